This design comes from an exercise in tuning for small area and a short achievable clock period on the open sky130 flow, not from production work.
Where RTL was checked, it was by simulation tests only, not by an equivalence proof against the original.
Order is by start time. A run may have started before the one above it ended, and the first run may already hold edits.
Some runs may be left out. An edit can pass the tests and still lose a function that they never use.
For runs 4 to 7, 10, 12 to 16, 20, 25 and 36, only the layout was checked, not whether the RTL still works.
Power and IR drop assume default switching activity.

`design/flow/constraint.sdc`:
```
create_clock -name core_clock -period 7.0 [get_ports {clk_i}]
set_input_delay 1.4000 -clock core_clock [delete_from_list [all_inputs] [get_ports {clk_i}]]
set_output_delay 1.4000 -clock core_clock [all_outputs]
set_load 0.01 [all_outputs]
```
`design/flow/config.mk`:
```
export PLATFORM = sky130hd
export DESIGN_NAME = bpu_top
export DESIGN_NICKNAME = bpu_top
export VERILOG_FILES = /design/flow/design.v
export SDC_FILE = /design/flow/constraint.sdc
export NUM_CORES = 4
export LEC_CHECK = 0
export CAP_MARGIN = 20
export CORE_MARGIN = 2
export CORE_UTILIZATION = 40
export SLEW_MARGIN = 20
```
`design/flow/design.v`:
```
package fetch_pkg;
   localparam int XLEN = 32;
   typedef struct packed {
      logic [XLEN-1:0] pc;
      logic [XLEN-1:0] target;
      logic            taken;
      logic            mispredict;
   } resolution_t;
endpackage
module branch_predictor #(
   parameter int BHT_BITS = 8,
   parameter int BTB_BITS = 4,
   parameter int HLEN     = 4
) (
   input  logic              clk_i,
   input  logic              rst_i,
   input  logic [fetch_pkg::XLEN-1:0] curr_pc_i,
   output logic              pred_taken_o,
   output logic [fetch_pkg::XLEN-1:0] pred_target_o,
   output logic              btb_hit_o,
   input  logic              res_valid_i,
   input  fetch_pkg::resolution_t res_i,
   output logic [31:0]       mispred_cnt_o
);
   localparam int BHT_N = 1 << BHT_BITS;
   localparam int BTB_N = 1 << BTB_BITS;
   localparam int TAG_W = fetch_pkg::XLEN - BTB_BITS - 2;
   if (HLEN < 1 || HLEN > BHT_BITS) begin : g_bad_hlen
      $error("HLEN must lie in 1..BHT_BITS");
   end
   logic [BHT_N-1:0][1:0] bht_q;
   logic [BHT_N-1:0][1:0] bht_d;
   logic [BTB_N-1:0]    btb_valid_q, btb_valid_d;
   logic [BTB_N-1:0][TAG_W-1:0] btb_tag_q;
   logic [BTB_N-1:0][TAG_W-1:0] btb_tag_d;
   logic [BTB_N-1:0][fetch_pkg::XLEN-1:0] btb_target_q;
   logic [BTB_N-1:0][fetch_pkg::XLEN-1:0] btb_target_d;
   logic [31:0]         mispred_cnt_q, mispred_cnt_d;
   logic [BHT_BITS-1:0] lk_bht_idx, up_bht_idx;
   logic [BTB_BITS-1:0] lk_btb_idx, up_btb_idx;
   logic [1:0]          up_ctr;
   logic                unused_pc_lsbs;
   assign unused_pc_lsbs = ^res_i.pc[1:0];
   assign lk_btb_idx     = curr_pc_i[BTB_BITS+1:2];
   assign up_btb_idx     = res_i.pc[BTB_BITS+1:2];
   assign up_ctr         = bht_q[up_bht_idx];
   assign mispred_cnt_o  = mispred_cnt_q;
   logic [HLEN-1:0] ghr_q, ghr_d;
   assign lk_bht_idx = curr_pc_i[BHT_BITS+1:2] ^ BHT_BITS'(ghr_q);
   assign up_bht_idx = res_i.pc[BHT_BITS+1:2] ^ BHT_BITS'(ghr_q);
   always_comb begin
      btb_hit_o     = btb_valid_q[lk_btb_idx] && (btb_tag_q[lk_btb_idx] == curr_pc_i[fetch_pkg::XLEN-1:BTB_BITS+2]);
      pred_taken_o  = btb_hit_o && bht_q[lk_bht_idx][1];
      pred_target_o = pred_taken_o ? btb_target_q[lk_btb_idx] : curr_pc_i + fetch_pkg::XLEN'(4);
   end
   always_comb begin
      bht_d         = bht_q;
      btb_valid_d   = btb_valid_q;
      btb_tag_d     = btb_tag_q;
      btb_target_d  = btb_target_q;
      mispred_cnt_d = mispred_cnt_q;
      ghr_d         = ghr_q;
      if (res_valid_i) begin
         bht_d[up_bht_idx] = res_i.taken ? ((up_ctr == 2'b11) ? 2'b11 : up_ctr + 2'd1)
                                         : ((up_ctr == 2'b00) ? 2'b00 : up_ctr - 2'd1);
         if (res_i.taken) begin
            btb_valid_d[up_btb_idx]  = 1'b1;
            btb_tag_d[up_btb_idx]    = res_i.pc[fetch_pkg::XLEN-1:BTB_BITS+2];
            btb_target_d[up_btb_idx] = res_i.target;
         end
         mispred_cnt_d = res_i.mispredict ? mispred_cnt_q + 32'd1 : mispred_cnt_q;
         ghr_d = HLEN'({ghr_q, res_i.taken});
      end
   end
   always_ff @(posedge clk_i or posedge rst_i) begin
      if (rst_i) begin
         for (int i = 0; i < BHT_N; i++) bht_q[i] <= 2'b01;
         btb_valid_q   <= '0;
         mispred_cnt_q <= '0;
         ghr_q         <= '0;
      end else begin
         bht_q         <= bht_d;
         btb_valid_q   <= btb_valid_d;
         mispred_cnt_q <= mispred_cnt_d;
         ghr_q         <= ghr_d;
      end
   end
   always_ff @(posedge clk_i) begin
      btb_tag_q    <= btb_tag_d;
      btb_target_q <= btb_target_d;
   end
endmodule
module bpu_top (
   input  logic        clk_i,
   input  logic        rst_i,
   input  logic [31:0] curr_pc_i,
   output logic        pred_taken_o,
   output logic [31:0] pred_target_o,
   output logic        btb_hit_o,
   input  logic        res_valid_i,
   input  logic [31:0] res_pc_i,
   input  logic [31:0] res_target_i,
   input  logic        res_taken_i,
   input  logic        res_mispredict_i,
   output logic [31:0] mispred_cnt_o
);
   fetch_pkg::resolution_t res;
   assign res.pc         = res_pc_i;
   assign res.target     = res_target_i;
   assign res.taken      = res_taken_i;
   assign res.mispredict = res_mispredict_i;
   branch_predictor u_bp (
      .clk_i        (clk_i),
      .rst_i        (rst_i),
      .curr_pc_i    (curr_pc_i),
      .pred_taken_o (pred_taken_o),
      .pred_target_o(pred_target_o),
      .btb_hit_o    (btb_hit_o),
      .res_valid_i  (res_valid_i),
      .res_i        (res),
      .mispred_cnt_o(mispred_cnt_o)
   );
endmodule
```
`design/flow/run.sh`:
```
#!/bin/bash
# synth_recipe.tcl (not shown) runs the flow's synth.tcl, then flattens the netlist and writes it again
# the make line also repeats each setting of config.mk as NAME=value (left out here)
make -C /OpenROAD-flow-scripts/flow DESIGN_CONFIG=/design/flow/config.mk WORK_HOME=/design/flow/orfs CLKGATE_MAP_FILE= SYNTH_SCRIPT=/design/flow/synth_recipe.tcl finish
```
==> results of run 1 <==
metrics by stage:
step / worst slack, ns / instances / total power [mW] / area (um2)
6_report: 0.1495 / 10320 / 28.02 / 94930
5_1_grt: 0.04582 / 10314 / 28.85 / 94910
4_1_cts: 0.1153 / 10299 / 27.86 / 94790
3_5_place_dp: 0.1374 / 9984 / 18.77 / 89130
3_3_place_gp: 0.09257 / 9983 / 18.62 / 89100
2_1_floorplan: -9.032 / 7258 / 15.90 / 83700
what timing repair did:
action                                  in CTS  in global routing
hold buffers                                 0                  0
endpoints found under the setup margin       0                 16
setup buffers                                0                  4
hold endpoints to repair                     0                  0
gates resized for setup                      0                  1
state kept, by name (all words and copies together), names as in the netlist:
signal	flops
u_bp.bht_q	512
u_bp.btb_target_q	512
u_bp.btb_tag_q	416
u_bp.mispred_cnt_q	32
u_bp.btb_valid_q	16
u_bp.ghr_q	4
metal layers:
metal,up-vias,part of all wire [%]
met5,-,0.017
met4,6,5.0
met3,707,10
met2,3854,45
met1,33234,39
li1,27638,-
cells by family after synthesis:
family,after synthesis,synth area share [%]
and+or+nand+nor,2568,12.22
AOI/OAI and AO/OA,1735,15.43
DFF,1492,50.56
muxes,716,16.22
buffers and inverters,611,3.974
xor gates and xnor gates,109,1.177
adders and majority gates,27,0.4128
power by group through the flow:
| stage | combinational, mW | clock [mW] | sequential (mW) |
|---|---|---|---|
| final | 7.51 | 9.15 | 11.4 |
| after global routing | 7.80 | 9.60 | 11.4 |
| after CTS | 7.29 | 9.24 | 11.3 |
| after detailed placement | 7.28 | 0 | 11.5 |
| after global placement | 7.18 | 0 | 11.4 |
| after floorplan | 4.52 | 0 | 11.4 |
layout make-up:
cell class,instances,area share (%)
Antenna cell,14,0.03691
Clock buffer,239,5.047
Clock inverter,76,0.9147
Inverter,42,0.1753
Multi-Input combinational cell,5155,40.48
Sequential cell,1492,44.56
Tap cell,2788,3.675
Timing Repair Buffer,514,5.112
Yosys cell counts (32+ instances only):
library cell,n
nand2_1,1557
edfxtp_1,928
nor2_1,732
o21ai_0,548
mux4_2,466
clkbuf_1,328
dfrtp_1,308
a31oi_1,273
dfstp_2,256
o31ai_2,249
o2bb2ai_1,167
mux2_2,145
a22o_1,126
a21oi_1,85
nand3_1,84
xnor2_1,79
buf_2,71
a22oi_1,64
mux2i_1,61
buf_4,48
nor3_1,45
buf_1,42
inv_1,40
o22ai_1,40
buf_6,33
and3_1,32
how the worst max path moves through the flow:
stage | start | to | slack [ns] | cells after the start
after floorplan | res_valid_i | u_bp.btb_tag_q[0] | -9.03 | 3
after global placement | curr_pc_i[2] | pred_target_o[31] | 0.09 | 14
after detailed placement | curr_pc_i[2] | pred_target_o[31] | 0.14 | 14
after CTS | curr_pc_i[2] | pred_target_o[31] | 0.12 | 14
after global routing | curr_pc_i[2] | pred_target_o[21] | 0.05 | 14
final | curr_pc_i[2] | pred_target_o[13] | 0.15 | 14
critical path: cells and delay by family:
kind	cells	cell delay [ns]
xor gates and xnor gates	1	0.33
buffers and inverters	5	1.42
muxes	2	0.88
and+or+nand+nor	4	0.62
AOI/OAI and AO/OA	2	0.71
==> impl_metrics.toml, run 1 <==
[run_status]
status = "finished clean"

[final_layout]
areaGrowthSynthToFinish_pct = 13.46
fillers = 18764
layout_common_cells = "nand2_1 (1530), edfxtp_1 (928), nor2_1 (723)"
utilization_pct = 45.75
regArea_mm2 = 0.04230
layout-drive-gt1-share_pct = 24.57
nNetsFinal = 7505
final_common_cell = "nand2_1"
multi_input_area_mm2 = 0.03842

[yosys]
syn_avg_cell_area_um2 = 11.53
yosys.area.top_type = "edfxtp_1"
yosys-top-cells-area = "edfxtp_1 (33%), mux4_2 (13%), dfrtp_1 (9.2%)"
ys_ff_latch = 1492
yosysTopAreaCellShare_pct = 33.31
syn_nets = 7386
synthArstFlopShare_pct = 37.80
synth_ff_type = "edfxtp_1"
seq_area_frac_synth_pct = 50.56
synthCells = 7258
yosys.cell_types.count = 97
yosysWarnings = 1
netlist_area_mm2 = 0.08366
synth_edf_count = 928

[floorplan]
die_y_um = 461.3
die_area_mm2 = 0.2128
fp.coreArea_mm2 = 0.2075
num_rows = 167
start_util_pct = 40.32
die_x_um = 461.3
io_pins = 167

[pwr]
p_sw_share_pct = 34.16
ir_drop_mv = 0.2906
powerDensity_mw_per_mm2 = 295.1
switching_power_mw = 9.570
p_leak_nw = 34.16
combPwrFrac_pct = 26.8
clkPwrFrac_pct = 32.6
power.share.sequential_pct = 40.6
intPower_mw = 18.45

[sta]
hold_viol = 0
drv_slew = 0
max_slew_margin_pct = 9.982
worst_slew_pin_slew_ns = 1.350
fmax_mhz = 146.0
skew_ns = 0.06612
setup_violations = 0
grt_setup_unrepaired = "false"
post-route-min-period_ns = 6.851
period_share_pct = 97.86
tns_ns = 0
whs_ns = 0.4550

[global_routing]
grt_pass1_vias = 63177
grt_max_degree = 257
grt.met3_usage_pct = 6.568
grt.busiest_layer = "met2"
grt_overflow_total = 0
antenna_found_initial = 20
use_met2_pct = 43.40
grt_pass1_wl_mm = 446.1
grt.total_usage_pct = 28.56
grtUsageMet1_pct = 38.63

[critical_path]
crit_top_cell = "buf_4"
cp_slowest_cell = "mux4_2"
r2r_start = "u_bp.ghr_q[0]"
r2r_slack_ns = 1.86
reg2reg_to = "u_bp.bht_q[368]"
crit_required_ns = 5.60
cp.arrival_ns = 5.45
critPathMaxFanout = 21
worst-r2r-cell-count = 11
start_kind = "primary input"
max_stage_delay_ns = 0.54
end_kind = "output port"
path_cells = "buf_8 -> buf_4 -> mux4_2 -> nor2b_1 -> a211oi_1 -> a21oi_1 -> xnor2_1 -> nand4_1 -> nor3_1 -> buf_4 -> nand4_4 -> buf_12 -> mux2_4 -> clkdlybuf4s50_1"
path_class = "primary input to output port"

[job]
drv_cap = 0

[place]
place_congestion = 0.9955
port_buffers = 164
dp_hpwl_mm = 205.4

[clock_network]
cts-root-buf = "clkbuf_16"
clk_latency_ns = 0.87
cts_tree = "done"
clock_sinks = 1492
htree_levels = 4
cts_max_path_buffers = 3
clk_pin_slew_ns = 0.06
cts_made_buffers = 172

[route]
drt_first_pass_iters = 7
wl_per_cell_um = 30.02
routed-via-count = 65439
avgViaCountPerCell = 6.341
drt_iter0_drc = 9040
detail-route-antenna-nets = 0
drc = 0
drt-total-wl_mm = 309.8

[hold_path]
min_to = "u_bp.btb_valid_q[11]"
hp-start = "u_bp.btb_valid_q[11]"
hold_depth = 1
hp-class = "register to register"
==> run 2, diff against run 1 <==
==> design/flow/design.v (replaced) <==
module branch_predictor (
   input  logic        clk_i,
   input  logic        rst_i,
   input  logic [31:0] curr_pc_i,
   output logic        pred_taken_o,
   output logic [31:0] pred_target_o,
   output logic        btb_hit_o,
   input  logic        res_valid_i,
   input  logic [31:0] res_pc_i,
   input  logic [31:0] res_target_i,
   input  logic        res_taken_i,
   input  logic        res_mispredict_i,
   output logic [31:0] mispred_cnt_o
);
   logic [15:0][15:0] bht_hi_q, bht_lo_q;    
   logic [15:0]       bht_row_valid_q;
   logic [15:0]       btb_valid_q;
   logic [15:0][25:0] btb_tag_q;
   logic [15:0][31:0] btb_target_q;
   logic [3:0]        ghr_q;
   logic [31:0]       cnt_q;
   logic [3:0]  lk_idx, lk_row, lk_col;
   logic [15:0] tag_match;
   logic        bht_bit;
   assign lk_idx = curr_pc_i[5:2];
   assign lk_row = curr_pc_i[9:6];
   assign lk_col = curr_pc_i[5:2] ^ ghr_q;
   always_comb begin
      for (int e = 0; e < 16; e++)
         tag_match[e] = btb_valid_q[e] && (btb_tag_q[e] == curr_pc_i[31:6]) && (lk_idx == 4'(e));
   end
   assign btb_hit_o = |tag_match;
   assign bht_bit       = bht_row_valid_q[lk_row] && bht_hi_q[lk_row][lk_col];
   assign pred_taken_o  = btb_hit_o && bht_bit;
   assign pred_target_o = pred_taken_o ? btb_target_q[lk_idx] : curr_pc_i + 32'd4;
   assign mispred_cnt_o = cnt_q;
   logic [3:0]  up_row, up_col;
   logic        old_hi, old_lo, new_hi, new_lo;
   logic [15:0] col_hit, col_d_hi, col_d_lo;
   assign up_row = res_pc_i[9:6];
   assign up_col = res_pc_i[5:2] ^ ghr_q;
   assign old_hi = bht_row_valid_q[up_row] ?  bht_hi_q[up_row][up_col] : 1'b0;
   assign old_lo = bht_row_valid_q[up_row] ?  bht_lo_q[up_row][up_col] : 1'b1;
   assign new_hi = (old_hi & old_lo) | (res_taken_i & (old_hi | old_lo));
   assign new_lo = (old_hi & ~old_lo) | (res_taken_i & (old_hi | ~old_lo));
   always_comb begin
      for (int c = 0; c < 16; c++) begin
         col_hit[c]  = (up_col == 4'(c));
         col_d_hi[c] = col_hit[c] & new_hi;
         col_d_lo[c] = ~col_hit[c] | new_lo;
      end
   end
   for (genvar r = 0; r < 16; r++) begin : g_bht_row
      logic row_we;
      assign row_we = res_valid_i && (up_row == 4'(r));
      always_ff @(posedge clk_i or posedge rst_i) begin
         if (rst_i) bht_row_valid_q[r] <= 1'b0;
         else if (row_we) bht_row_valid_q[r] <= 1'b1;
      end
      for (genvar c = 0; c < 16; c++) begin : g_bht_col
         always_ff @(posedge clk_i) begin
            if (row_we && (col_hit[c] || !bht_row_valid_q[r])) begin
               bht_hi_q[r][c] <= col_d_hi[c];
               bht_lo_q[r][c] <= col_d_lo[c];
            end
         end
      end
   end
   logic [3:0] up_btb;
   assign up_btb = res_pc_i[5:2];
   for (genvar e = 0; e < 16; e++) begin : g_btb
      logic we;
      assign we = res_valid_i && res_taken_i && (up_btb == 4'(e));
      always_ff @(posedge clk_i or posedge rst_i) begin
         if (rst_i) btb_valid_q[e] <= 1'b0;
         else if (we) btb_valid_q[e] <= 1'b1;
      end
      always_ff @(posedge clk_i) begin
         if (we) begin
            btb_tag_q[e]    <= res_pc_i[31:6];
            btb_target_q[e] <= res_target_i;
         end
      end
   end
   always_ff @(posedge clk_i or posedge rst_i) begin
      if (rst_i) begin
         ghr_q <= '0;
         cnt_q <= '0;
      end else if (res_valid_i) begin
         ghr_q <= {ghr_q[2:0], res_taken_i};
         if (res_mispredict_i) cnt_q <= cnt_q + 32'd1;
      end
   end
endmodule
module bpu_top (
   input  logic        clk_i,
   input  logic        rst_i,
   input  logic [31:0] curr_pc_i,
   output logic        pred_taken_o,
   output logic [31:0] pred_target_o,
   output logic        btb_hit_o,
   input  logic        res_valid_i,
   input  logic [31:0] res_pc_i,
   input  logic [31:0] res_target_i,
   input  logic        res_taken_i,
   input  logic        res_mispredict_i,
   output logic [31:0] mispred_cnt_o
);
   branch_predictor u_bp (.*);
endmodule
--- a/design/flow/config.mk
+++ b/design/flow/config.mk
@@ -10,2 +10,3 @@
 export CORE_UTILIZATION = 40
+export SETUP_SLACK_MARGIN = 3.5
 export SLEW_MARGIN = 20
==> impl_metrics.toml, run 2 <==
[critical_path]
path_cells = "buf_12 -> xor2_4 -> buf_12 -> buf_12 -> mux4_2 -> mux4_2 -> mux2i_4 -> a211o_1 -> a2111oi_4 -> a21oi_1 -> or3_4 -> buf_12 -> buf_6 -> buf_12 -> buf_16 -> mux2_4 -> buf_6"
crit_required_ns = 5.60
crit_buf_inv = 8
crit_top_cell = "buf_12"
reg2reg_to = "u_bp.bht_hi_q[215]"
cp_slowest_cell = "or3_4"
end_kind = "output port"
critPathLaunch = "curr_pc_i[2]"
r2r_slack_ns = 2.81
start_kind = "primary input"
crit_end = "pred_target_o[16]"
critical-path-top-delay-family = "buffers and inverters"
path_class = "primary input to output port"
cp.arrival_ns = 4.92
path_depth = 17
critPathMaxFanout = 7
max_stage_delay_ns = 0.35
worst-r2r-cell-count = 16
r2r_start = "u_bp.ghr_q[2]"

[route]
wl_per_cell_um = 33.22
avgViaCountPerCell = 6.045
drt_first_pass_iters = 6
detail-route-antenna-nets = 0
routed-via-count = 38468
drc = 0
drt-total-wl_mm = 211.4
drt_iter0_drc = 5434

[final_layout]
nNetsFinal = 4254
final_common_cell = "edfxtp_1"
regArea_mm2 = 0.04495
largest_reg_flops = 512
regMostFlops = "u_bp.btb_target_q"
areaGrowthSynthToFinish_pct = 25.10
layout-drive-gt1-share_pct = 32.07
layout_common_cells = "edfxtp_1 (1440), mux4_2 (350), xnor2_1 (315)"
multi_input_area_mm2 = 0.01963
largestRegisters = "u_bp.btb_target_q x512, u_bp.btb_tag_q x416"
fillers = 12810
utilization_pct = 50.46

[floorplan]
die_area_mm2 = 0.1633
fp.coreArea_mm2 = 0.1587
io_pins = 167
num_rows = 146
die_y_um = 404.1
start_util_pct = 40.34
die_x_um = 404.1

[global_routing]
grt_overflow_total = 0
grt_pass1_wl_mm = 291.6
grt.total_usage_pct = 25.60
antenna_found_initial = 11
grt_max_degree = 103
grt_pass1_vias = 37233

[sta]
skew_ns = 0.09043
drv_slew = 0
worst_slew_pin_slew_ns = 1.231
fmax_mhz = 158.3
period_share_pct = 90.27
hold_viol = 0
setup_violations = 0
tns_ns = 0
post-route-min-period_ns = 6.319
max_slew_margin_pct = 17.92
grt_setup_unrepaired = "true"

[yosys]
ys_top_cells_by_count = "edfxtp_1 (1440), mux4_2 (350), xnor2_1 (325)"
seq_area_frac_synth_pct = 70.19
yosys-top-cells-area = "edfxtp_1 (68%), mux4_2 (12%), xnor2_1 (4.4%)"
synthCells = 3617
yosys.cell_types.count = 57
syn_avg_cell_area_um2 = 17.70
yosysTopAreaCellShare_pct = 67.53
synth.most_common_cell = "edfxtp_1"
netlist_area_mm2 = 0.06403
syn_nets = 3723
synthArstFlopShare_pct = 4.509
yosysWarnings = 1
synth_edf_count = 1440
synth_ff_type = "edfxtp_1"
ys_ff_latch = 1508
yosys.area.top_type = "edfxtp_1"

[clock_network]
clk_latency_ns = 0.82
cts_tree = "done"
clk_pin_slew_ns = 0.06
cts_max_path_buffers = 3
cts_made_buffers = 162
cts-root-buf = "clkbuf_16"
hold_buffers = 0
clock_sinks = 1508
htree_levels = 4

[pwr]
powerDensity_mw_per_mm2 = 278.2
ir_drop_mv = 0.2577
p_leak_nw = 25.96

[hold_path]
hp-class = "register to register"

[place]
dp_hpwl_mm = 119.0
port_buffers = 164
place_congestion = 0.9486

[run_status]
status = "finished clean"

[job]
drv_cap = 0
## run 2: changes by cell type in the layout (fill, tap and decap cells not counted), moves of 242 or more
cell / change
nand2_1: -1447
nor2_1: -639
o21ai_0: -544
edfxtp_1: +512
a31oi_1: -273
dfstp_2: -256
o31ai_2: -250
dfrtp_1: -242
## run 2: cell type report
cell class	instances	share of cell area, %
diodes	7	0.02187
clock inverters	93	1.221
repair buffers	599	9.436
well taps	2072	3.236
multi-input cells	1865	24.50
inverters	12	0.06560
clock buffers	208	5.403
flip-flops and latches	1508	56.11
## run 2: kinds of logic (layout without fill, tap and decap cells)
family | count (synthesis) | count (layout) | synth area share [%]
muxes | 413 | 413 | 13.54
buffers and inverters | 252 | 912 | 1.688
AOI/OAI and AO/OA | 330 | 330 | 2.814
xor gates and xnor gates | 490 | 490 | 6.749
and+or+nand+nor | 617 | 623 | 4.893
DFF | 1508 | 1508 | 70.19
other | 0 | 7 | 0
adders and majority gates | 7 | 9 | 0.1329
## run 2: worst min path at each step
stage,slack (ns),to,cells after the start,from
2_1_floorplan,0.44,u_bp.btb_valid_q[0],1,u_bp.btb_valid_q[0]
3_3_place_gp,0.45,u_bp.btb_valid_q[10],1,u_bp.btb_valid_q[10]
3_5_place_dp,0.45,u_bp.btb_valid_q[10],1,u_bp.btb_valid_q[10]
4_1_cts,0.47,u_bp.btb_valid_q[8],1,u_bp.btb_valid_q[8]
5_1_grt,0.48,u_bp.btb_valid_q[3],1,u_bp.btb_valid_q[3]
6_report,0.47,u_bp.btb_valid_q[8],1,u_bp.btb_valid_q[8]
## run 2: through the flow
step           total power [mW]  hold slack, ns  worst slack (ns)  instance area, um2  std cells
6_report                  22.29          0.4660            0.6811               80100       6364
5_1_grt                   22.81          0.4835            0.6453               80090       6358
4_1_cts                   22.18          0.4684            0.8046               79690       6337
3_5_place_dp              13.01          0.4533            0.1113               69780       5819
3_3_place_gp              13.00          0.4509           0.09863               69770       5818
2_1_floorplan             11.83          0.4392             1.532               64520       3617
## run 2: what timing repair did
item,CTS,global route
setup endpoints to repair,1476,967
setup buffers,159,16
hold endpoints to repair,0,0
gates cloned,58,3
resized for setup,640,59
pin swaps,104,35
## run 2: where the power goes
part	internal (mW)	total (mW)	leakage (nW)	switching [mW]
Clock	4.77	8.49	2.56	3.72
Sequential	10.1	10.2	13.7	0.118
Combinational	1.54	3.61	9.66	2.08
## run 2: routing by layer
layer / track usage [%] / wire length (um)
met3: 6.671 / 22760
met1: 34.39 / 80890
met5: 0 / 39
met2: 39.94 / 98780
met4: 10.10 / 8953
==> run 3, diff against run 2 <==
--- a/design/flow/config.mk
+++ b/design/flow/config.mk
@@ -10,3 +10,3 @@
 export CORE_UTILIZATION = 40
-export SETUP_SLACK_MARGIN = 3.5
+export SETUP_SLACK_MARGIN = 2.5
 export SLEW_MARGIN = 20
==> impl_metrics.toml, run 3 <==
[final_layout]
largestRegisters = "u_bp.btb_target_q x512, u_bp.btb_tag_q x416"
areaGrowthSynthToFinish_pct = 20.00
regMostFlops = "u_bp.btb_target_q"
layout-drive-gt1-share_pct = 26.26
finalNonFillerCells = 6237
final_common_cell = "edfxtp_1"
layout_common_cells = "edfxtp_1 (1440), mux4_2 (353), xnor2_1 (322)"
nNetsFinal = 4132
largest_reg_flops = 512

[pwr]
intPower_mw = 15.83
p_leak_nw = 24.57
switching_power_mw = 5.473
clkPwrFrac_pct = 38.3
power_mw = 21.30
ir_drop_mv = 0.2667
combPwrFrac_pct = 13.7
p_sw_share_pct = 25.70
powerDensity_mw_per_mm2 = 277.2
power.share.sequential_pct = 48.0

[hold_path]
hp-class = "register to register"
hp-start = "u_bp.btb_valid_q[11]"

[sta]
drv_slew = 0
hold_viol = 0
layout_setup_ws_ns = 0.7658
post-route-min-period_ns = 6.234
worst_slew_pin_slew_ns = 1.226
setup_violations = 0
fmax_mhz = 160.4
whs_ns = 0.4638
period_share_pct = 89.06
skew_ns = 0.04025
max_slew_margin_pct = 18.08
tns_ns = 0
grt_setup_unrepaired = "true"

[global_routing]
grt_pass1_wl_mm = 274.0
grt_pass1_vias = 36247
grt.total_usage_pct = 23.79
grt_max_degree = 105
antenna_found_initial = 9
grt_overflow_total = 0

[floorplan]
start_util_pct = 40.34
num_rows = 146
die_y_um = 404.1
io_pins = 167
die_x_um = 404.1
die_area_mm2 = 0.1633
fp.coreArea_mm2 = 0.1587

[critical_path]
path_cells = "buf_16 -> xor2_4 -> buf_12 -> buf_16 -> mux4_2 -> mux2i_1 -> o22ai_1 -> nor3_2 -> a2111oi_4 -> a21oi_2 -> or3_4 -> buf_12 -> buf_12 -> buf_12 -> mux2_4 -> buf_6"
path_depth = 16
critPathLaunch = "curr_pc_i[2]"
r2r_slack_ns = 2.90
crit_top_cell = "buf_12"
crit_required_ns = 5.60
cp.arrival_ns = 4.83
path_class = "primary input to output port"
max_stage_delay_ns = 0.52
critPathMaxFanout = 12
crit_buf_inv = 7
reg2reg_to = "u_bp.bht_lo_q[172]"
end_kind = "output port"
cp_slowest_cell = "mux4_2"
critical-path-top-delay-family = "multiplexers"
start_kind = "primary input"
worst-r2r-cell-count = 12
crit_end = "pred_target_o[12]"
r2r_start = "u_bp.ghr_q[0]"

[route]
wl_per_cell_um = 31.40
avgViaCountPerCell = 5.875
drc = 0
drt_iter0_drc = 4592
detail-route-antenna-nets = 0
drt-total-wl_mm = 195.8
drt_first_pass_iters = 6
routed-via-count = 36641

[yosys]
yosys-top-cells-area = "edfxtp_1 (68%), mux4_2 (12%), xnor2_1 (4.4%)"
synthArstFlopShare_pct = 4.509
synth_edf_count = 1440
synth-simple-area-share_pct = 4.893
synth_xor_area_share_pct = 6.749
syn_nets = 3723
ys_ff_latch = 1508
yosys.cell_types.count = 57
netlist_area_mm2 = 0.06403
synthMuxAreaShare_pct = 13.54
synth.most_common_cell = "edfxtp_1"
ys_top_cells_by_count = "edfxtp_1 (1440), mux4_2 (350), xnor2_1 (325)"
synthCells = 3617
synth_comb_area_leader = "multiplexers"
yosysTopAreaCellShare_pct = 67.53
synth_ff_type = "edfxtp_1"
yosys.area.top_type = "edfxtp_1"
synth_compound_area_share_pct = 2.814
syn_avg_cell_area_um2 = 17.70
synthAdderAreaFrac_pct = 0.1329
yosysWarnings = 1
seq_area_frac_synth_pct = 70.19

[place]
dp_hpwl_mm = 118.6
dp_slack_ns = 0.1334
placedCellCount = 5839
port_buffers = 164
place_congestion = 0.9258

[job]
drv_cap = 0

[clock_network]
clk_latency_ns = 0.80
cts_tree = "done"
cts_made_buffers = 160
clock_sinks = 1508
hold_buffers = 0
htree_levels = 4
clk_pin_slew_ns = 0.06
cts-root-buf = "clkbuf_16"
cts_max_path_buffers = 3

[run_status]
status = "finished clean"
-- run 3: through the flow --
stage	area, um2	util (%)
final	76840	48.40
after global routing	76830	48.40
after CTS	76210	48.01
after detailed placement	70090	44.15
after global placement	70090	44.15
after floorplan	64380	-
-- run 3: cell type report --
cell class / instances / area, um2
clock inverter: 80 / 805.8
fill: 13183 / 81910
antenna: 3 / 7.507
clock buffer: 218 / 4242
inverter: 12 / 48.80
tap: 2072 / 2592
sequential: 1508 / 44940
timing repair buffer: 487 / 5413
multi-input combinational: 1857 / 18780
-- run 3: kinds of logic after synthesis --
group / Yosys count
DFF: 1508
and+or+nand+nor: 617
xor gates and xnor gates: 490
muxes: 413
AOI/OAI and AO/OA: 330
buffers and inverters: 252
adders and majority gates: 7
-- run 3: repair_timing --
action	4_1_cts	5_1_grt
endpoints found under the setup margin	546	538
resized for setup	230	69
pin swaps	19	21
setup buffers	58	29
gates cloned	6	3
endpoints found under the hold margin	0	0
-- run 3: worst min path at each step --
stage	endpoint	cells past startpoint	slack, ns
finish	u_bp.btb_valid_q[11]	1	0.46
global route	u_bp.btb_valid_q[9]	1	0.48
CTS	u_bp.btb_valid_q[5]	1	0.47
detailed placement	u_bp.btb_valid_q[5]	1	0.45
global placement	u_bp.btb_valid_q[2]	1	0.45
floorplan	u_bp.btb_valid_q[0]	1	0.44
-- run 3: power by group through the flow --
stage | clock (mW) | combinational [mW] | sequential, mW
final | 8.16 | 2.91 | 10.2
after global routing | 8.62 | 3.02 | 10.2
after CTS | 8.26 | 2.80 | 10.2
after detailed placement | 0 | 2.64 | 10.4
after global placement | 0 | 2.63 | 10.4
after floorplan | 0 | 1.51 | 10.3
-- run 3: metal layers --
| metal | part of all wire [%] | global-route usage, % | wire length [um] |
|---|---|---|---|
| met2 | 49 | 38.73 | 95230 |
| met1 | 40 | 32.28 | 77930 |
| met5 | 0.023 | 0 | 46 |
| met3 | 8.7 | 4.932 | 17090 |
| met4 | 2.8 | 7.162 | 5542 |
==> run 4, diff against run 3 <==
--- a/design/flow/design.v
+++ b/design/flow/design.v
@@ -1 +1,21 @@
+module bp_dec4 (
+   input  logic [3:0]  a_i,
+   output logic [15:0] y_o
+);
+   always_comb for (int i = 0; i < 16; i++) y_o[i] = (a_i == 4'(i));
+endmodule
+module bp_tag_eq (
+   input  logic [25:0] tag_i,
+   input  logic [25:0] pc_tag_i,
+   output logic        eq_o
+);
+   assign eq_o = (tag_i == pc_tag_i);
+endmodule
+module bp_sel16 (
+   input  logic [15:0] d_i,
+   input  logic [15:0] sel_i,
+   output logic        y_o
+);
+   assign y_o = |(d_i & sel_i);
+endmodule
 module branch_predictor (
@@ -21,16 +41,31 @@
    logic [31:0]       cnt_q;
-   logic [3:0]  lk_idx, lk_row, lk_col;
-   logic [15:0] tag_match;
-   logic        bht_bit;
+   logic [3:0]        lk_idx;
+   logic [15:0]       lk_dec, lk_row_dec, lk_col_dec, tag_eq;
+   logic              btb_hit;
+   logic [15:0][15:0] bht_hi_t;              
+   logic [15:0]       bht_row;               
+   logic              row_valid, bht_bit_raw, bht_bit;
+   logic [31:0]       pc_plus4, target_if_hit;
    assign lk_idx = curr_pc_i[5:2];
-   assign lk_row = curr_pc_i[9:6];
-   assign lk_col = curr_pc_i[5:2] ^ ghr_q;
-   always_comb begin
-      for (int e = 0; e < 16; e++)
-         tag_match[e] = btb_valid_q[e] && (btb_tag_q[e] == curr_pc_i[31:6]) && (lk_idx == 4'(e));
+   bp_dec4 u_lk_dec  (.a_i(lk_idx),                  .y_o(lk_dec));
+   bp_dec4 u_row_dec (.a_i(curr_pc_i[9:6]),          .y_o(lk_row_dec));
+   bp_dec4 u_col_dec (.a_i(curr_pc_i[5:2] ^ ghr_q),  .y_o(lk_col_dec));
+   for (genvar e = 0; e < 16; e++) begin : g_lk_btb
+      bp_tag_eq u_eq (.tag_i(btb_tag_q[e]), .pc_tag_i(curr_pc_i[31:6]), .eq_o(tag_eq[e]));
    end
-   assign btb_hit_o = |tag_match;
-   assign bht_bit       = bht_row_valid_q[lk_row] && bht_hi_q[lk_row][lk_col];
-   assign pred_taken_o  = btb_hit_o && bht_bit;
-   assign pred_target_o = pred_taken_o ? btb_target_q[lk_idx] : curr_pc_i + 32'd4;
+   bp_sel16 u_hit (.d_i(tag_eq), .sel_i(lk_dec & btb_valid_q), .y_o(btb_hit));
+   assign btb_hit_o = btb_hit;
+   for (genvar c = 0; c < 16; c++) begin : g_lk_col
+      for (genvar r = 0; r < 16; r++) begin : g_t
+         assign bht_hi_t[c][r] = bht_hi_q[r][c];
+      end
+      bp_sel16 u_row (.d_i(bht_hi_t[c]), .sel_i(lk_row_dec), .y_o(bht_row[c]));
+   end
+   bp_sel16 u_row_valid (.d_i(bht_row_valid_q), .sel_i(lk_row_dec), .y_o(row_valid));
+   bp_sel16 u_col       (.d_i(bht_row),         .sel_i(lk_col_dec), .y_o(bht_bit_raw));
+   assign bht_bit = row_valid && bht_bit_raw;
+   assign pc_plus4      = curr_pc_i + 32'd4;
+   assign target_if_hit = bht_bit ? btb_target_q[lk_idx] : pc_plus4;
+   assign pred_taken_o  = btb_hit && bht_bit;
+   assign pred_target_o = btb_hit ? target_if_hit : pc_plus4;
    assign mispred_cnt_o = cnt_q;
--- a/design/flow/config.mk
+++ b/design/flow/config.mk
@@ -9,4 +9,5 @@
 export CORE_MARGIN = 2
-export CORE_UTILIZATION = 40
+export CORE_UTILIZATION = 60
 export SETUP_SLACK_MARGIN = 2.5
 export SLEW_MARGIN = 20
+export SYNTH_HIERARCHICAL = 1
==> impl_metrics.toml, run 4 <==
[critical_path]
cp.arrival_ns = 4.66
cp_slowest_cell = "and4_2"
crit_top_cell = "buf_6"
max_stage_delay_ns = 0.34
r2r_start = "u_bp.ghr_q[0]"
critPathMaxFanout = 17
reg2reg_to = "u_bp.bht_hi_q[41]"
end_kind = "output port"
r2r_slack_ns = 2.84
worst-r2r-cell-count = 13
crit_required_ns = 5.60
path_cells = "buf_6 -> and4_2 -> buf_4 -> a22o_1 -> a221oi_2 -> nand4_1 -> a22o_1 -> a221oi_2 -> nand4_1 -> nand3_2 -> inv_4 -> buf_6 -> buf_12 -> clkbuf_16 -> o21ai_4 -> buf_6"
start_kind = "primary input"
path_class = "primary input to output port"

[sta]
max_slew_margin_pct = 15.75
setup_violations = 0
period_share_pct = 86.60
worst_slew_pin_slew_ns = 1.260
grt_setup_unrepaired = "true"
drv_slew = 0
hold_viol = 0
tns_ns = 0
skew_ns = 0.02789
fmax_mhz = 165.0
post-route-min-period_ns = 6.062

[final_layout]
layout_common_cells = "edfxtp_1 (1440), a21oi_1 (283), xor2_1 (279)"
areaGrowthSynthToFinish_pct = 19.63
regMostFlops = "u_bp.btb_target_q"
largestRegisters = "u_bp.btb_target_q x512, u_bp.btb_tag_q x416"
regArea_mm2 = 0.04494
largest_reg_flops = 512
final_common_cell = "edfxtp_1"
multi_input_area_mm2 = 0.01985
fillers = 6475
nNetsFinal = 4232
stdcell_area_mm2 = 0.07706
layout-drive-gt1-share_pct = 28.26

[clock_network]
htree_levels = 4
cts-root-buf = "clkbuf_16"
cts_tree = "done"
cts_made_buffers = 150
clk_pin_slew_ns = 0.06
cts_max_path_buffers = 3
clock_sinks = 1508
hold_buffers = 0
clk_latency_ns = 0.78

[run_status]
status = "finished clean"

[yosys]
yosysTopAreaCellShare_pct = 67.13
syn_nets = 3755
yosys-top-cells-area = "edfxtp_1 (67%), mux4_2 (9.2%), xor2_1 (3.9%)"
syn_avg_cell_area_um2 = 17.64
synthArstFlopShare_pct = 4.509
synthCells = 3652
yosysWarnings = 8
ys_ff_latch = 1508
synth_ff_type = "edfxtp_1"
synth_edf_count = 1440
yosys.cell_types.count = 63
seq_area_frac_synth_pct = 69.77
synth.most_common_cell = "edfxtp_1"
ys_top_cells_by_count = "edfxtp_1 (1440), xor2_1 (286), a21oi_1 (285)"
netlist_area_mm2 = 0.06442
yosys.area.top_type = "edfxtp_1"

[hold_path]
min_to = "u_bp.cnt_q[31]"
hp-start = "u_bp.cnt_q[31]"
hp-class = "register to register"
hold_depth = 1

[route]
avgViaCountPerCell = 6.890
wl_per_cell_um = 35.14
drt-total-wl_mm = 198.7
detail-route-antenna-nets = 0
drt_iter0_drc = 5601
routed-via-count = 38956
drt_first_pass_iters = 6
drc = 0

[pwr]
ir_drop_mv = 0.3096
powerDensity_mw_per_mm2 = 271.8
p_leak_nw = 25.35

[place]
place_congestion = 1.037
dp_hpwl_mm = 122.3
port_buffers = 164
dpl_cell_area_mm2 = 0.06961

[global_routing]
grt_overflow_total = 0
antenna_found_initial = 15
grt.total_usage_pct = 36.02
grt_pass1_wl_mm = 279.0
grt_max_degree = 69
grt_pass1_vias = 38307

[floorplan]
num_rows = 120
die_x_um = 331.7
start_util_pct = 60.34
die_y_um = 331.7
fp.coreArea_mm2 = 0.1068
die_area_mm2 = 0.1100
io_pins = 167

[job]
drv_cap = 0
[run 4: layer usage]
| metal | share of wire, % | routed length, um | GRT usage (%) | up-vias |
|---|---|---|---|---|
| met2 | 45 | 89940 | 53.16 | 2742 |
| met1 | 38 | 75670 | 51.14 | 20109 |
| met4 | 3.4 | 6729 | 12.50 | 12 |
| met5 | 0.039 | 77 | 0 | - |
| li1 | - | - | - | 15664 |
| met3 | 13 | 26280 | 11.68 | 429 |
[run 4: repair_timing]
action	4_1_cts	5_1_grt
gates cloned	14	3
gates resized for setup	318	99
pin swaps	83	64
endpoints found under the setup margin	546	562
setup buffers	75	25
[run 4: worst max-delay path by stage]
stage | start | endpoint | depth (start not counted)
2_1_floorplan | res_valid_i | u_bp.btb_tag_q[312] | 4
3_3_place_gp | curr_pc_i[7] | pred_target_o[23] | 17
3_5_place_dp | curr_pc_i[7] | pred_target_o[30] | 17
4_1_cts | curr_pc_i[7] | pred_target_o[25] | 18
5_1_grt | curr_pc_i[8] | pred_target_o[25] | 18
6_report | curr_pc_i[6] | pred_target_o[29] | 16
[run 4: cells by family after synthesis]
group / count (synthesis) / share of synthesized area, %
buffers and inverters: 193 / 1.492
multiplexers: 306 / 10.27
flip-flops: 1508 / 69.77
AND/OR/NAND/NOR: 638 / 5.876
adder cells (fa/ha/maj): 2 / 0.03884
XOR/XNOR: 487 / 6.645
AO/OA/AOI/OAI: 518 / 5.907
[run 4: stage by stage]
stage | hold WS (ns) | utilization, % | worst slack (ns) | power (mW) | cells
detailed placement | 0.4445 | 65.21 | 0.01655 | 12.81 | 5261
global route | 0.4672 | 72.18 | 0.9442 | 21.40 | 5650
finish | 0.4643 | 72.19 | 0.9378 | 20.95 | 5654
CTS | 0.4592 | 71.46 | 0.9615 | 20.85 | 5619
floorplan | 0.4301 | - | 1.892 | 11.62 | 3652
global placement | 0.4426 | 65.19 | 0.03964 | 12.77 | 5260
[run 4: critical path: cells and delay by family]
family	cells	cell delay (ns)
buffers and inverters	7	1.02
AND/OR/NAND/NOR	4	1.03
AO/OA/AOI/OAI	5	1.16
[run 4: where the power goes]
part	internal [mW]	total, mW	leakage (nW)	switching (mW)
registers	10.1	10.1	13.7	0.0771
logic	1.01	2.80	9.24	1.79
clock network	4.58	8.00	2.38	3.42
total	15.7	20.9	25.4	5.29
[run 4: area by class of cell]
class / count / share of cell area (%)
Inverter: 13 / 0.06819
Multi-Input combinational cell: 1951 / 25.75
Clock buffer: 178 / 5.075
Clock inverter: 91 / 1.260
Sequential cell: 1508 / 58.32
Timing Repair Buffer: 505 / 7.227
Tap cell: 1403 / 2.278
Antenna cell: 5 / 0.01624
[run 4: modules after synthesis, one instance, submodules excluded, excerpt]
module | cells | flops+latches | area [um2]
bp_dec4 | 20 | 0 | 276.5
bp_sel16 | 9 | 0 | 101.3
bp_tag_eq | 35 | 0 | 287.8
branch_predictor | 2861 | 1508 | 57060
==> run 5, diff against run 4 <==
--- a/design/flow/config.mk
+++ b/design/flow/config.mk
@@ -9,3 +9,3 @@
 export CORE_MARGIN = 2
-export CORE_UTILIZATION = 60
+export CORE_UTILIZATION = 40
 export SETUP_SLACK_MARGIN = 2.5
==> impl_metrics.toml, run 5 <==
[critical_path]
cp.arrival_ns = 4.58
critPathMaxFanout = 9
max_stage_delay_ns = 0.44
end_kind = "output port"
path_cells = "buf_16 -> buf_6 -> and4b_4 -> buf_12 -> buf_16 -> a22o_1 -> a221oi_2 -> nand4_1 -> a221oi_2 -> nand4_1 -> nand3_4 -> inv_8 -> buf_12 -> buf_16 -> buf_6 -> o21ai_2 -> buf_2"
crit_required_ns = 5.60
start_kind = "primary input"
path_class = "primary input to output port"
cp_slowest_cell = "a221oi_2"
crit_top_cell = "buf_16"

[clock_network]
cts_max_path_buffers = 3
clock_sinks = 1508
htree_levels = 4
cts_made_buffers = 158
clk_latency_ns = 0.82
cts_tree = "done"
cts-root-buf = "clkbuf_16"
clk_pin_slew_ns = 0.06

[sta]
grt_setup_unrepaired = "true"
drv_slew = 0
max_slew_margin_pct = 17.72
hold_viol = 0
tns_ns = 0
period_share_pct = 85.40
fmax_mhz = 167.3
whs_ns = 0.4578
post-route-min-period_ns = 5.978
skew_ns = 0.04324
worst_slew_pin_slew_ns = 1.231
setup_violations = 0

[global_routing]
grt_overflow_total = 0
grt_max_degree = 80
grt_pass1_wl_mm = 279.7
grt.total_usage_pct = 24.16
grt_pass1_vias = 37003
antenna_found_initial = 23

[pwr]
ir_drop_mv = 0.2732
powerDensity_mw_per_mm2 = 270.1
p_leak_nw = 25.23

[yosys]
ys_top_cells_by_count = "edfxtp_1 (1440), xor2_1 (286), a21oi_1 (285)"
synth_edf_count = 1440
synthArstFlopShare_pct = 4.509
ys_ff_latch = 1508
synth_ff_type = "edfxtp_1"
synth.most_common_cell = "edfxtp_1"
syn_avg_cell_area_um2 = 17.64
netlist_area_mm2 = 0.06442
seq_area_frac_synth_pct = 69.77
yosysTopAreaCellShare_pct = 67.13
synthCells = 3652
yosys-top-cells-area = "edfxtp_1 (67%), mux4_2 (9.2%), xor2_1 (3.9%)"
yosysWarnings = 8
yosys.cell_types.count = 63
syn_nets = 3755
yosys.area.top_type = "edfxtp_1"

[floorplan]
io_pins = 167
fp.coreArea_mm2 = 0.1602
num_rows = 147
start_util_pct = 40.21
die_x_um = 405.3
die_area_mm2 = 0.1643
die_y_um = 405.3

[final_layout]
layout_common_cells = "edfxtp_1 (1440), a21oi_1 (284), xor2_1 (281)"
fillers = 13347
nNetsFinal = 4199
regMostFlops = "u_bp.btb_target_q"
largestRegisters = "u_bp.btb_target_q x512, u_bp.btb_tag_q x416"
layout-drive-gt1-share_pct = 26.68
largest_reg_flops = 512
areaGrowthSynthToFinish_pct = 20.95
final_common_cell = "edfxtp_1"

[place]
place_congestion = 0.9708
dp_hpwl_mm = 120.8
port_buffers = 164

[job]
drv_cap = 0

[route]
wl_per_cell_um = 31.24
drt_iter0_drc = 4510
drt-total-wl_mm = 199.6
avgViaCountPerCell = 5.874
routed-via-count = 37526
detail-route-antenna-nets = 0
drc = 0
drt_first_pass_iters = 6

[hold_path]
hp-class = "register to register"

[run_status]
status = "finished clean"
-- run 5: cell counts after synthesis --
No cell type changed its count.
-- run 5: power by group --
| part | internal (mW) | leakage [nW] | switching (mW) |
|---|---|---|---|
| Sequential | 10.1 | 13.7 | 0.0880 |
| Combinational | 0.994 | 9.04 | 1.68 |
| Clock | 4.66 | 2.46 | 3.56 |
-- run 5: what timing repair did --
action / CTS / global route
gates resized for setup: 346 / 43
setup buffers: 69 / 2
pin swaps: 93 / 12
cloned: 21 / 1
setup endpoints to repair: 546 / 544
hold buffers: 0 / 0
-- run 5: final timing paths --
| check | cells after the start | slack [ns] | endpoint | start |
|---|---|---|---|---|
| max | 17 | 1.02 | pred_target_o[27] | curr_pc_i[6] |
| min | 1 | 0.46 | u_bp.btb_valid_q[1] | u_bp.btb_valid_q[1] |
| max reg2reg | 13 | 2.73 | u_bp.bht_hi_q[49] | u_bp.ghr_q[0] |
| min reg2reg | 1 | 0.46 | u_bp.btb_valid_q[1] | u_bp.btb_valid_q[1] |
| max in group asynchronous | 3 | 4.93 | u_bp.btb_valid_q[3] | rst_i |
| min in group asynchronous | 2 | 1.05 | u_bp.cnt_q[25] | rst_i |
-- run 5: final cells by class --
class                   instances  area (um2)  share of cell area, %
diodes                          8       20.02                0.02569
inverters                      13       57.56                0.07387
flip-flops and latches       1508       44940                  57.68
clock buffers                 203        4257                  5.463
multi-input cells            1952       19700                  25.28
repair buffers                463        5431                  6.971
clock inverters                81       803.3                  1.031
well taps                    2160        2703                  3.469
-- run 5: logic make-up after synthesis --
logic type      count (synthesis)  synth area share (%)
flops                        1508                 69.77
simple gates                  638                 5.876
compound gates                518                 5.907
xor+xnor                      487                 6.645
mux                           306                 10.27
buf+inv                       193                 1.492
fa+ha+maj                       2               0.03884
-- run 5: critical path, delay by kind of cell --
kind / cells / cell delay (ns)
buffers and inverters: 9 / 1.19
AOI/OAI and AO/OA: 4 / 0.95
and+or+nand+nor: 4 / 1.01
-- run 5: per-stage QoR --
stage	utilization, %	cells	total power [mW]	instance area, um2	setup WS [ns]
finish	48.63	6388	21.05	77910	1.022
global route	48.63	6383	21.61	77900	1.014
CTS	48.46	6377	21.10	77640	1.101
detailed placement	44.02	6003	12.79	70510	0.07517
global placement	44.00	6001	12.77	70480	0.1065
floorplan	-	3652	11.62	64790	1.892
-- run 5: per-module statistics from Yosys (local to each module, per instance), a selection --
module | cells inside | area, um2
bp_tag_eq | 35 | 287.8
bp_dec4 | 20 | 276.5
branch_predictor | 2861 | 57060
bp_sel16 | 9 | 101.3
-- run 5: per-layer routing --
layer	share of wire [%]	up-vias	routed length, um	global-route usage [%]
met5	0.059	-	117	0
met4	3.9	20	7690	8.811
met3	9.0	398	17980	5.447
met2	47	1827	92870	37.77
met1	41	19659	80930	33.15
li1	-	15622	-	-
==> run 6, diff against run 5 <==
--- a/design/flow/config.mk
+++ b/design/flow/config.mk
@@ -10,2 +10,3 @@
 export CORE_UTILIZATION = 40
+export PLACE_DENSITY = 0.85
 export SETUP_SLACK_MARGIN = 2.5
==> impl_metrics.toml, run 6 <==
[run_status]
status = "finished clean"

[yosys]
synth.most_common_cell = "edfxtp_1"
ys_ff_latch = 1508
syn_nets = 3755
synth_edf_count = 1440
ys_top_cells_by_count = "edfxtp_1 (1440), xor2_1 (286), a21oi_1 (285)"
netlist_area_mm2 = 0.06442
yosys.cell_types.count = 63
seq_area_frac_synth_pct = 69.77
synthArstFlopShare_pct = 4.509
yosys.area.top_type = "edfxtp_1"
syn_avg_cell_area_um2 = 17.64
yosysTopAreaCellShare_pct = 67.13
synthCells = 3652
yosysWarnings = 8
synth_ff_type = "edfxtp_1"
yosys-top-cells-area = "edfxtp_1 (67%), mux4_2 (9.2%), xor2_1 (3.9%)"

[critical_path]
start_kind = "primary input"
crit_top_cell = "buf_12"
worst-r2r-cell-count = 13
crit_required_ns = 5.60
path_depth = 15
max_stage_delay_ns = 0.45
critical-path-top-delay-family = "simple AND/OR/NAND/NOR gates"
critPathMaxFanout = 14
crit_buf_inv = 6
path_class = "primary input to output port"
end_kind = "output port"
cp_slowest_cell = "and4_2"
path_cells = "buf_12 -> and4_2 -> buf_12 -> a22o_1 -> a221oi_2 -> nand4_1 -> a22o_1 -> a221oi_2 -> nand4_1 -> nand3_4 -> inv_8 -> buf_12 -> clkbuf_16 -> o21ai_4 -> buf_6"
cp.arrival_ns = 4.81

[route]
drt_first_pass_iters = 17
drc = 0
drt-total-wl_mm = 219.1
wl_per_cell_um = 34.07
drt_iter0_drc = 7134
avgViaCountPerCell = 6.408
routed-via-count = 41204
detail-route-antenna-nets = 0

[place]
dp_slack_ns = 0.2317
port_buffers = 164
placedCellCount = 5986
place_congestion = 1.059
dp_hpwl_mm = 119.7

[final_layout]
finalNonFillerCells = 6430
largestRegisters = "u_bp.btb_target_q x512, u_bp.btb_tag_q x416"
layout_common_cells = "edfxtp_1 (1440), a21oi_1 (279), xor2_1 (276)"
final_common_cell = "edfxtp_1"
largest_reg_flops = 512
regMostFlops = "u_bp.btb_target_q"
layout-drive-gt1-share_pct = 28.13
areaGrowthSynthToFinish_pct = 20.88
nNetsFinal = 4243

[global_routing]
grt.met3_usage_pct = 8.708
grt.busiest_layer = "met2"
grt_max_degree = 67
antenna_found_initial = 20
grt.total_usage_pct = 24.55
grt_pass1_wl_mm = 287.5
grtUsageMet1_pct = 30.08
use_met2_pct = 37.86
grt_pass1_vias = 39314
grt_overflow_total = 0

[sta]
worst_slew_pin_slew_ns = 1.206
skew_ns = 0.06177
layout_setup_ws_ns = 0.7914
setup_violations = 0
max_slew_margin_pct = 19.34
tns_ns = 0
hold_viol = 0
post-route-min-period_ns = 6.209
fmax_mhz = 161.1
drv_slew = 0
grt_setup_unrepaired = "true"
period_share_pct = 88.69

[clock_network]
cts-root-buf = "clkbuf_16"
clk_pin_slew_ns = 0.05
cts_max_path_buffers = 3
clk_latency_ns = 0.83
hold_buffers = 0
cts_made_buffers = 153
cts_tree = "done"
clock_sinks = 1508
htree_levels = 4

[pwr]
intPower_mw = 15.56
combPwrFrac_pct = 13.1
ir_drop_mv = 0.2846
power.share.sequential_pct = 47.9
p_leak_nw = 25.20
switching_power_mw = 5.690
clkPwrFrac_pct = 39.0
powerDensity_mw_per_mm2 = 272.8
p_sw_share_pct = 26.78

[floorplan]
die_x_um = 405.3
start_util_pct = 40.21
io_pins = 167
die_y_um = 405.3
die_area_mm2 = 0.1643
fp.coreArea_mm2 = 0.1602
num_rows = 147

[hold_path]
hold_depth = 1
hp-class = "register to register"

[job]
drv_cap = 0
-- run 6: routing by layer --
layer,vias up,wire length [um]
li1,15656,-
met1,20574,70600
met2,4005,99730
met3,949,32570
met4,20,15870
met5,-,299
-- run 6: logic make-up (layout without fill, tap and decap cells) --
group / count (synthesis) / count (layout) / share of synthesized area, %
compound gates: 518 / 518 / 5.907
buf+inv: 193 / 803 / 1.492
xor+xnor: 487 / 487 / 6.645
other cells: 0 / 8 / 0
mux: 306 / 306 / 10.27
flops: 1508 / 1508 / 69.77
fa+ha+maj: 2 / 2 / 0.03884
simple gates: 638 / 638 / 5.876
-- run 6: worst paths after layout --
kind | end | slack [ns] | start
setup reg to reg | u_bp.bht_lo_q[18] | 2.61 | u_bp.ghr_q[0]
setup / recovery | pred_target_o[10] | 0.79 | curr_pc_i[8]
max in group asynchronous | u_bp.cnt_q[5] | 4.90 | rst_i
hold reg to reg | u_bp.btb_valid_q[8] | 0.46 | u_bp.btb_valid_q[8]
hold / removal | u_bp.btb_valid_q[8] | 0.46 | u_bp.btb_valid_q[8]
min in group asynchronous | u_bp.cnt_q[26] | 1.01 | rst_i
-- run 6: power groups by stage --
stage / clock network, mW / logic (mW) / registers (mW)
after floorplan: 0 / 1.30 / 10.3
after global placement: 0 / 2.38 / 10.3
after detailed placement: 0 / 2.41 / 10.3
after CTS: 8.22 / 2.53 / 10.2
after global routing: 8.61 / 2.81 / 10.2
final: 8.29 / 2.79 / 10.2
-- run 6: per-module statistics from Yosys (local to each module, per instance), excerpt --
module            times used  flops+latches
bp_dec4                    3              0
bp_sel16                  19              0
bp_tag_eq                 16              0
branch_predictor           1           1508
-- run 6: per-stage QoR --
stage,area (um2),power (mW),utilization (%),hold WS (ns)
2_1_floorplan,64790,11.62,-,0.4301
3_3_place_gp,70020,12.71,43.71,0.4423
3_5_place_dp,70020,12.75,43.71,0.4448
4_1_cts,76360,20.91,47.66,0.4582
5_1_grt,77860,21.60,48.60,0.4813
6_report,77870,21.25,48.61,0.4565
-- run 6: area by class of cell --
type	instances	area, um2
fill	12333	82330
sequential	1508	44940
multi-input combinational	1951	19780
timing repair buffer	513	5333
clock buffer	196	4040
tap	2160	2703
clock inverter	81	992.2
inverter	13	58.81
antenna	8	20.02
-- run 6: timing repair --
item | in CTS | in global routing
gates cloned | 10 | 5
setup buffers | 48 | 94
endpoints found under the setup margin | 546 | 546
pin swaps | 66 | 69
resized for setup | 298 | 138
==> run 7, diff against run 6 <==
--- a/design/flow/config.mk
+++ b/design/flow/config.mk
@@ -10,3 +10,3 @@
 export CORE_UTILIZATION = 40
-export PLACE_DENSITY = 0.85
+export CTS_BUF_LIST = sky130_fd_sc_hd__clkbuf_4 sky130_fd_sc_hd__clkbuf_8
 export SETUP_SLACK_MARGIN = 2.5
==> impl_metrics.toml, run 7 <==
[yosys]
syn_avg_cell_area_um2 = 17.64
seq_area_frac_synth_pct = 69.77
synthArstFlopShare_pct = 4.509
netlist_area_mm2 = 0.06442
synth.most_common_cell = "edfxtp_1"
synthCells = 3652
yosys.area.top_type = "edfxtp_1"
ys_top_cells_by_count = "edfxtp_1 (1440), xor2_1 (286), a21oi_1 (285)"
synth_xor_area_share_pct = 6.645
synth-simple-area-share_pct = 5.876
synthAdderAreaFrac_pct = 0.03885
syn_nets = 3755
yosysWarnings = 8
synth_comb_area_leader = "multiplexers"
synth_compound_area_share_pct = 5.907
yosys.cell_types.count = 63
synthMuxAreaShare_pct = 10.27
ys_ff_latch = 1508
yosysTopAreaCellShare_pct = 67.13
synth_ff_type = "edfxtp_1"
synth_edf_count = 1440
yosys-top-cells-area = "edfxtp_1 (67%), mux4_2 (9.2%), xor2_1 (3.9%)"

[sta]
hold_viol = 0
layout_setup_ws_ns = 1.079
setup_violations = 0
period_share_pct = 84.59
skew_ns = 0.05732
grt_setup_unrepaired = "true"
worst_slew_pin_slew_ns = 1.220
drv_slew = 0
fmax_mhz = 168.9
max_slew_margin_pct = 18.45
post-route-min-period_ns = 5.921
tns_ns = 0

[final_layout]
layout-drive-gt1-share_pct = 30.05
final_common_cell = "edfxtp_1"
largestRegisters = "u_bp.btb_target_q x512, u_bp.btb_tag_q x416"
nNetsFinal = 4306
largest_reg_flops = 512
stdcell_area_mm2 = 0.07780
layout_common_cells = "edfxtp_1 (1440), a21oi_1 (284), xor2_1 (280)"
regMostFlops = "u_bp.btb_target_q"
areaGrowthSynthToFinish_pct = 20.77
utilization_pct = 48.56

[global_routing]
antenna_found_initial = 17
grt_overflow_total = 0
grt_pass1_vias = 37797
grt.total_usage_pct = 24.27
grt_max_degree = 80
grt_pass1_wl_mm = 281.4

[job]
drv_cap = 0

[clock_network]
cts_max_path_buffers = 3
hold_buffers = 0
clk_pin_slew_ns = 0.06
htree_levels = 4
clock_sinks = 1508
cts-root-buf = "clkbuf_8"
cts_tree = "done"
cts_made_buffers = 238
clk_latency_ns = 1.01

[floorplan]
die_area_mm2 = 0.1643
num_rows = 147
die_y_um = 405.3
start_util_pct = 40.21
fp.coreArea_mm2 = 0.1602
io_pins = 167
die_x_um = 405.3

[pwr]
clkPwrFrac_pct = 36.9
intPower_mw = 14.95
powerDensity_mw_per_mm2 = 260.9
p_leak_nw = 25.37
ir_drop_mv = 0.2415
power.share.sequential_pct = 50.1
switching_power_mw = 5.350
power_mw = 20.30
p_sw_share_pct = 26.36
combPwrFrac_pct = 13.1

[place]
port_buffers = 164
dpl_cell_area_mm2 = 0.07051
place_congestion = 0.9708
dp_slack_ns = 0.07517
dp_hpwl_mm = 120.8

[route]
drt_first_pass_iters = 6
wl_per_cell_um = 30.64
detail-route-antenna-nets = 0
drc = 0
avgViaCountPerCell = 5.797
drt-total-wl_mm = 201.4
routed-via-count = 38099
drt_iter0_drc = 4444

[critical_path]
cp_slowest_cell = "a221oi_2"
worst-r2r-cell-count = 12
cp.arrival_ns = 4.52
start_kind = "primary input"
critPathMaxFanout = 16
max_stage_delay_ns = 0.37
r2r_start = "u_bp.ghr_q[0]"
r2r_slack_ns = 2.70
path_class = "primary input to output port"
path_cells = "buf_6 -> and4bb_4 -> buf_12 -> buf_4 -> a22o_1 -> a221oi_2 -> nand4_1 -> a221oi_2 -> nand4_1 -> nand3_4 -> buf_4 -> buf_8 -> nand2_1 -> nand2_4 -> clkdlybuf4s15_2"
crit_required_ns = 5.60
end_kind = "output port"
reg2reg_to = "u_bp.bht_hi_q[124]"
crit_end = "pred_target_o[3]"
critPathLaunch = "curr_pc_i[9]"

[run_status]
status = "finished clean"

[hold_path]
hp-class = "register to register"
==> run 7: cell types whose count changed in the layout (fill, tap and decap cells not counted), sizes merged, moves of 4 or more <==
cell,delta
clkdlybuf4s15,+6
dlymetal6s2s,-8
clkbuf,+130
diode,+4
inv,+5
bufbuf,+7
bufinv,-5
clkinv,+28
buf,-27
==> run 7: how the worst min path moves through the flow <==
stage	from	end	slack (ns)	cells past startpoint
final	u_bp.btb_valid_q[1]	u_bp.btb_valid_q[1]	0.46	1
after global routing	u_bp.btb_valid_q[14]	u_bp.btb_valid_q[14]	0.47	1
after detailed placement	u_bp.btb_valid_q[14]	u_bp.btb_valid_q[14]	0.45	1
after global placement	u_bp.btb_valid_q[14]	u_bp.btb_valid_q[14]	0.44	1
after floorplan	u_bp.btb_valid_q[0]	u_bp.btb_valid_q[0]	0.43	1
after CTS	u_bp.btb_valid_q[14]	u_bp.btb_valid_q[14]	0.46	1
==> run 7: cell families after synthesis <==
kind of cell	count (synthesis)
xor gates and xnor gates	487
buffers and inverters	193
and+or+nand+nor	638
adders and majority gates	2
muxes	306
DFF	1508
AOI/OAI and AO/OA	518
==> run 7: layer usage <==
| layer | wire [um] | track usage (%) | part of all wire [%] |
|---|---|---|---|
| met1 | 80750 | 32.92 | 40 |
| met2 | 93320 | 37.71 | 46 |
| met3 | 18640 | 5.486 | 9.3 |
| met4 | 8646 | 10.26 | 4.3 |
| met5 | 28 | 0 | 0.014 |
==> run 7: power groups by stage <==
stage               logic [mW]  registers, mW  clock network (mW)
floorplan                 1.30           10.3                   0
global placement          2.44           10.3                   0
detailed placement        2.45           10.3                   0
CTS                       2.57           10.2                7.62
global route              2.74           10.2                8.00
finish                    2.66           10.2                7.48
==> run 7: timing repair <==
item,CTS,global route
pin swaps,91,27
hold endpoints to repair,0,0
gates cloned,19,3
resized for setup,326,92
endpoints found under the setup margin,546,544
setup buffers,71,27
==> run 7: stage by stage <==
stage | std cells | hold slack (ns)
floorplan | 3652 | 0.4301
global placement | 6001 | 0.4425
detailed placement | 6003 | 0.4452
CTS | 6530 | 0.4600
global route | 6566 | 0.4696
finish | 6572 | 0.4566
==> run 7: Yosys stat by module (local to each module, per instance), a selection <==
module            cell area [um2]  cells  flip-flops and latches
branch_predictor            57060   2861                    1508
bp_dec4                     276.5     20                       0
bp_sel16                    101.3      9                       0
bp_tag_eq                   287.8     35                       0
==> run 7: critical path: cells and delay by family <==
family          cells  cell delay [ns]
compound gates      3             0.85
buf+inv             6             1.00
simple gates        6             1.24
==> run 7: area by class of cell <==
type,instances,area (um2)
fillers,13472,82400
flip-flops and latches,1508,44940
multi-input cells,1952,19700
repair buffers,490,5625
clock buffers,329,4021
well taps,2160,2703
clock inverters,108,720.7
inverters,13,57.56
diodes,12,30.03
==> run 8, diff against run 7 <==
--- a/design/flow/design.v
+++ b/design/flow/design.v
@@ -13,2 +13,9 @@
 endmodule
+module bp_sel16_part (
+   input  logic [15:0] d_i,
+   input  logic [15:0] sel_i,
+   output logic [3:0]  part_o
+);
+   always_comb for (int i = 0; i < 4; i++) part_o[i] = |(d_i[4*i +: 4] & sel_i[4*i +: 4]);
+endmodule
 module bp_sel16 (
@@ -19,2 +26,12 @@
    assign y_o = |(d_i & sel_i);
+endmodule
+module bp_out8 (
+   input  logic [3:0] hit_part_i,
+   input  logic [3:0] bht_part_i,
+   input  logic       row_valid_i,
+   input  logic [7:0] target_i,
+   input  logic [7:0] pc_plus4_i,
+   output logic [7:0] y_o
+);
+   assign y_o = ((|hit_part_i) && (|bht_part_i) && row_valid_i) ? target_i : pc_plus4_i;
 endmodule
@@ -42,11 +59,10 @@
    logic [3:0]        lk_idx;
-   logic [15:0]       lk_dec, lk_row_dec, lk_col_dec, tag_eq;
-   logic              btb_hit;
+   logic [15:0]       lk_dec, lk_col_dec, tag_eq;
+   logic [3:0]        hit_part, bht_part;
    logic [15:0][15:0] bht_hi_t;              
    logic [15:0]       bht_row;               
-   logic              row_valid, bht_bit_raw, bht_bit;
-   logic [31:0]       pc_plus4, target_if_hit;
+   logic              row_valid;
+   logic [31:0]       pc_plus4, btb_target_sel;
    assign lk_idx = curr_pc_i[5:2];
    bp_dec4 u_lk_dec  (.a_i(lk_idx),                  .y_o(lk_dec));
-   bp_dec4 u_row_dec (.a_i(curr_pc_i[9:6]),          .y_o(lk_row_dec));
    bp_dec4 u_col_dec (.a_i(curr_pc_i[5:2] ^ ghr_q),  .y_o(lk_col_dec));
@@ -55,17 +71,31 @@
    end
-   bp_sel16 u_hit (.d_i(tag_eq), .sel_i(lk_dec & btb_valid_q), .y_o(btb_hit));
-   assign btb_hit_o = btb_hit;
-   for (genvar c = 0; c < 16; c++) begin : g_lk_col
-      for (genvar r = 0; r < 16; r++) begin : g_t
-         assign bht_hi_t[c][r] = bht_hi_q[r][c];
+   bp_sel16_part u_hit (.d_i(tag_eq), .sel_i(lk_dec & btb_valid_q), .part_o(hit_part));
+   assign btb_hit_o = |hit_part;
+   for (genvar g = 0; g < 4; g++) begin : g_lk_rowgrp
+      logic [15:0] row_dec;
+      bp_dec4 u_row_dec (.a_i(curr_pc_i[9:6]), .y_o(row_dec));
+      for (genvar c = 4*g; c < 4*g + 4; c++) begin : g_lk_col
+         for (genvar r = 0; r < 16; r++) begin : g_t
+            assign bht_hi_t[c][r] = bht_hi_q[r][c];
+         end
+         bp_sel16 u_row (.d_i(bht_hi_t[c]), .sel_i(row_dec), .y_o(bht_row[c]));
       end
-      bp_sel16 u_row (.d_i(bht_hi_t[c]), .sel_i(lk_row_dec), .y_o(bht_row[c]));
+      if (g == 0) begin : g_rv
+         bp_sel16 u_row_valid (.d_i(bht_row_valid_q), .sel_i(row_dec), .y_o(row_valid));
+      end
    end
-   bp_sel16 u_row_valid (.d_i(bht_row_valid_q), .sel_i(lk_row_dec), .y_o(row_valid));
-   bp_sel16 u_col       (.d_i(bht_row),         .sel_i(lk_col_dec), .y_o(bht_bit_raw));
-   assign bht_bit = row_valid && bht_bit_raw;
-   assign pc_plus4      = curr_pc_i + 32'd4;
-   assign target_if_hit = bht_bit ? btb_target_q[lk_idx] : pc_plus4;
-   assign pred_taken_o  = btb_hit && bht_bit;
-   assign pred_target_o = btb_hit ? target_if_hit : pc_plus4;
+   bp_sel16_part u_col (.d_i(bht_row), .sel_i(lk_col_dec), .part_o(bht_part));
+   assign pc_plus4     = curr_pc_i + 32'd4;
+   assign pred_taken_o = (|hit_part) && (|bht_part) && row_valid;
+   for (genvar g = 0; g < 4; g++) begin : g_out
+      bp_out8 u_out (
+         .hit_part_i (hit_part),
+         .bht_part_i (bht_part),
+         .row_valid_i(row_valid),
+         .target_i   (btb_target_sel[8*g +: 8]),
+         .pc_plus4_i (pc_plus4[8*g +: 8]),
+         .y_o        (pred_target_o[8*g +: 8])
+      );
+   end
+   assign btb_target_sel = btb_target_q[lk_idx];
    assign mispred_cnt_o = cnt_q;
--- a/design/flow/config.mk
+++ b/design/flow/config.mk
@@ -10,3 +10,2 @@
 export CORE_UTILIZATION = 40
-export CTS_BUF_LIST = sky130_fd_sc_hd__clkbuf_4 sky130_fd_sc_hd__clkbuf_8
 export SETUP_SLACK_MARGIN = 2.5
==> impl_metrics.toml, run 8 <==
[run_status]
status = "finished clean"

[sta]
skew_ns = 0.04839
post-route-min-period_ns = 5.690
max_slew_margin_pct = 18.87
fmax_mhz = 175.7
drv_slew = 0
setup_violations = 0
grt_setup_unrepaired = "true"
whs_ns = 0.4569
period_share_pct = 81.29
hold_viol = 0
worst_slew_pin_slew_ns = 1.214

[clock_network]
clk_latency_ns = 0.81
cts-root-buf = "clkbuf_16"
htree_levels = 4
cts_made_buffers = 159
cts_tree = "done"
clk_pin_slew_ns = 0.06
cts_max_path_buffers = 3
clock_sinks = 1508
hold_buffers = 0

[global_routing]
antenna_found_initial = 12
grt.busiest_layer = "met2"
grt.total_usage_pct = 24.82
use_met2_pct = 38.28
grt_pass1_wl_mm = 294.8
grt_max_degree = 87
grt.met3_usage_pct = 5.086
grt_overflow_total = 0
grt_pass1_vias = 38225
grtUsageMet1_pct = 34.51

[pwr]
ir_drop_mv = 0.2791
intPower_mw = 16.09
switching_power_mw = 5.686
power.share.sequential_pct = 46.8
clkPwrFrac_pct = 39.0
p_sw_share_pct = 26.11
power_mw = 21.77
combPwrFrac_pct = 14.2
powerDensity_mw_per_mm2 = 270.0
p_leak_nw = 26.36

[critical_path]
cp_slowest_cell = "mux2_4"
max_stage_delay_ns = 0.30
cp.arrival_ns = 4.29
worst-r2r-cell-count = 14
critical-path-top-delay-family = "simple AND/OR/NAND/NOR gates"
crit_required_ns = 5.60
path_depth = 15
end_kind = "output port"
path_class = "primary input to output port"
crit_buf_inv = 6
path_cells = "buf_16 -> buf_16 -> buf_8 -> and4b_2 -> a22o_1 -> a221oi_2 -> nand4_1 -> a22oi_2 -> nand2_4 -> nor4_4 -> nor2_2 -> buf_12 -> buf_8 -> mux2_4 -> buf_6"
reg2reg_to = "u_bp.bht_hi_q[30]"
r2r_start = "u_bp.ghr_q[1]"
critPathMaxFanout = 7
start_kind = "primary input"
r2r_slack_ns = 2.64

[floorplan]
start_util_pct = 40.24
die_y_um = 408.4
die_x_um = 408.4
num_rows = 148
io_pins = 167
fp.coreArea_mm2 = 0.1626
die_area_mm2 = 0.1668

[final_layout]
nNetsFinal = 4353
multi_input_area_mm2 = 0.02102
regMostFlops = "u_bp.btb_target_q"
fillers = 13445
layout_common_cells = "edfxtp_1 (1440), a21oi_1 (268), xor2_1 (262)"
final_common_cell = "edfxtp_1"
layout-drive-gt1-share_pct = 29.50
largestRegisters = "u_bp.btb_target_q x512, u_bp.btb_tag_q x416"
areaGrowthSynthToFinish_pct = 23.27
regArea_mm2 = 0.04494
stdcell_area_mm2 = 0.08065
largest_reg_flops = 512

[place]
dp_hpwl_mm = 124.2
port_buffers = 164
dpl_cell_area_mm2 = 0.07167
place_congestion = 0.9696

[route]
drt_iter0_drc = 4889
wl_per_cell_um = 32.43
avgViaCountPerCell = 6.006
detail-route-antenna-nets = 0
drt-total-wl_mm = 212.6
drc = 0
drt_first_pass_iters = 6
routed-via-count = 39377

[yosys]
yosysTopAreaCellShare_pct = 66.09
synthCells = 3721
yosysWarnings = 9
synth_comb_area_leader = "multiplexers"
syn_avg_cell_area_um2 = 17.58
syn_nets = 3824
synth_edf_count = 1440
synth.most_common_cell = "edfxtp_1"
synth_compound_area_share_pct = 6.389
netlist_area_mm2 = 0.06543
synthArstFlopShare_pct = 4.509
yosys-top-cells-area = "edfxtp_1 (66%), mux4_2 (8.4%), xor2_1 (3.7%)"
synth_ff_type = "edfxtp_1"
synthMuxAreaShare_pct = 10.24
ys_top_cells_by_count = "edfxtp_1 (1440), xor2_1 (279), a21oi_1 (270)"
ys_ff_latch = 1508
synthAdderAreaFrac_pct = 0.03825
synth_xor_area_share_pct = 6.542
yosys.area.top_type = "edfxtp_1"
seq_area_frac_synth_pct = 68.69
yosys.cell_types.count = 75
synth-simple-area-share_pct = 6.527

[hold_path]
hold_depth = 1
hp-class = "register to register"
min_to = "u_bp.btb_valid_q[3]"
hp-start = "u_bp.btb_valid_q[3]"

[job]
drv_cap = 0
run 8: changes by cell type in the layout (fill, tap and decap cells not counted), moves of 27 or more:
cell	previous run	this run
buf_4	202	245
nor2_1	89	49
nand2_1	100	128
mux2_4	0	31
clkbuf_1	0	37
mux2i_1	22	63
clkinv_1	59	32
clkbuf_8	248	3
clkbuf_4	82	4
clkbuf_16	3	170
run 8: cell families after synthesis:
family	Yosys count
AOI/OAI and AO/OA	550
xor gates and xnor gates	487
adders and majority gates	2
buffers and inverters	195
DFF	1508
muxes	351
and+or+nand+nor	628
run 8: worst register-to-register path: stages (launching register included):
cell and delay [ns]:
dfrtp_1 0.69, xor2_4 0.24, buf_6 0.24, buf_16 0.25, mux4_2 0.34, o22a_1 0.24, o2111ai_1 0.16, a32o_1 0.32
or4_4 0.44, a21oi_4 0.25, o21ai_2 0.13, buf_12 0.17, buf_4 0.17, a211oi_4 0.34, buf_6 0.22
run 8: how the worst max path moves through the flow:
stage / from / endpoint / slack, ns
global placement: curr_pc_i[18] / pred_target_o[18] / -0.04
CTS: curr_pc_i[9] / pred_target_o[4] / 1.37
global route: curr_pc_i[9] / pred_target_o[6] / 1.25
finish: curr_pc_i[9] / pred_target_o[6] / 1.31
floorplan: curr_pc_i[3] / pred_target_o[15] / 2.19
detailed placement: curr_pc_i[18] / pred_target_o[7] / -0.08
run 8: routing by layer:
layer  vias to the layer above  routed length [um]  part of all wire, %
met4                         4                9707                  4.6
met3                       445               19710                  9.3
met2                      2218               97450                   46
met1                     20544               85710                   40
met5                         -                  21               0.0099
li1                      16166                   -                    -
run 8: final cells by class:
| type | count | area share (%) |
|---|---|---|
| flip-flops and latches | 1508 | 55.72 |
| clock inverters | 89 | 1.300 |
| repair buffers | 555 | 8.285 |
| clock buffers | 201 | 5.219 |
| well taps | 2175 | 3.374 |
| inverters | 7 | 0.03413 |
| diodes | 2 | 0.006205 |
| multi-input cells | 2019 | 26.06 |
run 8: per-stage QoR:
| step | utilization (%) | setup WS (ns) | std cells | TNS [ns] |
|---|---|---|---|---|
| floorplan | - | 2.194 | 3721 | 0 |
| global placement | 44.06 | -0.04099 | 6090 | -0.1575 |
| detailed placement | 44.08 | -0.07647 | 6091 | -0.5362 |
| CTS | 48.90 | 1.374 | 6495 | 0 |
| global route | 49.61 | 1.255 | 6555 | 0 |
| finish | 49.61 | 1.310 | 6556 | 0 |
run 8: repair_timing:
action,4_1_cts,5_1_grt
pin swaps,110,46
gates resized for setup,448,115
setup buffers,83,47
gates cloned,31,10
setup endpoints to repair,546,366
run 8: power groups by stage:
stage          Combinational [mW]  Clock, mW  Sequential, mW
5_1_grt                      3.16       8.97            10.2
3_3_place_gp                 2.63          0            10.4
2_1_floorplan                1.37          0            10.3
3_5_place_dp                 2.64          0            10.4
4_1_cts                      2.90       8.63            10.2
6_report                     3.08       8.50            10.2
run 8: per-module statistics from Yosys, one instance, submodules excluded, a selection:
module / area [um2] / times used / cells / flops+latches
branch_predictor: 56820 / 1 / 2820 / 1508
bp_tag_eq: 287.8 / 16 / 35 / 0
bp_dec4: 276.5 / 6 / 20 / 0
bp_out8: 118.9 / 4 / 11 / 0
bp_sel16: 101.3 / 17 / 9 / 0
bp_sel16_part: 75.07 / 2 / 12 / 0
==> run 9, diff against run 8 <==
--- a/design/flow/config.mk
+++ b/design/flow/config.mk
@@ -10,2 +10,4 @@
 export CORE_UTILIZATION = 40
+export CTS_CLUSTER_DIAMETER = 50
+export CTS_CLUSTER_SIZE = 30
 export SETUP_SLACK_MARGIN = 2.5
==> impl_metrics.toml, run 9 <==
[place]
dp_slack_ns = -0.07647
place_congestion = 0.9696
port_buffers = 164
dp_hpwl_mm = 124.2

[yosys]
netlist_area_mm2 = 0.06543
yosys.cell_types.count = 75
yosysWarnings = 9
syn_nets = 3824
ys_top_cells_by_count = "edfxtp_1 (1440), xor2_1 (279), a21oi_1 (270)"
yosysTopAreaCellShare_pct = 66.09
synth_ff_type = "edfxtp_1"
yosys.area.top_type = "edfxtp_1"
ys_ff_latch = 1508
synthArstFlopShare_pct = 4.509
synthCells = 3721
seq_area_frac_synth_pct = 68.69
synth_edf_count = 1440
yosys-top-cells-area = "edfxtp_1 (66%), mux4_2 (8.4%), xor2_1 (3.7%)"
synth.most_common_cell = "edfxtp_1"
syn_avg_cell_area_um2 = 17.58

[critical_path]
crit_required_ns = 5.60
path_cells = "buf_16 -> buf_12 -> buf_16 -> buf_12 -> and4bb_2 -> a221oi_2 -> nand4_1 -> a22oi_2 -> nand2_4 -> nor4_4 -> nor2_2 -> buf_12 -> buf_8 -> mux2_4 -> buf_6"
cp.arrival_ns = 4.33
start_kind = "primary input"
end_kind = "output port"
cp_slowest_cell = "a221oi_2"
critical-path-top-delay-family = "simple AND/OR/NAND/NOR gates"
crit_buf_inv = 7
crit_top_cell = "buf_12"
path_class = "primary input to output port"
max_stage_delay_ns = 0.33
critPathMaxFanout = 8
r2r_slack_ns = 2.69

[floorplan]
io_pins = 167
start_util_pct = 40.24
die_area_mm2 = 0.1668
fp.coreArea_mm2 = 0.1626
die_y_um = 408.4
num_rows = 148
die_x_um = 408.4

[sta]
post-route-min-period_ns = 5.734
skew_ns = 0.08355
layout_setup_ws_ns = 1.266
hold_viol = 0
period_share_pct = 81.91
worst_slew_pin_slew_ns = 1.206
grt_setup_unrepaired = "true"
whs_ns = 0.4578
setup_violations = 0
drv_slew = 0
fmax_mhz = 174.4
tns_ns = 0
max_slew_margin_pct = 19.38

[final_layout]
largest_reg_flops = 512
layout-drive-gt1-share_pct = 30.60
largestRegisters = "u_bp.btb_target_q x512, u_bp.btb_tag_q x416"
layout_common_cells = "edfxtp_1 (1440), a21oi_1 (268), xor2_1 (247)"
final_common_cell = "edfxtp_1"
fillers = 13430
nNetsFinal = 4333
utilization_pct = 49.61
areaGrowthSynthToFinish_pct = 23.28
regMostFlops = "u_bp.btb_target_q"

[hold_path]
hp-class = "register to register"

[route]
drt_first_pass_iters = 6
drt-total-wl_mm = 211.1
detail-route-antenna-nets = 0
drt_iter0_drc = 4989
routed-via-count = 39212
drc = 0
wl_per_cell_um = 32.35
avgViaCountPerCell = 6.009

[clock_network]
cts_max_path_buffers = 3
clock_sinks = 1508
cts_made_buffers = 140
clk_latency_ns = 0.80
cts-root-buf = "clkbuf_16"
cts_tree = "done"
clk_pin_slew_ns = 0.06
hold_buffers = 0
htree_levels = 4

[global_routing]
grt.total_usage_pct = 24.86
grt_max_degree = 87
grt_pass1_vias = 38402
antenna_found_initial = 6
grt_pass1_wl_mm = 295.5
grt_overflow_total = 0

[pwr]
powerDensity_mw_per_mm2 = 267.6
p_leak_nw = 26.18
ir_drop_mv = 0.2532

[job]
drv_cap = 0

[run_status]
status = "finished clean"
-- run 9: routing by layer --
layer  share of wire, %  global-route usage [%]
met4                4.1                   9.219
met1                 40                   34.50
met3                9.2                   5.047
met2                 46                   38.78
met5             0.0057                       0
-- run 9: layout make-up --
cell class	instances	area (um2)	area share [%]
Multi-Input combinational cell	2019	21090	26.14
Clock buffer	154	3627	4.497
Antenna cell	1	2.502	0.003102
Sequential cell	1508	44940	55.72
Tap cell	2175	2721	3.374
Timing Repair Buffer	554	6768	8.391
Clock inverter	108	1481	1.837
Inverter	7	27.53	0.03413
-- run 9: timing repair --
item / in CTS / in global routing
endpoints found under the hold margin: 0 / 0
setup buffers: 106 / 29
gates cloned: 32 / 4
resized for setup: 502 / 84
pin swaps: 107 / 44
setup endpoints to repair: 546 / 377
-- run 9: Yosys stat by module, one instance, submodules excluded, excerpt --
module            times used  cell area [um2]
branch_predictor           1            56820
bp_tag_eq                 16            287.8
bp_dec4                    6            276.5
bp_out8                    4            118.9
bp_sel16                  17            101.3
bp_sel16_part              2            75.07
-- run 9: through the flow --
step / instances / total power, mW / cell area [um2]
floorplan: 3721 / 11.69 / 65870
CTS: 6491 / 21.55 / 79870
finish: 6526 / 21.58 / 80660
global route: 6525 / 22.13 / 80660
detailed placement: 6091 / 13.01 / 71670
global placement: 6090 / 13.00 / 71640
-- run 9: path summary, 6_finish.rpt --
check                               startpoint              endpoint  cells after the start
hold reg to reg            u_bp.btb_valid_q[9]   u_bp.btb_valid_q[9]                      1
hold / removal             u_bp.btb_valid_q[9]   u_bp.btb_valid_q[9]                      1
setup reg to reg                 u_bp.ghr_q[1]     u_bp.bht_hi_q[59]                     14
max in group asynchronous                rst_i  u_bp.btb_valid_q[14]                      3
setup / recovery                  curr_pc_i[9]      pred_target_o[6]                     15
min in group asynchronous                rst_i        u_bp.cnt_q[16]                      2
-- run 9: kinds of logic after synthesis --
logic type	count (synthesis)	synth area share, %
AO/OA/AOI/OAI	550	6.389
adder cells (fa/ha/maj)	2	0.03824
flip-flops	1508	68.69
XOR/XNOR	487	6.542
buffers and inverters	195	1.576
multiplexers	351	10.24
AND/OR/NAND/NOR	628	6.527
-- run 9: power breakdown --
| part | internal (mW) | switching (mW) |
|---|---|---|
| Combinational | 1.20 | 1.89 |
| Sequential | 10.1 | 0.130 |
| Clock | 4.41 | 3.91 |
| Total | 15.7 | 5.92 |
==> run 10, diff against run 9 <==
--- a/design/flow/design.v
+++ b/design/flow/design.v
@@ -19,2 +19,9 @@
    always_comb for (int i = 0; i < 4; i++) part_o[i] = |(d_i[4*i +: 4] & sel_i[4*i +: 4]);
+endmodule
+module bp_mux16 (
+   input  logic [15:0] d_i,
+   input  logic [3:0]  sel_i,
+   output logic        y_o
+);
+   assign y_o = d_i[sel_i];
 endmodule
@@ -73,15 +80,9 @@
    assign btb_hit_o = |hit_part;
-   for (genvar g = 0; g < 4; g++) begin : g_lk_rowgrp
-      logic [15:0] row_dec;
-      bp_dec4 u_row_dec (.a_i(curr_pc_i[9:6]), .y_o(row_dec));
-      for (genvar c = 4*g; c < 4*g + 4; c++) begin : g_lk_col
-         for (genvar r = 0; r < 16; r++) begin : g_t
-            assign bht_hi_t[c][r] = bht_hi_q[r][c];
-         end
-         bp_sel16 u_row (.d_i(bht_hi_t[c]), .sel_i(row_dec), .y_o(bht_row[c]));
+   for (genvar c = 0; c < 16; c++) begin : g_lk_col
+      for (genvar r = 0; r < 16; r++) begin : g_t
+         assign bht_hi_t[c][r] = bht_hi_q[r][c];
       end
-      if (g == 0) begin : g_rv
-         bp_sel16 u_row_valid (.d_i(bht_row_valid_q), .sel_i(row_dec), .y_o(row_valid));
-      end
+      bp_mux16 u_row (.d_i(bht_hi_t[c]), .sel_i(curr_pc_i[9:6]), .y_o(bht_row[c]));
    end
+   bp_mux16 u_row_valid (.d_i(bht_row_valid_q), .sel_i(curr_pc_i[9:6]), .y_o(row_valid));
    bp_sel16_part u_col (.d_i(bht_row), .sel_i(lk_col_dec), .part_o(bht_part));
--- a/design/flow/config.mk
+++ b/design/flow/config.mk
@@ -10,4 +10,2 @@
 export CORE_UTILIZATION = 40
-export CTS_CLUSTER_DIAMETER = 50
-export CTS_CLUSTER_SIZE = 30
 export SETUP_SLACK_MARGIN = 2.5
==> impl_metrics.toml, run 10 <==
[run_status]
status = "finished clean"

[floorplan]
fp.coreArea_mm2 = 0.1608
start_util_pct = 40.37
die_y_um = 406.8
num_rows = 147
die_x_um = 406.8
die_area_mm2 = 0.1655
io_pins = 167

[yosys]
synth_edf_count = 1440
synthArstFlopShare_pct = 4.509
syn_nets = 3710
yosys-top-cells-area = "edfxtp_1 (67%), mux4_2 (8.4%), xor2_1 (3.8%)"
synth.most_common_cell = "edfxtp_1"
ys_top_cells_by_count = "edfxtp_1 (1440), xor2_1 (279), a21oi_1 (270)"
seq_area_frac_synth_pct = 69.25
yosysWarnings = 9
ys_ff_latch = 1508
yosys.cell_types.count = 73
yosys.area.top_type = "edfxtp_1"
yosysTopAreaCellShare_pct = 66.63
synth_ff_type = "edfxtp_1"
netlist_area_mm2 = 0.06490
syn_avg_cell_area_um2 = 17.99
synthCells = 3607

[global_routing]
antenna_found_initial = 13
grtUsageMet1_pct = 33.71
grt_pass1_vias = 37318
grt_max_degree = 71
use_met2_pct = 37.02
grt.total_usage_pct = 23.99
grt_pass1_wl_mm = 280.5
grt_overflow_total = 0
grt.met3_usage_pct = 5.227
grt.busiest_layer = "met2"

[sta]
grt_setup_unrepaired = "true"
max_slew_margin_pct = 17.00
fmax_mhz = 177.0
period_share_pct = 80.69
tns_ns = 0
whs_ns = 0.4587
drv_slew = 0
hold_viol = 0
skew_ns = 0.06445
worst_slew_pin_slew_ns = 1.242
post-route-min-period_ns = 5.648
setup_violations = 0

[critical_path]
end_kind = "output port"
cp_slowest_cell = "mux4_1"
critPathMaxFanout = 8
crit_required_ns = 5.60
start_kind = "primary input"
path_class = "primary input to output port"
max_stage_delay_ns = 0.57
cp.arrival_ns = 4.25
path_cells = "buf_16 -> buf_16 -> mux4_1 -> mux2i_2 -> mux2i_1 -> a22oi_1 -> nand2_2 -> buf_6 -> nor4_4 -> nor2_2 -> buf_12 -> mux2_4 -> buf_6"

[pwr]
ir_drop_mv = 0.2561
intPower_mw = 16.06
clkPwrFrac_pct = 39.3
p_leak_nw = 26.13
p_sw_share_pct = 25.89
combPwrFrac_pct = 13.9
switching_power_mw = 5.608
power.share.sequential_pct = 46.9
powerDensity_mw_per_mm2 = 270.1

[route]
drt_iter0_drc = 4639
wl_per_cell_um = 31.03
drc = 0
detail-route-antenna-nets = 0
routed-via-count = 37794
drt_first_pass_iters = 6
drt-total-wl_mm = 199.1
avgViaCountPerCell = 5.891

[final_layout]
largestRegisters = "u_bp.btb_target_q x512, u_bp.btb_tag_q x416"
largest_reg_flops = 512
nNetsFinal = 4222
final_common_cell = "edfxtp_1"
layout_common_cells = "edfxtp_1 (1440), mux4_2 (278), a21oi_1 (267)"
utilization_pct = 49.90
areaGrowthSynthToFinish_pct = 23.59
regMostFlops = "u_bp.btb_target_q"
layout-drive-gt1-share_pct = 29.16

[place]
port_buffers = 164
dp_hpwl_mm = 117.1
place_congestion = 0.9754

[clock_network]
clk_pin_slew_ns = 0.05
hold_buffers = 0
cts_made_buffers = 160
cts_tree = "done"
clock_sinks = 1508
clk_latency_ns = 0.81
cts_max_path_buffers = 3
cts-root-buf = "clkbuf_16"
htree_levels = 4

[job]
drv_cap = 0

[hold_path]
hp-class = "register to register"
-- run 10: cell types whose count changed in the layout (fill, tap and decap cells not counted), sizes merged, moves of 16 or more --
cell and delta:
nand4 -17, and4bb -24, a221oi -68, mux4 +68
clkinv +26, nor4b -16, buf -26, and4b -16
clkbuf +44, a22o -68, mux2i +51, inv -41
-- run 10: cell families after synthesis --
| kind of cell | Yosys count | share of synthesized area (%) |
|---|---|---|
| adders and majority gates | 2 | 0.03855 |
| AOI/OAI and AO/OA | 414 | 3.950 |
| muxes | 470 | 13.86 |
| xor gates and xnor gates | 487 | 6.596 |
| buffers and inverters | 179 | 1.311 |
| and+or+nand+nor | 547 | 4.990 |
| DFF | 1508 | 69.25 |
-- run 10: per-module statistics from Yosys, one instance, submodules excluded, excerpt --
| module | times used | cells inside | cell area, um2 | flip-flops and latches |
|---|---|---|---|---|
| branch_predictor | 1 | 2820 | 56820 | 1508 |
| bp_tag_eq | 16 | 35 | 287.8 | 0 |
| bp_dec4 | 2 | 20 | 276.5 | 0 |
| bp_mux16 | 17 | 7 | 135.1 | 0 |
| bp_out8 | 4 | 11 | 118.9 | 0 |
| bp_sel16_part | 2 | 12 | 75.07 | 0 |
-- run 10: stage by stage --
| stage | power [mW] | setup slack, ns | cell area (um2) | instances |
|---|---|---|---|---|
| final | 21.66 | 1.352 | 80210 | 6416 |
| after global routing | 22.26 | 1.274 | 80210 | 6415 |
| after global placement | 12.86 | 0.1664 | 70840 | 5952 |
| after detailed placement | 12.88 | 0.1492 | 70930 | 5955 |
| after floorplan | 11.66 | 2.194 | 65340 | 3607 |
| after CTS | 21.69 | 1.369 | 79610 | 6394 |
-- run 10: layer usage --
layer,wire length (um),vias to the layer above
li1,-,15592
met1,81880,19902
met2,91740,1923
met3,18180,367
met4,7190,10
met5,69,-
-- run 10: cell type report --
| cell class | count | area, um2 |
|---|---|---|
| fill | 13315 | 80540 |
| timing repair buffer | 522 | 6277 |
| sequential | 1508 | 44940 |
| clock inverter | 93 | 1089 |
| multi-input combinational | 1920 | 20940 |
| tap | 2160 | 2703 |
| clock buffer | 203 | 4227 |
| antenna | 3 | 7.507 |
| inverter | 7 | 27.53 |
-- run 10: path summary, 6_finish.rpt --
check	slack (ns)	startpoint	cells past startpoint	to
worst min-delay path	0.46	u_bp.btb_valid_q[5]	1	u_bp.btb_valid_q[5]
worst max register to register	2.76	u_bp.ghr_q[0]	13	u_bp.bht_hi_q[45]
worst max-delay path	1.35	curr_pc_i[6]	13	pred_target_o[4]
min in group asynchronous	1.02	rst_i	2	u_bp.cnt_q[19]
max in group asynchronous	4.85	rst_i	3	u_bp.btb_valid_q[11]
worst min register to register	0.46	u_bp.btb_valid_q[5]	1	u_bp.btb_valid_q[5]
-- run 10: critical path: cells and delay by family --
family	cells	cell delay, ns
multiplexers	4	1.24
buffers and inverters	5	0.80
AND/OR/NAND/NOR	3	0.52
AO/OA/AOI/OAI	1	0.24
-- run 10: timing repair --
item,CTS,global route
gates resized for setup,577,90
gates cloned,30,0
setup buffers,113,16
setup endpoints to repair,673,294
endpoints found under the hold margin,0,0
pin swaps,121,46
-- run 10: power groups by stage --
stage               logic [mW]  registers (mW)  clock network (mW)
finish                    3.00            10.2                8.51
global route              3.09            10.2                9.00
CTS                       2.91            10.2                8.63
detailed placement        2.54            10.3                   0
global placement          2.53            10.3                   0
floorplan                 1.35            10.3                   0
==> run 11, diff against run 10 <==
--- a/design/flow/design.v
+++ b/design/flow/design.v
@@ -19,9 +19,2 @@
    always_comb for (int i = 0; i < 4; i++) part_o[i] = |(d_i[4*i +: 4] & sel_i[4*i +: 4]);
-endmodule
-module bp_mux16 (
-   input  logic [15:0] d_i,
-   input  logic [3:0]  sel_i,
-   output logic        y_o
-);
-   assign y_o = d_i[sel_i];
 endmodule
@@ -80,9 +73,15 @@
    assign btb_hit_o = |hit_part;
-   for (genvar c = 0; c < 16; c++) begin : g_lk_col
-      for (genvar r = 0; r < 16; r++) begin : g_t
-         assign bht_hi_t[c][r] = bht_hi_q[r][c];
+   for (genvar g = 0; g < 4; g++) begin : g_lk_rowgrp
+      logic [15:0] row_dec;
+      bp_dec4 u_row_dec (.a_i(curr_pc_i[9:6]), .y_o(row_dec));
+      for (genvar c = 4*g; c < 4*g + 4; c++) begin : g_lk_col
+         for (genvar r = 0; r < 16; r++) begin : g_t
+            assign bht_hi_t[c][r] = bht_hi_q[r][c];
+         end
+         bp_sel16 u_row (.d_i(bht_hi_t[c]), .sel_i(row_dec), .y_o(bht_row[c]));
       end
-      bp_mux16 u_row (.d_i(bht_hi_t[c]), .sel_i(curr_pc_i[9:6]), .y_o(bht_row[c]));
+      if (g == 0) begin : g_rv
+         bp_sel16 u_row_valid (.d_i(bht_row_valid_q), .sel_i(row_dec), .y_o(row_valid));
+      end
    end
-   bp_mux16 u_row_valid (.d_i(bht_row_valid_q), .sel_i(curr_pc_i[9:6]), .y_o(row_valid));
    bp_sel16_part u_col (.d_i(bht_row), .sel_i(lk_col_dec), .part_o(bht_part));
--- a/design/flow/config.mk
+++ b/design/flow/config.mk
@@ -10,2 +10,4 @@
 export CORE_UTILIZATION = 40
+export CTS_CLUSTER_DIAMETER = 60
+export CTS_CLUSTER_SIZE = 40
 export SETUP_SLACK_MARGIN = 2.5
==> impl_metrics.toml, run 11 <==
[critical_path]
start_kind = "primary input"
crit_required_ns = 5.60
reg2reg_to = "u_bp.bht_hi_q[11]"
path_class = "primary input to output port"
end_kind = "output port"
worst-r2r-cell-count = 14
r2r_start = "u_bp.ghr_q[1]"
r2r_slack_ns = 2.69
critPathMaxFanout = 7
cp.arrival_ns = 4.35

[sta]
period_share_pct = 82.15
tns_ns = 0
grt_setup_unrepaired = "true"
skew_ns = 0.06182
max_slew_margin_pct = 17.09
layout_setup_ws_ns = 1.250
drv_slew = 0
setup_violations = 0
worst_slew_pin_slew_ns = 1.241
hold_viol = 0
post-route-min-period_ns = 5.750
fmax_mhz = 173.9

[floorplan]
die_x_um = 408.4
num_rows = 148
die_y_um = 408.4
start_util_pct = 40.24
fp.coreArea_mm2 = 0.1626
die_area_mm2 = 0.1668
io_pins = 167

[yosys]
ys_top_cells_by_count = "edfxtp_1 (1440), xor2_1 (279), a21oi_1 (270)"
yosys.area.top_type = "edfxtp_1"
synth_edf_count = 1440
synth.most_common_cell = "edfxtp_1"
yosys-top-cells-area = "edfxtp_1 (66%), mux4_2 (8.4%), xor2_1 (3.7%)"
synthArstFlopShare_pct = 4.509
yosysTopAreaCellShare_pct = 66.09
syn_avg_cell_area_um2 = 17.58
synthCells = 3721
seq_area_frac_synth_pct = 68.69
syn_nets = 3824
yosys.cell_types.count = 75
yosysWarnings = 9
synth_ff_type = "edfxtp_1"
netlist_area_mm2 = 0.06543
ys_ff_latch = 1508

[global_routing]
grt_pass1_vias = 37837
grt_pass1_wl_mm = 292.8
grt_max_degree = 87
antenna_found_initial = 12
grt.total_usage_pct = 24.57
grt_overflow_total = 0

[route]
drt_first_pass_iters = 5
routed-via-count = 38745
drt-total-wl_mm = 208.8
wl_per_cell_um = 32.38
avgViaCountPerCell = 6.008
drc = 0
detail-route-antenna-nets = 0
drt_iter0_drc = 4761

[pwr]
powerDensity_mw_per_mm2 = 256.9
p_sw_share_pct = 27.70
ir_drop_mv = 0.2257
clkPwrFrac_pct = 35.0
switching_power_mw = 5.642
p_leak_nw = 25.60
combPwrFrac_pct = 15.0
power.share.sequential_pct = 49.9
intPower_mw = 14.73

[clock_network]
clk_pin_slew_ns = 0.07
cts_tree = "done"
clock_sinks = 1508
clk_latency_ns = 0.79
cts_made_buffers = 111
htree_levels = 3
cts-root-buf = "clkbuf_16"
hold_buffers = 0
cts_max_path_buffers = 3

[place]
dp_hpwl_mm = 124.2
dp_slack_ns = -0.07647
placedCellCount = 6091
place_congestion = 0.9696
port_buffers = 164

[final_layout]
fillers = 13548
layout_common_cells = "edfxtp_1 (1440), a21oi_1 (268), xor2_1 (253)"
largestRegisters = "u_bp.btb_target_q x512, u_bp.btb_tag_q x416"
final_common_cell = "edfxtp_1"
finalNonFillerCells = 6449
areaGrowthSynthToFinish_pct = 21.16
nNetsFinal = 4279
regMostFlops = "u_bp.btb_target_q"
layout-drive-gt1-share_pct = 29.25
largest_reg_flops = 512

[hold_path]
hp-start = "u_bp.btb_valid_q[3]"
hp-class = "register to register"
min_to = "u_bp.btb_valid_q[3]"
hold_depth = 1

[run_status]
status = "finished clean"

[job]
drv_cap = 0
-- run 11: worst max-delay path by stage --
stage | from | endpoint | slack (ns) | cells after the start
floorplan | curr_pc_i[3] | pred_target_o[15] | 2.19 | 11
global placement | curr_pc_i[18] | pred_target_o[18] | -0.04 | 14
detailed placement | curr_pc_i[18] | pred_target_o[7] | -0.08 | 14
CTS | curr_pc_i[7] | pred_target_o[4] | 1.35 | 15
global route | curr_pc_i[9] | pred_target_o[6] | 1.19 | 15
finish | curr_pc_i[9] | pred_target_o[6] | 1.25 | 15
-- run 11: final cells by class --
type	instances	area [um2]	share of cell area (%)
repair buffers	529	6421	8.100
well taps	2175	2721	3.433
flip-flops and latches	1508	44940	56.69
clock buffers	117	2821	3.559
multi-input cells	2019	21040	26.54
inverters	7	27.53	0.03472
clock inverters	93	1295	1.634
diodes	1	2.502	0.003157
-- run 11: repair_timing --
action	in CTS	in global routing
resized for setup	524	49
setup buffers	92	19
endpoints found under the setup margin	546	495
cloned	31	4
pin swaps	116	13
-- run 11: critical path, stage by stage --
cell and delay [ns]:
buf_16 0.15, buf_16 0.17, buf_8 0.13, and4b_2 0.24
a22o_1 0.22, a221oi_2 0.29, nand4_1 0.22, a22oi_2 0.25
nand2_4 0.14, nor4_4 0.29, nor2_2 0.09, buf_12 0.16
buf_8 0.13, mux2_4 0.30, buf_6 0.12
-- run 11: cell families after synthesis --
family          Yosys count  synth area share [%]
flops                  1508                 68.69
simple gates            628                 6.527
compound gates          550                 6.389
xor+xnor                487                 6.542
mux                     351                 10.24
buf+inv                 195                 1.576
fa+ha+maj                 2               0.03824
-- run 11: routing by layer --
| layer | up-vias | track usage (%) | part of all wire, % |
|---|---|---|---|
| li1 | 15999 | - | - |
| met1 | 20264 | 34.37 | 41 |
| met2 | 2052 | 38.35 | 46 |
| met3 | 422 | 4.693 | 8.4 |
| met4 | 8 | 8.856 | 4.3 |
| met5 | - | 0 | 0.028 |
-- run 11: through the flow --
stage	utilization, %	hold slack (ns)	power (mW)	instance area (um2)
3_5_place_dp	44.08	0.4445	13.01	71670
6_report	48.76	0.4611	20.37	79270
2_1_floorplan	-	0.4301	11.69	65870
4_1_cts	48.42	0.4630	20.34	78730
5_1_grt	48.76	0.4720	20.89	79270
3_3_place_gp	44.06	0.4425	13.00	71640
-- run 11: power groups by stage --
| stage | sequential, mW | clock (mW) | combinational [mW] |
|---|---|---|---|
| 6_report | 10.2 | 7.13 | 3.06 |
| 4_1_cts | 10.2 | 7.25 | 2.92 |
| 3_3_place_gp | 10.4 | 0 | 2.63 |
| 2_1_floorplan | 10.3 | 0 | 1.37 |
| 5_1_grt | 10.2 | 7.56 | 3.15 |
| 3_5_place_dp | 10.4 | 0 | 2.64 |
-- run 11: modules after synthesis, one instance, submodules excluded, excerpt --
module,flops+latches,times used,area (um2)
bp_dec4,0,6,276.5
bp_sel16,0,17,101.3
bp_tag_eq,0,16,287.8
branch_predictor,1508,1,56820
bp_out8,0,4,118.9
bp_sel16_part,0,2,75.07
==> run 12, diff against run 11 <==
--- a/design/flow/design.v
+++ b/design/flow/design.v
@@ -19,2 +19,9 @@
    always_comb for (int i = 0; i < 4; i++) part_o[i] = |(d_i[4*i +: 4] & sel_i[4*i +: 4]);
+endmodule
+module bp_mux16 (
+   input  logic [15:0] d_i,
+   input  logic [3:0]  sel_i,
+   output logic        y_o
+);
+   assign y_o = d_i[sel_i];
 endmodule
@@ -73,15 +80,9 @@
    assign btb_hit_o = |hit_part;
-   for (genvar g = 0; g < 4; g++) begin : g_lk_rowgrp
-      logic [15:0] row_dec;
-      bp_dec4 u_row_dec (.a_i(curr_pc_i[9:6]), .y_o(row_dec));
-      for (genvar c = 4*g; c < 4*g + 4; c++) begin : g_lk_col
-         for (genvar r = 0; r < 16; r++) begin : g_t
-            assign bht_hi_t[c][r] = bht_hi_q[r][c];
-         end
-         bp_sel16 u_row (.d_i(bht_hi_t[c]), .sel_i(row_dec), .y_o(bht_row[c]));
+   for (genvar c = 0; c < 16; c++) begin : g_lk_col
+      for (genvar r = 0; r < 16; r++) begin : g_t
+         assign bht_hi_t[c][r] = bht_hi_q[r][c];
       end
-      if (g == 0) begin : g_rv
-         bp_sel16 u_row_valid (.d_i(bht_row_valid_q), .sel_i(row_dec), .y_o(row_valid));
-      end
+      bp_mux16 u_row (.d_i(bht_hi_t[c]), .sel_i(curr_pc_i[9:6]), .y_o(bht_row[c]));
    end
+   bp_mux16 u_row_valid (.d_i(bht_row_valid_q), .sel_i(curr_pc_i[9:6]), .y_o(row_valid));
    bp_sel16_part u_col (.d_i(bht_row), .sel_i(lk_col_dec), .part_o(bht_part));
==> design/flow/flow/run.sh (new file) <==
#!/bin/bash
# Standard layout (standard.sh: ORFS from synthesis to the final layout), with
# clock tree synthesis told not to add dummy balancing loads to the clock tree.
set -euo pipefail
cd "$(dirname "$0")/.."
bash standard.sh \
   CTS_ARGS="-sink_clustering_enable -repair_clock_nets -dont_use_dummy_load" \
   finish > flow_make.log 2>&1
==> design/flow/standard.sh (new file) <==
#!/bin/bash
# synth_recipe.tcl (not shown) runs the flow's synth.tcl, then flattens the netlist and writes it again
# the make line also repeats each setting of config.mk as NAME=value (left out here)
make -C /OpenROAD-flow-scripts/flow DESIGN_CONFIG=/design/flow/config.mk WORK_HOME=/design/flow/orfs CLKGATE_MAP_FILE= SYNTH_SCRIPT=/design/flow/synth_recipe.tcl "${@:-finish}"
--- a/design/flow/config.mk
+++ b/design/flow/config.mk
@@ -10,4 +10,2 @@
 export CORE_UTILIZATION = 40
-export CTS_CLUSTER_DIAMETER = 60
-export CTS_CLUSTER_SIZE = 40
 export SETUP_SLACK_MARGIN = 2.5
removed: design/flow/run.sh
==> impl_metrics.toml, run 12 <==
[run_status]
status = "finished clean"

[critical_path]
cp.arrival_ns = 4.23
r2r_slack_ns = 2.74
end_kind = "output port"
critical-path-top-delay-family = "multiplexers"
path_cells = "buf_16 -> buf_12 -> buf_16 -> mux4_2 -> mux2i_2 -> mux2i_1 -> a22oi_2 -> nand2_4 -> buf_6 -> nor4_4 -> nor2_2 -> buf_12 -> mux2_4 -> buf_6"
start_kind = "primary input"
path_class = "primary input to output port"
cp_slowest_cell = "mux4_2"
crit_buf_inv = 6
crit_required_ns = 5.60
critPathMaxFanout = 8
max_stage_delay_ns = 0.52

[place]
placedCellCount = 5955
port_buffers = 164
dp_hpwl_mm = 117.1
place_congestion = 0.9754
dpl_cell_area_mm2 = 0.07093

[clock_network]
clk_pin_slew_ns = 0.05
cts-root-buf = "clkbuf_16"
cts_made_buffers = 160
hold_buffers = 0
cts_max_path_buffers = 3
clock_sinks = 1508
htree_levels = 4
clk_latency_ns = 0.76
cts_tree = "done"

[final_layout]
layout-drive-gt1-share_pct = 28.67
finalNonFillerCells = 6272
regArea_mm2 = 0.04494
fillers = 13371
utilization_pct = 48.97
regMostFlops = "u_bp.btb_target_q"
final_common_cell = "edfxtp_1"
largest_reg_flops = 512
stdcell_area_mm2 = 0.07872
layout_common_cells = "edfxtp_1 (1440), mux4_2 (292), a21oi_1 (267)"
areaGrowthSynthToFinish_pct = 21.30
largestRegisters = "u_bp.btb_target_q x512, u_bp.btb_tag_q x416"
multi_input_area_mm2 = 0.02079
nNetsFinal = 4214

[floorplan]
die_x_um = 406.8
start_util_pct = 40.37
num_rows = 147
die_y_um = 406.8
io_pins = 167
fp.coreArea_mm2 = 0.1608
die_area_mm2 = 0.1655

[global_routing]
antenna_found_initial = 11
grtUsageMet1_pct = 33.42
use_met2_pct = 36.95
grt_pass1_vias = 37156
grt.total_usage_pct = 23.83
grt_max_degree = 71
grt.busiest_layer = "met2"
grt_pass1_wl_mm = 278.7
grt_overflow_total = 0
grt.met3_usage_pct = 5.454

[sta]
max_slew_margin_pct = 18.12
post-route-min-period_ns = 5.631
grt_setup_unrepaired = "true"
hold_viol = 0
drv_slew = 0
worst_slew_pin_slew_ns = 1.225
period_share_pct = 80.44
fmax_mhz = 177.6
setup_violations = 0
skew_ns = 0.07503
tns_ns = 0

[route]
wl_per_cell_um = 31.58
drc = 0
detail-route-antenna-nets = 0
avgViaCountPerCell = 5.974
routed-via-count = 37468
drt_first_pass_iters = 6
drt_iter0_drc = 4672
drt-total-wl_mm = 198.0

[yosys]
synthCells = 3607
yosysWarnings = 9
yosysTopAreaCellShare_pct = 66.63
syn_avg_cell_area_um2 = 17.99
synth.most_common_cell = "edfxtp_1"
ys_ff_latch = 1508
seq_area_frac_synth_pct = 69.25
ys_top_cells_by_count = "edfxtp_1 (1440), xor2_1 (279), a21oi_1 (270)"
netlist_area_mm2 = 0.06490
yosys-top-cells-area = "edfxtp_1 (67%), mux4_2 (8.4%), xor2_1 (3.8%)"
yosys.cell_types.count = 73
syn_nets = 3710
yosys.area.top_type = "edfxtp_1"
synth_ff_type = "edfxtp_1"
synthArstFlopShare_pct = 4.509
synth_edf_count = 1440

[hold_path]
hp-class = "register to register"

[pwr]
p_leak_nw = 25.45
powerDensity_mw_per_mm2 = 257.7
ir_drop_mv = 0.2551

[job]
drv_cap = 0
[run 12: cell count changes in the layout (fill, tap and decap cells not counted), moves of 17 or more]
cell / change
and4bb_1: -19
nand4_1: -17
clkinv_8: -18
mux2i_2: +19
mux4_2: +48
mux4_1: +20
buf_4: -17
clkbuf_16: +47
a22o_1: -68
a221oi_2: -64
[run 12: where the power goes]
part	internal [mW]	switching, mW	total (mW)
combinational	1.16	1.82	2.98
sequential	10.1	0.0894	10.2
clock	3.98	3.17	7.15
total	15.2	5.08	20.3
[run 12: what timing repair did]
action                                 CTS  global route
setup buffers                          111             9
setup endpoints to repair              706           165
cloned                                  28             3
endpoints found under the hold margin    0             0
gates resized for setup                592            87
pin swaps                              126            45
[run 12: worst paths after layout]
check,from,endpoint,cells after the start
setup / recovery,curr_pc_i[6],pred_target_o[24],14
hold / removal,u_bp.btb_valid_q[5],u_bp.btb_valid_q[5],1
setup reg to reg,u_bp.ghr_q[0],u_bp.bht_hi_q[47],13
hold reg to reg,u_bp.btb_valid_q[5],u_bp.btb_valid_q[5],1
max in group asynchronous,rst_i,u_bp.btb_valid_q[11],3
min in group asynchronous,rst_i,u_bp.cnt_q[19],2
[run 12: kinds of logic (layout without fill, tap and decap cells)]
family / count (synthesis) / in the layout / share of synthesized area [%]
AOI/OAI and AO/OA: 414 / 414 / 3.950
xor gates and xnor gates: 487 / 487 / 6.596
adders and majority gates: 2 / 2 / 0.03855
buffers and inverters: 179 / 681 / 1.311
DFF: 1508 / 1508 / 69.25
muxes: 470 / 470 / 13.86
other: 0 / 3 / 0
and+or+nand+nor: 547 / 547 / 4.990
[run 12: Yosys stat by module (local to each module, per instance), a selection]
module | cells | flops+latches | times used
bp_dec4 | 20 | 0 | 2
bp_mux16 | 7 | 0 | 17
bp_out8 | 11 | 0 | 4
bp_sel16_part | 12 | 0 | 2
bp_tag_eq | 35 | 0 | 16
branch_predictor | 2820 | 1508 | 1
[run 12: worst register-to-register path, cell delays in order, from the launching register on]
cell and delay (ns):
dfrtp_1 0.65, xor2_4 0.20, buf_12 0.14, buf_16 0.27
mux4_2 0.42, o22ai_1 0.21, o31ai_1 0.26, nand2_1 0.09
or4_4 0.57, a21oi_4 0.33, o21ai_4 0.15, buf_4 0.22
a211oi_2 0.23, buf_4 0.30
[run 12: routing by layer]
layer / wire length [um] / up-vias
met3: 18320 / 383
met5: 72 / -
li1: - / 15427
met1: 81190 / 19736
met4: 6828 / 10
met2: 91630 / 1912
[run 12: area by class of cell]
class | count | share of cell area (%)
inverter | 7 | 0.03497
tap | 2160 | 3.433
sequential | 1508 | 57.09
timing repair buffer | 514 | 7.936
clock buffer | 160 | 5.086
antenna | 3 | 0.009536
multi-input combinational | 1920 | 26.41
[run 12: stage by stage]
stage / worst slack [ns] / hold WS (ns) / total power, mW
2_1_floorplan: 2.194 / 0.4301 / 11.66
3_3_place_gp: 0.1664 / 0.4424 / 12.86
3_5_place_dp: 0.1492 / 0.4431 / 12.88
4_1_cts: 1.399 / 0.4561 / 20.32
5_1_grt: 1.292 / 0.4758 / 20.84
6_report: 1.370 / 0.4584 / 20.29
==> run 13, diff against run 12 <==
--- a/design/flow/flow/run.sh
+++ b/design/flow/flow/run.sh
@@ -6,3 +6,3 @@
 bash standard.sh \
-   CTS_ARGS="-sink_clustering_enable -repair_clock_nets -dont_use_dummy_load" \
+   CTS_ARGS="-sink_clustering_enable -repair_clock_nets -dont_use_dummy_load -sink_clustering_size 40 -sink_clustering_max_diameter 60" \
    finish > flow_make.log 2>&1
--- a/design/flow/config.mk
+++ b/design/flow/config.mk
@@ -10,2 +10,4 @@
 export CORE_UTILIZATION = 40
+export CTS_CLUSTER_DIAMETER = 60
+export CTS_CLUSTER_SIZE = 40
 export SETUP_SLACK_MARGIN = 2.5
==> impl_metrics.toml, run 13 <==
[run_status]
status = "finished clean"

[sta]
fmax_mhz = 177.5
max_slew_margin_pct = 18.87
period_share_pct = 80.49
hold_viol = 0
whs_ns = 0.4562
tns_ns = 0
grt_setup_unrepaired = "true"
skew_ns = 0.09532
drv_slew = 0
worst_slew_pin_slew_ns = 1.214
post-route-min-period_ns = 5.634
setup_violations = 0

[pwr]
intPower_mw = 14.05
power_mw = 18.89
p_sw_share_pct = 25.61
combPwrFrac_pct = 16.0
clkPwrFrac_pct = 30.3
power.share.sequential_pct = 53.7
powerDensity_mw_per_mm2 = 243.1
ir_drop_mv = 0.1883
p_leak_nw = 24.96
switching_power_mw = 4.838

[global_routing]
antenna_found_initial = 13
grt_overflow_total = 0
grt.total_usage_pct = 23.74
grt_max_degree = 71
grt_pass1_wl_mm = 277.8
grt_pass1_vias = 36478

[yosys]
synth_xor_area_share_pct = 6.596
netlist_area_mm2 = 0.06490
ys_ff_latch = 1508
seq_area_frac_synth_pct = 69.25
synth-simple-area-share_pct = 4.990
syn_avg_cell_area_um2 = 17.99
synth_ff_type = "edfxtp_1"
synth_compound_area_share_pct = 3.950
syn_nets = 3710
yosys-top-cells-area = "edfxtp_1 (67%), mux4_2 (8.4%), xor2_1 (3.8%)"
yosysTopAreaCellShare_pct = 66.63
synth_comb_area_leader = "multiplexers"
ys_top_cells_by_count = "edfxtp_1 (1440), xor2_1 (279), a21oi_1 (270)"
yosysWarnings = 9
synth.most_common_cell = "edfxtp_1"
synthMuxAreaShare_pct = 13.86
synthArstFlopShare_pct = 4.509
yosys.area.top_type = "edfxtp_1"
synth_edf_count = 1440
synthAdderAreaFrac_pct = 0.03856
synthCells = 3607
yosys.cell_types.count = 73

[hold_path]
min_to = "u_bp.btb_valid_q[0]"
hp-class = "register to register"
hold_depth = 1
hp-start = "u_bp.btb_valid_q[0]"

[clock_network]
clk_latency_ns = 0.76
cts-root-buf = "clkbuf_16"
clock_sinks = 1508
cts_made_buffers = 113
clk_pin_slew_ns = 0.04
cts_tree = "done"
hold_buffers = 0
cts_max_path_buffers = 3
htree_levels = 3

[final_layout]
largestRegisters = "u_bp.btb_target_q x512, u_bp.btb_tag_q x416"
regMostFlops = "u_bp.btb_target_q"
utilization_pct = 48.35
areaGrowthSynthToFinish_pct = 19.78
regArea_mm2 = 0.04494
fillers = 13470
final_common_cell = "edfxtp_1"
layout-drive-gt1-share_pct = 27.60
multi_input_area_mm2 = 0.02093
finalNonFillerCells = 6222
nNetsFinal = 4166
layout_common_cells = "edfxtp_1 (1440), mux4_2 (280), a21oi_1 (267)"
largest_reg_flops = 512

[route]
routed-via-count = 37255
detail-route-antenna-nets = 0
met1Wirelength_mm = 81.53
drt_iter0_drc = 4489
avgViaCountPerCell = 5.988
drt-total-wl_mm = 197.5
highest_layer = "met5"
drc = 0
drt_first_pass_iters = 6
routed-wl-met2_mm = 91.12
wl_per_cell_um = 31.74
route.met3.wl_mm = 17.50

[floorplan]
die_y_um = 406.8
die_area_mm2 = 0.1655
start_util_pct = 40.37
die_x_um = 406.8
num_rows = 147
fp.coreArea_mm2 = 0.1608
io_pins = 167

[critical_path]
start_kind = "primary input"
critPathMaxFanout = 8
path_class = "primary input to output port"
reg2reg_to = "u_bp.bht_hi_q[12]"
worst-r2r-cell-count = 13
r2r_start = "u_bp.ghr_q[0]"
cp.arrival_ns = 4.23
r2r_slack_ns = 2.79
crit_required_ns = 5.60
end_kind = "output port"

[place]
place_congestion = 0.9754
port_buffers = 164
dp_hpwl_mm = 117.1
placedCellCount = 5955

[job]
drv_cap = 0
-- run 13: area by class of cell --
| type | count | share of cell area [%] |
|---|---|---|
| Tap cell | 2160 | 3.477 |
| Timing Repair Buffer | 513 | 8.106 |
| Antenna cell | 1 | 0.003219 |
| Multi-Input combinational cell | 1920 | 26.92 |
| Sequential cell | 1508 | 57.82 |
| Clock buffer | 113 | 3.638 |
| Inverter | 7 | 0.03541 |
-- run 13: critical path, stage by stage --
cell	delay (ns)
buf_16	0.15
clkbuf_16	0.20
mux4_2	0.52
mux2i_2	0.26
mux2i_1	0.13
a22oi_2	0.24
nand2_4	0.16
buf_12	0.16
nor4_4	0.26
nor2_2	0.07
buf_12	0.16
mux2_4	0.33
buf_6	0.13
-- run 13: logic make-up after synthesis --
family / count (synthesis)
AO/OA/AOI/OAI: 414
XOR/XNOR: 487
adder cells (fa/ha/maj): 2
buffers and inverters: 179
flip-flops: 1508
multiplexers: 470
AND/OR/NAND/NOR: 547
-- run 13: power by group through the flow --
stage                     registers (mW)  clock network, mW  logic, mW
after global placement              10.3                  0       2.53
final                               10.1               5.73       3.02
after global routing                10.2               6.13       3.11
after floorplan                     10.3                  0       1.35
after CTS                           10.1               5.84       2.91
after detailed placement            10.3                  0       2.54
-- run 13: worst max path at each step --
stage | startpoint | endpoint | slack [ns] | depth (start not counted)
6_report | curr_pc_i[6] | pred_target_o[4] | 1.37 | 13
5_1_grt | curr_pc_i[18] | pred_target_o[4] | 1.33 | 16
4_1_cts | curr_pc_i[6] | pred_target_o[4] | 1.42 | 14
3_5_place_dp | curr_pc_i[25] | pred_target_o[3] | 0.15 | 14
3_3_place_gp | curr_pc_i[25] | pred_target_o[3] | 0.17 | 13
2_1_floorplan | curr_pc_i[3] | pred_target_o[15] | 2.19 | 11
-- run 13: modules after synthesis (local to each module, per instance), a selection --
module	area (um2)	copies in the design	cells
bp_sel16_part	75.07	2	12
bp_tag_eq	287.8	16	35
branch_predictor	56820	1	2820
bp_mux16	135.1	17	7
bp_dec4	276.5	2	20
bp_out8	118.9	4	11
-- run 13: repair_timing --
action                                  4_1_cts  5_1_grt
setup buffers                               108        8
pin swaps                                   128       42
endpoints found under the setup margin      706      290
cloned                                       31        3
endpoints found under the hold margin         0        0
gates resized for setup                     591       92
-- run 13: stage by stage --
step	area, um2	setup WS (ns)
after floorplan	65340	2.194
after global placement	70840	0.1664
after detailed placement	70930	0.1492
after CTS	77180	1.419
after global routing	77730	1.329
final	77730	1.366
-- run 13: routing by layer --
metal	global-route usage, %	up-vias
li1	-	15340
met1	33.43	19710
met2	36.83	1812
met3	4.999	377
met4	7.869	16
met5	0	-
==> run 14, diff against run 13 <==
--- a/design/flow/design.v
+++ b/design/flow/design.v
@@ -6,8 +6,59 @@
 endmodule
-module bp_tag_eq (
+module bp_eq2 (
+   input  logic [1:0] a_i,
+   input  logic [1:0] b_i,
+   output logic       y_o
+);
+   assign y_o = (a_i == b_i);
+endmodule
+module bp_nand3 (
+   input  logic a_i, b_i, c_i,
+   output logic y_o
+);
+   assign y_o = !(a_i && b_i && c_i);
+endmodule
+module bp_nand2 (
+   input  logic a_i, b_i,
+   output logic y_o
+);
+   assign y_o = !(a_i && b_i);
+endmodule
+module bp_nor3 (
+   input  logic a_i, b_i, c_i,
+   output logic y_o
+);
+   assign y_o = !(a_i || b_i || c_i);
+endmodule
+module bp_nor2 (
+   input  logic a_i, b_i,
+   output logic y_o
+);
+   assign y_o = !(a_i || b_i);
+endmodule
+module bp_nand4 (
+   input  logic a_i, b_i, c_i, d_i,
+   output logic y_o
+);
+   assign y_o = !(a_i && b_i && c_i && d_i);
+endmodule
+module bp_tag_hit_n (
+   input  logic        en_i,
    input  logic [25:0] tag_i,
    input  logic [25:0] pc_tag_i,
-   output logic        eq_o
-);
-   assign eq_o = (tag_i == pc_tag_i);
+   output logic        hit_n_o
+);
+   logic [12:0] eq2;         
+   logic [4:0]  ne;          
+   logic        eq_a, eq_b;
+   for (genvar i = 0; i < 13; i++) begin : g_eq2
+      bp_eq2 u_eq2 (.a_i(tag_i[2*i +: 2]), .b_i(pc_tag_i[2*i +: 2]), .y_o(eq2[i]));
+   end
+   bp_nand3 u_ne0 (.a_i(eq2[0]),  .b_i(eq2[1]),  .c_i(eq2[2]), .y_o(ne[0]));
+   bp_nand3 u_ne1 (.a_i(eq2[3]),  .b_i(eq2[4]),  .c_i(eq2[5]), .y_o(ne[1]));
+   bp_nand3 u_ne2 (.a_i(eq2[6]),  .b_i(eq2[7]),  .c_i(eq2[8]), .y_o(ne[2]));
+   bp_nand2 u_ne3 (.a_i(eq2[9]),  .b_i(eq2[10]),               .y_o(ne[3]));
+   bp_nand2 u_ne4 (.a_i(eq2[11]), .b_i(eq2[12]),               .y_o(ne[4]));
+   bp_nor3  u_eqa (.a_i(ne[0]), .b_i(ne[1]), .c_i(ne[2]), .y_o(eq_a));
+   bp_nor2  u_eqb (.a_i(ne[3]), .b_i(ne[4]),              .y_o(eq_b));
+   bp_nand3 u_hit (.a_i(eq_a), .b_i(eq_b), .c_i(en_i), .y_o(hit_n_o));
 endmodule
@@ -66,3 +117,3 @@
    logic [3:0]        lk_idx;
-   logic [15:0]       lk_dec, lk_col_dec, tag_eq;
+   logic [15:0]       lk_dec, lk_col_dec, entry_hit_n;
    logic [3:0]        hit_part, bht_part;
@@ -76,5 +127,16 @@
    for (genvar e = 0; e < 16; e++) begin : g_lk_btb
-      bp_tag_eq u_eq (.tag_i(btb_tag_q[e]), .pc_tag_i(curr_pc_i[31:6]), .eq_o(tag_eq[e]));
-   end
-   bp_sel16_part u_hit (.d_i(tag_eq), .sel_i(lk_dec & btb_valid_q), .part_o(hit_part));
+      bp_tag_hit_n u_hit (
+         .en_i    (btb_valid_q[e] && lk_dec[e]),
+         .tag_i   (btb_tag_q[e]),
+         .pc_tag_i(curr_pc_i[31:6]),
+         .hit_n_o (entry_hit_n[e])
+      );
+   end
+   for (genvar i = 0; i < 4; i++) begin : g_hit_part
+      bp_nand4 u_part (
+         .a_i(entry_hit_n[4*i]),   .b_i(entry_hit_n[4*i+1]),
+         .c_i(entry_hit_n[4*i+2]), .d_i(entry_hit_n[4*i+3]),
+         .y_o(hit_part[i])
+      );
+   end
    assign btb_hit_o = |hit_part;
==> design/flow/run.sh (new file) <==
#!/bin/bash
# synth_recipe.tcl (not shown) runs the flow's synth.tcl, then flattens the netlist and writes it again
# the make line also repeats each setting of config.mk as NAME=value (left out here)
make -C /OpenROAD-flow-scripts/flow DESIGN_CONFIG=/design/flow/config.mk WORK_HOME=/design/flow/orfs CLKGATE_MAP_FILE= SYNTH_SCRIPT=/design/flow/synth_recipe.tcl finish
--- a/design/flow/config.mk
+++ b/design/flow/config.mk
@@ -10,4 +10,2 @@
 export CORE_UTILIZATION = 40
-export CTS_CLUSTER_DIAMETER = 60
-export CTS_CLUSTER_SIZE = 40
 export SETUP_SLACK_MARGIN = 2.5
removed: design/flow/flow/run.sh
removed: design/flow/standard.sh
==> impl_metrics.toml, run 14 <==
[clock_network]
cts-root-buf = "clkbuf_16"
clk_latency_ns = 0.81
cts_tree = "done"
cts_max_path_buffers = 3
clock_sinks = 1508
cts_made_buffers = 159
clk_pin_slew_ns = 0.06
hold_buffers = 0
htree_levels = 4

[yosys]
ys_ff_latch = 1508
synth.most_common_cell = "edfxtp_1"
yosys-top-cells-area = "edfxtp_1 (66%), mux4_2 (9.7%), xor2_1 (5.9%)"
syn_nets = 3830
synthCells = 3727
synth_ff_type = "edfxtp_1"
synth_edf_count = 1440
yosys.area.top_type = "edfxtp_1"
ys_top_cells_by_count = "edfxtp_1 (1440), xor2_1 (438), nor2_1 (317)"
syn_avg_cell_area_um2 = 17.49
synthArstFlopShare_pct = 4.509
yosysTopAreaCellShare_pct = 66.34
yosysWarnings = 9
netlist_area_mm2 = 0.06518
yosys.cell_types.count = 68
seq_area_frac_synth_pct = 68.95

[critical_path]
critical-path-top-delay-family = "multiplexers"
cp.arrival_ns = 4.35
max_stage_delay_ns = 0.39
worst-r2r-cell-count = 14
critPathLaunch = "curr_pc_i[7]"
path_class = "primary input to output port"
end_kind = "output port"
path_cells = "buf_12 -> buf_8 -> mux4_2 -> mux2i_1 -> mux2i_1 -> a22oi_1 -> nand2_2 -> nor4_4 -> nor2_4 -> buf_12 -> buf_6 -> mux2_4 -> buf_6"
crit_required_ns = 5.60
path_depth = 13
crit_buf_inv = 5
critPathMaxFanout = 28
r2r_start = "u_bp.ghr_q[0]"
start_kind = "primary input"
cp_slowest_cell = "mux4_2"

[place]
dp_hpwl_mm = 114.1
port_buffers = 164
place_congestion = 0.9875
dpl_cell_area_mm2 = 0.07040

[job]
drv_cap = 0

[sta]
setup_violations = 0
skew_ns = 0.06940
post-route-min-period_ns = 5.752
worst_slew_pin_slew_ns = 1.182
grt_setup_unrepaired = "true"
tns_ns = 0
max_slew_margin_pct = 20.96
period_share_pct = 82.17
drv_slew = 0
fmax_mhz = 173.9
hold_viol = 0

[route]
drc = 0
drt_first_pass_iters = 5
routed-via-count = 37452
avgViaCountPerCell = 5.778
wl_per_cell_um = 30.30
drt-total-wl_mm = 196.4
detail-route-antenna-nets = 0
drt_iter0_drc = 4398

[hold_path]
hp-class = "register to register"
hold_depth = 1
hp-start = "u_bp.btb_valid_q[15]"

[global_routing]
grt_pass1_wl_mm = 273.1
grt_max_degree = 107
grt_pass1_vias = 36549
grt_overflow_total = 0
grt.total_usage_pct = 22.80
antenna_found_initial = 14

[final_layout]
regMostFlops = "u_bp.btb_target_q"
largestRegisters = "u_bp.btb_target_q x512, u_bp.btb_tag_q x416"
stdcell_area_mm2 = 0.07850
utilization_pct = 48.39
final_common_cell = "edfxtp_1"
nNetsFinal = 4281
layout_common_cells = "edfxtp_1 (1440), xor2_1 (426), mux4_2 (306)"
areaGrowthSynthToFinish_pct = 20.44
largest_reg_flops = 512
layout-drive-gt1-share_pct = 25.46

[pwr]
p_leak_nw = 26.10
ir_drop_mv = 0.2633
powerDensity_mw_per_mm2 = 268.8

[floorplan]
io_pins = 167
fp.coreArea_mm2 = 0.1622
die_area_mm2 = 0.1662
die_y_um = 407.7
num_rows = 148
die_x_um = 407.7
start_util_pct = 40.18

[run_status]
status = "finished clean"
-- run 14: cell type report --
class                      instances  area, um2
multi-input combinational       2048      20460
antenna                            3      7.507
fill                           13609      83710
sequential                      1508      44940
clock inverter                    78      743.2
tap                             2175       2721
inverter                           7      27.53
timing repair buffer             454       5413
clock buffer                     209       4188
-- run 14: through the flow --
| step | instances | setup slack, ns | hold WS, ns | power [mW] |
|---|---|---|---|---|
| after floorplan | 3727 | 0.7700 | 0.4309 | 11.64 |
| after global placement | 6042 | 0.2608 | 0.4437 | 12.75 |
| after detailed placement | 6042 | 0.1922 | 0.4449 | 12.77 |
| after CTS | 6430 | 1.266 | 0.4592 | 21.03 |
| after global routing | 6479 | 1.168 | 0.4618 | 21.69 |
| final | 6482 | 1.248 | 0.4582 | 21.10 |
-- run 14: worst register-to-register path: stages, from the launching register on --
cell and delay, ns:
dfrtp_1 0.55, xnor2_4 0.39, buf_12 0.23, buf_12 0.14, buf_16 0.16, buf_12 0.13
mux4_2 0.51, a22oi_1 0.41, nand4_1 0.17, nand3_1 0.18, nor3_2 0.08, or3_4 0.41
maj3_4 0.42, buf_4 0.21, nand3_2 0.23
-- run 14: path summary, 6_finish.rpt --
kind | endpoint | slack, ns
max | pred_target_o[16] | 1.25
min | u_bp.btb_valid_q[15] | 0.46
max reg2reg | u_bp.bht_lo_q[151] | 2.59
min reg2reg | u_bp.btb_valid_q[15] | 0.46
max in group asynchronous | u_bp.bht_row_valid_q[9] | 4.81
min in group asynchronous | u_bp.btb_valid_q[1] | 1.07
-- run 14: logic make-up after synthesis --
family / count (synthesis) / synth area share (%)
fa+ha+maj: 3 / 0.05566
xor+xnor: 487 / 6.556
mux: 454 / 14.25
buf+inv: 178 / 1.288
compound gates: 327 / 2.851
simple gates: 770 / 6.047
flops: 1508 / 68.95
-- run 14: metal layers --
layer  wire [um]  GRT usage [%]
met2       93650          36.53
met4        6276          6.769
met5          51              0
met3       17520          5.404
met1       78920          31.01
-- run 14: repair_timing --
item,4_1_cts,5_1_grt
pin swaps,44,31
cloned,17,20
gates resized for setup,383,169
endpoints found under the setup margin,689,505
setup buffers,84,28
-- run 14: power breakdown --
| group | total, mW | switching (mW) | internal, mW |
|---|---|---|---|
| Combinational | 2.96 | 1.83 | 1.13 |
| Sequential | 10.2 | 0.0867 | 10.1 |
| Clock | 7.99 | 3.61 | 4.38 |
| Total | 21.1 | 5.53 | 15.6 |
-- run 14: Yosys stat by module, one instance, submodules excluded, excerpt --
module	flip-flops and latches	cells inside	copies in the design	area [um2]
bp_mux16	0	7	17	135.1
bp_nor2	0	1	16	3.754
bp_out8	0	11	4	118.9
bp_nand3	0	1	64	5.005
bp_dec4	0	20	2	276.5
bp_eq2	0	3	208	21.27
bp_nand2	0	1	32	3.754
bp_sel16_part	0	12	1	75.07
==> run 15, diff against run 14 <==
==> design/flow/design.v: back to that of run 10 <==
==> design/flow/flow/run.sh (new file) <==
#!/bin/bash
# Standard layout (standard.sh: ORFS from synthesis to the final layout), with
# clock tree synthesis told not to add dummy balancing loads to the clock tree.
set -euo pipefail
cd "$(dirname "$0")/.."
bash standard.sh \
   CTS_ARGS="-sink_clustering_enable -repair_clock_nets -dont_use_dummy_load -sink_clustering_size 60 -sink_clustering_max_diameter 75" \
   finish > flow_make.log 2>&1
==> design/flow/standard.sh (new file) <==
#!/bin/bash
# synth_recipe.tcl (not shown) runs the flow's synth.tcl, then flattens the netlist and writes it again
# the make line also repeats each setting of config.mk as NAME=value (left out here)
make -C /OpenROAD-flow-scripts/flow DESIGN_CONFIG=/design/flow/config.mk WORK_HOME=/design/flow/orfs CLKGATE_MAP_FILE= SYNTH_SCRIPT=/design/flow/synth_recipe.tcl "${@:-finish}"
--- a/design/flow/config.mk
+++ b/design/flow/config.mk
@@ -10,2 +10,4 @@
 export CORE_UTILIZATION = 40
+export CTS_CLUSTER_DIAMETER = 60
+export CTS_CLUSTER_SIZE = 40
 export SETUP_SLACK_MARGIN = 2.5
removed: design/flow/run.sh
==> impl_metrics.toml, run 15 <==
[global_routing]
grt_overflow_total = 0
grt_pass1_vias = 36326
grt_max_degree = 71
antenna_found_initial = 11
grt.total_usage_pct = 23.69
grt_pass1_wl_mm = 277.1

[critical_path]
path_class = "primary input to output port"
crit_required_ns = 5.60
start_kind = "primary input"
critPathMaxFanout = 8
max_stage_delay_ns = 0.56
reg2reg_to = "u_bp.bht_hi_q[196]"
worst-r2r-cell-count = 15
cp_slowest_cell = "mux4_1"
critical-path-top-delay-family = "multiplexers"
r2r_slack_ns = 2.72
r2r_start = "u_bp.ghr_q[0]"
end_kind = "output port"
cp.arrival_ns = 4.23
path_cells = "buf_16 -> buf_12 -> buf_16 -> buf_4 -> mux4_1 -> mux2i_2 -> mux2i_2 -> o41ai_4 -> nor2_2 -> buf_12 -> mux2_4 -> buf_6"
crit_buf_inv = 6

[route]
met1Wirelength_mm = 82.32
detail-route-antenna-nets = 0
drt-total-wl_mm = 197.4
drc = 0
avgViaCountPerCell = 5.973
route.met3.wl_mm = 17.12
routed-wl-met2_mm = 91.49
wl_per_cell_um = 31.75
drt_iter0_drc = 4453
routed-via-count = 37131
drt_first_pass_iters = 8
highest_layer = "met5"

[yosys]
synth.most_common_cell = "edfxtp_1"
yosys.cell_types.count = 73
yosys.area.top_type = "edfxtp_1"
yosysWarnings = 9
syn_nets = 3710
ys_top_cells_by_count = "edfxtp_1 (1440), xor2_1 (279), a21oi_1 (270)"
synthCells = 3607
syn_avg_cell_area_um2 = 17.99
netlist_area_mm2 = 0.06490
yosys-top-cells-area = "edfxtp_1 (67%), mux4_2 (8.4%), xor2_1 (3.8%)"
ys_ff_latch = 1508
seq_area_frac_synth_pct = 69.25
synthArstFlopShare_pct = 4.509
synth_ff_type = "edfxtp_1"
synth_edf_count = 1440
yosysTopAreaCellShare_pct = 66.63

[final_layout]
fillers = 13535
finalNonFillerCells = 6216
regMostFlops = "u_bp.btb_target_q"
layout_common_cells = "edfxtp_1 (1440), mux4_2 (281), a21oi_1 (267)"
layout-drive-gt1-share_pct = 27.81
largest_reg_flops = 512
final_common_cell = "edfxtp_1"
largestRegisters = "u_bp.btb_target_q x512, u_bp.btb_tag_q x416"
nNetsFinal = 4158
areaGrowthSynthToFinish_pct = 19.19
utilization_pct = 48.12

[job]
drv_cap = 0

[run_status]
status = "finished clean"

[hold_path]
hp-start = "u_bp.btb_valid_q[5]"
hold_depth = 1
hp-class = "register to register"
min_to = "u_bp.btb_valid_q[5]"

[floorplan]
num_rows = 147
io_pins = 167
die_x_um = 406.8
fp.coreArea_mm2 = 0.1608
start_util_pct = 40.37
die_area_mm2 = 0.1655
die_y_um = 406.8

[sta]
setup_violations = 0
post-route-min-period_ns = 5.631
hold_viol = 0
drv_slew = 0
whs_ns = 0.4602
skew_ns = 0.09695
period_share_pct = 80.44
worst_slew_pin_slew_ns = 1.222
tns_ns = 0
grt_setup_unrepaired = "true"
fmax_mhz = 177.6
max_slew_margin_pct = 18.32

[pwr]
ir_drop_mv = 0.1911
p_leak_nw = 24.75
powerDensity_mw_per_mm2 = 237.7

[clock_network]
cts_made_buffers = 94
clock_sinks = 1508
cts-root-buf = "clkbuf_16"
htree_levels = 3
hold_buffers = 0
clk_latency_ns = 0.75
cts_max_path_buffers = 3
clk_pin_slew_ns = 0.07
cts_tree = "done"

[place]
placedCellCount = 5955
place_congestion = 0.9754
dp_hpwl_mm = 117.1
port_buffers = 164
run 15: changes by cell type in the layout (fill, tap and decap cells not counted), sizes merged, moves of 14 or more:
cell | previous run | this run
nor3 | 27 | 13
nor2 | 321 | 66
clkinv | 67 | 1
xnor2 | 48 | 207
mux4 | 353 | 317
mux2i | 63 | 115
o2111ai | 1 | 19
buf | 322 | 396
clkbuf | 231 | 100
nand3 | 117 | 66
a211oi | 0 | 19
xor2 | 439 | 280
nor4 | 12 | 93
nand4 | 32 | 48
run 15: final cells by class:
cell class                      instances  area [um2]  share of cell area, %
Antenna cell                            3       7.507               0.009706
Clock buffer                           94        2352                  3.041
Inverter                                7       27.53                0.03559
Multi-Input combinational cell       1920       21000                  27.15
Sequential cell                      1508       44940                  58.11
Tap cell                             2160        2703                  3.494
Timing Repair Buffer                  524        6315                  8.164
run 15: modules after synthesis, one instance, submodules excluded, excerpt:
module / cells / times used / cell area [um2]
bp_tag_eq: 35 / 16 / 287.8
bp_dec4: 20 / 2 / 276.5
bp_out8: 11 / 4 / 118.9
bp_sel16_part: 12 / 2 / 75.07
bp_mux16: 7 / 17 / 135.1
branch_predictor: 2820 / 1 / 56820
run 15: logic make-up after synthesis:
logic type	Yosys count	synth area share, %
flops	1508	69.25
simple gates	547	4.990
xor+xnor	487	6.596
mux	470	13.86
compound gates	414	3.950
buf+inv	179	1.311
fa+ha+maj	2	0.03855
run 15: worst reg2reg max path: stages (launching register included):
cell	delay (ns)
dfrtp_1	0.56
xnor2_4	0.33
buf_6	0.20
bufbuf_16	0.33
mux2i_2	0.27
o21ai_1	0.15
or4_4	0.57
a221oi_2	0.20
a311oi_1	0.09
nand4b_1	0.26
buf_4	0.20
nor3_4	0.18
buf_4	0.16
buf_12	0.16
a211oi_4	0.05
buf_6	0.23
run 15: how the worst max path moves through the flow:
stage / from / to / slack [ns] / depth (start not counted)
global placement: curr_pc_i[25] / pred_target_o[3] / 0.17 / 13
CTS: curr_pc_i[6] / pred_target_o[4] / 1.40 / 14
floorplan: curr_pc_i[3] / pred_target_o[15] / 2.19 / 11
finish: curr_pc_i[6] / pred_target_o[4] / 1.37 / 12
detailed placement: curr_pc_i[25] / pred_target_o[3] / 0.15 / 14
global route: curr_pc_i[6] / pred_target_o[12] / 1.33 / 12
run 15: repair_timing:
action / CTS / global route
pin swaps: 130 / 44
gates cloned: 33 / 1
endpoints found under the setup margin: 706 / 327
setup buffers: 108 / 19
resized for setup: 590 / 113
run 15: power by group:
part,leakage [nW],switching [mW],internal [mW]
Clock,1.16,2.83,2.37
Combinational,9.86,1.85,1.20
Sequential,13.7,0.0890,10.0
run 15: through the flow:
step | power, mW | worst slack (ns) | cell area (um2)
after floorplan | 11.66 | 2.194 | 65340
after global placement | 12.86 | 0.1664 | 70840
after detailed placement | 12.88 | 0.1492 | 70930
after CTS | 18.36 | 1.399 | 76600
after global routing | 18.88 | 1.334 | 77340
final | 18.38 | 1.370 | 77350
run 15: layer usage:
layer  vias to the layer above  GRT usage, %
met2                      1803         36.92
met4                         6         6.771
li1                      15283             -
met5                         -             0
met3                       314         5.011
met1                     19725         33.62
==> run 16, diff against run 15 <==
==> design/flow/design.v: back to that of run 14 <==
==> design/flow/flow/run.sh (replaced) <==
#!/bin/bash
# Standard layout (standard.sh: ORFS from synthesis to the final layout), with
# clock tree synthesis told not to add dummy balancing loads to the clock tree.
set -euo pipefail
cd "$(dirname "$0")/.."
bash standard.sh \
   CTS_ARGS="-sink_clustering_enable -repair_clock_nets -dont_use_dummy_load -sink_clustering_size 40 -sink_clustering_max_diameter 60" \
   finish > flow_make.log 2>&1
==> impl_metrics.toml, run 16 <==
[pwr]
powerDensity_mw_per_mm2 = 245.7
clkPwrFrac_pct = 29.9
p_sw_share_pct = 25.71
intPower_mw = 13.93
combPwrFrac_pct = 16.0
p_leak_nw = 25.00
switching_power_mw = 4.822
power.share.sequential_pct = 54.1
power_mw = 18.75
ir_drop_mv = 0.2012

[critical_path]
crit_top_cell = "buf_6"
start_kind = "primary input"
crit_end = "pred_target_o[16]"
critPathLaunch = "curr_pc_i[6]"
worst-r2r-cell-count = 13
reg2reg_to = "u_bp.bht_lo_q[113]"
crit_required_ns = 5.60
cp.arrival_ns = 4.36
path_class = "primary input to output port"
max_stage_delay_ns = 0.52
end_kind = "output port"
r2r_start = "u_bp.ghr_q[0]"
path_cells = "buf_16 -> buf_16 -> mux4_2 -> mux2i_2 -> mux2i_1 -> a22oi_1 -> nand2_4 -> buf_6 -> nor4_4 -> nor2_4 -> buf_12 -> buf_6 -> mux2_4 -> buf_6"
cp_slowest_cell = "mux4_2"
r2r_slack_ns = 2.62
critPathMaxFanout = 8

[global_routing]
grt_max_degree = 107
grt_pass1_wl_mm = 269.8
grt_overflow_total = 0
grt.total_usage_pct = 22.54
antenna_found_initial = 10
grt_pass1_vias = 35886

[floorplan]
fp.coreArea_mm2 = 0.1622
num_rows = 148
start_util_pct = 40.18
io_pins = 167
die_x_um = 407.7
die_y_um = 407.7
die_area_mm2 = 0.1662

[place]
place_congestion = 0.9875
dp_hpwl_mm = 114.1
placedCellCount = 6042
port_buffers = 164

[yosys]
synthCells = 3727
yosysWarnings = 9
ys_ff_latch = 1508
synth_edf_count = 1440
yosys-top-cells-area = "edfxtp_1 (66%), mux4_2 (9.7%), xor2_1 (5.9%)"
synthArstFlopShare_pct = 4.509
syn_nets = 3830
synth.most_common_cell = "edfxtp_1"
synth_ff_type = "edfxtp_1"
yosys.cell_types.count = 68
ys_top_cells_by_count = "edfxtp_1 (1440), xor2_1 (438), nor2_1 (317)"
seq_area_frac_synth_pct = 68.95
netlist_area_mm2 = 0.06518
yosysTopAreaCellShare_pct = 66.34
syn_avg_cell_area_um2 = 17.49
yosys.area.top_type = "edfxtp_1"

[clock_network]
clock_sinks = 1508
clk_pin_slew_ns = 0.06
clk_latency_ns = 0.75
htree_levels = 3
cts_made_buffers = 109
cts_tree = "done"
cts-root-buf = "clkbuf_16"
cts_max_path_buffers = 3

[final_layout]
regMostFlops = "u_bp.btb_target_q"
final_common_cell = "edfxtp_1"
largestRegisters = "u_bp.btb_target_q x512, u_bp.btb_tag_q x416"
utilization_pct = 47.05
largest_reg_flops = 512
layout-drive-gt1-share_pct = 24.07
nNetsFinal = 4223
areaGrowthSynthToFinish_pct = 17.10
layout_common_cells = "edfxtp_1 (1440), xor2_1 (431), mux4_2 (326)"
finalNonFillerCells = 6298

[sta]
period_share_pct = 82.24
tns_ns = 0
setup_violations = 0
grt_setup_unrepaired = "true"
hold_viol = 0
post-route-min-period_ns = 5.757
drv_slew = 0
worst_slew_pin_slew_ns = 1.205
skew_ns = 0.09459
max_slew_margin_pct = 19.45
fmax_mhz = 173.7

[route]
route.met3.wl_mm = 16.50
detail-route-antenna-nets = 0
routed-wl-met2_mm = 92.06
met1Wirelength_mm = 78.17
drc = 0
routed-via-count = 36836
wl_per_cell_um = 30.79
drt_iter0_drc = 4773
drt_first_pass_iters = 8
drt-total-wl_mm = 193.9
highest_layer = "met5"
avgViaCountPerCell = 5.849

[hold_path]
hp-class = "register to register"
hp-start = "u_bp.btb_valid_q[15]"

[job]
drv_cap = 0

[run_status]
status = "finished clean"
## run 16: layout make-up
class,instances,area [um2]
fillers,13816,85890
repair buffers,445,5503
flip-flops and latches,1508,44940
well taps,2175,2721
inverters,7,27.53
diodes,5,12.51
multi-input cells,2049,20390
clock buffers,109,2728
## run 16: cell families after synthesis
| family | count (synthesis) | synth area share [%] |
|---|---|---|
| AOI/OAI and AO/OA | 327 | 2.851 |
| xor gates and xnor gates | 487 | 6.556 |
| buffers and inverters | 178 | 1.288 |
| DFF | 1508 | 68.95 |
| and+or+nand+nor | 770 | 6.047 |
| adders and majority gates | 3 | 0.05566 |
| muxes | 454 | 14.25 |
## run 16: worst max-delay path, delay by kind of cell
family	cells	cell delay [ns]
buffers and inverters	6	0.85
muxes	4	1.24
and+or+nand+nor	3	0.56
AOI/OAI and AO/OA	1	0.29
## run 16: repair_timing
item	CTS	global route
endpoints found under the hold margin	0	0
setup buffers	86	16
pin swaps	42	15
setup endpoints to repair	776	542
resized for setup	438	112
cloned	23	16
hold buffers	0	0
## run 16: per-layer routing
metal	vias up	GRT usage [%]
met5	-	0
met4	4	7.586
met3	344	4.158
met2	1837	36.28
met1	19310	30.93
li1	15341	-
## run 16: worst min-delay path by stage
stage          depth (start not counted)                    to
2_1_floorplan                          1   u_bp.btb_valid_q[0]
3_3_place_gp                           1   u_bp.btb_valid_q[8]
3_5_place_dp                           1  u_bp.btb_valid_q[14]
4_1_cts                                1  u_bp.btb_valid_q[15]
5_1_grt                                1  u_bp.btb_valid_q[14]
6_report                               1  u_bp.btb_valid_q[15]
## run 16: modules after synthesis (local to each module, per instance), a selection
module         flip-flops and latches  cells inside  times used
bp_eq2                              0             3         208
bp_nor3                             0             1          16
bp_dec4                             0            20           2
bp_out8                             0            11           4
bp_mux16                            0             7          17
bp_nor2                             0             1          16
bp_sel16_part                       0            12           1
bp_nand2                            0             1          32
bp_nand4                            0             1           4
bp_nand3                            0             1          64
## run 16: power by group through the flow
stage	clock network [mW]	logic [mW]	registers [mW]
after global routing	6.01	3.09	10.2
after global placement	0	2.42	10.3
after CTS	5.73	2.76	10.1
after detailed placement	0	2.43	10.3
after floorplan	0	1.32	10.3
final	5.61	3.00	10.1
## run 16: stage by stage
step	cell area, um2	setup slack (ns)	hold slack [ns]
finish	76320	1.243	0.4581
global route	76310	1.162	0.4647
CTS	75470	1.263	0.4597
detailed placement	70400	0.1922	0.4449
global placement	70400	0.2608	0.4437
floorplan	65420	0.7700	0.4309
==> run 17, diff against run 16 <==
--- a/design/flow/design.v
+++ b/design/flow/design.v
@@ -85,3 +85,3 @@
 endmodule
-module bp_out8 (
+module bp_out4 (
    input  logic [3:0] hit_part_i,
@@ -89,7 +89,19 @@
    input  logic       row_valid_i,
-   input  logic [7:0] target_i,
-   input  logic [7:0] pc_plus4_i,
-   output logic [7:0] y_o
-);
-   assign y_o = ((|hit_part_i) && (|bht_part_i) && row_valid_i) ? target_i : pc_plus4_i;
+   input  logic [3:0] target_n_i,
+   input  logic [3:0] pc_plus4_n_i,
+   output logic [3:0] y_o
+);
+   logic taken;
+   assign taken = (|hit_part_i) && (|bht_part_i) && row_valid_i;
+   for (genvar i = 0; i < 4; i++) begin : g_bit
+      bp_mux2i u_mux (.s_i(taken), .a0_i(pc_plus4_n_i[i]), .a1_i(target_n_i[i]), .y_o(y_o[i]));
+   end
+endmodule
+module bp_mux2i (
+   input  logic s_i,
+   input  logic a0_i,
+   input  logic a1_i,
+   output logic y_o
+);
+   assign y_o = !(s_i ? a1_i : a0_i);
 endmodule
@@ -152,10 +164,10 @@
    assign pred_taken_o = (|hit_part) && (|bht_part) && row_valid;
-   for (genvar g = 0; g < 4; g++) begin : g_out
-      bp_out8 u_out (
-         .hit_part_i (hit_part),
-         .bht_part_i (bht_part),
-         .row_valid_i(row_valid),
-         .target_i   (btb_target_sel[8*g +: 8]),
-         .pc_plus4_i (pc_plus4[8*g +: 8]),
-         .y_o        (pred_target_o[8*g +: 8])
+   for (genvar g = 0; g < 8; g++) begin : g_out
+      bp_out4 u_out (
+         .hit_part_i  (hit_part),
+         .bht_part_i  (bht_part),
+         .row_valid_i (row_valid),
+         .target_n_i  (~btb_target_sel[4*g +: 4]),
+         .pc_plus4_n_i(~pc_plus4[4*g +: 4]),
+         .y_o         (pred_target_o[4*g +: 4])
       );
==> impl_metrics.toml, run 17 <==
[critical_path]
worst-r2r-cell-count = 13
crit_required_ns = 5.60
end_kind = "output port"
start_kind = "primary input"
critPathMaxFanout = 7
path_class = "primary input to output port"
cp.arrival_ns = 4.13

[yosys]
synth_edf_count = 1440
yosysTopAreaCellShare_pct = 65.87
synth_xor_area_share_pct = 6.537
syn_avg_cell_area_um2 = 16.29
syn_nets = 4134
synth.most_common_cell = "edfxtp_1"
yosys.area.top_type = "edfxtp_1"
ys_ff_latch = 1508
netlist_area_mm2 = 0.06565
ys_top_cells_by_count = "edfxtp_1 (1440), xor2_1 (450), nor2_1 (344)"
synth_compound_area_share_pct = 4.143
yosys-top-cells-area = "edfxtp_1 (66%), mux4_2 (6.0%), xor2_1 (6.0%)"
synth_comb_area_leader = "multiplexers"
synthArstFlopShare_pct = 4.509
seq_area_frac_synth_pct = 68.46
yosys.cell_types.count = 59
synthMuxAreaShare_pct = 12.69
synth_ff_type = "edfxtp_1"
synthCells = 4031
synthAdderAreaFrac_pct = 0.05527
yosysWarnings = 9
synth-simple-area-share_pct = 6.652

[global_routing]
grt_max_degree = 62
grt_pass1_wl_mm = 279.6
grt_pass1_vias = 37247
grt.total_usage_pct = 23.22
antenna_found_initial = 13
grt_overflow_total = 0

[final_layout]
nNetsFinal = 4544
largest_reg_flops = 512
areaGrowthSynthToFinish_pct = 18.22
largestRegisters = "u_bp.btb_target_q x512, u_bp.btb_tag_q x416"
multi_input_area_mm2 = 0.02114
fillers = 13729
final_common_cell = "edfxtp_1"
layout-drive-gt1-share_pct = 21.90
regMostFlops = "u_bp.btb_target_q"
finalNonFillerCells = 6616
regArea_mm2 = 0.04494
layout_common_cells = "edfxtp_1 (1440), xor2_1 (442), nor2_1 (316)"

[sta]
grt_setup_unrepaired = "true"
drv_slew = 0
setup_violations = 0
skew_ns = 0.1143
tns_ns = 0
max_slew_margin_pct = 18.05
hold_viol = 0
post-route-min-period_ns = 5.531
period_share_pct = 79.02
fmax_mhz = 180.8
worst_slew_pin_slew_ns = 1.226

[pwr]
combPwrFrac_pct = 16.3
powerDensity_mw_per_mm2 = 244.8
power_mw = 19.00
clkPwrFrac_pct = 30.3
p_sw_share_pct = 25.83
switching_power_mw = 4.906
intPower_mw = 14.09
ir_drop_mv = 0.2094
power.share.sequential_pct = 53.4
p_leak_nw = 25.87

[floorplan]
die_area_mm2 = 0.1674
start_util_pct = 40.29
die_x_um = 409.1
num_rows = 148
fp.coreArea_mm2 = 0.1630
die_y_um = 409.1
io_pins = 167

[clock_network]
hold_buffers = 0
cts_max_path_buffers = 3
clk_latency_ns = 0.77
cts_tree = "done"
cts_made_buffers = 114
clock_sinks = 1508
htree_levels = 3
cts-root-buf = "clkbuf_16"
clk_pin_slew_ns = 0.05

[route]
drt-total-wl_mm = 198.5
wl_per_cell_um = 30.00
drc = 0
avgViaCountPerCell = 5.818
routed-via-count = 38495
detail-route-antenna-nets = 0
drt_iter0_drc = 4739
drt_first_pass_iters = 6

[place]
port_buffers = 164
place_congestion = 0.9541
placedCellCount = 6352
dp_hpwl_mm = 117.9

[job]
drv_cap = 0

[hold_path]
hp-class = "register to register"
hold_depth = 1

[run_status]
status = "finished clean"
-- run 17: cell types whose count changed after synthesis, moves of 25 or more --
cell      before  now
a21oi_1      260  285
mux2i_1       63  216
mux4_2       280  176
nand2_1      132  212
nor2_1       317  344
o21ai_0        3   39
o221ai_1       3   68
-- run 17: worst max-delay path, cell delays in order --
cell	delay, ns
buf_16	0.17
buf_16	0.18
mux4_2	0.54
mux2i_2	0.22
mux2i_1	0.14
a22oi_2	0.26
buf_4	0.17
buf_8	0.14
nand2_8	0.08
nor4_4	0.16
nor2_2	0.06
buf_6	0.15
mux2i_4	0.24
buf_2	0.18
-- run 17: worst paths after layout --
| check | endpoint | from | slack, ns |
|---|---|---|---|
| setup reg to reg | u_bp.bht_lo_q[169] | u_bp.ghr_q[0] | 2.71 |
| max in group asynchronous | u_bp.cnt_q[1] | rst_i | 4.90 |
| min in group asynchronous | u_bp.cnt_q[31] | rst_i | 1.02 |
| setup / recovery | pred_target_o[14] | curr_pc_i[6] | 1.47 |
| hold / removal | u_bp.btb_valid_q[4] | u_bp.btb_valid_q[4] | 0.46 |
| hold reg to reg | u_bp.btb_valid_q[4] | u_bp.btb_valid_q[4] | 0.46 |
-- run 17: kinds of logic (layout without fill, tap and decap cells) --
family | Yosys count | count (layout)
buffers and inverters | 203 | 601
multiplexers | 493 | 493
adder cells (fa/ha/maj) | 3 | 5
other | 0 | 2
flip-flops | 1508 | 1508
XOR/XNOR | 487 | 487
AO/OA/AOI/OAI | 458 | 458
AND/OR/NAND/NOR | 879 | 887
-- run 17: through the flow --
stage | worst slack (ns) | instance area (um2) | hold WS (ns) | util [%]
after floorplan | 2.064 | 66020 | 0.4309 | -
after global placement | 0.4299 | 71140 | 0.4425 | 43.66
after detailed placement | 0.4359 | 71190 | 0.4449 | 43.69
after CTS | 1.514 | 77130 | 0.4592 | 47.33
after global routing | 1.407 | 77600 | 0.4732 | 47.62
final | 1.469 | 77610 | 0.4593 | 47.63
-- run 17: Yosys stat by module (local to each module, per instance), a selection --
module / copies in the design / area [um2] / cells
bp_nor2: 16 / 3.754 / 1
branch_predictor: 1 / 57140 / 3048
bp_out4: 8 / 18.77 / 3
bp_nand4: 4 / 6.256 / 1
bp_nor3: 16 / 10.01 / 1
bp_nand3: 64 / 5.005 / 1
bp_dec4: 2 / 276.5 / 20
bp_mux16: 17 / 135.1 / 7
bp_sel16_part: 1 / 75.07 / 12
-- run 17: final cells by class --
class                           count  area share (%)
Sequential cell                  1508           57.91
Multi-Input combinational cell   2330           27.24
Timing Repair Buffer              476           7.605
Clock buffer                      114           3.676
Tap cell                         2175           3.507
Inverter                           11         0.05481
Antenna cell                        2        0.006449
-- run 17: routing by layer --
layer | track usage, % | routed length, um | vias to the layer above
li1 | - | - | 16363
met1 | 31.34 | 78890 | 19863
met2 | 36.98 | 93060 | 1887
met3 | 4.661 | 18030 | 374
met4 | 9.128 | 8443 | 8
met5 | 0 | 42 | -
-- run 17: what timing repair did --
item                                    4_1_cts  5_1_grt
pin swaps                                    84       30
setup buffers                                87       13
endpoints found under the setup margin      546      546
gates cloned                                 44        2
gates resized for setup                     529       74
-- run 17: power groups by stage --
| stage | sequential (mW) | combinational, mW | clock (mW) |
|---|---|---|---|
| 4_1_cts | 10.1 | 2.96 | 5.85 |
| 3_5_place_dp | 10.3 | 2.55 | 0 |
| 5_1_grt | 10.2 | 3.21 | 6.15 |
| 3_3_place_gp | 10.3 | 2.54 | 0 |
| 6_report | 10.1 | 3.10 | 5.75 |
| 2_1_floorplan | 10.3 | 1.41 | 0 |
==> run 18, diff against run 17 <==
--- a/design/flow/config.mk
+++ b/design/flow/config.mk
@@ -12,3 +12,3 @@
 export CTS_CLUSTER_SIZE = 40
-export SETUP_SLACK_MARGIN = 2.5
+export SETUP_SLACK_MARGIN = 3.5
 export SLEW_MARGIN = 20
==> impl_metrics.toml, run 18 <==
[critical_path]
r2r_slack_ns = 2.81
critPathMaxFanout = 7
path_class = "primary input to output port"
cp.arrival_ns = 4.35
worst-r2r-cell-count = 16
crit_required_ns = 5.60
end_kind = "output port"
r2r_start = "u_bp.ghr_q[0]"
start_kind = "primary input"
reg2reg_to = "u_bp.bht_lo_q[181]"

[global_routing]
grt.total_usage_pct = 24.51
grt_overflow_total = 0
grt_pass1_vias = 38869
grt_pass1_wl_mm = 293.5
grt_max_degree = 55
antenna_found_initial = 13

[pwr]
clkPwrFrac_pct = 29.1
power.share.sequential_pct = 51.5
intPower_mw = 14.43
p_leak_nw = 26.74
combPwrFrac_pct = 19.4
ir_drop_mv = 0.2010
p_sw_share_pct = 26.70
powerDensity_mw_per_mm2 = 246.3
switching_power_mw = 5.254

[yosys]
synth.most_common_cell = "edfxtp_1"
synthArstFlopShare_pct = 4.509
yosys.area.top_type = "edfxtp_1"
syn_nets = 4134
yosysTopAreaCellShare_pct = 65.87
yosysWarnings = 9
synthCells = 4031
synth_ff_type = "edfxtp_1"
ys_ff_latch = 1508
synth_edf_count = 1440
seq_area_frac_synth_pct = 68.46
ys_top_cells_by_count = "edfxtp_1 (1440), xor2_1 (450), nor2_1 (344)"
yosys.cell_types.count = 59
netlist_area_mm2 = 0.06565
yosys-top-cells-area = "edfxtp_1 (66%), mux4_2 (6.0%), xor2_1 (6.0%)"
syn_avg_cell_area_um2 = 16.29

[route]
drt_iter0_drc = 5058
wl_per_cell_um = 31.01
drt-total-wl_mm = 209.3
drc = 0
avgViaCountPerCell = 5.889
drt_first_pass_iters = 6
detail-route-antenna-nets = 0
routed-via-count = 39736

[clock_network]
cts-root-buf = "clkbuf_16"
htree_levels = 3
cts_tree = "done"
cts_made_buffers = 112
hold_buffers = 0
clk_latency_ns = 0.77
clock_sinks = 1508
cts_max_path_buffers = 3
clk_pin_slew_ns = 0.07

[final_layout]
stdcell_area_mm2 = 0.07988
layout-drive-gt1-share_pct = 26.78
regArea_mm2 = 0.04494
nNetsFinal = 4671
regMostFlops = "u_bp.btb_target_q"
multi_input_area_mm2 = 0.02190
largest_reg_flops = 512
areaGrowthSynthToFinish_pct = 21.68
final_common_cell = "edfxtp_1"
fillers = 13583
largestRegisters = "u_bp.btb_target_q x512, u_bp.btb_tag_q x416"
layout_common_cells = "edfxtp_1 (1440), xor2_1 (441), nor2_1 (303)"

[floorplan]
die_area_mm2 = 0.1674
start_util_pct = 40.29
num_rows = 148
io_pins = 167
die_x_um = 409.1
die_y_um = 409.1
fp.coreArea_mm2 = 0.1630

[hold_path]
hp-start = "u_bp.btb_valid_q[3]"
hp-class = "register to register"
hold_depth = 1
min_to = "u_bp.btb_valid_q[3]"

[sta]
setup_violations = 0
drv_slew = 0
period_share_pct = 82.16
skew_ns = 0.1176
tns_ns = 0
worst_slew_pin_slew_ns = 1.205
fmax_mhz = 173.9
hold_viol = 0
max_slew_margin_pct = 19.60
post-route-min-period_ns = 5.751
grt_setup_unrepaired = "true"

[place]
port_buffers = 164
place_congestion = 0.9869
dp_hpwl_mm = 119.2
dpl_cell_area_mm2 = 0.07146

[run_status]
status = "finished clean"

[job]
drv_cap = 0
run 18: worst max-delay path, stage by stage:
cell	delay, ns
buf_16	0.14
buf_4	0.13
buf_6	0.10
mux4_2	0.52
mux2i_2	0.18
mux2i_1	0.17
a22oi_2	0.28
buf_4	0.16
buf_6	0.15
nand2_8	0.08
nor4_4	0.30
nor2_1	0.10
buf_4	0.19
buf_6	0.12
mux2i_1	0.13
buf_2	0.15
run 18: power groups by stage:
stage	clock network [mW]	logic, mW	registers, mW
after floorplan	0	1.49	10.3
after global placement	0	2.57	10.3
after detailed placement	0	2.59	10.3
after CTS	5.83	3.54	10.1
after global routing	6.11	3.90	10.2
final	5.73	3.81	10.1
run 18: area by class of cell:
type	instances	share of cell area (%)
tap	2175	3.407
clock buffer	112	3.508
sequential	1508	56.26
inverter	11	0.05325
antenna	7	0.02193
timing repair buffer	585	9.332
multi-input combinational	2350	27.42
run 18: metal layers:
layer | global-route usage (%) | wire length [um] | part of all wire [%]
met2 | 39.43 | 98800 | 47
met4 | 8.843 | 8236 | 3.9
met5 | 0 | 45 | 0.022
met1 | 32.47 | 82180 | 39
met3 | 5.769 | 20020 | 9.6
run 18: worst max path at each step:
stage                             start                 to  slack (ns)  cells after the start
final                      curr_pc_i[6]  pred_target_o[27]        1.25                     16
after global routing       curr_pc_i[6]  pred_target_o[14]        1.21                     17
after CTS                  curr_pc_i[6]  pred_target_o[11]        1.37                     16
after detailed placement  curr_pc_i[11]   pred_target_o[9]        0.30                     12
after global placement    curr_pc_i[11]   pred_target_o[9]        0.31                     12
after floorplan            curr_pc_i[5]   pred_target_o[0]        2.30                     11
run 18: timing repair:
item                                    4_1_cts  5_1_grt
gates resized for setup                     593      141
pin swaps                                    72       51
gates cloned                                 75        3
setup buffers                               175       40
endpoints found under the setup margin     1585      765
run 18: cell families (layout without fill, tap and decap cells):
| kind of cell | Yosys count | after routing | share of synthesized area (%) |
|---|---|---|---|
| and+or+nand+nor | 879 | 909 | 6.652 |
| xor gates and xnor gates | 487 | 487 | 6.537 |
| AOI/OAI and AO/OA | 458 | 458 | 4.143 |
| other | 0 | 7 | 0 |
| adders and majority gates | 3 | 3 | 0.05526 |
| buffers and inverters | 203 | 708 | 1.466 |
| DFF | 1508 | 1508 | 68.46 |
| muxes | 493 | 493 | 12.69 |
run 18: per-module statistics from Yosys, one instance, submodules excluded, excerpt:
module         area (um2)  cells inside  flops+latches
bp_nor3             10.01             1              0
bp_sel16_part       75.07            12              0
bp_dec4             276.5            20              0
bp_mux2i            10.01             1              0
bp_out4             18.77             3              0
bp_mux16            135.1             7              0
run 18: through the flow:
stage	utilization (%)	std cells	hold slack, ns	worst slack, ns	power (mW)
detailed placement	43.85	6336	0.4422	0.3013	12.92
floorplan	-	4031	0.4280	2.298	11.80
finish	49.02	6748	0.4587	1.249	19.68
CTS	48.49	6698	0.4588	1.375	19.51
global placement	43.82	6334	0.4442	0.3145	12.90
global route	49.01	6743	0.4612	1.207	20.17
==> run 19, diff against run 18 <==
--- a/design/flow/config.mk
+++ b/design/flow/config.mk
@@ -12,3 +12,3 @@
 export CTS_CLUSTER_SIZE = 40
-export SETUP_SLACK_MARGIN = 3.5
+export SETUP_SLACK_MARGIN = 1.5
 export SLEW_MARGIN = 20
==> impl_metrics.toml, run 19 <==
[floorplan]
die_area_mm2 = 0.1674
fp.coreArea_mm2 = 0.1630
die_y_um = 409.1
io_pins = 167
num_rows = 148
die_x_um = 409.1
start_util_pct = 40.29

[yosys]
ys_top_cells_by_count = "edfxtp_1 (1440), xor2_1 (450), nor2_1 (344)"
syn_avg_cell_area_um2 = 16.29
yosysWarnings = 9
yosys.area.top_type = "edfxtp_1"
seq_area_frac_synth_pct = 68.46
netlist_area_mm2 = 0.06565
syn_nets = 4134
synthCells = 4031
synth_ff_type = "edfxtp_1"
synthArstFlopShare_pct = 4.509
yosys.cell_types.count = 59
synth_edf_count = 1440
synth.most_common_cell = "edfxtp_1"
yosysTopAreaCellShare_pct = 65.87
ys_ff_latch = 1508
yosys-top-cells-area = "edfxtp_1 (66%), mux4_2 (6.0%), xor2_1 (6.0%)"

[final_layout]
largest_reg_flops = 512
utilization_pct = 46.31
areaGrowthSynthToFinish_pct = 14.94
largestRegisters = "u_bp.btb_target_q x512, u_bp.btb_tag_q x416"
layout-drive-gt1-share_pct = 18.06
regMostFlops = "u_bp.btb_target_q"
finalNonFillerCells = 6514
nNetsFinal = 4441
layout_common_cells = "edfxtp_1 (1440), xor2_1 (449), nor2_1 (317)"
final_common_cell = "edfxtp_1"

[job]
drv_cap = 0

[global_routing]
grt.total_usage_pct = 22.36
grt_max_degree = 107
antenna_found_initial = 14
grt_pass1_wl_mm = 270.5
grt_pass1_vias = 36942
grt_overflow_total = 0

[pwr]
p_leak_nw = 24.87
ir_drop_mv = 0.2123
powerDensity_mw_per_mm2 = 245.2

[sta]
max_slew_margin_pct = 20.19
worst_slew_pin_slew_ns = 1.193
tns_ns = 0
drv_slew = 0
post-route-min-period_ns = 5.649
hold_viol = 0
setup_violations = 0
grt_setup_unrepaired = "true"
skew_ns = 0.1078
fmax_mhz = 177.0
period_share_pct = 80.70

[route]
avgViaCountPerCell = 5.791
drc = 0
wl_per_cell_um = 29.27
drt_iter0_drc = 4135
detail-route-antenna-nets = 0
routed-via-count = 37723
drt-total-wl_mm = 190.7
drt_first_pass_iters = 6

[place]
placedCellCount = 6333
dp_hpwl_mm = 114.2
place_congestion = 0.9567
port_buffers = 164

[clock_network]
cts_tree = "done"
htree_levels = 3
cts_max_path_buffers = 3
clock_sinks = 1508
clk_pin_slew_ns = 0.05
cts-root-buf = "clkbuf_16"
hold_buffers = 0
clk_latency_ns = 0.77
cts_made_buffers = 109

[critical_path]
path_class = "primary input to output port"
cp.arrival_ns = 4.25
critPathMaxFanout = 8
start_kind = "primary input"
crit_required_ns = 5.60
end_kind = "output port"

[hold_path]
hp-class = "register to register"

[run_status]
status = "finished clean"
[run 19: worst max-delay path, stage by stage]
cell and delay (ns):
buf_16 0.16, buf_16 0.15, buf_12 0.15, mux4_2 0.55
mux2i_4 0.18, mux2i_2 0.12, a22oi_2 0.25, nand2_4 0.16
buf_12 0.19, nor4_4 0.21, nor2_2 0.08, buf_6 0.16
mux2i_4 0.28, buf_6 0.15
[run 19: timing repair]
action	in CTS	in global routing
endpoints found under the setup margin	34	428
cloned	18	0
setup buffers	41	9
resized for setup	349	47
pin swaps	39	19
[run 19: cell families after synthesis]
logic type,synth area share (%)
and+or+nand+nor,6.652
muxes,12.69
xor gates and xnor gates,6.537
AOI/OAI and AO/OA,4.143
DFF,68.46
adders and majority gates,0.05526
buffers and inverters,1.466
[run 19: layout make-up]
| cell class | instances | area (um2) |
|---|---|---|
| Fill cell | 14046 | 87500 |
| Sequential cell | 1508 | 44940 |
| Multi-Input combinational cell | 2323 | 20730 |
| Timing Repair Buffer | 385 | 4288 |
| Clock buffer | 109 | 2728 |
| Tap cell | 2175 | 2721 |
| Inverter | 11 | 42.54 |
| Antenna cell | 3 | 7.507 |
[run 19: metal layers]
| layer | vias up | wire length, um | track usage [%] |
|---|---|---|---|
| met5 | - | 81 | 0 |
| met4 | 14 | 7231 | 8.291 |
| met3 | 340 | 15300 | 4.360 |
| met2 | 1540 | 90840 | 36.14 |
| met1 | 19654 | 77210 | 30.00 |
| li1 | 16175 | - | - |
[run 19: through the flow]
stage	area, um2	hold WS [ns]	total power, mW	setup WS (ns)
after floorplan	65670	0.4309	11.66	1.697
after global placement	70750	0.4428	12.78	0.2819
after detailed placement	70790	0.4464	12.80	0.2938
after CTS	75100	0.4599	18.50	1.399
after global routing	75450	0.4816	19.04	1.295
final	75460	0.4566	18.50	1.351
[run 19: final timing paths]
path	from	to	slack [ns]	cells after the start
setup / recovery	curr_pc_i[6]	pred_target_o[15]	1.35	14
hold / removal	u_bp.btb_valid_q[4]	u_bp.btb_valid_q[4]	0.46	1
setup reg to reg	u_bp.ghr_q[0]	u_bp.bht_lo_q[125]	2.51	11
hold reg to reg	u_bp.btb_valid_q[4]	u_bp.btb_valid_q[4]	0.46	1
max in group asynchronous	rst_i	u_bp.btb_valid_q[4]	4.79	3
min in group asynchronous	rst_i	u_bp.cnt_q[28]	0.93	2
[run 19: modules after synthesis (local to each module, per instance), excerpt]
module            times used  flops+latches  cell area [um2]  cells inside
bp_dec4                    2              0            276.5            20
bp_eq2                   208              0            21.27             3
bp_mux16                  17              0            135.1             7
bp_mux2i                  32              0            10.01             1
bp_nand2                  32              0            3.754             1
bp_nand3                  64              0            5.005             1
bp_nand4                   4              0            6.256             1
bp_nor2                   16              0            3.754             1
bp_nor3                   16              0            10.01             1
bp_out4                    8              0            18.77             3
bp_sel16_part              1              0            75.07            12
branch_predictor           1           1508            57140          3048
[run 19: power by group]
group | leakage [nW] | internal [mW] | total (mW) | switching, mW
Sequential | 13.7 | 10.1 | 10.1 | 0.0746
Combinational | 9.82 | 0.983 | 2.77 | 1.78
Clock | 1.34 | 2.73 | 5.60 | 2.88
Total | 24.9 | 13.8 | 18.5 | 4.74
==> run 20, diff against run 19 <==
--- a/design/flow/design.v
+++ b/design/flow/design.v
@@ -130,3 +130,3 @@
    logic [15:0]       lk_dec, lk_col_dec, entry_hit_n;
-   logic [3:0]        hit_part, bht_part;
+   logic [1:0][3:0]   hit_part, bht_part;   
    logic [15:0][15:0] bht_hi_t;              
@@ -146,10 +146,12 @@
    end
-   for (genvar i = 0; i < 4; i++) begin : g_hit_part
-      bp_nand4 u_part (
-         .a_i(entry_hit_n[4*i]),   .b_i(entry_hit_n[4*i+1]),
-         .c_i(entry_hit_n[4*i+2]), .d_i(entry_hit_n[4*i+3]),
-         .y_o(hit_part[i])
-      );
-   end
-   assign btb_hit_o = |hit_part;
+   for (genvar h = 0; h < 2; h++) begin : g_hit_half
+      for (genvar i = 0; i < 4; i++) begin : g_hit_part
+         bp_nand4 u_part (
+            .a_i(entry_hit_n[4*i]),   .b_i(entry_hit_n[4*i+1]),
+            .c_i(entry_hit_n[4*i+2]), .d_i(entry_hit_n[4*i+3]),
+            .y_o(hit_part[h][i])
+         );
+      end
+   end
+   assign btb_hit_o = |hit_part[0];
    for (genvar c = 0; c < 16; c++) begin : g_lk_col
@@ -161,9 +163,11 @@
    bp_mux16 u_row_valid (.d_i(bht_row_valid_q), .sel_i(curr_pc_i[9:6]), .y_o(row_valid));
-   bp_sel16_part u_col (.d_i(bht_row), .sel_i(lk_col_dec), .part_o(bht_part));
+   for (genvar h = 0; h < 2; h++) begin : g_col_half
+      bp_sel16_part u_col (.d_i(bht_row), .sel_i(lk_col_dec), .part_o(bht_part[h]));
+   end
    assign pc_plus4     = curr_pc_i + 32'd4;
-   assign pred_taken_o = (|hit_part) && (|bht_part) && row_valid;
+   assign pred_taken_o = (|hit_part[0]) && (|bht_part[0]) && row_valid;
    for (genvar g = 0; g < 8; g++) begin : g_out
       bp_out4 u_out (
-         .hit_part_i  (hit_part),
-         .bht_part_i  (bht_part),
+         .hit_part_i  (hit_part[g/4]),
+         .bht_part_i  (bht_part[g/4]),
          .row_valid_i (row_valid),
--- a/design/flow/config.mk
+++ b/design/flow/config.mk
@@ -12,3 +12,3 @@
 export CTS_CLUSTER_SIZE = 40
-export SETUP_SLACK_MARGIN = 1.5
+export SETUP_SLACK_MARGIN = 2.5
 export SLEW_MARGIN = 20
==> impl_metrics.toml, run 20 <==
[run_status]
status = "finished clean"

[clock_network]
cts_max_path_buffers = 3
cts_tree = "done"
cts-root-buf = "clkbuf_16"
hold_buffers = 0
htree_levels = 3
clock_sinks = 1508
clk_latency_ns = 0.77
clk_pin_slew_ns = 0.06
cts_made_buffers = 110

[global_routing]
grt.total_usage_pct = 23.08
grt_overflow_total = 0
grt_pass1_wl_mm = 278.8
antenna_found_initial = 15
grt_pass1_vias = 37757
grt_max_degree = 63

[pwr]
p_leak_nw = 25.72
powerDensity_mw_per_mm2 = 243.3
ir_drop_mv = 0.1996

[critical_path]
reg2reg_to = "u_bp.bht_hi_q[229]"
max_stage_delay_ns = 0.52
path_cells = "buf_16 -> buf_8 -> buf_16 -> mux4_2 -> mux2i_2 -> mux2i_4 -> a22oi_2 -> nand2_2 -> buf_6 -> nor4_4 -> nor2_2 -> buf_12 -> mux2i_4 -> buf_6"
path_class = "primary input to output port"
cp_slowest_cell = "mux4_2"
r2r_slack_ns = 2.73
critPathMaxFanout = 8
end_kind = "output port"
cp.arrival_ns = 4.21
start_kind = "primary input"
worst-r2r-cell-count = 13
crit_required_ns = 5.60
r2r_start = "u_bp.ghr_q[0]"

[final_layout]
areaGrowthSynthToFinish_pct = 18.07
layout_common_cells = "edfxtp_1 (1440), xor2_1 (438), nor2_1 (318)"
regMostFlops = "u_bp.btb_target_q"
final_common_cell = "edfxtp_1"
utilization_pct = 47.64
nNetsFinal = 4544
layout-drive-gt1-share_pct = 22.71
largest_reg_flops = 512
fillers = 13784
largestRegisters = "u_bp.btb_target_q x512, u_bp.btb_tag_q x416"

[route]
drt-total-wl_mm = 198.7
wl_per_cell_um = 30.02
drt_first_pass_iters = 9
drt_iter0_drc = 4799
avgViaCountPerCell = 5.853
detail-route-antenna-nets = 0
drc = 0
routed-via-count = 38744

[yosys]
synth_ff_type = "edfxtp_1"
syn_nets = 4150
syn_avg_cell_area_um2 = 16.25
ys_top_cells_by_count = "edfxtp_1 (1440), xor2_1 (450), nor2_1 (344)"
yosys.area.top_type = "edfxtp_1"
yosys.cell_types.count = 59
yosys-top-cells-area = "edfxtp_1 (66%), mux4_2 (6.0%), xor2_1 (6.0%)"
synth_edf_count = 1440
ys_ff_latch = 1508
seq_area_frac_synth_pct = 68.36
synthCells = 4047
yosysWarnings = 9
yosysTopAreaCellShare_pct = 65.77
synthArstFlopShare_pct = 4.509
synth.most_common_cell = "edfxtp_1"
netlist_area_mm2 = 0.06575

[sta]
tns_ns = 0
hold_viol = 0
drv_slew = 0
fmax_mhz = 178.3
max_slew_margin_pct = 15.96
grt_setup_unrepaired = "true"
worst_slew_pin_slew_ns = 1.256
skew_ns = 0.1132
post-route-min-period_ns = 5.608
period_share_pct = 80.12
setup_violations = 0

[floorplan]
num_rows = 148
die_area_mm2 = 0.1676
fp.coreArea_mm2 = 0.1630
start_util_pct = 40.35
die_x_um = 409.4
io_pins = 167
die_y_um = 409.4

[hold_path]
hold_depth = 1
hp-start = "u_bp.btb_valid_q[15]"
hp-class = "register to register"
min_to = "u_bp.btb_valid_q[15]"

[job]
drv_cap = 0

[place]
dp_hpwl_mm = 118.2
port_buffers = 164
place_congestion = 0.9494
-- run 20: cell count changes after synthesis --
cell,previous run,this run
nand4_1,23,27
a22oi_1,12,20
nand2_1,212,216
-- run 20: modules after synthesis, one instance, submodules excluded, excerpt --
module         cells  copies in the design
bp_mux16           7                    17
bp_nand2           1                    32
bp_nand4           1                     8
bp_nor2            1                    16
bp_dec4           20                     2
bp_sel16_part     12                     2
-- run 20: cell families after synthesis --
kind of cell,after synthesis,synth area share (%)
AO/OA/AOI/OAI,466,4.228
buffers and inverters,203,1.463
flip-flops,1508,68.36
AND/OR/NAND/NOR,887,6.702
adder cells (fa/ha/maj),3,0.05518
XOR/XNOR,487,6.527
multiplexers,493,12.67
-- run 20: where the power goes --
part / total, mW / leakage [nW] / switching, mW / internal (mW)
clock network: 5.63 / 1.36 / 2.88 / 2.75
logic: 3.10 / 10.7 / 1.92 / 1.19
registers: 10.1 / 13.7 / 0.0928 / 10.1
-- run 20: worst max-delay path: cells and delay by family --
kind | cells | cell delay, ns
simple gates | 3 | 0.48
mux | 4 | 1.23
compound gates | 1 | 0.19
buf+inv | 6 | 0.86
-- run 20: routing by layer --
| metal | routed length (um) | track usage, % | part of all wire [%] | vias up |
|---|---|---|---|---|
| met3 | 17610 | 4.758 | 8.9 | 375 |
| li1 | - | - | - | 16400 |
| met4 | 8154 | 8.862 | 4.1 | 4 |
| met2 | 94310 | 36.83 | 47 | 1887 |
| met1 | 78620 | 31.08 | 40 | 20078 |
| met5 | 31 | 0 | 0.016 | - |
-- run 20: metrics by stage --
stage | setup slack [ns] | hold slack [ns] | instances | power [mW] | instance area (um2)
after CTS | 1.471 | 0.4608 | 6594 | 18.81 | 77130
after global routing | 1.342 | 0.4705 | 6615 | 19.40 | 77610
final | 1.392 | 0.4613 | 6620 | 18.88 | 77630
after floorplan | 2.064 | 0.4309 | 4047 | 11.73 | 66120
after detailed placement | 0.2949 | 0.4463 | 6360 | 12.88 | 71220
after global placement | 0.3266 | 0.4432 | 6358 | 12.85 | 71170
-- run 20: repair_timing --
action,CTS,global route
setup endpoints to repair,547,546
setup buffers,88,11
cloned,36,9
endpoints found under the hold margin,0,0
pin swaps,101,43
gates resized for setup,564,87
-- run 20: final cells by class --
cell class	count	area (um2)	share of cell area (%)
Sequential cell	1508	44940	57.90
Inverter	11	42.54	0.05480
Timing Repair Buffer	466	5717	7.364
Antenna cell	6	15.01	0.01934
Tap cell	2175	2721	3.506
Multi-Input combinational cell	2344	21440	27.61
Clock buffer	110	2753	3.546
-- run 20: worst max path at each step --
stage                                      to         start  depth (start not counted)  slack, ns
after floorplan           u_bp.btb_tag_q[312]   res_pc_i[2]                          3       2.06
after global placement       pred_target_o[9]  curr_pc_i[6]                         12       0.33
after detailed placement     pred_target_o[9]  curr_pc_i[6]                         12       0.29
after CTS                   pred_target_o[24]  curr_pc_i[6]                         14       1.47
after global routing        pred_target_o[12]  curr_pc_i[6]                         14       1.34
final                       pred_target_o[10]  curr_pc_i[6]                         14       1.39
==> run 21, diff against run 20 <==
--- a/design/flow/design.v
+++ b/design/flow/design.v
@@ -130,3 +130,3 @@
    logic [15:0]       lk_dec, lk_col_dec, entry_hit_n;
-   logic [1:0][3:0]   hit_part, bht_part;   
+   logic [3:0]        hit_part, bht_part;
    logic [15:0][15:0] bht_hi_t;              
@@ -146,12 +146,10 @@
    end
-   for (genvar h = 0; h < 2; h++) begin : g_hit_half
-      for (genvar i = 0; i < 4; i++) begin : g_hit_part
-         bp_nand4 u_part (
-            .a_i(entry_hit_n[4*i]),   .b_i(entry_hit_n[4*i+1]),
-            .c_i(entry_hit_n[4*i+2]), .d_i(entry_hit_n[4*i+3]),
-            .y_o(hit_part[h][i])
-         );
-      end
-   end
-   assign btb_hit_o = |hit_part[0];
+   for (genvar i = 0; i < 4; i++) begin : g_hit_part
+      bp_nand4 u_part (
+         .a_i(entry_hit_n[4*i]),   .b_i(entry_hit_n[4*i+1]),
+         .c_i(entry_hit_n[4*i+2]), .d_i(entry_hit_n[4*i+3]),
+         .y_o(hit_part[i])
+      );
+   end
+   assign btb_hit_o = |hit_part;
    for (genvar c = 0; c < 16; c++) begin : g_lk_col
@@ -163,11 +161,9 @@
    bp_mux16 u_row_valid (.d_i(bht_row_valid_q), .sel_i(curr_pc_i[9:6]), .y_o(row_valid));
-   for (genvar h = 0; h < 2; h++) begin : g_col_half
-      bp_sel16_part u_col (.d_i(bht_row), .sel_i(lk_col_dec), .part_o(bht_part[h]));
-   end
+   bp_sel16_part u_col (.d_i(bht_row), .sel_i(lk_col_dec), .part_o(bht_part));
    assign pc_plus4     = curr_pc_i + 32'd4;
-   assign pred_taken_o = (|hit_part[0]) && (|bht_part[0]) && row_valid;
+   assign pred_taken_o = (|hit_part) && (|bht_part) && row_valid;
    for (genvar g = 0; g < 8; g++) begin : g_out
       bp_out4 u_out (
-         .hit_part_i  (hit_part[g/4]),
-         .bht_part_i  (bht_part[g/4]),
+         .hit_part_i  (hit_part),
+         .bht_part_i  (bht_part),
          .row_valid_i (row_valid),
--- a/design/flow/config.mk
+++ b/design/flow/config.mk
@@ -12,3 +12,3 @@
 export CTS_CLUSTER_SIZE = 40
-export SETUP_SLACK_MARGIN = 2.5
+export SETUP_SLACK_MARGIN = 0.5
 export SLEW_MARGIN = 20
==> impl_metrics.toml, run 21 <==
[sta]
period_share_pct = 91.56
drv_slew = 0
fmax_mhz = 156.0
whs_ns = 0.4529
post-route-min-period_ns = 6.409
setup_violations = 0
max_slew_margin_pct = 15.74
tns_ns = 0
skew_ns = 0.1213
worst_slew_pin_slew_ns = 1.260
hold_viol = 0
grt_setup_unrepaired = "false"

[critical_path]
path_cells = "buf_8 -> buf_12 -> mux4_1 -> mux2i_1 -> mux2i_1 -> a22oi_1 -> nand2_1 -> buf_4 -> nor4_1 -> nor2_1 -> buf_4 -> mux2i_2 -> clkdlybuf4s50_1"
start_kind = "primary input"
cp.arrival_ns = 5.01
path_class = "primary input to output port"
cp_slowest_cell = "mux4_1"
end_kind = "output port"
crit_required_ns = 5.60
max_stage_delay_ns = 0.63
critPathMaxFanout = 20

[yosys]
yosys-top-cells-area = "edfxtp_1 (66%), mux4_2 (6.0%), xor2_1 (6.0%)"
ys_ff_latch = 1508
netlist_area_mm2 = 0.06565
synth.most_common_cell = "edfxtp_1"
ys_top_cells_by_count = "edfxtp_1 (1440), xor2_1 (450), nor2_1 (344)"
yosys.area.top_type = "edfxtp_1"
synth_ff_type = "edfxtp_1"
synthArstFlopShare_pct = 4.509
syn_avg_cell_area_um2 = 16.29
synthCells = 4031
yosysTopAreaCellShare_pct = 65.87
synth_edf_count = 1440
yosysWarnings = 9
syn_nets = 4134
yosys.cell_types.count = 59
seq_area_frac_synth_pct = 68.46

[floorplan]
die_x_um = 409.1
die_y_um = 409.1
die_area_mm2 = 0.1674
num_rows = 148
start_util_pct = 40.29
io_pins = 167
fp.coreArea_mm2 = 0.1630

[clock_network]
cts_setup_buffers = 0
cts-root-buf = "clkbuf_16"
clock_sinks = 1508
clk_pin_slew_ns = 0.04
htree_levels = 3
cts_max_path_buffers = 3
cts_tree = "done"
cts_made_buffers = 110
clk_latency_ns = 0.78

[global_routing]
grt_pass1_wl_mm = 266.9
grt_max_degree = 85
antenna_found_initial = 14
grt_pass1_vias = 36624
grt.total_usage_pct = 22.00
grt_overflow_total = 0

[route]
avgViaCountPerCell = 5.776
drt-total-wl_mm = 187.3
drt_iter0_drc = 4220
wl_per_cell_um = 28.90
routed-via-count = 37420
detail-route-antenna-nets = 0
drt_first_pass_iters = 6
drc = 0

[pwr]
power_mw = 18.29
p_leak_nw = 24.23
ir_drop_mv = 0.1883
powerDensity_mw_per_mm2 = 247.3

[final_layout]
areaGrowthSynthToFinish_pct = 12.62
largestRegisters = "u_bp.btb_target_q x512, u_bp.btb_tag_q x416"
final_common_cell = "edfxtp_1"
stdcell_area_mm2 = 0.07394
nNetsFinal = 4404
layout-drive-gt1-share_pct = 14.45
regMostFlops = "u_bp.btb_target_q"
layout_common_cells = "edfxtp_1 (1440), xor2_1 (449), nor2_1 (330)"
largest_reg_flops = 512

[run_status]
status = "finished clean"

[place]
dp_hpwl_mm = 117.5
place_congestion = 0.9387
port_buffers = 164
dpl_cell_area_mm2 = 0.07094

[hold_path]
hp-class = "register to register"

[job]
drv_cap = 0
## run 21: cells by family (layout without fill, tap and decap cells)
| kind of cell | Yosys count | count (layout) | share of synthesized area (%) |
|---|---|---|---|
| adder cells (fa/ha/maj) | 3 | 3 | 0.05526 |
| flip-flops | 1508 | 1508 | 68.46 |
| AND/OR/NAND/NOR | 879 | 879 | 6.652 |
| other | 0 | 5 | 0 |
| multiplexers | 493 | 493 | 12.69 |
| AO/OA/AOI/OAI | 458 | 458 | 4.143 |
| XOR/XNOR | 487 | 487 | 6.537 |
| buffers and inverters | 203 | 471 | 1.466 |
## run 21: what timing repair did
| item | CTS | global route |
|---|---|---|
| gates cloned | 0 | 1 |
| pin swaps | 0 | 0 |
| hold buffers | 0 | 0 |
| gates resized for setup | 13 | 23 |
| endpoints found under the setup margin | 15 | 27 |
## run 21: final timing paths
kind                                     start                      end  slack (ns)  depth (start not counted)
setup / recovery                  curr_pc_i[6]        pred_target_o[17]        0.59                         13
max in group asynchronous                rst_i  u_bp.bht_row_valid_q[1]        4.90                          3
setup reg to reg                 u_bp.ghr_q[2]       u_bp.bht_lo_q[112]        2.36                         10
hold reg to reg            u_bp.btb_valid_q[7]      u_bp.btb_valid_q[7]        0.45                          1
hold / removal             u_bp.btb_valid_q[7]      u_bp.btb_valid_q[7]        0.45                          1
min in group asynchronous                rst_i  u_bp.bht_row_valid_q[2]        0.98                          2
## run 21: critical path, delay by kind of cell
kind	cells	cell delay, ns
AO/OA/AOI/OAI	1	0.23
buffers and inverters	5	1.43
AND/OR/NAND/NOR	3	0.53
multiplexers	4	1.37
## run 21: power by group
part	internal (mW)	switching, mW
combinational	0.867	1.66
clock	2.75	2.87
sequential	10.1	0.0810
## run 21: modules after synthesis (local to each module, per instance), a selection
module | flip-flops and latches | copies in the design | cells inside
bp_dec4 | 0 | 2 | 20
bp_nand3 | 0 | 64 | 1
bp_nand4 | 0 | 4 | 1
branch_predictor | 1508 | 1 | 3048
bp_nor2 | 0 | 16 | 1
bp_nor3 | 0 | 16 | 1
bp_nand2 | 0 | 32 | 1
bp_out4 | 0 | 8 | 3
## run 21: metrics by stage
| step | util [%] | std cells | worst slack, ns |
|---|---|---|---|
| floorplan | - | 4031 | 0.5519 |
| global route | 45.37 | 6475 | 0.5119 |
| finish | 45.37 | 6479 | 0.5910 |
| detailed placement | 43.54 | 6362 | 0.2626 |
| global placement | 43.52 | 6360 | 0.2500 |
| CTS | 45.25 | 6472 | 0.4992 |
## run 21: layer usage
| metal | wire, um | GRT usage [%] | vias to the layer above |
|---|---|---|---|
| met5 | 71 | 0 | - |
| met4 | 7570 | 8.076 | 12 |
| met3 | 15980 | 4.545 | 329 |
| met2 | 87510 | 34.77 | 1666 |
| met1 | 76140 | 30.08 | 19345 |
| li1 | - | - | 16068 |
## run 21: area by class of cell
cell class | instances | area, um2
fillers | 14175 | 89020
flip-flops and latches | 1508 | 44940
multi-input cells | 2320 | 20030
repair buffers | 350 | 3437
clock buffers | 110 | 2753
well taps | 2175 | 2721
inverters | 11 | 42.54
diodes | 5 | 12.51
==> run 22, diff against run 21 <==
--- a/design/flow/config.mk
+++ b/design/flow/config.mk
@@ -12,3 +12,3 @@
 export CTS_CLUSTER_SIZE = 40
-export SETUP_SLACK_MARGIN = 0.5
+export SETUP_SLACK_MARGIN = 2.0
 export SLEW_MARGIN = 20
==> impl_metrics.toml, run 22 <==
[floorplan]
fp.coreArea_mm2 = 0.1630
die_y_um = 409.1
io_pins = 167
die_x_um = 409.1
die_area_mm2 = 0.1674
num_rows = 148
start_util_pct = 40.29

[yosys]
yosys.area.top_type = "edfxtp_1"
synth_edf_count = 1440
yosysWarnings = 9
synth_ff_type = "edfxtp_1"
yosysTopAreaCellShare_pct = 65.87
syn_nets = 4134
synthArstFlopShare_pct = 4.509
yosys-top-cells-area = "edfxtp_1 (66%), mux4_2 (6.0%), xor2_1 (6.0%)"
netlist_area_mm2 = 0.06565
seq_area_frac_synth_pct = 68.46
synth.most_common_cell = "edfxtp_1"
yosys.cell_types.count = 59
ys_ff_latch = 1508
ys_top_cells_by_count = "edfxtp_1 (1440), xor2_1 (450), nor2_1 (344)"
syn_avg_cell_area_um2 = 16.29
synthCells = 4031

[final_layout]
layout-drive-gt1-share_pct = 20.49
finalNonFillerCells = 6594
nNetsFinal = 4521
layout_common_cells = "edfxtp_1 (1440), xor2_1 (443), nor2_1 (324)"
multi_input_area_mm2 = 0.02057
regMostFlops = "u_bp.btb_target_q"
regArea_mm2 = 0.04494
fillers = 13897
areaGrowthSynthToFinish_pct = 16.76
final_common_cell = "edfxtp_1"
largestRegisters = "u_bp.btb_target_q x512, u_bp.btb_tag_q x416"
largest_reg_flops = 512

[critical_path]
path_class = "primary input to output port"
r2r_slack_ns = 2.65
reg2reg_to = "u_bp.bht_lo_q[3]"
start_kind = "primary input"
end_kind = "output port"
cp.arrival_ns = 4.24
r2r_start = "u_bp.ghr_q[0]"
crit_required_ns = 5.60
worst-r2r-cell-count = 11
critPathMaxFanout = 8

[pwr]
powerDensity_mw_per_mm2 = 244.0
p_leak_nw = 25.54
ir_drop_mv = 0.1940
power_mw = 18.70

[hold_path]
min_to = "u_bp.btb_valid_q[0]"
hold_depth = 1
hp-class = "register to register"
hp-start = "u_bp.btb_valid_q[0]"

[sta]
skew_ns = 0.09619
whs_ns = 0.4598
fmax_mhz = 177.3
hold_viol = 0
tns_ns = 0
setup_violations = 0
max_slew_margin_pct = 17.94
grt_setup_unrepaired = "true"
period_share_pct = 80.58
worst_slew_pin_slew_ns = 1.228
drv_slew = 0
post-route-min-period_ns = 5.641

[clock_network]
hold_buffers = 0
clk_latency_ns = 0.75
cts-root-buf = "clkbuf_16"
cts_made_buffers = 112
cts_max_path_buffers = 3
clock_sinks = 1508
clk_pin_slew_ns = 0.05
htree_levels = 3
cts_tree = "done"

[global_routing]
antenna_found_initial = 13
grt_overflow_total = 0
grt.total_usage_pct = 22.98
grt_pass1_wl_mm = 277.0
grt_max_degree = 116
grt_pass1_vias = 37322

[route]
wl_per_cell_um = 29.64
detail-route-antenna-nets = 0
drc = 0
drt-total-wl_mm = 195.4
routed-via-count = 38041
drt_first_pass_iters = 6
avgViaCountPerCell = 5.769
drt_iter0_drc = 4586

[place]
placedCellCount = 6366
port_buffers = 164
place_congestion = 0.9547
dp_hpwl_mm = 117.1

[job]
drv_cap = 0

[run_status]
status = "finished clean"
[run 22: cell types whose count changed in the layout (fill, tap and decap cells not counted), moves of 32 or more]
cell,change
buf_2,+32
clkdlybuf4s50_1,-55
buf_6,+37
buf_12,+42
mux4_2,+40
mux4_1,-40
[run 22: layout make-up]
cell class | count | area share, %
timing repair buffer | 462 | 7.260
clock buffer | 112 | 3.656
inverter | 11 | 0.05550
sequential | 1508 | 58.63
antenna | 3 | 0.009794
tap | 2175 | 3.550
multi-input combinational | 2323 | 26.84
[run 22: per-module statistics from Yosys (local to each module, per instance), a selection]
module | flops+latches | cell area, um2
bp_dec4 | 0 | 276.5
bp_eq2 | 0 | 21.27
bp_mux16 | 0 | 135.1
bp_mux2i | 0 | 10.01
bp_nand2 | 0 | 3.754
bp_nand3 | 0 | 5.005
bp_nand4 | 0 | 6.256
bp_nor2 | 0 | 3.754
bp_nor3 | 0 | 10.01
bp_out4 | 0 | 18.77
bp_sel16_part | 0 | 75.07
branch_predictor | 1508 | 57140
[run 22: power breakdown]
| group | total [mW] | internal, mW | switching [mW] |
|---|---|---|---|
| Clock | 5.69 | 2.80 | 2.89 |
| Combinational | 2.88 | 1.08 | 1.80 |
| Sequential | 10.1 | 10.1 | 0.0769 |
| Total | 18.7 | 13.9 | 4.77 |
[run 22: per-stage QoR]
stage	setup WS, ns	cell area [um2]	utilization [%]
CTS	1.405	76230	46.78
finish	1.359	76650	47.04
global route	1.271	76640	47.03
global placement	0.3517	71210	43.70
floorplan	2.021	65700	-
detailed placement	0.3200	71300	43.75
[run 22: cell families after synthesis]
group                      count (synthesis)  synth area share, %
DFF                                     1508                68.46
buffers and inverters                    203                1.466
and+or+nand+nor                          879                6.652
muxes                                    493                12.69
xor gates and xnor gates                 487                6.537
adders and majority gates                  3              0.05526
AOI/OAI and AO/OA                        458                4.143
[run 22: critical path, stage by stage]
cell and delay (ns):
buf_16 0.17, buf_12 0.13, buf_16 0.13, mux4_2 0.52, mux2i_2 0.21, mux2i_1 0.13, a22oi_2 0.26, nand2_4 0.20
nor4_4 0.33, nor2_2 0.09, buf_6 0.16, mux2i_1 0.16, buf_4 0.19, buf_6 0.11
[run 22: worst max path at each step]
stage / to / slack, ns / startpoint / cells past startpoint
6_report: pred_target_o[11] / 1.36 / curr_pc_i[6] / 14
5_1_grt: pred_target_o[17] / 1.27 / curr_pc_i[6] / 14
4_1_cts: pred_target_o[10] / 1.41 / curr_pc_i[6] / 12
3_5_place_dp: pred_target_o[10] / 0.32 / curr_pc_i[6] / 12
3_3_place_gp: pred_target_o[10] / 0.35 / curr_pc_i[6] / 12
2_1_floorplan: pred_target_o[0] / 2.02 / curr_pc_i[2] / 11
[run 22: timing repair]
item | CTS | global route
pin swaps | 66 | 29
endpoints found under the setup margin | 546 | 462
cloned | 29 | 0
setup buffers | 66 | 14
endpoints found under the hold margin | 0 | 0
resized for setup | 468 | 57
[run 22: layer usage]
layer	up-vias	track usage [%]	wire length (um)	part of all wire, %
met5	-	0	37	0.019
met4	6	8.310	7435	3.8
met3	325	4.507	15830	8.1
met2	1625	37.12	93330	48
met1	19796	30.92	78780	40
li1	16289	-	-	-
==> run 23, diff against run 22 <==
--- a/design/flow/design.v
+++ b/design/flow/design.v
@@ -130,3 +130,3 @@
    logic [15:0]       lk_dec, lk_col_dec, entry_hit_n;
-   logic [3:0]        hit_part, bht_part;
+   logic [1:0][3:0]   hit_part, bht_part;   
    logic [15:0][15:0] bht_hi_t;              
@@ -146,10 +146,12 @@
    end
-   for (genvar i = 0; i < 4; i++) begin : g_hit_part
-      bp_nand4 u_part (
-         .a_i(entry_hit_n[4*i]),   .b_i(entry_hit_n[4*i+1]),
-         .c_i(entry_hit_n[4*i+2]), .d_i(entry_hit_n[4*i+3]),
-         .y_o(hit_part[i])
-      );
-   end
-   assign btb_hit_o = |hit_part;
+   for (genvar h = 0; h < 2; h++) begin : g_hit_half
+      for (genvar i = 0; i < 4; i++) begin : g_hit_part
+         bp_nand4 u_part (
+            .a_i(entry_hit_n[4*i]),   .b_i(entry_hit_n[4*i+1]),
+            .c_i(entry_hit_n[4*i+2]), .d_i(entry_hit_n[4*i+3]),
+            .y_o(hit_part[h][i])
+         );
+      end
+   end
+   assign btb_hit_o = |hit_part[0];
    for (genvar c = 0; c < 16; c++) begin : g_lk_col
@@ -161,9 +163,11 @@
    bp_mux16 u_row_valid (.d_i(bht_row_valid_q), .sel_i(curr_pc_i[9:6]), .y_o(row_valid));
-   bp_sel16_part u_col (.d_i(bht_row), .sel_i(lk_col_dec), .part_o(bht_part));
+   for (genvar h = 0; h < 2; h++) begin : g_col_half
+      bp_sel16_part u_col (.d_i(bht_row), .sel_i(lk_col_dec), .part_o(bht_part[h]));
+   end
    assign pc_plus4     = curr_pc_i + 32'd4;
-   assign pred_taken_o = (|hit_part) && (|bht_part) && row_valid;
+   assign pred_taken_o = (|hit_part[0]) && (|bht_part[0]) && row_valid;
    for (genvar g = 0; g < 8; g++) begin : g_out
       bp_out4 u_out (
-         .hit_part_i  (hit_part),
-         .bht_part_i  (bht_part),
+         .hit_part_i  (hit_part[g/4]),
+         .bht_part_i  (bht_part[g/4]),
          .row_valid_i (row_valid),
@@ -178,9 +182,11 @@
    logic        old_hi, old_lo, new_hi, new_lo;
-   logic [15:0] col_hit, col_d_hi, col_d_lo;
+   logic [15:0] col_hit, col_we, col_d_hi, col_d_lo;
+   logic        up_row_valid;
    assign up_row = res_pc_i[9:6];
    assign up_col = res_pc_i[5:2] ^ ghr_q;
-   assign old_hi = bht_row_valid_q[up_row] ?  bht_hi_q[up_row][up_col] : 1'b0;
-   assign old_lo = bht_row_valid_q[up_row] ?  bht_lo_q[up_row][up_col] : 1'b1;
+   assign old_hi = up_row_valid ? bht_hi_q[up_row][up_col] : 1'b0;
+   assign old_lo = up_row_valid ? bht_lo_q[up_row][up_col] : 1'b1;
    assign new_hi = (old_hi & old_lo) | (res_taken_i & (old_hi | old_lo));
    assign new_lo = (old_hi & ~old_lo) | (res_taken_i & (old_hi | ~old_lo));
+   assign up_row_valid = bht_row_valid_q[up_row];
    always_comb begin
@@ -188,2 +194,3 @@
          col_hit[c]  = (up_col == 4'(c));
+         col_we[c]   = col_hit[c] || !up_row_valid;
          col_d_hi[c] = col_hit[c] & new_hi;
@@ -201,3 +208,3 @@
          always_ff @(posedge clk_i) begin
-            if (row_we && (col_hit[c] || !bht_row_valid_q[r])) begin
+            if (row_we && col_we[c]) begin
                bht_hi_q[r][c] <= col_d_hi[c];
--- a/design/flow/config.mk
+++ b/design/flow/config.mk
@@ -9,6 +9,6 @@
 export CORE_MARGIN = 2
-export CORE_UTILIZATION = 40
+export CORE_UTILIZATION = 55
 export CTS_CLUSTER_DIAMETER = 60
 export CTS_CLUSTER_SIZE = 40
-export SETUP_SLACK_MARGIN = 2.0
+export SETUP_SLACK_MARGIN = 1.5
 export SLEW_MARGIN = 20
==> impl_metrics.toml, run 23 <==
[run_status]
status = "finished clean"

[yosys]
yosys-top-cells-area = "edfxtp_1 (66%), mux4_2 (6.1%), xor2_1 (6.1%)"
synthCells = 4037
synth-simple-area-share_pct = 8.412
syn_nets = 4140
synth.most_common_cell = "edfxtp_1"
yosys.cell_types.count = 63
ys_top_cells_by_count = "edfxtp_1 (1440), nor2_1 (677), xor2_1 (453)"
synthMuxAreaShare_pct = 12.74
yosys.area.top_type = "edfxtp_1"
yosysWarnings = 9
synthArstFlopShare_pct = 4.509
synth_comb_area_leader = "multiplexers"
yosysTopAreaCellShare_pct = 66.17
synth_ff_type = "edfxtp_1"
ys_ff_latch = 1508
netlist_area_mm2 = 0.06535
synth_compound_area_share_pct = 2.079
seq_area_frac_synth_pct = 68.78
synth_xor_area_share_pct = 6.596
synth_edf_count = 1440
synthAdderAreaFrac_pct = 0.05553
syn_avg_cell_area_um2 = 16.19

[sta]
tns_ns = 0
whs_ns = 0.4576
period_share_pct = 80.30
worst_slew_pin_slew_ns = 1.187
post-route-min-period_ns = 5.621
setup_violations = 0
layout_setup_ws_ns = 1.379
fmax_mhz = 177.9
drv_slew = 0
hold_viol = 0
max_slew_margin_pct = 20.66
skew_ns = 0.05672
grt_setup_unrepaired = "true"

[pwr]
power.share.sequential_pct = 53.4
p_leak_nw = 25.75
switching_power_mw = 4.696
powerDensity_mw_per_mm2 = 252.2
p_sw_share_pct = 24.64
ir_drop_mv = 0.2441
power_mw = 19.05
clkPwrFrac_pct = 32.6
combPwrFrac_pct = 14.1
intPower_mw = 14.36

[clock_network]
cts_max_path_buffers = 3
cts_made_buffers = 130
cts_tree = "done"
cts-root-buf = "clkbuf_16"
clk_latency_ns = 0.76
clk_pin_slew_ns = 0.04
clock_sinks = 1508
htree_levels = 4

[route]
wl_per_cell_um = 30.29
drt_first_pass_iters = 6
routed-via-count = 37097
avgViaCountPerCell = 6.196
detail-route-antenna-nets = 0
drc = 0
drt_iter0_drc = 3530
drt-total-wl_mm = 181.4

[hold_path]
hp-start = "u_bp.btb_valid_q[14]"
hp-class = "register to register"
min_to = "u_bp.btb_valid_q[14]"
hold_depth = 1

[global_routing]
grt_overflow_total = 0
grt_pass1_wl_mm = 258.8
grt_pass1_vias = 36477
grt_max_degree = 79
antenna_found_initial = 3
grt.total_usage_pct = 29.87

[final_layout]
layout-drive-gt1-share_pct = 20.21
stdcell_area_mm2 = 0.07554
largest_reg_flops = 512
layout_common_cells = "edfxtp_1 (1440), nor2_1 (631), xor2_1 (453)"
utilization_pct = 64.06
finalNonFillerCells = 5987
largestRegisters = "u_bp.btb_target_q x512, u_bp.btb_tag_q x416"
regMostFlops = "u_bp.btb_target_q"
final_common_cell = "edfxtp_1"
nNetsFinal = 4553
areaGrowthSynthToFinish_pct = 15.60

[critical_path]
start_kind = "primary input"
r2r_start = "u_bp.ghr_q[0]"
critPathMaxFanout = 5
end_kind = "output port"
reg2reg_to = "u_bp.bht_lo_q[161]"
crit_required_ns = 5.60
r2r_slack_ns = 2.44
cp.arrival_ns = 4.22
path_class = "primary input to output port"
worst-r2r-cell-count = 11

[place]
place_congestion = 0.9509
dp_slack_ns = 0.2202
port_buffers = 164
placedCellCount = 5775
dp_hpwl_mm = 114.1
dpl_cell_area_mm2 = 0.07021

[floorplan]
num_rows = 126
fp.coreArea_mm2 = 0.1179
die_area_mm2 = 0.1216
die_y_um = 348.7
io_pins = 167
start_util_pct = 55.41
die_x_um = 348.7

[job]
drv_cap = 0
## run 23: cell types whose count changed after synthesis, moves of 16 or more
cell,previous run,this run
nor2_1,344,677
a21oi_1,285,6
buf_1,40,14
mux2_2,30,4
and2_1,19,35
mux2i_1,216,232
## run 23: repair_timing
| item | in CTS | in global routing |
|---|---|---|
| gates resized for setup | 373 | 96 |
| gates cloned | 13 | 3 |
| endpoints found under the setup margin | 34 | 34 |
| setup buffers | 45 | 18 |
| pin swaps | 54 | 32 |
| hold buffers | 0 | 0 |
## run 23: power by group through the flow
stage	combinational [mW]	clock, mW	sequential (mW)
4_1_cts	2.61	6.31	10.2
2_1_floorplan	1.32	0	10.3
3_3_place_gp	2.39	0	10.4
5_1_grt	2.81	6.61	10.2
6_report	2.68	6.20	10.2
3_5_place_dp	2.41	0	10.4
## run 23: per-module statistics from Yosys (local to each module, per instance), a selection
module / times used / cell area (um2)
bp_nor3: 16 / 10.01
bp_dec4: 2 / 276.5
bp_nand3: 64 / 5.005
bp_eq2: 208 / 21.27
bp_nand4: 8 / 6.256
bp_mux16: 17 / 135.1
bp_nand2: 32 / 3.754
bp_nor2: 16 / 3.754
branch_predictor: 1 / 56740
bp_out4: 8 / 18.77
bp_sel16_part: 2 / 75.07
bp_mux2i: 32 / 10.01
## run 23: kinds of logic (layout without fill, tap and decap cells)
family / after synthesis / count (layout)
AO/OA/AOI/OAI: 181 / 181
XOR/XNOR: 487 / 487
multiplexers: 488 / 488
flip-flops: 1508 / 1508
adder cells (fa/ha/maj): 3 / 3
other: 0 / 3
AND/OR/NAND/NOR: 1200 / 1200
buffers and inverters: 170 / 581
## run 23: cell type report
cell class	count	area (um2)
well taps	1536	1922
repair buffers	434	4790
inverters	17	65.06
clock buffers	130	3253
fillers	8618	42380
diodes	3	7.507
flip-flops and latches	1508	44940
multi-input cells	2359	20560
## run 23: worst max-delay path by stage
| stage | start | endpoint | slack (ns) | depth (start not counted) |
|---|---|---|---|---|
| 5_1_grt | curr_pc_i[6] | pred_target_o[11] | 1.31 | 16 |
| 3_5_place_dp | curr_pc_i[29] | pred_target_o[0] | 0.22 | 12 |
| 6_report | curr_pc_i[6] | pred_target_o[11] | 1.38 | 16 |
| 2_1_floorplan | curr_pc_i[2] | pred_target_o[0] | 1.56 | 11 |
| 4_1_cts | curr_pc_i[17] | pred_target_o[31] | 1.47 | 13 |
| 3_3_place_gp | curr_pc_i[29] | pred_target_o[0] | 0.25 | 12 |
## run 23: per-layer routing
layer	global-route usage, %	part of all wire, %	vias to the layer above
met5	0	0.015	-
li1	-	-	16135
met1	40.00	40	19172
met4	12.34	4.4	4
met3	4.450	6.5	321
met2	49.43	49	1465
## run 23: worst max-delay path, stage by stage
cell     delay (ns)
buf_16         0.14
buf_12         0.14
buf_16         0.13
buf_12         0.11
mux4_2         0.50
mux2i_2        0.21
mux2i_4        0.15
a22oi_2        0.20
nand2_2        0.12
buf_6          0.15
nor4_4         0.28
nor2_4         0.07
buf_12         0.15
mux2i_1        0.15
buf_4          0.19
buf_6          0.11
==> run 24, diff against run 23 <==
--- a/design/flow/config.mk
+++ b/design/flow/config.mk
@@ -7,5 +7,5 @@
 export LEC_CHECK = 0
-export CAP_MARGIN = 20
+export CAP_MARGIN = 0
 export CORE_MARGIN = 2
-export CORE_UTILIZATION = 55
+export CORE_UTILIZATION = 40
 export CTS_CLUSTER_DIAMETER = 60
@@ -13,3 +13,3 @@
 export SETUP_SLACK_MARGIN = 1.5
-export SLEW_MARGIN = 20
+export SLEW_MARGIN = 0
 export SYNTH_HIERARCHICAL = 1
==> impl_metrics.toml, run 24 <==
[run_status]
status = "finished clean"

[yosys]
synth_comb_area_leader = "multiplexers"
synth_ff_type = "edfxtp_1"
yosys-top-cells-area = "edfxtp_1 (66%), mux4_2 (6.1%), xor2_1 (6.1%)"
synth_edf_count = 1440
netlist_area_mm2 = 0.06535
synth_compound_area_share_pct = 2.079
ys_ff_latch = 1508
synthArstFlopShare_pct = 4.509
yosys.cell_types.count = 63
yosysTopAreaCellShare_pct = 66.17
yosysWarnings = 9
syn_avg_cell_area_um2 = 16.19
synthCells = 4037
synth_xor_area_share_pct = 6.596
synth-simple-area-share_pct = 8.412
synth.most_common_cell = "edfxtp_1"
seq_area_frac_synth_pct = 68.78
ys_top_cells_by_count = "edfxtp_1 (1440), nor2_1 (677), xor2_1 (453)"
synthMuxAreaShare_pct = 12.74
yosys.area.top_type = "edfxtp_1"
syn_nets = 4140
synthAdderAreaFrac_pct = 0.05553

[final_layout]
largestRegisters = "u_bp.btb_target_q x512, u_bp.btb_tag_q x416"
final_common_cell = "edfxtp_1"
finalNonFillerCells = 6579
stdcell_area_mm2 = 0.07555
layout-drive-gt1-share_pct = 19.00
largest_reg_flops = 512
nNetsFinal = 4505
fillers = 14046
areaGrowthSynthToFinish_pct = 15.62
regMostFlops = "u_bp.btb_target_q"
layout_common_cells = "edfxtp_1 (1440), nor2_1 (644), xor2_1 (452)"

[critical_path]
r2r_start = "u_bp.ghr_q[2]"
cp_slowest_cell = "mux4_2"
cp.arrival_ns = 4.22
path_cells = "buf_16 -> buf_16 -> mux4_2 -> mux2i_2 -> mux2i_4 -> a22oi_2 -> nand2_2 -> buf_6 -> nor4_4 -> nor2_2 -> buf_12 -> mux2i_4 -> buf_2"
end_kind = "output port"
path_class = "primary input to output port"
r2r_slack_ns = 2.45
crit_end = "pred_target_o[13]"
max_stage_delay_ns = 0.55
critPathLaunch = "curr_pc_i[6]"
reg2reg_to = "u_bp.bht_lo_q[205]"
critical-path-top-delay-family = "multiplexers"
critPathMaxFanout = 8
path_depth = 13
crit_buf_inv = 5
crit_required_ns = 5.60
worst-r2r-cell-count = 10
start_kind = "primary input"

[sta]
post-route-min-period_ns = 5.616
period_share_pct = 80.23
setup_violations = 0
grt_setup_unrepaired = "true"
hold_viol = 0
fmax_mhz = 178.1
whs_ns = 0.4579
tns_ns = 0
max_slew_margin_pct = 14.54
worst_slew_pin_slew_ns = 1.279
drv_slew = 0
skew_ns = 0.1241

[place]
placedCellCount = 6395
dpl_cell_area_mm2 = 0.07068
port_buffers = 164
dp_hpwl_mm = 112.9
place_congestion = 0.9075

[clock_network]
clk_latency_ns = 0.76
clock_sinks = 1508
clk_pin_slew_ns = 0.05
cts_tree = "done"
hold_buffers = 0
cts-root-buf = "clkbuf_16"
cts_made_buffers = 112
htree_levels = 3
cts_max_path_buffers = 3

[route]
drt_iter0_drc = 3963
wl_per_cell_um = 27.92
drt-total-wl_mm = 183.7
detail-route-antenna-nets = 0
avgViaCountPerCell = 5.613
drc = 0
drt_first_pass_iters = 5
routed-via-count = 36927

[global_routing]
grt_pass1_vias = 36326
grt_max_degree = 69
use_met2_pct = 35.05
antenna_found_initial = 14
grt_pass1_wl_mm = 263.1
grtUsageMet1_pct = 29.50
grt.total_usage_pct = 21.67
grt.met3_usage_pct = 4.138
grt_overflow_total = 0
grt.busiest_layer = "met2"

[floorplan]
num_rows = 148
die_y_um = 408.2
die_area_mm2 = 0.1666
die_x_um = 408.2
fp.coreArea_mm2 = 0.1626
io_pins = 167
start_util_pct = 40.19

[pwr]
p_leak_nw = 25.54
ir_drop_mv = 0.2082
power_mw = 18.47
powerDensity_mw_per_mm2 = 244.5

[hold_path]
hp-class = "register to register"

[job]
drv_cap = 0
[run 24: cell counts after synthesis]
No cell type changed its count.
[run 24: cell families (layout without fill, tap and decap cells)]
logic type,count (synthesis),count (layout)
other,0,4
adder cells (fa/ha/maj),3,3
multiplexers,488,488
buffers and inverters,170,533
XOR/XNOR,487,487
AND/OR/NAND/NOR,1200,1200
AO/OA/AOI/OAI,181,181
flip-flops,1508,1508
[run 24: worst min-delay path by stage]
stage | startpoint | endpoint | slack [ns] | cells after the start
2_1_floorplan | u_bp.btb_valid_q[0] | u_bp.btb_valid_q[0] | 0.43 | 1
3_3_place_gp | u_bp.btb_valid_q[15] | u_bp.btb_valid_q[15] | 0.44 | 1
3_5_place_dp | u_bp.btb_valid_q[10] | u_bp.btb_valid_q[10] | 0.44 | 1
4_1_cts | u_bp.btb_valid_q[10] | u_bp.btb_valid_q[10] | 0.46 | 1
5_1_grt | u_bp.btb_valid_q[10] | u_bp.btb_valid_q[10] | 0.47 | 1
6_report | u_bp.btb_valid_q[10] | u_bp.btb_valid_q[10] | 0.46 | 1
[run 24: per-module statistics from Yosys (local to each module, per instance), a selection]
module / area [um2] / cells
bp_dec4: 276.5 / 20
bp_eq2: 21.27 / 3
bp_mux16: 135.1 / 7
bp_nand2: 3.754 / 1
bp_nand4: 6.256 / 1
bp_nor2: 3.754 / 1
bp_nor3: 10.01 / 1
bp_sel16_part: 75.07 / 12
branch_predictor: 56740 / 3038
[run 24: what timing repair did]
item,4_1_cts,5_1_grt
endpoints found under the hold margin,0,0
setup endpoints to repair,130,218
gates resized for setup,406,51
gates cloned,23,3
setup buffers,34,8
pin swaps,71,18
[run 24: power by group]
part,internal (mW),leakage (nW),switching (mW)
registers,10.1,13.7,0.0836
logic,0.994,10.5,1.64
clock network,2.80,1.38,2.89
[run 24: metal layers]
metal,wire [um],vias to the layer above
li1,-,16049
met1,76080,19175
met2,87820,1401
met3,13040,296
met4,6723,6
met5,33,-
[run 24: metrics by stage]
step                      utilization (%)  worst slack (ns)
after floorplan                         -             1.559
after global placement              43.47            0.3516
after detailed placement            43.47            0.3269
after CTS                           46.34             1.392
after global routing                46.47             1.284
final                               46.47             1.384
[run 24: layout make-up]
| type | count | area (um2) | share of cell area, % |
|---|---|---|---|
| repair buffers | 404 | 4543 | 6.013 |
| well taps | 2175 | 2721 | 3.602 |
| inverters | 17 | 63.81 | 0.08446 |
| multi-input cells | 2359 | 20470 | 27.09 |
| clock buffers | 112 | 2803 | 3.710 |
| flip-flops and latches | 1508 | 44940 | 59.48 |
| diodes | 4 | 10.01 | 0.01325 |
==> run 25, diff against run 24 <==
--- a/design/flow/design.v
+++ b/design/flow/design.v
@@ -71,2 +71,15 @@
 endmodule
+module bp_bht_quad (
+   input  logic [3:0][15:0] hi_i,       
+   input  logic [3:0]       row_en_i,
+   input  logic [15:0]      col_en_i,
+   output logic             y_o
+);
+   always_comb begin
+      y_o = 1'b0;
+      for (int r = 0; r < 4; r++)
+         for (int c = 0; c < 16; c++)
+            y_o = y_o | (row_en_i[r] & col_en_i[c] & hi_i[r][c]);
+   end
+endmodule
 module bp_mux16 (
@@ -88,3 +101,2 @@
    input  logic [3:0] bht_part_i,
-   input  logic       row_valid_i,
    input  logic [3:0] target_n_i,
@@ -94,3 +106,3 @@
    logic taken;
-   assign taken = (|hit_part_i) && (|bht_part_i) && row_valid_i;
+   assign taken = (|hit_part_i) && (|bht_part_i);
    for (genvar i = 0; i < 4; i++) begin : g_bit
@@ -130,6 +142,5 @@
    logic [15:0]       lk_dec, lk_col_dec, entry_hit_n;
-   logic [1:0][3:0]   hit_part, bht_part;   
-   logic [15:0][15:0] bht_hi_t;              
-   logic [15:0]       bht_row;               
-   logic              row_valid;
+   logic [1:0][3:0]   hit_part;             
+   logic [3:0]        bht_part;
+   logic [15:0]       lk_row_dec, lk_row_en;
    logic [31:0]       pc_plus4, btb_target_sel;
@@ -156,14 +167,14 @@
    assign btb_hit_o = |hit_part[0];
-   for (genvar c = 0; c < 16; c++) begin : g_lk_col
-      for (genvar r = 0; r < 16; r++) begin : g_t
-         assign bht_hi_t[c][r] = bht_hi_q[r][c];
-      end
-      bp_mux16 u_row (.d_i(bht_hi_t[c]), .sel_i(curr_pc_i[9:6]), .y_o(bht_row[c]));
-   end
-   bp_mux16 u_row_valid (.d_i(bht_row_valid_q), .sel_i(curr_pc_i[9:6]), .y_o(row_valid));
-   for (genvar h = 0; h < 2; h++) begin : g_col_half
-      bp_sel16_part u_col (.d_i(bht_row), .sel_i(lk_col_dec), .part_o(bht_part[h]));
+   bp_dec4 u_row_dec (.a_i(curr_pc_i[9:6]), .y_o(lk_row_dec));
+   assign lk_row_en = lk_row_dec & bht_row_valid_q;
+   for (genvar q = 0; q < 4; q++) begin : g_bht_quad
+      bp_bht_quad u_quad (
+         .hi_i    (bht_hi_q[4*q +: 4]),
+         .row_en_i(lk_row_en[4*q +: 4]),
+         .col_en_i(lk_col_dec),
+         .y_o     (bht_part[q])
+      );
    end
    assign pc_plus4     = curr_pc_i + 32'd4;
-   assign pred_taken_o = (|hit_part[0]) && (|bht_part[0]) && row_valid;
+   assign pred_taken_o = (|hit_part[0]) && (|bht_part);
    for (genvar g = 0; g < 8; g++) begin : g_out
@@ -171,4 +182,3 @@
          .hit_part_i  (hit_part[g/4]),
-         .bht_part_i  (bht_part[g/4]),
-         .row_valid_i (row_valid),
+         .bht_part_i  (bht_part),
          .target_n_i  (~btb_target_sel[4*g +: 4]),
--- a/design/flow/config.mk
+++ b/design/flow/config.mk
@@ -7,3 +7,3 @@
 export LEC_CHECK = 0
-export CAP_MARGIN = 0
+export CAP_MARGIN = 20
 export CORE_MARGIN = 2
@@ -13,3 +13,3 @@
 export SETUP_SLACK_MARGIN = 1.5
-export SLEW_MARGIN = 0
+export SLEW_MARGIN = 20
 export SYNTH_HIERARCHICAL = 1
==> impl_metrics.toml, run 25 <==
[run_status]
status = "finished clean"

[final_layout]
utilization_pct = 46.74
final_common_cell = "edfxtp_1"
layout-drive-gt1-share_pct = 18.82
layout_common_cells = "edfxtp_1 (1440), nor2_1 (663), xor2_1 (447)"
stdcell_area_mm2 = 0.07496
areaGrowthSynthToFinish_pct = 16.05
largestRegisters = "u_bp.btb_target_q x512, u_bp.btb_tag_q x416"
regMostFlops = "u_bp.btb_target_q"
nNetsFinal = 4631
largest_reg_flops = 512

[floorplan]
fp.coreArea_mm2 = 0.1604
start_util_pct = 40.27
die_y_um = 405.8
io_pins = 167
num_rows = 147
die_area_mm2 = 0.1647
die_x_um = 405.8

[sta]
skew_ns = 0.1114
period_share_pct = 91.68
setup_violations = 0
tns_ns = 0
hold_viol = 0
fmax_mhz = 155.8
max_slew_margin_pct = 26.50
layout_setup_ws_ns = 0.5822
post-route-min-period_ns = 6.418
grt_setup_unrepaired = "true"
drv_slew = 0
worst_slew_pin_slew_ns = 1.098

[critical_path]
worst-r2r-cell-count = 12
path_class = "primary input to output port"
cp_slowest_cell = "xor2_4"
r2r_start = "u_bp.ghr_q[0]"
path_cells = "buf_8 -> xor2_4 -> and4b_2 -> buf_4 -> a22o_1 -> a221oi_2 -> nand4_1 -> a22oi_1 -> buf_4 -> nand3_4 -> buf_12 -> buf_8 -> buf_6 -> nor4_4 -> nor2_4 -> mux2i_1 -> buf_2"
cp.arrival_ns = 5.02
critPathMaxFanout = 7
max_stage_delay_ns = 0.38
crit_required_ns = 5.60
end_kind = "output port"
start_kind = "primary input"
reg2reg_to = "u_bp.bht_hi_q[208]"
r2r_slack_ns = 2.15

[hold_path]
hold_depth = 1
hp-class = "register to register"
min_to = "u_bp.btb_valid_q[10]"
hp-start = "u_bp.btb_valid_q[10]"

[yosys]
ys_ff_latch = 1508
netlist_area_mm2 = 0.06459
synth_edf_count = 1440
yosys-top-cells-area = "edfxtp_1 (67%), mux4_2 (6.4%), xor2_1 (6.1%)"
seq_area_frac_synth_pct = 69.58
synth_ff_type = "edfxtp_1"
yosysTopAreaCellShare_pct = 66.95
synthCells = 4083
synthArstFlopShare_pct = 4.509
yosys.cell_types.count = 64
ys_top_cells_by_count = "edfxtp_1 (1440), nor2_1 (683), xor2_1 (452)"
syn_avg_cell_area_um2 = 15.82
synth.most_common_cell = "edfxtp_1"
yosys.area.top_type = "edfxtp_1"
syn_nets = 4186
yosysWarnings = 9

[route]
drt-total-wl_mm = 193.7
drt_iter0_drc = 4868
drc = 0
avgViaCountPerCell = 5.757
wl_per_cell_um = 28.94
detail-route-antenna-nets = 0
routed-via-count = 38532
drt_first_pass_iters = 5

[global_routing]
grt_pass1_vias = 37629
antenna_found_initial = 12
grt_overflow_total = 0
grt.total_usage_pct = 23.25
grt_max_degree = 103
grt_pass1_wl_mm = 274.8

[place]
place_congestion = 0.9453
port_buffers = 164
dpl_cell_area_mm2 = 0.07070
dp_hpwl_mm = 124.1
dp_slack_ns = -0.2573

[clock_network]
clock_sinks = 1508
cts_tree = "done"
htree_levels = 3
clk_pin_slew_ns = 0.05
cts_max_path_buffers = 3
clk_latency_ns = 0.76
cts-root-buf = "clkbuf_16"
cts_made_buffers = 111

[pwr]
ir_drop_mv = 0.1947
p_leak_nw = 25.25
powerDensity_mw_per_mm2 = 250.3

[job]
drv_cap = 0
run 25: repair_timing:
action                                  CTS  global route
gates resized for setup                 236            78
hold buffers                              0             0
setup buffers                            43            40
endpoints found under the setup margin  195           175
pin swaps                                31            27
hold endpoints to repair                  0             0
gates cloned                              1             0
run 25: routing by layer:
metal	vias to the layer above	global-route usage [%]	wire, um
met5	-	0	47
li1	16382	-	-
met1	19989	31.85	79940
met2	1781	37.15	91050
met4	6	8.341	7394
met3	374	4.331	15260
run 25: through the flow:
stage	hold WS (ns)	power, mW	std cells
global placement	0.4420	13.01	6488
global route	0.4705	19.30	6690
CTS	0.4572	18.75	6643
detailed placement	0.4449	13.03	6488
finish	0.4566	18.76	6693
floorplan	0.4309	11.72	4083
run 25: cell type report:
cell class | count | area (um2)
repair buffers | 490 | 4926
fillers | 13816 | 85430
multi-input cells | 2403 | 19530
inverters | 14 | 53.80
well taps | 2160 | 2703
flip-flops and latches | 1508 | 44940
clock buffers | 111 | 2778
diodes | 7 | 17.52
run 25: cells by family after synthesis:
group	share of synthesized area, %
adder cells (fa/ha/maj)	0.07360
AND/OR/NAND/NOR	9.108
buffers and inverters	1.341
multiplexers	9.376
flip-flops	69.58
AO/OA/AOI/OAI	3.876
XOR/XNOR	6.644
run 25: critical path: cells and delay by family:
kind                   cells  cell delay [ns]
AO/OA/AOI/OAI              3             0.64
AND/OR/NAND/NOR            5             1.27
buffers and inverters      7             1.05
multiplexers               1             0.23
XOR/XNOR                   1             0.38
run 25: report_power, final:
| part | internal (mW) | total, mW | switching, mW |
|---|---|---|---|
| Combinational | 1.09 | 2.93 | 1.84 |
| Sequential | 10.1 | 10.2 | 0.0875 |
| Clock | 2.77 | 5.67 | 2.90 |
| Total | 13.9 | 18.8 | 4.83 |
run 25: worst max-delay path by stage:
stage,cells after the start,start,slack (ns),end
global placement,15,curr_pc_i[4],-0.26,pred_target_o[31]
finish,17,curr_pc_i[2],0.58,pred_target_o[25]
CTS,19,curr_pc_i[5],0.61,pred_target_o[31]
global route,19,curr_pc_i[5],0.54,pred_target_o[28]
detailed placement,15,curr_pc_i[4],-0.26,pred_target_o[31]
floorplan,14,curr_pc_i[3],1.48,pred_target_o[0]
run 25: Yosys stat by module (local to each module, per instance), a selection:
module,times used,cells inside,flip-flops and latches,cell area (um2)
branch_predictor,1,3039,1508,56740
bp_out4,8,3,0,16.27
bp_eq2,208,3,0,21.27
bp_bht_quad,4,42,0,357.8
bp_nor2,16,1,0,3.754
bp_nor3,16,1,0,10.01
bp_nand3,64,1,0,5.005
bp_mux2i,32,1,0,10.01
bp_nand4,8,1,0,6.256
bp_dec4,3,20,0,276.5
bp_nand2,32,1,0,3.754
==> run 26, diff against run 25 <==
==> design/flow/design.v: back to that of run 23 <==
==> impl_metrics.toml, run 26 <==
[yosys]
syn_avg_cell_area_um2 = 16.19
yosys.area.top_type = "edfxtp_1"
synthAdderAreaFrac_pct = 0.05553
synthArstFlopShare_pct = 4.509
synthCells = 4037
ys_ff_latch = 1508
yosys.cell_types.count = 63
synth_compound_area_share_pct = 2.079
yosys-top-cells-area = "edfxtp_1 (66%), mux4_2 (6.1%), xor2_1 (6.1%)"
yosysWarnings = 9
netlist_area_mm2 = 0.06535
syn_nets = 4140
ys_top_cells_by_count = "edfxtp_1 (1440), nor2_1 (677), xor2_1 (453)"
seq_area_frac_synth_pct = 68.78
synth_xor_area_share_pct = 6.596
yosysTopAreaCellShare_pct = 66.17
synth-simple-area-share_pct = 8.412
synth_edf_count = 1440
synthMuxAreaShare_pct = 12.74
synth_comb_area_leader = "multiplexers"
synth_ff_type = "edfxtp_1"
synth.most_common_cell = "edfxtp_1"

[global_routing]
antenna_found_initial = 13
grt_overflow_total = 0
grt_max_degree = 69
grt.total_usage_pct = 21.80
grt_pass1_wl_mm = 264.6
grt_pass1_vias = 36693

[route]
drt_iter0_drc = 4182
drt-total-wl_mm = 186.2
routed-via-count = 37378
avgViaCountPerCell = 5.653
detail-route-antenna-nets = 0
wl_per_cell_um = 28.16
drc = 0
drt_first_pass_iters = 5

[sta]
layout_setup_ws_ns = 1.444
post-route-min-period_ns = 5.556
whs_ns = 0.4564
skew_ns = 0.09292
setup_violations = 0
drv_slew = 0
max_slew_margin_pct = 23.68
hold_viol = 0
tns_ns = 0
grt_setup_unrepaired = "true"
worst_slew_pin_slew_ns = 1.142
fmax_mhz = 180.0
period_share_pct = 79.38

[final_layout]
largestRegisters = "u_bp.btb_target_q x512, u_bp.btb_tag_q x416"
nNetsFinal = 4539
areaGrowthSynthToFinish_pct = 16.62
final_common_cell = "edfxtp_1"
fillers = 14039
multi_input_area_mm2 = 0.02059
regMostFlops = "u_bp.btb_target_q"
largest_reg_flops = 512
regArea_mm2 = 0.04494
layout-drive-gt1-share_pct = 20.57
utilization_pct = 46.87
layout_common_cells = "edfxtp_1 (1440), nor2_1 (644), xor2_1 (452)"
stdcell_area_mm2 = 0.07621

[critical_path]
critPathMaxFanout = 7
path_cells = "buf_16 -> clkbuf_16 -> mux4_2 -> mux2i_2 -> mux2i_2 -> a22oi_2 -> nand2_2 -> buf_6 -> nor4_4 -> nor2_2 -> buf_12 -> mux2i_4 -> buf_2"
max_stage_delay_ns = 0.54
crit_required_ns = 5.60
cp.arrival_ns = 4.16
reg2reg_to = "u_bp.bht_lo_q[253]"
path_class = "primary input to output port"
r2r_start = "u_bp.ghr_q[2]"
worst-r2r-cell-count = 10
start_kind = "primary input"
end_kind = "output port"
crit_top_cell = "mux2i_2"
r2r_slack_ns = 2.52
cp_slowest_cell = "mux4_2"

[clock_network]
htree_levels = 3
cts_made_buffers = 112
cts_max_path_buffers = 3
clock_sinks = 1508
cts_tree = "done"
clk_pin_slew_ns = 0.05
cts-root-buf = "clkbuf_16"
hold_buffers = 0
clk_latency_ns = 0.77

[pwr]
p_leak_nw = 25.79
powerDensity_mw_per_mm2 = 243.1
clkPwrFrac_pct = 30.7
intPower_mw = 13.90
power.share.sequential_pct = 54.8
combPwrFrac_pct = 14.5
ir_drop_mv = 0.1955
switching_power_mw = 4.629
p_sw_share_pct = 24.98

[place]
port_buffers = 164
dp_hpwl_mm = 113.6
dpl_cell_area_mm2 = 0.07072
place_congestion = 0.9075
dp_slack_ns = 0.3079

[floorplan]
die_area_mm2 = 0.1666
die_x_um = 408.2
num_rows = 148
die_y_um = 408.2
io_pins = 167
start_util_pct = 40.19
fp.coreArea_mm2 = 0.1626

[run_status]
status = "finished clean"

[hold_path]
hold_depth = 1
min_to = "u_bp.btb_valid_q[8]"
hp-class = "register to register"
hp-start = "u_bp.btb_valid_q[8]"

[job]
drv_cap = 0
-- run 26: worst max-delay path by stage --
stage | start | slack, ns | to
finish | curr_pc_i[6] | 1.44 | pred_target_o[13]
global route | curr_pc_i[6] | 1.36 | pred_target_o[10]
CTS | curr_pc_i[6] | 1.43 | pred_target_o[24]
detailed placement | curr_pc_i[6] | 0.31 | pred_target_o[27]
global placement | curr_pc_i[6] | 0.35 | pred_target_o[13]
floorplan | curr_pc_i[2] | 1.56 | pred_target_o[0]
-- run 26: cells by family after synthesis --
logic type,count (synthesis)
DFF,1508
and+or+nand+nor,1200
AOI/OAI and AO/OA,181
muxes,488
buffers and inverters,170
adders and majority gates,3
xor gates and xnor gates,487
-- run 26: metrics by stage --
stage                     instances  total power, mW
final                          6612            18.53
after CTS                      6569            18.56
after floorplan                4037            11.66
after detailed placement       6397            12.74
after global routing           6611            19.09
after global placement         6395            12.72
-- run 26: power by group through the flow --
stage / logic [mW] / clock network [mW] / registers, mW
global route: 2.83 / 6.09 / 10.2
detailed placement: 2.39 / 0 / 10.4
finish: 2.69 / 5.68 / 10.2
global placement: 2.37 / 0 / 10.3
CTS: 2.60 / 5.80 / 10.2
floorplan: 1.32 / 0 / 10.3
-- run 26: what timing repair did --
item                       4_1_cts  5_1_grt
pin swaps                       76       64
cloned                          26        4
gates resized for setup        448      102
setup buffers                   34       36
setup endpoints to repair       46      194
-- run 26: cell type report --
cell class                 count  share of cell area (%)
clock buffer                 112                   3.678
tap                         2175                   3.571
multi-input combinational   2359                   27.02
antenna                        3                0.009851
timing repair buffer         438                   6.664
inverter                      17                 0.08373
sequential                  1508                   58.98
-- run 26: worst max-delay path: cells and delay by family --
family	cells	cell delay, ns
AO/OA/AOI/OAI	1	0.23
buffers and inverters	5	0.84
AND/OR/NAND/NOR	3	0.50
multiplexers	4	1.15
-- run 26: metal layers --
layer / track usage [%] / vias to the layer above / wire [um]
met1: 29.71 / 19434 / 76850
met4: 7.418 / 6 / 6232
met2: 35.53 / 1527 / 89490
met5: 0 / - / 36
met3: 3.626 / 297 / 13580
li1: - / 16114 / -
-- run 26: modules after synthesis, one instance, submodules excluded, a selection --
module            area (um2)  times used
bp_dec4                276.5           2
bp_eq2                 21.27         208
bp_mux16               135.1          17
bp_nand2               3.754          32
bp_nand3               5.005          64
bp_nand4               6.256           8
bp_out4                18.77           8
bp_sel16_part          75.07           2
branch_predictor       56740           1
==> run 27, diff against run 26 <==
--- a/design/flow/flow/run.sh
+++ b/design/flow/flow/run.sh
@@ -7,2 +7,3 @@
    CTS_ARGS="-sink_clustering_enable -repair_clock_nets -dont_use_dummy_load -sink_clustering_size 40 -sink_clustering_max_diameter 60" \
+   BUFFER_PORTS_ARGS="-buffer_cell sky130_fd_sc_hd__buf_1" \
    finish > flow_make.log 2>&1
==> impl_metrics.toml, run 27 <==
[route]
avgViaCountPerCell = 5.600
wl_per_cell_um = 27.43
drt_iter0_drc = 4033
met1Wirelength_mm = 74.79
drc = 0
routed-wl-met2_mm = 85.27
highest_layer = "met5"
routed-via-count = 36563
route.met3.wl_mm = 13.05
drt-total-wl_mm = 179.1
detail-route-antenna-nets = 0
drt_first_pass_iters = 5

[yosys]
ys_ff_latch = 1508
ys_top_cells_by_count = "edfxtp_1 (1440), nor2_1 (677), xor2_1 (453)"
syn_nets = 4140
yosys-top-cells-area = "edfxtp_1 (66%), mux4_2 (6.1%), xor2_1 (6.1%)"
synthArstFlopShare_pct = 4.509
yosysWarnings = 9
seq_area_frac_synth_pct = 68.78
synth_edf_count = 1440
yosysTopAreaCellShare_pct = 66.17
synthCells = 4037
syn_avg_cell_area_um2 = 16.19
synth.most_common_cell = "edfxtp_1"
yosys.cell_types.count = 63
netlist_area_mm2 = 0.06535
yosys.area.top_type = "edfxtp_1"
synth_ff_type = "edfxtp_1"

[clock_network]
htree_levels = 3
cts_max_path_buffers = 3
clk_latency_ns = 0.76
clk_pin_slew_ns = 0.06
clock_sinks = 1508
hold_buffers = 0
cts-root-buf = "clkbuf_16"
cts_made_buffers = 112
cts_tree = "done"

[sta]
setup_violations = 0
post-route-min-period_ns = 5.707
worst_slew_pin_slew_ns = 1.119
max_slew_margin_pct = 25.25
fmax_mhz = 175.2
period_share_pct = 81.52
tns_ns = 0
skew_ns = 0.1366
drv_slew = 0
grt_setup_unrepaired = "true"
whs_ns = 0.4620
hold_viol = 0

[final_layout]
largestRegisters = "u_bp.btb_target_q x512, u_bp.btb_tag_q x416"
final_common_cell = "edfxtp_1"
layout-drive-gt1-share_pct = 16.83
largest_reg_flops = 512
layout_common_cells = "edfxtp_1 (1440), nor2_1 (643), xor2_1 (453)"
multi_input_area_mm2 = 0.02030
regArea_mm2 = 0.04494
regMostFlops = "u_bp.btb_target_q"
nNetsFinal = 4454
fillers = 14148
areaGrowthSynthToFinish_pct = 12.38

[floorplan]
start_util_pct = 40.19
die_y_um = 408.2
die_x_um = 408.2
num_rows = 148
fp.coreArea_mm2 = 0.1626
io_pins = 167
die_area_mm2 = 0.1666

[critical_path]
cp.arrival_ns = 4.31
end_kind = "output port"
crit_required_ns = 5.60
start_kind = "primary input"
critPathMaxFanout = 7
path_class = "primary input to output port"

[global_routing]
grt_pass1_vias = 35868
grt_overflow_total = 0
antenna_found_initial = 11
grt_pass1_wl_mm = 257.4
grt.total_usage_pct = 21.15
grt_max_degree = 78

[run_status]
status = "finished clean"

[pwr]
p_leak_nw = 24.50
ir_drop_mv = 0.2045
powerDensity_mw_per_mm2 = 248.9

[place]
dp_hpwl_mm = 111.6
place_congestion = 0.9330
port_buffers = 164

[hold_path]
hp-class = "register to register"

[job]
drv_cap = 0
run 27: layout make-up:
class | instances | share of cell area, %
multi-input cells | 2359 | 27.65
inverters | 17 | 0.08690
clock buffers | 112 | 3.817
well taps | 2175 | 3.706
diodes | 5 | 0.01704
repair buffers | 353 | 3.525
flip-flops and latches | 1508 | 61.20
run 27: Yosys stat by module, one instance, submodules excluded, a selection:
module	times used	flops+latches	cell area [um2]
bp_dec4	2	0	276.5
bp_eq2	208	0	21.27
bp_mux16	17	0	135.1
bp_mux2i	32	0	10.01
bp_nand3	64	0	5.005
bp_nand4	8	0	6.256
bp_nor2	16	0	3.754
bp_nor3	16	0	10.01
bp_out4	8	0	18.77
bp_sel16_part	2	0	75.07
run 27: power by group:
part           switching (mW)  internal, mW
Sequential             0.0833          10.1
Clock                    2.87          2.80
Combinational            1.60         0.853
Total                    4.56          13.7
run 27: kinds of logic (layout without fill, tap and decap cells):
kind of cell	Yosys count	count (layout)	share of synthesized area [%]
AND/OR/NAND/NOR	1200	1200	8.412
flip-flops	1508	1508	68.78
other	0	5	0
buffers and inverters	170	482	1.340
AO/OA/AOI/OAI	181	181	2.079
multiplexers	488	488	12.74
adder cells (fa/ha/maj)	3	3	0.05552
XOR/XNOR	487	487	6.596
run 27: timing repair:
action,4_1_cts,5_1_grt
pin swaps,30,11
setup endpoints to repair,33,34
setup buffers,20,6
cloned,5,0
endpoints found under the hold margin,0,0
gates resized for setup,190,32
run 27: layer usage:
layer  vias up  track usage, %
met1     19001           29.04
met3       266           3.699
met2      1343           34.16
met4         6           7.075
li1      15947               -
met5         -               0
run 27: worst paths after layout:
check                                    start  depth (start not counted)                      end  slack (ns)
min reg2reg                u_bp.btb_valid_q[5]                          1      u_bp.btb_valid_q[5]        0.46
max in group asynchronous                rst_i                          3            u_bp.ghr_q[0]        5.40
max reg2reg                      u_bp.ghr_q[0]                         11       u_bp.bht_hi_q[216]        2.27
min                        u_bp.btb_valid_q[5]                          1      u_bp.btb_valid_q[5]        0.46
max                               curr_pc_i[6]                         15         pred_target_o[5]        1.29
min in group asynchronous                rst_i                          3  u_bp.bht_row_valid_q[7]        0.94
run 27: critical path, cell delays in order:
cell and delay (ns):
clkbuf_16 0.15, buf_16 0.17, buf_16 0.17, mux4_2 0.50
mux2i_1 0.18, mux2i_2 0.16, buf_4 0.19, a22oi_2 0.19
nand2_2 0.14, nor4_2 0.29, nor2_2 0.10, buf_12 0.15
buf_12 0.13, mux2i_1 0.19, buf_2 0.17
run 27: through the flow:
stage          setup slack [ns]  util, %  area [um2]  cells  power (mW)
2_1_floorplan             1.559        -       65370   4037       11.66
3_3_place_gp             0.5963    42.67       69370   6381       12.62
3_5_place_dp             0.5821    42.68       69380   6381       12.65
4_1_cts                   1.293    45.06       73260   6518       18.38
5_1_grt                   1.161    45.16       73420   6525       18.86
6_report                  1.293    45.17       73430   6529       18.28
==> run 28, diff against run 27 <==
==> design/flow/flow/run.sh (replaced) <==
#!/bin/bash
# Standard layout (standard.sh: ORFS from synthesis to the final layout), with
# clock tree synthesis told not to add dummy balancing loads to the clock tree.
set -euo pipefail
cd "$(dirname "$0")/.."
bash standard.sh \
   CTS_ARGS="-sink_clustering_enable -repair_clock_nets -dont_use_dummy_load -sink_clustering_size 60 -sink_clustering_max_diameter 70" \
   BUFFER_PORTS_ARGS="-buffer_cell sky130_fd_sc_hd__buf_2" \
   finish > flow_make.log 2>&1
==> impl_metrics.toml, run 28 <==
[yosys]
ys_ff_latch = 1508
yosysWarnings = 9
synth.most_common_cell = "edfxtp_1"
yosys-top-cells-area = "edfxtp_1 (66%), mux4_2 (6.1%), xor2_1 (6.1%)"
syn_avg_cell_area_um2 = 16.19
netlist_area_mm2 = 0.06535
ys_top_cells_by_count = "edfxtp_1 (1440), nor2_1 (677), xor2_1 (453)"
seq_area_frac_synth_pct = 68.78
synth_ff_type = "edfxtp_1"
syn_nets = 4140
synth_edf_count = 1440
yosys.area.top_type = "edfxtp_1"
synthArstFlopShare_pct = 4.509
yosysTopAreaCellShare_pct = 66.17
synthCells = 4037
yosys.cell_types.count = 63

[sta]
post-route-min-period_ns = 5.626
max_slew_margin_pct = 20.52
drv_slew = 0
tns_ns = 0
layout_setup_ws_ns = 1.374
setup_violations = 0
grt_setup_unrepaired = "true"
hold_viol = 0
fmax_mhz = 177.8
period_share_pct = 80.37
worst_slew_pin_slew_ns = 1.189
skew_ns = 0.08749

[pwr]
ir_drop_mv = 0.1680
power.share.sequential_pct = 56.4
intPower_mw = 13.45
p_sw_share_pct = 25.28
clkPwrFrac_pct = 29.6
switching_power_mw = 4.549
powerDensity_mw_per_mm2 = 245.0
combPwrFrac_pct = 14.0
p_leak_nw = 24.71

[route]
drt_iter0_drc = 4130
drt-total-wl_mm = 181.8
avgViaCountPerCell = 5.668
drt_first_pass_iters = 6
wl_per_cell_um = 28.02
drc = 0
detail-route-antenna-nets = 0
routed-via-count = 36764

[critical_path]
path_cells = "buf_16 -> buf_16 -> mux4_2 -> mux2i_2 -> mux2i_4 -> a22oi_2 -> nand2_2 -> buf_4 -> buf_4 -> nor4_4 -> nor2_4 -> buf_12 -> mux2i_4 -> buf_2"
critPathMaxFanout = 8
crit_buf_inv = 6
max_stage_delay_ns = 0.55
end_kind = "output port"
cp.arrival_ns = 4.23
path_class = "primary input to output port"
crit_required_ns = 5.60
path_depth = 14
critical-path-top-delay-family = "multiplexers"
worst-r2r-cell-count = 10
cp_slowest_cell = "mux4_2"
start_kind = "primary input"

[global_routing]
grt.met3_usage_pct = 3.348
grt_max_degree = 129
grtUsageMet1_pct = 29.30
grt_overflow_total = 0
use_met2_pct = 35.10
grt_pass1_wl_mm = 259.5
grt_pass1_vias = 35953
grt.busiest_layer = "met2"
antenna_found_initial = 14
grt.total_usage_pct = 21.31

[run_status]
status = "finished clean"

[final_layout]
areaGrowthSynthToFinish_pct = 12.40
largest_reg_flops = 512
largestRegisters = "u_bp.btb_target_q x512, u_bp.btb_tag_q x416"
fillers = 14275
layout-drive-gt1-share_pct = 19.73
utilization_pct = 45.18
final_common_cell = "edfxtp_1"
layout_common_cells = "edfxtp_1 (1440), nor2_1 (644), xor2_1 (452)"
regMostFlops = "u_bp.btb_target_q"
nNetsFinal = 4414

[floorplan]
start_util_pct = 40.19
die_area_mm2 = 0.1666
io_pins = 167
fp.coreArea_mm2 = 0.1626
die_y_um = 408.2
die_x_um = 408.2
num_rows = 148

[hold_path]
hp-class = "register to register"
hold_depth = 1

[clock_network]
cts-root-buf = "clkbuf_16"
hold_buffers = 0
cts_max_path_buffers = 3
cts_made_buffers = 99
clock_sinks = 1508
clk_latency_ns = 0.74
htree_levels = 3
cts_tree = "done"
clk_pin_slew_ns = 0.06

[job]
drv_cap = 0

[place]
dp_slack_ns = 0.4487
dp_hpwl_mm = 112.4
place_congestion = 0.9418
port_buffers = 164
## run 28: cell count changes in the layout (fill, tap and decap cells not counted), sizes merged
cell,previous run,this run
buf,340,317
diode,5,2
clkbuf,123,105
bufbuf,2,3
## run 28: cells by family after synthesis
kind of cell | Yosys count | share of synthesized area, %
flops | 1508 | 68.78
mux | 488 | 12.74
simple gates | 1200 | 8.412
buf+inv | 170 | 1.340
xor+xnor | 487 | 6.596
compound gates | 181 | 2.079
fa+ha+maj | 3 | 0.05552
## run 28: area by class of cell
cell class              instances  area, um2  share of cell area (%)
multi-input cells            2359      20510                   27.93
repair buffers                326       2728                   3.714
flip-flops and latches       1508      44940                   61.19
inverters                      17      63.81                 0.08688
clock buffers                  99       2477                   3.373
diodes                          2      5.005                0.006814
well taps                    2175       2721                   3.705
## run 28: final timing paths
path | startpoint | endpoint | slack [ns]
worst max-delay path | curr_pc_i[6] | pred_target_o[31] | 1.37
worst min-delay path | u_bp.btb_valid_q[8] | u_bp.btb_valid_q[8] | 0.46
worst max register to register | u_bp.ghr_q[0] | u_bp.bht_lo_q[184] | 1.93
worst min register to register | u_bp.btb_valid_q[8] | u_bp.btb_valid_q[8] | 0.46
max in group asynchronous | rst_i | u_bp.btb_valid_q[4] | 5.35
min in group asynchronous | rst_i | u_bp.cnt_q[25] | 0.98
## run 28: repair_timing
item | in CTS | in global routing
setup buffers | 14 | 11
setup endpoints to repair | 33 | 94
pin swaps | 25 | 30
gates cloned | 7 | 3
gates resized for setup | 188 | 80
## run 28: per-layer routing
metal / up-vias / routed length, um
met3: 257 / 12410
met1: 19268 / 76180
met5: - / 61
li1: 15835 / -
met2: 1394 / 87900
met4: 10 / 5197
## run 28: power groups by stage
stage,Combinational [mW],Sequential [mW],Clock [mW]
floorplan,1.32,10.3,0
global placement,2.28,10.3,0
detailed placement,2.30,10.4,0
CTS,2.45,10.2,5.43
global route,2.65,10.2,5.74
finish,2.52,10.2,5.32
## run 28: per-stage QoR
step,instance area [um2],power (mW),hold slack (ns),std cells
after floorplan,65370,11.66,0.4309,4037
after global placement,69380,12.63,0.4430,6347
after detailed placement,69420,12.65,0.4462,6350
after CTS,72960,18.03,0.4619,6470
after global routing,73450,18.55,0.4766,6485
final,73450,18.00,0.4579,6486
## run 28: modules after synthesis, one instance, submodules excluded, a selection
module,times used,cells inside
bp_nand3,64,1
bp_eq2,208,3
bp_sel16_part,2,12
bp_nand4,8,1
bp_out4,8,3
bp_nor3,16,1
bp_mux2i,32,1
bp_nand2,32,1
bp_nor2,16,1
bp_dec4,2,20
branch_predictor,1,3038
==> run 29, diff against run 28 <==
--- a/design/flow/flow/run.sh
+++ b/design/flow/flow/run.sh
@@ -6,3 +6,3 @@
 bash standard.sh \
-   CTS_ARGS="-sink_clustering_enable -repair_clock_nets -dont_use_dummy_load -sink_clustering_size 60 -sink_clustering_max_diameter 70" \
+   CTS_ARGS="-sink_clustering_enable -repair_clock_nets -dont_use_dummy_load -sink_clustering_size 40 -sink_clustering_max_diameter 60" \
    BUFFER_PORTS_ARGS="-buffer_cell sky130_fd_sc_hd__buf_2" \
==> impl_metrics.toml, run 29 <==
[run_status]
status = "finished clean"

[global_routing]
grt_max_degree = 129
grt_overflow_total = 0
grt.total_usage_pct = 21.34
antenna_found_initial = 15
grt_pass1_vias = 35925
grt_pass1_wl_mm = 259.2

[final_layout]
utilization_pct = 45.44
areaGrowthSynthToFinish_pct = 13.06
nNetsFinal = 4431
largestRegisters = "u_bp.btb_target_q x512, u_bp.btb_tag_q x416"
stdcell_area_mm2 = 0.07388
final_common_cell = "edfxtp_1"
layout-drive-gt1-share_pct = 20.11
layout_common_cells = "edfxtp_1 (1440), nor2_1 (643), xor2_1 (452)"
fillers = 14203
regMostFlops = "u_bp.btb_target_q"
largest_reg_flops = 512

[route]
routed-via-count = 36792
drt_first_pass_iters = 6
drt_iter0_drc = 4083
drc = 0
avgViaCountPerCell = 5.655
detail-route-antenna-nets = 0
wl_per_cell_um = 28.03
drt-total-wl_mm = 182.3

[clock_network]
hold_buffers = 0
clk_pin_slew_ns = 0.05
clk_latency_ns = 0.76
clock_sinks = 1508
cts_max_path_buffers = 3
cts_made_buffers = 113
cts_tree = "done"
htree_levels = 3
cts-root-buf = "clkbuf_16"

[yosys]
syn_avg_cell_area_um2 = 16.19
yosys.cell_types.count = 63
yosysTopAreaCellShare_pct = 66.17
synth_edf_count = 1440
seq_area_frac_synth_pct = 68.78
synth.most_common_cell = "edfxtp_1"
ys_top_cells_by_count = "edfxtp_1 (1440), nor2_1 (677), xor2_1 (453)"
synthArstFlopShare_pct = 4.509
ys_ff_latch = 1508
synth_ff_type = "edfxtp_1"
yosys-top-cells-area = "edfxtp_1 (66%), mux4_2 (6.1%), xor2_1 (6.1%)"
netlist_area_mm2 = 0.06535
syn_nets = 4140
yosysWarnings = 9
synthCells = 4037
yosys.area.top_type = "edfxtp_1"

[floorplan]
start_util_pct = 40.19
num_rows = 148
die_y_um = 408.2
io_pins = 167
die_x_um = 408.2
die_area_mm2 = 0.1666
fp.coreArea_mm2 = 0.1626

[hold_path]
hp-start = "u_bp.btb_valid_q[13]"
hp-class = "register to register"

[critical_path]
critPathMaxFanout = 8
cp_slowest_cell = "mux4_2"
start_kind = "primary input"
crit_required_ns = 5.60
crit_top_cell = "mux2i_4"
end_kind = "output port"
crit_buf_inv = 6
cp.arrival_ns = 4.24
critPathLaunch = "curr_pc_i[6]"
max_stage_delay_ns = 0.57
path_class = "primary input to output port"
path_cells = "buf_16 -> buf_16 -> mux4_2 -> mux2i_4 -> mux2i_4 -> buf_6 -> a22oi_2 -> nand2_2 -> buf_4 -> nor4_2 -> nor2_1 -> buf_6 -> mux2i_4 -> buf_2"
r2r_start = "u_bp.ghr_q[0]"
critical-path-top-delay-family = "multiplexers"

[sta]
whs_ns = 0.4605
setup_violations = 0
post-route-min-period_ns = 5.639
skew_ns = 0.1317
fmax_mhz = 177.3
drv_slew = 0
worst_slew_pin_slew_ns = 1.188
period_share_pct = 80.55
hold_viol = 0
grt_setup_unrepaired = "true"
max_slew_margin_pct = 20.63
tns_ns = 0

[job]
drv_cap = 0

[pwr]
power_mw = 18.39
powerDensity_mw_per_mm2 = 248.9
p_leak_nw = 24.92
ir_drop_mv = 0.1853

[place]
port_buffers = 164
dp_hpwl_mm = 112.4
dpl_cell_area_mm2 = 0.06942
place_congestion = 0.9418
[run 29: cell counts after synthesis]
Identical to the previous run, type by type.
[run 29: what timing repair did]
item,4_1_cts,5_1_grt
gates cloned,7,4
resized for setup,190,83
setup buffers,14,13
pin swaps,25,42
endpoints found under the setup margin,33,85
[run 29: final cells by class]
type / count / area (um2) / area share [%]
antenna: 5 / 12.51 / 0.01694
clock buffer: 113 / 2828 / 3.827
inverter: 17 / 63.81 / 0.08637
multi-input combinational: 2359 / 20530 / 27.79
sequential: 1508 / 44940 / 60.83
tap: 2175 / 2721 / 3.683
timing repair buffer: 329 / 2780 / 3.763
[run 29: logic make-up after synthesis]
family | count (synthesis) | share of synthesized area (%)
mux | 488 | 12.74
fa+ha+maj | 3 | 0.05552
flops | 1508 | 68.78
compound gates | 181 | 2.079
simple gates | 1200 | 8.412
buf+inv | 170 | 1.340
xor+xnor | 487 | 6.596
[run 29: final timing paths]
check,to,slack [ns],cells after the start
worst max-delay path,pred_target_o[10],1.36,14
worst min-delay path,u_bp.btb_valid_q[13],0.46,1
worst max register to register,u_bp.bht_lo_q[110],1.92,10
worst min register to register,u_bp.btb_valid_q[13],0.46,1
max in group asynchronous,u_bp.ghr_q[1],5.33,3
min in group asynchronous,u_bp.cnt_q[27],0.96,3
[run 29: metrics by stage]
step           worst slack [ns]  std cells
6_report                  1.361       6506
5_1_grt                   1.322       6503
3_3_place_gp             0.4832       6347
2_1_floorplan             1.559       4037
3_5_place_dp             0.4487       6350
4_1_cts                   1.372       6484
[run 29: per-layer routing]
| metal | track usage [%] | up-vias | wire length, um |
|---|---|---|---|
| li1 | - | 15864 | - |
| met4 | 7.259 | 6 | 5878 |
| met5 | 0 | - | 34 |
| met1 | 29.32 | 19169 | 75440 |
| met2 | 34.70 | 1479 | 88200 |
| met3 | 3.329 | 274 | 12790 |
[run 29: per-module statistics from Yosys (local to each module, per instance), excerpt]
module,flip-flops and latches,area [um2],cells
bp_nor2,0,3.754,1
bp_nand4,0,6.256,1
bp_mux2i,0,10.01,1
bp_eq2,0,21.27,3
bp_sel16_part,0,75.07,12
bp_nand3,0,5.005,1
bp_nor3,0,10.01,1
bp_out4,0,18.77,3
bp_dec4,0,276.5,20
branch_predictor,1508,56740,3038
bp_mux16,0,135.1,7
bp_nand2,0,3.754,1
[run 29: worst register-to-register path, stage by stage, from the launching register on]
cell and delay [ns]:
dfrtp_1 0.53, xnor2_4 0.38, buf_12 0.30, mux4_1 0.69, and2_1 0.19, a2111oi_0 0.63, a221o_1 0.27, o211ai_1 0.15
or3_1 0.36, maj3_2 0.52, nand2_1 0.71
[run 29: power by group]
| part | switching [mW] | total [mW] | internal, mW |
|---|---|---|---|
| Combinational | 1.64 | 2.52 | 0.881 |
| Clock | 2.89 | 5.71 | 2.82 |
| Sequential | 0.0852 | 10.2 | 10.1 |
==> run 30, diff against run 29 <==
--- a/design/flow/config.mk
+++ b/design/flow/config.mk
@@ -12,2 +12,3 @@
 export CTS_CLUSTER_SIZE = 40
+export GPL_ROUTABILITY_DRIVEN = 0
 export SETUP_SLACK_MARGIN = 1.5
==> impl_metrics.toml, run 30 <==
[yosys]
yosysTopAreaCellShare_pct = 66.17
synth_ff_type = "edfxtp_1"
yosys.cell_types.count = 63
synthArstFlopShare_pct = 4.509
ys_ff_latch = 1508
ys_top_cells_by_count = "edfxtp_1 (1440), nor2_1 (677), xor2_1 (453)"
seq_area_frac_synth_pct = 68.78
synth_edf_count = 1440
yosysWarnings = 9
netlist_area_mm2 = 0.06535
syn_nets = 4140
synthCells = 4037
syn_avg_cell_area_um2 = 16.19
yosys-top-cells-area = "edfxtp_1 (66%), mux4_2 (6.1%), xor2_1 (6.1%)"
yosys.area.top_type = "edfxtp_1"
synth.most_common_cell = "edfxtp_1"

[sta]
max_slew_margin_pct = 17.51
grt_setup_unrepaired = "true"
fmax_mhz = 176.7
setup_violations = 0
skew_ns = 0.1219
hold_viol = 0
tns_ns = 0
post-route-min-period_ns = 5.661
whs_ns = 0.4601
worst_slew_pin_slew_ns = 1.234
drv_slew = 0
period_share_pct = 80.87

[global_routing]
grt.total_usage_pct = 21.12
grt_overflow_total = 0
grt_pass1_vias = 36152
antenna_found_initial = 16
grt_max_degree = 107
grt_pass1_wl_mm = 257.5

[floorplan]
io_pins = 167
start_util_pct = 40.19
num_rows = 148
die_area_mm2 = 0.1666
fp.coreArea_mm2 = 0.1626
die_x_um = 408.2
die_y_um = 408.2

[route]
wl_per_cell_um = 27.61
routed-via-count = 36840
drc = 0
avgViaCountPerCell = 5.660
drt_iter0_drc = 4265
drt_first_pass_iters = 5
detail-route-antenna-nets = 0
drt-total-wl_mm = 179.7

[clock_network]
cts-root-buf = "clkbuf_16"
cts_max_path_buffers = 3
clk_latency_ns = 0.77
cts_made_buffers = 112
cts_tree = "done"
clk_pin_slew_ns = 0.06
hold_buffers = 0
clock_sinks = 1508
htree_levels = 3

[final_layout]
largestRegisters = "u_bp.btb_target_q x512, u_bp.btb_tag_q x416"
areaGrowthSynthToFinish_pct = 12.53
regMostFlops = "u_bp.btb_target_q"
final_common_cell = "edfxtp_1"
layout-drive-gt1-share_pct = 19.81
nNetsFinal = 4432
layout_common_cells = "edfxtp_1 (1440), nor2_1 (645), xor2_1 (452)"
largest_reg_flops = 512

[critical_path]
critPathMaxFanout = 8
start_kind = "primary input"
critPathLaunch = "curr_pc_i[6]"
cp.arrival_ns = 4.26
path_class = "primary input to output port"
r2r_start = "u_bp.ghr_q[0]"
crit_required_ns = 5.60
end_kind = "output port"

[run_status]
status = "finished clean"

[place]
port_buffers = 164
dp_hpwl_mm = 112.4

[pwr]
ir_drop_mv = 0.2334
powerDensity_mw_per_mm2 = 249.5
p_leak_nw = 24.73

[hold_path]
hp-start = "u_bp.btb_valid_q[8]"
hp-class = "register to register"

[job]
drv_cap = 0
-- run 30: cell families after synthesis --
| logic type | after synthesis | synth area share (%) |
|---|---|---|
| muxes | 488 | 12.74 |
| DFF | 1508 | 68.78 |
| and+or+nand+nor | 1200 | 8.412 |
| xor gates and xnor gates | 487 | 6.596 |
| buffers and inverters | 170 | 1.340 |
| adders and majority gates | 3 | 0.05552 |
| AOI/OAI and AO/OA | 181 | 2.079 |
-- run 30: path summary, 6_finish.rpt --
check	cells past startpoint	slack, ns	endpoint
max reg2reg	11	2.01	u_bp.bht_lo_q[185]
min in group asynchronous	3	0.93	u_bp.cnt_q[31]
max in group asynchronous	3	5.42	u_bp.bht_row_valid_q[15]
min reg2reg	1	0.46	u_bp.btb_valid_q[8]
max	14	1.34	pred_target_o[11]
min	1	0.46	u_bp.btb_valid_q[8]
-- run 30: where the power goes --
| part | switching (mW) | total (mW) | internal [mW] |
|---|---|---|---|
| Clock | 2.89 | 5.69 | 2.80 |
| Sequential | 0.0834 | 10.2 | 10.1 |
| Combinational | 1.62 | 2.50 | 0.880 |
| Total | 4.59 | 18.3 | 13.8 |
-- run 30: worst max-delay path, cell delays in order --
cell,delay (ns)
buf_16,0.13
buf_4,0.14
buf_12,0.12
mux4_2,0.51
mux2i_2,0.23
mux2i_4,0.18
a22oi_2,0.23
nand2_4,0.12
buf_4,0.16
nor4_4,0.24
nor2_1,0.10
buf_6,0.16
mux2i_4,0.29
buf_2,0.19
-- run 30: metrics by stage --
step	area, um2	cells	utilization (%)	total power, mW	setup WS, ns
floorplan	65370	4037	-	11.66	1.559
global placement	69390	6347	42.68	12.62	0.4226
CTS	73180	6485	45.01	18.41	1.427
global route	73520	6504	45.22	18.89	1.262
detailed placement	69390	6347	42.68	12.64	0.3993
finish	73530	6509	45.23	18.34	1.339
-- run 30: modules after synthesis, one instance, submodules excluded, a selection --
module,area (um2),cells,flops+latches,copies in the design
bp_dec4,276.5,20,0,2
bp_eq2,21.27,3,0,208
bp_mux16,135.1,7,0,17
bp_mux2i,10.01,1,0,32
bp_nand2,3.754,1,0,32
bp_nand3,5.005,1,0,64
bp_nand4,6.256,1,0,8
bp_nor3,10.01,1,0,16
bp_out4,18.77,3,0,8
bp_sel16_part,75.07,12,0,2
branch_predictor,56740,3038,1508,1
-- run 30: layout make-up --
cell class	count	area, um2
fillers	14275	89050
flip-flops and latches	1508	44940
multi-input cells	2359	20380
clock buffers	112	2803
well taps	2175	2721
repair buffers	331	2601
inverters	17	63.81
diodes	7	17.52
-- run 30: routing by layer --
| metal | vias to the layer above | global-route usage (%) | wire [um] |
|---|---|---|---|
| met5 | - | 0 | 18 |
| met4 | 2 | 7.412 | 6522 |
| met3 | 309 | 3.745 | 13340 |
| met2 | 1528 | 34.33 | 85730 |
| met1 | 19108 | 28.62 | 74080 |
| li1 | 15893 | - | - |
-- run 30: timing repair --
action | CTS | global route
setup buffers | 22 | 16
resized for setup | 181 | 75
gates cloned | 4 | 0
setup endpoints to repair | 33 | 117
pin swaps | 23 | 17
==> run 31, diff against run 30 <==
--- a/design/flow/config.mk
+++ b/design/flow/config.mk
@@ -12,4 +12,3 @@
 export CTS_CLUSTER_SIZE = 40
-export GPL_ROUTABILITY_DRIVEN = 0
-export SETUP_SLACK_MARGIN = 1.5
+export SETUP_SLACK_MARGIN = 1.0
 export SLEW_MARGIN = 20
==> impl_metrics.toml, run 31 <==
[hold_path]
hp-class = "register to register"

[route]
drt_first_pass_iters = 5
detail-route-antenna-nets = 0
wl_per_cell_um = 27.65
drt-total-wl_mm = 178.9
drt_iter0_drc = 4062
avgViaCountPerCell = 5.627
drc = 0
routed-via-count = 36410

[yosys]
synthArstFlopShare_pct = 4.509
yosys.cell_types.count = 63
synthCells = 4037
yosysWarnings = 9
seq_area_frac_synth_pct = 68.78
ys_ff_latch = 1508
syn_nets = 4140
yosys-top-cells-area = "edfxtp_1 (66%), mux4_2 (6.1%), xor2_1 (6.1%)"
netlist_area_mm2 = 0.06535
synth_edf_count = 1440
yosysTopAreaCellShare_pct = 66.17
ys_top_cells_by_count = "edfxtp_1 (1440), nor2_1 (677), xor2_1 (453)"
syn_avg_cell_area_um2 = 16.19
yosys.area.top_type = "edfxtp_1"
synth.most_common_cell = "edfxtp_1"
synth_ff_type = "edfxtp_1"

[sta]
grt_setup_unrepaired = "false"
worst_slew_pin_slew_ns = 1.217
skew_ns = 0.1338
period_share_pct = 85.40
layout_setup_ws_ns = 1.022
setup_violations = 0
drv_slew = 0
post-route-min-period_ns = 5.978
fmax_mhz = 167.3
tns_ns = 0
max_slew_margin_pct = 18.67
hold_viol = 0

[floorplan]
fp.coreArea_mm2 = 0.1626
die_area_mm2 = 0.1666
die_y_um = 408.2
num_rows = 148
die_x_um = 408.2
start_util_pct = 40.19
io_pins = 167

[global_routing]
grt_overflow_total = 0
grt_pass1_vias = 35579
grt.total_usage_pct = 21.04
antenna_found_initial = 17
grt_pass1_wl_mm = 256.1
grt_max_degree = 129

[run_status]
status = "finished clean"

[place]
dp_hpwl_mm = 112.4
dp_slack_ns = 0.4487
port_buffers = 164
place_congestion = 0.9418
dpl_cell_area_mm2 = 0.06942

[pwr]
switching_power_mw = 4.552
clkPwrFrac_pct = 31.4
power.share.sequential_pct = 55.7
ir_drop_mv = 0.1860
powerDensity_mw_per_mm2 = 251.4
combPwrFrac_pct = 12.9
p_leak_nw = 24.51
intPower_mw = 13.69
p_sw_share_pct = 24.95

[final_layout]
regMostFlops = "u_bp.btb_target_q"
largest_reg_flops = 512
utilization_pct = 44.63
nNetsFinal = 4395
stdcell_area_mm2 = 0.07256
largestRegisters = "u_bp.btb_target_q x512, u_bp.btb_tag_q x416"
final_common_cell = "edfxtp_1"
layout_common_cells = "edfxtp_1 (1440), nor2_1 (647), xor2_1 (453)"
layout-drive-gt1-share_pct = 16.46
areaGrowthSynthToFinish_pct = 11.04

[critical_path]
critPathMaxFanout = 16
end_kind = "output port"
start_kind = "primary input"
path_class = "primary input to output port"
crit_required_ns = 5.60
cp.arrival_ns = 4.58

[clock_network]
clk_pin_slew_ns = 0.07
cts_tree = "done"
clock_sinks = 1508
cts_made_buffers = 113
hold_buffers = 0
htree_levels = 3
cts_max_path_buffers = 3
cts-root-buf = "clkbuf_16"
clk_latency_ns = 0.77
cts_setup_buffers = 0

[job]
drv_cap = 0
-- run 31: timing repair --
item	in CTS	in global routing
gates cloned	0	2
resized for setup	27	23
setup endpoints to repair	26	29
-- run 31: modules after synthesis (local to each module, per instance), a selection --
module | copies in the design | cell area [um2] | flip-flops and latches | cells inside
bp_out4 | 8 | 18.77 | 0 | 3
bp_nand4 | 8 | 6.256 | 0 | 1
bp_nand2 | 32 | 3.754 | 0 | 1
bp_nor3 | 16 | 10.01 | 0 | 1
branch_predictor | 1 | 56740 | 1508 | 3038
bp_dec4 | 2 | 276.5 | 0 | 20
bp_sel16_part | 2 | 75.07 | 0 | 12
bp_mux16 | 17 | 135.1 | 0 | 7
bp_nand3 | 64 | 5.005 | 0 | 1
bp_nor2 | 16 | 3.754 | 0 | 1
bp_eq2 | 208 | 21.27 | 0 | 3
bp_mux2i | 32 | 10.01 | 0 | 1
-- run 31: per-layer routing --
| metal | up-vias | track usage [%] | part of all wire [%] |
|---|---|---|---|
| met4 | 4 | 6.833 | 3.1 |
| li1 | 15851 | - | - |
| met3 | 270 | 3.460 | 6.8 |
| met1 | 18980 | 28.99 | 42 |
| met5 | - | 0 | 0.013 |
| met2 | 1305 | 34.13 | 48 |
-- run 31: worst max-delay path, cell delays in order --
cell,delay (ns)
buf_8,0.25
buf_16,0.21
mux4_1,0.59
mux2i_1,0.27
mux2i_2,0.23
a22oi_1,0.23
nand2_1,0.17
nor4_2,0.43
nor2_2,0.17
mux2i_2,0.38
buf_2,0.21
-- run 31: per-stage QoR --
step	cells	power (mW)	hold WS, ns
final	6471	18.24	0.4585
after global routing	6467	18.82	0.4673
after CTS	6463	18.32	0.4622
after detailed placement	6350	12.65	0.4462
after global placement	6347	12.63	0.4430
after floorplan	4037	11.66	0.4309
-- run 31: path summary, 6_finish.rpt --
kind,endpoint,start,cells past startpoint,slack (ns)
setup / recovery,pred_target_o[13],curr_pc_i[6],11,1.02
max in group asynchronous,u_bp.ghr_q[1],rst_i,3,5.34
min in group asynchronous,u_bp.bht_row_valid_q[6],rst_i,3,0.96
hold reg to reg,u_bp.btb_valid_q[8],u_bp.btb_valid_q[8],1,0.46
setup reg to reg,u_bp.bht_lo_q[72],u_bp.ghr_q[0],10,1.95
hold / removal,u_bp.btb_valid_q[8],u_bp.btb_valid_q[8],1,0.46
-- run 31: logic make-up (layout without fill, tap and decap cells) --
group	count (synthesis)	in the layout	share of synthesized area (%)
fa+ha+maj	3	3	0.05552
simple gates	1200	1200	8.412
mux	488	488	12.74
flops	1508	1508	68.78
xor+xnor	487	487	6.596
compound gates	181	181	2.079
buf+inv	170	423	1.340
other cells	0	6	0
-- run 31: power groups by stage --
| stage | Clock (mW) | Sequential [mW] | Combinational [mW] |
|---|---|---|---|
| after global routing | 6.15 | 10.2 | 2.49 |
| after detailed placement | 0 | 10.4 | 2.30 |
| after CTS | 5.84 | 10.2 | 2.32 |
| after global placement | 0 | 10.3 | 2.28 |
| after floorplan | 0 | 10.3 | 1.32 |
| final | 5.72 | 10.2 | 2.36 |
-- run 31: layout make-up --
class	count	area [um2]
clock buffers	113	2828
repair buffers	293	2066
fillers	14312	90030
multi-input cells	2359	19920
inverters	17	63.81
diodes	6	15.01
flip-flops and latches	1508	44940
well taps	2175	2721
==> run 32, diff against run 31 <==
--- a/design/flow/design.v
+++ b/design/flow/design.v
@@ -160,3 +160,11 @@
       end
-      bp_mux16 u_row (.d_i(bht_hi_t[c]), .sel_i(curr_pc_i[9:6]), .y_o(bht_row[c]));
+      if (c < 8) begin : g_lo_first
+         bp_mux16 u_row (.d_i(bht_hi_t[c]), .sel_i(curr_pc_i[9:6]), .y_o(bht_row[c]));
+      end else begin : g_hi_first
+         logic [15:0] d_swap;
+         for (genvar r = 0; r < 16; r++) begin : g_s
+            assign d_swap[{r[1:0], r[3:2]}] = bht_hi_t[c][r];
+         end
+         bp_mux16 u_row (.d_i(d_swap), .sel_i({curr_pc_i[7:6], curr_pc_i[9:8]}), .y_o(bht_row[c]));
+      end
    end
--- a/design/flow/config.mk
+++ b/design/flow/config.mk
@@ -12,3 +12,3 @@
 export CTS_CLUSTER_SIZE = 40
-export SETUP_SLACK_MARGIN = 1.0
+export SETUP_SLACK_MARGIN = 2.0
 export SLEW_MARGIN = 20
==> impl_metrics.toml, run 32 <==
[yosys]
netlist_area_mm2 = 0.06535
seq_area_frac_synth_pct = 68.78
ys_ff_latch = 1508
ys_top_cells_by_count = "edfxtp_1 (1440), nor2_1 (677), xor2_1 (453)"
yosys-top-cells-area = "edfxtp_1 (66%), mux4_2 (6.1%), xor2_1 (6.1%)"
syn_nets = 4140
yosysWarnings = 9
synth.most_common_cell = "edfxtp_1"
yosys.cell_types.count = 63
yosysTopAreaCellShare_pct = 66.17
synth_ff_type = "edfxtp_1"
synthArstFlopShare_pct = 4.509
syn_avg_cell_area_um2 = 16.19
yosys.area.top_type = "edfxtp_1"
synth_edf_count = 1440
synthCells = 4037

[route]
drt_iter0_drc = 4455
drt_first_pass_iters = 7
drc = 0
routed-via-count = 37041
avgViaCountPerCell = 5.672
detail-route-antenna-nets = 0
wl_per_cell_um = 27.96
drt-total-wl_mm = 182.6

[sta]
layout_setup_ws_ns = 1.527
grt_setup_unrepaired = "true"
setup_violations = 0
post-route-min-period_ns = 5.473
period_share_pct = 78.18
fmax_mhz = 182.7
max_slew_margin_pct = 23.41
drv_slew = 0
tns_ns = 0
worst_slew_pin_slew_ns = 1.146
skew_ns = 0.08446
hold_viol = 0

[place]
placedCellCount = 6358
dpl_cell_area_mm2 = 0.06949
dp_slack_ns = 0.5312
place_congestion = 0.9764
dp_hpwl_mm = 115.3
port_buffers = 164

[job]
drv_cap = 0

[final_layout]
regMostFlops = "u_bp.btb_target_q"
layout_common_cells = "edfxtp_1 (1440), nor2_1 (642), xor2_1 (446)"
largestRegisters = "u_bp.btb_target_q x512, u_bp.btb_tag_q x416"
nNetsFinal = 4455
layout-drive-gt1-share_pct = 21.01
stdcell_area_mm2 = 0.07428
areaGrowthSynthToFinish_pct = 13.67
final_common_cell = "edfxtp_1"
largest_reg_flops = 512
utilization_pct = 45.68
finalNonFillerCells = 6530

[clock_network]
clk_pin_slew_ns = 0.05
cts_tree = "done"
cts_made_buffers = 112
clk_latency_ns = 0.76
cts_max_path_buffers = 3
cts-root-buf = "clkbuf_16"
htree_levels = 3
clock_sinks = 1508
hold_buffers = 0

[floorplan]
fp.coreArea_mm2 = 0.1626
io_pins = 167
die_area_mm2 = 0.1666
die_y_um = 408.2
num_rows = 148
start_util_pct = 40.19
die_x_um = 408.2

[critical_path]
cp.arrival_ns = 4.07
path_class = "primary input to output port"
crit_required_ns = 5.60
critPathMaxFanout = 6
end_kind = "output port"
start_kind = "primary input"

[global_routing]
grtUsageMet1_pct = 29.71
grt_max_degree = 70
grt_pass1_vias = 36359
grt.total_usage_pct = 21.44
grt_overflow_total = 0
grt.busiest_layer = "met2"
grt_pass1_wl_mm = 260.8
grt.met3_usage_pct = 3.887
antenna_found_initial = 15
use_met2_pct = 34.41

[run_status]
status = "finished clean"

[pwr]
ir_drop_mv = 0.2020
powerDensity_mw_per_mm2 = 248.4
p_leak_nw = 24.98

[hold_path]
hp-class = "register to register"
run 32: cell counts after synthesis:
No cell type changed its count.
run 32: worst max-delay path: stages:
cell,delay [ns]
buf_16,0.13
buf_16,0.16
mux4_2,0.54
mux2i_2,0.22
mux2i_4,0.15
a22oi_2,0.24
nand2_4,0.12
nor4_4,0.38
nor2_2,0.09
buf_12,0.16
mux2i_4,0.27
buf_2,0.19
run 32: layer usage:
metal | routed length, um | up-vias
met1 | 75530 | 19224
met2 | 86040 | 1603
met5 | 39 | -
met4 | 5775 | 6
li1 | - | 15933
met3 | 15190 | 275
run 32: final timing paths:
path	startpoint	end	slack, ns	cells after the start
min reg2reg	u_bp.btb_valid_q[12]	u_bp.btb_valid_q[12]	0.46	1
max	curr_pc_i[6]	pred_target_o[15]	1.53	12
min in group asynchronous	rst_i	u_bp.cnt_q[27]	0.92	3
min	u_bp.btb_valid_q[12]	u_bp.btb_valid_q[12]	0.46	1
max reg2reg	u_bp.ghr_q[1]	u_bp.bht_hi_q[63]	2.42	13
max in group asynchronous	rst_i	u_bp.btb_valid_q[2]	5.36	3
run 32: kinds of logic after synthesis:
group | count (synthesis) | synth area share, %
and+or+nand+nor | 1200 | 8.412
adders and majority gates | 3 | 0.05552
DFF | 1508 | 68.78
xor gates and xnor gates | 487 | 6.596
buffers and inverters | 170 | 1.340
muxes | 488 | 12.74
AOI/OAI and AO/OA | 181 | 2.079
run 32: layout make-up:
type | instances | area (um2)
antenna | 5 | 12.51
clock buffer | 112 | 2803
fill | 14249 | 88310
inverter | 17 | 63.81
multi-input combinational | 2360 | 20650
sequential | 1508 | 44940
tap | 2175 | 2721
timing repair buffer | 353 | 3080
run 32: metrics by stage:
step                power [mW]  hold slack [ns]
floorplan                11.66           0.4309
global placement         12.65           0.4434
detailed placement       12.68           0.4449
CTS                      18.51           0.4578
global route             19.02           0.4717
finish                   18.45           0.4572
run 32: modules after synthesis (local to each module, per instance), a selection:
module | area (um2) | flops+latches | cells | times used
bp_sel16_part | 75.07 | 0 | 12 | 2
bp_nor2 | 3.754 | 0 | 1 | 16
bp_nor3 | 10.01 | 0 | 1 | 16
bp_nand2 | 3.754 | 0 | 1 | 32
bp_nand4 | 6.256 | 0 | 1 | 8
branch_predictor | 56740 | 1508 | 3038 | 1
run 32: repair_timing:
action / in CTS / in global routing
resized for setup: 290 / 55
setup endpoints to repair: 354 / 182
pin swaps: 45 / 17
cloned: 10 / 2
setup buffers: 31 / 8
run 32: power by group:
group          internal (mW)  switching (mW)
Combinational          0.935            1.68
Clock                   2.80            2.88
Sequential              10.1          0.0838
Total                   13.8            4.65
==> run 33, diff against run 32 <==
--- a/design/flow/design.v
+++ b/design/flow/design.v
@@ -160,11 +160,3 @@
       end
-      if (c < 8) begin : g_lo_first
-         bp_mux16 u_row (.d_i(bht_hi_t[c]), .sel_i(curr_pc_i[9:6]), .y_o(bht_row[c]));
-      end else begin : g_hi_first
-         logic [15:0] d_swap;
-         for (genvar r = 0; r < 16; r++) begin : g_s
-            assign d_swap[{r[1:0], r[3:2]}] = bht_hi_t[c][r];
-         end
-         bp_mux16 u_row (.d_i(d_swap), .sel_i({curr_pc_i[7:6], curr_pc_i[9:8]}), .y_o(bht_row[c]));
-      end
+      bp_mux16 u_row (.d_i(bht_hi_t[c]), .sel_i(curr_pc_i[9:6]), .y_o(bht_row[c]));
    end
==> impl_metrics.toml, run 33 <==
[clock_network]
cts_tree = "done"
cts_max_path_buffers = 3
cts-root-buf = "clkbuf_16"
clk_latency_ns = 0.76
htree_levels = 3
cts_made_buffers = 110
clk_pin_slew_ns = 0.06
clock_sinks = 1508

[route]
routed-via-count = 36654
avgViaCountPerCell = 5.637
wl_per_cell_um = 27.81
detail-route-antenna-nets = 0
drt_iter0_drc = 4019
drt_first_pass_iters = 6
drc = 0
drt-total-wl_mm = 180.8

[yosys]
yosys.cell_types.count = 63
synth.most_common_cell = "edfxtp_1"
synth-simple-area-share_pct = 8.412
synth_compound_area_share_pct = 2.079
syn_avg_cell_area_um2 = 16.19
ys_top_cells_by_count = "edfxtp_1 (1440), nor2_1 (677), xor2_1 (453)"
synthArstFlopShare_pct = 4.509
yosysTopAreaCellShare_pct = 66.17
synthMuxAreaShare_pct = 12.74
synth_xor_area_share_pct = 6.596
synthAdderAreaFrac_pct = 0.05553
seq_area_frac_synth_pct = 68.78
syn_nets = 4140
synthCells = 4037
synth_ff_type = "edfxtp_1"
netlist_area_mm2 = 0.06535
ys_ff_latch = 1508
synth_comb_area_leader = "multiplexers"
synth_edf_count = 1440
yosysWarnings = 9
yosys-top-cells-area = "edfxtp_1 (66%), mux4_2 (6.1%), xor2_1 (6.1%)"
yosys.area.top_type = "edfxtp_1"

[floorplan]
num_rows = 148
fp.coreArea_mm2 = 0.1626
die_area_mm2 = 0.1666
io_pins = 167
die_x_um = 408.2
start_util_pct = 40.19
die_y_um = 408.2

[hold_path]
hp-class = "register to register"
min_to = "u_bp.btb_valid_q[3]"
hp-start = "u_bp.btb_valid_q[3]"
hold_depth = 1

[critical_path]
crit_required_ns = 5.60
reg2reg_to = "u_bp.bht_lo_q[76]"
cp_slowest_cell = "mux4_1"
path_class = "primary input to output port"
r2r_start = "u_bp.ghr_q[0]"
critPathMaxFanout = 6
start_kind = "primary input"
r2r_slack_ns = 2.33
end_kind = "output port"
critical-path-top-delay-family = "multiplexers"
worst-r2r-cell-count = 11
cp.arrival_ns = 4.18
path_cells = "buf_16 -> buf_16 -> mux4_1 -> mux2i_4 -> mux2i_2 -> a22oi_2 -> nand2_4 -> buf_6 -> nor4_4 -> nor2_2 -> buf_12 -> mux2i_4 -> buf_2"
max_stage_delay_ns = 0.60
crit_buf_inv = 5

[pwr]
p_sw_share_pct = 25.00
clkPwrFrac_pct = 30.7
power_mw = 18.28
switching_power_mw = 4.571
ir_drop_mv = 0.2081
combPwrFrac_pct = 13.7
powerDensity_mw_per_mm2 = 247.6
intPower_mw = 13.71
p_leak_nw = 24.89
power.share.sequential_pct = 55.5

[final_layout]
final_common_cell = "edfxtp_1"
finalNonFillerCells = 6502
layout-drive-gt1-share_pct = 19.95
utilization_pct = 45.41
stdcell_area_mm2 = 0.07384
largest_reg_flops = 512
layout_common_cells = "edfxtp_1 (1440), nor2_1 (641), xor2_1 (449)"
largestRegisters = "u_bp.btb_target_q x512, u_bp.btb_tag_q x416"
nNetsFinal = 4426
areaGrowthSynthToFinish_pct = 13.00
regMostFlops = "u_bp.btb_target_q"

[global_routing]
grt_pass1_wl_mm = 257.3
grt_overflow_total = 0
use_met2_pct = 34.70
antenna_found_initial = 17
grt_pass1_vias = 35784
grtUsageMet1_pct = 28.54
grt_max_degree = 76
grt.met3_usage_pct = 3.764
grt.busiest_layer = "met2"
grt.total_usage_pct = 21.20

[sta]
setup_violations = 0
period_share_pct = 79.79
max_slew_margin_pct = 20.40
post-route-min-period_ns = 5.585
fmax_mhz = 179.1
worst_slew_pin_slew_ns = 1.191
grt_setup_unrepaired = "true"
layout_setup_ws_ns = 1.415
whs_ns = 0.4591
hold_viol = 0
skew_ns = 0.1213
tns_ns = 0
drv_slew = 0

[place]
dp_hpwl_mm = 111.6
port_buffers = 164
dpl_cell_area_mm2 = 0.06933
place_congestion = 0.9097
dp_slack_ns = 0.7986
placedCellCount = 6334

[job]
drv_cap = 0

[run_status]
status = "finished clean"
-- run 33: cell types whose count changed in the layout (fill, tap and decap cells not counted), sizes merged --
| cell | previous run | this run |
|---|---|---|
| buf | 346 | 315 |
| bufbuf | 0 | 3 |
| diode | 5 | 6 |
| nand2 | 210 | 209 |
-- run 33: cell families after synthesis --
family,after synthesis
flops,1508
simple gates,1200
mux,488
xor+xnor,487
compound gates,181
buf+inv,170
fa+ha+maj,3
-- run 33: what timing repair did --
item	CTS	global route
hold endpoints to repair	0	0
hold buffers	0	0
pin swaps	28	35
gates resized for setup	227	73
gates cloned	13	1
endpoints found under the setup margin	161	193
setup buffers	23	14
-- run 33: area by class of cell --
cell class	instances	area (um2)
diodes	6	15.01
clock buffers	110	2753
fillers	14229	88750
inverters	17	63.81
multi-input cells	2359	20390
flip-flops and latches	1508	44940
well taps	2175	2721
repair buffers	327	2948
-- run 33: power by group through the flow --
| stage | clock network, mW | logic, mW | registers, mW |
|---|---|---|---|
| after floorplan | 0 | 1.33 | 10.3 |
| after global placement | 0 | 2.25 | 10.3 |
| after detailed placement | 0 | 2.27 | 10.4 |
| after CTS | 5.74 | 2.46 | 10.2 |
| after global routing | 6.04 | 2.64 | 10.2 |
| final | 5.62 | 2.51 | 10.2 |
-- run 33: how the worst max path moves through the flow --
stage,start,endpoint,slack [ns],cells after the start
2_1_floorplan,res_valid_i,u_bp.btb_tag_q[312],1.89,4
3_3_place_gp,curr_pc_i[6],pred_target_o[15],0.83,11
3_5_place_dp,curr_pc_i[6],pred_target_o[15],0.80,11
4_1_cts,curr_pc_i[6],pred_target_o[31],1.47,13
5_1_grt,curr_pc_i[6],pred_target_o[14],1.37,13
6_report,curr_pc_i[6],pred_target_o[14],1.42,13
-- run 33: Yosys stat by module (local to each module, per instance), a selection --
module / flip-flops and latches / cells / area (um2)
bp_nor2: 0 / 1 / 3.754
bp_nand2: 0 / 1 / 3.754
bp_sel16_part: 0 / 12 / 75.07
bp_nand4: 0 / 1 / 6.256
bp_mux2i: 0 / 1 / 10.01
bp_dec4: 0 / 20 / 276.5
branch_predictor: 1508 / 3038 / 56740
bp_out4: 0 / 3 / 18.77
bp_nand3: 0 / 1 / 5.005
bp_eq2: 0 / 3 / 21.27
bp_nor3: 0 / 1 / 10.01
-- run 33: metal layers --
metal	part of all wire, %	up-vias
li1	-	15876
met1	41	19024
met2	48	1459
met3	7.5	289
met4	3.4	6
met5	0.020	-
==> run 34, diff against run 33 <==
--- a/design/flow/design.v
+++ b/design/flow/design.v
@@ -160,3 +160,11 @@
       end
-      bp_mux16 u_row (.d_i(bht_hi_t[c]), .sel_i(curr_pc_i[9:6]), .y_o(bht_row[c]));
+      if (c < 8) begin : g_lo_first
+         bp_mux16 u_row (.d_i(bht_hi_t[c]), .sel_i(curr_pc_i[9:6]), .y_o(bht_row[c]));
+      end else begin : g_hi_first
+         logic [15:0] d_swap;
+         for (genvar r = 0; r < 16; r++) begin : g_s
+            assign d_swap[{r[1:0], r[3:2]}] = bht_hi_t[c][r];
+         end
+         bp_mux16 u_row (.d_i(d_swap), .sel_i({curr_pc_i[7:6], curr_pc_i[9:8]}), .y_o(bht_row[c]));
+      end
    end
--- a/design/flow/config.mk
+++ b/design/flow/config.mk
@@ -12,3 +12,3 @@
 export CTS_CLUSTER_SIZE = 40
-export SETUP_SLACK_MARGIN = 2.0
+export SETUP_SLACK_MARGIN = 1.5
 export SLEW_MARGIN = 20
==> impl_metrics.toml, run 34 <==
[run_status]
status = "finished clean"

[final_layout]
utilization_pct = 45.15
multi_input_area_mm2 = 0.02023
layout-drive-gt1-share_pct = 18.97
fillers = 14133
regMostFlops = "u_bp.btb_target_q"
largestRegisters = "u_bp.btb_target_q x512, u_bp.btb_tag_q x416"
largest_reg_flops = 512
final_common_cell = "edfxtp_1"
areaGrowthSynthToFinish_pct = 12.34
regArea_mm2 = 0.04494
nNetsFinal = 4433
layout_common_cells = "edfxtp_1 (1440), nor2_1 (640), xor2_1 (452)"

[job]
drv_cap = 0

[critical_path]
path_class = "primary input to output port"
critPathMaxFanout = 34
cp.arrival_ns = 4.11
critPathLaunch = "curr_pc_i[9]"
worst-r2r-cell-count = 11
crit_required_ns = 5.60
start_kind = "primary input"
crit_end = "pred_target_o[31]"
r2r_slack_ns = 2.02
r2r_start = "u_bp.ghr_q[1]"
end_kind = "output port"
reg2reg_to = "u_bp.bht_lo_q[183]"

[sta]
drv_slew = 0
skew_ns = 0.1224
worst_slew_pin_slew_ns = 1.151
max_slew_margin_pct = 23.06
tns_ns = 0
hold_viol = 0
grt_setup_unrepaired = "true"
fmax_mhz = 181.6
setup_violations = 0
period_share_pct = 78.68
post-route-min-period_ns = 5.508

[clock_network]
cts_tree = "done"
clk_latency_ns = 0.74
cts-root-buf = "clkbuf_16"
hold_buffers = 0
cts_made_buffers = 109
cts_max_path_buffers = 3
clk_pin_slew_ns = 0.07
htree_levels = 3
clock_sinks = 1508

[floorplan]
die_area_mm2 = 0.1666
die_x_um = 408.2
io_pins = 167
num_rows = 148
fp.coreArea_mm2 = 0.1626
start_util_pct = 40.19
die_y_um = 408.2

[global_routing]
grt_pass1_wl_mm = 260.5
antenna_found_initial = 13
grt.total_usage_pct = 21.44
grt_overflow_total = 0
grt_pass1_vias = 35874
grt_max_degree = 69

[yosys]
synth_ff_type = "edfxtp_1"
ys_ff_latch = 1508
yosysTopAreaCellShare_pct = 66.17
synthCells = 4037
seq_area_frac_synth_pct = 68.78
yosysWarnings = 9
yosys-top-cells-area = "edfxtp_1 (66%), mux4_2 (6.1%), xor2_1 (6.1%)"
synth_edf_count = 1440
syn_avg_cell_area_um2 = 16.19
netlist_area_mm2 = 0.06535
ys_top_cells_by_count = "edfxtp_1 (1440), nor2_1 (677), xor2_1 (453)"
yosys.area.top_type = "edfxtp_1"
synth.most_common_cell = "edfxtp_1"
syn_nets = 4140
yosys.cell_types.count = 63
synthArstFlopShare_pct = 4.509

[place]
port_buffers = 164
place_congestion = 0.9579
dp_hpwl_mm = 113.3

[route]
drt-total-wl_mm = 182.3
routed-via-count = 36769
wl_per_cell_um = 28.01
detail-route-antenna-nets = 0
drc = 0
drt_iter0_drc = 3966
drt_first_pass_iters = 8
avgViaCountPerCell = 5.650

[pwr]
p_leak_nw = 24.83
ir_drop_mv = 0.1904
powerDensity_mw_per_mm2 = 248.9

[hold_path]
hp-class = "register to register"
## run 34: kinds of logic after synthesis
logic type | after synthesis | synth area share, %
and+or+nand+nor | 1200 | 8.412
xor gates and xnor gates | 487 | 6.596
muxes | 488 | 12.74
DFF | 1508 | 68.78
buffers and inverters | 170 | 1.340
AOI/OAI and AO/OA | 181 | 2.079
adders and majority gates | 3 | 0.05552
## run 34: critical path, stage by stage
cell and delay (ns):
buf_12 0.21, buf_6 0.25, mux4_2 0.33, mux2i_1 0.21
mux2i_1 0.17, a22oi_2 0.25, nand2_4 0.18, nor4_4 0.44
nor2_4 0.07, buf_12 0.16, mux2i_4 0.23, buf_2 0.18
## run 34: per-module statistics from Yosys, one instance, submodules excluded, excerpt
module	cells	area [um2]	flip-flops and latches	times used
bp_nand2	1	3.754	0	32
bp_mux16	7	135.1	0	17
bp_nor2	1	3.754	0	16
bp_sel16_part	12	75.07	0	2
bp_nor3	1	10.01	0	16
bp_mux2i	1	10.01	0	32
bp_dec4	20	276.5	0	2
## run 34: report_power, final
group          total [mW]  internal, mW  switching (mW)
clock                5.61          2.73            2.88
combinational        2.51         0.853            1.65
sequential           10.2          10.1          0.0835
## run 34: area by class of cell
class                           count  area share (%)
Antenna cell                        5         0.01704
Multi-Input combinational cell   2359           27.56
Clock buffer                      109           3.716
Timing Repair Buffer              335           3.695
Sequential cell                  1508           61.22
Inverter                           17         0.08692
Tap cell                         2175           3.707
## run 34: routing by layer
| metal | global-route usage, % | up-vias | share of wire [%] |
|---|---|---|---|
| li1 | - | 15901 | - |
| met1 | 29.08 | 19107 | 41 |
| met2 | 34.88 | 1473 | 48 |
| met3 | 3.745 | 282 | 7.5 |
| met4 | 7.526 | 6 | 3.5 |
| met5 | 0 | - | 0.017 |
## run 34: repair_timing
| item | in CTS | in global routing |
|---|---|---|
| gates resized for setup | 107 | 91 |
| pin swaps | 14 | 38 |
| cloned | 7 | 0 |
| setup endpoints to repair | 34 | 33 |
| setup buffers | 9 | 22 |
## run 34: worst min-delay path by stage
stage | from | to | slack [ns] | cells after the start
2_1_floorplan | u_bp.btb_valid_q[0] | u_bp.btb_valid_q[0] | 0.43 | 1
3_3_place_gp | u_bp.btb_valid_q[2] | u_bp.btb_valid_q[2] | 0.44 | 1
3_5_place_dp | u_bp.btb_valid_q[15] | u_bp.btb_valid_q[15] | 0.44 | 1
4_1_cts | u_bp.btb_valid_q[15] | u_bp.btb_valid_q[15] | 0.46 | 1
5_1_grt | u_bp.btb_valid_q[7] | u_bp.btb_valid_q[7] | 0.48 | 1
6_report | u_bp.btb_valid_q[11] | u_bp.btb_valid_q[11] | 0.46 | 1
## run 34: through the flow
step                power (mW)  setup slack, ns  hold slack [ns]  cell area (um2)  instances
floorplan                11.66            1.559           0.4309            65370       4037
global placement         12.68           0.4790           0.4433            69420       6355
detailed placement       12.70           0.4738           0.4449            69440       6356
CTS                      18.33            1.477           0.4625            72970       6481
global route             18.83            1.394           0.4789            73400       6505
finish                   18.27            1.492           0.4640            73410       6508
==> run 35, diff against run 34 <==
--- a/design/flow/flow/run.sh
+++ b/design/flow/flow/run.sh
@@ -1,4 +1,7 @@
 #!/bin/bash
-# Standard layout (standard.sh: ORFS from synthesis to the final layout), with
-# clock tree synthesis told not to add dummy balancing loads to the clock tree.
+# Standard layout (standard.sh: ORFS from synthesis to the final layout, with the
+# standard synthesis), changed in two places:
+#  - every input and output port still gets its own buffer, but a buf_2 rather than the delay
+#    buffer the port buffering would pick; timing repair sizes up the ones on critical paths.
+# make's full output goes to flow_make.log; ORFS keeps each step's log under orfs/logs/.
 set -euo pipefail
--- a/design/flow/config.mk
+++ b/design/flow/config.mk
@@ -12,3 +12,3 @@
 export CTS_CLUSTER_SIZE = 40
-export SETUP_SLACK_MARGIN = 1.5
+export SETUP_SLACK_MARGIN = 2.0
 export SLEW_MARGIN = 20
==> impl_metrics.toml, run 35 <==
[sta]
grt_setup_unrepaired = "true"
tns_ns = 0
skew_ns = 0.08446
setup_violations = 0
post-route-min-period_ns = 5.473
worst_slew_pin_slew_ns = 1.146
max_slew_margin_pct = 23.41
drv_slew = 0
period_share_pct = 78.18
fmax_mhz = 182.7
hold_viol = 0
whs_ns = 0.4572

[pwr]
p_leak_nw = 24.98
ir_drop_mv = 0.2020
powerDensity_mw_per_mm2 = 248.4

[run_status]
status = "finished clean"

[final_layout]
layout-drive-gt1-share_pct = 21.01
final_common_cell = "edfxtp_1"
largest_reg_flops = 512
fillers = 14249
layout_common_cells = "edfxtp_1 (1440), nor2_1 (642), xor2_1 (446)"
regMostFlops = "u_bp.btb_target_q"
nNetsFinal = 4455
areaGrowthSynthToFinish_pct = 13.67
largestRegisters = "u_bp.btb_target_q x512, u_bp.btb_tag_q x416"

[critical_path]
cp_slowest_cell = "mux4_2"
cp.arrival_ns = 4.07
critical-path-top-delay-family = "multiplexers"
r2r_slack_ns = 2.42
crit_buf_inv = 4
end_kind = "output port"
path_cells = "buf_16 -> buf_16 -> mux4_2 -> mux2i_2 -> mux2i_4 -> a22oi_2 -> nand2_4 -> nor4_4 -> nor2_2 -> buf_12 -> mux2i_4 -> buf_2"
crit_required_ns = 5.60
max_stage_delay_ns = 0.54
path_class = "primary input to output port"
start_kind = "primary input"
critPathMaxFanout = 6

[clock_network]
clock_sinks = 1508
htree_levels = 3
clk_latency_ns = 0.76
cts_made_buffers = 112
clk_pin_slew_ns = 0.05
cts_tree = "done"
cts_max_path_buffers = 3
cts-root-buf = "clkbuf_16"

[yosys]
synth.most_common_cell = "edfxtp_1"
synth_xor_area_share_pct = 6.596
netlist_area_mm2 = 0.06535
synth-simple-area-share_pct = 8.412
yosys.area.top_type = "edfxtp_1"
ys_ff_latch = 1508
syn_avg_cell_area_um2 = 16.19
yosysTopAreaCellShare_pct = 66.17
synth_comb_area_leader = "multiplexers"
synth_edf_count = 1440
synthMuxAreaShare_pct = 12.74
syn_nets = 4140
synthCells = 4037
seq_area_frac_synth_pct = 68.78
yosys.cell_types.count = 63
ys_top_cells_by_count = "edfxtp_1 (1440), nor2_1 (677), xor2_1 (453)"
synthAdderAreaFrac_pct = 0.05553
yosysWarnings = 9
synthArstFlopShare_pct = 4.509
synth_compound_area_share_pct = 2.079
yosys-top-cells-area = "edfxtp_1 (66%), mux4_2 (6.1%), xor2_1 (6.1%)"
synth_ff_type = "edfxtp_1"

[global_routing]
grt_max_degree = 70
grt_pass1_wl_mm = 260.8
grt_overflow_total = 0
grt.total_usage_pct = 21.44
grt_pass1_vias = 36359
antenna_found_initial = 15

[floorplan]
fp.coreArea_mm2 = 0.1626
io_pins = 167
die_area_mm2 = 0.1666
start_util_pct = 40.19
die_x_um = 408.2
die_y_um = 408.2
num_rows = 148

[place]
port_buffers = 164
place_congestion = 0.9764
dp_hpwl_mm = 115.3

[route]
drt_iter0_drc = 4455
drc = 0
drt-total-wl_mm = 182.6
detail-route-antenna-nets = 0
routed-via-count = 37041
wl_per_cell_um = 27.96
avgViaCountPerCell = 5.672
drt_first_pass_iters = 7

[hold_path]
hp-class = "register to register"

[job]
drv_cap = 0
## run 35: path summary, 6_finish.rpt
kind | startpoint | cells after the start | to
max in group asynchronous | rst_i | 3 | u_bp.btb_valid_q[2]
min | u_bp.btb_valid_q[12] | 1 | u_bp.btb_valid_q[12]
min reg2reg | u_bp.btb_valid_q[12] | 1 | u_bp.btb_valid_q[12]
min in group asynchronous | rst_i | 3 | u_bp.cnt_q[27]
max reg2reg | u_bp.ghr_q[1] | 13 | u_bp.bht_hi_q[63]
max | curr_pc_i[6] | 12 | pred_target_o[15]
## run 35: modules after synthesis (local to each module, per instance), excerpt
module	flip-flops and latches	cells	area (um2)
bp_dec4	0	20	276.5
bp_out4	0	3	18.77
bp_nor2	0	1	3.754
bp_nor3	0	1	10.01
bp_nand2	0	1	3.754
bp_nand4	0	1	6.256
bp_eq2	0	3	21.27
bp_mux2i	0	1	10.01
bp_nand3	0	1	5.005
branch_predictor	1508	3038	56740
bp_sel16_part	0	12	75.07
bp_mux16	0	7	135.1
## run 35: what timing repair did
action / in CTS / in global routing
gates cloned: 10 / 2
hold buffers: 0 / 0
setup endpoints to repair: 354 / 182
setup buffers: 31 / 8
gates resized for setup: 290 / 55
pin swaps: 45 / 17
## run 35: cells by family after synthesis
group	Yosys count
compound gates	181
xor+xnor	487
fa+ha+maj	3
buf+inv	170
flops	1508
mux	488
simple gates	1200
## run 35: per-stage QoR
stage	cell area (um2)	power [mW]	utilization (%)	setup slack (ns)	cells
after detailed placement	69490	12.68	42.74	0.5312	6358
final	74280	18.45	45.68	1.527	6530
after CTS	73840	18.51	45.41	1.580	6511
after global placement	69480	12.65	42.73	0.5974	6357
after floorplan	65390	11.66	-	1.892	4037
after global routing	74270	19.02	45.68	1.449	6526
## run 35: cell type report
type	count	area [um2]	share of cell area (%)
flip-flops and latches	1508	44940	60.51
multi-input cells	2360	20650	27.80
repair buffers	353	3080	4.147
clock buffers	112	2803	3.773
well taps	2175	2721	3.664
inverters	17	63.81	0.08591
diodes	5	12.51	0.01685
## run 35: power breakdown
part	switching [mW]	leakage (nW)	internal, mW
clock network	2.88	1.38	2.80
logic	1.68	9.94	0.935
registers	0.0838	13.7	10.1
total	4.65	25.0	13.8
## run 35: per-layer routing
layer | share of wire, % | global-route usage, %
met2 | 47 | 34.41
met4 | 3.2 | 6.757
met3 | 8.3 | 3.887
met5 | 0.021 | 0
met1 | 41 | 29.71
==> run 36, diff against run 35 <==
--- a/design/flow/design.v
+++ b/design/flow/design.v
@@ -64,8 +64,8 @@
 endmodule
-module bp_sel16_part (
+module bp_sel16_half (
    input  logic [15:0] d_i,
    input  logic [15:0] sel_i,
-   output logic [3:0]  part_o
-);
-   always_comb for (int i = 0; i < 4; i++) part_o[i] = |(d_i[4*i +: 4] & sel_i[4*i +: 4]);
+   output logic [1:0]  part_o
+);
+   always_comb for (int i = 0; i < 2; i++) part_o[i] = |(d_i[8*i +: 8] & sel_i[8*i +: 8]);
 endmodule
@@ -76,10 +76,15 @@
 );
-   assign y_o = d_i[sel_i];
-endmodule
-module bp_sel16 (
-   input  logic [15:0] d_i,
-   input  logic [15:0] sel_i,
-   output logic        y_o
-);
-   assign y_o = |(d_i & sel_i);
+   logic [7:0] l1;
+   logic [3:0] l2;
+   logic [1:0] l3;
+   for (genvar i = 0; i < 8; i++) begin : g_l1
+      bp_mux2i u_m (.s_i(sel_i[0]), .a0_i(d_i[2*i]), .a1_i(d_i[2*i+1]), .y_o(l1[i]));
+   end
+   for (genvar i = 0; i < 4; i++) begin : g_l2
+      bp_mux2i u_m (.s_i(sel_i[1]), .a0_i(l1[2*i]), .a1_i(l1[2*i+1]), .y_o(l2[i]));
+   end
+   for (genvar i = 0; i < 2; i++) begin : g_l3
+      bp_mux2i u_m (.s_i(sel_i[2]), .a0_i(l2[2*i]), .a1_i(l2[2*i+1]), .y_o(l3[i]));
+   end
+   bp_mux2i u_l4 (.s_i(sel_i[3]), .a0_i(l3[0]), .a1_i(l3[1]), .y_o(y_o));
 endmodule
@@ -87,3 +92,3 @@
    input  logic [3:0] hit_part_i,
-   input  logic [3:0] bht_part_i,
+   input  logic [1:0] bht_part_i,
    input  logic       row_valid_i,
@@ -130,3 +135,4 @@
    logic [15:0]       lk_dec, lk_col_dec, entry_hit_n;
-   logic [1:0][3:0]   hit_part, bht_part;   
+   logic [1:0][3:0]   hit_part;             
+   logic [1:0][1:0]   bht_part;             
    logic [15:0][15:0] bht_hi_t;              
@@ -172,3 +178,3 @@
    for (genvar h = 0; h < 2; h++) begin : g_col_half
-      bp_sel16_part u_col (.d_i(bht_row), .sel_i(lk_col_dec), .part_o(bht_part[h]));
+      bp_sel16_half u_col (.d_i(bht_row), .sel_i(lk_col_dec), .part_o(bht_part[h]));
    end
==> impl_metrics.toml, run 36 <==
[pwr]
p_leak_nw = 25.98
powerDensity_mw_per_mm2 = 247.7
ir_drop_mv = 0.2306

[job]
drv_cap = 0

[yosys]
yosysTopAreaCellShare_pct = 65.75
yosys-top-cells-area = "edfxtp_1 (66%), mux2i_1 (6.5%), xor2_1 (6.0%)"
synth_comb_area_leader = "multiplexers"
seq_area_frac_synth_pct = 68.34
ys_top_cells_by_count = "edfxtp_1 (1440), nor2_1 (671), xor2_1 (449)"
synth_ff_type = "edfxtp_1"
yosysWarnings = 9
synth.most_common_cell = "edfxtp_1"
yosys.area.top_type = "edfxtp_1"
yosys.cell_types.count = 72
syn_nets = 4262
ys_ff_latch = 1508
synth_edf_count = 1440
synthAdderAreaFrac_pct = 0.03805
synth_xor_area_share_pct = 6.537
netlist_area_mm2 = 0.06577
synth_compound_area_share_pct = 2.372
synthMuxAreaShare_pct = 13.15
synthArstFlopShare_pct = 4.509
synth-simple-area-share_pct = 8.301
synthCells = 4159
syn_avg_cell_area_um2 = 15.81

[sta]
post-route-min-period_ns = 5.427
grt_setup_unrepaired = "true"
hold_viol = 0
fmax_mhz = 184.3
tns_ns = 0
setup_violations = 0
max_slew_margin_pct = 21.34
worst_slew_pin_slew_ns = 1.177
period_share_pct = 77.53
skew_ns = 0.1070
layout_setup_ws_ns = 1.573
drv_slew = 0

[final_layout]
fillers = 14201
regMostFlops = "u_bp.btb_target_q"
layout_common_cells = "edfxtp_1 (1440), nor2_1 (634), xor2_1 (446)"
largest_reg_flops = 512
areaGrowthSynthToFinish_pct = 13.94
largestRegisters = "u_bp.btb_target_q x512, u_bp.btb_tag_q x416"
final_common_cell = "edfxtp_1"
nNetsFinal = 4591
layout-drive-gt1-share_pct = 19.46

[clock_network]
clk_latency_ns = 0.79
clk_pin_slew_ns = 0.05
cts_max_path_buffers = 3
clock_sinks = 1508
htree_levels = 3
hold_buffers = 0
cts_made_buffers = 114
cts-root-buf = "clkbuf_16"
cts_tree = "done"

[critical_path]
end_kind = "output port"
critPathLaunch = "curr_pc_i[7]"
start_kind = "primary input"
crit_end = "pred_target_o[14]"
path_cells = "buf_16 -> buf_16 -> buf_4 -> xor2_1 -> nor2_1 -> nand3_1 -> nor3_2 -> nand3_1 -> nand4_1 -> buf_4 -> nor4_4 -> nor2_4 -> buf_6 -> mux2i_4 -> buf_2"
crit_required_ns = 5.60
r2r_start = "u_bp.ghr_q[0]"
critPathMaxFanout = 11
max_stage_delay_ns = 0.30
cp.arrival_ns = 4.03
reg2reg_to = "u_bp.bht_lo_q[217]"
cp_slowest_cell = "nor3_2"
path_class = "primary input to output port"
r2r_slack_ns = 2.40
worst-r2r-cell-count = 11

[run_status]
status = "finished clean"

[global_routing]
grt_pass1_wl_mm = 265.0
antenna_found_initial = 14
grt.total_usage_pct = 21.74
grt_pass1_vias = 36776
grt_overflow_total = 0
grt_max_degree = 69

[route]
detail-route-antenna-nets = 0
routed-via-count = 37796
drt_first_pass_iters = 6
drt-total-wl_mm = 185.8
drc = 0
avgViaCountPerCell = 5.670
wl_per_cell_um = 27.88
drt_iter0_drc = 4291

[place]
dp_slack_ns = 0.7729
dp_hpwl_mm = 113.6
port_buffers = 164
place_congestion = 0.9076

[floorplan]
num_rows = 148
die_area_mm2 = 0.1677
die_x_um = 409.5
io_pins = 167
fp.coreArea_mm2 = 0.1630
start_util_pct = 40.36
die_y_um = 409.5

[hold_path]
hp-start = "u_bp.btb_valid_q[9]"
hp-class = "register to register"
==> run 36: cell types whose count changed after synthesis, moves of 9 or more <==
cell	change
nand2_1	-32
mux4_1	-60
mux2i_1	+198
and2_1	-16
inv_1	-10
mux2_2	+9
nand3_1	+18
==> run 36: critical path: cells and delay by family <==
| family | cells | cell delay, ns |
|---|---|---|
| AND/OR/NAND/NOR | 7 | 1.15 |
| buffers and inverters | 6 | 1.01 |
| multiplexers | 1 | 0.25 |
| XOR/XNOR | 1 | 0.16 |
==> run 36: repair_timing <==
item	CTS	global route
setup endpoints to repair	36	165
gates resized for setup	168	50
pin swaps	50	16
cloned	15	2
hold endpoints to repair	0	0
setup buffers	36	13
==> run 36: layer usage <==
layer  vias to the layer above  part of all wire (%)  global-route usage [%]
met2                      1537                    48                   35.47
met4                         6                   2.9                   6.599
met1                     19617                    42                   30.09
li1                      16368                     -                       -
met5                         -                 0.019                       0
met3                       268                   7.4                   3.256
==> run 36: layout make-up <==
cell class,count,area (um2),share of cell area (%)
antenna,5,12.51,0.01670
tap,2175,2721,3.632
clock buffer,114,2853,3.807
timing repair buffer,368,3336,4.451
multi-input combinational,2489,21040,28.08
inverter,7,26.28,0.03506
sequential,1508,44940,59.98
==> run 36: worst min-delay path by stage <==
stage / end / depth (start not counted) / slack, ns
global route: u_bp.btb_valid_q[14] / 1 / 0.47
finish: u_bp.btb_valid_q[9] / 1 / 0.46
detailed placement: u_bp.btb_valid_q[9] / 1 / 0.44
floorplan: u_bp.btb_valid_q[0] / 1 / 0.43
global placement: u_bp.btb_valid_q[1] / 1 / 0.44
CTS: u_bp.btb_valid_q[9] / 1 / 0.46
==> run 36: logic make-up (layout without fill, tap and decap cells) <==
family                   after synthesis  count (layout)
AO/OA/AOI/OAI                        198             198
XOR/XNOR                             487             487
adder cells (fa/ha/maj)                2               2
buffers and inverters                163             489
flip-flops                          1508            1508
multiplexers                         627             627
other                                  0               5
AND/OR/NAND/NOR                     1174            1175
==> run 36: stage by stage <==
stage	std cells	hold slack (ns)	cell area, um2	util [%]	power (mW)
6_report	6666	0.4570	74930	45.98	18.56
5_1_grt	6663	0.4666	74930	45.98	19.13
4_1_cts	6646	0.4581	74490	45.71	18.60
3_5_place_dp	6481	0.4449	70100	43.02	12.79
3_3_place_gp	6481	0.4431	70090	43.01	12.76
2_1_floorplan	4159	0.4309	65820	-	11.71
==> run 36: per-module statistics from Yosys, one instance, submodules excluded, excerpt <==
module / area, um2 / cells / flops+latches
bp_dec4: 276.5 / 20 / 0
bp_nand3: 5.005 / 1 / 0
branch_predictor: 56890 / 3028 / 1508
bp_nor2: 3.754 / 1 / 0
bp_eq2: 21.27 / 3 / 0
bp_nand4: 6.256 / 1 / 0
bp_mux2i: 10.01 / 1 / 0
bp_nor3: 10.01 / 1 / 0
bp_out4: 21.27 / 3 / 0
==> run 36: power breakdown <==
part / switching, mW / internal (mW)
clock: 2.92 / 2.85
combinational: 1.73 / 0.918
sequential: 0.0822 / 10.1
total: 4.72 / 13.8
==> run 37, diff against run 36 <==
--- a/design/flow/design.v
+++ b/design/flow/design.v
@@ -76,15 +76,3 @@
 );
-   logic [7:0] l1;
-   logic [3:0] l2;
-   logic [1:0] l3;
-   for (genvar i = 0; i < 8; i++) begin : g_l1
-      bp_mux2i u_m (.s_i(sel_i[0]), .a0_i(d_i[2*i]), .a1_i(d_i[2*i+1]), .y_o(l1[i]));
-   end
-   for (genvar i = 0; i < 4; i++) begin : g_l2
-      bp_mux2i u_m (.s_i(sel_i[1]), .a0_i(l1[2*i]), .a1_i(l1[2*i+1]), .y_o(l2[i]));
-   end
-   for (genvar i = 0; i < 2; i++) begin : g_l3
-      bp_mux2i u_m (.s_i(sel_i[2]), .a0_i(l2[2*i]), .a1_i(l2[2*i+1]), .y_o(l3[i]));
-   end
-   bp_mux2i u_l4 (.s_i(sel_i[3]), .a0_i(l3[0]), .a1_i(l3[1]), .y_o(y_o));
+   assign y_o = d_i[sel_i];
 endmodule
==> impl_metrics.toml, run 37 <==
[floorplan]
start_util_pct = 40.25
fp.coreArea_mm2 = 0.1628
die_x_um = 408.7
io_pins = 167
die_area_mm2 = 0.1670
die_y_um = 408.7
num_rows = 148

[final_layout]
final_common_cell = "edfxtp_1"
layout_common_cells = "edfxtp_1 (1440), nor2_1 (633), xor2_1 (446)"
fillers = 14048
multi_input_area_mm2 = 0.02080
regMostFlops = "u_bp.btb_target_q"
areaGrowthSynthToFinish_pct = 13.34
nNetsFinal = 4425
layout-drive-gt1-share_pct = 20.35
largest_reg_flops = 512
largestRegisters = "u_bp.btb_target_q x512, u_bp.btb_tag_q x416"
regArea_mm2 = 0.04494

[yosys]
synth.most_common_cell = "edfxtp_1"
syn_avg_cell_area_um2 = 16.28
synthCells = 4023
ys_top_cells_by_count = "edfxtp_1 (1440), nor2_1 (671), xor2_1 (449)"
yosys.cell_types.count = 72
ys_ff_latch = 1508
yosysWarnings = 9
netlist_area_mm2 = 0.06551
yosysTopAreaCellShare_pct = 66.01
yosys-top-cells-area = "edfxtp_1 (66%), xor2_1 (6.0%), mux4_2 (5.8%)"
synthArstFlopShare_pct = 4.509
synth_edf_count = 1440
yosys.area.top_type = "edfxtp_1"
seq_area_frac_synth_pct = 68.60
syn_nets = 4126
synth_ff_type = "edfxtp_1"

[critical_path]
end_kind = "output port"
critPathMaxFanout = 19
max_stage_delay_ns = 0.60
worst-r2r-cell-count = 11
path_depth = 12
crit_required_ns = 5.60
path_class = "primary input to output port"
cp.arrival_ns = 4.04
cp_slowest_cell = "mux4_1"
crit_top_cell = "mux2i_4"
start_kind = "primary input"
r2r_slack_ns = 2.35
path_cells = "buf_16 -> mux4_1 -> mux2i_2 -> mux2i_4 -> a22oi_1 -> nand4_1 -> buf_4 -> o21ai_4 -> nor2_4 -> buf_12 -> mux2i_4 -> buf_2"
crit_buf_inv = 4
reg2reg_to = "u_bp.bht_lo_q[230]"
r2r_start = "u_bp.ghr_q[0]"
critical-path-top-delay-family = "multiplexers"

[clock_network]
cts_max_path_buffers = 3
hold_buffers = 0
cts_tree = "done"
htree_levels = 3
clk_pin_slew_ns = 0.06
cts-root-buf = "clkbuf_16"
clock_sinks = 1508
clk_latency_ns = 0.75
cts_made_buffers = 109

[sta]
layout_setup_ws_ns = 1.559
hold_viol = 0
grt_setup_unrepaired = "true"
skew_ns = 0.08251
drv_slew = 0
post-route-min-period_ns = 5.441
period_share_pct = 77.72
fmax_mhz = 183.8
max_slew_margin_pct = 19.51
tns_ns = 0
worst_slew_pin_slew_ns = 1.204
setup_violations = 0

[global_routing]
grt_overflow_total = 0
grt_max_degree = 69
grt_pass1_wl_mm = 256.9
grt.total_usage_pct = 21.00
antenna_found_initial = 16
grt_pass1_vias = 35808

[hold_path]
hold_depth = 1
hp-class = "register to register"
min_to = "u_bp.btb_valid_q[10]"
hp-start = "u_bp.btb_valid_q[10]"

[pwr]
powerDensity_mw_per_mm2 = 247.3
ir_drop_mv = 0.2150
p_leak_nw = 24.94

[route]
detail-route-antenna-nets = 0
drt_iter0_drc = 3978
avgViaCountPerCell = 5.683
wl_per_cell_um = 27.80
drt_first_pass_iters = 6
drt-total-wl_mm = 180.7
drc = 0
routed-via-count = 36940

[place]
port_buffers = 164
dp_hpwl_mm = 112.5
place_congestion = 0.9530
dp_slack_ns = 0.7170

[run_status]
status = "finished clean"

[job]
drv_cap = 0
## run 37: cell types whose count changed after synthesis, sizes merged
cell and delta:
mux4 +68, mux2i -204
## run 37: area by class of cell
cell class              instances  area share, %
clock buffers                 109          3.674
diodes                          5        0.01685
well taps                    2175          3.665
repair buffers                342          4.061
multi-input cells            2354          28.02
inverters                       7        0.03539
flip-flops and latches       1508          60.53
## run 37: metrics by stage
step,cell area (um2),hold slack [ns],cells,power (mW),utilization [%]
CTS,73550,0.4629,6465,18.40,45.19
finish,74250,0.4619,6500,18.36,45.62
floorplan,65570,0.4309,4023,11.69,-
detailed placement,69780,0.4457,6326,12.73,42.87
global placement,69760,0.4431,6325,12.71,42.86
global route,74240,0.4762,6497,18.91,45.61
## run 37: Yosys stat by module, one instance, submodules excluded, a selection
module,copies in the design,area [um2]
branch_predictor,1,56890
bp_sel16_half,2,72.57
bp_eq2,208,21.27
bp_out4,8,21.27
bp_mux2i,32,10.01
bp_nor3,16,10.01
bp_nand4,8,6.256
bp_nor2,16,3.754
## run 37: worst max-delay path by stage
stage | end | from
after floorplan | u_bp.btb_tag_q[312] | res_valid_i
after global placement | pred_target_o[10] | curr_pc_i[7]
after detailed placement | pred_target_o[10] | curr_pc_i[8]
after CTS | pred_target_o[10] | curr_pc_i[6]
after global routing | pred_target_o[10] | curr_pc_i[8]
final | pred_target_o[10] | curr_pc_i[8]
## run 37: cell families after synthesis
group / after synthesis / share of synthesized area [%]
flip-flops: 1508 / 68.60
multiplexers: 491 / 12.82
adder cells (fa/ha/maj): 2 / 0.03819
AND/OR/NAND/NOR: 1174 / 8.333
AO/OA/AOI/OAI: 198 / 2.382
buffers and inverters: 163 / 1.266
XOR/XNOR: 487 / 6.562
## run 37: power by group
group	internal, mW	switching, mW	leakage [nW]
Clock	2.73	2.86	1.34
Combinational	0.920	1.71	9.84
Sequential	10.1	0.0803	13.7
Total	13.7	4.65	24.9
## run 37: what timing repair did
item	CTS	global route
setup buffers	24	23
setup endpoints to repair	289	286
pin swaps	23	23
gates resized for setup	184	71
gates cloned	6	5
## run 37: metal layers
layer / routed length [um] / track usage, %
met5: 65 / 0
met4: 5510 / 6.279
met3: 13100 / 3.583
met2: 87570 / 34.42
met1: 74470 / 28.74

==> port drivers added, routing unchanged <==
Ports are ideal in the flow. The routed layouts listed here were re-timed in OpenROAD. Step 1: set_driving_cell puts a clkbuf_16 on clk_i and a buf_2 on each other input, an assumption about the parent block. Step 2 moves the port delays by t, midway between the first and last clock arrival at a register: inputs arrive t later, outputs are due t later. That takes back most of the time a late clock gives input paths. a / b / c = ideal ports / drivers / drivers and shift; a / b = the first two.
| run | t (ns) | setup slack, ns | worst slew at a driven data input, ns |
|---|---|---|---|
| run 1 | 0.922 | 0.149 / 0.090 / 0.090 | 0.22 |
| run 2 | 0.852 | 0.681 / 0.576 / 0.576 | 0.23 |
| run 3 | 0.859 | 0.766 / 0.703 / 0.703 | 0.18 |
| run 4 | 0.843 | 0.938 / 0.650 / 0.650 | 0.29 |
| run 5 | 0.869 | 1.022 / 0.827 / 0.827 | 0.33 |
| run 6 | 0.899 | 0.791 / 0.531 / 0.531 | 0.28 |
| run 7 | 1.055 | 1.079 / 0.822 / 0.822 | 0.34 |
| run 8 | 0.872 | 1.310 / 1.101 / 1.101 | 0.32 |
| run 9 | 0.842 | 1.266 / 0.979 / 0.979 | 0.37 |
| run 10 | 0.853 | 1.352 / 1.130 / 1.130 | 0.23 |
| run 11 | 0.838 | 1.250 / 0.989 / 0.989 | 0.36 |
| run 12 | 0.815 | 1.370 / 1.283 / 1.283 | 0.16 |
| run 13 | 0.785 | 1.366 / 1.104 / 1.104 | 0.28 |
| run 14 | 0.861 | 1.248 / 1.014 / 1.014 | 0.25 |
| run 15 | 0.782 | 1.369 / 1.125 / 1.125 | 0.26 |
| run 16 | 0.790 | 1.243 / 1.158 / 1.158 | 0.16 |
| run 17 | 0.793 | 1.469 / 1.229 / 1.229 | 0.25 |
| run 18 | 0.794 | 1.249 / 0.961 / 0.961 | 0.31 |
| run 19 | 0.796 | 1.351 / 1.267 / 0.738 | 0.18 |
| run 20 | 0.800 | 1.392 / 1.163 / 1.163 | 0.24 |
| run 21 | 0.799 | 0.591 / 0.539 / 0.440 | 0.18 |
| run 22 | 0.778 | 1.359 / 1.199 / 1.199 | 0.18 |
| run 23 | 0.804 | 1.379 / 1.023 / 0.794 | 0.40 |
| run 24 | 0.787 | 1.384 / 1.069 / 0.759 | 0.35 |
| run 25 | 0.791 | 0.582 / 0.446 / 0.446 | 0.20 |
| run 26 | 0.808 | 1.444 / 1.144 / 0.830 | 0.33 |
| run 27 | 0.763 | 1.293 / 1.240 / 0.737 | 0.16 |
| run 28 | 0.778 | 1.374 / 1.271 / 0.676 | 0.15 |
| run 29 | 0.785 | 1.361 / 1.258 / 0.648 | 0.16 |
| run 30 | 0.795 | 1.339 / 1.064 / 0.858 | 0.30 |
| run 31 | 0.789 | 1.022 / 0.950 / 0.563 | 0.16 |
| run 32 | 0.791 | 1.527 / 1.208 / 1.208 | 0.39 |
| run 33 | 0.781 | 1.415 / 1.105 / 1.105 | 0.34 |
| run 34 | 0.769 | 1.492 / 1.235 / 0.886 | 0.33 |
| run 35 | 0.791 | 1.527 / 1.208 / 1.208 | 0.39 |
| run 36 | 0.822 | 1.573 / 1.403 / 1.278 | 0.25 |
| run 37 | 0.798 | 1.559 / 1.276 / 1.155 | 0.34 |
After both steps every run listed still meets setup and hold. For run 29, which loses most, drivers alone change the setup slack by -0.103 ns; drivers and shift together by -0.713 ns.
